From an optimization exercise on the open Yosys and OpenROAD flow, aimed at small area and a short achievable clock period; shortcuts taken in it are not production practice.
At most, simulation tests tie the RTL to the original design; equivalence was not proved.
Runs are listed by start time; runs that overlapped did not see each other's results, and the first one shown may already differ from the original design.
Some runs may be left out. An edit can pass the tests and still lose a function that they never use.
The RTL of runs 7 and 13 was laid out without a check of its function.
Power is estimated from default activity; no workload was simulated.

### design/flow/design.v
module fdiv_mul #(
   parameter int unsigned FINV_LAT = 3
) (
   input  logic        clk,
   input  logic        rst,
   input  logic        in_valid,
   input  logic [31:0] x,
   input  logic [31:0] y,
   input  logic [31:0] y_inv,
   output logic        out_valid,
   output logic [31:0] q,
   output logic        dbz
);
   localparam int unsigned DEPTH = FINV_LAT + 1;
   localparam int unsigned MW    = 24;
   localparam int unsigned PW    = 2 * MW;
   localparam int unsigned KW    = PW - 23;
   localparam int unsigned EW    = 10;
   typedef struct packed {
      logic [31:0] x;
      logic        ss;
      logic        yz;
      logic        yi;
   } dl_t;
   logic [DEPTH-1:0] dv;
   logic [34:0]      dd [DEPTH];
   dl_t              tail;
   logic          sp_c;
   logic          spdbz_c;
   logic [31:0]   spq_c;
   logic [PW-1:0] p_c;
   logic          unused_lo;
   logic                 m1_v;
   logic                 m1_sp;
   logic                 m1_dbz;
   logic [31:0]          m1_spq;
   logic                 m1_s;
   logic [KW-1:0]        m1_p;
   logic signed [EW-1:0] m1_es;
   logic signed [EW-1:0] e_c;
   logic [22:0]          m_c;
   logic [31:0]          res_c;
   always_ff @(posedge clk) begin
      if (rst) begin
         dv <= '0;
      end else begin
         dv <= {dv[DEPTH-2:0], in_valid};
      end
   end
   always_ff @(posedge clk) begin
      dd[0] <= {x, x[31] ^ y[31], (y[30:23] == 8'h00), (y[30:23] == 8'hFF)};
      for (int i = 1; i < DEPTH; i++) begin
         dd[i] <= dd[i-1];
      end
   end
   assign tail = dd[DEPTH-1];
   always_comb begin
      sp_c    = 1'b0;
      spdbz_c = 1'b0;
      spq_c   = '0;
      if (tail.yz) begin
         sp_c    = 1'b1;
         spdbz_c = 1'b1;
         spq_c   = {tail.ss, 8'hFF, 23'h0};
      end else if (tail.yi) begin
         sp_c  = 1'b1;
         spq_c = {tail.ss, 31'h0};
      end else if (tail.x[30:23] == 8'hFF) begin
         sp_c  = 1'b1;
         spq_c = {tail.ss, 8'hFF, 23'h0};
      end else if (tail.x[30:23] == 8'h00) begin
         sp_c  = 1'b1;
         spq_c = {tail.ss, 31'h0};
      end
   end
   assign p_c = PW'({1'b1, tail.x[22:0]}) * PW'({1'b1, y_inv[22:0]});
   assign unused_lo = ^{y[22:0], p_c[22:0]};
   always_ff @(posedge clk) begin
      if (rst) begin
         m1_v <= 1'b0;
      end else begin
         m1_v <= dv[DEPTH-1];
      end
   end
   always_ff @(posedge clk) begin
      m1_sp  <= sp_c;
      m1_dbz <= spdbz_c;
      m1_spq <= spq_c;
      m1_s   <= tail.x[31] ^ y_inv[31];
      m1_p   <= p_c[PW-1:23];
      m1_es  <= EW'(tail.x[30:23]) + EW'(y_inv[30:23]);
   end
   always_comb begin
      e_c   = '0;
      m_c   = '0;
      res_c = '0;
      if (m1_p[KW-1]) begin
         e_c = m1_es - 10'sd126;
         m_c = m1_p[KW-2:1];
      end else begin
         e_c = m1_es - 10'sd127;
         m_c = m1_p[KW-3:0];
      end
      if (m1_sp) begin
         res_c = m1_spq;
      end else if (e_c <= 10'sd0) begin
         res_c = {m1_s, 31'h0};
      end else if (e_c >= 10'sd255) begin
         res_c = {m1_s, 8'hFF, 23'h0};
      end else begin
         res_c = {m1_s, e_c[7:0], m_c};
      end
   end
   always_ff @(posedge clk) begin
      if (rst) begin
         out_valid <= 1'b0;
         q         <= 32'h0;
         dbz       <= 1'b0;
      end else begin
         out_valid <= m1_v;
         if (m1_v) begin
            q   <= res_c;
            dbz <= m1_dbz;
         end
      end
   end
endmodule
### design/flow/run.sh
#!/bin/bash
# synth_recipe.tcl (not shown) runs the flow's synth.tcl, then flattens the netlist and writes it again
# the make line also repeats each setting of config.mk as NAME=value (left out here)
make -C /OpenROAD-flow-scripts/flow DESIGN_CONFIG=/design/flow/config.mk WORK_HOME=/design/flow/orfs CLKGATE_MAP_FILE= SYNTH_SCRIPT=/design/flow/synth_recipe.tcl finish
### design/flow/config.mk
export PLATFORM = sky130hd
export DESIGN_NAME = fdiv_mul
export DESIGN_NICKNAME = fdiv_mul
export VERILOG_FILES = /design/flow/design.v
export SDC_FILE = /design/flow/constraint.sdc
export NUM_CORES = 4
export LEC_CHECK = 0
export CAP_MARGIN = 20
export CORE_MARGIN = 2
export CORE_UTILIZATION = 40
export SLEW_MARGIN = 20
### design/flow/constraint.sdc
create_clock -name core_clock -period 9.0 [get_ports {clk}]
set_input_delay 1.8000 -clock core_clock [delete_from_list [all_inputs] [get_ports {clk}]]
set_output_delay 1.8000 -clock core_clock [all_outputs]
set_load 0.01 [all_outputs]
==> summary.txt, run 1 <==
synth top area cells fa_1 40%, dfxtp_1 18%, ha_1 9.4%; r2r setup slk ~1.3 ns; final setup skew 0.0130 ns; Max Used Layer met4; first-pass GRT wire length just under 100000 um; Die Wd about 250 um; CTS tree built; RSZ-0062 raised after global routing no; starting density of the core 0.405; wire per inst 17.5 um; Startpoint Class input port; Max clock buf depth 3; largest fanout on the critical path 14; Final ANT Viol Nets 0; DR iter-0 viols about 740; Tot GR Track Use 0.199; hold_sp dd[0][27]; CTS Buf Count 23; worst hold endpoint dd[1][27]; Synth Net Count between 3k and 4k; Critical R2R Capture m1_p[24]; Mapped Area ~24000 um^2; total grt overflow 0; share of cells above drive strength 1 0.0765; slew margin rel. 0.399; number of synthesis warnings 2; post-synth top area cell fa_1; Max Cap Viol 0; Routed WL slightly below 60000 um; Area Growth Syn to Fin 14.1%; commonest non-fill, non-tap cells in the layout 581 x inv_1, 482 x fa_1, 266 x nand2_1; cells after synthesis between 2k and 2.5k; Vias ~16k; Synth Flop Type dfxtp_1; WL met2 between 30000 and 40000 um; vias in the first global route 18.5k; Tmin final 8.62 ns; count of cell types in the netlist 63; CP endpoint kind flop; std cell rows between 80 and 90; Core ar. between 50000 and 60000 um^2; HP Class reg -> reg; final hold vios 0; post-DP HPWL ~48000 um; routed wl met3 roughly 3200 um; Worst-Skew Late Latency 0.56 ns; FF-to-FF Start dd[3][7]; Async SR Flop Fraction 0; H-tree depth 1; Worst Path Required between 9 and 10 ns; M1 WL roughly 23000 um; #FFs+latches synth about 220; Final nets 3317; port bufs 109; DRC viols 0; clock slew at reported path FFs approximately 0.060 ns; Die H around 250 um; largest net degree at the start of global routing 40; # hold bufs at CTS 0; Final Max Slew Viols 0; Worst Tran Pin Value roughly 0.90 ns; post-synth top area share 0.403; n_diodes 0; synthesized area per cell around 10 um^2; Fill cells between 5k and 6k; setup TNS 0 ns; Final period util 0.958; DIE AREA 61800 um^2; final setup fails 0; status timing/DRC/antenna clean; most common cell after layout, fill and taps aside inv_1; Detailed Routing Iterations Pass 1 5; Achievable Freq around 120 MHz; sequential area share after synthesis 0.182; # resized after CTS 0; Post-synth EDFFs 0; CP Class in -> reg; WHS Path Cells 0; crit path DAT 9.11 ns; # IOs 133; CTS sink count roughly 220; Post-CTS Setup Bufs 0; RePlAce Congestion about 0.87; r2r worst-path depth 22; antenna violations before repair 1; CTS root buf clkbuf_16; Vias/cell 4.84
flip-flops by register name, summed over array words and instances, names as in the netlist:
register   cells
dv             4
m1_p          25
m1_spq         2
dbz            1
m1_v           1
out_valid      1
m1_s           1
m1_sp          1
q             32
dd           140
m1_dbz         1
m1_es          9
cell usage after synthesis, drive strengths merged, types with 11 or more instances:
cell type,number
inv,581
fa,482
nand2,266
and2,255
dfxtp,218
ha,179
clkbuf,90
nor2,82
a21oi,33
xnor2,28
a21o,26
a22oi,23
mux2,23
o21ai,18
xor2,15
buf,14
a211oi,11
layer usage:
layer	vias up	GRT usage
met4	0	0.0614
met1	8343	0.234
met5	-	0
met3	111	0.0292
met2	374	0.371
li1	7372	-
layout make-up:
cell class	instances	area, um^2	area share
Multi-Input combinational cell	1523	16900	0.620
Clock inverter	15	236	0.00866
Sequential cell	218	4370	0.160
Inverter	584	2190	0.0803
Clock buffer	27	611	0.0224
Tap cell	773	967	0.0354
Timing Repair Buffer	207	2000	0.0732
per-stage QoR:
stage               setup WS [ns]  instance area [um^2]  instances  hold slack [ns]   util
floorplan                    1.04                 23900       2429            0.310      -
global placement           -0.106                 26400       3304            0.310  0.448
detailed placement         -0.214                 26500       3305            0.312  0.448
CTS                         0.349                 27300       3347            0.319  0.463
global route               0.0403                 27300       3347            0.327  0.463
finish                      0.378                 27300       3347            0.321  0.463
worst max-delay path by stage:
stage | cells past startpoint | endpoint | start | slack [ns]
2_1_floorplan | 26 | m1_p[24] | y_inv[12] | 1.04
3_3_place_gp | 25 | m1_p[24] | y_inv[8] | -0.11
3_5_place_dp | 26 | m1_p[24] | y_inv[0] | -0.21
4_1_cts | 26 | m1_p[24] | y_inv[0] | 0.35
5_1_grt | 27 | m1_p[24] | y_inv[8] | 0.04
6_report | 26 | m1_p[24] | y_inv[8] | 0.38
logic make-up (layout without fill, tap and decap cells):
group	Yosys count	after routing	synth area share
and+or+nand+nor	652	652	0.136
xor gates and xnor gates	43	43	0.0157
buffers and inverters	688	833	0.110
AOI/OAI and AO/OA	139	139	0.0453
adders and majority gates	661	661	0.497
DFF	218	218	0.182
muxes	28	28	0.0134
worst max-delay path, cell delays in order:
cell	delay [ns]
clkdlybuf4s50_1	0.56
buf_4	0.28
and2_1	0.18
fa_1	0.44
fa_1	0.52
inv_1	0.05
fa_1	0.47
fa_1	0.53
inv_1	0.07
fa_1	0.50
fa_1	0.51
inv_1	0.05
fa_1	0.51
inv_1	0.05
ha_1	0.30
a21oi_1	0.18
nor2_1	0.07
o311ai_0	0.35
buf_4	0.18
o211ai_1	0.20
nand4_1	0.30
and3_1	0.25
o31ai_1	0.09
buf_4	0.15
o41ai_1	0.33
xnor2_1	0.16
Power of run 1 is not shown: default switching activity piles up to over one toggle a cycle in this logic, so the estimate is an artifact.
==> inputs of run 2 (changes only) <==
==> design/flow/design.v (replaced) <==
module fdiv_mul #(
   parameter int unsigned FINV_LAT = 3
) (
   input  logic        clk,
   input  logic        rst,
   input  logic        in_valid,
   input  logic [31:0] x,
   input  logic [31:0] y,
   input  logic [31:0] y_inv,
   output logic        out_valid,
   output logic [31:0] q,
   output logic        dbz
);
   logic [6:0] vld;
   always_ff @(posedge clk) begin
      if (rst) vld <= '0;
      else     vld <= {vld[5:0], in_valid};
   end
   assign out_valid = vld[6];
   wire yz = (y[30:23] == 8'h00);
   wire yi = (y[30:23] == 8'hFF);
   wire xi = (x[30:23] == 8'hFF);
   wire xz = (x[30:23] == 8'h00);
   wire sp = yz | yi | xi | xz;
   wire [31:0] rec;
   assign rec[31]    = sp ? (x[31] ^ y[31]) : x[31];
   assign rec[30:23] = yz ? 8'hFF : (yi ? 8'h00 : x[30:23]);
   assign rec[22:1]  = x[22:1];
   assign rec[0]     = yz | (~sp & x[0]);
   logic [31:0] d0, d1, d2, d3, d4;
   always_ff @(posedge clk) begin
      d0 <= rec;
      d1 <= d0;
      d2 <= d1;
      d3 <= d2;
      d4 <= d3;
   end
   wire [24:0] bb = {1'b1, y_inv[22:0], 1'b0};
   logic [10:0] bneg;
   logic [11:0] bone, btwo;
   logic [7:0]  ve;
   logic        vs;
   always_ff @(posedge clk) begin
      for (int i = 0; i < 12; i++) begin
         bone[i] <= bb[2*i+1] ^ bb[2*i];
         btwo[i] <= (bb[2*i+2] & ~bb[2*i+1] & ~bb[2*i]) | (~bb[2*i+2] & bb[2*i+1] & bb[2*i]);
      end
      for (int i = 0; i < 11; i++) begin
         bneg[i] <= bb[2*i+2];
      end
      ve <= y_inv[30:23];
      vs <= y_inv[31];
   end
   wire [22:0] am = d4[22:0];
   wire [25:0] aa = {2'b01, am, 1'b0};   
   logic [24:0] pp0, pp1, pp2, pp3, pp4, pp5, pp6, pp7, pp8, pp9, pp10, pp11;
   always_comb begin
      pp0  = '0; pp1 = '0; pp2 = '0; pp3 = '0; pp4  = '0; pp5  = '0;
      pp6  = '0; pp7 = '0; pp8 = '0; pp9 = '0; pp10 = '0; pp11 = '0;
      for (int k = 0; k < 25; k++) begin
         pp0[k]  = ((bone[0]  & aa[k+1]) | (btwo[0]  & aa[k])) ^ bneg[0];
         pp1[k]  = ((bone[1]  & aa[k+1]) | (btwo[1]  & aa[k])) ^ bneg[1];
         pp2[k]  = ((bone[2]  & aa[k+1]) | (btwo[2]  & aa[k])) ^ bneg[2];
         pp3[k]  = ((bone[3]  & aa[k+1]) | (btwo[3]  & aa[k])) ^ bneg[3];
         pp4[k]  = ((bone[4]  & aa[k+1]) | (btwo[4]  & aa[k])) ^ bneg[4];
         pp5[k]  = ((bone[5]  & aa[k+1]) | (btwo[5]  & aa[k])) ^ bneg[5];
         pp6[k]  = ((bone[6]  & aa[k+1]) | (btwo[6]  & aa[k])) ^ bneg[6];
         pp7[k]  = ((bone[7]  & aa[k+1]) | (btwo[7]  & aa[k])) ^ bneg[7];
         pp8[k]  = ((bone[8]  & aa[k+1]) | (btwo[8]  & aa[k])) ^ bneg[8];
         pp9[k]  = ((bone[9]  & aa[k+1]) | (btwo[9]  & aa[k])) ^ bneg[9];
         pp10[k] = ((bone[10] & aa[k+1]) | (btwo[10] & aa[k])) ^ bneg[10];
         pp11[k] = ~((bone[11] & aa[k+1]) | (btwo[11] & aa[k]));
      end
   end
   wire [8:0] es  = {1'b0, d4[30:23]} + {1'b0, ve};
   wire       spc = (d4[30:23] == 8'h00) | (d4[30:23] == 8'hFF);
   wire       z0  = spc ? ~d4[23] : (es <= 9'd127);
   wire       f0  = spc ?  d4[23] : (es >= 9'd382);
   wire       z1  = spc ? ~d4[23] : (es <= 9'd126);
   wire       f1  = spc ?  d4[23] : (es >= 9'd381);
   wire [7:0] e0  = es[7:0] + 8'h81;
   wire fs0 = bneg[1] ^ pp0[2] ^ pp1[0];
   wire fc0 = (bneg[1] & pp0[2]) | (bneg[1] & pp1[0]) | (pp0[2] & pp1[0]);
   wire fs1 = pp0[3] ^ pp1[1] ^ fc0;
   wire fc1 = (pp0[3] & pp1[1]) | (pp0[3] & fc0) | (pp1[1] & fc0);
   wire fs2 = bneg[2] ^ pp0[4] ^ pp1[2];
   wire fc2 = (bneg[2] & pp0[4]) | (bneg[2] & pp1[2]) | (pp0[4] & pp1[2]);
   wire fs3 = pp2[0] ^ fs2 ^ fc1;
   wire fc3 = (pp2[0] & fs2) | (pp2[0] & fc1) | (fs2 & fc1);
   wire fs4 = pp0[5] ^ pp1[3] ^ pp2[1];
   wire fc4 = (pp0[5] & pp1[3]) | (pp0[5] & pp2[1]) | (pp1[3] & pp2[1]);
   wire fs5 = fc2 ^ fs4 ^ fc3;
   wire fc5 = (fc2 & fs4) | (fc2 & fc3) | (fs4 & fc3);
   wire fs6 = bneg[3] ^ pp0[6] ^ pp1[4];
   wire fc6 = (bneg[3] & pp0[6]) | (bneg[3] & pp1[4]) | (pp0[6] & pp1[4]);
   wire fs7 = pp2[2] ^ pp3[0] ^ fc4;
   wire fc7 = (pp2[2] & pp3[0]) | (pp2[2] & fc4) | (pp3[0] & fc4);
   wire fs8 = pp0[7] ^ pp1[5] ^ pp2[3];
   wire fc8 = (pp0[7] & pp1[5]) | (pp0[7] & pp2[3]) | (pp1[5] & pp2[3]);
   wire fs9 = pp3[1] ^ fc6 ^ fs8;
   wire fc9 = (pp3[1] & fc6) | (pp3[1] & fs8) | (fc6 & fs8);
   wire fs10 = bneg[4] ^ pp0[8] ^ pp1[6];
   wire fc10 = (bneg[4] & pp0[8]) | (bneg[4] & pp1[6]) | (pp0[8] & pp1[6]);
   wire fs11 = pp2[4] ^ pp3[2] ^ pp4[0];
   wire fc11 = (pp2[4] & pp3[2]) | (pp2[4] & pp4[0]) | (pp3[2] & pp4[0]);
   wire fs12 = fc8 ^ fs10 ^ fs11;
   wire fc12 = (fc8 & fs10) | (fc8 & fs11) | (fs10 & fs11);
   wire fs13 = pp0[9] ^ pp1[7] ^ pp2[5];
   wire fc13 = (pp0[9] & pp1[7]) | (pp0[9] & pp2[5]) | (pp1[7] & pp2[5]);
   wire fs14 = pp3[3] ^ pp4[1] ^ fc10;
   wire fc14 = (pp3[3] & pp4[1]) | (pp3[3] & fc10) | (pp4[1] & fc10);
   wire fs15 = fc11 ^ fs13 ^ fc12;
   wire fc15 = (fc11 & fs13) | (fc11 & fc12) | (fs13 & fc12);
   wire fs16 = bneg[5] ^ pp0[10] ^ pp1[8];
   wire fc16 = (bneg[5] & pp0[10]) | (bneg[5] & pp1[8]) | (pp0[10] & pp1[8]);
   wire fs17 = pp2[6] ^ pp3[4] ^ pp4[2];
   wire fc17 = (pp2[6] & pp3[4]) | (pp2[6] & pp4[2]) | (pp3[4] & pp4[2]);
   wire fs18 = pp5[0] ^ fc13 ^ fs16;
   wire fc18 = (pp5[0] & fc13) | (pp5[0] & fs16) | (fc13 & fs16);
   wire fs19 = fs17 ^ fc14 ^ fs18;
   wire fc19 = (fs17 & fc14) | (fs17 & fs18) | (fc14 & fs18);
   wire fs20 = pp0[11] ^ pp1[9] ^ pp2[7];
   wire fc20 = (pp0[11] & pp1[9]) | (pp0[11] & pp2[7]) | (pp1[9] & pp2[7]);
   wire fs21 = pp3[5] ^ pp4[3] ^ pp5[1];
   wire fc21 = (pp3[5] & pp4[3]) | (pp3[5] & pp5[1]) | (pp4[3] & pp5[1]);
   wire fs22 = fc16 ^ fc17 ^ fs20;
   wire fc22 = (fc16 & fc17) | (fc16 & fs20) | (fc17 & fs20);
   wire fs23 = fs21 ^ fc18 ^ fs22;
   wire fc23 = (fs21 & fc18) | (fs21 & fs22) | (fc18 & fs22);
   wire fs24 = bneg[6] ^ pp0[12] ^ pp1[10];
   wire fc24 = (bneg[6] & pp0[12]) | (bneg[6] & pp1[10]) | (pp0[12] & pp1[10]);
   wire fs25 = pp2[8] ^ pp3[6] ^ pp4[4];
   wire fc25 = (pp2[8] & pp3[6]) | (pp2[8] & pp4[4]) | (pp3[6] & pp4[4]);
   wire fs26 = pp5[2] ^ pp6[0] ^ fc20;
   wire fc26 = (pp5[2] & pp6[0]) | (pp5[2] & fc20) | (pp6[0] & fc20);
   wire fs27 = fc21 ^ fs24 ^ fs25;
   wire fc27 = (fc21 & fs24) | (fc21 & fs25) | (fs24 & fs25);
   wire fs28 = fc22 ^ fs26 ^ fs27;
   wire fc28 = (fc22 & fs26) | (fc22 & fs27) | (fs26 & fs27);
   wire fs29 = pp0[13] ^ pp1[11] ^ pp2[9];
   wire fc29 = (pp0[13] & pp1[11]) | (pp0[13] & pp2[9]) | (pp1[11] & pp2[9]);
   wire fs30 = pp3[7] ^ pp4[5] ^ pp5[3];
   wire fc30 = (pp3[7] & pp4[5]) | (pp3[7] & pp5[3]) | (pp4[5] & pp5[3]);
   wire fs31 = pp6[1] ^ fc24 ^ fc25;
   wire fc31 = (pp6[1] & fc24) | (pp6[1] & fc25) | (fc24 & fc25);
   wire fs32 = fs29 ^ fs30 ^ fc26;
   wire fc32 = (fs29 & fs30) | (fs29 & fc26) | (fs30 & fc26);
   wire fs33 = fc27 ^ fs31 ^ fs32;
   wire fc33 = (fc27 & fs31) | (fc27 & fs32) | (fs31 & fs32);
   wire fs34 = bneg[7] ^ pp0[14] ^ pp1[12];
   wire fc34 = (bneg[7] & pp0[14]) | (bneg[7] & pp1[12]) | (pp0[14] & pp1[12]);
   wire fs35 = pp2[10] ^ pp3[8] ^ pp4[6];
   wire fc35 = (pp2[10] & pp3[8]) | (pp2[10] & pp4[6]) | (pp3[8] & pp4[6]);
   wire fs36 = pp5[4] ^ pp6[2] ^ pp7[0];
   wire fc36 = (pp5[4] & pp6[2]) | (pp5[4] & pp7[0]) | (pp6[2] & pp7[0]);
   wire fs37 = fc29 ^ fc30 ^ fs34;
   wire fc37 = (fc29 & fc30) | (fc29 & fs34) | (fc30 & fs34);
   wire fs38 = fs35 ^ fs36 ^ fc31;
   wire fc38 = (fs35 & fs36) | (fs35 & fc31) | (fs36 & fc31);
   wire fs39 = fs37 ^ fc32 ^ fs38;
   wire fc39 = (fs37 & fc32) | (fs37 & fs38) | (fc32 & fs38);
   wire fs40 = pp0[15] ^ pp1[13] ^ pp2[11];
   wire fc40 = (pp0[15] & pp1[13]) | (pp0[15] & pp2[11]) | (pp1[13] & pp2[11]);
   wire fs41 = pp3[9] ^ pp4[7] ^ pp5[5];
   wire fc41 = (pp3[9] & pp4[7]) | (pp3[9] & pp5[5]) | (pp4[7] & pp5[5]);
   wire fs42 = pp6[3] ^ pp7[1] ^ fc34;
   wire fc42 = (pp6[3] & pp7[1]) | (pp6[3] & fc34) | (pp7[1] & fc34);
   wire fs43 = fc35 ^ fc36 ^ fs40;
   wire fc43 = (fc35 & fc36) | (fc35 & fs40) | (fc36 & fs40);
   wire fs44 = fs41 ^ fc37 ^ fs42;
   wire fc44 = (fs41 & fc37) | (fs41 & fs42) | (fc37 & fs42);
   wire fs45 = fs43 ^ fc38 ^ fs44;
   wire fc45 = (fs43 & fc38) | (fs43 & fs44) | (fc38 & fs44);
   wire fs46 = bneg[8] ^ pp0[16] ^ pp1[14];
   wire fc46 = (bneg[8] & pp0[16]) | (bneg[8] & pp1[14]) | (pp0[16] & pp1[14]);
   wire fs47 = pp2[12] ^ pp3[10] ^ pp4[8];
   wire fc47 = (pp2[12] & pp3[10]) | (pp2[12] & pp4[8]) | (pp3[10] & pp4[8]);
   wire fs48 = pp5[6] ^ pp6[4] ^ pp7[2];
   wire fc48 = (pp5[6] & pp6[4]) | (pp5[6] & pp7[2]) | (pp6[4] & pp7[2]);
   wire fs49 = pp8[0] ^ fc40 ^ fc41;
   wire fc49 = (pp8[0] & fc40) | (pp8[0] & fc41) | (fc40 & fc41);
   wire fs50 = fs46 ^ fs47 ^ fs48;
   wire fc50 = (fs46 & fs47) | (fs46 & fs48) | (fs47 & fs48);
   wire fs51 = fc42 ^ fc43 ^ fs49;
   wire fc51 = (fc42 & fc43) | (fc42 & fs49) | (fc43 & fs49);
   wire fs52 = fs50 ^ fc44 ^ fs51;
   wire fc52 = (fs50 & fc44) | (fs50 & fs51) | (fc44 & fs51);
   wire fs53 = pp0[17] ^ pp1[15] ^ pp2[13];
   wire fc53 = (pp0[17] & pp1[15]) | (pp0[17] & pp2[13]) | (pp1[15] & pp2[13]);
   wire fs54 = pp3[11] ^ pp4[9] ^ pp5[7];
   wire fc54 = (pp3[11] & pp4[9]) | (pp3[11] & pp5[7]) | (pp4[9] & pp5[7]);
   wire fs55 = pp6[5] ^ pp7[3] ^ pp8[1];
   wire fc55 = (pp6[5] & pp7[3]) | (pp6[5] & pp8[1]) | (pp7[3] & pp8[1]);
   wire fs56 = fc46 ^ fc47 ^ fc48;
   wire fc56 = (fc46 & fc47) | (fc46 & fc48) | (fc47 & fc48);
   wire fs57 = fs53 ^ fs54 ^ fs55;
   wire fc57 = (fs53 & fs54) | (fs53 & fs55) | (fs54 & fs55);
   wire fs58 = fc49 ^ fc50 ^ fs56;
   wire fc58 = (fc49 & fc50) | (fc49 & fs56) | (fc50 & fs56);
   wire fs59 = fs57 ^ fc51 ^ fs58;
   wire fc59 = (fs57 & fc51) | (fs57 & fs58) | (fc51 & fs58);
   wire fs60 = bneg[9] ^ pp0[18] ^ pp1[16];
   wire fc60 = (bneg[9] & pp0[18]) | (bneg[9] & pp1[16]) | (pp0[18] & pp1[16]);
   wire fs61 = pp2[14] ^ pp3[12] ^ pp4[10];
   wire fc61 = (pp2[14] & pp3[12]) | (pp2[14] & pp4[10]) | (pp3[12] & pp4[10]);
   wire fs62 = pp5[8] ^ pp6[6] ^ pp7[4];
   wire fc62 = (pp5[8] & pp6[6]) | (pp5[8] & pp7[4]) | (pp6[6] & pp7[4]);
   wire fs63 = pp8[2] ^ pp9[0] ^ fc53;
   wire fc63 = (pp8[2] & pp9[0]) | (pp8[2] & fc53) | (pp9[0] & fc53);
   wire fs64 = fc54 ^ fc55 ^ fs60;
   wire fc64 = (fc54 & fc55) | (fc54 & fs60) | (fc55 & fs60);
   wire fs65 = fs61 ^ fs62 ^ fc56;
   wire fc65 = (fs61 & fs62) | (fs61 & fc56) | (fs62 & fc56);
   wire fs66 = fc57 ^ fs63 ^ fs64;
   wire fc66 = (fc57 & fs63) | (fc57 & fs64) | (fs63 & fs64);
   wire fs67 = pp0[19] ^ pp1[17] ^ pp2[15];
   wire fc67 = (pp0[19] & pp1[17]) | (pp0[19] & pp2[15]) | (pp1[17] & pp2[15]);
   wire fs68 = pp3[13] ^ pp4[11] ^ pp5[9];
   wire fc68 = (pp3[13] & pp4[11]) | (pp3[13] & pp5[9]) | (pp4[11] & pp5[9]);
   wire fs69 = pp6[7] ^ pp7[5] ^ pp8[3];
   wire fc69 = (pp6[7] & pp7[5]) | (pp6[7] & pp8[3]) | (pp7[5] & pp8[3]);
   wire fs70 = pp9[1] ^ fc60 ^ fc61;
   wire fc70 = (pp9[1] & fc60) | (pp9[1] & fc61) | (fc60 & fc61);
   wire fs71 = fc62 ^ fs67 ^ fs68;
   wire fc71 = (fc62 & fs67) | (fc62 & fs68) | (fs67 & fs68);
   wire fs72 = fs69 ^ fc63 ^ fc64;
   wire fc72 = (fs69 & fc63) | (fs69 & fc64) | (fc63 & fc64);
   wire fs73 = fs70 ^ fs71 ^ fc65;
   wire fc73 = (fs70 & fs71) | (fs70 & fc65) | (fs71 & fc65);
   wire fs74 = bneg[10] ^ pp0[20] ^ pp1[18];
   wire fc74 = (bneg[10] & pp0[20]) | (bneg[10] & pp1[18]) | (pp0[20] & pp1[18]);
   wire fs75 = pp2[16] ^ pp3[14] ^ pp4[12];
   wire fc75 = (pp2[16] & pp3[14]) | (pp2[16] & pp4[12]) | (pp3[14] & pp4[12]);
   wire fs76 = pp5[10] ^ pp6[8] ^ pp7[6];
   wire fc76 = (pp5[10] & pp6[8]) | (pp5[10] & pp7[6]) | (pp6[8] & pp7[6]);
   wire fs77 = pp8[4] ^ pp9[2] ^ pp10[0];
   wire fc77 = (pp8[4] & pp9[2]) | (pp8[4] & pp10[0]) | (pp9[2] & pp10[0]);
   wire fs78 = fc67 ^ fc68 ^ fc69;
   wire fc78 = (fc67 & fc68) | (fc67 & fc69) | (fc68 & fc69);
   wire fs79 = fs74 ^ fs75 ^ fs76;
   wire fc79 = (fs74 & fs75) | (fs74 & fs76) | (fs75 & fs76);
   wire fs80 = fs77 ^ fc70 ^ fc71;
   wire fc80 = (fs77 & fc70) | (fs77 & fc71) | (fc70 & fc71);
   wire fs81 = fs78 ^ fs79 ^ fc72;
   wire fc81 = (fs78 & fs79) | (fs78 & fc72) | (fs79 & fc72);
   wire fs82 = pp0[21] ^ pp1[19] ^ pp2[17];
   wire fc82 = (pp0[21] & pp1[19]) | (pp0[21] & pp2[17]) | (pp1[19] & pp2[17]);
   wire fs83 = pp3[15] ^ pp4[13] ^ pp5[11];
   wire fc83 = (pp3[15] & pp4[13]) | (pp3[15] & pp5[11]) | (pp4[13] & pp5[11]);
   wire fs84 = pp6[9] ^ pp7[7] ^ pp8[5];
   wire fc84 = (pp6[9] & pp7[7]) | (pp6[9] & pp8[5]) | (pp7[7] & pp8[5]);
   wire fs85 = pp9[3] ^ pp10[1] ^ fc74;
   wire fc85 = (pp9[3] & pp10[1]) | (pp9[3] & fc74) | (pp10[1] & fc74);
   wire fs86 = fc75 ^ fc76 ^ fc77;
   wire fc86 = (fc75 & fc76) | (fc75 & fc77) | (fc76 & fc77);
   wire fs87 = fs82 ^ fs83 ^ fs84;
   wire fc87 = (fs82 & fs83) | (fs82 & fs84) | (fs83 & fs84);
   wire fs88 = fc78 ^ fc79 ^ fs85;
   wire fc88 = (fc78 & fc79) | (fc78 & fs85) | (fc79 & fs85);
   wire fs89 = fs86 ^ fs87 ^ fc80;
   wire fc89 = (fs86 & fs87) | (fs86 & fc80) | (fs87 & fc80);
   wire fs90 = 1'b1 ^ pp0[22] ^ pp1[20];
   wire fc90 = (1'b1 & pp0[22]) | (1'b1 & pp1[20]) | (pp0[22] & pp1[20]);
   wire fs91 = pp2[18] ^ pp3[16] ^ pp4[14];
   wire fc91 = (pp2[18] & pp3[16]) | (pp2[18] & pp4[14]) | (pp3[16] & pp4[14]);
   wire fs92 = pp5[12] ^ pp6[10] ^ pp7[8];
   wire fc92 = (pp5[12] & pp6[10]) | (pp5[12] & pp7[8]) | (pp6[10] & pp7[8]);
   wire fs93 = pp8[6] ^ pp9[4] ^ pp10[2];
   wire fc93 = (pp8[6] & pp9[4]) | (pp8[6] & pp10[2]) | (pp9[4] & pp10[2]);
   wire fs94 = pp11[0] ^ fc82 ^ fc83;
   wire fc94 = (pp11[0] & fc82) | (pp11[0] & fc83) | (fc82 & fc83);
   wire fs95 = fc84 ^ fs90 ^ fs91;
   wire fc95 = (fc84 & fs90) | (fc84 & fs91) | (fs90 & fs91);
   wire fs96 = fs92 ^ fs93 ^ fc85;
   wire fc96 = (fs92 & fs93) | (fs92 & fc85) | (fs93 & fc85);
   wire fs97 = fc86 ^ fc87 ^ fs94;
   wire fc97 = (fc86 & fc87) | (fc86 & fs94) | (fc87 & fs94);
   wire fs98 = fs95 ^ fc88 ^ fs96;
   wire fc98 = (fs95 & fc88) | (fs95 & fs96) | (fc88 & fs96);
   wire fs99 = pp0[23] ^ pp1[21] ^ pp2[19];
   wire fc99 = (pp0[23] & pp1[21]) | (pp0[23] & pp2[19]) | (pp1[21] & pp2[19]);
   wire fs100 = pp3[17] ^ pp4[15] ^ pp5[13];
   wire fc100 = (pp3[17] & pp4[15]) | (pp3[17] & pp5[13]) | (pp4[15] & pp5[13]);
   wire fs101 = pp6[11] ^ pp7[9] ^ pp8[7];
   wire fc101 = (pp6[11] & pp7[9]) | (pp6[11] & pp8[7]) | (pp7[9] & pp8[7]);
   wire fs102 = pp9[5] ^ pp10[3] ^ pp11[1];
   wire fc102 = (pp9[5] & pp10[3]) | (pp9[5] & pp11[1]) | (pp10[3] & pp11[1]);
   wire fs103 = fc90 ^ fc91 ^ fc92;
   wire fc103 = (fc90 & fc91) | (fc90 & fc92) | (fc91 & fc92);
   wire fs104 = fc93 ^ fs99 ^ fs100;
   wire fc104 = (fc93 & fs99) | (fc93 & fs100) | (fs99 & fs100);
   wire fs105 = fs101 ^ fs102 ^ fc94;
   wire fc105 = (fs101 & fs102) | (fs101 & fc94) | (fs102 & fc94);
   wire fs106 = fc95 ^ fs103 ^ fs104;
   wire fc106 = (fc95 & fs103) | (fc95 & fs104) | (fs103 & fs104);
   wire fs107 = fc96 ^ fc97 ^ fs105;
   wire fc107 = (fc96 & fc97) | (fc96 & fs105) | (fc97 & fs105);
   wire fs108 = am[0] ^ pp0[24] ^ pp1[22];
   wire fc108 = (am[0] & pp0[24]) | (am[0] & pp1[22]) | (pp0[24] & pp1[22]);
   wire fs109 = pp2[20] ^ pp3[18] ^ pp4[16];
   wire fc109 = (pp2[20] & pp3[18]) | (pp2[20] & pp4[16]) | (pp3[18] & pp4[16]);
   wire fs110 = pp5[14] ^ pp6[12] ^ pp7[10];
   wire fc110 = (pp5[14] & pp6[12]) | (pp5[14] & pp7[10]) | (pp6[12] & pp7[10]);
   wire fs111 = pp8[8] ^ pp9[6] ^ pp10[4];
   wire fc111 = (pp8[8] & pp9[6]) | (pp8[8] & pp10[4]) | (pp9[6] & pp10[4]);
   wire fs112 = pp11[2] ^ fc99 ^ fc100;
   wire fc112 = (pp11[2] & fc99) | (pp11[2] & fc100) | (fc99 & fc100);
   wire fs113 = fc101 ^ fc102 ^ fs108;
   wire fc113 = (fc101 & fc102) | (fc101 & fs108) | (fc102 & fs108);
   wire fs114 = fs109 ^ fs110 ^ fs111;
   wire fc114 = (fs109 & fs110) | (fs109 & fs111) | (fs110 & fs111);
   wire fs115 = fc103 ^ fc104 ^ fs112;
   wire fc115 = (fc103 & fc104) | (fc103 & fs112) | (fc104 & fs112);
   wire fs116 = fs113 ^ fs114 ^ fc105;
   wire fc116 = (fs113 & fs114) | (fs113 & fc105) | (fs114 & fc105);
   wire fs117 = 1'b1 ^ ~bneg[0] ^ am[1];
   wire fc117 = (1'b1 & ~bneg[0]) | (1'b1 & am[1]) | (~bneg[0] & am[1]);
   wire fs118 = pp1[23] ^ pp2[21] ^ pp3[19];
   wire fc118 = (pp1[23] & pp2[21]) | (pp1[23] & pp3[19]) | (pp2[21] & pp3[19]);
   wire fs119 = pp4[17] ^ pp5[15] ^ pp6[13];
   wire fc119 = (pp4[17] & pp5[15]) | (pp4[17] & pp6[13]) | (pp5[15] & pp6[13]);
   wire fs120 = pp7[11] ^ pp8[9] ^ pp9[7];
   wire fc120 = (pp7[11] & pp8[9]) | (pp7[11] & pp9[7]) | (pp8[9] & pp9[7]);
   wire fs121 = pp10[5] ^ pp11[3] ^ fs117;
   wire fc121 = (pp10[5] & pp11[3]) | (pp10[5] & fs117) | (pp11[3] & fs117);
   wire fs122 = fc108 ^ fc109 ^ fc110;
   wire fc122 = (fc108 & fc109) | (fc108 & fc110) | (fc109 & fc110);
   wire fs123 = fc111 ^ fs118 ^ fs119;
   wire fc123 = (fc111 & fs118) | (fc111 & fs119) | (fs118 & fs119);
   wire fs124 = fs120 ^ fs121 ^ fc112;
   wire fc124 = (fs120 & fs121) | (fs120 & fc112) | (fs121 & fc112);
   wire fs125 = fc113 ^ fc114 ^ fs122;
   wire fc125 = (fc113 & fc114) | (fc113 & fs122) | (fc114 & fs122);
   wire fs126 = fs123 ^ fc115 ^ fs124;
   wire fc126 = (fs123 & fc115) | (fs123 & fs124) | (fc115 & fs124);
   wire fs127 = 1'b1 ^ am[2] ^ pp1[24];
   wire fc127 = (1'b1 & am[2]) | (1'b1 & pp1[24]) | (am[2] & pp1[24]);
   wire fs128 = pp2[22] ^ pp3[20] ^ pp4[18];
   wire fc128 = (pp2[22] & pp3[20]) | (pp2[22] & pp4[18]) | (pp3[20] & pp4[18]);
   wire fs129 = pp5[16] ^ pp6[14] ^ pp7[12];
   wire fc129 = (pp5[16] & pp6[14]) | (pp5[16] & pp7[12]) | (pp6[14] & pp7[12]);
   wire fs130 = pp8[10] ^ pp9[8] ^ pp10[6];
   wire fc130 = (pp8[10] & pp9[8]) | (pp8[10] & pp10[6]) | (pp9[8] & pp10[6]);
   wire fs131 = pp11[4] ^ fc117 ^ fc118;
   wire fc131 = (pp11[4] & fc117) | (pp11[4] & fc118) | (fc117 & fc118);
   wire fs132 = fc119 ^ fc120 ^ fs127;
   wire fc132 = (fc119 & fc120) | (fc119 & fs127) | (fc120 & fs127);
   wire fs133 = fs128 ^ fs129 ^ fs130;
   wire fc133 = (fs128 & fs129) | (fs128 & fs130) | (fs129 & fs130);
   wire fs134 = fc121 ^ fc122 ^ fc123;
   wire fc134 = (fc121 & fc122) | (fc121 & fc123) | (fc122 & fc123);
   wire fs135 = fs131 ^ fs132 ^ fs133;
   wire fc135 = (fs131 & fs132) | (fs131 & fs133) | (fs132 & fs133);
   wire fs136 = fc124 ^ fc125 ^ fs134;
   wire fc136 = (fc124 & fc125) | (fc124 & fs134) | (fc125 & fs134);
   wire fs137 = ~bneg[1] ^ am[3] ^ pp2[23];
   wire fc137 = (~bneg[1] & am[3]) | (~bneg[1] & pp2[23]) | (am[3] & pp2[23]);
   wire fs138 = pp3[21] ^ pp4[19] ^ pp5[17];
   wire fc138 = (pp3[21] & pp4[19]) | (pp3[21] & pp5[17]) | (pp4[19] & pp5[17]);
   wire fs139 = pp6[15] ^ pp7[13] ^ pp8[11];
   wire fc139 = (pp6[15] & pp7[13]) | (pp6[15] & pp8[11]) | (pp7[13] & pp8[11]);
   wire fs140 = pp9[9] ^ pp10[7] ^ pp11[5];
   wire fc140 = (pp9[9] & pp10[7]) | (pp9[9] & pp11[5]) | (pp10[7] & pp11[5]);
   wire fs141 = fc127 ^ fc128 ^ fc129;
   wire fc141 = (fc127 & fc128) | (fc127 & fc129) | (fc128 & fc129);
   wire fs142 = fc130 ^ fs137 ^ fs138;
   wire fc142 = (fc130 & fs137) | (fc130 & fs138) | (fs137 & fs138);
   wire fs143 = fs139 ^ fs140 ^ fc131;
   wire fc143 = (fs139 & fs140) | (fs139 & fc131) | (fs140 & fc131);
   wire fs144 = fc132 ^ fc133 ^ fs141;
   wire fc144 = (fc132 & fc133) | (fc132 & fs141) | (fc133 & fs141);
   wire fs145 = fs142 ^ fc134 ^ fs143;
   wire fc145 = (fs142 & fc134) | (fs142 & fs143) | (fc134 & fs143);
   wire fs146 = 1'b1 ^ am[4] ^ pp2[24];
   wire fc146 = (1'b1 & am[4]) | (1'b1 & pp2[24]) | (am[4] & pp2[24]);
   wire fs147 = pp3[22] ^ pp4[20] ^ pp5[18];
   wire fc147 = (pp3[22] & pp4[20]) | (pp3[22] & pp5[18]) | (pp4[20] & pp5[18]);
   wire fs148 = pp6[16] ^ pp7[14] ^ pp8[12];
   wire fc148 = (pp6[16] & pp7[14]) | (pp6[16] & pp8[12]) | (pp7[14] & pp8[12]);
   wire fs149 = pp9[10] ^ pp10[8] ^ pp11[6];
   wire fc149 = (pp9[10] & pp10[8]) | (pp9[10] & pp11[6]) | (pp10[8] & pp11[6]);
   wire fs150 = fc137 ^ fc138 ^ fc139;
   wire fc150 = (fc137 & fc138) | (fc137 & fc139) | (fc138 & fc139);
   wire fs151 = fc140 ^ fs146 ^ fs147;
   wire fc151 = (fc140 & fs146) | (fc140 & fs147) | (fs146 & fs147);
   wire fs152 = fs148 ^ fs149 ^ fc141;
   wire fc152 = (fs148 & fs149) | (fs148 & fc141) | (fs149 & fc141);
   wire fs153 = fc142 ^ fs150 ^ fs151;
   wire fc153 = (fc142 & fs150) | (fc142 & fs151) | (fs150 & fs151);
   wire fs154 = fc143 ^ fc144 ^ fs152;
   wire fc154 = (fc143 & fc144) | (fc143 & fs152) | (fc144 & fs152);
   wire fs155 = ~bneg[2] ^ am[5] ^ pp3[23];
   wire fc155 = (~bneg[2] & am[5]) | (~bneg[2] & pp3[23]) | (am[5] & pp3[23]);
   wire fs156 = pp4[21] ^ pp5[19] ^ pp6[17];
   wire fc156 = (pp4[21] & pp5[19]) | (pp4[21] & pp6[17]) | (pp5[19] & pp6[17]);
   wire fs157 = pp7[15] ^ pp8[13] ^ pp9[11];
   wire fc157 = (pp7[15] & pp8[13]) | (pp7[15] & pp9[11]) | (pp8[13] & pp9[11]);
   wire fs158 = pp10[9] ^ pp11[7] ^ fc146;
   wire fc158 = (pp10[9] & pp11[7]) | (pp10[9] & fc146) | (pp11[7] & fc146);
   wire fs159 = fc147 ^ fc148 ^ fc149;
   wire fc159 = (fc147 & fc148) | (fc147 & fc149) | (fc148 & fc149);
   wire fs160 = fs155 ^ fs156 ^ fs157;
   wire fc160 = (fs155 & fs156) | (fs155 & fs157) | (fs156 & fs157);
   wire fs161 = fc150 ^ fc151 ^ fs158;
   wire fc161 = (fc150 & fc151) | (fc150 & fs158) | (fc151 & fs158);
   wire fs162 = fs159 ^ fs160 ^ fc152;
   wire fc162 = (fs159 & fs160) | (fs159 & fc152) | (fs160 & fc152);
   wire fs163 = 1'b1 ^ am[6] ^ pp3[24];
   wire fc163 = (1'b1 & am[6]) | (1'b1 & pp3[24]) | (am[6] & pp3[24]);
   wire fs164 = pp4[22] ^ pp5[20] ^ pp6[18];
   wire fc164 = (pp4[22] & pp5[20]) | (pp4[22] & pp6[18]) | (pp5[20] & pp6[18]);
   wire fs165 = pp7[16] ^ pp8[14] ^ pp9[12];
   wire fc165 = (pp7[16] & pp8[14]) | (pp7[16] & pp9[12]) | (pp8[14] & pp9[12]);
   wire fs166 = pp10[10] ^ pp11[8] ^ fc155;
   wire fc166 = (pp10[10] & pp11[8]) | (pp10[10] & fc155) | (pp11[8] & fc155);
   wire fs167 = fc156 ^ fc157 ^ fs163;
   wire fc167 = (fc156 & fc157) | (fc156 & fs163) | (fc157 & fs163);
   wire fs168 = fs164 ^ fs165 ^ fc158;
   wire fc168 = (fs164 & fs165) | (fs164 & fc158) | (fs165 & fc158);
   wire fs169 = fc159 ^ fc160 ^ fs166;
   wire fc169 = (fc159 & fc160) | (fc159 & fs166) | (fc160 & fs166);
   wire fs170 = fs167 ^ fc161 ^ fs168;
   wire fc170 = (fs167 & fc161) | (fs167 & fs168) | (fc161 & fs168);
   wire fs171 = ~bneg[3] ^ am[7] ^ pp4[23];
   wire fc171 = (~bneg[3] & am[7]) | (~bneg[3] & pp4[23]) | (am[7] & pp4[23]);
   wire fs172 = pp5[21] ^ pp6[19] ^ pp7[17];
   wire fc172 = (pp5[21] & pp6[19]) | (pp5[21] & pp7[17]) | (pp6[19] & pp7[17]);
   wire fs173 = pp8[15] ^ pp9[13] ^ pp10[11];
   wire fc173 = (pp8[15] & pp9[13]) | (pp8[15] & pp10[11]) | (pp9[13] & pp10[11]);
   wire fs174 = pp11[9] ^ fc163 ^ fc164;
   wire fc174 = (pp11[9] & fc163) | (pp11[9] & fc164) | (fc163 & fc164);
   wire fs175 = fc165 ^ fs171 ^ fs172;
   wire fc175 = (fc165 & fs171) | (fc165 & fs172) | (fs171 & fs172);
   wire fs176 = fs173 ^ fc166 ^ fc167;
   wire fc176 = (fs173 & fc166) | (fs173 & fc167) | (fc166 & fc167);
   wire fs177 = fs174 ^ fs175 ^ fc168;
   wire fc177 = (fs174 & fs175) | (fs174 & fc168) | (fs175 & fc168);
   wire fs178 = 1'b1 ^ am[8] ^ pp4[24];
   wire fc178 = (1'b1 & am[8]) | (1'b1 & pp4[24]) | (am[8] & pp4[24]);
   wire fs179 = pp5[22] ^ pp6[20] ^ pp7[18];
   wire fc179 = (pp5[22] & pp6[20]) | (pp5[22] & pp7[18]) | (pp6[20] & pp7[18]);
   wire fs180 = pp8[16] ^ pp9[14] ^ pp10[12];
   wire fc180 = (pp8[16] & pp9[14]) | (pp8[16] & pp10[12]) | (pp9[14] & pp10[12]);
   wire fs181 = pp11[10] ^ fc171 ^ fc172;
   wire fc181 = (pp11[10] & fc171) | (pp11[10] & fc172) | (fc171 & fc172);
   wire fs182 = fc173 ^ fs178 ^ fs179;
   wire fc182 = (fc173 & fs178) | (fc173 & fs179) | (fs178 & fs179);
   wire fs183 = fs180 ^ fc174 ^ fc175;
   wire fc183 = (fs180 & fc174) | (fs180 & fc175) | (fc174 & fc175);
   wire fs184 = fs181 ^ fs182 ^ fc176;
   wire fc184 = (fs181 & fs182) | (fs181 & fc176) | (fs182 & fc176);
   wire fs185 = ~bneg[4] ^ am[9] ^ pp5[23];
   wire fc185 = (~bneg[4] & am[9]) | (~bneg[4] & pp5[23]) | (am[9] & pp5[23]);
   wire fs186 = pp6[21] ^ pp7[19] ^ pp8[17];
   wire fc186 = (pp6[21] & pp7[19]) | (pp6[21] & pp8[17]) | (pp7[19] & pp8[17]);
   wire fs187 = pp9[15] ^ pp10[13] ^ pp11[11];
   wire fc187 = (pp9[15] & pp10[13]) | (pp9[15] & pp11[11]) | (pp10[13] & pp11[11]);
   wire fs188 = fc178 ^ fc179 ^ fc180;
   wire fc188 = (fc178 & fc179) | (fc178 & fc180) | (fc179 & fc180);
   wire fs189 = fs185 ^ fs186 ^ fs187;
   wire fc189 = (fs185 & fs186) | (fs185 & fs187) | (fs186 & fs187);
   wire fs190 = fc181 ^ fc182 ^ fs188;
   wire fc190 = (fc181 & fc182) | (fc181 & fs188) | (fc182 & fs188);
   wire fs191 = fs189 ^ fc183 ^ fs190;
   wire fc191 = (fs189 & fc183) | (fs189 & fs190) | (fc183 & fs190);
   wire fs192 = 1'b1 ^ am[10] ^ pp5[24];
   wire fc192 = (1'b1 & am[10]) | (1'b1 & pp5[24]) | (am[10] & pp5[24]);
   wire fs193 = pp6[22] ^ pp7[20] ^ pp8[18];
   wire fc193 = (pp6[22] & pp7[20]) | (pp6[22] & pp8[18]) | (pp7[20] & pp8[18]);
   wire fs194 = pp9[16] ^ pp10[14] ^ pp11[12];
   wire fc194 = (pp9[16] & pp10[14]) | (pp9[16] & pp11[12]) | (pp10[14] & pp11[12]);
   wire fs195 = fc185 ^ fc186 ^ fc187;
   wire fc195 = (fc185 & fc186) | (fc185 & fc187) | (fc186 & fc187);
   wire fs196 = fs192 ^ fs193 ^ fs194;
   wire fc196 = (fs192 & fs193) | (fs192 & fs194) | (fs193 & fs194);
   wire fs197 = fc188 ^ fc189 ^ fs195;
   wire fc197 = (fc188 & fc189) | (fc188 & fs195) | (fc189 & fs195);
   wire fs198 = fs196 ^ fc190 ^ fs197;
   wire fc198 = (fs196 & fc190) | (fs196 & fs197) | (fc190 & fs197);
   wire fs199 = ~bneg[5] ^ am[11] ^ pp6[23];
   wire fc199 = (~bneg[5] & am[11]) | (~bneg[5] & pp6[23]) | (am[11] & pp6[23]);
   wire fs200 = pp7[21] ^ pp8[19] ^ pp9[17];
   wire fc200 = (pp7[21] & pp8[19]) | (pp7[21] & pp9[17]) | (pp8[19] & pp9[17]);
   wire fs201 = pp10[15] ^ pp11[13] ^ fc192;
   wire fc201 = (pp10[15] & pp11[13]) | (pp10[15] & fc192) | (pp11[13] & fc192);
   wire fs202 = fc193 ^ fc194 ^ fs199;
   wire fc202 = (fc193 & fc194) | (fc193 & fs199) | (fc194 & fs199);
   wire fs203 = fs200 ^ fc195 ^ fc196;
   wire fc203 = (fs200 & fc195) | (fs200 & fc196) | (fc195 & fc196);
   wire fs204 = fs201 ^ fs202 ^ fc197;
   wire fc204 = (fs201 & fs202) | (fs201 & fc197) | (fs202 & fc197);
   wire fs205 = 1'b1 ^ am[12] ^ pp6[24];
   wire fc205 = (1'b1 & am[12]) | (1'b1 & pp6[24]) | (am[12] & pp6[24]);
   wire fs206 = pp7[22] ^ pp8[20] ^ pp9[18];
   wire fc206 = (pp7[22] & pp8[20]) | (pp7[22] & pp9[18]) | (pp8[20] & pp9[18]);
   wire fs207 = pp10[16] ^ pp11[14] ^ fc199;
   wire fc207 = (pp10[16] & pp11[14]) | (pp10[16] & fc199) | (pp11[14] & fc199);
   wire fs208 = fc200 ^ fs205 ^ fs206;
   wire fc208 = (fc200 & fs205) | (fc200 & fs206) | (fs205 & fs206);
   wire fs209 = fc201 ^ fc202 ^ fs207;
   wire fc209 = (fc201 & fc202) | (fc201 & fs207) | (fc202 & fs207);
   wire fs210 = fs208 ^ fc203 ^ fs209;
   wire fc210 = (fs208 & fc203) | (fs208 & fs209) | (fc203 & fs209);
   wire fs211 = ~bneg[6] ^ am[13] ^ pp7[23];
   wire fc211 = (~bneg[6] & am[13]) | (~bneg[6] & pp7[23]) | (am[13] & pp7[23]);
   wire fs212 = pp8[21] ^ pp9[19] ^ pp10[17];
   wire fc212 = (pp8[21] & pp9[19]) | (pp8[21] & pp10[17]) | (pp9[19] & pp10[17]);
   wire fs213 = pp11[15] ^ fc205 ^ fc206;
   wire fc213 = (pp11[15] & fc205) | (pp11[15] & fc206) | (fc205 & fc206);
   wire fs214 = fs211 ^ fs212 ^ fc207;
   wire fc214 = (fs211 & fs212) | (fs211 & fc207) | (fs212 & fc207);
   wire fs215 = fc208 ^ fs213 ^ fc209;
   wire fc215 = (fc208 & fs213) | (fc208 & fc209) | (fs213 & fc209);
   wire fs216 = 1'b1 ^ am[14] ^ pp7[24];
   wire fc216 = (1'b1 & am[14]) | (1'b1 & pp7[24]) | (am[14] & pp7[24]);
   wire fs217 = pp8[22] ^ pp9[20] ^ pp10[18];
   wire fc217 = (pp8[22] & pp9[20]) | (pp8[22] & pp10[18]) | (pp9[20] & pp10[18]);
   wire fs218 = pp11[16] ^ fc211 ^ fc212;
   wire fc218 = (pp11[16] & fc211) | (pp11[16] & fc212) | (fc211 & fc212);
   wire fs219 = fs216 ^ fs217 ^ fc213;
   wire fc219 = (fs216 & fs217) | (fs216 & fc213) | (fs217 & fc213);
   wire fs220 = fs218 ^ fc214 ^ fs219;
   wire fc220 = (fs218 & fc214) | (fs218 & fs219) | (fc214 & fs219);
   wire fs221 = ~bneg[7] ^ am[15] ^ pp8[23];
   wire fc221 = (~bneg[7] & am[15]) | (~bneg[7] & pp8[23]) | (am[15] & pp8[23]);
   wire fs222 = pp9[21] ^ pp10[19] ^ pp11[17];
   wire fc222 = (pp9[21] & pp10[19]) | (pp9[21] & pp11[17]) | (pp10[19] & pp11[17]);
   wire fs223 = fc216 ^ fc217 ^ fs221;
   wire fc223 = (fc216 & fc217) | (fc216 & fs221) | (fc217 & fs221);
   wire fs224 = fs222 ^ fc218 ^ fs223;
   wire fc224 = (fs222 & fc218) | (fs222 & fs223) | (fc218 & fs223);
   wire fs225 = 1'b1 ^ am[16] ^ pp8[24];
   wire fc225 = (1'b1 & am[16]) | (1'b1 & pp8[24]) | (am[16] & pp8[24]);
   wire fs226 = pp9[22] ^ pp10[20] ^ pp11[18];
   wire fc226 = (pp9[22] & pp10[20]) | (pp9[22] & pp11[18]) | (pp10[20] & pp11[18]);
   wire fs227 = fc221 ^ fc222 ^ fs225;
   wire fc227 = (fc221 & fc222) | (fc221 & fs225) | (fc222 & fs225);
   wire fs228 = fs226 ^ fc223 ^ fs227;
   wire fc228 = (fs226 & fc223) | (fs226 & fs227) | (fc223 & fs227);
   wire fs229 = ~bneg[8] ^ am[17] ^ pp9[23];
   wire fc229 = (~bneg[8] & am[17]) | (~bneg[8] & pp9[23]) | (am[17] & pp9[23]);
   wire fs230 = pp10[21] ^ pp11[19] ^ fc225;
   wire fc230 = (pp10[21] & pp11[19]) | (pp10[21] & fc225) | (pp11[19] & fc225);
   wire fs231 = fc226 ^ fs229 ^ fc227;
   wire fc231 = (fc226 & fs229) | (fc226 & fc227) | (fs229 & fc227);
   wire fs232 = fs230 ^ fc228 ^ fs231;
   wire fc232 = (fs230 & fc228) | (fs230 & fs231) | (fc228 & fs231);
   wire fs233 = 1'b1 ^ am[18] ^ pp9[24];
   wire fc233 = (1'b1 & am[18]) | (1'b1 & pp9[24]) | (am[18] & pp9[24]);
   wire fs234 = pp10[22] ^ pp11[20] ^ fc229;
   wire fc234 = (pp10[22] & pp11[20]) | (pp10[22] & fc229) | (pp11[20] & fc229);
   wire fs235 = fs233 ^ fc230 ^ fs234;
   wire fc235 = (fs233 & fc230) | (fs233 & fs234) | (fc230 & fs234);
   wire fs236 = ~bneg[9] ^ am[19] ^ pp10[23];
   wire fc236 = (~bneg[9] & am[19]) | (~bneg[9] & pp10[23]) | (am[19] & pp10[23]);
   wire fs237 = pp11[21] ^ fc233 ^ fs236;
   wire fc237 = (pp11[21] & fc233) | (pp11[21] & fs236) | (fc233 & fs236);
   wire fs238 = fc234 ^ fs237 ^ fc235;
   wire fc238 = (fc234 & fs237) | (fc234 & fc235) | (fs237 & fc235);
   wire fs239 = 1'b1 ^ am[20] ^ pp10[24];
   wire fc239 = (1'b1 & am[20]) | (1'b1 & pp10[24]) | (am[20] & pp10[24]);
   wire fs240 = pp11[22] ^ fc236 ^ fs239;
   wire fc240 = (pp11[22] & fc236) | (pp11[22] & fs239) | (fc236 & fs239);
   wire fs241 = ~bneg[10] ^ am[21] ^ pp11[23];
   wire fc241 = (~bneg[10] & am[21]) | (~bneg[10] & pp11[23]) | (am[21] & pp11[23]);
   wire fs242 = fc239 ^ fs241 ^ fc240;
   wire fc242 = (fc239 & fs241) | (fc239 & fc240) | (fs241 & fc240);
   wire fs243 = 1'b1 ^ am[22] ^ pp11[24];
   wire fc243 = (1'b1 & am[22]) | (1'b1 & pp11[24]) | (am[22] & pp11[24]);
   wire fs244 = fc241 ^ fs243 ^ fc242;
   wire fc244 = (fc241 & fs243) | (fc241 & fc242) | (fs243 & fc242);
   logic [112:0] cs_q;
   logic       s_q, dbz_q, z0_q, f0_q, z1_q, f1_q;
   logic [7:0] e0_q;
   always_ff @(posedge clk) begin
      cs_q[0] <= bneg[0];
      cs_q[1] <= pp0[0];
      cs_q[2] <= pp0[1];
      cs_q[3] <= fs0;
      cs_q[4] <= fs1;
      cs_q[5] <= fs3;
      cs_q[6] <= fs5;
      cs_q[7] <= fs6;
      cs_q[8] <= fs7;
      cs_q[9] <= fc5;
      cs_q[10] <= fc7;
      cs_q[11] <= fs9;
      cs_q[12] <= fc9;
      cs_q[13] <= fs12;
      cs_q[14] <= fs14;
      cs_q[15] <= fs15;
      cs_q[16] <= fc15;
      cs_q[17] <= fs19;
      cs_q[18] <= fc19;
      cs_q[19] <= fs23;
      cs_q[20] <= fc23;
      cs_q[21] <= fs28;
      cs_q[22] <= fc28;
      cs_q[23] <= fs33;
      cs_q[24] <= fc33;
      cs_q[25] <= fs39;
      cs_q[26] <= fc39;
      cs_q[27] <= fs45;
      cs_q[28] <= fc45;
      cs_q[29] <= fs52;
      cs_q[30] <= fc52;
      cs_q[31] <= fs59;
      cs_q[32] <= fc58;
      cs_q[33] <= fs65;
      cs_q[34] <= fs66;
      cs_q[35] <= fc59;
      cs_q[36] <= fc66;
      cs_q[37] <= fs72;
      cs_q[38] <= fs73;
      cs_q[39] <= fs80;
      cs_q[40] <= fc73;
      cs_q[41] <= fs81;
      cs_q[42] <= fs88;
      cs_q[43] <= fc81;
      cs_q[44] <= fs89;
      cs_q[45] <= fs97;
      cs_q[46] <= fc89;
      cs_q[47] <= fs98;
      cs_q[48] <= fs106;
      cs_q[49] <= fc98;
      cs_q[50] <= fs107;
      cs_q[51] <= fc106;
      cs_q[52] <= fs115;
      cs_q[53] <= fc107;
      cs_q[54] <= fs116;
      cs_q[55] <= fs125;
      cs_q[56] <= fc116;
      cs_q[57] <= fs126;
      cs_q[58] <= fs135;
      cs_q[59] <= fc126;
      cs_q[60] <= fs136;
      cs_q[61] <= fc135;
      cs_q[62] <= fs144;
      cs_q[63] <= fc136;
      cs_q[64] <= fs145;
      cs_q[65] <= fs153;
      cs_q[66] <= fc145;
      cs_q[67] <= fs154;
      cs_q[68] <= fc153;
      cs_q[69] <= fs161;
      cs_q[70] <= fc154;
      cs_q[71] <= fs162;
      cs_q[72] <= fs169;
      cs_q[73] <= fc162;
      cs_q[74] <= fs170;
      cs_q[75] <= fc169;
      cs_q[76] <= fs176;
      cs_q[77] <= fc170;
      cs_q[78] <= fs177;
      cs_q[79] <= fs183;
      cs_q[80] <= fc177;
      cs_q[81] <= fs184;
      cs_q[82] <= fc184;
      cs_q[83] <= fs191;
      cs_q[84] <= fc191;
      cs_q[85] <= fs198;
      cs_q[86] <= fs203;
      cs_q[87] <= fc198;
      cs_q[88] <= fs204;
      cs_q[89] <= fc204;
      cs_q[90] <= fs210;
      cs_q[91] <= fs214;
      cs_q[92] <= fc210;
      cs_q[93] <= fs215;
      cs_q[94] <= fc215;
      cs_q[95] <= fs220;
      cs_q[96] <= fc219;
      cs_q[97] <= fs224;
      cs_q[98] <= fc220;
      cs_q[99] <= fc224;
      cs_q[100] <= fs228;
      cs_q[101] <= fs232;
      cs_q[102] <= fc231;
      cs_q[103] <= fs235;
      cs_q[104] <= fc232;
      cs_q[105] <= fs238;
      cs_q[106] <= fc237;
      cs_q[107] <= fs240;
      cs_q[108] <= fc238;
      cs_q[109] <= fs242;
      cs_q[110] <= fs244;
      cs_q[111] <= fc243;
      cs_q[112] <= fc244;
      s_q   <= spc ? d4[31] : (d4[31] ^ vs);
      dbz_q <= spc & d4[0];
      z0_q  <= z0;
      f0_q  <= f0;
      z1_q  <= z1;
      f1_q  <= f1;
      e0_q  <= e0;
   end
   wire hs245 = cs_q[32] ^ cs_q[33];
   wire hc245 = cs_q[32] & cs_q[33];
   wire hs246 = cs_q[36] ^ cs_q[37];
   wire hc246 = cs_q[36] & cs_q[37];
   wire hs247 = cs_q[39] ^ cs_q[40];
   wire hc247 = cs_q[39] & cs_q[40];
   wire hs248 = cs_q[42] ^ cs_q[43];
   wire hc248 = cs_q[42] & cs_q[43];
   wire hs249 = cs_q[45] ^ cs_q[46];
   wire hc249 = cs_q[45] & cs_q[46];
   wire hs250 = cs_q[48] ^ cs_q[49];
   wire hc250 = cs_q[48] & cs_q[49];
   wire fs251 = cs_q[51] ^ cs_q[52] ^ cs_q[53];
   wire fc251 = (cs_q[51] & cs_q[52]) | (cs_q[51] & cs_q[53]) | (cs_q[52] & cs_q[53]);
   wire hs252 = cs_q[55] ^ cs_q[56];
   wire hc252 = cs_q[55] & cs_q[56];
   wire hs253 = cs_q[58] ^ cs_q[59];
   wire hc253 = cs_q[58] & cs_q[59];
   wire fs254 = cs_q[61] ^ cs_q[62] ^ cs_q[63];
   wire fc254 = (cs_q[61] & cs_q[62]) | (cs_q[61] & cs_q[63]) | (cs_q[62] & cs_q[63]);
   wire hs255 = cs_q[65] ^ cs_q[66];
   wire hc255 = cs_q[65] & cs_q[66];
   wire fs256 = cs_q[68] ^ cs_q[69] ^ cs_q[70];
   wire fc256 = (cs_q[68] & cs_q[69]) | (cs_q[68] & cs_q[70]) | (cs_q[69] & cs_q[70]);
   wire hs257 = cs_q[72] ^ cs_q[73];
   wire hc257 = cs_q[72] & cs_q[73];
   wire fs258 = cs_q[75] ^ cs_q[76] ^ cs_q[77];
   wire fc258 = (cs_q[75] & cs_q[76]) | (cs_q[75] & cs_q[77]) | (cs_q[76] & cs_q[77]);
   wire hs259 = cs_q[79] ^ cs_q[80];
   wire hc259 = cs_q[79] & cs_q[80];
   wire hs260 = cs_q[7] ^ cs_q[8];
   wire hc260 = cs_q[7] & cs_q[8];
   wire hs261 = cs_q[10] ^ cs_q[11];
   wire hc261 = cs_q[10] & cs_q[11];
   wire hs262 = cs_q[12] ^ cs_q[13];
   wire hc262 = cs_q[12] & cs_q[13];
   wire hs263 = cs_q[14] ^ cs_q[15];
   wire hc263 = cs_q[14] & cs_q[15];
   wire hs264 = cs_q[16] ^ cs_q[17];
   wire hc264 = cs_q[16] & cs_q[17];
   wire hs265 = cs_q[18] ^ cs_q[19];
   wire hc265 = cs_q[18] & cs_q[19];
   wire hs266 = cs_q[20] ^ cs_q[21];
   wire hc266 = cs_q[20] & cs_q[21];
   wire hs267 = cs_q[22] ^ cs_q[23];
   wire hc267 = cs_q[22] & cs_q[23];
   wire hs268 = cs_q[24] ^ cs_q[25];
   wire hc268 = cs_q[24] & cs_q[25];
   wire hs269 = cs_q[26] ^ cs_q[27];
   wire hc269 = cs_q[26] & cs_q[27];
   wire hs270 = cs_q[28] ^ cs_q[29];
   wire hc270 = cs_q[28] & cs_q[29];
   wire hs271 = cs_q[30] ^ cs_q[31];
   wire hc271 = cs_q[30] & cs_q[31];
   wire fs272 = cs_q[34] ^ cs_q[35] ^ hs245;
   wire fc272 = (cs_q[34] & cs_q[35]) | (cs_q[34] & hs245) | (cs_q[35] & hs245);
   wire fs273 = cs_q[38] ^ hc245 ^ hs246;
   wire fc273 = (cs_q[38] & hc245) | (cs_q[38] & hs246) | (hc245 & hs246);
   wire fs274 = cs_q[41] ^ hc246 ^ hs247;
   wire fc274 = (cs_q[41] & hc246) | (cs_q[41] & hs247) | (hc246 & hs247);
   wire fs275 = cs_q[44] ^ hc247 ^ hs248;
   wire fc275 = (cs_q[44] & hc247) | (cs_q[44] & hs248) | (hc247 & hs248);
   wire fs276 = cs_q[47] ^ hc248 ^ hs249;
   wire fc276 = (cs_q[47] & hc248) | (cs_q[47] & hs249) | (hc248 & hs249);
   wire fs277 = cs_q[50] ^ hc249 ^ hs250;
   wire fc277 = (cs_q[50] & hc249) | (cs_q[50] & hs250) | (hc249 & hs250);
   wire fs278 = cs_q[54] ^ hc250 ^ fs251;
   wire fc278 = (cs_q[54] & hc250) | (cs_q[54] & fs251) | (hc250 & fs251);
   wire fs279 = cs_q[57] ^ hs252 ^ fc251;
   wire fc279 = (cs_q[57] & hs252) | (cs_q[57] & fc251) | (hs252 & fc251);
   wire fs280 = cs_q[60] ^ hc252 ^ hs253;
   wire fc280 = (cs_q[60] & hc252) | (cs_q[60] & hs253) | (hc252 & hs253);
   wire fs281 = cs_q[64] ^ hc253 ^ fs254;
   wire fc281 = (cs_q[64] & hc253) | (cs_q[64] & fs254) | (hc253 & fs254);
   wire fs282 = cs_q[67] ^ hs255 ^ fc254;
   wire fc282 = (cs_q[67] & hs255) | (cs_q[67] & fc254) | (hs255 & fc254);
   wire fs283 = cs_q[71] ^ hc255 ^ fs256;
   wire fc283 = (cs_q[71] & hc255) | (cs_q[71] & fs256) | (hc255 & fs256);
   wire fs284 = cs_q[74] ^ hs257 ^ fc256;
   wire fc284 = (cs_q[74] & hs257) | (cs_q[74] & fc256) | (hs257 & fc256);
   wire fs285 = cs_q[78] ^ hc257 ^ fs258;
   wire fc285 = (cs_q[78] & hc257) | (cs_q[78] & fs258) | (hc257 & fs258);
   wire fs286 = cs_q[81] ^ hs259 ^ fc258;
   wire fc286 = (cs_q[81] & hs259) | (cs_q[81] & fc258) | (hs259 & fc258);
   wire fs287 = cs_q[82] ^ cs_q[83] ^ hc259;
   wire fc287 = (cs_q[82] & cs_q[83]) | (cs_q[82] & hc259) | (cs_q[83] & hc259);
   wire hs288 = cs_q[84] ^ cs_q[85];
   wire hc288 = cs_q[84] & cs_q[85];
   wire fs289 = cs_q[86] ^ cs_q[87] ^ cs_q[88];
   wire fc289 = (cs_q[86] & cs_q[87]) | (cs_q[86] & cs_q[88]) | (cs_q[87] & cs_q[88]);
   wire hs290 = cs_q[89] ^ cs_q[90];
   wire hc290 = cs_q[89] & cs_q[90];
   wire fs291 = cs_q[91] ^ cs_q[92] ^ cs_q[93];
   wire fc291 = (cs_q[91] & cs_q[92]) | (cs_q[91] & cs_q[93]) | (cs_q[92] & cs_q[93]);
   wire hs292 = cs_q[94] ^ cs_q[95];
   wire hc292 = cs_q[94] & cs_q[95];
   wire fs293 = cs_q[96] ^ cs_q[97] ^ cs_q[98];
   wire fc293 = (cs_q[96] & cs_q[97]) | (cs_q[96] & cs_q[98]) | (cs_q[97] & cs_q[98]);
   wire hs294 = cs_q[99] ^ cs_q[100];
   wire hc294 = cs_q[99] & cs_q[100];
   wire hs295 = cs_q[102] ^ cs_q[103];
   wire hc295 = cs_q[102] & cs_q[103];
   wire hs296 = cs_q[106] ^ cs_q[107];
   wire hc296 = cs_q[106] & cs_q[107];
   wire hs297 = 1'b1 ^ cs_q[111];
   wire hc297 = 1'b1 & cs_q[111];
   wire [47:0] ra = {hs297, cs_q[110], hc296, hs296, hc295, hs295, hc294, fc293, hc292, fc291, hc290, fc289, hc288, fc287, fc286, fc285, fc284, fc283, fc282, fc281, fc280, fc279, fc278, fc277, fc276, fc275, fc274, fc273, fc272, hc271, hc270, hc269, hc268, hc267, hc266, hc265, hc264, hc263, hc262, hc261, hc260, hs260, cs_q[6], cs_q[5], cs_q[4], cs_q[3], cs_q[2], cs_q[0]};
   wire [47:0] rb = {cs_q[112], 1'b0, cs_q[109], cs_q[108], cs_q[105], cs_q[104], cs_q[101], hs294, fs293, hs292, fs291, hs290, fs289, hs288, fs287, fs286, fs285, fs284, fs283, fs282, fs281, fs280, fs279, fs278, fs277, fs276, fs275, fs274, fs273, fs272, hs271, hs270, hs269, hs268, hs267, hs266, hs265, hs264, hs263, hs262, hs261, cs_q[9], 1'b0, 1'b0, 1'b0, 1'b0, 1'b0, cs_q[1]};
   wire [47:0] ps = ra + rb;
   wire        p47 = ps[47];
   wire        zz  = p47 ? z1_q : z0_q;
   wire        ff  = p47 ? f1_q : f0_q;
   wire [7:0]  ee  = p47 ? (e0_q + 8'd1) : e0_q;
   wire [22:0] mm  = p47 ? ps[46:24] : ps[45:23];
   always_ff @(posedge clk) begin
      q[31]    <= s_q;
      q[30:23] <= ff ? 8'hFF : (zz ? 8'h00 : ee);
      q[22:0]  <= (zz | ff) ? 23'h0 : mm;
      dbz      <= dbz_q;
   end
endmodule
==> run 2 against run 1 <==
First-iteration DRC count increased by 85%. Count of clock-buffer cells in the layout increased by 21. Utilization fell by 0.34 points. Worst hold slack worse by 0.011 ns. Critical path depth fell by 19. Wire length rose by 6.4%. Clock skew is 0.034 ns higher. Critical path type is now reg -> reg. Critical endpoint is now cs_q[60]. Largest cell class unchanged.
==> summary.txt, run 2 <==
Tot GR Track Use 0.209; WHS 0.309 ns; Post-synth EDFFs 0; number of flip-flops in the largest register approximately 110; largest fanout on the critical path 14; CTS Buf Count 39; crit-path cells clkinv_1, xnor2_1, fa_1, fa_1, fa_1, inv_1, fa_1; post-synth top area cell dfxtp_1; Final nets ~2.8k; placed cells about 3.1k; post-DP HPWL roughly 42000 um; n_diodes 0; Final Max Slew Viols 0; fin cells ~3.1k; RSZ-0062 raised after global routing no; DR iter-0 viols approximately 1.4k; total grt overflow 0; largest net degree at the start of global routing 39; cells after synthesis between 2k and 2.5k; most instantiated cells after synthesis 371 x dfxtp_1, 333 x inv_1, 256 x a22oi_1; share of cells above drive strength 1 0.0705; Die Wd between 200 and 250 um; status timing/DRC/antenna clean; wire per inst about 20 um; antenna violations before repair 1; RePlAce Congestion between 0.8 and 0.9; CP endpoint kind flop; CP dominant cell by count fa_1; Max clock buf depth 3; CP top delay family adder cells; CTS sink count between 300 and 400; Tmin final 4.68 ns; CTS root buf clkbuf_16; Synth Net Count ~2.7k; Final ANT Viol Nets 0; HP Class reg -> reg; crit path DAT 5.14 ns; Vias about 17k; most common cell after layout, fill and taps aside dfxtp_1; starting density of the core 0.404; # resized after CTS 0; Area Growth Syn to Fin 13.5%; DRC viols 0; sequential area share after synthesis 0.318; final setup fails 0; synth top area cells dfxtp_1 32%, fa_1 22%, xnor2_1 9.5%; most numerous cell in the Yosys netlist dfxtp_1; port bufs around 110; Detailed Routing Iterations Pass 1 6; setup TNS 0 ns; slowest stage delay, CP approximately 1.1 ns; std cell rows 88; final hold vios 0; H-tree depth 2; worst slack, placed about 4.4 ns; setup ws final between 4 and 5 ns; #FFs+latches synth between 300 and 400; Vias/cell 5.31; Final period util 0.520; Routed WL ~62000 um; Die H between 200 and 250 um; Core ar. about 58000 um^2; post-synth top area share 0.318; final setup skew 0.0472 ns; count of cell types in the netlist 79; Async SR Flop Fraction 0; Max Cap Viol 0; Post-CTS Setup Bufs 0; Mapped Area 23300 um^2; synthesized area per cell 10.2 um^2; DIE AREA 60300 um^2; Achievable Freq roughly 210 MHz; clock slew at reported path FFs 0.06 ns; Crit-path slowest cell clkinv_1; Worst Tran Pin Value about 1.2 ns; CP Class reg -> reg; Worst Path Required 9.46 ns; number of synthesis warnings 1; vias in the first global route approximately 18k; Worst-Skew Late Latency a little under 0.6 ns; Most flops, register cs_q; slew margin rel. 0.207; Synth Flop Type dfxtp_1; first-pass GRT wire length about 98000 um; # IOs 133; Fill cells between 5k and 6k; # hold bufs at CTS 0; Startpoint Class flop; commonest non-fill, non-tap cells in the layout 367 x dfxtp_1, 333 x inv_1, 256 x a22oi_1; CTS tree built; worst path buffer plus inverter count 2
==> run 2: changes by cell type after synthesis, moves of 83 or more <==
cell,previous run,this run
ha_1,179,96
dfxtp_1,218,371
and2_1,255,6
xnor2_1,28,253
inv_1,581,333
a22oi_1,3,256
nand2_1,266,84
fa_1,482,255
==> run 2: metrics by stage <==
stage                     instance area, um^2   util
after floorplan                         23300      -
after global placement                  25100  0.436
after detailed placement                25100  0.436
after CTS                               26500  0.459
after global routing                    26500  0.459
final                                   26500  0.459
==> run 2: layer usage <==
metal	wire, um	part of all wire	global-route usage
met1	25700	0.41	0.273
met4	2380	0.038	0.0884
met5	9	0.00014	0
met2	27200	0.44	0.318
met3	6890	0.11	0.0652
==> run 2: cells by family after synthesis <==
| group | synth area share |
|---|---|
| flops | 0.318 |
| buf+inv | 0.0800 |
| simple gates | 0.0548 |
| mux | 0.00225 |
| fa+ha+maj | 0.270 |
| compound gates | 0.153 |
| xor+xnor | 0.122 |
==> run 2: final cells by class <==
cell class	instances	area (um^2)	share of cell area
Sequential cell	371	7430	0.281
Clock buffer	48	1040	0.0393
Clock inverter	22	299	0.0113
Multi-Input combinational cell	1421	14000	0.530
Inverter	338	1270	0.0479
Timing Repair Buffer	156	1440	0.0545
Tap cell	765	957	0.0361
==> run 2: path summary, 6_finish.rpt <==
check	from	endpoint	slack (ns)	cells past startpoint
setup / recovery	bneg[9]	cs_q[60]	4.32	7
hold / removal	dbz_q	dbz	0.31	0
setup reg to reg	bneg[9]	cs_q[60]	4.32	7
hold reg to reg	dbz_q	dbz	0.31	0
==> run 2: worst register-to-register path, stage by stage, from the launching register on <==
cell      delay (ns)
dfxtp_1         1.04
clkinv_1        1.14
xnor2_1         0.53
fa_1            0.48
fa_1            0.40
fa_1            0.48
inv_1           0.11
fa_1            0.41
Power of run 2 is not shown: the default activity estimate is doubtful for this run.
==> inputs of run 3 (changes only) <==
--- a/design/flow/config.mk
+++ b/design/flow/config.mk
@@ -6,4 +6,5 @@
 export NUM_CORES = 4
 export LEC_CHECK = 0
+export ABC_CLOCK_PERIOD_IN_PS = 2500
 export CAP_MARGIN = 20
 export CORE_MARGIN = 2
==> run 3 against run 2 <==
Register-to-register slack barely moved. Critical path type unchanged. Final cell count unchanged. Worst hold slack unchanged. Wire length stayed put. Critical endpoint unchanged. Fmax unchanged. Die area did not move. Still clean on timing, DRC and antenna. Via count is the same.
==> summary.txt, run 3 <==
status timing/DRC/antenna clean; Compound-Gate Fraction of Synth Area 0.153; CP Class reg -> reg; final setup fails 0; most instantiated cells after synthesis 371 x dfxtp_1, 333 x inv_1, 256 x a22oi_1; Final period util 0.520; post-synth top area cell dfxtp_1; Most flops, register cs_q; Die H between 200 and 250 um; RePlAce Congestion roughly 0.90; synth top area cells dfxtp_1 32%, fa_1 22%, xnor2_1 9.5%; antenna violations before repair 1; Worst setup startpoint bneg[9]; # resized after CTS 0; post-synthesis adder-cell area fraction 0.270; CP endpoint kind flop; largest fanout on the critical path 14; met3 GRT Util 0.0652; Post-synth EDFFs 0; n_diodes 0; Worst-Skew Late Latency 0.59 ns; std cell rows 88; Detailed Routing Iterations Pass 1 6; RSZ-0062 raised after global routing no; H-tree depth 2; number of flip-flops in the largest register about 110; Synth Net Count roughly 2.7k; final setup skew between 0.04 and 0.05 ns; DRC viols 0; Async SR Flop Fraction 0; Final nets 2777; commonest non-fill, non-tap cells in the layout 367 x dfxtp_1, 333 x inv_1, 256 x a22oi_1; Achievable Freq between 200 and 250 MHz; Post-CTS Setup Bufs 0; Die Wd 246 um; Final ANT Viol Nets 0; GR Layer Usage met1 0.273; xor and xnor fraction of the mapped netlist area 0.122; CTS tree built; r2r worst-path depth 7; Final Max Slew Viols 0; Worst Tran Pin Value roughly 1.2 ns; DR iter-0 viols about 1.4k; count of cell types in the netlist just under 80; Vias/cell roughly 5.3; #FFs+latches synth about 370; busiest grt layer met2; Max Cap Viol 0; port bufs 109; Tot GR Track Use 0.209; Mapped Area around 23000 um^2; CTS sink count 371; CTS root buf clkbuf_16; # IOs 133; number of synthesis warnings 1; FF-to-FF Start bneg[9]; Routed WL approximately 62000 um; Worst Path Required roughly 9.5 ns; mux contribution to synthesized area 0.00225; first-pass GRT wire length about 98000 um; Max clock buf depth 3; Vias between 15k and 20k; Startpoint Class flop; synthesized area per cell 10.2 um^2; post-synth top area share 0.318; vias in the first global route approximately 18k; Critical R2R Capture cs_q[60]; most common cell after layout, fill and taps aside dfxtp_1; cells after synthesis around 2.3k; HP Class reg -> reg; largest family of logic cells by synthesized area adder cells; Core ar. ~58000 um^2; slew margin rel. 0.207; DIE AREA 60300 um^2; final hold vios 0; Area Growth Syn to Fin 13.5%; Worst Setup EP cs_q[60]; wire per inst around 20 um; largest net degree at the start of global routing 39; sequential area share after synthesis 0.318; share of cells above drive strength 1 0.0705; setup TNS 0 ns; met2 usage 0.318; r2r setup slk 4.32 ns; Synth Flop Type dfxtp_1; area share of and/or/nand/nor cells after synthesis 0.0548; # hold bufs at CTS 0; post-DP HPWL approximately 42000 um; Fill cells approximately 5.5k; crit path DAT 5.14 ns; starting density of the core 0.404; total grt overflow 0; CTS Buf Count 39; clock slew at reported path FFs approximately 0.060 ns; most numerous cell in the Yosys netlist dfxtp_1; Tmin final between 4 and 5 ns
run 3: stage by stage:
step                instances  cell area, um^2  worst slack [ns]  hold WS (ns)  utilization
floorplan                2281            23300              5.27         0.310            -
global placement         3051            25100              4.38         0.309        0.436
detailed placement       3051            25100              4.35         0.312        0.436
CTS                      3121            26500              4.37         0.321        0.459
global route             3121            26500              3.99         0.330        0.459
finish                   3121            26500              4.32         0.309        0.459
run 3: worst min path at each step:
| stage | endpoint | slack [ns] | depth (start not counted) | startpoint |
|---|---|---|---|---|
| finish | dbz | 0.31 | 0 | dbz_q |
| floorplan | d1[0] | 0.31 | 0 | d0[0] |
| CTS | dbz | 0.32 | 0 | dbz_q |
| global placement | d2[12] | 0.31 | 0 | d1[12] |
| detailed placement | d1[10] | 0.31 | 0 | d0[10] |
| global route | d1[23] | 0.33 | 0 | d0[23] |
run 3: cell families after synthesis:
| logic type | count (synthesis) |
|---|---|
| buffers and inverters | 489 |
| xor gates and xnor gates | 324 |
| muxes | 5 |
| and+or+nand+nor | 246 |
| adders and majority gates | 351 |
| DFF | 371 |
| AOI/OAI and AO/OA | 495 |
run 3: critical path, stage by stage (launching register included):
cell and delay (ns):
dfxtp_1 1.04, clkinv_1 1.13, xnor2_1 0.52, fa_1 0.48, fa_1 0.40, fa_1 0.48, inv_1 0.11, fa_1 0.41
run 3: final cells by class:
cell class | instances | area, um^2 | share of cell area
Inverter | 338 | 1270 | 0.0479
Multi-Input combinational cell | 1421 | 14000 | 0.530
Timing Repair Buffer | 156 | 1440 | 0.0545
Tap cell | 765 | 957 | 0.0361
Sequential cell | 371 | 7430 | 0.281
Clock inverter | 22 | 299 | 0.0113
Clock buffer | 48 | 1040 | 0.0393
run 3: per-layer routing:
metal | share of wire | wire length [um]
met1 | 0.41 | 25700
met2 | 0.44 | 27200
met3 | 0.11 | 6890
met4 | 0.038 | 2380
met5 | 0.00014 | 9
Power of run 3 is not shown: the default activity estimate is doubtful for this run.
==> inputs of run 4 (changes only) <==
--- a/design/flow/config.mk
+++ b/design/flow/config.mk
@@ -6,7 +6,7 @@
 export NUM_CORES = 4
 export LEC_CHECK = 0
-export ABC_CLOCK_PERIOD_IN_PS = 2500
 export CAP_MARGIN = 20
 export CORE_MARGIN = 2
 export CORE_UTILIZATION = 40
+export SETUP_SLACK_MARGIN = 5
 export SLEW_MARGIN = 20
==> run 4 against run 3 <==
Sequential cell count stayed put. Worst hold slack worse by 0.00091 ns. Critical endpoint is now q[13]. Critical path depth is 8 higher. Sequential share of layout area is 0.37 points lower. Global-route usage is 0.30 points higher. Critical path type unchanged. First-iteration DRC count is 1.4% lower. Clock skew hardly changed. Design area is 1.5% higher. Non-clock buffer count is 16 higher. Still clean.
==> summary.txt, run 4 <==
status timing/DRC/antenna clean; fin cells 3140; Die H 246 um; post-synth top area cell dfxtp_1; CP endpoint kind flop; Final ANT Viol Nets 0; utilization after layout 0.466; Achievable Freq between 200 and 300 MHz; final hold vios 0; Final period util 0.444; final setup skew around 0.048 ns; Fill cells roughly 5.5k; most common cell after layout, fill and taps aside dfxtp_1; wire per inst between 20 and 25 um; RePlAce Congestion around 0.9; Worst setup startpoint cs_q[75]; placed cells around 3.1k; DR iter-0 viols 1347; CP Class reg -> reg; setup TNS 0 ns; Vias about 17k; WHS Path Cells 0; Area Growth Syn to Fin 15.2%; Max Cap Viol 0; synth top area cells dfxtp_1 32%, fa_1 22%, xnor2_1 9.5%; antenna violations before repair 1; number of synthesis warnings 1; std cell rows just under 90; port bufs 109; share of cells above drive strength 1 0.0893; largest net degree at the start of global routing 28; Detailed Routing Iterations Pass 1 8; Tot GR Track Use 0.212; total grt overflow 0; Vias/cell roughly 5.3; Final nets ~2.8k; #FFs+latches synth 371; sequential area share after synthesis 0.318; RSZ-0062 raised after global routing yes; r2r worst-path depth 15; Core ar. 57700 um^2; FF-to-FF Start cs_q[75]; Post-synth EDFFs 0; CTS sink count approximately 370; starting density of the core 0.404; crit path DAT about 4.5 ns; most numerous cell in the Yosys netlist dfxtp_1; Mapped Area about 23000 um^2; Startpoint Class flop; WHS between 0.3 and 0.4 ns; slew margin rel. 0.217; number of flip-flops in the largest register roughly 110; Worst Path Required 9.49 ns; Synth Net Count between 2k and 3k; first-pass GRT wire length approximately 99000 um; final setup fails 0; worst hold endpoint dbz; CTS tree built; Die Wd approximately 250 um; post-DP HPWL about 42000 um; commonest non-fill, non-tap cells in the layout 360 x dfxtp_1, 331 x inv_1, 256 x a22oi_1; Critical R2R Capture q[13]; hold_sp dbz_q; DIE AREA around 60000 um^2; synthesized area per cell 10.2 um^2; # hold bufs at CTS 0; n_diodes 0; Worst-Skew Late Latency 0.59 ns; # IOs 133; largest fanout on the critical path 6; HP Class reg -> reg; post-synth top area share 0.318; r2r setup slk 5.01 ns; Most flops, register cs_q; Synth Flop Type dfxtp_1; clock slew at reported path FFs approximately 0.060 ns; most instantiated cells after synthesis 371 x dfxtp_1, 333 x inv_1, 256 x a22oi_1; vias in the first global route approximately 18k; CTS root buf clkbuf_16; H-tree depth 2; count of cell types in the netlist 79; cells after synthesis roughly 2.3k; Routed WL 63000 um; CTS Buf Count 39; Final Max Slew Viols 0; Max clock buf depth 3; DRC viols 0; Worst Tran Pin Value 1.17 ns; Tmin final 3.99 ns; Async SR Flop Fraction 0
[run 4: cell counts after synthesis]
Identical to the previous run, type by type.
[run 4: per-stage QoR]
step / instance area, um^2 / setup WS (ns)
CTS: 26700 / 4.98
detailed placement: 25100 / 4.35
global placement: 25100 / 4.38
finish: 26900 / 5.01
floorplan: 23300 / 5.27
global route: 26900 / 4.81
[run 4: timing repair]
action                     in CTS  in global routing
gates cloned                    4                  0
setup buffers                   6                  9
gates resized for setup        19                 26
setup endpoints to repair      82                 41
pin swaps                       5                 11
[run 4: logic make-up (layout without fill, tap and decap cells)]
family	after synthesis	count (layout)	synth area share
buffers and inverters	489	580	0.0800
DFF	371	371	0.318
muxes	5	5	0.00225
xor gates and xnor gates	324	325	0.122
and+or+nand+nor	246	248	0.0548
adders and majority gates	351	351	0.270
AOI/OAI and AO/OA	495	495	0.153
[run 4: cell type report]
cell class / count / area [um^2] / area share
timing repair buffer: 172 / 1620 / 0.0603
sequential: 371 / 7440 / 0.277
inverter: 338 / 1270 / 0.0472
tap: 765 / 957 / 0.0356
clock inverter: 22 / 299 / 0.0111
multi-input combinational: 1424 / 14300 / 0.530
clock buffer: 48 / 1040 / 0.0387
[run 4: worst max-delay path by stage]
stage | cells past startpoint | endpoint
floorplan | 15 | q[22]
global route | 15 | q[13]
detailed placement | 15 | q[13]
finish | 15 | q[13]
global placement | 7 | cs_q[60]
CTS | 14 | q[13]
[run 4: worst max-delay path, stage by stage (launching register included)]
cell and delay (ns):
dfxtp_1 0.32, fa_1 0.56, inv_1 0.06, fa_1 0.50
inv_1 0.07, ha_4 0.29, nand2_2 0.09, or3_4 0.38
nor2_4 0.13, o21ai_2 0.08, a21oi_2 0.20, o211ai_2 0.16
buf_12 0.16, mux2_4 0.33, or2_4 0.30, a2111oi_4 0.27
[run 4: per-layer routing]
layer | global-route usage | part of all wire | vias to the layer above
met5 | 0 | 0.00014 | -
met4 | 0.0913 | 0.041 | 2
met3 | 0.0650 | 0.11 | 192
met2 | 0.326 | 0.44 | 893
met1 | 0.274 | 0.41 | 8038
li1 | - | - | 7599
Power of run 4 is not shown: the default activity estimate is doubtful for this run.
==> inputs of run 5 (changes only) <==
==> design/flow/flow/run.sh (new file) <==
#!/bin/bash
set -euo pipefail
MARGIN=$(cat flow/margin.txt)
echo "export SETUP_SLACK_MARGIN = ${MARGIN}" >> config.mk
bash standard.sh > standard.log 2>&1
==> design/flow/flow/margin.txt (new file) <==
6.0
==> design/flow/standard.sh (new file) <==
#!/bin/bash
# synth_recipe.tcl (not shown) runs the flow's synth.tcl, then flattens the netlist and writes it again
# the make line also repeats each setting of config.mk as NAME=value (left out here)
make -C /OpenROAD-flow-scripts/flow DESIGN_CONFIG=/design/flow/config.mk WORK_HOME=/design/flow/orfs CLKGATE_MAP_FILE= SYNTH_SCRIPT=/design/flow/synth_recipe.tcl "${@:-finish}"
--- a/design/flow/config.mk
+++ b/design/flow/config.mk
@@ -9,4 +9,4 @@
 export CORE_MARGIN = 2
 export CORE_UTILIZATION = 40
-export SETUP_SLACK_MARGIN = 5
 export SLEW_MARGIN = 20
+export SETUP_SLACK_MARGIN = 6.0
removed: design/flow/run.sh
==> run 5 against run 4 <==
Still clean on timing, DRC and antenna. Wire length increased by 14%. Sequential cell count stayed put. Via count grew 7.0%. Die area stayed put. Worst hold slack better by 0.00089 ns. Fmax up 1.9%. Synthesized area is the same. Clock skew fell by 0.022 ns. Final cell count up 3.2%. Highest routed layer unchanged.
==> summary.txt, run 5 <==
register area 7560 um^2; crit-path cells fa_1, inv_2, fa_1, inv_2, ha_4, a21o_1, a211o_1, a21oi_4, buf_6, o21ai_4, nand4_1, o211ai_4, buf_12, mux2_4, or2_4, buf_12, a21oi_2; DRC viols 0; count of cell types in the netlist a little under 80; synthesized area per cell 10.2 um^2; Async SR Flop Fraction 0; most common cell after layout, fill and taps aside dfxtp_1; # hold bufs at CTS 0; starting density of the core 0.404; largest family of logic cells by synthesized area adder cells; Post-synth EDFFs 0; share of cells above drive strength 1 0.196; worst hold endpoint q[31]; Final nets 2897; Tmin final 3.92 ns; Mapped Area between 20000 and 25000 um^2; FF-to-FF Start cs_q[51]; clock slew at reported path FFs 0.06 ns; Compound-Gate Fraction of Synth Area 0.153; Routed WL about 72000 um; r2r worst-path depth 17; Worst Tran Pin Value ~1.2 ns; first-pass GRT wire length about 100000 um; Synth Net Count roughly 2.7k; Achievable Freq 255 MHz; Critical R2R Capture q[4]; most instantiated cells after synthesis 371 x dfxtp_1, 333 x inv_1, 256 x a22oi_1; vias in the first global route 18.1k; Max Cap Viol 0; Vias/cell roughly 5.5; CP Class reg -> reg; Most flops, register cs_q; Detailed Routing Iterations Pass 1 6; Area Growth Syn to Fin 27.0%; Tot GR Track Use 0.220; mux contribution to synthesized area 0.00225; sequential area share after synthesis 0.318; final setup fails 0; wire per inst 22.2 um; total grt overflow 0; HP Class reg -> reg; worst path buffer plus inverter count 5; CP endpoint kind flop; Synth Flop Type dfxtp_1; post-synth top area share 0.318; area share of and/or/nand/nor cells after synthesis 0.0548; post-DP HPWL 41800 um; post-synth top area cell dfxtp_1; commonest non-fill, non-tap cells in the layout 334 x dfxtp_1, 315 x inv_1, 230 x xnor2_1; Startpoint Class flop; Max clock buf depth 3; number of synthesis warnings 1; synth top area cells dfxtp_1 32%, fa_1 22%, xnor2_1 9.5%; combined area of the multi-input logic cells between 10000 and 15000 um^2; CP top delay family adder cells; DIE AREA 60300 um^2; CTS root buf clkbuf_16; xor and xnor fraction of the mapped netlist area 0.122; largest fanout on the critical path 8; final setup skew about 0.025 ns; hold_sp s_q; largest net degree at the start of global routing 28; Core ar. just under 60000 um^2; Final ANT Viol Nets 0; Worst Path Required around 9.5 ns; #FFs+latches synth about 370; setup TNS 0 ns; CTS tree built; RSZ-0062 raised after global routing yes; most numerous cell in the Yosys netlist dfxtp_1; Die Wd approximately 250 um; cells after synthesis approximately 2.3k; utilization after layout 0.514; Final Max Slew Viols 0; WHS Path Cells 0; Crit-path slowest cell fa_1; Fill cells just over 5k; H-tree depth 2; final hold vios 0; CTS sink count between 300 and 400; Vias roughly 18k; port bufs approximately 110; slew margin rel. 0.208; slowest stage delay, CP approximately 0.54 ns; CTS Buf Count 39; number of flip-flops in the largest register about 110; r2r setup slk about 5.1 ns; Final period util 0.435; # IOs 133; RePlAce Congestion around 0.90; std cell rows approximately 90; antenna violations before repair 2; post-synthesis adder-cell area fraction 0.270; Die H between 200 and 250 um; status timing/DRC/antenna clean; Worst-Skew Late Latency 0.56 ns; DR iter-0 viols 1733; crit path DAT 4.39 ns
==> run 5: cell counts after synthesis <==
Identical to the previous run, type by type.
==> run 5: cell type report <==
| class | count | share of cell area |
|---|---|---|
| Tap cell | 765 | 0.0323 |
| Multi-Input combinational cell | 1424 | 0.504 |
| Clock inverter | 14 | 0.00621 |
| Sequential cell | 371 | 0.255 |
| Antenna cell | 1 | 0.0000845 |
| Timing Repair Buffer | 273 | 0.120 |
| Clock buffer | 54 | 0.0383 |
| Inverter | 338 | 0.0439 |
==> run 5: worst max-delay path by stage <==
stage                         from     to  cells after the start
after floorplan           cs_q[51]  q[22]                     15
after global placement    cs_q[51]  q[13]                     15
after detailed placement  cs_q[51]  q[13]                     14
after CTS                 cs_q[51]   q[4]                     16
after global routing      cs_q[51]   q[1]                     16
final                     cs_q[51]   q[4]                     17
==> run 5: routing by layer <==
layer  vias up  track usage  share of wire
met1      8587        0.282           0.39
met5         -            0        0.00013
met2      1143        0.340           0.43
met3       336       0.0622           0.12
li1       7819            -              -
met4         2        0.107          0.066
==> run 5: cell families (layout without fill, tap and decap cells) <==
group,after synthesis,after routing
compound gates,495,495
flops,371,371
simple gates,246,248
fa+ha+maj,351,351
xor+xnor,324,325
buf+inv,489,679
other cells,0,1
mux,5,5
==> run 5: repair_timing <==
action	4_1_cts	5_1_grt
setup buffers	43	40
setup endpoints to repair	160	57
gates cloned	12	22
resized for setup	242	206
pin swaps	32	84
==> run 5: stage by stage <==
stage | setup slack (ns) | cell area [um^2] | instances | hold slack (ns)
6_report | 5.08 | 29600 | 3240 | 0.309
5_1_grt | 4.96 | 29600 | 3239 | 0.313
4_1_cts | 5.11 | 28000 | 3177 | 0.305
3_5_place_dp | 4.64 | 25200 | 3054 | 0.312
3_3_place_gp | 4.66 | 25200 | 3054 | 0.310
2_1_floorplan | 5.51 | 23500 | 2281 | 0.310
==> run 5: worst register-to-register path, stage by stage, from the launching register on <==
cell	delay [ns]
dfxtp_2	0.32
fa_1	0.54
inv_2	0.04
fa_1	0.48
inv_2	0.05
ha_4	0.23
a21o_1	0.17
a211o_1	0.34
a21oi_4	0.20
buf_6	0.13
o21ai_4	0.07
nand4_1	0.19
o211ai_4	0.11
buf_12	0.15
mux2_4	0.33
or2_4	0.28
buf_12	0.15
a21oi_2	0.10
Power of run 5 is not shown: the default activity estimate is doubtful for this run.
==> inputs of run 6 (changes only) <==
==> design/flow/design.v (replaced) <==
module fdiv_mul #(
   parameter int unsigned FINV_LAT = 3
) (
   input  logic        clk,
   input  logic        rst,
   input  logic        in_valid,
   input  logic [31:0] x,
   input  logic [31:0] y,
   input  logic [31:0] y_inv,
   output logic        out_valid,
   output logic [31:0] q,
   output logic        dbz
);
   logic [7:0] vld;
   always_ff @(posedge clk) begin
      if (rst) vld <= '0;
      else     vld <= {vld[6:0], in_valid};
   end
   assign out_valid = vld[7];
   wire yz = (y[30:23] == 8'h00);
   wire yi = (y[30:23] == 8'hFF);
   wire xi = (x[30:23] == 8'hFF);
   wire xz = (x[30:23] == 8'h00);
   wire sp = yz | yi | xi | xz;
   wire [31:0] rec;
   assign rec[31]    = sp ? (x[31] ^ y[31]) : x[31];
   assign rec[30:23] = yz ? 8'hFF : (yi ? 8'h00 : x[30:23]);
   assign rec[22:1]  = x[22:1];
   assign rec[0]     = yz | (~sp & x[0]);
   logic [31:0] d0, d1, d2, d3, d4;
   always_ff @(posedge clk) begin
      d0 <= rec;
      d1 <= d0;
      d2 <= d1;
      d3 <= d2;
      d4 <= d3;
   end
   wire [24:0] bb = {1'b1, y_inv[22:0], 1'b0};
   logic [10:0] bneg;
   logic [11:0] bone, btwo;
   logic [7:0]  ve;
   logic        vs;
   always_ff @(posedge clk) begin
      for (int i = 0; i < 12; i++) begin
         bone[i] <= bb[2*i+1] ^ bb[2*i];
         btwo[i] <= (bb[2*i+2] & ~bb[2*i+1] & ~bb[2*i]) | (~bb[2*i+2] & bb[2*i+1] & bb[2*i]);
      end
      for (int i = 0; i < 11; i++) begin
         bneg[i] <= bb[2*i+2];
      end
      ve <= y_inv[30:23];
      vs <= y_inv[31];
   end
   wire [22:0] am = d4[22:0];
   wire [25:0] aa = {2'b01, am, 1'b0};   
   logic [24:0] pp0, pp1, pp2, pp3, pp4, pp5, pp6, pp7, pp8, pp9, pp10, pp11;
   always_comb begin
      for (int k = 0; k < 25; k++) begin
         pp0[k]  = ((bone[0]  & aa[k+1]) | (btwo[0]  & aa[k])) ^ bneg[0];
         pp1[k]  = ((bone[1]  & aa[k+1]) | (btwo[1]  & aa[k])) ^ bneg[1];
         pp2[k]  = ((bone[2]  & aa[k+1]) | (btwo[2]  & aa[k])) ^ bneg[2];
         pp3[k]  = ((bone[3]  & aa[k+1]) | (btwo[3]  & aa[k])) ^ bneg[3];
         pp4[k]  = ((bone[4]  & aa[k+1]) | (btwo[4]  & aa[k])) ^ bneg[4];
         pp5[k]  = ((bone[5]  & aa[k+1]) | (btwo[5]  & aa[k])) ^ bneg[5];
         pp6[k]  = ((bone[6]  & aa[k+1]) | (btwo[6]  & aa[k])) ^ bneg[6];
         pp7[k]  = ((bone[7]  & aa[k+1]) | (btwo[7]  & aa[k])) ^ bneg[7];
         pp8[k]  = ((bone[8]  & aa[k+1]) | (btwo[8]  & aa[k])) ^ bneg[8];
         pp9[k]  = ((bone[9]  & aa[k+1]) | (btwo[9]  & aa[k])) ^ bneg[9];
         pp10[k] = ((bone[10] & aa[k+1]) | (btwo[10] & aa[k])) ^ bneg[10];
         pp11[k] = ~((bone[11] & aa[k+1]) | (btwo[11] & aa[k]));
      end
   end
   wire [8:0] es  = {1'b0, d4[30:23]} + {1'b0, ve};
   wire       spc = (d4[30:23] == 8'h00) | (d4[30:23] == 8'hFF);
   wire       z0  = spc ? ~d4[23] : (es <= 9'd127);
   wire       f0  = spc ?  d4[23] : (es >= 9'd382);
   wire       z1  = spc ? ~d4[23] : (es <= 9'd126);
   wire       f1  = spc ?  d4[23] : (es >= 9'd381);
   wire [7:0] e0  = es[7:0] + 8'h81;
   wire       s1_s   = spc ? d4[31] : (d4[31] ^ vs);
   wire       s1_dbz = spc & d4[0];
   wire [13:0] side1 = {s1_s, s1_dbz, ~(z0 | f0), ~(z1 | f1), f0, f1, e0};
   wire fs0 = bneg[1] ^ pp0[2] ^ pp1[0];
   wire fc1 = (bneg[1] & pp0[2]) | (bneg[1] & pp1[0]) | (pp0[2] & pp1[0]);
   wire fs2 = pp0[3] ^ pp1[1] ^ fc1;
   wire fc3 = (pp0[3] & pp1[1]) | (pp0[3] & fc1) | (pp1[1] & fc1);
   wire fs4 = bneg[2] ^ pp0[4] ^ pp1[2];
   wire fc5 = (bneg[2] & pp0[4]) | (bneg[2] & pp1[2]) | (pp0[4] & pp1[2]);
   wire fs6 = pp2[0] ^ fs4 ^ fc3;
   wire fc7 = (pp2[0] & fs4) | (pp2[0] & fc3) | (fs4 & fc3);
   wire fs8 = pp0[5] ^ pp1[3] ^ pp2[1];
   wire fc9 = (pp0[5] & pp1[3]) | (pp0[5] & pp2[1]) | (pp1[3] & pp2[1]);
   wire fs10 = bneg[3] ^ pp0[6] ^ pp1[4];
   wire fc11 = (bneg[3] & pp0[6]) | (bneg[3] & pp1[4]) | (pp0[6] & pp1[4]);
   wire fs12 = pp2[2] ^ pp3[0] ^ fc9;
   wire fc13 = (pp2[2] & pp3[0]) | (pp2[2] & fc9) | (pp3[0] & fc9);
   wire fs14 = pp0[7] ^ pp1[5] ^ pp2[3];
   wire fc15 = (pp0[7] & pp1[5]) | (pp0[7] & pp2[3]) | (pp1[5] & pp2[3]);
   wire fs16 = pp3[1] ^ fc11 ^ fs14;
   wire fc17 = (pp3[1] & fc11) | (pp3[1] & fs14) | (fc11 & fs14);
   wire fs18 = bneg[4] ^ pp0[8] ^ pp1[6];
   wire fc19 = (bneg[4] & pp0[8]) | (bneg[4] & pp1[6]) | (pp0[8] & pp1[6]);
   wire fs20 = pp2[4] ^ pp3[2] ^ pp4[0];
   wire fc21 = (pp2[4] & pp3[2]) | (pp2[4] & pp4[0]) | (pp3[2] & pp4[0]);
   wire fs22 = fc15 ^ fs18 ^ fs20;
   wire fc23 = (fc15 & fs18) | (fc15 & fs20) | (fs18 & fs20);
   wire fs24 = pp0[9] ^ pp1[7] ^ pp2[5];
   wire fc25 = (pp0[9] & pp1[7]) | (pp0[9] & pp2[5]) | (pp1[7] & pp2[5]);
   wire fs26 = pp3[3] ^ pp4[1] ^ fc19;
   wire fc27 = (pp3[3] & pp4[1]) | (pp3[3] & fc19) | (pp4[1] & fc19);
   wire fs28 = fc21 ^ fs24 ^ fc23;
   wire fc29 = (fc21 & fs24) | (fc21 & fc23) | (fs24 & fc23);
   wire fs30 = bneg[5] ^ pp0[10] ^ pp1[8];
   wire fc31 = (bneg[5] & pp0[10]) | (bneg[5] & pp1[8]) | (pp0[10] & pp1[8]);
   wire fs32 = pp2[6] ^ pp3[4] ^ pp4[2];
   wire fc33 = (pp2[6] & pp3[4]) | (pp2[6] & pp4[2]) | (pp3[4] & pp4[2]);
   wire fs34 = pp5[0] ^ fc25 ^ fs30;
   wire fc35 = (pp5[0] & fc25) | (pp5[0] & fs30) | (fc25 & fs30);
   wire fs36 = fs32 ^ fc27 ^ fs34;
   wire fc37 = (fs32 & fc27) | (fs32 & fs34) | (fc27 & fs34);
   wire fs38 = pp0[11] ^ pp1[9] ^ pp2[7];
   wire fc39 = (pp0[11] & pp1[9]) | (pp0[11] & pp2[7]) | (pp1[9] & pp2[7]);
   wire fs40 = pp3[5] ^ pp4[3] ^ pp5[1];
   wire fc41 = (pp3[5] & pp4[3]) | (pp3[5] & pp5[1]) | (pp4[3] & pp5[1]);
   wire fs42 = fc31 ^ fc33 ^ fs38;
   wire fc43 = (fc31 & fc33) | (fc31 & fs38) | (fc33 & fs38);
   wire fs44 = fs40 ^ fc35 ^ fs42;
   wire fc45 = (fs40 & fc35) | (fs40 & fs42) | (fc35 & fs42);
   wire fs46 = bneg[6] ^ pp0[12] ^ pp1[10];
   wire fc47 = (bneg[6] & pp0[12]) | (bneg[6] & pp1[10]) | (pp0[12] & pp1[10]);
   wire fs48 = pp2[8] ^ pp3[6] ^ pp4[4];
   wire fc49 = (pp2[8] & pp3[6]) | (pp2[8] & pp4[4]) | (pp3[6] & pp4[4]);
   wire fs50 = pp5[2] ^ pp6[0] ^ fc39;
   wire fc51 = (pp5[2] & pp6[0]) | (pp5[2] & fc39) | (pp6[0] & fc39);
   wire fs52 = fc41 ^ fs46 ^ fs48;
   wire fc53 = (fc41 & fs46) | (fc41 & fs48) | (fs46 & fs48);
   wire fs54 = fc43 ^ fs50 ^ fs52;
   wire fc55 = (fc43 & fs50) | (fc43 & fs52) | (fs50 & fs52);
   wire fs56 = pp0[13] ^ pp1[11] ^ pp2[9];
   wire fc57 = (pp0[13] & pp1[11]) | (pp0[13] & pp2[9]) | (pp1[11] & pp2[9]);
   wire fs58 = pp3[7] ^ pp4[5] ^ pp5[3];
   wire fc59 = (pp3[7] & pp4[5]) | (pp3[7] & pp5[3]) | (pp4[5] & pp5[3]);
   wire fs60 = pp6[1] ^ fc47 ^ fc49;
   wire fc61 = (pp6[1] & fc47) | (pp6[1] & fc49) | (fc47 & fc49);
   wire fs62 = fs56 ^ fs58 ^ fc51;
   wire fc63 = (fs56 & fs58) | (fs56 & fc51) | (fs58 & fc51);
   wire fs64 = bneg[7] ^ pp0[14] ^ pp1[12];
   wire fc65 = (bneg[7] & pp0[14]) | (bneg[7] & pp1[12]) | (pp0[14] & pp1[12]);
   wire fs66 = pp2[10] ^ pp3[8] ^ pp4[6];
   wire fc67 = (pp2[10] & pp3[8]) | (pp2[10] & pp4[6]) | (pp3[8] & pp4[6]);
   wire fs68 = pp5[4] ^ pp6[2] ^ pp7[0];
   wire fc69 = (pp5[4] & pp6[2]) | (pp5[4] & pp7[0]) | (pp6[2] & pp7[0]);
   wire fs70 = fc57 ^ fc59 ^ fs64;
   wire fc71 = (fc57 & fc59) | (fc57 & fs64) | (fc59 & fs64);
   wire fs72 = fs66 ^ fs68 ^ fc61;
   wire fc73 = (fs66 & fs68) | (fs66 & fc61) | (fs68 & fc61);
   wire fs74 = pp0[15] ^ pp1[13] ^ pp2[11];
   wire fc75 = (pp0[15] & pp1[13]) | (pp0[15] & pp2[11]) | (pp1[13] & pp2[11]);
   wire fs76 = pp3[9] ^ pp4[7] ^ pp5[5];
   wire fc77 = (pp3[9] & pp4[7]) | (pp3[9] & pp5[5]) | (pp4[7] & pp5[5]);
   wire fs78 = pp6[3] ^ pp7[1] ^ fc65;
   wire fc79 = (pp6[3] & pp7[1]) | (pp6[3] & fc65) | (pp7[1] & fc65);
   wire fs80 = fc67 ^ fc69 ^ fs74;
   wire fc81 = (fc67 & fc69) | (fc67 & fs74) | (fc69 & fs74);
   wire fs82 = fs76 ^ fc71 ^ fs78;
   wire fc83 = (fs76 & fc71) | (fs76 & fs78) | (fc71 & fs78);
   wire fs84 = bneg[8] ^ pp0[16] ^ pp1[14];
   wire fc85 = (bneg[8] & pp0[16]) | (bneg[8] & pp1[14]) | (pp0[16] & pp1[14]);
   wire fs86 = pp2[12] ^ pp3[10] ^ pp4[8];
   wire fc87 = (pp2[12] & pp3[10]) | (pp2[12] & pp4[8]) | (pp3[10] & pp4[8]);
   wire fs88 = pp5[6] ^ pp6[4] ^ pp7[2];
   wire fc89 = (pp5[6] & pp6[4]) | (pp5[6] & pp7[2]) | (pp6[4] & pp7[2]);
   wire fs90 = pp8[0] ^ fc75 ^ fc77;
   wire fc91 = (pp8[0] & fc75) | (pp8[0] & fc77) | (fc75 & fc77);
   wire fs92 = fs84 ^ fs86 ^ fs88;
   wire fc93 = (fs84 & fs86) | (fs84 & fs88) | (fs86 & fs88);
   wire fs94 = fc79 ^ fc81 ^ fs90;
   wire fc95 = (fc79 & fc81) | (fc79 & fs90) | (fc81 & fs90);
   wire fs96 = pp0[17] ^ pp1[15] ^ pp2[13];
   wire fc97 = (pp0[17] & pp1[15]) | (pp0[17] & pp2[13]) | (pp1[15] & pp2[13]);
   wire fs98 = pp3[11] ^ pp4[9] ^ pp5[7];
   wire fc99 = (pp3[11] & pp4[9]) | (pp3[11] & pp5[7]) | (pp4[9] & pp5[7]);
   wire fs100 = pp6[5] ^ pp7[3] ^ pp8[1];
   wire fc101 = (pp6[5] & pp7[3]) | (pp6[5] & pp8[1]) | (pp7[3] & pp8[1]);
   wire fs102 = fc85 ^ fc87 ^ fc89;
   wire fc103 = (fc85 & fc87) | (fc85 & fc89) | (fc87 & fc89);
   wire fs104 = fs96 ^ fs98 ^ fs100;
   wire fc105 = (fs96 & fs98) | (fs96 & fs100) | (fs98 & fs100);
   wire fs106 = fc91 ^ fc93 ^ fs102;
   wire fc107 = (fc91 & fc93) | (fc91 & fs102) | (fc93 & fs102);
   wire fs108 = bneg[9] ^ pp0[18] ^ pp1[16];
   wire fc109 = (bneg[9] & pp0[18]) | (bneg[9] & pp1[16]) | (pp0[18] & pp1[16]);
   wire fs110 = pp2[14] ^ pp3[12] ^ pp4[10];
   wire fc111 = (pp2[14] & pp3[12]) | (pp2[14] & pp4[10]) | (pp3[12] & pp4[10]);
   wire fs112 = pp5[8] ^ pp6[6] ^ pp7[4];
   wire fc113 = (pp5[8] & pp6[6]) | (pp5[8] & pp7[4]) | (pp6[6] & pp7[4]);
   wire fs114 = pp8[2] ^ pp9[0] ^ fc97;
   wire fc115 = (pp8[2] & pp9[0]) | (pp8[2] & fc97) | (pp9[0] & fc97);
   wire fs116 = fc99 ^ fc101 ^ fs108;
   wire fc117 = (fc99 & fc101) | (fc99 & fs108) | (fc101 & fs108);
   wire fs118 = fs110 ^ fs112 ^ fc103;
   wire fc119 = (fs110 & fs112) | (fs110 & fc103) | (fs112 & fc103);
   wire fs120 = fc105 ^ fs114 ^ fs116;
   wire fc121 = (fc105 & fs114) | (fc105 & fs116) | (fs114 & fs116);
   wire fs122 = pp0[19] ^ pp1[17] ^ pp2[15];
   wire fc123 = (pp0[19] & pp1[17]) | (pp0[19] & pp2[15]) | (pp1[17] & pp2[15]);
   wire fs124 = pp3[13] ^ pp4[11] ^ pp5[9];
   wire fc125 = (pp3[13] & pp4[11]) | (pp3[13] & pp5[9]) | (pp4[11] & pp5[9]);
   wire fs126 = pp6[7] ^ pp7[5] ^ pp8[3];
   wire fc127 = (pp6[7] & pp7[5]) | (pp6[7] & pp8[3]) | (pp7[5] & pp8[3]);
   wire fs128 = pp9[1] ^ fc109 ^ fc111;
   wire fc129 = (pp9[1] & fc109) | (pp9[1] & fc111) | (fc109 & fc111);
   wire fs130 = fc113 ^ fs122 ^ fs124;
   wire fc131 = (fc113 & fs122) | (fc113 & fs124) | (fs122 & fs124);
   wire fs132 = fs126 ^ fc115 ^ fc117;
   wire fc133 = (fs126 & fc115) | (fs126 & fc117) | (fc115 & fc117);
   wire fs134 = bneg[10] ^ pp0[20] ^ pp1[18];
   wire fc135 = (bneg[10] & pp0[20]) | (bneg[10] & pp1[18]) | (pp0[20] & pp1[18]);
   wire fs136 = pp2[16] ^ pp3[14] ^ pp4[12];
   wire fc137 = (pp2[16] & pp3[14]) | (pp2[16] & pp4[12]) | (pp3[14] & pp4[12]);
   wire fs138 = pp5[10] ^ pp6[8] ^ pp7[6];
   wire fc139 = (pp5[10] & pp6[8]) | (pp5[10] & pp7[6]) | (pp6[8] & pp7[6]);
   wire fs140 = pp8[4] ^ pp9[2] ^ pp10[0];
   wire fc141 = (pp8[4] & pp9[2]) | (pp8[4] & pp10[0]) | (pp9[2] & pp10[0]);
   wire fs142 = fc123 ^ fc125 ^ fc127;
   wire fc143 = (fc123 & fc125) | (fc123 & fc127) | (fc125 & fc127);
   wire fs144 = fs134 ^ fs136 ^ fs138;
   wire fc145 = (fs134 & fs136) | (fs134 & fs138) | (fs136 & fs138);
   wire fs146 = fs140 ^ fc129 ^ fc131;
   wire fc147 = (fs140 & fc129) | (fs140 & fc131) | (fc129 & fc131);
   wire fs148 = pp0[21] ^ pp1[19] ^ pp2[17];
   wire fc149 = (pp0[21] & pp1[19]) | (pp0[21] & pp2[17]) | (pp1[19] & pp2[17]);
   wire fs150 = pp3[15] ^ pp4[13] ^ pp5[11];
   wire fc151 = (pp3[15] & pp4[13]) | (pp3[15] & pp5[11]) | (pp4[13] & pp5[11]);
   wire fs152 = pp6[9] ^ pp7[7] ^ pp8[5];
   wire fc153 = (pp6[9] & pp7[7]) | (pp6[9] & pp8[5]) | (pp7[7] & pp8[5]);
   wire fs154 = pp9[3] ^ pp10[1] ^ fc135;
   wire fc155 = (pp9[3] & pp10[1]) | (pp9[3] & fc135) | (pp10[1] & fc135);
   wire fs156 = fc137 ^ fc139 ^ fc141;
   wire fc157 = (fc137 & fc139) | (fc137 & fc141) | (fc139 & fc141);
   wire fs158 = fs148 ^ fs150 ^ fs152;
   wire fc159 = (fs148 & fs150) | (fs148 & fs152) | (fs150 & fs152);
   wire fs160 = fc143 ^ fc145 ^ fs154;
   wire fc161 = (fc143 & fc145) | (fc143 & fs154) | (fc145 & fs154);
   wire fs162 = 1'b1 ^ pp0[22] ^ pp1[20];
   wire fc163 = (1'b1 & pp0[22]) | (1'b1 & pp1[20]) | (pp0[22] & pp1[20]);
   wire fs164 = pp2[18] ^ pp3[16] ^ pp4[14];
   wire fc165 = (pp2[18] & pp3[16]) | (pp2[18] & pp4[14]) | (pp3[16] & pp4[14]);
   wire fs166 = pp5[12] ^ pp6[10] ^ pp7[8];
   wire fc167 = (pp5[12] & pp6[10]) | (pp5[12] & pp7[8]) | (pp6[10] & pp7[8]);
   wire fs168 = pp8[6] ^ pp9[4] ^ pp10[2];
   wire fc169 = (pp8[6] & pp9[4]) | (pp8[6] & pp10[2]) | (pp9[4] & pp10[2]);
   wire fs170 = pp11[0] ^ fc149 ^ fc151;
   wire fc171 = (pp11[0] & fc149) | (pp11[0] & fc151) | (fc149 & fc151);
   wire fs172 = fc153 ^ fs162 ^ fs164;
   wire fc173 = (fc153 & fs162) | (fc153 & fs164) | (fs162 & fs164);
   wire fs174 = fs166 ^ fs168 ^ fc155;
   wire fc175 = (fs166 & fs168) | (fs166 & fc155) | (fs168 & fc155);
   wire fs176 = fc157 ^ fc159 ^ fs170;
   wire fc177 = (fc157 & fc159) | (fc157 & fs170) | (fc159 & fs170);
   wire fs178 = pp0[23] ^ pp1[21] ^ pp2[19];
   wire fc179 = (pp0[23] & pp1[21]) | (pp0[23] & pp2[19]) | (pp1[21] & pp2[19]);
   wire fs180 = pp3[17] ^ pp4[15] ^ pp5[13];
   wire fc181 = (pp3[17] & pp4[15]) | (pp3[17] & pp5[13]) | (pp4[15] & pp5[13]);
   wire fs182 = pp6[11] ^ pp7[9] ^ pp8[7];
   wire fc183 = (pp6[11] & pp7[9]) | (pp6[11] & pp8[7]) | (pp7[9] & pp8[7]);
   wire fs184 = pp9[5] ^ pp10[3] ^ pp11[1];
   wire fc185 = (pp9[5] & pp10[3]) | (pp9[5] & pp11[1]) | (pp10[3] & pp11[1]);
   wire fs186 = fc163 ^ fc165 ^ fc167;
   wire fc187 = (fc163 & fc165) | (fc163 & fc167) | (fc165 & fc167);
   wire fs188 = fc169 ^ fs178 ^ fs180;
   wire fc189 = (fc169 & fs178) | (fc169 & fs180) | (fs178 & fs180);
   wire fs190 = fs182 ^ fs184 ^ fc171;
   wire fc191 = (fs182 & fs184) | (fs182 & fc171) | (fs184 & fc171);
   wire fs192 = fc173 ^ fs186 ^ fs188;
   wire fc193 = (fc173 & fs186) | (fc173 & fs188) | (fs186 & fs188);
   wire fs194 = am[0] ^ pp0[24] ^ pp1[22];
   wire fc195 = (am[0] & pp0[24]) | (am[0] & pp1[22]) | (pp0[24] & pp1[22]);
   wire fs196 = pp2[20] ^ pp3[18] ^ pp4[16];
   wire fc197 = (pp2[20] & pp3[18]) | (pp2[20] & pp4[16]) | (pp3[18] & pp4[16]);
   wire fs198 = pp5[14] ^ pp6[12] ^ pp7[10];
   wire fc199 = (pp5[14] & pp6[12]) | (pp5[14] & pp7[10]) | (pp6[12] & pp7[10]);
   wire fs200 = pp8[8] ^ pp9[6] ^ pp10[4];
   wire fc201 = (pp8[8] & pp9[6]) | (pp8[8] & pp10[4]) | (pp9[6] & pp10[4]);
   wire fs202 = pp11[2] ^ fc179 ^ fc181;
   wire fc203 = (pp11[2] & fc179) | (pp11[2] & fc181) | (fc179 & fc181);
   wire fs204 = fc183 ^ fc185 ^ fs194;
   wire fc205 = (fc183 & fc185) | (fc183 & fs194) | (fc185 & fs194);
   wire fs206 = fs196 ^ fs198 ^ fs200;
   wire fc207 = (fs196 & fs198) | (fs196 & fs200) | (fs198 & fs200);
   wire fs208 = fc187 ^ fc189 ^ fs202;
   wire fc209 = (fc187 & fc189) | (fc187 & fs202) | (fc189 & fs202);
   wire fs210 = 1'b1 ^ ~bneg[0] ^ am[1];
   wire fc211 = (1'b1 & ~bneg[0]) | (1'b1 & am[1]) | (~bneg[0] & am[1]);
   wire fs212 = pp1[23] ^ pp2[21] ^ pp3[19];
   wire fc213 = (pp1[23] & pp2[21]) | (pp1[23] & pp3[19]) | (pp2[21] & pp3[19]);
   wire fs214 = pp4[17] ^ pp5[15] ^ pp6[13];
   wire fc215 = (pp4[17] & pp5[15]) | (pp4[17] & pp6[13]) | (pp5[15] & pp6[13]);
   wire fs216 = pp7[11] ^ pp8[9] ^ pp9[7];
   wire fc217 = (pp7[11] & pp8[9]) | (pp7[11] & pp9[7]) | (pp8[9] & pp9[7]);
   wire fs218 = pp10[5] ^ pp11[3] ^ fs210;
   wire fc219 = (pp10[5] & pp11[3]) | (pp10[5] & fs210) | (pp11[3] & fs210);
   wire fs220 = fc195 ^ fc197 ^ fc199;
   wire fc221 = (fc195 & fc197) | (fc195 & fc199) | (fc197 & fc199);
   wire fs222 = fc201 ^ fs212 ^ fs214;
   wire fc223 = (fc201 & fs212) | (fc201 & fs214) | (fs212 & fs214);
   wire fs224 = fs216 ^ fs218 ^ fc203;
   wire fc225 = (fs216 & fs218) | (fs216 & fc203) | (fs218 & fc203);
   wire fs226 = fc205 ^ fc207 ^ fs220;
   wire fc227 = (fc205 & fc207) | (fc205 & fs220) | (fc207 & fs220);
   wire fs228 = 1'b1 ^ am[2] ^ pp1[24];
   wire fc229 = (1'b1 & am[2]) | (1'b1 & pp1[24]) | (am[2] & pp1[24]);
   wire fs230 = pp2[22] ^ pp3[20] ^ pp4[18];
   wire fc231 = (pp2[22] & pp3[20]) | (pp2[22] & pp4[18]) | (pp3[20] & pp4[18]);
   wire fs232 = pp5[16] ^ pp6[14] ^ pp7[12];
   wire fc233 = (pp5[16] & pp6[14]) | (pp5[16] & pp7[12]) | (pp6[14] & pp7[12]);
   wire fs234 = pp8[10] ^ pp9[8] ^ pp10[6];
   wire fc235 = (pp8[10] & pp9[8]) | (pp8[10] & pp10[6]) | (pp9[8] & pp10[6]);
   wire fs236 = pp11[4] ^ fc211 ^ fc213;
   wire fc237 = (pp11[4] & fc211) | (pp11[4] & fc213) | (fc211 & fc213);
   wire fs238 = fc215 ^ fc217 ^ fs228;
   wire fc239 = (fc215 & fc217) | (fc215 & fs228) | (fc217 & fs228);
   wire fs240 = fs230 ^ fs232 ^ fs234;
   wire fc241 = (fs230 & fs232) | (fs230 & fs234) | (fs232 & fs234);
   wire fs242 = fc219 ^ fc221 ^ fc223;
   wire fc243 = (fc219 & fc221) | (fc219 & fc223) | (fc221 & fc223);
   wire fs244 = fs236 ^ fs238 ^ fs240;
   wire fc245 = (fs236 & fs238) | (fs236 & fs240) | (fs238 & fs240);
   wire fs246 = ~bneg[1] ^ am[3] ^ pp2[23];
   wire fc247 = (~bneg[1] & am[3]) | (~bneg[1] & pp2[23]) | (am[3] & pp2[23]);
   wire fs248 = pp3[21] ^ pp4[19] ^ pp5[17];
   wire fc249 = (pp3[21] & pp4[19]) | (pp3[21] & pp5[17]) | (pp4[19] & pp5[17]);
   wire fs250 = pp6[15] ^ pp7[13] ^ pp8[11];
   wire fc251 = (pp6[15] & pp7[13]) | (pp6[15] & pp8[11]) | (pp7[13] & pp8[11]);
   wire fs252 = pp9[9] ^ pp10[7] ^ pp11[5];
   wire fc253 = (pp9[9] & pp10[7]) | (pp9[9] & pp11[5]) | (pp10[7] & pp11[5]);
   wire fs254 = fc229 ^ fc231 ^ fc233;
   wire fc255 = (fc229 & fc231) | (fc229 & fc233) | (fc231 & fc233);
   wire fs256 = fc235 ^ fs246 ^ fs248;
   wire fc257 = (fc235 & fs246) | (fc235 & fs248) | (fs246 & fs248);
   wire fs258 = fs250 ^ fs252 ^ fc237;
   wire fc259 = (fs250 & fs252) | (fs250 & fc237) | (fs252 & fc237);
   wire fs260 = fc239 ^ fc241 ^ fs254;
   wire fc261 = (fc239 & fc241) | (fc239 & fs254) | (fc241 & fs254);
   wire fs262 = 1'b1 ^ am[4] ^ pp2[24];
   wire fc263 = (1'b1 & am[4]) | (1'b1 & pp2[24]) | (am[4] & pp2[24]);
   wire fs264 = pp3[22] ^ pp4[20] ^ pp5[18];
   wire fc265 = (pp3[22] & pp4[20]) | (pp3[22] & pp5[18]) | (pp4[20] & pp5[18]);
   wire fs266 = pp6[16] ^ pp7[14] ^ pp8[12];
   wire fc267 = (pp6[16] & pp7[14]) | (pp6[16] & pp8[12]) | (pp7[14] & pp8[12]);
   wire fs268 = pp9[10] ^ pp10[8] ^ pp11[6];
   wire fc269 = (pp9[10] & pp10[8]) | (pp9[10] & pp11[6]) | (pp10[8] & pp11[6]);
   wire fs270 = fc247 ^ fc249 ^ fc251;
   wire fc271 = (fc247 & fc249) | (fc247 & fc251) | (fc249 & fc251);
   wire fs272 = fc253 ^ fs262 ^ fs264;
   wire fc273 = (fc253 & fs262) | (fc253 & fs264) | (fs262 & fs264);
   wire fs274 = fs266 ^ fs268 ^ fc255;
   wire fc275 = (fs266 & fs268) | (fs266 & fc255) | (fs268 & fc255);
   wire fs276 = fc257 ^ fs270 ^ fs272;
   wire fc277 = (fc257 & fs270) | (fc257 & fs272) | (fs270 & fs272);
   wire fs278 = ~bneg[2] ^ am[5] ^ pp3[23];
   wire fc279 = (~bneg[2] & am[5]) | (~bneg[2] & pp3[23]) | (am[5] & pp3[23]);
   wire fs280 = pp4[21] ^ pp5[19] ^ pp6[17];
   wire fc281 = (pp4[21] & pp5[19]) | (pp4[21] & pp6[17]) | (pp5[19] & pp6[17]);
   wire fs282 = pp7[15] ^ pp8[13] ^ pp9[11];
   wire fc283 = (pp7[15] & pp8[13]) | (pp7[15] & pp9[11]) | (pp8[13] & pp9[11]);
   wire fs284 = pp10[9] ^ pp11[7] ^ fc263;
   wire fc285 = (pp10[9] & pp11[7]) | (pp10[9] & fc263) | (pp11[7] & fc263);
   wire fs286 = fc265 ^ fc267 ^ fc269;
   wire fc287 = (fc265 & fc267) | (fc265 & fc269) | (fc267 & fc269);
   wire fs288 = fs278 ^ fs280 ^ fs282;
   wire fc289 = (fs278 & fs280) | (fs278 & fs282) | (fs280 & fs282);
   wire fs290 = fc271 ^ fc273 ^ fs284;
   wire fc291 = (fc271 & fc273) | (fc271 & fs284) | (fc273 & fs284);
   wire fs292 = 1'b1 ^ am[6] ^ pp3[24];
   wire fc293 = (1'b1 & am[6]) | (1'b1 & pp3[24]) | (am[6] & pp3[24]);
   wire fs294 = pp4[22] ^ pp5[20] ^ pp6[18];
   wire fc295 = (pp4[22] & pp5[20]) | (pp4[22] & pp6[18]) | (pp5[20] & pp6[18]);
   wire fs296 = pp7[16] ^ pp8[14] ^ pp9[12];
   wire fc297 = (pp7[16] & pp8[14]) | (pp7[16] & pp9[12]) | (pp8[14] & pp9[12]);
   wire fs298 = pp10[10] ^ pp11[8] ^ fc279;
   wire fc299 = (pp10[10] & pp11[8]) | (pp10[10] & fc279) | (pp11[8] & fc279);
   wire fs300 = fc281 ^ fc283 ^ fs292;
   wire fc301 = (fc281 & fc283) | (fc281 & fs292) | (fc283 & fs292);
   wire fs302 = fs294 ^ fs296 ^ fc285;
   wire fc303 = (fs294 & fs296) | (fs294 & fc285) | (fs296 & fc285);
   wire fs304 = fc287 ^ fc289 ^ fs298;
   wire fc305 = (fc287 & fc289) | (fc287 & fs298) | (fc289 & fs298);
   wire fs306 = ~bneg[3] ^ am[7] ^ pp4[23];
   wire fc307 = (~bneg[3] & am[7]) | (~bneg[3] & pp4[23]) | (am[7] & pp4[23]);
   wire fs308 = pp5[21] ^ pp6[19] ^ pp7[17];
   wire fc309 = (pp5[21] & pp6[19]) | (pp5[21] & pp7[17]) | (pp6[19] & pp7[17]);
   wire fs310 = pp8[15] ^ pp9[13] ^ pp10[11];
   wire fc311 = (pp8[15] & pp9[13]) | (pp8[15] & pp10[11]) | (pp9[13] & pp10[11]);
   wire fs312 = pp11[9] ^ fc293 ^ fc295;
   wire fc313 = (pp11[9] & fc293) | (pp11[9] & fc295) | (fc293 & fc295);
   wire fs314 = fc297 ^ fs306 ^ fs308;
   wire fc315 = (fc297 & fs306) | (fc297 & fs308) | (fs306 & fs308);
   wire fs316 = fs310 ^ fc299 ^ fc301;
   wire fc317 = (fs310 & fc299) | (fs310 & fc301) | (fc299 & fc301);
   wire fs318 = 1'b1 ^ am[8] ^ pp4[24];
   wire fc319 = (1'b1 & am[8]) | (1'b1 & pp4[24]) | (am[8] & pp4[24]);
   wire fs320 = pp5[22] ^ pp6[20] ^ pp7[18];
   wire fc321 = (pp5[22] & pp6[20]) | (pp5[22] & pp7[18]) | (pp6[20] & pp7[18]);
   wire fs322 = pp8[16] ^ pp9[14] ^ pp10[12];
   wire fc323 = (pp8[16] & pp9[14]) | (pp8[16] & pp10[12]) | (pp9[14] & pp10[12]);
   wire fs324 = pp11[10] ^ fc307 ^ fc309;
   wire fc325 = (pp11[10] & fc307) | (pp11[10] & fc309) | (fc307 & fc309);
   wire fs326 = fc311 ^ fs318 ^ fs320;
   wire fc327 = (fc311 & fs318) | (fc311 & fs320) | (fs318 & fs320);
   wire fs328 = fs322 ^ fc313 ^ fc315;
   wire fc329 = (fs322 & fc313) | (fs322 & fc315) | (fc313 & fc315);
   wire fs330 = ~bneg[4] ^ am[9] ^ pp5[23];
   wire fc331 = (~bneg[4] & am[9]) | (~bneg[4] & pp5[23]) | (am[9] & pp5[23]);
   wire fs332 = pp6[21] ^ pp7[19] ^ pp8[17];
   wire fc333 = (pp6[21] & pp7[19]) | (pp6[21] & pp8[17]) | (pp7[19] & pp8[17]);
   wire fs334 = pp9[15] ^ pp10[13] ^ pp11[11];
   wire fc335 = (pp9[15] & pp10[13]) | (pp9[15] & pp11[11]) | (pp10[13] & pp11[11]);
   wire fs336 = fc319 ^ fc321 ^ fc323;
   wire fc337 = (fc319 & fc321) | (fc319 & fc323) | (fc321 & fc323);
   wire fs338 = fs330 ^ fs332 ^ fs334;
   wire fc339 = (fs330 & fs332) | (fs330 & fs334) | (fs332 & fs334);
   wire fs340 = fc325 ^ fc327 ^ fs336;
   wire fc341 = (fc325 & fc327) | (fc325 & fs336) | (fc327 & fs336);
   wire fs342 = 1'b1 ^ am[10] ^ pp5[24];
   wire fc343 = (1'b1 & am[10]) | (1'b1 & pp5[24]) | (am[10] & pp5[24]);
   wire fs344 = pp6[22] ^ pp7[20] ^ pp8[18];
   wire fc345 = (pp6[22] & pp7[20]) | (pp6[22] & pp8[18]) | (pp7[20] & pp8[18]);
   wire fs346 = pp9[16] ^ pp10[14] ^ pp11[12];
   wire fc347 = (pp9[16] & pp10[14]) | (pp9[16] & pp11[12]) | (pp10[14] & pp11[12]);
   wire fs348 = fc331 ^ fc333 ^ fc335;
   wire fc349 = (fc331 & fc333) | (fc331 & fc335) | (fc333 & fc335);
   wire fs350 = fs342 ^ fs344 ^ fs346;
   wire fc351 = (fs342 & fs344) | (fs342 & fs346) | (fs344 & fs346);
   wire fs352 = fc337 ^ fc339 ^ fs348;
   wire fc353 = (fc337 & fc339) | (fc337 & fs348) | (fc339 & fs348);
   wire fs354 = ~bneg[5] ^ am[11] ^ pp6[23];
   wire fc355 = (~bneg[5] & am[11]) | (~bneg[5] & pp6[23]) | (am[11] & pp6[23]);
   wire fs356 = pp7[21] ^ pp8[19] ^ pp9[17];
   wire fc357 = (pp7[21] & pp8[19]) | (pp7[21] & pp9[17]) | (pp8[19] & pp9[17]);
   wire fs358 = pp10[15] ^ pp11[13] ^ fc343;
   wire fc359 = (pp10[15] & pp11[13]) | (pp10[15] & fc343) | (pp11[13] & fc343);
   wire fs360 = fc345 ^ fc347 ^ fs354;
   wire fc361 = (fc345 & fc347) | (fc345 & fs354) | (fc347 & fs354);
   wire fs362 = fs356 ^ fc349 ^ fc351;
   wire fc363 = (fs356 & fc349) | (fs356 & fc351) | (fc349 & fc351);
   wire fs364 = 1'b1 ^ am[12] ^ pp6[24];
   wire fc365 = (1'b1 & am[12]) | (1'b1 & pp6[24]) | (am[12] & pp6[24]);
   wire fs366 = pp7[22] ^ pp8[20] ^ pp9[18];
   wire fc367 = (pp7[22] & pp8[20]) | (pp7[22] & pp9[18]) | (pp8[20] & pp9[18]);
   wire fs368 = pp10[16] ^ pp11[14] ^ fc355;
   wire fc369 = (pp10[16] & pp11[14]) | (pp10[16] & fc355) | (pp11[14] & fc355);
   wire fs370 = fc357 ^ fs364 ^ fs366;
   wire fc371 = (fc357 & fs364) | (fc357 & fs366) | (fs364 & fs366);
   wire fs372 = fc359 ^ fc361 ^ fs368;
   wire fc373 = (fc359 & fc361) | (fc359 & fs368) | (fc361 & fs368);
   wire fs374 = ~bneg[6] ^ am[13] ^ pp7[23];
   wire fc375 = (~bneg[6] & am[13]) | (~bneg[6] & pp7[23]) | (am[13] & pp7[23]);
   wire fs376 = pp8[21] ^ pp9[19] ^ pp10[17];
   wire fc377 = (pp8[21] & pp9[19]) | (pp8[21] & pp10[17]) | (pp9[19] & pp10[17]);
   wire fs378 = pp11[15] ^ fc365 ^ fc367;
   wire fc379 = (pp11[15] & fc365) | (pp11[15] & fc367) | (fc365 & fc367);
   wire fs380 = fs374 ^ fs376 ^ fc369;
   wire fc381 = (fs374 & fs376) | (fs374 & fc369) | (fs376 & fc369);
   wire fs382 = 1'b1 ^ am[14] ^ pp7[24];
   wire fc383 = (1'b1 & am[14]) | (1'b1 & pp7[24]) | (am[14] & pp7[24]);
   wire fs384 = pp8[22] ^ pp9[20] ^ pp10[18];
   wire fc385 = (pp8[22] & pp9[20]) | (pp8[22] & pp10[18]) | (pp9[20] & pp10[18]);
   wire fs386 = pp11[16] ^ fc375 ^ fc377;
   wire fc387 = (pp11[16] & fc375) | (pp11[16] & fc377) | (fc375 & fc377);
   wire fs388 = fs382 ^ fs384 ^ fc379;
   wire fc389 = (fs382 & fs384) | (fs382 & fc379) | (fs384 & fc379);
   wire fs390 = ~bneg[7] ^ am[15] ^ pp8[23];
   wire fc391 = (~bneg[7] & am[15]) | (~bneg[7] & pp8[23]) | (am[15] & pp8[23]);
   wire fs392 = pp9[21] ^ pp10[19] ^ pp11[17];
   wire fc393 = (pp9[21] & pp10[19]) | (pp9[21] & pp11[17]) | (pp10[19] & pp11[17]);
   wire fs394 = fc383 ^ fc385 ^ fs390;
   wire fc395 = (fc383 & fc385) | (fc383 & fs390) | (fc385 & fs390);
   wire fs396 = fs392 ^ fc387 ^ fs394;
   wire fc397 = (fs392 & fc387) | (fs392 & fs394) | (fc387 & fs394);
   wire fs398 = 1'b1 ^ am[16] ^ pp8[24];
   wire fc399 = (1'b1 & am[16]) | (1'b1 & pp8[24]) | (am[16] & pp8[24]);
   wire fs400 = pp9[22] ^ pp10[20] ^ pp11[18];
   wire fc401 = (pp9[22] & pp10[20]) | (pp9[22] & pp11[18]) | (pp10[20] & pp11[18]);
   wire fs402 = fc391 ^ fc393 ^ fs398;
   wire fc403 = (fc391 & fc393) | (fc391 & fs398) | (fc393 & fs398);
   wire fs404 = fs400 ^ fc395 ^ fs402;
   wire fc405 = (fs400 & fc395) | (fs400 & fs402) | (fc395 & fs402);
   wire fs406 = ~bneg[8] ^ am[17] ^ pp9[23];
   wire fc407 = (~bneg[8] & am[17]) | (~bneg[8] & pp9[23]) | (am[17] & pp9[23]);
   wire fs408 = pp10[21] ^ pp11[19] ^ fc399;
   wire fc409 = (pp10[21] & pp11[19]) | (pp10[21] & fc399) | (pp11[19] & fc399);
   wire fs410 = fc401 ^ fs406 ^ fc403;
   wire fc411 = (fc401 & fs406) | (fc401 & fc403) | (fs406 & fc403);
   wire fs412 = 1'b1 ^ am[18] ^ pp9[24];
   wire fc413 = (1'b1 & am[18]) | (1'b1 & pp9[24]) | (am[18] & pp9[24]);
   wire fs414 = pp10[22] ^ pp11[20] ^ fc407;
   wire fc415 = (pp10[22] & pp11[20]) | (pp10[22] & fc407) | (pp11[20] & fc407);
   wire fs416 = fs412 ^ fc409 ^ fs414;
   wire fc417 = (fs412 & fc409) | (fs412 & fs414) | (fc409 & fs414);
   wire fs418 = ~bneg[9] ^ am[19] ^ pp10[23];
   wire fc419 = (~bneg[9] & am[19]) | (~bneg[9] & pp10[23]) | (am[19] & pp10[23]);
   wire fs420 = pp11[21] ^ fc413 ^ fs418;
   wire fc421 = (pp11[21] & fc413) | (pp11[21] & fs418) | (fc413 & fs418);
   wire fs422 = 1'b1 ^ am[20] ^ pp10[24];
   wire fc423 = (1'b1 & am[20]) | (1'b1 & pp10[24]) | (am[20] & pp10[24]);
   wire fs424 = pp11[22] ^ fc419 ^ fs422;
   wire fc425 = (pp11[22] & fc419) | (pp11[22] & fs422) | (fc419 & fs422);
   wire fs426 = ~bneg[10] ^ am[21] ^ pp11[23];
   wire fc427 = (~bneg[10] & am[21]) | (~bneg[10] & pp11[23]) | (am[21] & pp11[23]);
   wire fs428 = fc423 ^ fs426 ^ fc425;
   wire fc429 = (fc423 & fs426) | (fc423 & fc425) | (fs426 & fc425);
   wire fs430 = 1'b1 ^ am[22] ^ pp11[24];
   wire fc431 = (1'b1 & am[22]) | (1'b1 & pp11[24]) | (am[22] & pp11[24]);
   logic [141:0] t1_q;
   logic [13:0] side2;
   always_ff @(posedge clk) begin
      t1_q[0] <= bneg[0];
      t1_q[1] <= pp0[0];
      t1_q[2] <= pp0[1];
      t1_q[3] <= fs0;
      t1_q[4] <= fs2;
      t1_q[5] <= fs6;
      t1_q[6] <= fc5;
      t1_q[7] <= fs8;
      t1_q[8] <= fc7;
      t1_q[9] <= fs10;
      t1_q[10] <= fs12;
      t1_q[11] <= fc13;
      t1_q[12] <= fs16;
      t1_q[13] <= fc17;
      t1_q[14] <= fs22;
      t1_q[15] <= fs26;
      t1_q[16] <= fs28;
      t1_q[17] <= fc29;
      t1_q[18] <= fs36;
      t1_q[19] <= fc37;
      t1_q[20] <= fs44;
      t1_q[21] <= fc45;
      t1_q[22] <= fs54;
      t1_q[23] <= fc53;
      t1_q[24] <= fs60;
      t1_q[25] <= fs62;
      t1_q[26] <= fc55;
      t1_q[27] <= fs70;
      t1_q[28] <= fc63;
      t1_q[29] <= fs72;
      t1_q[30] <= fs80;
      t1_q[31] <= fc73;
      t1_q[32] <= fs82;
      t1_q[33] <= fs92;
      t1_q[34] <= fc83;
      t1_q[35] <= fs94;
      t1_q[36] <= fs104;
      t1_q[37] <= fc95;
      t1_q[38] <= fs106;
      t1_q[39] <= fc107;
      t1_q[40] <= fs118;
      t1_q[41] <= fs120;
      t1_q[42] <= fs128;
      t1_q[43] <= fs130;
      t1_q[44] <= fc119;
      t1_q[45] <= fc121;
      t1_q[46] <= fs132;
      t1_q[47] <= fs142;
      t1_q[48] <= fs144;
      t1_q[49] <= fc133;
      t1_q[50] <= fs146;
      t1_q[51] <= fs156;
      t1_q[52] <= fs158;
      t1_q[53] <= fc147;
      t1_q[54] <= fs160;
      t1_q[55] <= fs172;
      t1_q[56] <= fc161;
      t1_q[57] <= fs174;
      t1_q[58] <= fs176;
      t1_q[59] <= fc175;
      t1_q[60] <= fc177;
      t1_q[61] <= fs190;
      t1_q[62] <= fs192;
      t1_q[63] <= fs204;
      t1_q[64] <= fs206;
      t1_q[65] <= fc191;
      t1_q[66] <= fc193;
      t1_q[67] <= fs208;
      t1_q[68] <= fs222;
      t1_q[69] <= fc209;
      t1_q[70] <= fs224;
      t1_q[71] <= fs226;
      t1_q[72] <= fc225;
      t1_q[73] <= fc227;
      t1_q[74] <= fs242;
      t1_q[75] <= fs244;
      t1_q[76] <= fs256;
      t1_q[77] <= fc243;
      t1_q[78] <= fs258;
      t1_q[79] <= fc245;
      t1_q[80] <= fs260;
      t1_q[81] <= fc259;
      t1_q[82] <= fc261;
      t1_q[83] <= fs274;
      t1_q[84] <= fs276;
      t1_q[85] <= fs286;
      t1_q[86] <= fs288;
      t1_q[87] <= fc275;
      t1_q[88] <= fc277;
      t1_q[89] <= fs290;
      t1_q[90] <= fs300;
      t1_q[91] <= fc291;
      t1_q[92] <= fs302;
      t1_q[93] <= fs304;
      t1_q[94] <= fs312;
      t1_q[95] <= fs314;
      t1_q[96] <= fc303;
      t1_q[97] <= fc305;
      t1_q[98] <= fs316;
      t1_q[99] <= fs324;
      t1_q[100] <= fs326;
      t1_q[101] <= fc317;
      t1_q[102] <= fs328;
      t1_q[103] <= fs338;
      t1_q[104] <= fc329;
      t1_q[105] <= fs340;
      t1_q[106] <= fs350;
      t1_q[107] <= fc341;
      t1_q[108] <= fs352;
      t1_q[109] <= fs358;
      t1_q[110] <= fs360;
      t1_q[111] <= fc353;
      t1_q[112] <= fs362;
      t1_q[113] <= fs370;
      t1_q[114] <= fc363;
      t1_q[115] <= fs372;
      t1_q[116] <= fc371;
      t1_q[117] <= fs378;
      t1_q[118] <= fc373;
      t1_q[119] <= fs380;
      t1_q[120] <= fs386;
      t1_q[121] <= fc381;
      t1_q[122] <= fs388;
      t1_q[123] <= fc389;
      t1_q[124] <= fs396;
      t1_q[125] <= fc397;
      t1_q[126] <= fs404;
      t1_q[127] <= fs408;
      t1_q[128] <= fc405;
      t1_q[129] <= fs410;
      t1_q[130] <= fc411;
      t1_q[131] <= fs416;
      t1_q[132] <= fc415;
      t1_q[133] <= fs420;
      t1_q[134] <= fc417;
      t1_q[135] <= fc421;
      t1_q[136] <= fs424;
      t1_q[137] <= fs428;
      t1_q[138] <= fc427;
      t1_q[139] <= fs430;
      t1_q[140] <= fc429;
      t1_q[141] <= fc431;
      side2 <= side1;
   end
   wire fs432 = t1_q[6] ^ t1_q[7] ^ t1_q[8];
   wire fc433 = (t1_q[6] & t1_q[7]) | (t1_q[6] & t1_q[8]) | (t1_q[7] & t1_q[8]);
   wire fs434 = t1_q[9] ^ t1_q[10] ^ fc433;
   wire fc435 = (t1_q[9] & t1_q[10]) | (t1_q[9] & fc433) | (t1_q[10] & fc433);
   wire fs436 = t1_q[11] ^ t1_q[12] ^ fc435;
   wire fc437 = (t1_q[11] & t1_q[12]) | (t1_q[11] & fc435) | (t1_q[12] & fc435);
   wire fs438 = t1_q[13] ^ t1_q[14] ^ fc437;
   wire fc439 = (t1_q[13] & t1_q[14]) | (t1_q[13] & fc437) | (t1_q[14] & fc437);
   wire fs440 = t1_q[15] ^ t1_q[16] ^ fc439;
   wire fc441 = (t1_q[15] & t1_q[16]) | (t1_q[15] & fc439) | (t1_q[16] & fc439);
   wire fs442 = t1_q[23] ^ t1_q[24] ^ t1_q[25];
   wire fc443 = (t1_q[23] & t1_q[24]) | (t1_q[23] & t1_q[25]) | (t1_q[24] & t1_q[25]);
   wire fs444 = t1_q[27] ^ t1_q[28] ^ t1_q[29];
   wire fc445 = (t1_q[27] & t1_q[28]) | (t1_q[27] & t1_q[29]) | (t1_q[28] & t1_q[29]);
   wire fs446 = t1_q[30] ^ t1_q[31] ^ t1_q[32];
   wire fc447 = (t1_q[30] & t1_q[31]) | (t1_q[30] & t1_q[32]) | (t1_q[31] & t1_q[32]);
   wire fs448 = t1_q[33] ^ t1_q[34] ^ t1_q[35];
   wire fc449 = (t1_q[33] & t1_q[34]) | (t1_q[33] & t1_q[35]) | (t1_q[34] & t1_q[35]);
   wire fs450 = t1_q[36] ^ t1_q[37] ^ t1_q[38];
   wire fc451 = (t1_q[36] & t1_q[37]) | (t1_q[36] & t1_q[38]) | (t1_q[37] & t1_q[38]);
   wire fs452 = t1_q[39] ^ t1_q[40] ^ t1_q[41];
   wire fc453 = (t1_q[39] & t1_q[40]) | (t1_q[39] & t1_q[41]) | (t1_q[40] & t1_q[41]);
   wire fs454 = t1_q[42] ^ t1_q[43] ^ t1_q[44];
   wire fc455 = (t1_q[42] & t1_q[43]) | (t1_q[42] & t1_q[44]) | (t1_q[43] & t1_q[44]);
   wire fs456 = t1_q[45] ^ t1_q[46] ^ fc453;
   wire fc457 = (t1_q[45] & t1_q[46]) | (t1_q[45] & fc453) | (t1_q[46] & fc453);
   wire fs458 = t1_q[47] ^ t1_q[48] ^ t1_q[49];
   wire fc459 = (t1_q[47] & t1_q[48]) | (t1_q[47] & t1_q[49]) | (t1_q[48] & t1_q[49]);
   wire fs460 = t1_q[50] ^ fc455 ^ fs458;
   wire fc461 = (t1_q[50] & fc455) | (t1_q[50] & fs458) | (fc455 & fs458);
   wire fs462 = t1_q[51] ^ t1_q[52] ^ t1_q[53];
   wire fc463 = (t1_q[51] & t1_q[52]) | (t1_q[51] & t1_q[53]) | (t1_q[52] & t1_q[53]);
   wire fs464 = t1_q[54] ^ fc459 ^ fs462;
   wire fc465 = (t1_q[54] & fc459) | (t1_q[54] & fs462) | (fc459 & fs462);
   wire fs466 = t1_q[55] ^ t1_q[56] ^ t1_q[57];
   wire fc467 = (t1_q[55] & t1_q[56]) | (t1_q[55] & t1_q[57]) | (t1_q[56] & t1_q[57]);
   wire fs468 = t1_q[58] ^ fc463 ^ fs466;
   wire fc469 = (t1_q[58] & fc463) | (t1_q[58] & fs466) | (fc463 & fs466);
   wire fs470 = t1_q[59] ^ t1_q[60] ^ t1_q[61];
   wire fc471 = (t1_q[59] & t1_q[60]) | (t1_q[59] & t1_q[61]) | (t1_q[60] & t1_q[61]);
   wire fs472 = t1_q[62] ^ fc467 ^ fs470;
   wire fc473 = (t1_q[62] & fc467) | (t1_q[62] & fs470) | (fc467 & fs470);
   wire fs474 = t1_q[63] ^ t1_q[64] ^ t1_q[65];
   wire fc475 = (t1_q[63] & t1_q[64]) | (t1_q[63] & t1_q[65]) | (t1_q[64] & t1_q[65]);
   wire fs476 = t1_q[66] ^ t1_q[67] ^ fc471;
   wire fc477 = (t1_q[66] & t1_q[67]) | (t1_q[66] & fc471) | (t1_q[67] & fc471);
   wire fs478 = fs474 ^ fc473 ^ fs476;
   wire fc479 = (fs474 & fc473) | (fs474 & fs476) | (fc473 & fs476);
   wire fs480 = t1_q[68] ^ t1_q[69] ^ t1_q[70];
   wire fc481 = (t1_q[68] & t1_q[69]) | (t1_q[68] & t1_q[70]) | (t1_q[69] & t1_q[70]);
   wire fs482 = t1_q[71] ^ fc475 ^ fs480;
   wire fc483 = (t1_q[71] & fc475) | (t1_q[71] & fs480) | (fc475 & fs480);
   wire fs484 = fc477 ^ fs482 ^ fc479;
   wire fc485 = (fc477 & fs482) | (fc477 & fc479) | (fs482 & fc479);
   wire fs486 = t1_q[72] ^ t1_q[73] ^ t1_q[74];
   wire fc487 = (t1_q[72] & t1_q[73]) | (t1_q[72] & t1_q[74]) | (t1_q[73] & t1_q[74]);
   wire fs488 = t1_q[75] ^ fc481 ^ fs486;
   wire fc489 = (t1_q[75] & fc481) | (t1_q[75] & fs486) | (fc481 & fs486);
   wire fs490 = t1_q[76] ^ t1_q[77] ^ t1_q[78];
   wire fc491 = (t1_q[76] & t1_q[77]) | (t1_q[76] & t1_q[78]) | (t1_q[77] & t1_q[78]);
   wire fs492 = t1_q[79] ^ t1_q[80] ^ fc487;
   wire fc493 = (t1_q[79] & t1_q[80]) | (t1_q[79] & fc487) | (t1_q[80] & fc487);
   wire fs494 = fs490 ^ fc489 ^ fs492;
   wire fc495 = (fs490 & fc489) | (fs490 & fs492) | (fc489 & fs492);
   wire fs496 = t1_q[81] ^ t1_q[82] ^ t1_q[83];
   wire fc497 = (t1_q[81] & t1_q[82]) | (t1_q[81] & t1_q[83]) | (t1_q[82] & t1_q[83]);
   wire fs498 = t1_q[84] ^ fc491 ^ fs496;
   wire fc499 = (t1_q[84] & fc491) | (t1_q[84] & fs496) | (fc491 & fs496);
   wire fs500 = fc493 ^ fs498 ^ fc495;
   wire fc501 = (fc493 & fs498) | (fc493 & fc495) | (fs498 & fc495);
   wire fs502 = t1_q[85] ^ t1_q[86] ^ t1_q[87];
   wire fc503 = (t1_q[85] & t1_q[86]) | (t1_q[85] & t1_q[87]) | (t1_q[86] & t1_q[87]);
   wire fs504 = t1_q[88] ^ t1_q[89] ^ fc497;
   wire fc505 = (t1_q[88] & t1_q[89]) | (t1_q[88] & fc497) | (t1_q[89] & fc497);
   wire fs506 = fs502 ^ fc499 ^ fs504;
   wire fc507 = (fs502 & fc499) | (fs502 & fs504) | (fc499 & fs504);
   wire fs508 = t1_q[90] ^ t1_q[91] ^ t1_q[92];
   wire fc509 = (t1_q[90] & t1_q[91]) | (t1_q[90] & t1_q[92]) | (t1_q[91] & t1_q[92]);
   wire fs510 = t1_q[93] ^ fc503 ^ fs508;
   wire fc511 = (t1_q[93] & fc503) | (t1_q[93] & fs508) | (fc503 & fs508);
   wire fs512 = fc505 ^ fs510 ^ fc507;
   wire fc513 = (fc505 & fs510) | (fc505 & fc507) | (fs510 & fc507);
   wire fs514 = t1_q[94] ^ t1_q[95] ^ t1_q[96];
   wire fc515 = (t1_q[94] & t1_q[95]) | (t1_q[94] & t1_q[96]) | (t1_q[95] & t1_q[96]);
   wire fs516 = t1_q[97] ^ t1_q[98] ^ fc509;
   wire fc517 = (t1_q[97] & t1_q[98]) | (t1_q[97] & fc509) | (t1_q[98] & fc509);
   wire fs518 = fs514 ^ fc511 ^ fs516;
   wire fc519 = (fs514 & fc511) | (fs514 & fs516) | (fc511 & fs516);
   wire fs520 = t1_q[99] ^ t1_q[100] ^ t1_q[101];
   wire fc521 = (t1_q[99] & t1_q[100]) | (t1_q[99] & t1_q[101]) | (t1_q[100] & t1_q[101]);
   wire fs522 = t1_q[102] ^ fc515 ^ fs520;
   wire fc523 = (t1_q[102] & fc515) | (t1_q[102] & fs520) | (fc515 & fs520);
   wire fs524 = fc517 ^ fs522 ^ fc519;
   wire fc525 = (fc517 & fs522) | (fc517 & fc519) | (fs522 & fc519);
   wire fs526 = t1_q[103] ^ t1_q[104] ^ t1_q[105];
   wire fc527 = (t1_q[103] & t1_q[104]) | (t1_q[103] & t1_q[105]) | (t1_q[104] & t1_q[105]);
   wire fs528 = fc521 ^ fs526 ^ fc523;
   wire fc529 = (fc521 & fs526) | (fc521 & fc523) | (fs526 & fc523);
   wire fs530 = t1_q[106] ^ t1_q[107] ^ t1_q[108];
   wire fc531 = (t1_q[106] & t1_q[107]) | (t1_q[106] & t1_q[108]) | (t1_q[107] & t1_q[108]);
   wire fs532 = fc527 ^ fs530 ^ fc529;
   wire fc533 = (fc527 & fs530) | (fc527 & fc529) | (fs530 & fc529);
   wire fs534 = t1_q[109] ^ t1_q[110] ^ t1_q[111];
   wire fc535 = (t1_q[109] & t1_q[110]) | (t1_q[109] & t1_q[111]) | (t1_q[110] & t1_q[111]);
   wire fs536 = t1_q[112] ^ fc531 ^ fs534;
   wire fc537 = (t1_q[112] & fc531) | (t1_q[112] & fs534) | (fc531 & fs534);
   wire fs538 = t1_q[113] ^ t1_q[114] ^ t1_q[115];
   wire fc539 = (t1_q[113] & t1_q[114]) | (t1_q[113] & t1_q[115]) | (t1_q[114] & t1_q[115]);
   wire fs540 = fc535 ^ fs538 ^ fc537;
   wire fc541 = (fc535 & fs538) | (fc535 & fc537) | (fs538 & fc537);
   wire fs542 = t1_q[116] ^ t1_q[117] ^ t1_q[118];
   wire fc543 = (t1_q[116] & t1_q[117]) | (t1_q[116] & t1_q[118]) | (t1_q[117] & t1_q[118]);
   wire fs544 = t1_q[119] ^ fc539 ^ fs542;
   wire fc545 = (t1_q[119] & fc539) | (t1_q[119] & fs542) | (fc539 & fs542);
   wire fs546 = t1_q[120] ^ t1_q[121] ^ t1_q[122];
   wire fc547 = (t1_q[120] & t1_q[121]) | (t1_q[120] & t1_q[122]) | (t1_q[121] & t1_q[122]);
   wire fs548 = fc543 ^ fs546 ^ fc545;
   wire fc549 = (fc543 & fs546) | (fc543 & fc545) | (fs546 & fc545);
   wire fs550 = t1_q[123] ^ t1_q[124] ^ fc547;
   wire fc551 = (t1_q[123] & t1_q[124]) | (t1_q[123] & fc547) | (t1_q[124] & fc547);
   wire fs552 = t1_q[125] ^ t1_q[126] ^ fc551;
   wire fc553 = (t1_q[125] & t1_q[126]) | (t1_q[125] & fc551) | (t1_q[126] & fc551);
   wire fs554 = t1_q[127] ^ t1_q[128] ^ t1_q[129];
   wire fc555 = (t1_q[127] & t1_q[128]) | (t1_q[127] & t1_q[129]) | (t1_q[128] & t1_q[129]);
   wire fs556 = t1_q[130] ^ t1_q[131] ^ fc555;
   wire fc557 = (t1_q[130] & t1_q[131]) | (t1_q[130] & fc555) | (t1_q[131] & fc555);
   wire fs558 = t1_q[132] ^ t1_q[133] ^ t1_q[134];
   wire fc559 = (t1_q[132] & t1_q[133]) | (t1_q[132] & t1_q[134]) | (t1_q[133] & t1_q[134]);
   wire fs560 = t1_q[135] ^ t1_q[136] ^ fc559;
   wire fc561 = (t1_q[135] & t1_q[136]) | (t1_q[135] & fc559) | (t1_q[136] & fc559);
   wire fs562 = t1_q[138] ^ t1_q[139] ^ t1_q[140];
   wire fc563 = (t1_q[138] & t1_q[139]) | (t1_q[138] & t1_q[140]) | (t1_q[139] & t1_q[140]);
   wire fs564 = 1'b1 ^ t1_q[141] ^ fc563;
   wire fc565 = (1'b1 & t1_q[141]) | (1'b1 & fc563) | (t1_q[141] & fc563);
   wire hs566 = t1_q[17] ^ t1_q[18];
   wire hc567 = t1_q[17] & t1_q[18];
   wire hs568 = t1_q[19] ^ t1_q[20];
   wire hc569 = t1_q[19] & t1_q[20];
   wire hs570 = t1_q[21] ^ t1_q[22];
   wire hc571 = t1_q[21] & t1_q[22];
   wire hs572 = t1_q[26] ^ fs442;
   wire hc573 = t1_q[26] & fs442;
   wire hs574 = fc443 ^ fs444;
   wire hc575 = fc443 & fs444;
   wire hs576 = fc445 ^ fs446;
   wire hc577 = fc445 & fs446;
   wire hs578 = fc447 ^ fs448;
   wire hc579 = fc447 & fs448;
   wire hs580 = fc449 ^ fs450;
   wire hc581 = fc449 & fs450;
   wire hs582 = fc451 ^ fs452;
   wire hc583 = fc451 & fs452;
   wire hs584 = fs454 ^ fs456;
   wire hc585 = fs454 & fs456;
   wire hs586 = fc457 ^ fs460;
   wire hc587 = fc457 & fs460;
   wire hs588 = fc461 ^ fs464;
   wire hc589 = fc461 & fs464;
   wire hs590 = fc465 ^ fs468;
   wire hc591 = fc465 & fs468;
   wire hs592 = fc469 ^ fs472;
   wire hc593 = fc469 & fs472;
   wire hs594 = fc483 ^ fs488;
   wire hc595 = fc483 & fs488;
   wire lg596 = t1_q[0] & t1_q[1];
   wire lp597 = t1_q[0] | t1_q[1];
   wire pg598 = 1'b0 | (t1_q[3] & 1'b0);
   wire pp599 = t1_q[3] & t1_q[2];
   wire pg600 = 1'b0 | (t1_q[5] & 1'b0);
   wire pp601 = t1_q[5] & t1_q[4];
   wire pg602 = pg598 | (pp599 & lg596);
   wire pg603 = pg600 | (pp601 & pg602);
   wire pg604 = 1'b0 | (fs432 & pg603);
   wire pg605 = 1'b0 | (fs434 & pg604);
   wire pg606 = 1'b0 | (fs436 & pg605);
   wire pg607 = 1'b0 | (fs438 & pg606);
   logic [65:0] t2_q;
   logic [13:0] side3;
   always_ff @(posedge clk) begin
      t2_q[0] <= fs440;
      t2_q[1] <= hs566;
      t2_q[2] <= fc441;
      t2_q[3] <= hc567;
      t2_q[4] <= hs568;
      t2_q[5] <= hc569;
      t2_q[6] <= hs570;
      t2_q[7] <= hc571;
      t2_q[8] <= hs572;
      t2_q[9] <= hc573;
      t2_q[10] <= hs574;
      t2_q[11] <= hc575;
      t2_q[12] <= hs576;
      t2_q[13] <= hc577;
      t2_q[14] <= hs578;
      t2_q[15] <= hc579;
      t2_q[16] <= hs580;
      t2_q[17] <= hc581;
      t2_q[18] <= hs582;
      t2_q[19] <= hc583;
      t2_q[20] <= hs584;
      t2_q[21] <= hc585;
      t2_q[22] <= hs586;
      t2_q[23] <= hc587;
      t2_q[24] <= hs588;
      t2_q[25] <= hc589;
      t2_q[26] <= hs590;
      t2_q[27] <= hc591;
      t2_q[28] <= hs592;
      t2_q[29] <= hc593;
      t2_q[30] <= fs478;
      t2_q[31] <= fs484;
      t2_q[32] <= hs594;
      t2_q[33] <= fc485;
      t2_q[34] <= hc595;
      t2_q[35] <= fs494;
      t2_q[36] <= fs500;
      t2_q[37] <= fs506;
      t2_q[38] <= fc501;
      t2_q[39] <= fs512;
      t2_q[40] <= fs518;
      t2_q[41] <= fc513;
      t2_q[42] <= fs524;
      t2_q[43] <= fs528;
      t2_q[44] <= fc525;
      t2_q[45] <= fs532;
      t2_q[46] <= fs536;
      t2_q[47] <= fc533;
      t2_q[48] <= fs540;
      t2_q[49] <= fs544;
      t2_q[50] <= fc541;
      t2_q[51] <= fs548;
      t2_q[52] <= fs550;
      t2_q[53] <= fc549;
      t2_q[54] <= fs552;
      t2_q[55] <= fs554;
      t2_q[56] <= fc553;
      t2_q[57] <= fs556;
      t2_q[58] <= fs558;
      t2_q[59] <= fc557;
      t2_q[60] <= fs560;
      t2_q[61] <= t1_q[137];
      t2_q[62] <= fc561;
      t2_q[63] <= fs562;
      t2_q[64] <= fs564;
      t2_q[65] <= pg607;
      side3 <= side2;
   end
   wire [38:0] ra = {t2_q[64], t2_q[63], t2_q[61], t2_q[60], t2_q[58], t2_q[57], t2_q[55], t2_q[54], t2_q[52], t2_q[51], t2_q[49], t2_q[48], t2_q[46], t2_q[45], t2_q[43], t2_q[42], t2_q[40], t2_q[39], t2_q[37], t2_q[36], t2_q[34], t2_q[32], t2_q[31], t2_q[29], t2_q[27], t2_q[25], t2_q[23], t2_q[21], t2_q[19], t2_q[17], t2_q[15], t2_q[13], t2_q[11], t2_q[9], t2_q[7], t2_q[5], t2_q[3], t2_q[1], t2_q[0]};
   wire [38:0] rb = {1'b0, 1'b0, t2_q[62], 1'b0, t2_q[59], 1'b0, t2_q[56], 1'b0, t2_q[53], 1'b0, t2_q[50], 1'b0, t2_q[47], 1'b0, t2_q[44], 1'b0, t2_q[41], 1'b0, t2_q[38], 1'b0, t2_q[35], t2_q[33], 1'b0, t2_q[30], t2_q[28], t2_q[26], t2_q[24], t2_q[22], t2_q[20], t2_q[18], t2_q[16], t2_q[14], t2_q[12], t2_q[10], t2_q[8], t2_q[6], t2_q[4], t2_q[2], 1'b0};
   wire [39:0] pw = {ra, 1'b1} + {rb, t2_q[65]};
   wire [38:0] ps = pw[39:1];   
   wire       p47 = ps[38];
   wire       fs  = side3[13];
   wire       fd  = side3[12];
   wire       k0  = side3[11];
   wire       k1  = side3[10];
   wire       f0r = side3[9];
   wire       f1r = side3[8];
   wire [7:0] fe0 = side3[7:0];
   wire [7:0] ex0 = f0r ? 8'hFF : (k0 ? fe0 : 8'h00);
   wire [7:0] ex1 = f1r ? 8'hFF : (k1 ? fe0 + 8'd1 : 8'h00);
   wire [22:0] m0 = ps[36:14] & {23{k0}};
   wire [22:0] m1 = ps[37:15] & {23{k1}};
   always_ff @(posedge clk) begin
      q   <= {fs, p47 ? ex1 : ex0, p47 ? m1 : m0};
      dbz <= fd;
   end
endmodule
==> design/flow/flow/margin.txt (replaced) <==
6.2
--- a/design/flow/config.mk
+++ b/design/flow/config.mk
@@ -10,3 +10,3 @@
 export CORE_UTILIZATION = 40
 export SLEW_MARGIN = 20
-export SETUP_SLACK_MARGIN = 6.0
+export SETUP_SLACK_MARGIN = 6.2
==> run 6 against run 5 <==
Synthesized cell count down 3.2%. Wire length shrank 13%. Global-route usage shrank 2.3 points. Still clean on timing, DRC and antenna. Count of clock-buffer cells in the layout is 10 higher. Die area up 5.2%. Design area decreased by 2.3%. Final cell count is 4.0% lower. Sequential share of layout area up 8.0 points. Non-clock buffer count decreased by 85. Worst setup slack gained 1.0 ns. Largest cell class unchanged. Sequential cell count rose by 110.
==> summary.txt, run 6 <==
Synth Flop Type dfxtp_1; synth top area cells dfxtp_1 39%, fa_1 22%, xnor2_1 9.2%; CTS sink count ~480; Worst Path Required between 9 and 10 ns; CTS tree built; total grt overflow 0; Die Wd between 200 and 300 um; Synth Net Count 2643; P per Cell Area approximately 330 nW/um^2; RePlAce Congestion ~0.89; most numerous cell in the Yosys netlist dfxtp_1; wire per inst roughly 20 um; #FFs+latches synth 481; post-DP HPWL 40600 um; Achievable Freq 347 MHz; antenna violations before repair 0; Mapped Area roughly 25000 um^2; vias in the first global route ~17k; Worst-Skew Late Latency between 0.5 and 0.6 ns; Routed WL 62600 um; starting density of the core 0.405; CP Class reg -> reg; Vias about 17k; CTS root buf clkbuf_16; CP endpoint kind flop; Final Max Slew Viols 0; post-synth top area share 0.392; Die H between 200 and 300 um; DRC viols 0; setup TNS 0 ns; most instantiated cells after synthesis 481 x dfxtp_1, 278 x inv_1, 269 x fa_1; largest fanout on the critical path 4; Startpoint Class flop; Final nets between 2k and 3k; DIE AREA approximately 63000 um^2; Fill cells about 5.5k; Tmin final around 2.9 ns; Pint 6.01 mW; part of the power in registers 0.336; number of flip-flops in the largest register ~140; Design Power around 9.5 mW; biggest regs t1_q (142), t2_q (66); Async SR Flop Fraction 0; LEAKAGE about 12 nW; std cell rows 90; Most flops, register t1_q; final setup skew around 0.017 ns; RSZ-0062 raised after global routing yes; most common cell after layout, fill and taps aside dfxtp_1; Comb pwr share 0.441; Tot GR Track Use 0.197; count of cell types in the netlist 62; clock slew at reported path FFs around 0.070 ns; post-synth top area cell dfxtp_1; crit path DAT ~3.3 ns; CTS Buf Count between 40 and 50; port bufs between 100 and 150; H-tree depth 2; final setup fails 0; synthesized area per cell approximately 11 um^2; HP Class reg -> reg; Peak VDD IR 183 uV; share of cells above drive strength 1 0.131; Vias/cell ~5.3; Post-synth EDFFs 0; sw power approximately 3.5 mW; Max clock buf depth 3; slew margin rel. 0.600; sequential area share after synthesis 0.392; DR iter-0 viols around 1.5k; # hold bufs at CTS 0; status timing/DRC/antenna clean; clock network power share 0.223; Worst Tran Pin Value roughly 0.59 ns; Final ANT Viol Nets 0; first-pass GRT wire length around 100000 um; Max Cap Viol 0; largest net degree at the start of global routing 28; commonest non-fill, non-tap cells in the layout 446 x dfxtp_1, 275 x inv_1, 269 x fa_1; switching share of power 0.367; number of synthesis warnings 1; # IOs 133; Area Growth Syn to Fin 17.9%; Core ar. 60600 um^2; n_diodes 0; Final period util 0.320; Detailed Routing Iterations Pass 1 6; final hold vios 0; cells after synthesis 2207
-- run 6: cell types whose count changed in the layout (fill, tap and decap cells not counted), moves of 40 or more --
cell and delta:
nand2_1 -43, fa_2 -42, inv_1 -40, a22oi_1 +40, buf_12 -42, dfxtp_1 +112
a22oi_2 -40, fa_1 +56
-- run 6: critical path, cell delays in order (launching register included) --
cell and delay [ns]:
dfxtp_2 0.33, ha_4 0.29, nand4_4 0.12, or4_4 0.60
a2111oi_4 0.43, nor2_4 0.12, buf_4 0.16, mux2_4 0.33
a221oi_1 0.28, nor3_1 0.09
-- run 6: routing by layer --
metal / routed length [um] / vias to the layer above / global-route usage
met5: 0 / - / 0
met4: 1970 / 0 / 0.0671
met3: 5250 / 158 / 0.0400
met2: 28800 / 769 / 0.321
met1: 26600 / 8203 / 0.262
li1: - / 7403 / -
-- run 6: worst paths after layout --
check / from / endpoint / slack (ns) / cells after the start
hold reg to reg: d3[8] / d4[8] / 0.32 / 0
setup reg to reg: t2_q[47] / q[11] / 6.12 / 9
hold / removal: d3[8] / d4[8] / 0.32 / 0
setup / recovery: t2_q[47] / q[11] / 6.12 / 9
-- run 6: logic make-up (layout without fill, tap and decap cells) --
group,after synthesis,in the layout,synth area share
fa+ha+maj,340,340,0.255
compound gates,447,447,0.130
mux,3,4,0.00148
flops,481,481,0.392
simple gates,171,171,0.0374
xor+xnor,327,327,0.117
buf+inv,438,558,0.0673
-- run 6: final cells by class --
class	count	area [um^2]	share of cell area
clock buffer	64	1400	0.0485
clock inverter	24	330	0.0114
inverter	282	1100	0.0381
multi-input combinational	1289	13600	0.471
sequential	481	9700	0.335
tap	782	978	0.0338
timing repair buffer	188	1810	0.0624
-- run 6: metrics by stage --
| stage | worst slack, ns | area [um^2] | util | hold slack, ns | instances |
|---|---|---|---|---|---|
| after CTS | 6.13 | 28500 | 0.471 | 0.323 | 3095 |
| after global placement | 5.20 | 26400 | 0.436 | 0.310 | 2989 |
| after detailed placement | 5.33 | 26400 | 0.436 | 0.312 | 2989 |
| final | 6.12 | 29000 | 0.478 | 0.320 | 3110 |
| after global routing | 6.04 | 29000 | 0.478 | 0.320 | 3110 |
| after floorplan | 6.14 | 24600 | - | 0.310 | 2207 |
-- run 6: repair_timing --
| action | in CTS | in global routing |
|---|---|---|
| cloned | 0 | 1 |
| pin swaps | 5 | 11 |
| gates resized for setup | 236 | 68 |
| setup endpoints to repair | 172 | 86 |
| setup buffers | 18 | 14 |
-- run 6: power by group through the flow --
| stage | registers (mW) | logic, mW | clock network, mW |
|---|---|---|---|
| detailed placement | 3.20 | 3.94 | 0 |
| floorplan | 3.12 | 2.70 | 0 |
| global route | 3.26 | 4.79 | 2.26 |
| global placement | 3.18 | 3.87 | 0 |
| finish | 3.19 | 4.19 | 2.12 |
| CTS | 3.18 | 4.07 | 2.17 |
==> inputs of run 7 (changes only) <==
--- a/design/flow/design.v
+++ b/design/flow/design.v
@@ -18,18 +18,23 @@
    end
    assign out_valid = vld[7];
-   wire yz = (y[30:23] == 8'h00);
-   wire yi = (y[30:23] == 8'hFF);
-   wire xi = (x[30:23] == 8'hFF);
-   wire xz = (x[30:23] == 8'h00);
-   wire sp = yz | yi | xi | xz;
+   logic [31:0] d0x;
+   logic        d0yz, d0yi, d0ys;
+   always_ff @(posedge clk) begin
+      d0x  <= x;
+      d0yz <= (y[30:23] == 8'h00);
+      d0yi <= (y[30:23] == 8'hFF);
+      d0ys <= y[31];
+   end
+   wire xi = (d0x[30:23] == 8'hFF);
+   wire xz = (d0x[30:23] == 8'h00);
+   wire sp = d0yz | d0yi | xi | xz;
    wire [31:0] rec;
-   assign rec[31]    = sp ? (x[31] ^ y[31]) : x[31];
-   assign rec[30:23] = yz ? 8'hFF : (yi ? 8'h00 : x[30:23]);
-   assign rec[22:1]  = x[22:1];
-   assign rec[0]     = yz | (~sp & x[0]);
-   logic [31:0] d0, d1, d2, d3, d4;
+   assign rec[31]    = sp ? (d0x[31] ^ d0ys) : d0x[31];
+   assign rec[30:23] = d0yz ? 8'hFF : (d0yi ? 8'h00 : d0x[30:23]);
+   assign rec[22:1]  = d0x[22:1];
+   assign rec[0]     = d0yz | (~sp & d0x[0]);
+   logic [31:0] d1, d2, d3, d4;
    always_ff @(posedge clk) begin
-      d0 <= rec;
-      d1 <= d0;
+      d1 <= rec;
       d2 <= d1;
       d3 <= d2;
@@ -668,130 +673,130 @@
    wire fs438 = t1_q[13] ^ t1_q[14] ^ fc437;
    wire fc439 = (t1_q[13] & t1_q[14]) | (t1_q[13] & fc437) | (t1_q[14] & fc437);
-   wire fs440 = t1_q[15] ^ t1_q[16] ^ fc439;
-   wire fc441 = (t1_q[15] & t1_q[16]) | (t1_q[15] & fc439) | (t1_q[16] & fc439);
-   wire fs442 = t1_q[23] ^ t1_q[24] ^ t1_q[25];
-   wire fc443 = (t1_q[23] & t1_q[24]) | (t1_q[23] & t1_q[25]) | (t1_q[24] & t1_q[25]);
-   wire fs444 = t1_q[27] ^ t1_q[28] ^ t1_q[29];
-   wire fc445 = (t1_q[27] & t1_q[28]) | (t1_q[27] & t1_q[29]) | (t1_q[28] & t1_q[29]);
-   wire fs446 = t1_q[30] ^ t1_q[31] ^ t1_q[32];
-   wire fc447 = (t1_q[30] & t1_q[31]) | (t1_q[30] & t1_q[32]) | (t1_q[31] & t1_q[32]);
-   wire fs448 = t1_q[33] ^ t1_q[34] ^ t1_q[35];
-   wire fc449 = (t1_q[33] & t1_q[34]) | (t1_q[33] & t1_q[35]) | (t1_q[34] & t1_q[35]);
-   wire fs450 = t1_q[36] ^ t1_q[37] ^ t1_q[38];
-   wire fc451 = (t1_q[36] & t1_q[37]) | (t1_q[36] & t1_q[38]) | (t1_q[37] & t1_q[38]);
-   wire fs452 = t1_q[39] ^ t1_q[40] ^ t1_q[41];
-   wire fc453 = (t1_q[39] & t1_q[40]) | (t1_q[39] & t1_q[41]) | (t1_q[40] & t1_q[41]);
-   wire fs454 = t1_q[42] ^ t1_q[43] ^ t1_q[44];
-   wire fc455 = (t1_q[42] & t1_q[43]) | (t1_q[42] & t1_q[44]) | (t1_q[43] & t1_q[44]);
-   wire fs456 = t1_q[45] ^ t1_q[46] ^ fc453;
-   wire fc457 = (t1_q[45] & t1_q[46]) | (t1_q[45] & fc453) | (t1_q[46] & fc453);
-   wire fs458 = t1_q[47] ^ t1_q[48] ^ t1_q[49];
-   wire fc459 = (t1_q[47] & t1_q[48]) | (t1_q[47] & t1_q[49]) | (t1_q[48] & t1_q[49]);
-   wire fs460 = t1_q[50] ^ fc455 ^ fs458;
-   wire fc461 = (t1_q[50] & fc455) | (t1_q[50] & fs458) | (fc455 & fs458);
-   wire fs462 = t1_q[51] ^ t1_q[52] ^ t1_q[53];
-   wire fc463 = (t1_q[51] & t1_q[52]) | (t1_q[51] & t1_q[53]) | (t1_q[52] & t1_q[53]);
-   wire fs464 = t1_q[54] ^ fc459 ^ fs462;
-   wire fc465 = (t1_q[54] & fc459) | (t1_q[54] & fs462) | (fc459 & fs462);
-   wire fs466 = t1_q[55] ^ t1_q[56] ^ t1_q[57];
-   wire fc467 = (t1_q[55] & t1_q[56]) | (t1_q[55] & t1_q[57]) | (t1_q[56] & t1_q[57]);
-   wire fs468 = t1_q[58] ^ fc463 ^ fs466;
-   wire fc469 = (t1_q[58] & fc463) | (t1_q[58] & fs466) | (fc463 & fs466);
-   wire fs470 = t1_q[59] ^ t1_q[60] ^ t1_q[61];
-   wire fc471 = (t1_q[59] & t1_q[60]) | (t1_q[59] & t1_q[61]) | (t1_q[60] & t1_q[61]);
-   wire fs472 = t1_q[62] ^ fc467 ^ fs470;
-   wire fc473 = (t1_q[62] & fc467) | (t1_q[62] & fs470) | (fc467 & fs470);
-   wire fs474 = t1_q[63] ^ t1_q[64] ^ t1_q[65];
-   wire fc475 = (t1_q[63] & t1_q[64]) | (t1_q[63] & t1_q[65]) | (t1_q[64] & t1_q[65]);
-   wire fs476 = t1_q[66] ^ t1_q[67] ^ fc471;
-   wire fc477 = (t1_q[66] & t1_q[67]) | (t1_q[66] & fc471) | (t1_q[67] & fc471);
-   wire fs478 = fs474 ^ fc473 ^ fs476;
-   wire fc479 = (fs474 & fc473) | (fs474 & fs476) | (fc473 & fs476);
-   wire fs480 = t1_q[68] ^ t1_q[69] ^ t1_q[70];
-   wire fc481 = (t1_q[68] & t1_q[69]) | (t1_q[68] & t1_q[70]) | (t1_q[69] & t1_q[70]);
-   wire fs482 = t1_q[71] ^ fc475 ^ fs480;
-   wire fc483 = (t1_q[71] & fc475) | (t1_q[71] & fs480) | (fc475 & fs480);
-   wire fs484 = fc477 ^ fs482 ^ fc479;
-   wire fc485 = (fc477 & fs482) | (fc477 & fc479) | (fs482 & fc479);
-   wire fs486 = t1_q[72] ^ t1_q[73] ^ t1_q[74];
-   wire fc487 = (t1_q[72] & t1_q[73]) | (t1_q[72] & t1_q[74]) | (t1_q[73] & t1_q[74]);
-   wire fs488 = t1_q[75] ^ fc481 ^ fs486;
-   wire fc489 = (t1_q[75] & fc481) | (t1_q[75] & fs486) | (fc481 & fs486);
-   wire fs490 = t1_q[76] ^ t1_q[77] ^ t1_q[78];
-   wire fc491 = (t1_q[76] & t1_q[77]) | (t1_q[76] & t1_q[78]) | (t1_q[77] & t1_q[78]);
-   wire fs492 = t1_q[79] ^ t1_q[80] ^ fc487;
-   wire fc493 = (t1_q[79] & t1_q[80]) | (t1_q[79] & fc487) | (t1_q[80] & fc487);
-   wire fs494 = fs490 ^ fc489 ^ fs492;
-   wire fc495 = (fs490 & fc489) | (fs490 & fs492) | (fc489 & fs492);
-   wire fs496 = t1_q[81] ^ t1_q[82] ^ t1_q[83];
-   wire fc497 = (t1_q[81] & t1_q[82]) | (t1_q[81] & t1_q[83]) | (t1_q[82] & t1_q[83]);
-   wire fs498 = t1_q[84] ^ fc491 ^ fs496;
-   wire fc499 = (t1_q[84] & fc491) | (t1_q[84] & fs496) | (fc491 & fs496);
-   wire fs500 = fc493 ^ fs498 ^ fc495;
-   wire fc501 = (fc493 & fs498) | (fc493 & fc495) | (fs498 & fc495);
-   wire fs502 = t1_q[85] ^ t1_q[86] ^ t1_q[87];
-   wire fc503 = (t1_q[85] & t1_q[86]) | (t1_q[85] & t1_q[87]) | (t1_q[86] & t1_q[87]);
-   wire fs504 = t1_q[88] ^ t1_q[89] ^ fc497;
-   wire fc505 = (t1_q[88] & t1_q[89]) | (t1_q[88] & fc497) | (t1_q[89] & fc497);
-   wire fs506 = fs502 ^ fc499 ^ fs504;
-   wire fc507 = (fs502 & fc499) | (fs502 & fs504) | (fc499 & fs504);
-   wire fs508 = t1_q[90] ^ t1_q[91] ^ t1_q[92];
-   wire fc509 = (t1_q[90] & t1_q[91]) | (t1_q[90] & t1_q[92]) | (t1_q[91] & t1_q[92]);
-   wire fs510 = t1_q[93] ^ fc503 ^ fs508;
-   wire fc511 = (t1_q[93] & fc503) | (t1_q[93] & fs508) | (fc503 & fs508);
-   wire fs512 = fc505 ^ fs510 ^ fc507;
-   wire fc513 = (fc505 & fs510) | (fc505 & fc507) | (fs510 & fc507);
-   wire fs514 = t1_q[94] ^ t1_q[95] ^ t1_q[96];
-   wire fc515 = (t1_q[94] & t1_q[95]) | (t1_q[94] & t1_q[96]) | (t1_q[95] & t1_q[96]);
-   wire fs516 = t1_q[97] ^ t1_q[98] ^ fc509;
-   wire fc517 = (t1_q[97] & t1_q[98]) | (t1_q[97] & fc509) | (t1_q[98] & fc509);
-   wire fs518 = fs514 ^ fc511 ^ fs516;
-   wire fc519 = (fs514 & fc511) | (fs514 & fs516) | (fc511 & fs516);
-   wire fs520 = t1_q[99] ^ t1_q[100] ^ t1_q[101];
-   wire fc521 = (t1_q[99] & t1_q[100]) | (t1_q[99] & t1_q[101]) | (t1_q[100] & t1_q[101]);
-   wire fs522 = t1_q[102] ^ fc515 ^ fs520;
-   wire fc523 = (t1_q[102] & fc515) | (t1_q[102] & fs520) | (fc515 & fs520);
-   wire fs524 = fc517 ^ fs522 ^ fc519;
-   wire fc525 = (fc517 & fs522) | (fc517 & fc519) | (fs522 & fc519);
-   wire fs526 = t1_q[103] ^ t1_q[104] ^ t1_q[105];
-   wire fc527 = (t1_q[103] & t1_q[104]) | (t1_q[103] & t1_q[105]) | (t1_q[104] & t1_q[105]);
-   wire fs528 = fc521 ^ fs526 ^ fc523;
-   wire fc529 = (fc521 & fs526) | (fc521 & fc523) | (fs526 & fc523);
-   wire fs530 = t1_q[106] ^ t1_q[107] ^ t1_q[108];
-   wire fc531 = (t1_q[106] & t1_q[107]) | (t1_q[106] & t1_q[108]) | (t1_q[107] & t1_q[108]);
-   wire fs532 = fc527 ^ fs530 ^ fc529;
-   wire fc533 = (fc527 & fs530) | (fc527 & fc529) | (fs530 & fc529);
-   wire fs534 = t1_q[109] ^ t1_q[110] ^ t1_q[111];
-   wire fc535 = (t1_q[109] & t1_q[110]) | (t1_q[109] & t1_q[111]) | (t1_q[110] & t1_q[111]);
-   wire fs536 = t1_q[112] ^ fc531 ^ fs534;
-   wire fc537 = (t1_q[112] & fc531) | (t1_q[112] & fs534) | (fc531 & fs534);
-   wire fs538 = t1_q[113] ^ t1_q[114] ^ t1_q[115];
-   wire fc539 = (t1_q[113] & t1_q[114]) | (t1_q[113] & t1_q[115]) | (t1_q[114] & t1_q[115]);
-   wire fs540 = fc535 ^ fs538 ^ fc537;
-   wire fc541 = (fc535 & fs538) | (fc535 & fc537) | (fs538 & fc537);
-   wire fs542 = t1_q[116] ^ t1_q[117] ^ t1_q[118];
-   wire fc543 = (t1_q[116] & t1_q[117]) | (t1_q[116] & t1_q[118]) | (t1_q[117] & t1_q[118]);
-   wire fs544 = t1_q[119] ^ fc539 ^ fs542;
-   wire fc545 = (t1_q[119] & fc539) | (t1_q[119] & fs542) | (fc539 & fs542);
-   wire fs546 = t1_q[120] ^ t1_q[121] ^ t1_q[122];
-   wire fc547 = (t1_q[120] & t1_q[121]) | (t1_q[120] & t1_q[122]) | (t1_q[121] & t1_q[122]);
-   wire fs548 = fc543 ^ fs546 ^ fc545;
-   wire fc549 = (fc543 & fs546) | (fc543 & fc545) | (fs546 & fc545);
-   wire fs550 = t1_q[123] ^ t1_q[124] ^ fc547;
-   wire fc551 = (t1_q[123] & t1_q[124]) | (t1_q[123] & fc547) | (t1_q[124] & fc547);
-   wire fs552 = t1_q[125] ^ t1_q[126] ^ fc551;
-   wire fc553 = (t1_q[125] & t1_q[126]) | (t1_q[125] & fc551) | (t1_q[126] & fc551);
-   wire fs554 = t1_q[127] ^ t1_q[128] ^ t1_q[129];
-   wire fc555 = (t1_q[127] & t1_q[128]) | (t1_q[127] & t1_q[129]) | (t1_q[128] & t1_q[129]);
-   wire fs556 = t1_q[130] ^ t1_q[131] ^ fc555;
-   wire fc557 = (t1_q[130] & t1_q[131]) | (t1_q[130] & fc555) | (t1_q[131] & fc555);
-   wire fs558 = t1_q[132] ^ t1_q[133] ^ t1_q[134];
-   wire fc559 = (t1_q[132] & t1_q[133]) | (t1_q[132] & t1_q[134]) | (t1_q[133] & t1_q[134]);
-   wire fs560 = t1_q[135] ^ t1_q[136] ^ fc559;
-   wire fc561 = (t1_q[135] & t1_q[136]) | (t1_q[135] & fc559) | (t1_q[136] & fc559);
-   wire fs562 = t1_q[138] ^ t1_q[139] ^ t1_q[140];
-   wire fc563 = (t1_q[138] & t1_q[139]) | (t1_q[138] & t1_q[140]) | (t1_q[139] & t1_q[140]);
-   wire fs564 = 1'b1 ^ t1_q[141] ^ fc563;
-   wire fc565 = (1'b1 & t1_q[141]) | (1'b1 & fc563) | (t1_q[141] & fc563);
+   wire fs440 = t1_q[23] ^ t1_q[24] ^ t1_q[25];
+   wire fc441 = (t1_q[23] & t1_q[24]) | (t1_q[23] & t1_q[25]) | (t1_q[24] & t1_q[25]);
+   wire fs442 = t1_q[27] ^ t1_q[28] ^ t1_q[29];
+   wire fc443 = (t1_q[27] & t1_q[28]) | (t1_q[27] & t1_q[29]) | (t1_q[28] & t1_q[29]);
+   wire fs444 = t1_q[30] ^ t1_q[31] ^ t1_q[32];
+   wire fc445 = (t1_q[30] & t1_q[31]) | (t1_q[30] & t1_q[32]) | (t1_q[31] & t1_q[32]);
+   wire fs446 = t1_q[33] ^ t1_q[34] ^ t1_q[35];
+   wire fc447 = (t1_q[33] & t1_q[34]) | (t1_q[33] & t1_q[35]) | (t1_q[34] & t1_q[35]);
+   wire fs448 = t1_q[36] ^ t1_q[37] ^ t1_q[38];
+   wire fc449 = (t1_q[36] & t1_q[37]) | (t1_q[36] & t1_q[38]) | (t1_q[37] & t1_q[38]);
+   wire fs450 = t1_q[39] ^ t1_q[40] ^ t1_q[41];
+   wire fc451 = (t1_q[39] & t1_q[40]) | (t1_q[39] & t1_q[41]) | (t1_q[40] & t1_q[41]);
+   wire fs452 = t1_q[42] ^ t1_q[43] ^ t1_q[44];
+   wire fc453 = (t1_q[42] & t1_q[43]) | (t1_q[42] & t1_q[44]) | (t1_q[43] & t1_q[44]);
+   wire fs454 = t1_q[45] ^ t1_q[46] ^ fc451;
+   wire fc455 = (t1_q[45] & t1_q[46]) | (t1_q[45] & fc451) | (t1_q[46] & fc451);
+   wire fs456 = t1_q[47] ^ t1_q[48] ^ t1_q[49];
+   wire fc457 = (t1_q[47] & t1_q[48]) | (t1_q[47] & t1_q[49]) | (t1_q[48] & t1_q[49]);
+   wire fs458 = t1_q[50] ^ fc453 ^ fs456;
+   wire fc459 = (t1_q[50] & fc453) | (t1_q[50] & fs456) | (fc453 & fs456);
+   wire fs460 = t1_q[51] ^ t1_q[52] ^ t1_q[53];
+   wire fc461 = (t1_q[51] & t1_q[52]) | (t1_q[51] & t1_q[53]) | (t1_q[52] & t1_q[53]);
+   wire fs462 = t1_q[54] ^ fc457 ^ fs460;
+   wire fc463 = (t1_q[54] & fc457) | (t1_q[54] & fs460) | (fc457 & fs460);
+   wire fs464 = t1_q[55] ^ t1_q[56] ^ t1_q[57];
+   wire fc465 = (t1_q[55] & t1_q[56]) | (t1_q[55] & t1_q[57]) | (t1_q[56] & t1_q[57]);
+   wire fs466 = t1_q[58] ^ fc461 ^ fs464;
+   wire fc467 = (t1_q[58] & fc461) | (t1_q[58] & fs464) | (fc461 & fs464);
+   wire fs468 = t1_q[59] ^ t1_q[60] ^ t1_q[61];
+   wire fc469 = (t1_q[59] & t1_q[60]) | (t1_q[59] & t1_q[61]) | (t1_q[60] & t1_q[61]);
+   wire fs470 = t1_q[62] ^ fc465 ^ fs468;
+   wire fc471 = (t1_q[62] & fc465) | (t1_q[62] & fs468) | (fc465 & fs468);
+   wire fs472 = t1_q[63] ^ t1_q[64] ^ t1_q[65];
+   wire fc473 = (t1_q[63] & t1_q[64]) | (t1_q[63] & t1_q[65]) | (t1_q[64] & t1_q[65]);
+   wire fs474 = t1_q[66] ^ t1_q[67] ^ fc469;
+   wire fc475 = (t1_q[66] & t1_q[67]) | (t1_q[66] & fc469) | (t1_q[67] & fc469);
+   wire fs476 = fs472 ^ fc471 ^ fs474;
+   wire fc477 = (fs472 & fc471) | (fs472 & fs474) | (fc471 & fs474);
+   wire fs478 = t1_q[68] ^ t1_q[69] ^ t1_q[70];
+   wire fc479 = (t1_q[68] & t1_q[69]) | (t1_q[68] & t1_q[70]) | (t1_q[69] & t1_q[70]);
+   wire fs480 = t1_q[71] ^ fc473 ^ fs478;
+   wire fc481 = (t1_q[71] & fc473) | (t1_q[71] & fs478) | (fc473 & fs478);
+   wire fs482 = fc475 ^ fs480 ^ fc477;
+   wire fc483 = (fc475 & fs480) | (fc475 & fc477) | (fs480 & fc477);
+   wire fs484 = t1_q[72] ^ t1_q[73] ^ t1_q[74];
+   wire fc485 = (t1_q[72] & t1_q[73]) | (t1_q[72] & t1_q[74]) | (t1_q[73] & t1_q[74]);
+   wire fs486 = t1_q[75] ^ fc479 ^ fs484;
+   wire fc487 = (t1_q[75] & fc479) | (t1_q[75] & fs484) | (fc479 & fs484);
+   wire fs488 = t1_q[76] ^ t1_q[77] ^ t1_q[78];
+   wire fc489 = (t1_q[76] & t1_q[77]) | (t1_q[76] & t1_q[78]) | (t1_q[77] & t1_q[78]);
+   wire fs490 = t1_q[79] ^ t1_q[80] ^ fc485;
+   wire fc491 = (t1_q[79] & t1_q[80]) | (t1_q[79] & fc485) | (t1_q[80] & fc485);
+   wire fs492 = fs488 ^ fc487 ^ fs490;
+   wire fc493 = (fs488 & fc487) | (fs488 & fs490) | (fc487 & fs490);
+   wire fs494 = t1_q[81] ^ t1_q[82] ^ t1_q[83];
+   wire fc495 = (t1_q[81] & t1_q[82]) | (t1_q[81] & t1_q[83]) | (t1_q[82] & t1_q[83]);
+   wire fs496 = t1_q[84] ^ fc489 ^ fs494;
+   wire fc497 = (t1_q[84] & fc489) | (t1_q[84] & fs494) | (fc489 & fs494);
+   wire fs498 = fc491 ^ fs496 ^ fc493;
+   wire fc499 = (fc491 & fs496) | (fc491 & fc493) | (fs496 & fc493);
+   wire fs500 = t1_q[85] ^ t1_q[86] ^ t1_q[87];
+   wire fc501 = (t1_q[85] & t1_q[86]) | (t1_q[85] & t1_q[87]) | (t1_q[86] & t1_q[87]);
+   wire fs502 = t1_q[88] ^ t1_q[89] ^ fc495;
+   wire fc503 = (t1_q[88] & t1_q[89]) | (t1_q[88] & fc495) | (t1_q[89] & fc495);
+   wire fs504 = fs500 ^ fc497 ^ fs502;
+   wire fc505 = (fs500 & fc497) | (fs500 & fs502) | (fc497 & fs502);
+   wire fs506 = t1_q[90] ^ t1_q[91] ^ t1_q[92];
+   wire fc507 = (t1_q[90] & t1_q[91]) | (t1_q[90] & t1_q[92]) | (t1_q[91] & t1_q[92]);
+   wire fs508 = t1_q[93] ^ fc501 ^ fs506;
+   wire fc509 = (t1_q[93] & fc501) | (t1_q[93] & fs506) | (fc501 & fs506);
+   wire fs510 = fc503 ^ fs508 ^ fc505;
+   wire fc511 = (fc503 & fs508) | (fc503 & fc505) | (fs508 & fc505);
+   wire fs512 = t1_q[94] ^ t1_q[95] ^ t1_q[96];
+   wire fc513 = (t1_q[94] & t1_q[95]) | (t1_q[94] & t1_q[96]) | (t1_q[95] & t1_q[96]);
+   wire fs514 = t1_q[97] ^ t1_q[98] ^ fc507;
+   wire fc515 = (t1_q[97] & t1_q[98]) | (t1_q[97] & fc507) | (t1_q[98] & fc507);
+   wire fs516 = fs512 ^ fc509 ^ fs514;
+   wire fc517 = (fs512 & fc509) | (fs512 & fs514) | (fc509 & fs514);
+   wire fs518 = t1_q[99] ^ t1_q[100] ^ t1_q[101];
+   wire fc519 = (t1_q[99] & t1_q[100]) | (t1_q[99] & t1_q[101]) | (t1_q[100] & t1_q[101]);
+   wire fs520 = t1_q[102] ^ fc513 ^ fs518;
+   wire fc521 = (t1_q[102] & fc513) | (t1_q[102] & fs518) | (fc513 & fs518);
+   wire fs522 = fc515 ^ fs520 ^ fc517;
+   wire fc523 = (fc515 & fs520) | (fc515 & fc517) | (fs520 & fc517);
+   wire fs524 = t1_q[103] ^ t1_q[104] ^ t1_q[105];
+   wire fc525 = (t1_q[103] & t1_q[104]) | (t1_q[103] & t1_q[105]) | (t1_q[104] & t1_q[105]);
+   wire fs526 = fc519 ^ fs524 ^ fc521;
+   wire fc527 = (fc519 & fs524) | (fc519 & fc521) | (fs524 & fc521);
+   wire fs528 = t1_q[106] ^ t1_q[107] ^ t1_q[108];
+   wire fc529 = (t1_q[106] & t1_q[107]) | (t1_q[106] & t1_q[108]) | (t1_q[107] & t1_q[108]);
+   wire fs530 = fc525 ^ fs528 ^ fc527;
+   wire fc531 = (fc525 & fs528) | (fc525 & fc527) | (fs528 & fc527);
+   wire fs532 = t1_q[109] ^ t1_q[110] ^ t1_q[111];
+   wire fc533 = (t1_q[109] & t1_q[110]) | (t1_q[109] & t1_q[111]) | (t1_q[110] & t1_q[111]);
+   wire fs534 = t1_q[112] ^ fc529 ^ fs532;
+   wire fc535 = (t1_q[112] & fc529) | (t1_q[112] & fs532) | (fc529 & fs532);
+   wire fs536 = t1_q[113] ^ t1_q[114] ^ t1_q[115];
+   wire fc537 = (t1_q[113] & t1_q[114]) | (t1_q[113] & t1_q[115]) | (t1_q[114] & t1_q[115]);
+   wire fs538 = fc533 ^ fs536 ^ fc535;
+   wire fc539 = (fc533 & fs536) | (fc533 & fc535) | (fs536 & fc535);
+   wire fs540 = t1_q[116] ^ t1_q[117] ^ t1_q[118];
+   wire fc541 = (t1_q[116] & t1_q[117]) | (t1_q[116] & t1_q[118]) | (t1_q[117] & t1_q[118]);
+   wire fs542 = t1_q[119] ^ fc537 ^ fs540;
+   wire fc543 = (t1_q[119] & fc537) | (t1_q[119] & fs540) | (fc537 & fs540);
+   wire fs544 = t1_q[120] ^ t1_q[121] ^ t1_q[122];
+   wire fc545 = (t1_q[120] & t1_q[121]) | (t1_q[120] & t1_q[122]) | (t1_q[121] & t1_q[122]);
+   wire fs546 = fc541 ^ fs544 ^ fc543;
+   wire fc547 = (fc541 & fs544) | (fc541 & fc543) | (fs544 & fc543);
+   wire fs548 = t1_q[123] ^ t1_q[124] ^ fc545;
+   wire fc549 = (t1_q[123] & t1_q[124]) | (t1_q[123] & fc545) | (t1_q[124] & fc545);
+   wire fs550 = t1_q[125] ^ t1_q[126] ^ fc549;
+   wire fc551 = (t1_q[125] & t1_q[126]) | (t1_q[125] & fc549) | (t1_q[126] & fc549);
+   wire fs552 = t1_q[127] ^ t1_q[128] ^ t1_q[129];
+   wire fc553 = (t1_q[127] & t1_q[128]) | (t1_q[127] & t1_q[129]) | (t1_q[128] & t1_q[129]);
+   wire fs554 = t1_q[130] ^ t1_q[131] ^ fc553;
+   wire fc555 = (t1_q[130] & t1_q[131]) | (t1_q[130] & fc553) | (t1_q[131] & fc553);
+   wire fs556 = t1_q[132] ^ t1_q[133] ^ t1_q[134];
+   wire fc557 = (t1_q[132] & t1_q[133]) | (t1_q[132] & t1_q[134]) | (t1_q[133] & t1_q[134]);
+   wire fs558 = t1_q[135] ^ t1_q[136] ^ fc557;
+   wire fc559 = (t1_q[135] & t1_q[136]) | (t1_q[135] & fc557) | (t1_q[136] & fc557);
+   wire fs560 = t1_q[138] ^ t1_q[139] ^ t1_q[140];
+   wire fc561 = (t1_q[138] & t1_q[139]) | (t1_q[138] & t1_q[140]) | (t1_q[139] & t1_q[140]);
+   wire fs562 = 1'b1 ^ t1_q[141] ^ fc561;
+   wire fc563 = (1'b1 & t1_q[141]) | (1'b1 & fc561) | (t1_q[141] & fc561);
+   wire hs564 = t1_q[15] ^ t1_q[16];
+   wire hc565 = t1_q[15] & t1_q[16];
    wire hs566 = t1_q[17] ^ t1_q[18];
    wire hc567 = t1_q[17] & t1_q[18];
@@ -800,28 +805,28 @@
    wire hs570 = t1_q[21] ^ t1_q[22];
    wire hc571 = t1_q[21] & t1_q[22];
-   wire hs572 = t1_q[26] ^ fs442;
-   wire hc573 = t1_q[26] & fs442;
-   wire hs574 = fc443 ^ fs444;
-   wire hc575 = fc443 & fs444;
-   wire hs576 = fc445 ^ fs446;
-   wire hc577 = fc445 & fs446;
-   wire hs578 = fc447 ^ fs448;
-   wire hc579 = fc447 & fs448;
-   wire hs580 = fc449 ^ fs450;
-   wire hc581 = fc449 & fs450;
-   wire hs582 = fc451 ^ fs452;
-   wire hc583 = fc451 & fs452;
-   wire hs584 = fs454 ^ fs456;
-   wire hc585 = fs454 & fs456;
-   wire hs586 = fc457 ^ fs460;
-   wire hc587 = fc457 & fs460;
-   wire hs588 = fc461 ^ fs464;
-   wire hc589 = fc461 & fs464;
-   wire hs590 = fc465 ^ fs468;
-   wire hc591 = fc465 & fs468;
-   wire hs592 = fc469 ^ fs472;
-   wire hc593 = fc469 & fs472;
-   wire hs594 = fc483 ^ fs488;
-   wire hc595 = fc483 & fs488;
+   wire hs572 = t1_q[26] ^ fs440;
+   wire hc573 = t1_q[26] & fs440;
+   wire hs574 = fc441 ^ fs442;
+   wire hc575 = fc441 & fs442;
+   wire hs576 = fc443 ^ fs444;
+   wire hc577 = fc443 & fs444;
+   wire hs578 = fc445 ^ fs446;
+   wire hc579 = fc445 & fs446;
+   wire hs580 = fc447 ^ fs448;
+   wire hc581 = fc447 & fs448;
+   wire hs582 = fc449 ^ fs450;
+   wire hc583 = fc449 & fs450;
+   wire hs584 = fs452 ^ fs454;
+   wire hc585 = fs452 & fs454;
+   wire hs586 = fc455 ^ fs458;
+   wire hc587 = fc455 & fs458;
+   wire hs588 = fc459 ^ fs462;
+   wire hc589 = fc459 & fs462;
+   wire hs590 = fc463 ^ fs466;
+   wire hc591 = fc463 & fs466;
+   wire hs592 = fc467 ^ fs470;
+   wire hc593 = fc467 & fs470;
+   wire hs594 = fc481 ^ fs486;
+   wire hc595 = fc481 & fs486;
    wire lg596 = t1_q[0] & t1_q[1];
    wire lp597 = t1_q[0] | t1_q[1];
@@ -836,79 +841,446 @@
    wire pg606 = 1'b0 | (fs436 & pg605);
    wire pg607 = 1'b0 | (fs438 & pg606);
-   logic [65:0] t2_q;
+   wire hp608 = hs564 ^ fc439;
+   wire hg609 = hs564 & fc439;
+   wire hp610 = hc565 ^ hs566;
+   wire hg611 = hc565 & hs566;
+   wire hp612 = hc567 ^ hs568;
+   wire hg613 = hc567 & hs568;
+   wire hp614 = hc569 ^ hs570;
+   wire hg615 = hc569 & hs570;
+   wire hp616 = hc571 ^ hs572;
+   wire hg617 = hc571 & hs572;
+   wire hp618 = hc573 ^ hs574;
+   wire hg619 = hc573 & hs574;
+   wire hp620 = hc575 ^ hs576;
+   wire hg621 = hc575 & hs576;
+   wire hp622 = hc577 ^ hs578;
+   wire hg623 = hc577 & hs578;
+   wire hp624 = hc579 ^ hs580;
+   wire hg625 = hc579 & hs580;
+   wire hp626 = hc581 ^ hs582;
+   wire hg627 = hc581 & hs582;
+   wire hp628 = hc583 ^ hs584;
+   wire hg629 = hc583 & hs584;
+   wire hp630 = hc585 ^ hs586;
+   wire hg631 = hc585 & hs586;
+   wire hp632 = hc587 ^ hs588;
+   wire hg633 = hc587 & hs588;
+   wire hp634 = hc589 ^ hs590;
+   wire hg635 = hc589 & hs590;
+   wire hp636 = hc591 ^ hs592;
+   wire hg637 = hc591 & hs592;
+   wire hp638 = hc593 ^ fs476;
+   wire hg639 = hc593 & fs476;
+   wire hp640 = hs594 ^ fc483;
+   wire hg641 = hs594 & fc483;
+   wire hp642 = hc595 ^ fs492;
+   wire hg643 = hc595 & fs492;
+   wire hp644 = fs504 ^ fc499;
+   wire hg645 = fs504 & fc499;
+   wire hp646 = fs516 ^ fc511;
+   wire hg647 = fs516 & fc511;
+   wire hp648 = fs526 ^ fc523;
+   wire hg649 = fs526 & fc523;
+   wire hp650 = fs534 ^ fc531;
+   wire hg651 = fs534 & fc531;
+   wire hp652 = fs542 ^ fc539;
+   wire hg653 = fs542 & fc539;
+   wire hp654 = fs548 ^ fc547;
+   wire hg655 = fs548 & fc547;
+   wire hp656 = fs552 ^ fc551;
+   wire hg657 = fs552 & fc551;
+   wire hp658 = fs556 ^ fc555;
+   wire hg659 = fs556 & fc555;
+   wire hp660 = t1_q[137] ^ fc559;
+   wire hg661 = t1_q[137] & fc559;
+   logic [66:0] t2_q;
    logic [13:0] side3;
    always_ff @(posedge clk) begin
-      t2_q[0] <= fs440;
-      t2_q[1] <= hs566;
-      t2_q[2] <= fc441;
-      t2_q[3] <= hc567;
-      t2_q[4] <= hs568;
-      t2_q[5] <= hc569;
-      t2_q[6] <= hs570;
-      t2_q[7] <= hc571;
-      t2_q[8] <= hs572;
-      t2_q[9] <= hc573;
-      t2_q[10] <= hs574;
-      t2_q[11] <= hc575;
-      t2_q[12] <= hs576;
-      t2_q[13] <= hc577;
-      t2_q[14] <= hs578;
-      t2_q[15] <= hc579;
-      t2_q[16] <= hs580;
-      t2_q[17] <= hc581;
-      t2_q[18] <= hs582;
-      t2_q[19] <= hc583;
-      t2_q[20] <= hs584;
-      t2_q[21] <= hc585;
-      t2_q[22] <= hs586;
-      t2_q[23] <= hc587;
-      t2_q[24] <= hs588;
-      t2_q[25] <= hc589;
-      t2_q[26] <= hs590;
-      t2_q[27] <= hc591;
-      t2_q[28] <= hs592;
-      t2_q[29] <= hc593;
-      t2_q[30] <= fs478;
-      t2_q[31] <= fs484;
-      t2_q[32] <= hs594;
-      t2_q[33] <= fc485;
-      t2_q[34] <= hc595;
-      t2_q[35] <= fs494;
-      t2_q[36] <= fs500;
-      t2_q[37] <= fs506;
-      t2_q[38] <= fc501;
-      t2_q[39] <= fs512;
-      t2_q[40] <= fs518;
-      t2_q[41] <= fc513;
-      t2_q[42] <= fs524;
-      t2_q[43] <= fs528;
-      t2_q[44] <= fc525;
-      t2_q[45] <= fs532;
-      t2_q[46] <= fs536;
-      t2_q[47] <= fc533;
-      t2_q[48] <= fs540;
-      t2_q[49] <= fs544;
-      t2_q[50] <= fc541;
-      t2_q[51] <= fs548;
-      t2_q[52] <= fs550;
-      t2_q[53] <= fc549;
-      t2_q[54] <= fs552;
-      t2_q[55] <= fs554;
-      t2_q[56] <= fc553;
-      t2_q[57] <= fs556;
-      t2_q[58] <= fs558;
-      t2_q[59] <= fc557;
-      t2_q[60] <= fs560;
-      t2_q[61] <= t1_q[137];
-      t2_q[62] <= fc561;
-      t2_q[63] <= fs562;
-      t2_q[64] <= fs564;
-      t2_q[65] <= pg607;
+      t2_q[0] <= hp608;
+      t2_q[1] <= hg609;
+      t2_q[2] <= hp610;
+      t2_q[3] <= hg611;
+      t2_q[4] <= hp612;
+      t2_q[5] <= hg613;
+      t2_q[6] <= hp614;
+      t2_q[7] <= hg615;
+      t2_q[8] <= hp616;
+      t2_q[9] <= hg617;
+      t2_q[10] <= hp618;
+      t2_q[11] <= hg619;
+      t2_q[12] <= hp620;
+      t2_q[13] <= hg621;
+      t2_q[14] <= hp622;
+      t2_q[15] <= hg623;
+      t2_q[16] <= hp624;
+      t2_q[17] <= hg625;
+      t2_q[18] <= hp626;
+      t2_q[19] <= hg627;
+      t2_q[20] <= hp628;
+      t2_q[21] <= hg629;
+      t2_q[22] <= hp630;
+      t2_q[23] <= hg631;
+      t2_q[24] <= hp632;
+      t2_q[25] <= hg633;
+      t2_q[26] <= hp634;
+      t2_q[27] <= hg635;
+      t2_q[28] <= hp636;
+      t2_q[29] <= hg637;
+      t2_q[30] <= hp638;
+      t2_q[31] <= hg639;
+      t2_q[32] <= fs482;
+      t2_q[33] <= hp640;
+      t2_q[34] <= hg641;
+      t2_q[35] <= hp642;
+      t2_q[36] <= hg643;
+      t2_q[37] <= fs498;
+      t2_q[38] <= hp644;
+      t2_q[39] <= hg645;
+      t2_q[40] <= fs510;
+      t2_q[41] <= hp646;
+      t2_q[42] <= hg647;
+      t2_q[43] <= fs522;
+      t2_q[44] <= hp648;
+      t2_q[45] <= hg649;
+      t2_q[46] <= fs530;
+      t2_q[47] <= hp650;
+      t2_q[48] <= hg651;
+      t2_q[49] <= fs538;
+      t2_q[50] <= hp652;
+      t2_q[51] <= hg653;
+      t2_q[52] <= fs546;
+      t2_q[53] <= hp654;
+      t2_q[54] <= hg655;
+      t2_q[55] <= fs550;
+      t2_q[56] <= hp656;
+      t2_q[57] <= hg657;
+      t2_q[58] <= fs554;
+      t2_q[59] <= hp658;
+      t2_q[60] <= hg659;
+      t2_q[61] <= fs558;
+      t2_q[62] <= hp660;
+      t2_q[63] <= hg661;
+      t2_q[64] <= fs560;
+      t2_q[65] <= fs562;
+      t2_q[66] <= pg607;
       side3 <= side2;
    end
-   wire [38:0] ra = {t2_q[64], t2_q[63], t2_q[61], t2_q[60], t2_q[58], t2_q[57], t2_q[55], t2_q[54], t2_q[52], t2_q[51], t2_q[49], t2_q[48], t2_q[46], t2_q[45], t2_q[43], t2_q[42], t2_q[40], t2_q[39], t2_q[37], t2_q[36], t2_q[34], t2_q[32], t2_q[31], t2_q[29], t2_q[27], t2_q[25], t2_q[23], t2_q[21], t2_q[19], t2_q[17], t2_q[15], t2_q[13], t2_q[11], t2_q[9], t2_q[7], t2_q[5], t2_q[3], t2_q[1], t2_q[0]};
-   wire [38:0] rb = {1'b0, 1'b0, t2_q[62], 1'b0, t2_q[59], 1'b0, t2_q[56], 1'b0, t2_q[53], 1'b0, t2_q[50], 1'b0, t2_q[47], 1'b0, t2_q[44], 1'b0, t2_q[41], 1'b0, t2_q[38], 1'b0, t2_q[35], t2_q[33], 1'b0, t2_q[30], t2_q[28], t2_q[26], t2_q[24], t2_q[22], t2_q[20], t2_q[18], t2_q[16], t2_q[14], t2_q[12], t2_q[10], t2_q[8], t2_q[6], t2_q[4], t2_q[2], 1'b0};
-   wire [39:0] pw = {ra, 1'b1} + {rb, t2_q[65]};
-   wire [38:0] ps = pw[39:1];   
+   wire kg662 = t2_q[1] | (t2_q[0] & t2_q[66]);
+   wire kg663 = t2_q[3] | (t2_q[2] & t2_q[1]);
+   wire kp664 = t2_q[2] & t2_q[0];
+   wire kg665 = t2_q[5] | (t2_q[4] & t2_q[3]);
+   wire kp666 = t2_q[4] & t2_q[2];
+   wire kg667 = t2_q[7] | (t2_q[6] & t2_q[5]);
+   wire kp668 = t2_q[6] & t2_q[4];
+   wire kg669 = t2_q[9] | (t2_q[8] & t2_q[7]);
+   wire kp670 = t2_q[8] & t2_q[6];
+   wire kg671 = t2_q[11] | (t2_q[10] & t2_q[9]);
+   wire kp672 = t2_q[10] & t2_q[8];
+   wire kg673 = t2_q[13] | (t2_q[12] & t2_q[11]);
+   wire kp674 = t2_q[12] & t2_q[10];
+   wire kg675 = t2_q[15] | (t2_q[14] & t2_q[13]);
+   wire kp676 = t2_q[14] & t2_q[12];
+   wire kg677 = t2_q[17] | (t2_q[16] & t2_q[15]);
+   wire kp678 = t2_q[16] & t2_q[14];
+   wire kg679 = t2_q[19] | (t2_q[18] & t2_q[17]);
+   wire kp680 = t2_q[18] & t2_q[16];
+   wire kg681 = t2_q[21] | (t2_q[20] & t2_q[19]);
+   wire kp682 = t2_q[20] & t2_q[18];
+   wire kg683 = t2_q[23] | (t2_q[22] & t2_q[21]);
+   wire kp684 = t2_q[22] & t2_q[20];
+   wire kg685 = t2_q[25] | (t2_q[24] & t2_q[23]);
+   wire kp686 = t2_q[24] & t2_q[22];
+   wire kg687 = t2_q[27] | (t2_q[26] & t2_q[25]);
+   wire kp688 = t2_q[26] & t2_q[24];
+   wire kg689 = t2_q[29] | (t2_q[28] & t2_q[27]);
+   wire kp690 = t2_q[28] & t2_q[26];
+   wire kg691 = t2_q[31] | (t2_q[30] & t2_q[29]);
+   wire kp692 = t2_q[30] & t2_q[28];
+   wire kg693 = 1'b0 | (t2_q[32] & t2_q[31]);
+   wire kp694 = t2_q[32] & t2_q[30];
+   wire kg695 = t2_q[34] | (t2_q[33] & 1'b0);
+   wire kp696 = t2_q[33] & t2_q[32];
+   wire kg697 = t2_q[36] | (t2_q[35] & t2_q[34]);
+   wire kp698 = t2_q[35] & t2_q[33];
+   wire kg699 = 1'b0 | (t2_q[37] & t2_q[36]);
+   wire kp700 = t2_q[37] & t2_q[35];
+   wire kg701 = t2_q[39] | (t2_q[38] & 1'b0);
+   wire kp702 = t2_q[38] & t2_q[37];
+   wire kg703 = 1'b0 | (t2_q[40] & t2_q[39]);
+   wire kp704 = t2_q[40] & t2_q[38];
+   wire kg705 = t2_q[42] | (t2_q[41] & 1'b0);
+   wire kp706 = t2_q[41] & t2_q[40];
+   wire kg707 = 1'b0 | (t2_q[43] & t2_q[42]);
+   wire kp708 = t2_q[43] & t2_q[41];
+   wire kg709 = t2_q[45] | (t2_q[44] & 1'b0);
+   wire kp710 = t2_q[44] & t2_q[43];
+   wire kg711 = 1'b0 | (t2_q[46] & t2_q[45]);
+   wire kp712 = t2_q[46] & t2_q[44];
+   wire kg713 = t2_q[48] | (t2_q[47] & 1'b0);
+   wire kp714 = t2_q[47] & t2_q[46];
+   wire kg715 = 1'b0 | (t2_q[49] & t2_q[48]);
+   wire kp716 = t2_q[49] & t2_q[47];
+   wire kg717 = t2_q[51] | (t2_q[50] & 1'b0);
+   wire kp718 = t2_q[50] & t2_q[49];
+   wire kg719 = 1'b0 | (t2_q[52] & t2_q[51]);
+   wire kp720 = t2_q[52] & t2_q[50];
+   wire kg721 = t2_q[54] | (t2_q[53] & 1'b0);
+   wire kp722 = t2_q[53] & t2_q[52];
+   wire kg723 = 1'b0 | (t2_q[55] & t2_q[54]);
+   wire kp724 = t2_q[55] & t2_q[53];
+   wire kg725 = t2_q[57] | (t2_q[56] & 1'b0);
+   wire kp726 = t2_q[56] & t2_q[55];
+   wire kg727 = 1'b0 | (t2_q[58] & t2_q[57]);
+   wire kp728 = t2_q[58] & t2_q[56];
+   wire kg729 = t2_q[60] | (t2_q[59] & 1'b0);
+   wire kp730 = t2_q[59] & t2_q[58];
+   wire kg731 = 1'b0 | (t2_q[61] & t2_q[60]);
+   wire kp732 = t2_q[61] & t2_q[59];
+   wire kg733 = t2_q[63] | (t2_q[62] & 1'b0);
+   wire kp734 = t2_q[62] & t2_q[61];
+   wire kg735 = 1'b0 | (t2_q[64] & t2_q[63]);
+   wire kp736 = t2_q[64] & t2_q[62];
+   wire kg737 = 1'b0 | (t2_q[65] & 1'b0);
+   wire kp738 = t2_q[65] & t2_q[64];
+   wire kg739 = kg663 | (kp664 & t2_q[66]);
+   wire kg740 = kg665 | (kp666 & kg662);
+   wire kg741 = kg667 | (kp668 & kg663);
+   wire kp742 = kp668 & kp664;
+   wire kg743 = kg669 | (kp670 & kg665);
+   wire kp744 = kp670 & kp666;
+   wire kg745 = kg671 | (kp672 & kg667);
+   wire kp746 = kp672 & kp668;
+   wire kg747 = kg673 | (kp674 & kg669);
+   wire kp748 = kp674 & kp670;
+   wire kg749 = kg675 | (kp676 & kg671);
+   wire kp750 = kp676 & kp672;
+   wire kg751 = kg677 | (kp678 & kg673);
+   wire kp752 = kp678 & kp674;
+   wire kg753 = kg679 | (kp680 & kg675);
+   wire kp754 = kp680 & kp676;
+   wire kg755 = kg681 | (kp682 & kg677);
+   wire kp756 = kp682 & kp678;
+   wire kg757 = kg683 | (kp684 & kg679);
+   wire kp758 = kp684 & kp680;
+   wire kg759 = kg685 | (kp686 & kg681);
+   wire kp760 = kp686 & kp682;
+   wire kg761 = kg687 | (kp688 & kg683);
+   wire kp762 = kp688 & kp684;
+   wire kg763 = kg689 | (kp690 & kg685);
+   wire kp764 = kp690 & kp686;
+   wire kg765 = kg691 | (kp692 & kg687);
+   wire kp766 = kp692 & kp688;
+   wire kg767 = kg693 | (kp694 & kg689);
+   wire kp768 = kp694 & kp690;
+   wire kg769 = kg695 | (kp696 & kg691);
+   wire kp770 = kp696 & kp692;
+   wire kg771 = kg697 | (kp698 & kg693);
+   wire kp772 = kp698 & kp694;
+   wire kg773 = kg699 | (kp700 & kg695);
+   wire kp774 = kp700 & kp696;
+   wire kg775 = kg701 | (kp702 & kg697);
+   wire kp776 = kp702 & kp698;
+   wire kg777 = kg703 | (kp704 & kg699);
+   wire kp778 = kp704 & kp700;
+   wire kg779 = kg705 | (kp706 & kg701);
+   wire kp780 = kp706 & kp702;
+   wire kg781 = kg707 | (kp708 & kg703);
+   wire kp782 = kp708 & kp704;
+   wire kg783 = kg709 | (kp710 & kg705);
+   wire kp784 = kp710 & kp706;
+   wire kg785 = kg711 | (kp712 & kg707);
+   wire kp786 = kp712 & kp708;
+   wire kg787 = kg713 | (kp714 & kg709);
+   wire kp788 = kp714 & kp710;
+   wire kg789 = kg715 | (kp716 & kg711);
+   wire kp790 = kp716 & kp712;
+   wire kg791 = kg717 | (kp718 & kg713);
+   wire kp792 = kp718 & kp714;
+   wire kg793 = kg719 | (kp720 & kg715);
+   wire kp794 = kp720 & kp716;
+   wire kg795 = kg721 | (kp722 & kg717);
+   wire kp796 = kp722 & kp718;
+   wire kg797 = kg723 | (kp724 & kg719);
+   wire kp798 = kp724 & kp720;
+   wire kg799 = kg725 | (kp726 & kg721);
+   wire kp800 = kp726 & kp722;
+   wire kg801 = kg727 | (kp728 & kg723);
+   wire kp802 = kp728 & kp724;
+   wire kg803 = kg729 | (kp730 & kg725);
+   wire kp804 = kp730 & kp726;
+   wire kg805 = kg731 | (kp732 & kg727);
+   wire kp806 = kp732 & kp728;
+   wire kg807 = kg733 | (kp734 & kg729);
+   wire kp808 = kp734 & kp730;
+   wire kg809 = kg735 | (kp736 & kg731);
+   wire kp810 = kp736 & kp732;
+   wire kg811 = kg737 | (kp738 & kg733);
+   wire kp812 = kp738 & kp734;
+   wire kg813 = kg741 | (kp742 & t2_q[66]);
+   wire kg814 = kg743 | (kp744 & kg662);
+   wire kg815 = kg745 | (kp746 & kg739);
+   wire kg816 = kg747 | (kp748 & kg740);
+   wire kg817 = kg749 | (kp750 & kg741);
+   wire kp818 = kp750 & kp742;
+   wire kg819 = kg751 | (kp752 & kg743);
+   wire kp820 = kp752 & kp744;
+   wire kg821 = kg753 | (kp754 & kg745);
+   wire kp822 = kp754 & kp746;
+   wire kg823 = kg755 | (kp756 & kg747);
+   wire kp824 = kp756 & kp748;
+   wire kg825 = kg757 | (kp758 & kg749);
+   wire kp826 = kp758 & kp750;
+   wire kg827 = kg759 | (kp760 & kg751);
+   wire kp828 = kp760 & kp752;
+   wire kg829 = kg761 | (kp762 & kg753);
+   wire kp830 = kp762 & kp754;
+   wire kg831 = kg763 | (kp764 & kg755);
+   wire kp832 = kp764 & kp756;
+   wire kg833 = kg765 | (kp766 & kg757);
+   wire kp834 = kp766 & kp758;
+   wire kg835 = kg767 | (kp768 & kg759);
+   wire kp836 = kp768 & kp760;
+   wire kg837 = kg769 | (kp770 & kg761);
+   wire kp838 = kp770 & kp762;
+   wire kg839 = kg771 | (kp772 & kg763);
+   wire kp840 = kp772 & kp764;
+   wire kg841 = kg773 | (kp774 & kg765);
+   wire kp842 = kp774 & kp766;
+   wire kg843 = kg775 | (kp776 & kg767);
+   wire kp844 = kp776 & kp768;
+   wire kg845 = kg777 | (kp778 & kg769);
+   wire kp846 = kp778 & kp770;
+   wire kg847 = kg779 | (kp780 & kg771);
+   wire kp848 = kp780 & kp772;
+   wire kg849 = kg781 | (kp782 & kg773);
+   wire kp850 = kp782 & kp774;
+   wire kg851 = kg783 | (kp784 & kg775);
+   wire kp852 = kp784 & kp776;
+   wire kg853 = kg785 | (kp786 & kg777);
+   wire kp854 = kp786 & kp778;
+   wire kg855 = kg787 | (kp788 & kg779);
+   wire kp856 = kp788 & kp780;
+   wire kg857 = kg789 | (kp790 & kg781);
+   wire kp858 = kp790 & kp782;
+   wire kg859 = kg791 | (kp792 & kg783);
+   wire kp860 = kp792 & kp784;
+   wire kg861 = kg793 | (kp794 & kg785);
+   wire kp862 = kp794 & kp786;
+   wire kg863 = kg795 | (kp796 & kg787);
+   wire kp864 = kp796 & kp788;
+   wire kg865 = kg797 | (kp798 & kg789);
+   wire kp866 = kp798 & kp790;
+   wire kg867 = kg799 | (kp800 & kg791);
+   wire kp868 = kp800 & kp792;
+   wire kg869 = kg801 | (kp802 & kg793);
+   wire kp870 = kp802 & kp794;
+   wire kg871 = kg803 | (kp804 & kg795);
+   wire kp872 = kp804 & kp796;
+   wire kg873 = kg805 | (kp806 & kg797);
+   wire kp874 = kp806 & kp798;
+   wire kg875 = kg807 | (kp808 & kg799);
+   wire kp876 = kp808 & kp800;
+   wire kg877 = kg809 | (kp810 & kg801);
+   wire kp878 = kp810 & kp802;
+   wire kg879 = kg811 | (kp812 & kg803);
+   wire kp880 = kp812 & kp804;
+   wire kg881 = kg817 | (kp818 & t2_q[66]);
+   wire kg882 = kg819 | (kp820 & kg662);
+   wire kg883 = kg821 | (kp822 & kg739);
+   wire kg884 = kg823 | (kp824 & kg740);
+   wire kg885 = kg825 | (kp826 & kg813);
+   wire kg886 = kg827 | (kp828 & kg814);
+   wire kg887 = kg829 | (kp830 & kg815);
+   wire kg888 = kg831 | (kp832 & kg816);
+   wire kg889 = kg833 | (kp834 & kg817);
+   wire kp890 = kp834 & kp818;
+   wire kg891 = kg835 | (kp836 & kg819);
+   wire kp892 = kp836 & kp820;
+   wire kg893 = kg837 | (kp838 & kg821);
+   wire kp894 = kp838 & kp822;
+   wire kg895 = kg839 | (kp840 & kg823);
+   wire kp896 = kp840 & kp824;
+   wire kg897 = kg841 | (kp842 & kg825);
+   wire kp898 = kp842 & kp826;
+   wire kg899 = kg843 | (kp844 & kg827);
+   wire kp900 = kp844 & kp828;
+   wire kg901 = kg845 | (kp846 & kg829);
+   wire kp902 = kp846 & kp830;
+   wire kg903 = kg847 | (kp848 & kg831);
+   wire kp904 = kp848 & kp832;
+   wire kg905 = kg849 | (kp850 & kg833);
+   wire kp906 = kp850 & kp834;
+   wire kg907 = kg851 | (kp852 & kg835);
+   wire kp908 = kp852 & kp836;
+   wire kg909 = kg853 | (kp854 & kg837);
+   wire kp910 = kp854 & kp838;
+   wire kg911 = kg855 | (kp856 & kg839);
+   wire kp912 = kp856 & kp840;
+   wire kg913 = kg857 | (kp858 & kg841);
+   wire kp914 = kp858 & kp842;
+   wire kg915 = kg859 | (kp860 & kg843);
+   wire kp916 = kp860 & kp844;
+   wire kg917 = kg861 | (kp862 & kg845);
+   wire kp918 = kp862 & kp846;
+   wire kg919 = kg863 | (kp864 & kg847);
+   wire kp920 = kp864 & kp848;
+   wire kg921 = kg865 | (kp866 & kg849);
+   wire kp922 = kp866 & kp850;
+   wire kg923 = kg867 | (kp868 & kg851);
+   wire kp924 = kp868 & kp852;
+   wire kg925 = kg869 | (kp870 & kg853);
+   wire kp926 = kp870 & kp854;
+   wire kg927 = kg871 | (kp872 & kg855);
+   wire kp928 = kp872 & kp856;
+   wire kg929 = kg873 | (kp874 & kg857);
+   wire kp930 = kp874 & kp858;
+   wire kg931 = kg875 | (kp876 & kg859);
+   wire kp932 = kp876 & kp860;
+   wire kg933 = kg877 | (kp878 & kg861);
+   wire kp934 = kp878 & kp862;
+   wire kg935 = kg879 | (kp880 & kg863);
+   wire kp936 = kp880 & kp864;
+   wire kg937 = kg889 | (kp890 & t2_q[66]);
+   wire kg938 = kg891 | (kp892 & kg662);
+   wire kg939 = kg893 | (kp894 & kg739);
+   wire kg940 = kg895 | (kp896 & kg740);
+   wire kg941 = kg897 | (kp898 & kg813);
+   wire kg942 = kg899 | (kp900 & kg814);
+   wire kg943 = kg901 | (kp902 & kg815);
+   wire kg944 = kg903 | (kp904 & kg816);
+   wire kg945 = kg905 | (kp906 & kg881);
+   wire kg946 = kg907 | (kp908 & kg882);
+   wire kg947 = kg909 | (kp910 & kg883);
+   wire kg948 = kg911 | (kp912 & kg884);
+   wire kg949 = kg913 | (kp914 & kg885);
+   wire kg950 = kg915 | (kp916 & kg886);
+   wire kg951 = kg917 | (kp918 & kg887);
+   wire kg952 = kg919 | (kp920 & kg888);
+   wire kg953 = kg921 | (kp922 & kg889);
+   wire kp954 = kp922 & kp890;
+   wire kg955 = kg923 | (kp924 & kg891);
+   wire kp956 = kp924 & kp892;
+   wire kg957 = kg925 | (kp926 & kg893);
+   wire kp958 = kp926 & kp894;
+   wire kg959 = kg927 | (kp928 & kg895);
+   wire kp960 = kp928 & kp896;
+   wire kg961 = kg929 | (kp930 & kg897);
+   wire kp962 = kp930 & kp898;
+   wire kg963 = kg931 | (kp932 & kg899);
+   wire kp964 = kp932 & kp900;
+   wire kg965 = kg933 | (kp934 & kg901);
+   wire kp966 = kp934 & kp902;
+   wire kg967 = kg935 | (kp936 & kg903);
+   wire kp968 = kp936 & kp904;
+   wire kg969 = kg953 | (kp954 & t2_q[66]);
+   wire kg970 = kg955 | (kp956 & kg662);
+   wire kg971 = kg957 | (kp958 & kg739);
+   wire kg972 = kg959 | (kp960 & kg740);
+   wire kg973 = kg961 | (kp962 & kg813);
+   wire kg974 = kg963 | (kp964 & kg814);
+   wire kg975 = kg965 | (kp966 & kg815);
+   wire kg976 = kg967 | (kp968 & kg816);
+   wire [38:0] ps = {(t2_q[65] ^ kg975), (t2_q[64] ^ kg974), (t2_q[62] ^ kg973), (t2_q[61] ^ kg972), (t2_q[59] ^ kg971), (t2_q[58] ^ kg970), (t2_q[56] ^ kg969), (t2_q[55] ^ kg952), (t2_q[53] ^ kg951), (t2_q[52] ^ kg950), (t2_q[50] ^ kg949), (t2_q[49] ^ kg948), (t2_q[47] ^ kg947), (t2_q[46] ^ kg946), (t2_q[44] ^ kg945), (t2_q[43] ^ kg944), (t2_q[41] ^ kg943), (t2_q[40] ^ kg942), (t2_q[38] ^ kg941), (t2_q[37] ^ kg940), (t2_q[35] ^ kg939), (t2_q[33] ^ kg938), (t2_q[32] ^ kg937), (t2_q[30] ^ kg888), (t2_q[28] ^ kg887), (t2_q[26] ^ kg886), (t2_q[24] ^ kg885), (t2_q[22] ^ kg884), (t2_q[20] ^ kg883), (t2_q[18] ^ kg882), (t2_q[16] ^ kg881), (t2_q[14] ^ kg816), (t2_q[12] ^ kg815), (t2_q[10] ^ kg814), (t2_q[8] ^ kg813), (t2_q[6] ^ kg740), (t2_q[4] ^ kg739), (t2_q[2] ^ kg662), (t2_q[0] ^ t2_q[66])};   
    wire       p47 = ps[38];
    wire       fs  = side3[13];
==> design/flow/flow/margin.txt (replaced) <==
6.35
--- a/design/flow/config.mk
+++ b/design/flow/config.mk
@@ -10,3 +10,3 @@
 export CORE_UTILIZATION = 40
 export SLEW_MARGIN = 20
-export SETUP_SLACK_MARGIN = 6.2
+export SETUP_SLACK_MARGIN = 6.35
==> run 7 against run 6 <==
Combinational power up 2%. Still clean on timing, DRC and antenna. Total power increased by 0.68%. Largest cell class unchanged. First-iteration DRC count up 4.5%. Highest routed layer unchanged. Worst setup slack improved by 0.034 ns. Sequential power increased by 2%. Utilization is 1.5 points higher. Final cell count up 2.5%. Synthesized cell count increased by 0.95%. Die area increased by 0.60%.
==> summary.txt, run 7 <==
Final nets 2795; Crit-path slowest cell dfxtp_2; DR iter-0 viols roughly 1.6k; synth top area cells dfxtp_1 39%, fa_1 22%, xnor2_1 8.9%; Post-synth EDFFs 0; clock slew at reported path FFs approximately 0.070 ns; cells after synthesis between 2k and 2.5k; Worst-Skew Late Latency just over 0.6 ns; Die Wd around 250 um; register area 9820 um^2; number of synthesis warnings 1; H-tree depth 2; Pint between 5 and 6 mW; WL met2 29800 um; switching share of power 0.376; DIE AREA roughly 64000 um^2; synthesized area per cell around 11 um^2; antenna violations before repair 0; Core ar. just over 60000 um^2; CTS sink count just under 500; Fill cells between 5k and 6k; Worst Path Required 7.20 ns; HP Class reg -> reg; Async SR Flop Fraction 0; sequential area share after synthesis 0.393; first-pass GRT wire length 97100 um; Final period util 0.316; post-DP HPWL around 40000 um; crit path DAT about 1.0 ns; Tot GR Track Use 0.196; Peak VDD IR about 150 uV; std cell rows 91; post-synth top area cell dfxtp_1; DRC viols 0; sw power between 3 and 4 mW; Mapped Area between 20000 and 25000 um^2; Vias approximately 17k; total grt overflow 0; Area Growth Syn to Fin 22.4%; largest net degree at the start of global routing 28; setup TNS 0 ns; Most flops, register t1_q; Routed WL 66300 um; #FFs+latches synth a little under 500; CTS tree built; post-synth top area share 0.393; most numerous cell in the Yosys netlist dfxtp_1; CP endpoint kind output pin; worst path buffer plus inverter count 1; count of cell types in the netlist 66; Max Used Layer met4; starting density of the core 0.403; # hold bufs at CTS 0; share of cells above drive strength 1 0.163; part of the power in registers 0.341; commonest non-fill, non-tap cells in the layout 429 x dfxtp_1, 290 x inv_1, 259 x fa_1; most instantiated cells after synthesis 485 x dfxtp_1, 298 x inv_1, 268 x fa_1; Detailed Routing Iterations Pass 1 6; CTS Buf Count just under 50; Die H between 200 and 300 um; slowest stage delay, CP around 0.32 ns; Vias/cell approximately 5.3; P per Cell Area approximately 320 nW/um^2; Max clock buf depth 3; final setup fails 0; slew margin rel. 0.493; Max Cap Viol 0; largest fanout on the critical path 1; Comb pwr share 0.446; status timing/DRC/antenna clean; CP Class reg -> out; Tmin final between 2 and 3 ns; Worst Tran Pin Value around 0.74 ns; number of flip-flops in the largest register roughly 140; LEAKAGE 12.7 nW; Final Max Slew Viols 0; biggest regs t1_q (142), t2_q (67); crit-path cells buf_6; CP top delay family flip-flops; clock network power share 0.214; Final ANT Viol Nets 0; port bufs between 100 and 150; RSZ-0062 raised after global routing yes; most common cell after layout, fill and taps aside dfxtp_1; final setup skew between 0.04 and 0.05 ns; Synth Flop Type dfxtp_1; routed wl met3 around 7300 um; n_diodes 0; Startpoint Class flop; final hold vios 0; wire per inst 20.8 um; vias in the first global route between 15k and 20k; WHS slightly above 0.3 ns; M1 WL between 20000 and 30000 um; combined area of the multi-input logic cells 13600 um^2; # IOs ~130; CTS root buf clkbuf_16; Achievable Freq 352 MHz; RePlAce Congestion 0.880; Synth Net Count around 2.7k
==> run 7: per-stage QoR <==
| stage | setup WS [ns] | util | instances | cell area (um^2) | total power, mW |
|---|---|---|---|---|---|
| after floorplan | 6.29 | - | 2228 | 24800 | 5.90 |
| after CTS | 6.11 | 0.471 | 3139 | 28900 | 9.52 |
| after global routing | 6.12 | 0.493 | 3188 | 30200 | 10.5 |
| after detailed placement | 4.65 | 0.433 | 3021 | 26600 | 7.36 |
| after global placement | 4.66 | 0.433 | 3021 | 26600 | 7.21 |
| final | 6.16 | 0.493 | 3188 | 30200 | 9.57 |
==> run 7: kinds of logic after synthesis <==
logic type,share of synthesized area
AO/OA/AOI/OAI,0.130
buffers and inverters,0.0707
AND/OR/NAND/NOR,0.0365
multiplexers,0.00192
XOR/XNOR,0.115
adder cells (fa/ha/maj),0.253
flip-flops,0.393
==> run 7: final timing paths <==
path | depth (start not counted) | from | slack (ns) | end
worst max-delay path | 1 | q[31] | 6.16 | q[31]
worst min-delay path | 0 | d1[31] | 0.31 | d2[31]
worst max register to register | 7 | d4[10] | 6.36 | t1_q[71]
worst min register to register | 0 | d1[31] | 0.31 | d2[31]
==> run 7: area by class of cell <==
type,count,share of cell area
Multi-Input combinational cell,1285,0.451
Sequential cell,485,0.325
Timing Repair Buffer,235,0.0970
Clock buffer,59,0.0434
Inverter,302,0.0390
Tap cell,790,0.0327
Clock inverter,32,0.0117
==> run 7: worst register-to-register path, delay by kind of cell, from the launching register on <==
family	cells	cell delay (ns)
XOR/XNOR	1	0.16
AO/OA/AOI/OAI	1	0.15
adder cells (fa/ha/maj)	3	1.49
flip-flops	1	0.37
buffers and inverters	2	0.30
==> run 7: repair_timing <==
action / in CTS / in global routing
setup buffers: 24 / 33
endpoints found under the setup margin: 172 / 85
pin swaps: 2 / 46
gates cloned: 3 / 16
resized for setup: 293 / 171
==> run 7: power groups by stage <==
stage / logic [mW] / clock network, mW / registers, mW
2_1_floorplan: 2.70 / 0 / 3.19
3_3_place_gp: 3.95 / 0 / 3.26
3_5_place_dp: 4.08 / 0 / 3.28
4_1_cts: 4.18 / 2.10 / 3.25
5_1_grt: 4.94 / 2.19 / 3.33
6_report: 4.26 / 2.05 / 3.26
==> run 7: per-layer routing <==
metal | vias to the layer above | track usage
met5 | - | 0
met4 | 0 | 0.0862
met3 | 249 | 0.0493
met2 | 927 | 0.316
met1 | 8229 | 0.248
li1 | 7537 | -
==> inputs of run 8 (changes only) <==
==> design/flow/design.v (replaced) <==
module fdiv_mul #(
   parameter int unsigned FINV_LAT = 3
) (
   input  logic        clk,
   input  logic        rst,
   input  logic        in_valid,
   input  logic [31:0] x,
   input  logic [31:0] y,
   input  logic [31:0] y_inv,
   output logic        out_valid,
   output logic [31:0] q,
   output logic        dbz
);
   logic [7:0] vld;
   always_ff @(posedge clk) begin
      if (rst) vld <= '0;
      else     vld <= {vld[6:0], in_valid};
   end
   assign out_valid = vld[7];
   logic [31:0] d0x;
   logic        d0yz, d0yi, d0ys;
   always_ff @(posedge clk) begin
      d0x  <= x;
      d0yz <= (y[30:23] == 8'h00);
      d0yi <= (y[30:23] == 8'hFF);
      d0ys <= y[31];
   end
   wire xi = (d0x[30:23] == 8'hFF);
   wire xz = (d0x[30:23] == 8'h00);
   wire sp = d0yz | d0yi | xi | xz;
   wire [31:0] rec;
   assign rec[31]    = sp ? (d0x[31] ^ d0ys) : d0x[31];
   assign rec[30:23] = d0yz ? 8'hFF : (d0yi ? 8'h00 : d0x[30:23]);
   assign rec[22:1]  = d0x[22:1];
   assign rec[0]     = d0yz | (~sp & d0x[0]);
   logic [31:0] d1, d2, d3, d4;
   always_ff @(posedge clk) begin
      d1 <= rec;
      d2 <= d1;
      d3 <= d2;
      d4 <= d3;
   end
   wire [24:0] bb = {1'b1, y_inv[22:0], 1'b0};
   logic [10:0] bneg;
   logic [11:0] bone, btwo;
   logic [7:0]  ve;
   logic        vs;
   always_ff @(posedge clk) begin
      for (int i = 0; i < 12; i++) begin
         bone[i] <= bb[2*i+1] ^ bb[2*i];
         btwo[i] <= (bb[2*i+2] & ~bb[2*i+1] & ~bb[2*i]) | (~bb[2*i+2] & bb[2*i+1] & bb[2*i]);
      end
      for (int i = 0; i < 11; i++) begin
         bneg[i] <= bb[2*i+2];
      end
      ve <= y_inv[30:23];
      vs <= y_inv[31];
   end
   wire [22:0] am = d4[22:0];
   wire [25:0] aa = {2'b01, am, 1'b0};   
   logic [24:0] pp0, pp1, pp2, pp3, pp4, pp5, pp6, pp7, pp8, pp9, pp10, pp11;
   always_comb begin
      for (int k = 0; k < 25; k++) begin
         pp0[k]  = ((bone[0]  & aa[k+1]) | (btwo[0]  & aa[k])) ^ bneg[0];
         pp1[k]  = ((bone[1]  & aa[k+1]) | (btwo[1]  & aa[k])) ^ bneg[1];
         pp2[k]  = ((bone[2]  & aa[k+1]) | (btwo[2]  & aa[k])) ^ bneg[2];
         pp3[k]  = ((bone[3]  & aa[k+1]) | (btwo[3]  & aa[k])) ^ bneg[3];
         pp4[k]  = ((bone[4]  & aa[k+1]) | (btwo[4]  & aa[k])) ^ bneg[4];
         pp5[k]  = ((bone[5]  & aa[k+1]) | (btwo[5]  & aa[k])) ^ bneg[5];
         pp6[k]  = ((bone[6]  & aa[k+1]) | (btwo[6]  & aa[k])) ^ bneg[6];
         pp7[k]  = ((bone[7]  & aa[k+1]) | (btwo[7]  & aa[k])) ^ bneg[7];
         pp8[k]  = ((bone[8]  & aa[k+1]) | (btwo[8]  & aa[k])) ^ bneg[8];
         pp9[k]  = ((bone[9]  & aa[k+1]) | (btwo[9]  & aa[k])) ^ bneg[9];
         pp10[k] = ((bone[10] & aa[k+1]) | (btwo[10] & aa[k])) ^ bneg[10];
         pp11[k] = ~((bone[11] & aa[k+1]) | (btwo[11] & aa[k]));
      end
   end
   wire [8:0] es  = {1'b0, d4[30:23]} + {1'b0, ve};
   wire       spc = (d4[30:23] == 8'h00) | (d4[30:23] == 8'hFF);
   wire       z0  = spc ? ~d4[23] : (es <= 9'd127);
   wire       f0  = spc ?  d4[23] : (es >= 9'd382);
   wire       z1  = spc ? ~d4[23] : (es <= 9'd126);
   wire       f1  = spc ?  d4[23] : (es >= 9'd381);
   wire [7:0] e0  = es[7:0] + 8'h81;
   wire       s1_s   = spc ? d4[31] : (d4[31] ^ vs);
   wire       s1_dbz = spc & d4[0];
   wire [13:0] side1 = {s1_s, s1_dbz, ~(z0 | f0), ~(z1 | f1), f0, f1, e0};
   wire fs0, fc1;
   assign {fc1, fs0} = {1'b0, bneg[1]} + {1'b0, pp0[2]} + {1'b0, pp1[0]};
   wire fs2, fc3;
   assign {fc3, fs2} = {1'b0, pp0[3]} + {1'b0, pp1[1]} + {1'b0, fc1};
   wire fs4, fc5;
   assign {fc5, fs4} = {1'b0, bneg[2]} + {1'b0, pp0[4]} + {1'b0, pp1[2]};
   wire fs6, fc7;
   assign {fc7, fs6} = {1'b0, pp2[0]} + {1'b0, fs4} + {1'b0, fc3};
   wire fs8, fc9;
   assign {fc9, fs8} = {1'b0, pp0[5]} + {1'b0, pp1[3]} + {1'b0, pp2[1]};
   wire fs10, fc11;
   assign {fc11, fs10} = {1'b0, bneg[3]} + {1'b0, pp0[6]} + {1'b0, pp1[4]};
   wire fs12, fc13;
   assign {fc13, fs12} = {1'b0, pp2[2]} + {1'b0, pp3[0]} + {1'b0, fc9};
   wire fs14, fc15;
   assign {fc15, fs14} = {1'b0, pp0[7]} + {1'b0, pp1[5]} + {1'b0, pp2[3]};
   wire fs16, fc17;
   assign {fc17, fs16} = {1'b0, pp3[1]} + {1'b0, fc11} + {1'b0, fs14};
   wire fs18, fc19;
   assign {fc19, fs18} = {1'b0, bneg[4]} + {1'b0, pp0[8]} + {1'b0, pp1[6]};
   wire fs20, fc21;
   assign {fc21, fs20} = {1'b0, pp2[4]} + {1'b0, pp3[2]} + {1'b0, pp4[0]};
   wire fs22, fc23;
   assign {fc23, fs22} = {1'b0, fc15} + {1'b0, fs18} + {1'b0, fs20};
   wire fs24, fc25;
   assign {fc25, fs24} = {1'b0, pp0[9]} + {1'b0, pp1[7]} + {1'b0, pp2[5]};
   wire fs26, fc27;
   assign {fc27, fs26} = {1'b0, pp3[3]} + {1'b0, pp4[1]} + {1'b0, fc19};
   wire fs28, fc29;
   assign {fc29, fs28} = {1'b0, fc21} + {1'b0, fs24} + {1'b0, fc23};
   wire fs30, fc31;
   assign {fc31, fs30} = {1'b0, bneg[5]} + {1'b0, pp0[10]} + {1'b0, pp1[8]};
   wire fs32, fc33;
   assign {fc33, fs32} = {1'b0, pp2[6]} + {1'b0, pp3[4]} + {1'b0, pp4[2]};
   wire fs34, fc35;
   assign {fc35, fs34} = {1'b0, pp5[0]} + {1'b0, fc25} + {1'b0, fs30};
   wire fs36, fc37;
   assign {fc37, fs36} = {1'b0, fs32} + {1'b0, fc27} + {1'b0, fs34};
   wire fs38, fc39;
   assign {fc39, fs38} = {1'b0, pp0[11]} + {1'b0, pp1[9]} + {1'b0, pp2[7]};
   wire fs40, fc41;
   assign {fc41, fs40} = {1'b0, pp3[5]} + {1'b0, pp4[3]} + {1'b0, pp5[1]};
   wire fs42, fc43;
   assign {fc43, fs42} = {1'b0, fc31} + {1'b0, fc33} + {1'b0, fs38};
   wire fs44, fc45;
   assign {fc45, fs44} = {1'b0, fs40} + {1'b0, fc35} + {1'b0, fs42};
   wire fs46, fc47;
   assign {fc47, fs46} = {1'b0, bneg[6]} + {1'b0, pp0[12]} + {1'b0, pp1[10]};
   wire fs48, fc49;
   assign {fc49, fs48} = {1'b0, pp2[8]} + {1'b0, pp3[6]} + {1'b0, pp4[4]};
   wire fs50, fc51;
   assign {fc51, fs50} = {1'b0, pp5[2]} + {1'b0, pp6[0]} + {1'b0, fc39};
   wire fs52, fc53;
   assign {fc53, fs52} = {1'b0, fc41} + {1'b0, fs46} + {1'b0, fs48};
   wire fs54, fc55;
   assign {fc55, fs54} = {1'b0, fc43} + {1'b0, fs50} + {1'b0, fs52};
   wire fs56, fc57;
   assign {fc57, fs56} = {1'b0, pp0[13]} + {1'b0, pp1[11]} + {1'b0, pp2[9]};
   wire fs58, fc59;
   assign {fc59, fs58} = {1'b0, pp3[7]} + {1'b0, pp4[5]} + {1'b0, pp5[3]};
   wire fs60, fc61;
   assign {fc61, fs60} = {1'b0, pp6[1]} + {1'b0, fc47} + {1'b0, fc49};
   wire fs62, fc63;
   assign {fc63, fs62} = {1'b0, fs56} + {1'b0, fs58} + {1'b0, fc51};
   wire fs64, fc65;
   assign {fc65, fs64} = {1'b0, bneg[7]} + {1'b0, pp0[14]} + {1'b0, pp1[12]};
   wire fs66, fc67;
   assign {fc67, fs66} = {1'b0, pp2[10]} + {1'b0, pp3[8]} + {1'b0, pp4[6]};
   wire fs68, fc69;
   assign {fc69, fs68} = {1'b0, pp5[4]} + {1'b0, pp6[2]} + {1'b0, pp7[0]};
   wire fs70, fc71;
   assign {fc71, fs70} = {1'b0, fc57} + {1'b0, fc59} + {1'b0, fs64};
   wire fs72, fc73;
   assign {fc73, fs72} = {1'b0, fs66} + {1'b0, fs68} + {1'b0, fc61};
   wire fs74, fc75;
   assign {fc75, fs74} = {1'b0, pp0[15]} + {1'b0, pp1[13]} + {1'b0, pp2[11]};
   wire fs76, fc77;
   assign {fc77, fs76} = {1'b0, pp3[9]} + {1'b0, pp4[7]} + {1'b0, pp5[5]};
   wire fs78, fc79;
   assign {fc79, fs78} = {1'b0, pp6[3]} + {1'b0, pp7[1]} + {1'b0, fc65};
   wire fs80, fc81;
   assign {fc81, fs80} = {1'b0, fc67} + {1'b0, fc69} + {1'b0, fs74};
   wire fs82, fc83;
   assign {fc83, fs82} = {1'b0, fs76} + {1'b0, fc71} + {1'b0, fs78};
   wire fs84, fc85;
   assign {fc85, fs84} = {1'b0, bneg[8]} + {1'b0, pp0[16]} + {1'b0, pp1[14]};
   wire fs86, fc87;
   assign {fc87, fs86} = {1'b0, pp2[12]} + {1'b0, pp3[10]} + {1'b0, pp4[8]};
   wire fs88, fc89;
   assign {fc89, fs88} = {1'b0, pp5[6]} + {1'b0, pp6[4]} + {1'b0, pp7[2]};
   wire fs90, fc91;
   assign {fc91, fs90} = {1'b0, pp8[0]} + {1'b0, fc75} + {1'b0, fc77};
   wire fs92, fc93;
   assign {fc93, fs92} = {1'b0, fs84} + {1'b0, fs86} + {1'b0, fs88};
   wire fs94, fc95;
   assign {fc95, fs94} = {1'b0, fc79} + {1'b0, fc81} + {1'b0, fs90};
   wire fs96, fc97;
   assign {fc97, fs96} = {1'b0, pp0[17]} + {1'b0, pp1[15]} + {1'b0, pp2[13]};
   wire fs98, fc99;
   assign {fc99, fs98} = {1'b0, pp3[11]} + {1'b0, pp4[9]} + {1'b0, pp5[7]};
   wire fs100, fc101;
   assign {fc101, fs100} = {1'b0, pp6[5]} + {1'b0, pp7[3]} + {1'b0, pp8[1]};
   wire fs102, fc103;
   assign {fc103, fs102} = {1'b0, fc85} + {1'b0, fc87} + {1'b0, fc89};
   wire fs104, fc105;
   assign {fc105, fs104} = {1'b0, fs96} + {1'b0, fs98} + {1'b0, fs100};
   wire fs106, fc107;
   assign {fc107, fs106} = {1'b0, fc91} + {1'b0, fc93} + {1'b0, fs102};
   wire fs108, fc109;
   assign {fc109, fs108} = {1'b0, bneg[9]} + {1'b0, pp0[18]} + {1'b0, pp1[16]};
   wire fs110, fc111;
   assign {fc111, fs110} = {1'b0, pp2[14]} + {1'b0, pp3[12]} + {1'b0, pp4[10]};
   wire fs112, fc113;
   assign {fc113, fs112} = {1'b0, pp5[8]} + {1'b0, pp6[6]} + {1'b0, pp7[4]};
   wire fs114, fc115;
   assign {fc115, fs114} = {1'b0, pp8[2]} + {1'b0, pp9[0]} + {1'b0, fc97};
   wire fs116, fc117;
   assign {fc117, fs116} = {1'b0, fc99} + {1'b0, fc101} + {1'b0, fs108};
   wire fs118, fc119;
   assign {fc119, fs118} = {1'b0, fs110} + {1'b0, fs112} + {1'b0, fc103};
   wire fs120, fc121;
   assign {fc121, fs120} = {1'b0, fc105} + {1'b0, fs114} + {1'b0, fs116};
   wire fs122, fc123;
   assign {fc123, fs122} = {1'b0, pp0[19]} + {1'b0, pp1[17]} + {1'b0, pp2[15]};
   wire fs124, fc125;
   assign {fc125, fs124} = {1'b0, pp3[13]} + {1'b0, pp4[11]} + {1'b0, pp5[9]};
   wire fs126, fc127;
   assign {fc127, fs126} = {1'b0, pp6[7]} + {1'b0, pp7[5]} + {1'b0, pp8[3]};
   wire fs128, fc129;
   assign {fc129, fs128} = {1'b0, pp9[1]} + {1'b0, fc109} + {1'b0, fc111};
   wire fs130, fc131;
   assign {fc131, fs130} = {1'b0, fc113} + {1'b0, fs122} + {1'b0, fs124};
   wire fs132, fc133;
   assign {fc133, fs132} = {1'b0, fs126} + {1'b0, fc115} + {1'b0, fc117};
   wire fs134, fc135;
   assign {fc135, fs134} = {1'b0, bneg[10]} + {1'b0, pp0[20]} + {1'b0, pp1[18]};
   wire fs136, fc137;
   assign {fc137, fs136} = {1'b0, pp2[16]} + {1'b0, pp3[14]} + {1'b0, pp4[12]};
   wire fs138, fc139;
   assign {fc139, fs138} = {1'b0, pp5[10]} + {1'b0, pp6[8]} + {1'b0, pp7[6]};
   wire fs140, fc141;
   assign {fc141, fs140} = {1'b0, pp8[4]} + {1'b0, pp9[2]} + {1'b0, pp10[0]};
   wire fs142, fc143;
   assign {fc143, fs142} = {1'b0, fc123} + {1'b0, fc125} + {1'b0, fc127};
   wire fs144, fc145;
   assign {fc145, fs144} = {1'b0, fs134} + {1'b0, fs136} + {1'b0, fs138};
   wire fs146, fc147;
   assign {fc147, fs146} = {1'b0, fs140} + {1'b0, fc129} + {1'b0, fc131};
   wire fs148, fc149;
   assign {fc149, fs148} = {1'b0, pp0[21]} + {1'b0, pp1[19]} + {1'b0, pp2[17]};
   wire fs150, fc151;
   assign {fc151, fs150} = {1'b0, pp3[15]} + {1'b0, pp4[13]} + {1'b0, pp5[11]};
   wire fs152, fc153;
   assign {fc153, fs152} = {1'b0, pp6[9]} + {1'b0, pp7[7]} + {1'b0, pp8[5]};
   wire fs154, fc155;
   assign {fc155, fs154} = {1'b0, pp9[3]} + {1'b0, pp10[1]} + {1'b0, fc135};
   wire fs156, fc157;
   assign {fc157, fs156} = {1'b0, fc137} + {1'b0, fc139} + {1'b0, fc141};
   wire fs158, fc159;
   assign {fc159, fs158} = {1'b0, fs148} + {1'b0, fs150} + {1'b0, fs152};
   wire fs160, fc161;
   assign {fc161, fs160} = {1'b0, fc143} + {1'b0, fc145} + {1'b0, fs154};
   wire fs162, fc163;
   assign {fc163, fs162} = {1'b0, 1'b1} + {1'b0, pp0[22]} + {1'b0, pp1[20]};
   wire fs164, fc165;
   assign {fc165, fs164} = {1'b0, pp2[18]} + {1'b0, pp3[16]} + {1'b0, pp4[14]};
   wire fs166, fc167;
   assign {fc167, fs166} = {1'b0, pp5[12]} + {1'b0, pp6[10]} + {1'b0, pp7[8]};
   wire fs168, fc169;
   assign {fc169, fs168} = {1'b0, pp8[6]} + {1'b0, pp9[4]} + {1'b0, pp10[2]};
   wire fs170, fc171;
   assign {fc171, fs170} = {1'b0, pp11[0]} + {1'b0, fc149} + {1'b0, fc151};
   wire fs172, fc173;
   assign {fc173, fs172} = {1'b0, fc153} + {1'b0, fs162} + {1'b0, fs164};
   wire fs174, fc175;
   assign {fc175, fs174} = {1'b0, fs166} + {1'b0, fs168} + {1'b0, fc155};
   wire fs176, fc177;
   assign {fc177, fs176} = {1'b0, fc157} + {1'b0, fc159} + {1'b0, fs170};
   wire fs178, fc179;
   assign {fc179, fs178} = {1'b0, pp0[23]} + {1'b0, pp1[21]} + {1'b0, pp2[19]};
   wire fs180, fc181;
   assign {fc181, fs180} = {1'b0, pp3[17]} + {1'b0, pp4[15]} + {1'b0, pp5[13]};
   wire fs182, fc183;
   assign {fc183, fs182} = {1'b0, pp6[11]} + {1'b0, pp7[9]} + {1'b0, pp8[7]};
   wire fs184, fc185;
   assign {fc185, fs184} = {1'b0, pp9[5]} + {1'b0, pp10[3]} + {1'b0, pp11[1]};
   wire fs186, fc187;
   assign {fc187, fs186} = {1'b0, fc163} + {1'b0, fc165} + {1'b0, fc167};
   wire fs188, fc189;
   assign {fc189, fs188} = {1'b0, fc169} + {1'b0, fs178} + {1'b0, fs180};
   wire fs190, fc191;
   assign {fc191, fs190} = {1'b0, fs182} + {1'b0, fs184} + {1'b0, fc171};
   wire fs192, fc193;
   assign {fc193, fs192} = {1'b0, fc173} + {1'b0, fs186} + {1'b0, fs188};
   wire fs194, fc195;
   assign {fc195, fs194} = {1'b0, am[0]} + {1'b0, pp0[24]} + {1'b0, pp1[22]};
   wire fs196, fc197;
   assign {fc197, fs196} = {1'b0, pp2[20]} + {1'b0, pp3[18]} + {1'b0, pp4[16]};
   wire fs198, fc199;
   assign {fc199, fs198} = {1'b0, pp5[14]} + {1'b0, pp6[12]} + {1'b0, pp7[10]};
   wire fs200, fc201;
   assign {fc201, fs200} = {1'b0, pp8[8]} + {1'b0, pp9[6]} + {1'b0, pp10[4]};
   wire fs202, fc203;
   assign {fc203, fs202} = {1'b0, pp11[2]} + {1'b0, fc179} + {1'b0, fc181};
   wire fs204, fc205;
   assign {fc205, fs204} = {1'b0, fc183} + {1'b0, fc185} + {1'b0, fs194};
   wire fs206, fc207;
   assign {fc207, fs206} = {1'b0, fs196} + {1'b0, fs198} + {1'b0, fs200};
   wire fs208, fc209;
   assign {fc209, fs208} = {1'b0, fc187} + {1'b0, fc189} + {1'b0, fs202};
   wire fs210, fc211;
   assign {fc211, fs210} = {1'b0, 1'b1} + {1'b0, ~bneg[0]} + {1'b0, am[1]};
   wire fs212, fc213;
   assign {fc213, fs212} = {1'b0, pp1[23]} + {1'b0, pp2[21]} + {1'b0, pp3[19]};
   wire fs214, fc215;
   assign {fc215, fs214} = {1'b0, pp4[17]} + {1'b0, pp5[15]} + {1'b0, pp6[13]};
   wire fs216, fc217;
   assign {fc217, fs216} = {1'b0, pp7[11]} + {1'b0, pp8[9]} + {1'b0, pp9[7]};
   wire fs218, fc219;
   assign {fc219, fs218} = {1'b0, pp10[5]} + {1'b0, pp11[3]} + {1'b0, fs210};
   wire fs220, fc221;
   assign {fc221, fs220} = {1'b0, fc195} + {1'b0, fc197} + {1'b0, fc199};
   wire fs222, fc223;
   assign {fc223, fs222} = {1'b0, fc201} + {1'b0, fs212} + {1'b0, fs214};
   wire fs224, fc225;
   assign {fc225, fs224} = {1'b0, fs216} + {1'b0, fs218} + {1'b0, fc203};
   wire fs226, fc227;
   assign {fc227, fs226} = {1'b0, fc205} + {1'b0, fc207} + {1'b0, fs220};
   wire fs228, fc229;
   assign {fc229, fs228} = {1'b0, 1'b1} + {1'b0, am[2]} + {1'b0, pp1[24]};
   wire fs230, fc231;
   assign {fc231, fs230} = {1'b0, pp2[22]} + {1'b0, pp3[20]} + {1'b0, pp4[18]};
   wire fs232, fc233;
   assign {fc233, fs232} = {1'b0, pp5[16]} + {1'b0, pp6[14]} + {1'b0, pp7[12]};
   wire fs234, fc235;
   assign {fc235, fs234} = {1'b0, pp8[10]} + {1'b0, pp9[8]} + {1'b0, pp10[6]};
   wire fs236, fc237;
   assign {fc237, fs236} = {1'b0, pp11[4]} + {1'b0, fc211} + {1'b0, fc213};
   wire fs238, fc239;
   assign {fc239, fs238} = {1'b0, fc215} + {1'b0, fc217} + {1'b0, fs228};
   wire fs240, fc241;
   assign {fc241, fs240} = {1'b0, fs230} + {1'b0, fs232} + {1'b0, fs234};
   wire fs242, fc243;
   assign {fc243, fs242} = {1'b0, fc219} + {1'b0, fc221} + {1'b0, fc223};
   wire fs244, fc245;
   assign {fc245, fs244} = {1'b0, fs236} + {1'b0, fs238} + {1'b0, fs240};
   wire fs246, fc247;
   assign {fc247, fs246} = {1'b0, ~bneg[1]} + {1'b0, am[3]} + {1'b0, pp2[23]};
   wire fs248, fc249;
   assign {fc249, fs248} = {1'b0, pp3[21]} + {1'b0, pp4[19]} + {1'b0, pp5[17]};
   wire fs250, fc251;
   assign {fc251, fs250} = {1'b0, pp6[15]} + {1'b0, pp7[13]} + {1'b0, pp8[11]};
   wire fs252, fc253;
   assign {fc253, fs252} = {1'b0, pp9[9]} + {1'b0, pp10[7]} + {1'b0, pp11[5]};
   wire fs254, fc255;
   assign {fc255, fs254} = {1'b0, fc229} + {1'b0, fc231} + {1'b0, fc233};
   wire fs256, fc257;
   assign {fc257, fs256} = {1'b0, fc235} + {1'b0, fs246} + {1'b0, fs248};
   wire fs258, fc259;
   assign {fc259, fs258} = {1'b0, fs250} + {1'b0, fs252} + {1'b0, fc237};
   wire fs260, fc261;
   assign {fc261, fs260} = {1'b0, fc239} + {1'b0, fc241} + {1'b0, fs254};
   wire fs262, fc263;
   assign {fc263, fs262} = {1'b0, 1'b1} + {1'b0, am[4]} + {1'b0, pp2[24]};
   wire fs264, fc265;
   assign {fc265, fs264} = {1'b0, pp3[22]} + {1'b0, pp4[20]} + {1'b0, pp5[18]};
   wire fs266, fc267;
   assign {fc267, fs266} = {1'b0, pp6[16]} + {1'b0, pp7[14]} + {1'b0, pp8[12]};
   wire fs268, fc269;
   assign {fc269, fs268} = {1'b0, pp9[10]} + {1'b0, pp10[8]} + {1'b0, pp11[6]};
   wire fs270, fc271;
   assign {fc271, fs270} = {1'b0, fc247} + {1'b0, fc249} + {1'b0, fc251};
   wire fs272, fc273;
   assign {fc273, fs272} = {1'b0, fc253} + {1'b0, fs262} + {1'b0, fs264};
   wire fs274, fc275;
   assign {fc275, fs274} = {1'b0, fs266} + {1'b0, fs268} + {1'b0, fc255};
   wire fs276, fc277;
   assign {fc277, fs276} = {1'b0, fc257} + {1'b0, fs270} + {1'b0, fs272};
   wire fs278, fc279;
   assign {fc279, fs278} = {1'b0, ~bneg[2]} + {1'b0, am[5]} + {1'b0, pp3[23]};
   wire fs280, fc281;
   assign {fc281, fs280} = {1'b0, pp4[21]} + {1'b0, pp5[19]} + {1'b0, pp6[17]};
   wire fs282, fc283;
   assign {fc283, fs282} = {1'b0, pp7[15]} + {1'b0, pp8[13]} + {1'b0, pp9[11]};
   wire fs284, fc285;
   assign {fc285, fs284} = {1'b0, pp10[9]} + {1'b0, pp11[7]} + {1'b0, fc263};
   wire fs286, fc287;
   assign {fc287, fs286} = {1'b0, fc265} + {1'b0, fc267} + {1'b0, fc269};
   wire fs288, fc289;
   assign {fc289, fs288} = {1'b0, fs278} + {1'b0, fs280} + {1'b0, fs282};
   wire fs290, fc291;
   assign {fc291, fs290} = {1'b0, fc271} + {1'b0, fc273} + {1'b0, fs284};
   wire fs292, fc293;
   assign {fc293, fs292} = {1'b0, 1'b1} + {1'b0, am[6]} + {1'b0, pp3[24]};
   wire fs294, fc295;
   assign {fc295, fs294} = {1'b0, pp4[22]} + {1'b0, pp5[20]} + {1'b0, pp6[18]};
   wire fs296, fc297;
   assign {fc297, fs296} = {1'b0, pp7[16]} + {1'b0, pp8[14]} + {1'b0, pp9[12]};
   wire fs298, fc299;
   assign {fc299, fs298} = {1'b0, pp10[10]} + {1'b0, pp11[8]} + {1'b0, fc279};
   wire fs300, fc301;
   assign {fc301, fs300} = {1'b0, fc281} + {1'b0, fc283} + {1'b0, fs292};
   wire fs302, fc303;
   assign {fc303, fs302} = {1'b0, fs294} + {1'b0, fs296} + {1'b0, fc285};
   wire fs304, fc305;
   assign {fc305, fs304} = {1'b0, fc287} + {1'b0, fc289} + {1'b0, fs298};
   wire fs306, fc307;
   assign {fc307, fs306} = {1'b0, ~bneg[3]} + {1'b0, am[7]} + {1'b0, pp4[23]};
   wire fs308, fc309;
   assign {fc309, fs308} = {1'b0, pp5[21]} + {1'b0, pp6[19]} + {1'b0, pp7[17]};
   wire fs310, fc311;
   assign {fc311, fs310} = {1'b0, pp8[15]} + {1'b0, pp9[13]} + {1'b0, pp10[11]};
   wire fs312, fc313;
   assign {fc313, fs312} = {1'b0, pp11[9]} + {1'b0, fc293} + {1'b0, fc295};
   wire fs314, fc315;
   assign {fc315, fs314} = {1'b0, fc297} + {1'b0, fs306} + {1'b0, fs308};
   wire fs316, fc317;
   assign {fc317, fs316} = {1'b0, fs310} + {1'b0, fc299} + {1'b0, fc301};
   wire fs318, fc319;
   assign {fc319, fs318} = {1'b0, 1'b1} + {1'b0, am[8]} + {1'b0, pp4[24]};
   wire fs320, fc321;
   assign {fc321, fs320} = {1'b0, pp5[22]} + {1'b0, pp6[20]} + {1'b0, pp7[18]};
   wire fs322, fc323;
   assign {fc323, fs322} = {1'b0, pp8[16]} + {1'b0, pp9[14]} + {1'b0, pp10[12]};
   wire fs324, fc325;
   assign {fc325, fs324} = {1'b0, pp11[10]} + {1'b0, fc307} + {1'b0, fc309};
   wire fs326, fc327;
   assign {fc327, fs326} = {1'b0, fc311} + {1'b0, fs318} + {1'b0, fs320};
   wire fs328, fc329;
   assign {fc329, fs328} = {1'b0, fs322} + {1'b0, fc313} + {1'b0, fc315};
   wire fs330, fc331;
   assign {fc331, fs330} = {1'b0, ~bneg[4]} + {1'b0, am[9]} + {1'b0, pp5[23]};
   wire fs332, fc333;
   assign {fc333, fs332} = {1'b0, pp6[21]} + {1'b0, pp7[19]} + {1'b0, pp8[17]};
   wire fs334, fc335;
   assign {fc335, fs334} = {1'b0, pp9[15]} + {1'b0, pp10[13]} + {1'b0, pp11[11]};
   wire fs336, fc337;
   assign {fc337, fs336} = {1'b0, fc319} + {1'b0, fc321} + {1'b0, fc323};
   wire fs338, fc339;
   assign {fc339, fs338} = {1'b0, fs330} + {1'b0, fs332} + {1'b0, fs334};
   wire fs340, fc341;
   assign {fc341, fs340} = {1'b0, fc325} + {1'b0, fc327} + {1'b0, fs336};
   wire fs342, fc343;
   assign {fc343, fs342} = {1'b0, 1'b1} + {1'b0, am[10]} + {1'b0, pp5[24]};
   wire fs344, fc345;
   assign {fc345, fs344} = {1'b0, pp6[22]} + {1'b0, pp7[20]} + {1'b0, pp8[18]};
   wire fs346, fc347;
   assign {fc347, fs346} = {1'b0, pp9[16]} + {1'b0, pp10[14]} + {1'b0, pp11[12]};
   wire fs348, fc349;
   assign {fc349, fs348} = {1'b0, fc331} + {1'b0, fc333} + {1'b0, fc335};
   wire fs350, fc351;
   assign {fc351, fs350} = {1'b0, fs342} + {1'b0, fs344} + {1'b0, fs346};
   wire fs352, fc353;
   assign {fc353, fs352} = {1'b0, fc337} + {1'b0, fc339} + {1'b0, fs348};
   wire fs354, fc355;
   assign {fc355, fs354} = {1'b0, ~bneg[5]} + {1'b0, am[11]} + {1'b0, pp6[23]};
   wire fs356, fc357;
   assign {fc357, fs356} = {1'b0, pp7[21]} + {1'b0, pp8[19]} + {1'b0, pp9[17]};
   wire fs358, fc359;
   assign {fc359, fs358} = {1'b0, pp10[15]} + {1'b0, pp11[13]} + {1'b0, fc343};
   wire fs360, fc361;
   assign {fc361, fs360} = {1'b0, fc345} + {1'b0, fc347} + {1'b0, fs354};
   wire fs362, fc363;
   assign {fc363, fs362} = {1'b0, fs356} + {1'b0, fc349} + {1'b0, fc351};
   wire fs364, fc365;
   assign {fc365, fs364} = {1'b0, 1'b1} + {1'b0, am[12]} + {1'b0, pp6[24]};
   wire fs366, fc367;
   assign {fc367, fs366} = {1'b0, pp7[22]} + {1'b0, pp8[20]} + {1'b0, pp9[18]};
   wire fs368, fc369;
   assign {fc369, fs368} = {1'b0, pp10[16]} + {1'b0, pp11[14]} + {1'b0, fc355};
   wire fs370, fc371;
   assign {fc371, fs370} = {1'b0, fc357} + {1'b0, fs364} + {1'b0, fs366};
   wire fs372, fc373;
   assign {fc373, fs372} = {1'b0, fc359} + {1'b0, fc361} + {1'b0, fs368};
   wire fs374, fc375;
   assign {fc375, fs374} = {1'b0, ~bneg[6]} + {1'b0, am[13]} + {1'b0, pp7[23]};
   wire fs376, fc377;
   assign {fc377, fs376} = {1'b0, pp8[21]} + {1'b0, pp9[19]} + {1'b0, pp10[17]};
   wire fs378, fc379;
   assign {fc379, fs378} = {1'b0, pp11[15]} + {1'b0, fc365} + {1'b0, fc367};
   wire fs380, fc381;
   assign {fc381, fs380} = {1'b0, fs374} + {1'b0, fs376} + {1'b0, fc369};
   wire fs382, fc383;
   assign {fc383, fs382} = {1'b0, 1'b1} + {1'b0, am[14]} + {1'b0, pp7[24]};
   wire fs384, fc385;
   assign {fc385, fs384} = {1'b0, pp8[22]} + {1'b0, pp9[20]} + {1'b0, pp10[18]};
   wire fs386, fc387;
   assign {fc387, fs386} = {1'b0, pp11[16]} + {1'b0, fc375} + {1'b0, fc377};
   wire fs388, fc389;
   assign {fc389, fs388} = {1'b0, fs382} + {1'b0, fs384} + {1'b0, fc379};
   wire fs390, fc391;
   assign {fc391, fs390} = {1'b0, ~bneg[7]} + {1'b0, am[15]} + {1'b0, pp8[23]};
   wire fs392, fc393;
   assign {fc393, fs392} = {1'b0, pp9[21]} + {1'b0, pp10[19]} + {1'b0, pp11[17]};
   wire fs394, fc395;
   assign {fc395, fs394} = {1'b0, fc383} + {1'b0, fc385} + {1'b0, fs390};
   wire fs396, fc397;
   assign {fc397, fs396} = {1'b0, fs392} + {1'b0, fc387} + {1'b0, fs394};
   wire fs398, fc399;
   assign {fc399, fs398} = {1'b0, 1'b1} + {1'b0, am[16]} + {1'b0, pp8[24]};
   wire fs400, fc401;
   assign {fc401, fs400} = {1'b0, pp9[22]} + {1'b0, pp10[20]} + {1'b0, pp11[18]};
   wire fs402, fc403;
   assign {fc403, fs402} = {1'b0, fc391} + {1'b0, fc393} + {1'b0, fs398};
   wire fs404, fc405;
   assign {fc405, fs404} = {1'b0, fs400} + {1'b0, fc395} + {1'b0, fs402};
   wire fs406, fc407;
   assign {fc407, fs406} = {1'b0, ~bneg[8]} + {1'b0, am[17]} + {1'b0, pp9[23]};
   wire fs408, fc409;
   assign {fc409, fs408} = {1'b0, pp10[21]} + {1'b0, pp11[19]} + {1'b0, fc399};
   wire fs410, fc411;
   assign {fc411, fs410} = {1'b0, fc401} + {1'b0, fs406} + {1'b0, fc403};
   wire fs412, fc413;
   assign {fc413, fs412} = {1'b0, 1'b1} + {1'b0, am[18]} + {1'b0, pp9[24]};
   wire fs414, fc415;
   assign {fc415, fs414} = {1'b0, pp10[22]} + {1'b0, pp11[20]} + {1'b0, fc407};
   wire fs416, fc417;
   assign {fc417, fs416} = {1'b0, fs412} + {1'b0, fc409} + {1'b0, fs414};
   wire fs418, fc419;
   assign {fc419, fs418} = {1'b0, ~bneg[9]} + {1'b0, am[19]} + {1'b0, pp10[23]};
   wire fs420, fc421;
   assign {fc421, fs420} = {1'b0, pp11[21]} + {1'b0, fc413} + {1'b0, fs418};
   wire fs422, fc423;
   assign {fc423, fs422} = {1'b0, 1'b1} + {1'b0, am[20]} + {1'b0, pp10[24]};
   wire fs424, fc425;
   assign {fc425, fs424} = {1'b0, pp11[22]} + {1'b0, fc419} + {1'b0, fs422};
   wire fs426, fc427;
   assign {fc427, fs426} = {1'b0, ~bneg[10]} + {1'b0, am[21]} + {1'b0, pp11[23]};
   wire fs428, fc429;
   assign {fc429, fs428} = {1'b0, fc423} + {1'b0, fs426} + {1'b0, fc425};
   wire fs430, fc431;
   assign {fc431, fs430} = {1'b0, 1'b1} + {1'b0, am[22]} + {1'b0, pp11[24]};
   wire lg432 = bneg[0] & pp0[0];
   wire lp433 = bneg[0] | pp0[0];
   wire pg434 = 1'b0 | (pp0[1] & lg432);
   wire pg435 = 1'b0 | (fs0 & pg434);
   wire pg436 = 1'b0 | (fs2 & pg435);
   wire pg437 = 1'b0 | (fs6 & pg436);
   logic [136:0] t1_q;
   logic [13:0] side2;
   always_ff @(posedge clk) begin
      t1_q[0] <= fc5;
      t1_q[1] <= fs8;
      t1_q[2] <= fc7;
      t1_q[3] <= fs10;
      t1_q[4] <= fs12;
      t1_q[5] <= fc13;
      t1_q[6] <= fs16;
      t1_q[7] <= fc17;
      t1_q[8] <= fs22;
      t1_q[9] <= fs26;
      t1_q[10] <= fs28;
      t1_q[11] <= fc29;
      t1_q[12] <= fs36;
      t1_q[13] <= fc37;
      t1_q[14] <= fs44;
      t1_q[15] <= fc45;
      t1_q[16] <= fs54;
      t1_q[17] <= fc53;
      t1_q[18] <= fs60;
      t1_q[19] <= fs62;
      t1_q[20] <= fc55;
      t1_q[21] <= fs70;
      t1_q[22] <= fc63;
      t1_q[23] <= fs72;
      t1_q[24] <= fs80;
      t1_q[25] <= fc73;
      t1_q[26] <= fs82;
      t1_q[27] <= fs92;
      t1_q[28] <= fc83;
      t1_q[29] <= fs94;
      t1_q[30] <= fs104;
      t1_q[31] <= fc95;
      t1_q[32] <= fs106;
      t1_q[33] <= fc107;
      t1_q[34] <= fs118;
      t1_q[35] <= fs120;
      t1_q[36] <= fs128;
      t1_q[37] <= fs130;
      t1_q[38] <= fc119;
      t1_q[39] <= fc121;
      t1_q[40] <= fs132;
      t1_q[41] <= fs142;
      t1_q[42] <= fs144;
      t1_q[43] <= fc133;
      t1_q[44] <= fs146;
      t1_q[45] <= fs156;
      t1_q[46] <= fs158;
      t1_q[47] <= fc147;
      t1_q[48] <= fs160;
      t1_q[49] <= fs172;
      t1_q[50] <= fc161;
      t1_q[51] <= fs174;
      t1_q[52] <= fs176;
      t1_q[53] <= fc175;
      t1_q[54] <= fc177;
      t1_q[55] <= fs190;
      t1_q[56] <= fs192;
      t1_q[57] <= fs204;
      t1_q[58] <= fs206;
      t1_q[59] <= fc191;
      t1_q[60] <= fc193;
      t1_q[61] <= fs208;
      t1_q[62] <= fs222;
      t1_q[63] <= fc209;
      t1_q[64] <= fs224;
      t1_q[65] <= fs226;
      t1_q[66] <= fc225;
      t1_q[67] <= fc227;
      t1_q[68] <= fs242;
      t1_q[69] <= fs244;
      t1_q[70] <= fs256;
      t1_q[71] <= fc243;
      t1_q[72] <= fs258;
      t1_q[73] <= fc245;
      t1_q[74] <= fs260;
      t1_q[75] <= fc259;
      t1_q[76] <= fc261;
      t1_q[77] <= fs274;
      t1_q[78] <= fs276;
      t1_q[79] <= fs286;
      t1_q[80] <= fs288;
      t1_q[81] <= fc275;
      t1_q[82] <= fc277;
      t1_q[83] <= fs290;
      t1_q[84] <= fs300;
      t1_q[85] <= fc291;
      t1_q[86] <= fs302;
      t1_q[87] <= fs304;
      t1_q[88] <= fs312;
      t1_q[89] <= fs314;
      t1_q[90] <= fc303;
      t1_q[91] <= fc305;
      t1_q[92] <= fs316;
      t1_q[93] <= fs324;
      t1_q[94] <= fs326;
      t1_q[95] <= fc317;
      t1_q[96] <= fs328;
      t1_q[97] <= fs338;
      t1_q[98] <= fc329;
      t1_q[99] <= fs340;
      t1_q[100] <= fs350;
      t1_q[101] <= fc341;
      t1_q[102] <= fs352;
      t1_q[103] <= fs358;
      t1_q[104] <= fs360;
      t1_q[105] <= fc353;
      t1_q[106] <= fs362;
      t1_q[107] <= fs370;
      t1_q[108] <= fc363;
      t1_q[109] <= fs372;
      t1_q[110] <= fc371;
      t1_q[111] <= fs378;
      t1_q[112] <= fc373;
      t1_q[113] <= fs380;
      t1_q[114] <= fs386;
      t1_q[115] <= fc381;
      t1_q[116] <= fs388;
      t1_q[117] <= fc389;
      t1_q[118] <= fs396;
      t1_q[119] <= fc397;
      t1_q[120] <= fs404;
      t1_q[121] <= fs408;
      t1_q[122] <= fc405;
      t1_q[123] <= fs410;
      t1_q[124] <= fc411;
      t1_q[125] <= fs416;
      t1_q[126] <= fc415;
      t1_q[127] <= fs420;
      t1_q[128] <= fc417;
      t1_q[129] <= fc421;
      t1_q[130] <= fs424;
      t1_q[131] <= fs428;
      t1_q[132] <= fc427;
      t1_q[133] <= fs430;
      t1_q[134] <= fc429;
      t1_q[135] <= fc431;
      t1_q[136] <= pg437;
      side2 <= side1;
   end
   wire fs438, fc439;
   assign {fc439, fs438} = {1'b0, t1_q[0]} + {1'b0, t1_q[1]} + {1'b0, t1_q[2]};
   wire fs440, fc441;
   assign {fc441, fs440} = {1'b0, t1_q[3]} + {1'b0, t1_q[4]} + {1'b0, fc439};
   wire fs442, fc443;
   assign {fc443, fs442} = {1'b0, t1_q[5]} + {1'b0, t1_q[6]} + {1'b0, fc441};
   wire fs444, fc445;
   assign {fc445, fs444} = {1'b0, t1_q[7]} + {1'b0, t1_q[8]} + {1'b0, fc443};
   wire fs446, fc447;
   assign {fc447, fs446} = {1'b0, t1_q[17]} + {1'b0, t1_q[18]} + {1'b0, t1_q[19]};
   wire fs448, fc449;
   assign {fc449, fs448} = {1'b0, t1_q[21]} + {1'b0, t1_q[22]} + {1'b0, t1_q[23]};
   wire fs450, fc451;
   assign {fc451, fs450} = {1'b0, t1_q[24]} + {1'b0, t1_q[25]} + {1'b0, t1_q[26]};
   wire fs452, fc453;
   assign {fc453, fs452} = {1'b0, t1_q[27]} + {1'b0, t1_q[28]} + {1'b0, t1_q[29]};
   wire fs454, fc455;
   assign {fc455, fs454} = {1'b0, t1_q[30]} + {1'b0, t1_q[31]} + {1'b0, t1_q[32]};
   wire fs456, fc457;
   assign {fc457, fs456} = {1'b0, t1_q[33]} + {1'b0, t1_q[34]} + {1'b0, t1_q[35]};
   wire fs458, fc459;
   assign {fc459, fs458} = {1'b0, t1_q[36]} + {1'b0, t1_q[37]} + {1'b0, t1_q[38]};
   wire fs460, fc461;
   assign {fc461, fs460} = {1'b0, t1_q[39]} + {1'b0, t1_q[40]} + {1'b0, fc457};
   wire fs462, fc463;
   assign {fc463, fs462} = {1'b0, t1_q[41]} + {1'b0, t1_q[42]} + {1'b0, t1_q[43]};
   wire fs464, fc465;
   assign {fc465, fs464} = {1'b0, t1_q[44]} + {1'b0, fc459} + {1'b0, fs462};
   wire fs466, fc467;
   assign {fc467, fs466} = {1'b0, t1_q[45]} + {1'b0, t1_q[46]} + {1'b0, t1_q[47]};
   wire fs468, fc469;
   assign {fc469, fs468} = {1'b0, t1_q[48]} + {1'b0, fc463} + {1'b0, fs466};
   wire fs470, fc471;
   assign {fc471, fs470} = {1'b0, t1_q[49]} + {1'b0, t1_q[50]} + {1'b0, t1_q[51]};
   wire fs472, fc473;
   assign {fc473, fs472} = {1'b0, t1_q[52]} + {1'b0, fc467} + {1'b0, fs470};
   wire fs474, fc475;
   assign {fc475, fs474} = {1'b0, t1_q[53]} + {1'b0, t1_q[54]} + {1'b0, t1_q[55]};
   wire fs476, fc477;
   assign {fc477, fs476} = {1'b0, t1_q[56]} + {1'b0, fc471} + {1'b0, fs474};
   wire fs478, fc479;
   assign {fc479, fs478} = {1'b0, t1_q[57]} + {1'b0, t1_q[58]} + {1'b0, t1_q[59]};
   wire fs480, fc481;
   assign {fc481, fs480} = {1'b0, t1_q[60]} + {1'b0, t1_q[61]} + {1'b0, fc475};
   wire fs482, fc483;
   assign {fc483, fs482} = {1'b0, fs478} + {1'b0, fc477} + {1'b0, fs480};
   wire fs484, fc485;
   assign {fc485, fs484} = {1'b0, t1_q[62]} + {1'b0, t1_q[63]} + {1'b0, t1_q[64]};
   wire fs486, fc487;
   assign {fc487, fs486} = {1'b0, t1_q[65]} + {1'b0, fc479} + {1'b0, fs484};
   wire fs488, fc489;
   assign {fc489, fs488} = {1'b0, fc481} + {1'b0, fs486} + {1'b0, fc483};
   wire fs490, fc491;
   assign {fc491, fs490} = {1'b0, t1_q[66]} + {1'b0, t1_q[67]} + {1'b0, t1_q[68]};
   wire fs492, fc493;
   assign {fc493, fs492} = {1'b0, t1_q[69]} + {1'b0, fc485} + {1'b0, fs490};
   wire fs494, fc495;
   assign {fc495, fs494} = {1'b0, t1_q[70]} + {1'b0, t1_q[71]} + {1'b0, t1_q[72]};
   wire fs496, fc497;
   assign {fc497, fs496} = {1'b0, t1_q[73]} + {1'b0, t1_q[74]} + {1'b0, fc491};
   wire fs498, fc499;
   assign {fc499, fs498} = {1'b0, fs494} + {1'b0, fc493} + {1'b0, fs496};
   wire fs500, fc501;
   assign {fc501, fs500} = {1'b0, t1_q[75]} + {1'b0, t1_q[76]} + {1'b0, t1_q[77]};
   wire fs502, fc503;
   assign {fc503, fs502} = {1'b0, t1_q[78]} + {1'b0, fc495} + {1'b0, fs500};
   wire fs504, fc505;
   assign {fc505, fs504} = {1'b0, fc497} + {1'b0, fs502} + {1'b0, fc499};
   wire fs506, fc507;
   assign {fc507, fs506} = {1'b0, t1_q[79]} + {1'b0, t1_q[80]} + {1'b0, t1_q[81]};
   wire fs508, fc509;
   assign {fc509, fs508} = {1'b0, t1_q[82]} + {1'b0, t1_q[83]} + {1'b0, fc501};
   wire fs510, fc511;
   assign {fc511, fs510} = {1'b0, fs506} + {1'b0, fc503} + {1'b0, fs508};
   wire fs512, fc513;
   assign {fc513, fs512} = {1'b0, t1_q[84]} + {1'b0, t1_q[85]} + {1'b0, t1_q[86]};
   wire fs514, fc515;
   assign {fc515, fs514} = {1'b0, t1_q[87]} + {1'b0, fc507} + {1'b0, fs512};
   wire fs516, fc517;
   assign {fc517, fs516} = {1'b0, fc509} + {1'b0, fs514} + {1'b0, fc511};
   wire fs518, fc519;
   assign {fc519, fs518} = {1'b0, t1_q[88]} + {1'b0, t1_q[89]} + {1'b0, t1_q[90]};
   wire fs520, fc521;
   assign {fc521, fs520} = {1'b0, t1_q[91]} + {1'b0, t1_q[92]} + {1'b0, fc513};
   wire fs522, fc523;
   assign {fc523, fs522} = {1'b0, fs518} + {1'b0, fc515} + {1'b0, fs520};
   wire fs524, fc525;
   assign {fc525, fs524} = {1'b0, t1_q[93]} + {1'b0, t1_q[94]} + {1'b0, t1_q[95]};
   wire fs526, fc527;
   assign {fc527, fs526} = {1'b0, t1_q[96]} + {1'b0, fc519} + {1'b0, fs524};
   wire fs528, fc529;
   assign {fc529, fs528} = {1'b0, fc521} + {1'b0, fs526} + {1'b0, fc523};
   wire fs530, fc531;
   assign {fc531, fs530} = {1'b0, t1_q[97]} + {1'b0, t1_q[98]} + {1'b0, t1_q[99]};
   wire fs532, fc533;
   assign {fc533, fs532} = {1'b0, fc525} + {1'b0, fs530} + {1'b0, fc527};
   wire fs534, fc535;
   assign {fc535, fs534} = {1'b0, t1_q[100]} + {1'b0, t1_q[101]} + {1'b0, t1_q[102]};
   wire fs536, fc537;
   assign {fc537, fs536} = {1'b0, fc531} + {1'b0, fs534} + {1'b0, fc533};
   wire fs538, fc539;
   assign {fc539, fs538} = {1'b0, t1_q[103]} + {1'b0, t1_q[104]} + {1'b0, t1_q[105]};
   wire fs540, fc541;
   assign {fc541, fs540} = {1'b0, t1_q[106]} + {1'b0, fc535} + {1'b0, fs538};
   wire fs542, fc543;
   assign {fc543, fs542} = {1'b0, t1_q[107]} + {1'b0, t1_q[108]} + {1'b0, t1_q[109]};
   wire fs544, fc545;
   assign {fc545, fs544} = {1'b0, fc539} + {1'b0, fs542} + {1'b0, fc541};
   wire fs546, fc547;
   assign {fc547, fs546} = {1'b0, t1_q[110]} + {1'b0, t1_q[111]} + {1'b0, t1_q[112]};
   wire fs548, fc549;
   assign {fc549, fs548} = {1'b0, t1_q[113]} + {1'b0, fc543} + {1'b0, fs546};
   wire fs550, fc551;
   assign {fc551, fs550} = {1'b0, t1_q[114]} + {1'b0, t1_q[115]} + {1'b0, t1_q[116]};
   wire fs552, fc553;
   assign {fc553, fs552} = {1'b0, fc547} + {1'b0, fs550} + {1'b0, fc549};
   wire fs554, fc555;
   assign {fc555, fs554} = {1'b0, t1_q[117]} + {1'b0, t1_q[118]} + {1'b0, fc551};
   wire fs556, fc557;
   assign {fc557, fs556} = {1'b0, t1_q[119]} + {1'b0, t1_q[120]} + {1'b0, fc555};
   wire fs558, fc559;
   assign {fc559, fs558} = {1'b0, t1_q[121]} + {1'b0, t1_q[122]} + {1'b0, t1_q[123]};
   wire fs560, fc561;
   assign {fc561, fs560} = {1'b0, t1_q[124]} + {1'b0, t1_q[125]} + {1'b0, fc559};
   wire fs562, fc563;
   assign {fc563, fs562} = {1'b0, t1_q[126]} + {1'b0, t1_q[127]} + {1'b0, t1_q[128]};
   wire fs564, fc565;
   assign {fc565, fs564} = {1'b0, t1_q[129]} + {1'b0, t1_q[130]} + {1'b0, fc563};
   wire fs566, fc567;
   assign {fc567, fs566} = {1'b0, t1_q[132]} + {1'b0, t1_q[133]} + {1'b0, t1_q[134]};
   wire fs568, fc569;
   assign {fc569, fs568} = {1'b0, 1'b1} + {1'b0, t1_q[135]} + {1'b0, fc567};
   wire hs570 = t1_q[9] ^ t1_q[10];
   wire hc571 = t1_q[9] & t1_q[10];
   wire hs572 = t1_q[11] ^ t1_q[12];
   wire hc573 = t1_q[11] & t1_q[12];
   wire hs574 = t1_q[13] ^ t1_q[14];
   wire hc575 = t1_q[13] & t1_q[14];
   wire hs576 = t1_q[15] ^ t1_q[16];
   wire hc577 = t1_q[15] & t1_q[16];
   wire hs578 = t1_q[20] ^ fs446;
   wire hc579 = t1_q[20] & fs446;
   wire hs580 = fc447 ^ fs448;
   wire hc581 = fc447 & fs448;
   wire hs582 = fc449 ^ fs450;
   wire hc583 = fc449 & fs450;
   wire hs584 = fc451 ^ fs452;
   wire hc585 = fc451 & fs452;
   wire hs586 = fc453 ^ fs454;
   wire hc587 = fc453 & fs454;
   wire hs588 = fc455 ^ fs456;
   wire hc589 = fc455 & fs456;
   wire hs590 = fs458 ^ fs460;
   wire hc591 = fs458 & fs460;
   wire hs592 = fc461 ^ fs464;
   wire hc593 = fc461 & fs464;
   wire hs594 = fc465 ^ fs468;
   wire hc595 = fc465 & fs468;
   wire hs596 = fc469 ^ fs472;
   wire hc597 = fc469 & fs472;
   wire hs598 = fc473 ^ fs476;
   wire hc599 = fc473 & fs476;
   wire hs600 = fc487 ^ fs492;
   wire hc601 = fc487 & fs492;
   wire lg602 = hs570 & fc445;
   wire lp603 = hs570 | fc445;
   wire pg604 = 1'b0 | (fs438 & t1_q[136]);
   wire pg605 = 1'b0 | (fs440 & pg604);
   wire pg606 = 1'b0 | (fs442 & pg605);
   wire pg607 = 1'b0 | (fs444 & pg606);
   wire pg608 = lg602 | (lp603 & pg607);
   wire hp609 = hc571 ^ hs572;
   wire hg610 = hc571 & hs572;
   wire hp611 = hc573 ^ hs574;
   wire hg612 = hc573 & hs574;
   wire hp613 = hc575 ^ hs576;
   wire hg614 = hc575 & hs576;
   wire hp615 = hc577 ^ hs578;
   wire hg616 = hc577 & hs578;
   wire hp617 = hc579 ^ hs580;
   wire hg618 = hc579 & hs580;
   wire hp619 = hc581 ^ hs582;
   wire hg620 = hc581 & hs582;
   wire hp621 = hc583 ^ hs584;
   wire hg622 = hc583 & hs584;
   wire hp623 = hc585 ^ hs586;
   wire hg624 = hc585 & hs586;
   wire hp625 = hc587 ^ hs588;
   wire hg626 = hc587 & hs588;
   wire hp627 = hc589 ^ hs590;
   wire hg628 = hc589 & hs590;
   wire hp629 = hc591 ^ hs592;
   wire hg630 = hc591 & hs592;
   wire hp631 = hc593 ^ hs594;
   wire hg632 = hc593 & hs594;
   wire hp633 = hc595 ^ hs596;
   wire hg634 = hc595 & hs596;
   wire hp635 = hc597 ^ hs598;
   wire hg636 = hc597 & hs598;
   wire hp637 = hc599 ^ fs482;
   wire hg638 = hc599 & fs482;
   wire hp639 = hs600 ^ fc489;
   wire hg640 = hs600 & fc489;
   wire hp641 = hc601 ^ fs498;
   wire hg642 = hc601 & fs498;
   wire hp643 = fs510 ^ fc505;
   wire hg644 = fs510 & fc505;
   wire hp645 = fs522 ^ fc517;
   wire hg646 = fs522 & fc517;
   wire hp647 = fs532 ^ fc529;
   wire hg648 = fs532 & fc529;
   wire hp649 = fs540 ^ fc537;
   wire hg650 = fs540 & fc537;
   wire hp651 = fs548 ^ fc545;
   wire hg652 = fs548 & fc545;
   wire hp653 = fs554 ^ fc553;
   wire hg654 = fs554 & fc553;
   wire hp655 = fs558 ^ fc557;
   wire hg656 = fs558 & fc557;
   wire hp657 = fs562 ^ fc561;
   wire hg658 = fs562 & fc561;
   wire hp659 = t1_q[131] ^ fc565;
   wire hg660 = t1_q[131] & fc565;
   logic [64:0] t2_q;
   logic [13:0] side3;
   always_ff @(posedge clk) begin
      t2_q[0] <= hp609;
      t2_q[1] <= hg610;
      t2_q[2] <= hp611;
      t2_q[3] <= hg612;
      t2_q[4] <= hp613;
      t2_q[5] <= hg614;
      t2_q[6] <= hp615;
      t2_q[7] <= hg616;
      t2_q[8] <= hp617;
      t2_q[9] <= hg618;
      t2_q[10] <= hp619;
      t2_q[11] <= hg620;
      t2_q[12] <= hp621;
      t2_q[13] <= hg622;
      t2_q[14] <= hp623;
      t2_q[15] <= hg624;
      t2_q[16] <= hp625;
      t2_q[17] <= hg626;
      t2_q[18] <= hp627;
      t2_q[19] <= hg628;
      t2_q[20] <= hp629;
      t2_q[21] <= hg630;
      t2_q[22] <= hp631;
      t2_q[23] <= hg632;
      t2_q[24] <= hp633;
      t2_q[25] <= hg634;
      t2_q[26] <= hp635;
      t2_q[27] <= hg636;
      t2_q[28] <= hp637;
      t2_q[29] <= hg638;
      t2_q[30] <= fs488;
      t2_q[31] <= hp639;
      t2_q[32] <= hg640;
      t2_q[33] <= hp641;
      t2_q[34] <= hg642;
      t2_q[35] <= fs504;
      t2_q[36] <= hp643;
      t2_q[37] <= hg644;
      t2_q[38] <= fs516;
      t2_q[39] <= hp645;
      t2_q[40] <= hg646;
      t2_q[41] <= fs528;
      t2_q[42] <= hp647;
      t2_q[43] <= hg648;
      t2_q[44] <= fs536;
      t2_q[45] <= hp649;
      t2_q[46] <= hg650;
      t2_q[47] <= fs544;
      t2_q[48] <= hp651;
      t2_q[49] <= hg652;
      t2_q[50] <= fs552;
      t2_q[51] <= hp653;
      t2_q[52] <= hg654;
      t2_q[53] <= fs556;
      t2_q[54] <= hp655;
      t2_q[55] <= hg656;
      t2_q[56] <= fs560;
      t2_q[57] <= hp657;
      t2_q[58] <= hg658;
      t2_q[59] <= fs564;
      t2_q[60] <= hp659;
      t2_q[61] <= hg660;
      t2_q[62] <= fs566;
      t2_q[63] <= fs568;
      t2_q[64] <= pg608;
      side3 <= side2;
   end
   wire kg661 = t2_q[1] | (t2_q[0] & t2_q[64]);
   wire kg662 = t2_q[3] | (t2_q[2] & t2_q[1]);
   wire kp663 = t2_q[2] & t2_q[0];
   wire kg664 = t2_q[5] | (t2_q[4] & t2_q[3]);
   wire kp665 = t2_q[4] & t2_q[2];
   wire kg666 = t2_q[7] | (t2_q[6] & t2_q[5]);
   wire kp667 = t2_q[6] & t2_q[4];
   wire kg668 = t2_q[9] | (t2_q[8] & t2_q[7]);
   wire kp669 = t2_q[8] & t2_q[6];
   wire kg670 = t2_q[11] | (t2_q[10] & t2_q[9]);
   wire kp671 = t2_q[10] & t2_q[8];
   wire kg672 = t2_q[13] | (t2_q[12] & t2_q[11]);
   wire kp673 = t2_q[12] & t2_q[10];
   wire kg674 = t2_q[15] | (t2_q[14] & t2_q[13]);
   wire kp675 = t2_q[14] & t2_q[12];
   wire kg676 = t2_q[17] | (t2_q[16] & t2_q[15]);
   wire kp677 = t2_q[16] & t2_q[14];
   wire kg678 = t2_q[19] | (t2_q[18] & t2_q[17]);
   wire kp679 = t2_q[18] & t2_q[16];
   wire kg680 = t2_q[21] | (t2_q[20] & t2_q[19]);
   wire kp681 = t2_q[20] & t2_q[18];
   wire kg682 = t2_q[23] | (t2_q[22] & t2_q[21]);
   wire kp683 = t2_q[22] & t2_q[20];
   wire kg684 = t2_q[25] | (t2_q[24] & t2_q[23]);
   wire kp685 = t2_q[24] & t2_q[22];
   wire kg686 = t2_q[27] | (t2_q[26] & t2_q[25]);
   wire kp687 = t2_q[26] & t2_q[24];
   wire kg688 = t2_q[29] | (t2_q[28] & t2_q[27]);
   wire kp689 = t2_q[28] & t2_q[26];
   wire kg690 = 1'b0 | (t2_q[30] & t2_q[29]);
   wire kp691 = t2_q[30] & t2_q[28];
   wire kg692 = t2_q[32] | (t2_q[31] & 1'b0);
   wire kp693 = t2_q[31] & t2_q[30];
   wire kg694 = t2_q[34] | (t2_q[33] & t2_q[32]);
   wire kp695 = t2_q[33] & t2_q[31];
   wire kg696 = 1'b0 | (t2_q[35] & t2_q[34]);
   wire kp697 = t2_q[35] & t2_q[33];
   wire kg698 = t2_q[37] | (t2_q[36] & 1'b0);
   wire kp699 = t2_q[36] & t2_q[35];
   wire kg700 = 1'b0 | (t2_q[38] & t2_q[37]);
   wire kp701 = t2_q[38] & t2_q[36];
   wire kg702 = t2_q[40] | (t2_q[39] & 1'b0);
   wire kp703 = t2_q[39] & t2_q[38];
   wire kg704 = 1'b0 | (t2_q[41] & t2_q[40]);
   wire kp705 = t2_q[41] & t2_q[39];
   wire kg706 = t2_q[43] | (t2_q[42] & 1'b0);
   wire kp707 = t2_q[42] & t2_q[41];
   wire kg708 = 1'b0 | (t2_q[44] & t2_q[43]);
   wire kp709 = t2_q[44] & t2_q[42];
   wire kg710 = t2_q[46] | (t2_q[45] & 1'b0);
   wire kp711 = t2_q[45] & t2_q[44];
   wire kg712 = 1'b0 | (t2_q[47] & t2_q[46]);
   wire kp713 = t2_q[47] & t2_q[45];
   wire kg714 = t2_q[49] | (t2_q[48] & 1'b0);
   wire kp715 = t2_q[48] & t2_q[47];
   wire kg716 = 1'b0 | (t2_q[50] & t2_q[49]);
   wire kp717 = t2_q[50] & t2_q[48];
   wire kg718 = t2_q[52] | (t2_q[51] & 1'b0);
   wire kp719 = t2_q[51] & t2_q[50];
   wire kg720 = 1'b0 | (t2_q[53] & t2_q[52]);
   wire kp721 = t2_q[53] & t2_q[51];
   wire kg722 = t2_q[55] | (t2_q[54] & 1'b0);
   wire kp723 = t2_q[54] & t2_q[53];
   wire kg724 = 1'b0 | (t2_q[56] & t2_q[55]);
   wire kp725 = t2_q[56] & t2_q[54];
   wire kg726 = t2_q[58] | (t2_q[57] & 1'b0);
   wire kp727 = t2_q[57] & t2_q[56];
   wire kg728 = 1'b0 | (t2_q[59] & t2_q[58]);
   wire kp729 = t2_q[59] & t2_q[57];
   wire kg730 = t2_q[61] | (t2_q[60] & 1'b0);
   wire kp731 = t2_q[60] & t2_q[59];
   wire kg732 = 1'b0 | (t2_q[62] & t2_q[61]);
   wire kp733 = t2_q[62] & t2_q[60];
   wire kg734 = 1'b0 | (t2_q[63] & 1'b0);
   wire kp735 = t2_q[63] & t2_q[62];
   wire kg736 = kg662 | (kp663 & t2_q[64]);
   wire kg737 = kg664 | (kp665 & kg661);
   wire kg738 = kg666 | (kp667 & kg662);
   wire kp739 = kp667 & kp663;
   wire kg740 = kg668 | (kp669 & kg664);
   wire kp741 = kp669 & kp665;
   wire kg742 = kg670 | (kp671 & kg666);
   wire kp743 = kp671 & kp667;
   wire kg744 = kg672 | (kp673 & kg668);
   wire kp745 = kp673 & kp669;
   wire kg746 = kg674 | (kp675 & kg670);
   wire kp747 = kp675 & kp671;
   wire kg748 = kg676 | (kp677 & kg672);
   wire kp749 = kp677 & kp673;
   wire kg750 = kg678 | (kp679 & kg674);
   wire kp751 = kp679 & kp675;
   wire kg752 = kg680 | (kp681 & kg676);
   wire kp753 = kp681 & kp677;
   wire kg754 = kg682 | (kp683 & kg678);
   wire kp755 = kp683 & kp679;
   wire kg756 = kg684 | (kp685 & kg680);
   wire kp757 = kp685 & kp681;
   wire kg758 = kg686 | (kp687 & kg682);
   wire kp759 = kp687 & kp683;
   wire kg760 = kg688 | (kp689 & kg684);
   wire kp761 = kp689 & kp685;
   wire kg762 = kg690 | (kp691 & kg686);
   wire kp763 = kp691 & kp687;
   wire kg764 = kg692 | (kp693 & kg688);
   wire kp765 = kp693 & kp689;
   wire kg766 = kg694 | (kp695 & kg690);
   wire kp767 = kp695 & kp691;
   wire kg768 = kg696 | (kp697 & kg692);
   wire kp769 = kp697 & kp693;
   wire kg770 = kg698 | (kp699 & kg694);
   wire kp771 = kp699 & kp695;
   wire kg772 = kg700 | (kp701 & kg696);
   wire kp773 = kp701 & kp697;
   wire kg774 = kg702 | (kp703 & kg698);
   wire kp775 = kp703 & kp699;
   wire kg776 = kg704 | (kp705 & kg700);
   wire kp777 = kp705 & kp701;
   wire kg778 = kg706 | (kp707 & kg702);
   wire kp779 = kp707 & kp703;
   wire kg780 = kg708 | (kp709 & kg704);
   wire kp781 = kp709 & kp705;
   wire kg782 = kg710 | (kp711 & kg706);
   wire kp783 = kp711 & kp707;
   wire kg784 = kg712 | (kp713 & kg708);
   wire kp785 = kp713 & kp709;
   wire kg786 = kg714 | (kp715 & kg710);
   wire kp787 = kp715 & kp711;
   wire kg788 = kg716 | (kp717 & kg712);
   wire kp789 = kp717 & kp713;
   wire kg790 = kg718 | (kp719 & kg714);
   wire kp791 = kp719 & kp715;
   wire kg792 = kg720 | (kp721 & kg716);
   wire kp793 = kp721 & kp717;
   wire kg794 = kg722 | (kp723 & kg718);
   wire kp795 = kp723 & kp719;
   wire kg796 = kg724 | (kp725 & kg720);
   wire kp797 = kp725 & kp721;
   wire kg798 = kg726 | (kp727 & kg722);
   wire kp799 = kp727 & kp723;
   wire kg800 = kg728 | (kp729 & kg724);
   wire kp801 = kp729 & kp725;
   wire kg802 = kg730 | (kp731 & kg726);
   wire kp803 = kp731 & kp727;
   wire kg804 = kg732 | (kp733 & kg728);
   wire kp805 = kp733 & kp729;
   wire kg806 = kg734 | (kp735 & kg730);
   wire kp807 = kp735 & kp731;
   wire kg808 = kg738 | (kp739 & t2_q[64]);
   wire kg809 = kg740 | (kp741 & kg661);
   wire kg810 = kg742 | (kp743 & kg736);
   wire kg811 = kg744 | (kp745 & kg737);
   wire kg812 = kg746 | (kp747 & kg738);
   wire kp813 = kp747 & kp739;
   wire kg814 = kg748 | (kp749 & kg740);
   wire kp815 = kp749 & kp741;
   wire kg816 = kg750 | (kp751 & kg742);
   wire kp817 = kp751 & kp743;
   wire kg818 = kg752 | (kp753 & kg744);
   wire kp819 = kp753 & kp745;
   wire kg820 = kg754 | (kp755 & kg746);
   wire kp821 = kp755 & kp747;
   wire kg822 = kg756 | (kp757 & kg748);
   wire kp823 = kp757 & kp749;
   wire kg824 = kg758 | (kp759 & kg750);
   wire kp825 = kp759 & kp751;
   wire kg826 = kg760 | (kp761 & kg752);
   wire kp827 = kp761 & kp753;
   wire kg828 = kg762 | (kp763 & kg754);
   wire kp829 = kp763 & kp755;
   wire kg830 = kg764 | (kp765 & kg756);
   wire kp831 = kp765 & kp757;
   wire kg832 = kg766 | (kp767 & kg758);
   wire kp833 = kp767 & kp759;
   wire kg834 = kg768 | (kp769 & kg760);
   wire kp835 = kp769 & kp761;
   wire kg836 = kg770 | (kp771 & kg762);
   wire kp837 = kp771 & kp763;
   wire kg838 = kg772 | (kp773 & kg764);
   wire kp839 = kp773 & kp765;
   wire kg840 = kg774 | (kp775 & kg766);
   wire kp841 = kp775 & kp767;
   wire kg842 = kg776 | (kp777 & kg768);
   wire kp843 = kp777 & kp769;
   wire kg844 = kg778 | (kp779 & kg770);
   wire kp845 = kp779 & kp771;
   wire kg846 = kg780 | (kp781 & kg772);
   wire kp847 = kp781 & kp773;
   wire kg848 = kg782 | (kp783 & kg774);
   wire kp849 = kp783 & kp775;
   wire kg850 = kg784 | (kp785 & kg776);
   wire kp851 = kp785 & kp777;
   wire kg852 = kg786 | (kp787 & kg778);
   wire kp853 = kp787 & kp779;
   wire kg854 = kg788 | (kp789 & kg780);
   wire kp855 = kp789 & kp781;
   wire kg856 = kg790 | (kp791 & kg782);
   wire kp857 = kp791 & kp783;
   wire kg858 = kg792 | (kp793 & kg784);
   wire kp859 = kp793 & kp785;
   wire kg860 = kg794 | (kp795 & kg786);
   wire kp861 = kp795 & kp787;
   wire kg862 = kg796 | (kp797 & kg788);
   wire kp863 = kp797 & kp789;
   wire kg864 = kg798 | (kp799 & kg790);
   wire kp865 = kp799 & kp791;
   wire kg866 = kg800 | (kp801 & kg792);
   wire kp867 = kp801 & kp793;
   wire kg868 = kg802 | (kp803 & kg794);
   wire kp869 = kp803 & kp795;
   wire kg870 = kg804 | (kp805 & kg796);
   wire kp871 = kp805 & kp797;
   wire kg872 = kg806 | (kp807 & kg798);
   wire kp873 = kp807 & kp799;
   wire kg874 = kg812 | (kp813 & t2_q[64]);
   wire kg875 = kg814 | (kp815 & kg661);
   wire kg876 = kg816 | (kp817 & kg736);
   wire kg877 = kg818 | (kp819 & kg737);
   wire kg878 = kg820 | (kp821 & kg808);
   wire kg879 = kg822 | (kp823 & kg809);
   wire kg880 = kg824 | (kp825 & kg810);
   wire kg881 = kg826 | (kp827 & kg811);
   wire kg882 = kg828 | (kp829 & kg812);
   wire kp883 = kp829 & kp813;
   wire kg884 = kg830 | (kp831 & kg814);
   wire kp885 = kp831 & kp815;
   wire kg886 = kg832 | (kp833 & kg816);
   wire kp887 = kp833 & kp817;
   wire kg888 = kg834 | (kp835 & kg818);
   wire kp889 = kp835 & kp819;
   wire kg890 = kg836 | (kp837 & kg820);
   wire kp891 = kp837 & kp821;
   wire kg892 = kg838 | (kp839 & kg822);
   wire kp893 = kp839 & kp823;
   wire kg894 = kg840 | (kp841 & kg824);
   wire kp895 = kp841 & kp825;
   wire kg896 = kg842 | (kp843 & kg826);
   wire kp897 = kp843 & kp827;
   wire kg898 = kg844 | (kp845 & kg828);
   wire kp899 = kp845 & kp829;
   wire kg900 = kg846 | (kp847 & kg830);
   wire kp901 = kp847 & kp831;
   wire kg902 = kg848 | (kp849 & kg832);
   wire kp903 = kp849 & kp833;
   wire kg904 = kg850 | (kp851 & kg834);
   wire kp905 = kp851 & kp835;
   wire kg906 = kg852 | (kp853 & kg836);
   wire kp907 = kp853 & kp837;
   wire kg908 = kg854 | (kp855 & kg838);
   wire kp909 = kp855 & kp839;
   wire kg910 = kg856 | (kp857 & kg840);
   wire kp911 = kp857 & kp841;
   wire kg912 = kg858 | (kp859 & kg842);
   wire kp913 = kp859 & kp843;
   wire kg914 = kg860 | (kp861 & kg844);
   wire kp915 = kp861 & kp845;
   wire kg916 = kg862 | (kp863 & kg846);
   wire kp917 = kp863 & kp847;
   wire kg918 = kg864 | (kp865 & kg848);
   wire kp919 = kp865 & kp849;
   wire kg920 = kg866 | (kp867 & kg850);
   wire kp921 = kp867 & kp851;
   wire kg922 = kg868 | (kp869 & kg852);
   wire kp923 = kp869 & kp853;
   wire kg924 = kg870 | (kp871 & kg854);
   wire kp925 = kp871 & kp855;
   wire kg926 = kg872 | (kp873 & kg856);
   wire kp927 = kp873 & kp857;
   wire kg928 = kg882 | (kp883 & t2_q[64]);
   wire kg929 = kg884 | (kp885 & kg661);
   wire kg930 = kg886 | (kp887 & kg736);
   wire kg931 = kg888 | (kp889 & kg737);
   wire kg932 = kg890 | (kp891 & kg808);
   wire kg933 = kg892 | (kp893 & kg809);
   wire kg934 = kg894 | (kp895 & kg810);
   wire kg935 = kg896 | (kp897 & kg811);
   wire kg936 = kg898 | (kp899 & kg874);
   wire kg937 = kg900 | (kp901 & kg875);
   wire kg938 = kg902 | (kp903 & kg876);
   wire kg939 = kg904 | (kp905 & kg877);
   wire kg940 = kg906 | (kp907 & kg878);
   wire kg941 = kg908 | (kp909 & kg879);
   wire kg942 = kg910 | (kp911 & kg880);
   wire kg943 = kg912 | (kp913 & kg881);
   wire kg944 = kg914 | (kp915 & kg882);
   wire kp945 = kp915 & kp883;
   wire kg946 = kg916 | (kp917 & kg884);
   wire kp947 = kp917 & kp885;
   wire kg948 = kg918 | (kp919 & kg886);
   wire kp949 = kp919 & kp887;
   wire kg950 = kg920 | (kp921 & kg888);
   wire kp951 = kp921 & kp889;
   wire kg952 = kg922 | (kp923 & kg890);
   wire kp953 = kp923 & kp891;
   wire kg954 = kg924 | (kp925 & kg892);
   wire kp955 = kp925 & kp893;
   wire kg956 = kg926 | (kp927 & kg894);
   wire kp957 = kp927 & kp895;
   wire kg958 = kg944 | (kp945 & t2_q[64]);
   wire kg959 = kg946 | (kp947 & kg661);
   wire kg960 = kg948 | (kp949 & kg736);
   wire kg961 = kg950 | (kp951 & kg737);
   wire kg962 = kg952 | (kp953 & kg808);
   wire kg963 = kg954 | (kp955 & kg809);
   wire kg964 = kg956 | (kp957 & kg810);
   wire [37:0] ps = {(t2_q[63] ^ kg963), (t2_q[62] ^ kg962), (t2_q[60] ^ kg961), (t2_q[59] ^ kg960), (t2_q[57] ^ kg959), (t2_q[56] ^ kg958), (t2_q[54] ^ kg943), (t2_q[53] ^ kg942), (t2_q[51] ^ kg941), (t2_q[50] ^ kg940), (t2_q[48] ^ kg939), (t2_q[47] ^ kg938), (t2_q[45] ^ kg937), (t2_q[44] ^ kg936), (t2_q[42] ^ kg935), (t2_q[41] ^ kg934), (t2_q[39] ^ kg933), (t2_q[38] ^ kg932), (t2_q[36] ^ kg931), (t2_q[35] ^ kg930), (t2_q[33] ^ kg929), (t2_q[31] ^ kg928), (t2_q[30] ^ kg881), (t2_q[28] ^ kg880), (t2_q[26] ^ kg879), (t2_q[24] ^ kg878), (t2_q[22] ^ kg877), (t2_q[20] ^ kg876), (t2_q[18] ^ kg875), (t2_q[16] ^ kg874), (t2_q[14] ^ kg811), (t2_q[12] ^ kg810), (t2_q[10] ^ kg809), (t2_q[8] ^ kg808), (t2_q[6] ^ kg737), (t2_q[4] ^ kg736), (t2_q[2] ^ kg661), (t2_q[0] ^ t2_q[64])};   
   wire       p47 = ps[37];
   wire       fs  = side3[13];
   wire       fd  = side3[12];
   wire       k0  = side3[11];
   wire       k1  = side3[10];
   wire       f0r = side3[9];
   wire       f1r = side3[8];
   wire [7:0] fe0 = side3[7:0];
   wire [7:0] ex0 = f0r ? 8'hFF : (k0 ? fe0 : 8'h00);
   wire [7:0] ex1 = f1r ? 8'hFF : (k1 ? fe0 + 8'd1 : 8'h00);
   wire [22:0] m0 = ps[35:13] & {23{k0}};
   wire [22:0] m1 = ps[36:14] & {23{k1}};
   always_ff @(posedge clk) begin
      q   <= {fs, p47 ? ex1 : ex0, p47 ? m1 : m0};
      dbz <= fd;
   end
endmodule
==> design/flow/flow/run.sh (replaced) <==
#!/bin/bash
set -euo pipefail
cat flow/settings.mk >> config.mk
bash standard.sh > standard.log 2>&1
==> design/flow/flow/settings.mk (new file) <==
export SETUP_SLACK_MARGIN = 6.1
export CTS_ARGS = -sink_clustering_enable -repair_clock_nets -dont_use_dummy_load
export BUFFER_PORTS_ARGS = -buffer_cell sky130_fd_sc_hd__buf_2
--- a/design/flow/config.mk
+++ b/design/flow/config.mk
@@ -10,3 +10,5 @@
 export CORE_UTILIZATION = 40
 export SLEW_MARGIN = 20
-export SETUP_SLACK_MARGIN = 6.35
+export SETUP_SLACK_MARGIN = 6.1
+export CTS_ARGS = -sink_clustering_enable -repair_clock_nets -dont_use_dummy_load
+export BUFFER_PORTS_ARGS = -buffer_cell sky130_fd_sc_hd__buf_2
removed: design/flow/flow/margin.txt
==> run 8 against run 7 <==
Final cell count decreased by 5.8%. Synthesized area decreased by 2.2%. Die area shrank 2.2%. Non-clock buffer count fell by 71. First-iteration DRC count is 27% lower. Wire length shrank 9.8%. Sequential power is 3% lower. Clock skew up 0.0033 ns. Worst setup slack worse by 0.020 ns. Design area is 11% lower.
==> summary.txt, run 8 <==
dpl cell area 25500 um^2; Vias/cell approximately 5.3; n_diodes 0; number of flip-flops in the largest register between 100 and 150; DRC viols 0; Final period util 0.318; post-synth top area share 0.396; CP top delay family flip-flops; starting density of the core 0.403; part of the power in registers 0.361; clock slew at reported path FFs 0.06 ns; r2r worst-path depth 8; first-pass GRT wire length 94800 um; met2 usage 0.314; CTS root buf clkbuf_16; Async SR Flop Fraction 0; placed cells approximately 3k; CP endpoint kind output pin; Max Cap Viol 0; Die Wd between 200 and 250 um; RSZ-0062 raised after global routing yes; met3 GRT Util 0.0419; Final Max Slew Viols 0; share of cells above drive strength 1 0.117; count of cell types in the netlist 61; cell count along the critical path 1; sequential area share after synthesis 0.396; Area Growth Syn to Fin 11.6%; design area 27000 um^2; Pint roughly 5.5 mW; crit path DAT roughly 1.1 ns; CTS tree built; CTS sink count 478; Tot GR Track Use 0.194; most instantiated cells after synthesis 478 x dfxtp_1, 281 x inv_1, 274 x xnor2_1; clock network power share 0.193; worst slack, placed ~5.5 ns; setup ws final 6.14 ns; Crit-path slowest cell dfxtp_1; Comb pwr share 0.446; Die H ~250 um; Design Power between 8 and 9 mW; # IOs 133; final setup fails 0; Vias 15.8k; sw power 3.29 mW; Worst-Skew Late Latency 0.59 ns; Synth Flop Type dfxtp_1; utilization after layout 0.449; most common cell after layout, fill and taps aside dfxtp_1; LEAKAGE ~11 nW; crit-path cells buf_2; number of synthesis warnings 1; fin cells 3003; Startpoint Class flop; largest net degree at the start of global routing 27; synth top area cells dfxtp_1 40%, fa_1 22%, xnor2_1 9.9%; #FFs+latches synth approximately 480; Worst Path Required 7.20 ns; DIE AREA around 62000 um^2; Detailed Routing Iterations Pass 1 6; H-tree depth 2; final hold vios 0; Post-synth EDFFs 0; setup TNS 0 ns; P per Cell Area 326 nW/um^2; HP Class reg -> reg; total grt overflow 0; largest fanout on the critical path 1; status timing/DRC/antenna clean; slew margin rel. 0.490; busiest grt layer met2; DR iter-0 viols 1170; WHS between 0.3 and 0.4 ns; antenna violations before repair 0; wire per inst 19.9 um; cells after synthesis 2152; Final nets approximately 2.7k; Synth Net Count approximately 2.6k; Peak VDD IR 161 uV; most numerous cell in the Yosys netlist dfxtp_1; commonest non-fill, non-tap cells in the layout 463 x dfxtp_1, 279 x inv_1, 274 x xnor2_1; CTS Buf Count 50; post-synth top area cell dfxtp_1; Tmin final 2.86 ns; port bufs approximately 110; Final ANT Viol Nets 0; biggest regs t1_q (137), t2_q (65); post-DP HPWL 39500 um; vias in the first global route ~17k; Max clock buf depth 3; RePlAce Congestion ~0.87; GR Layer Usage met1 0.249; final setup skew ~0.044 ns; Worst Tran Pin Value 0.760 ns; switching share of power 0.374; synthesized area per cell 11.2 um^2; slowest stage delay, CP 0.35 ns; Mapped Area about 24000 um^2; Most flops, register t1_q; std cell rows 90; Core ar. approximately 60000 um^2; Achievable Freq roughly 350 MHz; WHS Path Cells 0; worst path buffer plus inverter count 1; CP Class reg -> out; Routed WL 59700 um
## run 8: routing by layer
metal / share of wire / wire [um]
met5: 0 / 0
met4: 0.043 / 2570
met3: 0.095 / 5700
met2: 0.46 / 27300
met1: 0.41 / 24200
## run 8: power groups by stage
stage          logic, mW  clock network, mW  registers, mW
6_report            3.93               1.69           3.17
3_5_place_dp        3.93                  0           3.22
5_1_grt             4.59               1.84           3.24
3_3_place_gp        3.81                  0           3.20
2_1_floorplan       2.63                  0           3.14
4_1_cts             3.98               1.76           3.18
## run 8: final timing paths
check	from	endpoint	slack, ns
max	q[0]	q[0]	6.14
min reg2reg	d3[5]	d4[5]	0.31
min	d3[5]	d4[5]	0.31
max reg2reg	d4[17]	t1_q[78]	6.17
## run 8: logic make-up after synthesis
kind of cell             after synthesis  synth area share
multiplexers                           6           0.00295
AO/OA/AOI/OAI                        419             0.125
adder cells (fa/ha/maj)              339             0.259
XOR/XNOR                             321             0.116
flip-flops                           478             0.396
AND/OR/NAND/NOR                      157            0.0330
buffers and inverters                432            0.0677
## run 8: final cells by class
cell class / instances / area [um^2]
Clock buffer: 50 / 1250
Tap cell: 782 / 978
Timing Repair Buffer: 164 / 973
Fill cell: 5516 / 33100
Inverter: 287 / 1100
Multi-Input combinational cell: 1242 / 13000
Sequential cell: 478 / 9620
## run 8: repair_timing
item | in CTS | in global routing
endpoints found under the setup margin | 102 | 44
pin swaps | 0 | 1
hold endpoints to repair | 0 | 0
hold buffers | 0 | 0
setup buffers | 6 | 0
gates resized for setup | 27 | 25
--- run 9: outline of the changes from run 8 ---
design/flow/design.v: 1282 -> 1282 lines; modules unchanged: 0
  fdiv_mul: edited, 1282 -> 1282 lines, shown in part
==> module fdiv_mul as of run 9, first 60 of 1282 lines <==
module fdiv_mul #(
   parameter int unsigned FINV_LAT = 3
) (
   input  logic        clk,
   input  logic        rst,
   input  logic        in_valid,
   input  logic [31:0] x,
   input  logic [31:0] y,
   input  logic [31:0] y_inv,
   output logic        out_valid,
   output logic [31:0] q,
   output logic        dbz
);
   logic [7:0] vld;
   always_ff @(posedge clk) begin
      if (rst) vld <= '0;
      else     vld <= {vld[6:0], in_valid};
   end
   assign out_valid = vld[7];
   logic [31:0] d0x;
   logic        d0yz, d0yi, d0ys;
   always_ff @(posedge clk) begin
      d0x  <= x;
      d0yz <= (y[30:23] == 8'h00);
      d0yi <= (y[30:23] == 8'hFF);
      d0ys <= y[31];
   end
   wire xi = (d0x[30:23] == 8'hFF);
   wire xz = (d0x[30:23] == 8'h00);
   wire sp = d0yz | d0yi | xi | xz;
   wire [31:0] rec;
   assign rec[31]    = sp ? (d0x[31] ^ d0ys) : d0x[31];
   assign rec[30:23] = d0yz ? 8'hFF : (d0yi ? 8'h00 : d0x[30:23]);
   assign rec[22:1]  = d0x[22:1];
   assign rec[0]     = d0yz | (~sp & d0x[0]);
   logic [31:0] d1, d2, d3, d4;
   always_ff @(posedge clk) begin
      d1 <= rec;
      d2 <= d1;
      d3 <= d2;
      d4 <= d3;
   end
   wire [24:0] bb = {1'b1, y_inv[22:0], 1'b0};
   logic [10:0] bneg;
   logic [11:0] bone, btwo;
   logic [7:0]  ve;
   logic        vs;
   always_ff @(posedge clk) begin
      for (int i = 0; i < 12; i++) begin
         bone[i] <= bb[2*i+1] ^ bb[2*i];
         btwo[i] <= (bb[2*i+2] & ~bb[2*i+1] & ~bb[2*i]) | (~bb[2*i+2] & bb[2*i+1] & bb[2*i]);
      end
      for (int i = 0; i < 11; i++) begin
         bneg[i] <= bb[2*i+2];
      end
      ve <= y_inv[30:23];
      vs <= y_inv[31];
   end
   wire [22:0] am = d4[22:0];
   wire [25:0] aa = {2'b01, am, 1'b0};   
==> run 9 against run 8 <==
Utilization grew 0.40 points. First-iteration DRC count grew 21%. Critical path depth did not move. Wire length is 2.3% higher. Non-clock buffer count rose by 5. Clock skew increased by 0.027 ns. Via count is 2.7% higher. Count of clock-buffer cells in the layout down 1. Clock power is essentially flat. Worst hold slack got worse by 0.0050 ns. Sequential cell count stayed put. Combinational power increased by 1%. Critical path type unchanged. Highest routed layer is now met5.
==> summary.txt, run 9 <==
final setup fails 0; slowest stage delay, CP between 0.3 and 0.4 ns; utilization after layout 0.453; DR iter-0 viols 1416; #FFs+latches synth between 400 and 500; status timing/DRC/antenna clean; Post-synth EDFFs 0; Synth Flop Type dfxtp_1; biggest regs t1_q (137), t2_q (65); number of synthesis warnings 1; fin cells between 3k and 4k; clock slew at reported path FFs around 0.050 ns; wire per inst 20.0 um; Final Max Slew Viols 0; Most flops, register t1_q; n_diodes 0; Die H around 250 um; worst path buffer plus inverter count 1; placed cells roughly 3k; synthesized area per cell between 10 and 15 um^2; Worst Tran Pin Value ~0.67 ns; vias in the first global route around 17k; starting density of the core 0.405; Max Used Layer met5; final hold vios 0; largest net degree at the start of global routing 28; r2r worst-path depth 7; M1 WL between 20000 and 30000 um; Detailed Routing Iterations Pass 1 6; routed wl met3 approximately 5700 um; largest fanout on the critical path 1; Crit-path slowest cell dfxtp_2; Final ANT Viol Nets 0; CTS tree built; sequential area share after synthesis 0.391; Design Power slightly below 9 mW; post-synth top area cell dfxtp_1; Tmin final 2.84 ns; CTS root buf clkbuf_16; Tot GR Track Use 0.194; CP endpoint kind output pin; CP top delay family flip-flops; Achievable Freq around 350 MHz; # hold bufs at CTS 0; Synth Net Count 2638; Core ar. about 60000 um^2; cells after synthesis 2202; # IOs between 100 and 150; crit-path cells buf_6; first-pass GRT wire length around 96000 um; Max Cap Viol 0; Worst-Skew Late Latency between 0.5 and 0.6 ns; total grt overflow 0; cell count along the critical path 1; synth top area cells dfxtp_1 39%, fa_1 22%, xnor2_1 8.8%; Peak VDD IR 142 uV; share of cells above drive strength 1 0.119; WL met2 27700 um; Area Growth Syn to Fin 11.8%; Die Wd about 250 um; Mapped Area ~24000 um^2; CP Class reg -> out; Routed WL between 60000 and 70000 um; RSZ-0062 raised after global routing no; final setup skew 0.0701 ns; H-tree depth 2; most instantiated cells after synthesis 478 x dfxtp_1, 302 x inv_1, 268 x fa_1; port bufs between 100 and 150; antenna violations before repair 1; RePlAce Congestion between 0.8 and 0.9; Vias/cell around 5.3; Max clock buf depth 3; Final nets ~2.7k; count of cell types in the netlist 75; std cell rows 90; LEAKAGE around 12 nW; setup TNS 0 ns; P per Cell Area ~320 nW/um^2; commonest non-fill, non-tap cells in the layout 462 x dfxtp_1, 299 x inv_1, 267 x fa_1; Startpoint Class flop; HP Class reg -> reg; most numerous cell in the Yosys netlist dfxtp_1; post-DP HPWL 40100 um; DRC viols 0; crit path DAT between 1 and 1.5 ns; CTS Buf Count a little under 50; DIE AREA 63100 um^2; number of flip-flops in the largest register around 140; post-synth top area share 0.391; Worst Path Required between 7 and 8 ns; slew margin rel. 0.553; WHS Path Cells 0; Async SR Flop Fraction 0; Final period util 0.316; most common cell after layout, fill and taps aside dfxtp_1; Vias roughly 16k; CTS sink count between 400 and 500
-- run 9: changes by cell type in the layout (fill, tap and decap cells not counted), moves of 9 or more --
cell     change
buf_4       -10
buf_6       +16
inv_1       +20
or3_1        +9
xnor2_1     -28
xor2_1      +23
-- run 9: path summary, 6_finish.rpt --
kind | from | to | slack [ns]
worst max-delay path | q[0] | q[0] | 6.16
worst min-delay path | d0x[11] | d1[11] | 0.30
worst max register to register | bone[7] | t1_q[65] | 6.16
worst min register to register | d0x[11] | d1[11] | 0.30
-- run 9: timing repair --
item | in CTS | in global routing
endpoints found under the setup margin | 138 | 34
pin swaps | 0 | 1
gates resized for setup | 36 | 37
setup buffers | 11 | 0
-- run 9: where the power goes --
group	switching (mW)	total (mW)	internal, mW	leakage (nW)
Sequential	0.374	3.20	2.83	4.03
Clock	0.729	1.68	0.949	0.604
Combinational	2.25	3.98	1.73	7.06
-- run 9: through the flow --
stage	setup WS (ns)	hold WS (ns)	area (um^2)
after global routing	6.10	0.300	27400
final	6.16	0.302	27400
after CTS	6.07	0.302	27200
after floorplan	6.08	0.310	24500
after detailed placement	5.42	0.312	25800
after global placement	5.41	0.310	25800
-- run 9: layer usage --
layer / vias to the layer above / track usage
met5: - / 0
met4: 2 / 0.0733
met3: 188 / 0.0474
met2: 805 / 0.312
met1: 7946 / 0.252
li1: 7281 / -
-- run 9: cell families (layout without fill, tap and decap cells) --
logic type | count (synthesis) | after routing | synth area share
simple gates | 175 | 175 | 0.0391
compound gates | 434 | 434 | 0.130
mux | 2 | 2 | 0.000870
flops | 478 | 478 | 0.391
xor+xnor | 317 | 317 | 0.113
fa+ha+maj | 338 | 338 | 0.255
buf+inv | 458 | 524 | 0.0707
-- run 9: layout make-up --
| cell class | instances | area (um^2) |
|---|---|---|
| repair buffers | 169 | 1080 |
| well taps | 782 | 978 |
| fillers | 5577 | 33000 |
| multi-input cells | 1266 | 13300 |
| inverters | 306 | 1190 |
| flip-flops and latches | 478 | 9610 |
| clock buffers | 49 | 1230 |
==> inputs of run 10 (changes only) <==
==> design/flow/design.v: back to that of run 8 <==
--- a/design/flow/config.mk
+++ b/design/flow/config.mk
@@ -8,5 +8,6 @@
 export CAP_MARGIN = 20
 export CORE_MARGIN = 2
-export CORE_UTILIZATION = 40
+export CORE_UTILIZATION = 60
+export PLACE_DENSITY = 0.75
 export SLEW_MARGIN = 20
 export SETUP_SLACK_MARGIN = 6.1
==> run 10 against run 9 <==
First-iteration DRC count up 14%. Via count up 0.51%. Clock skew down 0.016 ns. Register-to-register slack about the same. Wire length down 4.3%. Clock power down 3%. Critical path type is now reg -> reg. Critical endpoint is now t1_q[69]. Largest power group unchanged. Highest routed layer unchanged.
==> summary.txt, run 10 <==
# hold bufs at CTS 0; Vias 16.3k; Tmin final 2.86 ns; # IOs between 100 and 150; register area slightly below 10000 um^2; largest net degree at the start of global routing 27; antenna violations before repair 1; Worst Setup EP t1_q[69]; Area Growth Syn to Fin 9.70%; setup TNS 0 ns; Post-synth EDFFs 0; HP Class reg -> reg; DIE AREA ~42000 um^2; CTS Buf Count 47; synth top area cells dfxtp_1 40%, fa_1 22%, xnor2_1 9.9%; Fill cells ~3.0k; synthesized area per cell 11.2 um^2; WHS Path Cells 0; CP dominant cell by count fa_1; r2r worst-path depth 6; Die H just over 200 um; P per Cell Area between 300 and 400 nW/um^2; Final ANT Viol Nets 0; number of synthesis warnings 1; #FFs+latches synth 478; Core ar. approximately 40000 um^2; CP endpoint kind flop; crit path DAT 3.32 ns; cells after synthesis ~2.2k; Max clock buf depth 3; Detailed Routing Iterations Pass 1 7; Worst Tran Pin Value ~0.76 ns; DRC viols 0; CTS root buf clkbuf_16; Routed WL approximately 58000 um; Achievable Freq about 350 MHz; port bufs between 100 and 150; first-pass GRT wire length just over 90000 um; post-synth top area cell dfxtp_1; Critical R2R Capture t1_q[69]; DR iter-0 viols 1610; share of cells above drive strength 1 0.116; sequential area share after synthesis 0.396; biggest regs t1_q (137), t2_q (65); FF-to-FF Start bone[7]; Vias/cell between 5 and 6; worst slack, placed 5.55 ns; Die Wd between 200 and 250 um; RePlAce Congestion about 0.9; Final Max Slew Viols 0; largest fanout on the critical path 24; final hold vios 0; wire per inst ~21 um; Async SR Flop Fraction 0; most common cell after layout, fill and taps aside dfxtp_1; CTS sink count roughly 480; Crit-path slowest cell dfxtp_2; clock slew at reported path FFs approximately 0.06 ns; Peak VDD IR approximately 190 uV; LEAKAGE approximately 11 nW; most instantiated cells after synthesis 478 x dfxtp_1, 281 x inv_1, 274 x xnor2_1; CP Class reg -> reg; vias in the first global route 17.5k; Final period util 0.317; setup ws final approximately 6.1 ns; Synth Net Count roughly 2.6k; crit-path cells a22oi_1, xnor2_1, fa_1, fa_1, fa_1, inv_1; n_diodes 0; number of flip-flops in the largest register 137; r2r setup slk ~6 ns; Tot GR Track Use 0.285; post-synth top area share 0.396; CTS tree built; Worst-Skew Late Latency about 0.58 ns; most numerous cell in the Yosys netlist dfxtp_1; slowest stage delay, CP between 0.7 and 0.8 ns; Mapped Area ~24000 um^2; slew margin rel. 0.494; total grt overflow 0; Worst setup startpoint bone[7]; combined area of the multi-input logic cells around 13000 um^2; commonest non-fill, non-tap cells in the layout 458 x dfxtp_1, 280 x inv_1, 274 x xnor2_1; status timing/DRC/antenna clean; Final nets roughly 2.7k; Worst Path Required ~9.5 ns; std cell rows 73; Most flops, register t1_q; Startpoint Class flop; final setup skew roughly 0.054 ns; RSZ-0062 raised after global routing yes; final setup fails 0; count of cell types in the netlist 61; post-DP HPWL around 38000 um; H-tree depth 2; starting density of the core 0.608; Max Cap Viol 0; Synth Flop Type dfxtp_1
==> run 10: layout make-up <==
| class | count | share of cell area |
|---|---|---|
| clock buffers | 47 | 0.0444 |
| well taps | 525 | 0.0248 |
| inverters | 287 | 0.0413 |
| flip-flops and latches | 478 | 0.363 |
| multi-input cells | 1242 | 0.491 |
| repair buffers | 162 | 0.0360 |
==> run 10: worst max-delay path: cells and delay by family, from the launching register on <==
| kind | cells | cell delay (ns) |
|---|---|---|
| buffers and inverters | 1 | 0.04 |
| flip-flops | 1 | 0.79 |
| adder cells (fa/ha/maj) | 3 | 1.50 |
| AO/OA/AOI/OAI | 1 | 0.22 |
| XOR/XNOR | 1 | 0.23 |
==> run 10: worst min path at each step <==
stage | start | to | slack (ns)
floorplan | d0x[10] | d1[10] | 0.31
global placement | d3[13] | d4[13] | 0.31
detailed placement | d0x[20] | d1[20] | 0.31
CTS | d3[8] | d4[8] | 0.30
global route | d3[8] | d4[8] | 0.30
finish | d3[8] | d4[8] | 0.30
==> run 10: what timing repair did <==
action	4_1_cts	5_1_grt
setup buffers	3	8
endpoints found under the hold margin	0	0
gates resized for setup	31	18
pin swaps	0	2
setup endpoints to repair	102	32
==> run 10: power by group <==
part           internal (mW)  switching [mW]
clock network          0.912           0.715
registers               2.83           0.377
logic                   1.76            2.24
total                   5.49            3.33
==> run 10: cell families (layout without fill, tap and decap cells) <==
kind of cell	Yosys count	count (layout)	synth area share
flops	478	478	0.396
buf+inv	432	496	0.0677
compound gates	419	419	0.125
fa+ha+maj	339	339	0.259
xor+xnor	321	321	0.116
simple gates	157	157	0.0330
mux	6	6	0.00295
==> run 10: metrics by stage <==
stage	std cells	hold WS [ns]	util	total power, mW	cell area (um^2)
final	2741	0.301	0.667	8.82	26500
after global placement	2683	0.310	0.632	6.89	25100
after CTS	2733	0.304	0.664	8.85	26400
after detailed placement	2683	0.312	0.632	7.12	25100
after floorplan	2152	0.310	-	5.76	24200
after global routing	2741	0.304	0.667	9.59	26500
==> run 10: routing by layer <==
layer,track usage,part of all wire,vias up
met5,0,0.00022,-
met4,0.139,0.047,2
met3,0.0843,0.12,266
met2,0.464,0.46,1011
met1,0.345,0.37,7928
li1,-,-,7097
==> inputs of run 11 (changes only) <==
==> design/flow/flow/run.sh (replaced) <==
#!/bin/bash
# The standard layout (standard.sh, with its unchanged synthesis), plus:
#  - flow/fapol.py: after synthesis, choose each full adder's polarity to drop
#    the inverters Yosys leaves between adders (registers untouched).
# The SDC (clock period, I/O delays, loads) is not touched.
set -euo pipefail
cat flow/settings.mk >> config.mk
bash standard.sh synth > synth.log 2>&1
R=orfs/results/sky130hd/fdiv_mul/base
cp $R/1_2_yosys.v $R/1_2_yosys.orig.v
python3 flow/fapol.py $R/1_2_yosys.orig.v $R/1_2_yosys.v > fapol.log 2>&1
rm -f $R/1_synth.odb $R/1_synth.sdc
bash standard.sh > standard.log 2>&1
==> design/flow/flow/fapol.py (new file) <==
#!/usr/bin/env python3
"""Full-adder polarity pass on a Yosys gate-level netlist (sky130hd cells).

A full adder is self-dual: FA(~a, ~b, ~c) = (~cout, ~sum). Yosys's adder
extraction often leaves an inverter on each adder-to-adder connection. This
pass picks, for each fa_* cell, whether to flip it (feed it the complements of
its inputs; its outputs then carry the complements) so that the number of
inverters needed is smallest, then rewires the netlist with at most one
inverter per signal and polarity. Registers, ports and every other cell are
kept as they are; the logic function at every register and port is unchanged.

usage: fapol.py IN.v OUT.v
"""
import re
import sys
from collections import defaultdict

src = open(sys.argv[1]).read()
m = re.search(r"^(.*?\);\n)(.*?)(^\s*sky130_fd_sc_hd__.*)(endmodule\s*)$", src, re.S | re.M)
head_ports, decls, body, tail = m.group(1), m.group(2), m.group(3), m.group(4)

inst_re = re.compile(r"^\s*(sky130_fd_sc_hd__\w+)\s+(\\\S+ |\S+)\s*\((.*?)\);\s*$", re.S | re.M)
pin_re = re.compile(r"\.(\w+)\(\s*(.*?)\s*\)(?=\s*,|\s*$)", re.S)
cells = {}
order = []
for im in inst_re.finditer(body):
    typ, name, pins = im.group(1), im.group(2), im.group(3)
    pd = {}
    for pm in pin_re.finditer(pins):
        pd[pm.group(1)] = pm.group(2).strip()
    cells[name] = [typ, pd]
    order.append(name)
# every instance must have been parsed
assert len(order) == body.count("sky130_fd_sc_hd__"), "netlist parse mismatch"

OUTS = {"Y", "X", "Q", "Q_N", "SUM", "COUT", "HI", "LO"}
is_inv = lambda t: re.search(r"__(inv|clkinv|clkinvlp)_\d+$", t) is not None
is_fa = lambda t: re.search(r"__fa_\d+$", t) is not None

ports = set()
for pm in re.finditer(r"^\s*(input|output|inout)\s+(\[\d+:\d+\]\s+)?(\S+);", head_ports + decls, re.M):
    ports.add(pm.group(3))


def base(net):
    return re.sub(r"\[\d+\]$", "", net.strip())


def is_port(net):
    return base(net) in ports or net.startswith("1'b")


driver = {}
loads = defaultdict(list)
for n in order:
    typ, pd = cells[n]
    for p, net in pd.items():
        if p in OUTS:
            driver[net] = (n, p)
        else:
            loads[net].append((n, p))

# classes: follow inverters back to a root net
root = {}


def find(net):
    if net in root:
        return root[net]
    d = driver.get(net)
    if d and is_inv(cells[d[0]][0]):
        r, par = find(cells[d[0]][1]["A"])
        root[net] = (r, par ^ 1)
    else:
        root[net] = (net, 0)
    return root[net]


allnets = set(driver) | set(loads)
members = defaultdict(list)
for net in allnets:
    r, par = find(net)
    members[r].append((net, par))

frozen = set()
for r, ms in members.items():
    if any(is_port(net) for net, _ in ms) or r not in driver:
        frozen.add(r)

fas = [n for n in order if is_fa(cells[n][0])]
flip = {f: False for f in fas}


def class_loads(r):
    """(cell, pin, parity needed) for every non-inverter load in the class."""
    out = []
    for net, par in members[r]:
        for (c, p) in loads[net]:
            if is_inv(cells[c][0]):
                continue
            out.append((c, p, par))
    return out


cl_cache = {r: class_loads(r) for r in members}


def cost(r):
    dcell, dpin = driver[r]
    dp = 1 if (dcell in flip and flip[dcell]) else 0
    for c, p, par in cl_cache[r]:
        need = par ^ (1 if (c in flip and flip[c]) else 0)
        if need != dp:
            return 1
    return 0


def touched(f):
    pd = cells[f][1]
    rs = set()
    for p in ("A", "B", "CIN", "SUM", "COUT"):
        rs.add(find(pd[p])[0])
    return rs


orig_inv = sum(1 for n in order if is_inv(cells[n][0]))
okfa = [f for f in fas if not (touched(f) & frozen)]
# simulated annealing over the flips, from a fixed seed (deterministic)
import math
import random
rng = random.Random(1)
tc = {f: touched(f) for f in okfa}
total = sum(cost(r) for r in members if r not in frozen and r in driver)
best = total
best_flip = dict(flip)
N = 200000
passes = N
for it in range(N):
    temp = 2.0 * (1 - it / N) + 0.01
    f = okfa[rng.randrange(len(okfa))]
    rs = tc[f]
    before = sum(cost(r) for r in rs)
    flip[f] = not flip[f]
    d = sum(cost(r) for r in rs) - before
    if d <= 0 or rng.random() < math.exp(-d / temp):
        total += d
        if total < best:
            best = total
            best_flip = dict(flip)
    else:
        flip[f] = not flip[f]
flip = best_flip
nflip = sum(flip.values())
# rebuild every class touched by a flipped adder
dirty = set()
for f in fas:
    if flip[f]:
        dirty |= touched(f)
new_wires = []
removed = set()
ninv_new = [0]
for r in dirty:
    assert r not in frozen
    dcell, dpin = driver[r]
    dp = 1 if (dcell in flip and flip[dcell]) else 0
    invs = []
    for net, par in members[r]:
        d = driver.get(net)
        if d and is_inv(cells[d[0]][0]):
            invs.append(d[0])
    need_other = False
    for c, p, par in cl_cache[r]:
        need = par ^ (1 if (c in flip and flip[c]) else 0)
        if need != dp:
            need_other = True
    inv_net = None
    if need_other:
        if invs:
            keep = invs[0]
            inv_net = cells[keep][1]["Y"]
            cells[keep][1]["A"] = r
            invs = invs[1:]
        else:
            ninv_new[0] += 1
            keep = f"_fapol_inv{ninv_new[0]}_"
            inv_net = f"_fapol_n{ninv_new[0]}_"
            new_wires.append(inv_net)
            cells[keep] = ["sky130_fd_sc_hd__inv_1", {"A": r, "Y": inv_net}]
            order.append(keep)
    for c in invs:
        removed.add(c)
    for c, p, par in cl_cache[r]:
        need = par ^ (1 if (c in flip and flip[c]) else 0)
        cells[c][1][p] = r if need == dp else inv_net

out_inv = sum(1 for n in order if is_inv(cells[n][0]) and n not in removed)
sys.stderr.write(f"fapol: {len(fas)} adders, {nflip} flipped in {passes} passes, inverters {orig_inv} -> {out_inv}\n")

lines = [head_ports, decls]
for w in new_wires:
    lines.append(f"  wire {w};\n")
for n in order:
    if n in removed:
        continue
    typ, pd = cells[n]
    pins = ",\n".join(f"    .{p}({net + ' ' if net.startswith(chr(92)) else net})" for p, net in pd.items())
    lines.append(f"  {typ} {n} (\n{pins}\n  );\n")
lines.append(tail)
open(sys.argv[2], "w").write("".join(lines))
--- a/design/flow/config.mk
+++ b/design/flow/config.mk
@@ -8,6 +8,5 @@
 export CAP_MARGIN = 20
 export CORE_MARGIN = 2
-export CORE_UTILIZATION = 60
-export PLACE_DENSITY = 0.75
+export CORE_UTILIZATION = 40
 export SLEW_MARGIN = 20
 export SETUP_SLACK_MARGIN = 6.1
==> run 11 against run 10 <==
Final cell count up 5.8%. Still clean. Sequential cell count unchanged. Largest cell class unchanged. Count of clock-buffer cells in the layout up 2. Highest routed layer is now met4. Combinational power down 5%. Worst hold slack better by 0.020 ns. Global-route usage down 8.5 points.
==> summary.txt, run 11 <==
final setup fails 0; met2 usage 0.328; Die Wd about 250 um; H-tree depth 2; largest net degree at the start of global routing 27; number of synthesis warnings 1; Die H 248 um; Startpoint Class flop; number of flip-flops in the largest register about 140; WHS between 0.3 and 0.4 ns; n_diodes 0; total grt overflow 0; # IOs roughly 130; post-DP HPWL approximately 40000 um; Core ar. between 50000 and 60000 um^2; Vias approximately 16k; most common cell after layout, fill and taps aside dfxtp_1; antenna violations before repair 1; P per Cell Area around 330 nW/um^2; CTS Buf Count 49; final setup skew between 0.02 and 0.03 ns; DRC viols 0; GR Layer Usage met1 0.250; final hold vios 0; first-pass GRT wire length roughly 94000 um; CP Class reg -> reg; port bufs 109; CTS sink count around 480; Crit-path slowest cell fa_1; Vias/cell approximately 5.4; Detailed Routing Iterations Pass 1 5; CTS root buf clkbuf_16; HP Class reg -> reg; Synth Net Count about 2.5k; Worst Path Required between 9 and 10 ns; slew margin rel. 0.534; Max Cap Viol 0; Final Max Slew Viols 0; slowest stage delay, CP 0.58 ns; clock slew at reported path FFs about 0.060 ns; CP endpoint kind flop; cells after synthesis between 2k and 2.5k; Final ANT Viol Nets 0; Routed WL 60300 um; Final nets between 2k and 3k; DR iter-0 viols between 1k and 1.5k; std cell rows 89; Tot GR Track Use 0.200; Achievable Freq around 350 MHz; wire per inst a little over 20 um; RePlAce Congestion between 0.8 and 0.9; Most flops, register t1_q; RSZ-0062 raised after global routing no; crit-path cells buf_4, a22oi_1, xnor2_1, fa_1, fa_1, fa_1, inv_1; Fill cells 5437; utilization after layout 0.451; Worst Tran Pin Value 0.700 ns; busiest grt layer met2; placed cells between 2k and 3k; largest fanout on the critical path 25; setup TNS 0 ns; Peak VDD IR around 180 uV; Max clock buf depth 3; # hold bufs at CTS 0; commonest non-fill, non-tap cells in the layout 459 x dfxtp_1, 274 x xnor2_1, 268 x fa_1; CP dominant cell by count fa_1; Worst-Skew Late Latency between 0.5 and 0.6 ns; starting density of the core 0.404; CTS tree built; synthesized area per cell roughly 12 um^2; vias in the first global route 16.7k; Mapped Area roughly 24000 um^2; status timing/DRC/antenna clean; crit path DAT 3.32 ns; Area Growth Syn to Fin 11.8%; fin cells 2900; share of cells above drive strength 1 0.127; Final period util 0.318; Tmin final between 2 and 3 ns; DIE AREA 61400 um^2; LEAKAGE 10.9 nW; biggest regs t1_q (137), t2_q (65); met3 GRT Util 0.0434
## run 11: timing repair
action,4_1_cts,5_1_grt
pin swaps,0,1
gates resized for setup,31,24
gates cloned,0,0
hold endpoints to repair,0,0
endpoints found under the setup margin,131,27
setup buffers,4,7
## run 11: final timing paths
| kind | slack, ns | cells past startpoint | start | endpoint |
|---|---|---|---|---|
| worst max-delay path | 6.14 | 7 | d4[17] | t1_q[56] |
| worst min register to register | 0.32 | 0 | d3[5] | d4[5] |
| worst min-delay path | 0.32 | 0 | d3[5] | d4[5] |
| worst max register to register | 6.14 | 7 | d4[17] | t1_q[56] |
## run 11: final cells by class
class,instances,area (um^2),area share
Sequential cell,478,9620,0.362
Timing Repair Buffer,171,1030,0.0389
Tap cell,773,967,0.0364
Multi-Input combinational cell,1242,13000,0.489
Clock buffer,49,1230,0.0461
Inverter,187,727,0.0273
## run 11: per-layer routing
layer | wire (um) | up-vias
met5 | 0 | -
met4 | 2800 | 0
met3 | 5330 | 211
met2 | 28000 | 745
met1 | 24200 | 7700
li1 | - | 6912
## run 11: stage by stage
step                      power (mW)  cell area, um^2  setup WS, ns
final                           8.67            26600          6.14
after global routing            9.53            26600          6.10
after CTS                       8.77            26500          6.04
after detailed placement        7.02            25100          5.30
after global placement          6.92            25100          5.37
after floorplan                 5.69            23800          6.09
## run 11: critical path, delay by kind of cell (launching register included)
family                   cells  cell delay (ns)
AO/OA/AOI/OAI                1             0.19
buffers and inverters        2             0.43
flip-flops                   1             0.31
XOR/XNOR                     1             0.18
adder cells (fa/ha/maj)      3             1.61
## run 11: where the power goes
part / switching [mW] / internal, mW
clock: 0.726 / 0.949
sequential: 0.353 / 2.83
combinational: 2.09 / 1.72
total: 3.17 / 5.50
==> inputs of run 12 (changes only) <==
--- a/design/flow/flow/run.sh
+++ b/design/flow/flow/run.sh
@@ -1,4 +1,5 @@
 #!/bin/bash
 # The standard layout (standard.sh, with its unchanged synthesis), plus:
+#  - flow/outbuf.tcl (PRE_RESIZE hook): sizes the output-port buffers up.
 #  - flow/fapol.py: after synthesis, choose each full adder's polarity to drop
 #    the inverters Yosys leaves between adders (registers untouched).
@@ -6,4 +7,5 @@
 set -euo pipefail
 cat flow/settings.mk >> config.mk
+echo "export PRE_RESIZE_TCL = $PWD/flow/outbuf.tcl" >> config.mk
 bash standard.sh synth > synth.log 2>&1
 R=orfs/results/sky130hd/fdiv_mul/base
==> design/flow/flow/outbuf.tcl (new file) <==
# Size each output port's buffer up (the output paths set the period here).
set block [ord::get_db_block]
foreach bterm [$block getBTerms] {
  if {[$bterm getIoType] != "OUTPUT"} { continue }
  set net [$bterm getNet]
  foreach iterm [$net getITerms] {
    if {![$iterm isOutputSignal]} { continue }
    set inst [$iterm getInst]
    if {[string match "sky130_fd_sc_hd__buf_*" [[$inst getMaster] getName]]} {
      replace_cell [$inst getName] sky130_fd_sc_hd__buf_6
    }
  }
}
==> design/flow/flow/settings.mk (replaced) <==
export SETUP_SLACK_MARGIN = 6.15
export CTS_ARGS = -sink_clustering_enable -repair_clock_nets -dont_use_dummy_load
export BUFFER_PORTS_ARGS = -buffer_cell sky130_fd_sc_hd__buf_1
--- a/design/flow/config.mk
+++ b/design/flow/config.mk
@@ -10,5 +10,6 @@
 export CORE_UTILIZATION = 40
 export SLEW_MARGIN = 20
-export SETUP_SLACK_MARGIN = 6.1
+export SETUP_SLACK_MARGIN = 6.15
 export CTS_ARGS = -sink_clustering_enable -repair_clock_nets -dont_use_dummy_load
-export BUFFER_PORTS_ARGS = -buffer_cell sky130_fd_sc_hd__buf_2
+export BUFFER_PORTS_ARGS = -buffer_cell sky130_fd_sc_hd__buf_1
+export PRE_RESIZE_TCL = /design/flow/flow/outbuf.tcl
==> run 12 against run 11 <==
Die area unchanged. Fmax increased by 0.72%. Largest cell class unchanged. Sequential power about the same. Non-clock buffer count decreased by 2. Still clean. Highest routed layer unchanged. Utilization increased by 0.35 points. Synthesized area unchanged. Sequential share of layout area decreased by 0.24 points. Clock power about the same. Worst hold slack got worse by 0.0082 ns.
==> summary.txt, run 12 <==
Synth Net Count approximately 2.5k; Worst-Skew Late Latency 0.59 ns; RePlAce Congestion 0.861; RSZ-0062 raised after global routing yes; CTS sink count roughly 480; biggest regs t1_q (137), t2_q (65); Final nets approximately 2.6k; part of the power in registers 0.367; Max Cap Viol 0; wire per inst approximately 21 um; clock slew at reported path FFs ~0.060 ns; CTS root buf clkbuf_16; final setup skew approximately 0.030 ns; Area Growth Syn to Fin 12.6%; Vias 15.6k; Worst Path Required approximately 7.2 ns; DR iter-0 viols about 1.3k; total grt overflow 0; CTS Buf Count 49; largest fanout on the critical path 1; DIE AREA between 60000 and 70000 um^2; status timing/DRC/antenna clean; post-DP HPWL 39300 um; Worst Tran Pin Value 0.596 ns; setup TNS 0 ns; final hold vios 0; Peak VDD IR ~200 uV; first-pass GRT wire length between 90000 and 100000 um; hold_sp d3[9]; H-tree depth 2; # IOs approximately 130; crit-path cells buf_6; Design Power roughly 8.7 mW; n_diodes 0; Tmin final ~2.8 ns; DRC viols 0; HP Class reg -> reg; std cell rows 89; Vias/cell ~5.4; Mapped Area around 24000 um^2; switching share of power 0.363; CTS tree built; Achievable Freq around 350 MHz; CP Class reg -> out; Core ar. 58900 um^2; clock network power share 0.192; cells after synthesis approximately 2.1k; Final Max Slew Viols 0; LEAKAGE between 10 and 15 nW; starting density of the core 0.404; most common cell after layout, fill and taps aside dfxtp_1; antenna violations before repair 0; final setup fails 0; Worst setup startpoint q[1]; synthesized area per cell about 12 um^2; commonest non-fill, non-tap cells in the layout 450 x dfxtp_1, 272 x xnor2_1, 268 x fa_1; CP top delay family flip-flops; slew margin rel. 0.602; P per Cell Area between 300 and 400 nW/um^2; Final period util 0.316; Crit-path slowest cell dfxtp_2; design area 26800 um^2; number of synthesis warnings 1; Final ANT Viol Nets 0; dpl cell area approximately 25000 um^2; Die H between 200 and 250 um; Comb pwr share 0.441; number of flip-flops in the largest register about 140; sw power between 3 and 4 mW; worst path buffer plus inverter count 1; Die Wd ~250 um; Tot GR Track Use 0.198; Max clock buf depth 3; vias in the first global route between 15k and 20k; FF-to-FF Start d4[19]; Detailed Routing Iterations Pass 1 6; CP endpoint kind output pin; largest net degree at the start of global routing 27; share of cells above drive strength 1 0.0969; Pint about 5.6 mW; port bufs approximately 110; Startpoint Class flop; Most flops, register t1_q; crit path DAT 1.04 ns; slowest stage delay, CP approximately 0.35 ns; Routed WL 59800 um
## run 12: cell count changes in the layout (fill, tap and decap cells not counted), sizes merged
cell      before  now
buf          171  169
clkinvlp       2    0
inv          185  187
## run 12: cell type report
type / instances / area [um^2]
Tap cell: 773 / 967
Inverter: 187 / 724
Timing Repair Buffer: 169 / 1190
Fill cell: 5343 / 32100
Sequential cell: 478 / 9630
Clock buffer: 49 / 1230
Multi-Input combinational cell: 1242 / 13100
## run 12: layer usage
metal,global-route usage,vias to the layer above,routed length [um]
met5,0,-,0
met4,0.110,0,2900
met3,0.0492,200,5380
met2,0.321,768,27600
met1,0.240,7741,23900
li1,-,6903,-
## run 12: stage by stage
stage               utilization  cells  hold slack, ns  setup WS [ns]
floorplan                     -   2052           0.310           6.16
global placement          0.424   2840           0.310           5.54
detailed placement        0.429   2840           0.312           5.48
CTS                       0.452   2893           0.309           6.09
global route              0.455   2898           0.324           6.02
finish                    0.455   2898           0.313           6.16
## run 12: timing repair
| action | CTS | global route |
|---|---|---|
| pin swaps | 0 | 2 |
| endpoints found under the setup margin | 116 | 60 |
| resized for setup | 43 | 42 |
| hold buffers | 0 | 0 |
| setup buffers | 4 | 5 |
## run 12: power groups by stage
| stage | clock network [mW] | registers (mW) | logic (mW) |
|---|---|---|---|
| 2_1_floorplan | 0 | 3.16 | 2.54 |
| 3_3_place_gp | 0 | 3.21 | 3.64 |
| 3_5_place_dp | 0 | 3.25 | 3.82 |
| 4_1_cts | 1.74 | 3.21 | 3.87 |
| 5_1_grt | 1.81 | 3.27 | 4.49 |
| 6_report | 1.68 | 3.20 | 3.86 |
## run 12: path summary, 6_finish.rpt
check	end	slack [ns]	depth (start not counted)
max	q[1]	6.16	1
max reg2reg	t1_q[56]	6.17	7
min	d4[9]	0.31	0
min reg2reg	d4[9]	0.31	0
==> inputs of run 13 (changes only) <==
--- a/design/flow/design.v
+++ b/design/flow/design.v
@@ -18,23 +18,18 @@
    end
    assign out_valid = vld[7];
-   logic [31:0] d0x;
-   logic        d0yz, d0yi, d0ys;
-   always_ff @(posedge clk) begin
-      d0x  <= x;
-      d0yz <= (y[30:23] == 8'h00);
-      d0yi <= (y[30:23] == 8'hFF);
-      d0ys <= y[31];
-   end
-   wire xi = (d0x[30:23] == 8'hFF);
-   wire xz = (d0x[30:23] == 8'h00);
-   wire sp = d0yz | d0yi | xi | xz;
+   wire yz = (y[30:23] == 8'h00);
+   wire yi = (y[30:23] == 8'hFF);
+   wire xi = (x[30:23] == 8'hFF);
+   wire xz = (x[30:23] == 8'h00);
+   wire sp = yz | yi | xi | xz;
    wire [31:0] rec;
-   assign rec[31]    = sp ? (d0x[31] ^ d0ys) : d0x[31];
-   assign rec[30:23] = d0yz ? 8'hFF : (d0yi ? 8'h00 : d0x[30:23]);
-   assign rec[22:1]  = d0x[22:1];
-   assign rec[0]     = d0yz | (~sp & d0x[0]);
-   logic [31:0] d1, d2, d3, d4;
+   assign rec[31]    = sp ? (x[31] ^ y[31]) : x[31];
+   assign rec[30:23] = yz ? 8'hFF : (yi ? 8'h00 : x[30:23]);
+   assign rec[22:1]  = x[22:1];
+   assign rec[0]     = yz | (~sp & x[0]);
+   logic [31:0] d0, d1, d2, d3, d4;
    always_ff @(posedge clk) begin
-      d1 <= rec;
+      d0 <= rec;
+      d1 <= d0;
       d2 <= d1;
       d3 <= d2;
==> run 13 against run 12 <==
Global-route usage grew 0.23 points. Non-clock buffer count did not move. Sequential cell count is 3 lower. Sequential share of layout area decreased by 0.38 points. Final cell count increased by 0.35%. Fmax shrank 0.72%. Register-to-register slack improved by 0.03 ns. Combinational power is 1% higher. Worst setup slack worse by 0.021 ns. First-iteration DRC count fell by 0.79%. Synthesized area rose by 0.47%. Count of clock-buffer cells in the layout grew 1. Highest routed layer unchanged.
==> summary.txt, run 13 <==
Max clock buf depth 3; commonest non-fill, non-tap cells in the layout 439 x dfxtp_1, 270 x xnor2_1, 268 x fa_1; Worst-Skew Late Latency roughly 0.6 ns; crit-path cells buf_6; Most flops, register t1_q; Startpoint Class flop; number of flip-flops in the largest register 137; synthesized area per cell ~12 um^2; Detailed Routing Iterations Pass 1 6; status timing/DRC/antenna clean; setup TNS 0 ns; CTS Buf Count 50; cells after synthesis about 2k; P per Cell Area 327 nW/um^2; worst path buffer plus inverter count 1; Final Max Slew Viols 0; final setup fails 0; Die Wd ~250 um; slew margin rel. 0.521; Final nets ~2.6k; vias in the first global route 16.9k; Final period util 0.318; Mapped Area 23900 um^2; r2r setup slk between 6 and 7 ns; worst hold endpoint d3[25]; final setup skew about 0.06 ns; crit path DAT 1.06 ns; Design Power roughly 8.8 mW; Area Growth Syn to Fin 12.6%; # hold bufs at CTS 0; DRC viols 0; FF-to-FF Start bneg[3]; first-pass GRT wire length 96500 um; Worst Path Required around 7.2 ns; met3 GRT Util 0.0546; busiest grt layer met2; std cell rows between 80 and 90; RePlAce Congestion just under 0.9; Critical R2R Capture t1_q[35]; wire per inst 21.4 um; n_diodes 0; Vias/cell around 5.4; share of cells above drive strength 1 0.101; H-tree depth 2; largest fanout on the critical path 1; most common cell after layout, fill and taps aside dfxtp_1; Tot GR Track Use 0.200; WHS Path Cells 0; largest net degree at the start of global routing 27; antenna violations before repair 0; CTS sink count 475; Core ar. approximately 59000 um^2; Achievable Freq 349 MHz; CP endpoint kind output pin; r2r worst-path depth 7; CP top delay family flip-flops; Peak VDD IR 202 uV; hold_sp d2[25]; Max Cap Viol 0; clock slew at reported path FFs about 0.060 ns; Crit-path slowest cell dfxtp_2; CTS tree built; slowest stage delay, CP 0.35 ns; Final ANT Viol Nets 0; DR iter-0 viols between 1k and 1.5k; Vias 15.7k; biggest regs t1_q (137), t2_q (65); met2 usage 0.316; Routed WL 62200 um; total grt overflow 0; # IOs approximately 130; Die H 248 um; final hold vios 0; Synth Net Count 2496; Worst Tran Pin Value 0.713 ns; CTS root buf clkbuf_16; GR Layer Usage met1 0.256; Tmin final ~2.9 ns; CP Class reg -> out; DIE AREA roughly 62000 um^2; HP Class reg -> reg; RSZ-0062 raised after global routing yes; post-DP HPWL between 30000 and 40000 um; port bufs 109; starting density of the core 0.405; number of synthesis warnings 1; LEAKAGE between 10 and 15 nW
-- run 13: cell types whose count changed in the layout (fill, tap and decap cells not counted), sizes merged, moves of 4 or more --
cell | before | now
o21ai | 18 | 28
o21bai | 8 | 2
o32ai | 3 | 8
and3 | 3 | 7
nor2 | 31 | 25
and2 | 3 | 7
a21o | 16 | 10
and4 | 1 | 7
-- run 13: what timing repair did --
action                                  4_1_cts  5_1_grt
hold endpoints to repair                      0        0
endpoints found under the setup margin      147       62
pin swaps                                     0        1
gates cloned                                  0        1
gates resized for setup                      43       44
setup buffers                                 1        4
-- run 13: area by class of cell --
type | count | area (um^2)
Fill cell | 5455 | 32100
Multi-Input combinational cell | 1250 | 13200
Sequential cell | 475 | 9570
Clock buffer | 50 | 1250
Timing Repair Buffer | 169 | 1220
Tap cell | 773 | 967
Inverter | 191 | 744
-- run 13: how the worst max path moves through the flow --
stage	from	to	cells past startpoint
after global placement	bneg[7]	t1_q[69]	6
after detailed placement	bneg[7]	t1_q[69]	6
after global routing	q[3]	q[3]	1
after CTS	q[3]	q[3]	1
final	q[3]	q[3]	1
after floorplan	y[27]	d0[31]	4
-- run 13: per-stage QoR --
step                       util  hold WS [ns]  setup WS, ns  area [um^2]  cells
after floorplan               -         0.310          6.08        23900   2060
after CTS                 0.453         0.319          6.09        26700   2903
after global placement    0.426         0.310          5.41        25100   2852
after global routing      0.456         0.326          6.09        26900   2908
after detailed placement  0.430         0.312          5.40        25400   2852
final                     0.456         0.314          6.14        26900   2908
-- run 13: power breakdown --
| part | switching [mW] | internal (mW) |
|---|---|---|
| Clock | 0.729 | 0.967 |
| Combinational | 2.13 | 1.78 |
| Sequential | 0.363 | 2.83 |
-- run 13: metal layers --
metal	vias up	routed length, um
li1	6976	-
met1	7756	25500
met2	828	27700
met3	187	6260
met4	0	2760
met5	-	0
==> inputs of run 14 (changes only) <==
--- a/design/flow/design.v
+++ b/design/flow/design.v
@@ -18,18 +18,23 @@
    end
    assign out_valid = vld[7];
-   wire yz = (y[30:23] == 8'h00);
-   wire yi = (y[30:23] == 8'hFF);
-   wire xi = (x[30:23] == 8'hFF);
-   wire xz = (x[30:23] == 8'h00);
-   wire sp = yz | yi | xi | xz;
+   logic [31:0] d0x;
+   logic        d0yz, d0yi, d0ys;
+   always_ff @(posedge clk) begin
+      d0x  <= x;
+      d0yz <= (y[30:23] == 8'h00);
+      d0yi <= (y[30:23] == 8'hFF);
+      d0ys <= y[31];
+   end
+   wire xi = (d0x[30:23] == 8'hFF);
+   wire xz = (d0x[30:23] == 8'h00);
+   wire sp = d0yz | d0yi | xi | xz;
    wire [31:0] rec;
-   assign rec[31]    = sp ? (x[31] ^ y[31]) : x[31];
-   assign rec[30:23] = yz ? 8'hFF : (yi ? 8'h00 : x[30:23]);
-   assign rec[22:1]  = x[22:1];
-   assign rec[0]     = yz | (~sp & x[0]);
-   logic [31:0] d0, d1, d2, d3, d4;
+   assign rec[31]    = sp ? (d0x[31] ^ d0ys) : d0x[31];
+   assign rec[30:23] = d0yz ? 8'hFF : (d0yi ? 8'h00 : d0x[30:23]);
+   assign rec[22:1]  = d0x[22:1];
+   assign rec[0]     = d0yz | (~sp & d0x[0]);
+   logic [31:0] d1, d2, d3, d4;
    always_ff @(posedge clk) begin
-      d0 <= rec;
-      d1 <= d0;
+      d1 <= rec;
       d2 <= d1;
       d3 <= d2;
==> design/flow/flow/settings.mk (replaced) <==
export SETUP_SLACK_MARGIN = 6.15
export CTS_ARGS = -sink_clustering_enable -repair_clock_nets -dont_use_dummy_load -root_buf sky130_fd_sc_hd__clkbuf_16 -buf_list sky130_fd_sc_hd__clkbuf_8
export BUFFER_PORTS_ARGS = -buffer_cell sky130_fd_sc_hd__buf_1
--- a/design/flow/config.mk
+++ b/design/flow/config.mk
@@ -11,5 +11,5 @@
 export SLEW_MARGIN = 20
 export SETUP_SLACK_MARGIN = 6.15
-export CTS_ARGS = -sink_clustering_enable -repair_clock_nets -dont_use_dummy_load
+export CTS_ARGS = -sink_clustering_enable -repair_clock_nets -dont_use_dummy_load -root_buf sky130_fd_sc_hd__clkbuf_16 -buf_list sky130_fd_sc_hd__clkbuf_8
 export BUFFER_PORTS_ARGS = -buffer_cell sky130_fd_sc_hd__buf_1
 export PRE_RESIZE_TCL = /design/flow/flow/outbuf.tcl
==> run 14 against run 13 <==
Still clean on timing, DRC and antenna. Wire length decreased by 3.3%. Die area decreased by 0.46%. Fmax increased by 0.50%.
==> summary.txt, run 14 <==
Mapped Area ~24000 um^2; Critical R2R Capture t1_q[56]; Final period util 0.317; # IOs around 130; clock network power share 0.186; Core ar. roughly 59000 um^2; Die H approximately 250 um; Crit-path slowest cell fa_1; placed cells about 2.8k; CTS sink count 478; share of cells above drive strength 1 0.105; final hold vios 0; # hold bufs at CTS 0; post-DP HPWL 39200 um; Fill cells roughly 5.4k; r2r setup slk approximately 6.2 ns; first-pass GRT wire length around 94000 um; fin cells ~2.9k; worst path buffer plus inverter count 3; Achievable Freq approximately 350 MHz; Worst setup startpoint bneg[8]; Final Max Slew Viols 0; DR iter-0 viols 1214; largest fanout on the critical path 18; Worst-Skew Late Latency roughly 0.57 ns; cells after synthesis between 2k and 2.5k; Die Wd approximately 250 um; biggest regs t1_q (137), t2_q (65); DIE AREA between 60000 and 70000 um^2; CP endpoint kind flop; cell count along the critical path 7; crit path DAT about 3.3 ns; CP dominant cell by count fa_1; status timing/DRC/antenna clean; P per Cell Area ~330 nW/um^2; Peak VDD IR ~180 uV; final setup skew between 0.03 and 0.04 ns; synthesized area per cell about 12 um^2; starting density of the core 0.404; crit-path cells buf_6, inv_4, xnor2_1, fa_1, fa_1, fa_1, inv_1; Worst Path Required 9.44 ns; CP Class reg -> reg; HP Class reg -> reg; wire per inst just over 20 um; CTS root buf clkbuf_16; total grt overflow 0; H-tree depth 3; RePlAce Congestion 0.852; FF-to-FF Start bneg[8]; Design Power around 8.7 mW; most common cell after layout, fill and taps aside dfxtp_1; antenna violations before repair 0; Most flops, register t1_q; part of the power in registers 0.368; Pint 5.50 mW; utilization after layout 0.454; Vias/cell 5.36; commonest non-fill, non-tap cells in the layout 454 x dfxtp_1, 273 x xnor2_1, 268 x fa_1; slew margin rel. 0.658; Tot GR Track Use 0.201; Tmin final 2.85 ns; Vias between 15k and 20k; port bufs 109; LEAKAGE 10.7 nW; slowest stage delay, CP roughly 0.65 ns; switching share of power 0.369; Detailed Routing Iterations Pass 1 6; Max clock buf depth 3; sw power 3.21 mW; r2r worst-path depth 7; Area Growth Syn to Fin 12.5%; CTS tree built; Max Cap Viol 0; RSZ-0062 raised after global routing yes; Worst Tran Pin Value approximately 0.51 ns; clock slew at reported path FFs roughly 0.06 ns; std cell rows ~90; CP top delay family adder cells; Final ANT Viol Nets 0; number of flip-flops in the largest register around 140; Routed WL roughly 60000 um; CTS Buf Count 80; Final nets between 2k and 3k; Startpoint Class flop; DRC viols 0; largest net degree at the start of global routing 27; Comb pwr share 0.446; vias in the first global route roughly 17k; Worst Setup EP t1_q[56]; final setup fails 0; number of synthesis warnings 1; Synth Net Count about 2.5k; setup TNS 0 ns
[run 14: worst min path at each step]
stage | cells after the start | slack (ns) | start | end
after global routing | 0 | 0.30 | d2[28] | d3[28]
after detailed placement | 0 | 0.31 | d0x[11] | d1[11]
final | 0 | 0.29 | d2[28] | d3[28]
after global placement | 0 | 0.31 | d3[3] | d4[3]
after floorplan | 0 | 0.31 | d0x[10] | d1[10]
after CTS | 0 | 0.29 | d2[28] | d3[28]
[run 14: through the flow]
stage / setup slack (ns) / hold slack [ns] / instance area (um^2)
finish: 6.15 / 0.291 / 26800
global route: 6.08 / 0.300 / 26800
CTS: 6.15 / 0.292 / 26600
detailed placement: 5.51 / 0.312 / 25200
global placement: 5.42 / 0.310 / 25000
floorplan: 6.16 / 0.310 / 23800
[run 14: layer usage]
metal | routed length (um) | track usage | vias up
met5 | 0 | 0 | -
met4 | 2760 | 0.0981 | 0
met3 | 6250 | 0.0662 | 217
met2 | 27500 | 0.320 | 789
met1 | 23600 | 0.244 | 7706
li1 | - | - | 6961
[run 14: cell type report]
class                   count  area, um^2  share of cell area
well taps                 773         967              0.0361
diodes                      1        2.50           0.0000935
multi-input cells        1242       13100               0.489
flip-flops and latches    478        9630               0.360
clock buffers              80        1200              0.0449
repair buffers            162        1160              0.0433
inverters                 187         719              0.0269
[run 14: what timing repair did]
action	4_1_cts	5_1_grt
setup buffers	4	1
resized for setup	54	29
pin swaps	0	3
setup endpoints to repair	131	29
[run 14: power groups by stage]
stage	Combinational, mW	Clock [mW]	Sequential (mW)
floorplan	2.54	0	3.16
global placement	3.67	0	3.22
detailed placement	3.84	0	3.25
CTS	3.91	1.70	3.21
global route	4.55	1.77	3.27
finish	3.88	1.62	3.21
==> inputs of run 15 (changes only) <==
==> design/flow/flow/settings.mk (replaced) <==
export SETUP_SLACK_MARGIN = 6.05
export CTS_ARGS = -sink_clustering_enable -repair_clock_nets -dont_use_dummy_load
export BUFFER_PORTS_ARGS = -buffer_cell sky130_fd_sc_hd__buf_1
==> design/flow/config.mk (replaced) <==
export PLATFORM = sky130hd
export DESIGN_NAME = fdiv_mul
export DESIGN_NICKNAME = fdiv_mul
export VERILOG_FILES = /design/flow/design.v
export SDC_FILE = /design/flow/constraint.sdc
export NUM_CORES = 4
export LEC_CHECK = 0
export CAP_MARGIN = 20
export CORE_MARGIN = 2
export CORE_UTILIZATION = 40
export SLEW_MARGIN = 20
export SETUP_SLACK_MARGIN = 6.05
export CTS_ARGS = -sink_clustering_enable -repair_clock_nets -dont_use_dummy_load
export BUFFER_PORTS_ARGS = -buffer_cell sky130_fd_sc_hd__buf_1
export PRE_RESIZE_TCL = /design/flow/flow/outbuf.tcl
==> run 15 against run 14 <==
Die area unchanged. Synthesized cell count did not move. Combinational power barely moved. Critical path type unchanged. Critical endpoint unchanged. Largest power group unchanged. Highest routed layer unchanged.
==> summary.txt, run 15 <==
number of flip-flops in the largest register around 140; LEAKAGE about 11 nW; largest fanout on the critical path 25; Fill cells between 5k and 6k; DRC viols 0; total grt overflow 0; synthesized area per cell about 12 um^2; Tot GR Track Use 0.202; utilization after layout 0.453; final hold vios 0; Die H 248 um; std cell rows a little under 90; Core ar. between 50000 and 60000 um^2; Startpoint Class flop; # IOs ~130; Final ANT Viol Nets 0; slowest stage delay, CP between 0.6 and 0.7 ns; RSZ-0062 raised after global routing no; number of synthesis warnings 1; antenna violations before repair 0; Worst-Skew Late Latency around 0.6 ns; CP dominant cell by count fa_1; worst path buffer plus inverter count 2; P per Cell Area 329 nW/um^2; vias in the first global route about 17k; Detailed Routing Iterations Pass 1 6; Worst setup startpoint d4[17]; most common cell after layout, fill and taps aside dfxtp_1; CTS sink count between 400 and 500; share of cells above drive strength 1 0.0853; Achievable Freq 343 MHz; Final nets ~2.6k; r2r worst-path depth 7; Tmin final slightly below 3 ns; Critical R2R Capture t1_q[56]; Mapped Area 23800 um^2; CP top delay family adder cells; wire per inst about 21 um; setup TNS 0 ns; CP Class reg -> reg; Die Wd ~250 um; Peak VDD IR ~180 uV; Most flops, register t1_q; H-tree depth 2; Crit-path slowest cell fa_1; largest net degree at the start of global routing 27; Worst Tran Pin Value slightly below 0.6 ns; Vias/cell approximately 5.4; Area Growth Syn to Fin 12.1%; cells after synthesis 2052; biggest regs t1_q (137), t2_q (65); # hold bufs at CTS 0; status timing/DRC/antenna clean; Max clock buf depth 3; Vias between 15k and 20k; CTS tree built; r2r setup slk about 6 ns; commonest non-fill, non-tap cells in the layout 467 x dfxtp_1, 273 x xnor2_1, 268 x fa_1; Final Max Slew Viols 0; FF-to-FF Start d4[17]; HP Class reg -> reg; Routed WL slightly above 60000 um; Synth Net Count ~2.5k; n_diodes 0; post-DP HPWL 39400 um; RePlAce Congestion between 0.8 and 0.9; Final period util 0.324; crit path DAT around 3.4 ns; clock slew at reported path FFs about 0.06 ns; DIE AREA slightly above 60000 um^2; slew margin rel. 0.609; cell count along the critical path 7; worst slack, placed between 5 and 6 ns; final setup skew slightly above 0.05 ns; CP endpoint kind flop; final setup fails 0; Max Cap Viol 0; CTS Buf Count 49; CTS root buf clkbuf_16; crit-path cells buf_4, a22oi_1, xnor2_1, fa_1, fa_1, fa_1, inv_1; Worst Path Required 9.44 ns; Worst Setup EP t1_q[56]; DR iter-0 viols between 1k and 1.5k; first-pass GRT wire length between 90000 and 100000 um; port bufs about 110; starting density of the core 0.404; setup ws final between 6 and 7 ns
[run 15: area by class of cell]
cell class	count	area (um^2)	share of cell area
Inverter	187	719	0.0270
Tap cell	773	967	0.0363
Sequential cell	478	9610	0.360
Multi-Input combinational cell	1242	13000	0.489
Timing Repair Buffer	166	1110	0.0418
Clock buffer	49	1230	0.0460
[run 15: worst min-delay path by stage]
| stage | start | to | slack, ns | cells after the start |
|---|---|---|---|---|
| after floorplan | d0x[10] | d1[10] | 0.31 | 0 |
| after global placement | d3[2] | d4[2] | 0.31 | 0 |
| after detailed placement | d0x[20] | d1[20] | 0.31 | 0 |
| after CTS | d3[6] | d4[6] | 0.29 | 0 |
| after global routing | d3[6] | d4[6] | 0.31 | 0 |
| final | d3[6] | d4[6] | 0.30 | 0 |
[run 15: stage by stage]
stage	hold slack (ns)	power, mW	cell area (um^2)	std cells
finish	0.298	8.77	26700	2895
global placement	0.310	6.88	25000	2840
detailed placement	0.312	7.12	25200	2840
global route	0.314	9.60	26700	2895
floorplan	0.310	5.69	23800	2052
CTS	0.294	8.87	26500	2892
[run 15: what timing repair did]
| action | 4_1_cts | 5_1_grt |
|---|---|---|
| endpoints found under the setup margin | 87 | 38 |
| setup buffers | 3 | 3 |
| pin swaps | 0 | 1 |
| gates resized for setup | 21 | 23 |
[run 15: metal layers]
layer / share of wire / vias to the layer above / global-route usage / wire [um]
li1: - / 6908 / - / -
met1: 0.40 / 7725 / 0.251 / 24100
met2: 0.47 / 745 / 0.333 / 28300
met3: 0.091 / 193 / 0.0448 / 5520
met4: 0.045 / 0 / 0.0946 / 2750
met5: 0 / - / 0 / 0
[run 15: power by group]
group	total [mW]	switching, mW	leakage [nW]	internal (mW)
clock network	1.69	0.744	0.604	0.949
logic	3.88	2.09	6.07	1.79
registers	3.20	0.371	4.02	2.83
total	8.77	3.21	10.7	5.56
==> inputs of run 16 (changes only) <==
==> design/flow/flow/settings.mk (replaced) <==
export SETUP_SLACK_MARGIN = 6.4
export CTS_ARGS = -sink_clustering_enable -repair_clock_nets -dont_use_dummy_load
export BUFFER_PORTS_ARGS = -buffer_cell sky130_fd_sc_hd__buf_1
--- a/design/flow/config.mk
+++ b/design/flow/config.mk
@@ -10,5 +10,5 @@
 export CORE_UTILIZATION = 40
 export SLEW_MARGIN = 20
-export SETUP_SLACK_MARGIN = 6.05
+export SETUP_SLACK_MARGIN = 6.4
 export CTS_ARGS = -sink_clustering_enable -repair_clock_nets -dont_use_dummy_load
 export BUFFER_PORTS_ARGS = -buffer_cell sky130_fd_sc_hd__buf_1
==> run 16 against run 15 <==
Still clean on timing, DRC and antenna. Sequential power barely moved. Total power rose by 2.7%. Wire length rose by 6.8%. Largest power group unchanged. Highest routed layer is now met5.
==> summary.txt, run 16 <==
DRC viols 0; crit-path cells buf_6; CP endpoint kind output pin; std cell rows approximately 90; n_diodes 0; Worst-Skew Late Latency 0.59 ns; DIE AREA about 61000 um^2; commonest non-fill, non-tap cells in the layout 416 x dfxtp_1, 262 x xnor2_1, 257 x fa_1; setup TNS 0 ns; FF-to-FF Start bone[2]; crit path DAT about 1.0 ns; starting density of the core 0.404; Routed WL 64800 um; Final period util 0.316; utilization after layout 0.482; Mapped Area 23800 um^2; CTS Buf Count 50; DR iter-0 viols 1219; Worst setup startpoint q[4]; GR Layer Usage met1 0.253; Startpoint Class flop; final setup fails 0; cell count along the critical path 1; biggest regs t1_q (137), t2_q (65); clock slew at reported path FFs 0.06 ns; Die H 248 um; H-tree depth 2; Worst Path Required 7.20 ns; port bufs around 110; r2r worst-path depth 7; r2r setup slk roughly 6.4 ns; total grt overflow 0; Achievable Freq ~350 MHz; CP top delay family flip-flops; Worst Tran Pin Value between 0.5 and 0.6 ns; dpl cell area around 25000 um^2; slew margin rel. 0.649; Critical R2R Capture t1_q[65]; Most flops, register t1_q; final hold vios 0; Synth Net Count around 2.5k; Tmin final between 2 and 3 ns; Max clock buf depth 3; busiest grt layer met2; Die Wd 248 um; met3 GRT Util 0.0484; RSZ-0062 raised after global routing yes; Tot GR Track Use 0.204; number of synthesis warnings 1; slowest stage delay, CP between 0.3 and 0.4 ns; # IOs 133; vias in the first global route ~17k; Detailed Routing Iterations Pass 1 6; met2 usage 0.336; first-pass GRT wire length approximately 95000 um; Final nets roughly 2.6k; P per Cell Area 318 nW/um^2; RePlAce Congestion approximately 0.87; WHS 0.311 ns; Core ar. just under 60000 um^2; post-DP HPWL just under 40000 um; worst path buffer plus inverter count 1; Peak VDD IR approximately 180 uV; register area roughly 9700 um^2; Final ANT Viol Nets 0; HP Class reg -> reg; CTS sink count around 480; number of flip-flops in the largest register 137; Vias/cell ~5.4; Area Growth Syn to Fin 19.3%; Worst Setup EP q[4]; Vias around 16k; combined area of the multi-input logic cells 13400 um^2; LEAKAGE approximately 11 nW; largest fanout on the critical path 1; CP Class reg -> out; status timing/DRC/antenna clean; share of cells above drive strength 1 0.164; Final Max Slew Viols 0; wire per inst around 22 um; Crit-path slowest cell dfxtp_2; design area 28400 um^2; most common cell after layout, fill and taps aside dfxtp_1; CTS root buf clkbuf_16; cells after synthesis between 2k and 2.5k; final setup skew 0.0433 ns; largest net degree at the start of global routing 27; Max Cap Viol 0; antenna violations before repair 1; synthesized area per cell roughly 12 um^2; CTS tree built; Fill cells 5192
run 16: per-stage QoR:
| step | total power, mW | cells | worst slack (ns) |
|---|---|---|---|
| after floorplan | 5.70 | 2052 | 6.37 |
| after global placement | 6.87 | 2840 | 5.57 |
| after detailed placement | 7.11 | 2840 | 5.49 |
| after CTS | 9.00 | 2915 | 6.12 |
| after global routing | 9.83 | 2941 | 6.12 |
| final | 9.01 | 2941 | 6.16 |
run 16: worst min-delay path by stage:
stage / end / cells past startpoint / startpoint / slack [ns]
3_3_place_gp: d4[5] / 0 / d3[5] / 0.31
6_report: d4[28] / 0 / d3[28] / 0.31
4_1_cts: d4[28] / 0 / d3[28] / 0.32
5_1_grt: d4[18] / 0 / d3[18] / 0.33
2_1_floorplan: d1[10] / 0 / d0x[10] / 0.31
3_5_place_dp: d1[10] / 0 / d0x[10] / 0.31
run 16: layer usage:
metal | vias to the layer above | wire length, um
met3 | 250 | 6590
met5 | - | 13
met1 | 7845 | 25000
met4 | 2 | 3490
li1 | 7002 | -
met2 | 878 | 29700
run 16: layout make-up:
| cell class | count | share of cell area |
|---|---|---|
| clock buffer | 50 | 0.0441 |
| inverter | 187 | 0.0262 |
| multi-input combinational | 1242 | 0.474 |
| sequential | 478 | 0.342 |
| tap | 773 | 0.0341 |
| timing repair buffer | 211 | 0.0800 |
run 16: what timing repair did:
item,4_1_cts,5_1_grt
hold buffers,0,0
resized for setup,194,121
setup buffers,21,17
cloned,4,9
pin swaps,14,40
setup endpoints to repair,188,91
run 16: where the power goes:
part | internal, mW | total (mW) | switching [mW] | leakage, nW
registers | 2.84 | 3.21 | 0.366 | 4.03
logic | 1.92 | 4.10 | 2.19 | 6.70
clock network | 0.967 | 1.70 | 0.736 | 0.616
==> inputs of run 17 (changes only) <==
==> design/flow/flow/settings.mk (replaced) <==
export SETUP_SLACK_MARGIN = 6.3
export CTS_ARGS = -sink_clustering_enable -repair_clock_nets -dont_use_dummy_load
export BUFFER_PORTS_ARGS = -buffer_cell sky130_fd_sc_hd__buf_1
--- a/design/flow/config.mk
+++ b/design/flow/config.mk
@@ -10,5 +10,5 @@
 export CORE_UTILIZATION = 40
 export SLEW_MARGIN = 20
-export SETUP_SLACK_MARGIN = 6.4
+export SETUP_SLACK_MARGIN = 6.3
 export CTS_ARGS = -sink_clustering_enable -repair_clock_nets -dont_use_dummy_load
 export BUFFER_PORTS_ARGS = -buffer_cell sky130_fd_sc_hd__buf_1
==> run 17 against run 16 <==
Still clean. Die area stayed put. Total power fell by 1.0%. Fmax grew 0.33%. Sequential share of layout area is 0.66 points higher. Synthesized cell count is the same. Wire length down 2.4%. Combinational power is 2% lower. Synthesized area stayed put. Utilization down 0.95 points. Critical path type unchanged. Highest routed layer is now met4.
==> summary.txt, run 17 <==
status timing/DRC/antenna clean; utilization after layout 0.472; Vias/cell about 5.5; most common cell after layout, fill and taps aside dfxtp_1; Crit-path slowest cell dfxtp_2; CP Class reg -> out; Die Wd approximately 250 um; largest fanout on the critical path 1; Mapped Area about 24000 um^2; Max Cap Viol 0; sw power ~3.3 mW; std cell rows 89; setup ws final a little over 6 ns; Final ANT Viol Nets 0; LEAKAGE between 10 and 15 nW; part of the power in registers 0.361; Max clock buf depth 3; vias in the first global route around 17k; Critical R2R Capture t1_q[61]; CP top delay family flip-flops; largest net degree at the start of global routing 27; Die H around 250 um; HP Class reg -> reg; Tot GR Track Use 0.200; switching share of power 0.365; worst slack, placed 5.50 ns; # IOs around 130; slew margin rel. 0.641; cells after synthesis just over 2k; biggest regs t1_q (137), t2_q (65); Design Power between 8 and 9 mW; RePlAce Congestion 0.865; Area Growth Syn to Fin 16.9%; CTS Buf Count 49; Pint between 5 and 6 mW; Synth Net Count around 2.5k; Peak VDD IR around 160 uV; Final nets 2586; port bufs between 100 and 150; Worst-Skew Late Latency between 0.5 and 0.6 ns; r2r setup slk around 6.3 ns; total grt overflow 0; Fill cells approximately 5.2k; share of cells above drive strength 1 0.134; CTS sink count approximately 480; worst path buffer plus inverter count 1; DR iter-0 viols 1305; crit-path cells buf_6; CTS tree built; hold_sp d2[28]; Tmin final 2.83 ns; CP endpoint kind output pin; P per Cell Area between 300 and 400 nW/um^2; clock slew at reported path FFs 0.06 ns; Achievable Freq roughly 350 MHz; post-DP HPWL 39000 um; starting density of the core 0.404; CTS root buf clkbuf_16; H-tree depth 2; Routed WL ~63000 um; Comb pwr share 0.451; Worst Path Required between 7 and 8 ns; final setup fails 0; Final Max Slew Viols 0; setup TNS 0 ns; clock network power share 0.189; number of flip-flops in the largest register 137; Final period util 0.315; commonest non-fill, non-tap cells in the layout 421 x dfxtp_1, 266 x xnor2_1, 264 x fa_1; Core ar. approximately 59000 um^2; number of synthesis warnings 1; r2r worst-path depth 7; Vias between 15k and 20k; Startpoint Class flop; dpl cell area between 20000 and 30000 um^2; slowest stage delay, CP around 0.36 ns; Most flops, register t1_q; wire per inst between 20 and 25 um; FF-to-FF Start bneg[7]; final hold vios 0; RSZ-0062 raised after global routing yes; design area 27800 um^2; DIE AREA slightly above 60000 um^2; DRC viols 0; first-pass GRT wire length approximately 94000 um; Worst Tran Pin Value between 0.5 and 0.6 ns; crit path DAT between 1 and 1.5 ns; synthesized area per cell between 10 and 15 um^2; antenna violations before repair 0; WHS Path Cells 0; Detailed Routing Iterations Pass 1 6; final setup skew ~0.028 ns; worst hold endpoint d3[28]
[run 17: cell types whose count changed in the layout (fill, tap and decap cells not counted), sizes merged]
cell,before,now
buf,197,184
bufbuf,4,0
clkbuf,60,57
clkinvlp,2,0
inv,185,187
diode,0,1
[run 17: worst max path at each step]
stage | startpoint | end | slack, ns | cells after the start
after detailed placement | t2_q[4] | q[21] | 5.50 | 8
after global placement | bneg[10] | t1_q[56] | 5.53 | 6
after floorplan | bneg[6] | t1_q[35] | 6.26 | 8
final | q[2] | q[2] | 6.17 | 1
after global routing | q[2] | q[2] | 6.13 | 1
after CTS | q[2] | q[2] | 6.13 | 1
[run 17: power by group through the flow]
stage                     Clock (mW)  Sequential (mW)  Combinational [mW]
after floorplan                    0             3.16                2.54
after global placement             0             3.22                3.64
after detailed placement           0             3.25                3.83
after CTS                       1.74             3.22                3.95
after global routing            1.82             3.28                4.64
final                           1.68             3.22                4.02
[run 17: timing repair]
item | 4_1_cts | 5_1_grt
setup buffers | 10 | 15
pin swaps | 2 | 21
endpoints found under the setup margin | 173 | 85
hold buffers | 0 | 0
gates cloned | 0 | 9
hold endpoints to repair | 0 | 0
resized for setup | 136 | 118
[run 17: worst register-to-register path: stages (launching register included)]
cell and delay (ns):
dfxtp_1 0.36, buf_8 0.22, inv_6 0.16, xnor2_1 0.21, fa_1 0.44, fa_1 0.43, fa_1 0.68, inv_1 0.07
[run 17: routing by layer]
layer  track usage  share of wire
met1         0.246           0.39
met4         0.107          0.049
met5             0              0
met2         0.324           0.46
met3        0.0503          0.096
[run 17: cell type report]
cell class / instances / area, um^2 / share of cell area
Tap cell: 773 / 967 / 0.0348
Clock buffer: 49 / 1230 / 0.0441
Multi-Input combinational cell: 1242 / 13300 / 0.476
Inverter: 187 / 732 / 0.0263
Timing Repair Buffer: 192 / 1950 / 0.0701
Sequential cell: 478 / 9690 / 0.348
Antenna cell: 1 / 2.50 / 0.0000900
[run 17: metrics by stage]
stage	hold WS, ns	std cells
6_report	0.300	2922
5_1_grt	0.306	2921
4_1_cts	0.299	2897
3_5_place_dp	0.312	2838
3_3_place_gp	0.310	2838
2_1_floorplan	0.310	2052
==> inputs of run 18 (changes only) <==
==> design/flow/flow/settings.mk (replaced) <==
export SETUP_SLACK_MARGIN = 6.22
export CTS_ARGS = -sink_clustering_enable -repair_clock_nets -dont_use_dummy_load
export BUFFER_PORTS_ARGS = -buffer_cell sky130_fd_sc_hd__buf_1
--- a/design/flow/config.mk
+++ b/design/flow/config.mk
@@ -10,5 +10,5 @@
 export CORE_UTILIZATION = 40
 export SLEW_MARGIN = 20
-export SETUP_SLACK_MARGIN = 6.3
+export SETUP_SLACK_MARGIN = 6.22
 export CTS_ARGS = -sink_clustering_enable -repair_clock_nets -dont_use_dummy_load
 export BUFFER_PORTS_ARGS = -buffer_cell sky130_fd_sc_hd__buf_1
==> run 18 against run 17 <==
Count of clock-buffer cells in the layout rose by 1. Critical path depth did not move. Final cell count fell by 0.48%.
==> summary.txt, run 18 <==
part of the power in registers 0.364; Max clock buf depth 3; P per Cell Area ~320 nW/um^2; Die Wd between 200 and 250 um; design area approximately 27000 um^2; CTS Buf Count 50; slew margin rel. 0.614; wire per inst a little over 20 um; share of cells above drive strength 1 0.112; final setup skew 0.0345 ns; biggest regs t1_q (137), t2_q (65); first-pass GRT wire length 93400 um; Worst Path Required ~7.2 ns; slowest stage delay, CP ~0.35 ns; Tmin final 2.83 ns; port bufs between 100 and 150; Achievable Freq about 350 MHz; final hold vios 0; Core ar. around 59000 um^2; RSZ-0062 raised after global routing yes; Pint between 5 and 6 mW; Final Max Slew Viols 0; DR iter-0 viols 1101; switching share of power 0.362; Most flops, register t1_q; Crit-path slowest cell dfxtp_2; vias in the first global route 16.7k; antenna violations before repair 0; Area Growth Syn to Fin 14.0%; status timing/DRC/antenna clean; commonest non-fill, non-tap cells in the layout 434 x dfxtp_1, 269 x xnor2_1, 267 x fa_1; number of flip-flops in the largest register ~140; number of synthesis warnings 1; H-tree depth 2; DRC viols 0; CTS tree built; final setup fails 0; # IOs ~130; post-DP HPWL about 40000 um; Max Cap Viol 0; largest fanout on the critical path 1; sw power about 3.2 mW; worst path buffer plus inverter count 1; starting density of the core 0.404; # hold bufs at CTS 0; std cell rows 89; HP Class reg -> reg; Startpoint Class flop; most common cell after layout, fill and taps aside dfxtp_1; Final ANT Viol Nets 0; DIE AREA 61400 um^2; Comb pwr share 0.444; dpl cell area 25300 um^2; CP Class reg -> out; Worst-Skew Late Latency ~0.58 ns; largest net degree at the start of global routing 27; Final period util 0.315; Peak VDD IR 183 uV; synthesized area per cell ~12 um^2; CP endpoint kind output pin; clock network power share 0.192; Final nets between 2k and 3k; crit path DAT about 1.0 ns; total grt overflow 0; Vias 15.6k; CTS root buf clkbuf_16; Fill cells ~5.3k; Tot GR Track Use 0.198; Mapped Area between 20000 and 25000 um^2; Routed WL approximately 60000 um; LEAKAGE 10.9 nW; CTS sink count 478; RePlAce Congestion between 0.8 and 0.9; Worst Tran Pin Value about 0.56 ns; Detailed Routing Iterations Pass 1 6; setup TNS 0 ns; cells after synthesis about 2.1k; clock slew at reported path FFs 0.06 ns; Synth Net Count 2488; crit-path cells buf_6; Die H 248 um; CP top delay family flip-flops; Vias/cell between 5 and 6
[run 18: cell types whose count changed in the layout (fill, tap and decap cells not counted), moves of 3 or more]
cell,delta
fa_1,+3
buf_4,+13
fa_2,-3
a22oi_1,+8
dfxtp_1,+13
xnor2_1,+3
buf_8,-5
a22oi_2,-8
dfxtp_4,-11
buf_12,-25
buf_6,+10
clkbuf_16,-6
[run 18: what timing repair did]
| item | CTS | global route |
|---|---|---|
| gates cloned | 0 | 1 |
| setup buffers | 5 | 8 |
| setup endpoints to repair | 152 | 72 |
| hold endpoints to repair | 0 | 0 |
| pin swaps | 1 | 6 |
| gates resized for setup | 80 | 66 |
[run 18: worst paths after layout]
kind | from | endpoint | slack [ns] | cells past startpoint
worst min-delay path | d3[30] | d4[30] | 0.31 | 0
worst min register to register | d3[30] | d4[30] | 0.31 | 0
worst max-delay path | q[4] | q[4] | 6.17 | 1
worst max register to register | btwo[6] | t1_q[74] | 6.28 | 7
[run 18: cell type report]
class	count	area, um^2	share of cell area
multi-input cells	1242	13100	0.484
flip-flops and latches	478	9640	0.356
repair buffers	177	1410	0.0518
clock buffers	50	1250	0.0461
well taps	773	967	0.0357
inverters	187	737	0.0272
diodes	1	2.50	0.0000923
[run 18: power groups by stage]
| stage | Sequential [mW] | Combinational, mW | Clock, mW |
|---|---|---|---|
| after floorplan | 3.16 | 2.54 | 0 |
| after global placement | 3.20 | 3.66 | 0 |
| after detailed placement | 3.24 | 3.86 | 0 |
| after CTS | 3.20 | 3.94 | 1.77 |
| after global routing | 3.27 | 4.54 | 1.84 |
| final | 3.21 | 3.91 | 1.70 |
[run 18: metrics by stage]
stage / hold slack (ns) / utilization / std cells / setup WS [ns] / power [mW]
2_1_floorplan: 0.310 / - / 2052 / 6.20 / 5.69
3_3_place_gp: 0.310 / 0.425 / 2843 / 5.57 / 6.87
3_5_place_dp: 0.312 / 0.429 / 2843 / 5.50 / 7.10
4_1_cts: 0.313 / 0.455 / 2898 / 6.12 / 8.91
5_1_grt: 0.317 / 0.460 / 2907 / 6.12 / 9.66
6_report: 0.308 / 0.460 / 2908 / 6.17 / 8.81
[run 18: metal layers]
layer  up-vias  share of wire  global-route usage
li1       6945              -                   -
met4         0          0.046              0.0951
met5         -              0                   0
met2       718           0.47               0.326
met3       205          0.086              0.0439
met1      7765           0.40               0.245
==> inputs of run 19 (changes only) <==
==> design/flow/flow/settings.mk (replaced) <==
export SETUP_SLACK_MARGIN = 6.22
export CTS_ARGS = -sink_clustering_enable -repair_clock_nets -dont_use_dummy_load -sink_clustering_size 24 -sink_clustering_max_diameter 80
export BUFFER_PORTS_ARGS = -buffer_cell sky130_fd_sc_hd__buf_1
--- a/design/flow/config.mk
+++ b/design/flow/config.mk
@@ -11,5 +11,5 @@
 export SLEW_MARGIN = 20
 export SETUP_SLACK_MARGIN = 6.22
-export CTS_ARGS = -sink_clustering_enable -repair_clock_nets -dont_use_dummy_load
+export CTS_ARGS = -sink_clustering_enable -repair_clock_nets -dont_use_dummy_load -sink_clustering_size 24 -sink_clustering_max_diameter 80
 export BUFFER_PORTS_ARGS = -buffer_cell sky130_fd_sc_hd__buf_1
 export PRE_RESIZE_TCL = /design/flow/flow/outbuf.tcl
==> run 19 against run 18 <==
Final cell count is 0.41% lower. Non-clock buffer count is 10 higher. Sequential cell count stayed put. Wire length is 0.71% higher. Critical path type unchanged. Critical endpoint is now q[2].
==> summary.txt, run 19 <==
status timing/DRC/antenna clean; Max clock buf depth 3; Tmin final 2.84 ns; largest net degree at the start of global routing 27; number of synthesis warnings 1; RePlAce Congestion about 0.86; most common cell after layout, fill and taps aside dfxtp_1; final setup fails 0; placed cells roughly 2.8k; Achievable Freq about 350 MHz; slew margin rel. 0.658; HP Class reg -> reg; Max Cap Viol 0; DIE AREA roughly 61000 um^2; hold_sp d2[30]; Crit-path slowest cell dfxtp_2; vias in the first global route between 15k and 20k; commonest non-fill, non-tap cells in the layout 428 x dfxtp_1, 269 x xnor2_1, 267 x fa_1; Die H about 250 um; Worst Tran Pin Value between 0.5 and 0.6 ns; Design Power between 8 and 9 mW; P per Cell Area between 300 and 400 nW/um^2; design area around 27000 um^2; Core ar. 58900 um^2; # hold bufs at CTS 0; Detailed Routing Iterations Pass 1 6; setup ws final slightly above 6 ns; largest fanout on the critical path 1; worst path buffer plus inverter count 1; CP endpoint kind output pin; Final period util 0.316; Area Growth Syn to Fin 12.7%; setup TNS 0 ns; dpl cell area ~25000 um^2; Vias around 16k; port bufs roughly 110; CP top delay family flip-flops; CP Class reg -> out; # IOs 133; share of cells above drive strength 1 0.112; Final nets 2561; Peak VDD IR roughly 240 uV; clock slew at reported path FFs around 0.090 ns; Mapped Area approximately 24000 um^2; first-pass GRT wire length between 90000 and 100000 um; Most flops, register t1_q; total grt overflow 0; Final Max Slew Viols 0; WHS Path Cells 0; std cell rows between 80 and 90; Fill cells approximately 5.3k; Final ANT Viol Nets 0; H-tree depth 1; wire per inst approximately 21 um; r2r worst-path depth 7; RSZ-0062 raised after global routing yes; n_diodes 0; Die Wd ~250 um; CTS sink count approximately 480; r2r setup slk 6.28 ns; synthesized area per cell 11.6 um^2; worst slack, placed roughly 5.5 ns; Worst-Skew Late Latency roughly 0.6 ns; cells after synthesis about 2.1k; LEAKAGE 10.7 nW; crit path DAT ~1.0 ns; fin cells around 2.9k; post-DP HPWL 39600 um; biggest regs t1_q (137), t2_q (65); starting density of the core 0.404; Tot GR Track Use 0.198; final setup skew roughly 0.05 ns; crit-path cells buf_6; slowest stage delay, CP 0.36 ns; Routed WL approximately 61000 um; DRC viols 0; CTS root buf clkbuf_16; FF-to-FF Start d4[18]; antenna violations before repair 1; Synth Net Count about 2.5k; Critical R2R Capture t1_q[56]; Startpoint Class flop; CTS Buf Count 29; Worst Path Required about 7.2 ns; final hold vios 0; Vias/cell ~5.4; worst hold endpoint d3[30]; CTS tree built; number of flip-flops in the largest register 137; DR iter-0 viols 1120
[run 19: worst max path at each step]
stage               startpoint  endpoint  slack (ns)  cells past startpoint
global placement       bneg[5]  t1_q[69]        5.45                      7
detailed placement     bneg[5]  t1_q[35]        5.45                      7
finish                    q[2]      q[2]        6.16                      1
floorplan              bneg[0]  t1_q[35]        6.20                      8
global route              q[2]      q[2]        6.10                      1
CTS                      q[22]     q[22]        6.10                      1
[run 19: through the flow]
step	util	hold slack [ns]
after floorplan	-	0.310
after global placement	0.424	0.310
after detailed placement	0.429	0.312
after CTS	0.446	0.286
after global routing	0.455	0.283
final	0.455	0.280
[run 19: what timing repair did]
item,4_1_cts,5_1_grt
setup buffers,9,17
gates cloned,0,1
setup endpoints to repair,164,69
pin swaps,0,8
gates resized for setup,79,90
[run 19: layer usage]
metal / global-route usage / up-vias / part of all wire
met5: 0 / - / 0
met4: 0.0787 / 0 / 0.043
li1: - / 6908 / -
met3: 0.0377 / 186 / 0.084
met2: 0.330 / 757 / 0.47
met1: 0.252 / 7749 / 0.40
[run 19: area by class of cell]
type                       instances  area, um^2  area share
sequential                       478        9660       0.360
clock buffer                      29         726      0.0271
timing repair buffer             187        1590      0.0592
inverter                         187         734      0.0274
multi-input combinational       1242       13100       0.490
tap                              773         967      0.0361
[run 19: worst reg2reg max path, delay by kind of cell (launching register included)]
kind | cells | cell delay, ns
adder cells (fa/ha/maj) | 3 | 1.60
buffers and inverters | 2 | 0.32
flip-flops | 1 | 0.33
AO/OA/AOI/OAI | 1 | 0.19
XOR/XNOR | 1 | 0.17
[run 19: report_power, final]
part / total (mW) / switching [mW] / internal (mW)
sequential: 3.21 / 0.368 / 2.84
combinational: 3.99 / 2.14 / 1.85
clock: 1.22 / 0.649 / 0.567
==> inputs of run 20 (changes only) <==
--- a/design/flow/flow/run.sh
+++ b/design/flow/flow/run.sh
@@ -1,5 +1,5 @@
 #!/bin/bash
 # The standard layout (standard.sh, with its unchanged synthesis), plus:
-#  - flow/outbuf.tcl (PRE_RESIZE hook): sizes the output-port buffers up.
+#  - flow/outbuf.tcl (PRE_RESIZE hook): sizes the output-port buffers (buf_4).
 #  - flow/fapol.py: after synthesis, choose each full adder's polarity to drop
 #    the inverters Yosys leaves between adders (registers untouched).
--- a/design/flow/flow/outbuf.tcl
+++ b/design/flow/flow/outbuf.tcl
@@ -8,5 +8,5 @@
     set inst [$iterm getInst]
     if {[string match "sky130_fd_sc_hd__buf_*" [[$inst getMaster] getName]]} {
-      replace_cell [$inst getName] sky130_fd_sc_hd__buf_6
+      replace_cell [$inst getName] sky130_fd_sc_hd__buf_4
     }
   }
==> design/flow/flow/settings.mk (replaced) <==
export SETUP_SLACK_MARGIN = 6.22
export CTS_ARGS = -sink_clustering_enable -repair_clock_nets -dont_use_dummy_load
export BUFFER_PORTS_ARGS = -buffer_cell sky130_fd_sc_hd__buf_1
--- a/design/flow/config.mk
+++ b/design/flow/config.mk
@@ -11,5 +11,5 @@
 export SLEW_MARGIN = 20
 export SETUP_SLACK_MARGIN = 6.22
-export CTS_ARGS = -sink_clustering_enable -repair_clock_nets -dont_use_dummy_load -sink_clustering_size 24 -sink_clustering_max_diameter 80
+export CTS_ARGS = -sink_clustering_enable -repair_clock_nets -dont_use_dummy_load
 export BUFFER_PORTS_ARGS = -buffer_cell sky130_fd_sc_hd__buf_1
 export PRE_RESIZE_TCL = /design/flow/flow/outbuf.tcl
==> run 20 against run 19 <==
Still clean on timing, DRC and antenna. Global-route usage rose by 0.38 points. First-iteration DRC count up 23%. Critical path depth is the same. Sequential share of layout area is 0.41 points lower. Fmax increased by 0.52%. Register-to-register slack about the same. Worst hold slack gained 0.032 ns. Count of clock-buffer cells in the layout increased by 19. Largest cell class unchanged.
==> summary.txt, run 20 <==
starting density of the core 0.404; port bufs roughly 110; CTS Buf Count 48; final setup skew ~0.025 ns; biggest regs t1_q (137), t2_q (65); Achievable Freq between 300 and 400 MHz; Tmin final around 2.8 ns; CTS root buf clkbuf_16; CTS tree built; cells after synthesis approximately 2.1k; Die H between 200 and 250 um; Startpoint Class flop; r2r worst-path depth 7; Core ar. around 60000 um^2; n_diodes 0; worst hold endpoint side3[11]; CP endpoint kind output pin; CP top delay family flip-flops; largest fanout on the critical path 1; CP Class reg -> out; most common cell after layout, fill and taps aside dfxtp_1; first-pass GRT wire length 94800 um; vias in the first global route between 15k and 20k; Vias/cell between 5 and 6; clock slew at reported path FFs ~0.050 ns; commonest non-fill, non-tap cells in the layout 431 x dfxtp_1, 268 x xnor2_1, 267 x fa_1; Final nets approximately 2.6k; Most flops, register t1_q; crit-path cells buf_6; utilization after layout 0.460; total grt overflow 0; largest net degree at the start of global routing 27; final hold vios 0; RePlAce Congestion 0.857; Detailed Routing Iterations Pass 1 6; Peak VDD IR about 200 uV; number of flip-flops in the largest register 137; hold_sp side2[11]; DR iter-0 viols 1378; DIE AREA approximately 61000 um^2; Synth Net Count 2488; Vias ~16k; Area Growth Syn to Fin 14.0%; Routed WL a little over 60000 um; post-DP HPWL 39600 um; synthesized area per cell roughly 12 um^2; Tot GR Track Use 0.202; Worst-Skew Late Latency 0.58 ns; Worst Tran Pin Value ~0.51 ns; Final Max Slew Viols 0; Crit-path slowest cell dfxtp_2; CTS sink count about 480; Die Wd 248 um; Final period util 0.314; fin cells between 2k and 3k; placed cells between 2k and 3k; P per Cell Area between 300 and 400 nW/um^2; crit path DAT roughly 1 ns; Max clock buf depth 3; DRC viols 0; final setup fails 0; HP Class reg -> reg; Final ANT Viol Nets 0; wire per inst 21.1 um; Max Cap Viol 0; Worst Path Required around 7.2 ns; status timing/DRC/antenna clean; slowest stage delay, CP 0.35 ns; WHS Path Cells 0; slew margin rel. 0.659; setup TNS 0 ns; r2r setup slk 6.27 ns; Critical R2R Capture t1_q[69]; Fill cells approximately 5.4k; antenna violations before repair 2; # IOs between 100 and 150; H-tree depth 2; Worst setup startpoint q[1]; FF-to-FF Start bone[6]; worst path buffer plus inverter count 1; dpl cell area 25100 um^2; number of synthesis warnings 1; RSZ-0062 raised after global routing yes; share of cells above drive strength 1 0.111; design area about 27000 um^2; std cell rows 89; LEAKAGE between 10 and 15 nW; Mapped Area 23800 um^2
## run 20: cell types whose count changed in the layout (fill, tap and decap cells not counted), moves of 3 or more
cell and change:
dfxtp_1 +3, dfxtp_2 -3, buf_4 -12, clkbuf_16 +18, buf_12 -5, buf_8 +4
## run 20: worst max-delay path by stage
| stage | to | slack (ns) | cells after the start |
|---|---|---|---|
| 2_1_floorplan | t1_q[35] | 6.20 | 8 |
| 3_3_place_gp | t1_q[56] | 5.51 | 6 |
| 3_5_place_dp | q[21] | 5.47 | 8 |
| 4_1_cts | q[21] | 6.10 | 8 |
| 5_1_grt | q[2] | 6.14 | 1 |
| 6_report | q[1] | 6.17 | 1 |
## run 20: final cells by class
| type | count | area [um^2] | area share |
|---|---|---|---|
| well taps | 773 | 967 | 0.0357 |
| clock buffers | 48 | 1200 | 0.0443 |
| flip-flops and latches | 478 | 9660 | 0.356 |
| repair buffers | 171 | 1410 | 0.0520 |
| multi-input cells | 1242 | 13100 | 0.485 |
| inverters | 187 | 731 | 0.0269 |
## run 20: stage by stage
| stage | hold WS, ns | setup WS [ns] | power, mW |
|---|---|---|---|
| detailed placement | 0.312 | 5.47 | 7.04 |
| global placement | 0.310 | 5.51 | 6.86 |
| CTS | 0.317 | 6.10 | 8.85 |
| finish | 0.312 | 6.17 | 8.79 |
| global route | 0.316 | 6.14 | 9.62 |
| floorplan | 0.310 | 6.20 | 5.69 |
## run 20: routing by layer
| layer | GRT usage | wire length (um) |
|---|---|---|
| met3 | 0.0403 | 5260 |
| met2 | 0.329 | 28800 |
| met1 | 0.256 | 24500 |
| met5 | 0 | 0 |
| met4 | 0.0949 | 2620 |
## run 20: repair_timing
| item | in CTS | in global routing |
|---|---|---|
| gates resized for setup | 115 | 92 |
| pin swaps | 0 | 3 |
| setup endpoints to repair | 153 | 79 |
| setup buffers | 5 | 7 |
| hold buffers | 0 | 0 |
## run 20: report_power, final
group / internal [mW] / switching, mW / total, mW
clock: 0.930 / 0.733 / 1.66
sequential: 2.84 / 0.374 / 3.21
combinational: 1.81 / 2.11 / 3.91
total: 5.58 / 3.21 / 8.79
==> inputs of run 21 (changes only) <==
--- a/design/flow/flow/run.sh
+++ b/design/flow/flow/run.sh
@@ -1,5 +1,5 @@
 #!/bin/bash
 # The standard layout (standard.sh, with its unchanged synthesis), plus:
-#  - flow/outbuf.tcl (PRE_RESIZE hook): sizes the output-port buffers (buf_4).
+#  - flow/outbuf.tcl (PRE_RESIZE hook): sizes the output-port buffers up.
 #  - flow/fapol.py: after synthesis, choose each full adder's polarity to drop
 #    the inverters Yosys leaves between adders (registers untouched).
--- a/design/flow/flow/outbuf.tcl
+++ b/design/flow/flow/outbuf.tcl
@@ -8,5 +8,5 @@
     set inst [$iterm getInst]
     if {[string match "sky130_fd_sc_hd__buf_*" [[$inst getMaster] getName]]} {
-      replace_cell [$inst getName] sky130_fd_sc_hd__buf_4
+      replace_cell [$inst getName] sky130_fd_sc_hd__buf_6
     }
   }
--- a/design/flow/config.mk
+++ b/design/flow/config.mk
@@ -9,4 +9,5 @@
 export CORE_MARGIN = 2
 export CORE_UTILIZATION = 40
+export PLACE_DENSITY = 0.7
 export SLEW_MARGIN = 20
 export SETUP_SLACK_MARGIN = 6.22
==> run 21 against run 20 <==
Critical path type unchanged. Worst setup slack improved by 0.0025 ns. Final cell count about the same. Combinational power about the same. Total power increased by 0.18%. Register-to-register slack got worse by 0.02 ns. Synthesized cell count unchanged. Largest power group unchanged. Clock skew increased by 0.011 ns.
==> summary.txt, run 21 <==
synthesized area per cell 11.6 um^2; n_diodes 0; Mapped Area roughly 24000 um^2; antenna violations before repair 2; Core ar. 58900 um^2; Area Growth Syn to Fin 13.9%; DIE AREA ~60000 um^2; Vias/cell around 5.4; Max clock buf depth 3; std cell rows between 80 and 90; Final period util 0.314; port bufs 109; crit path DAT 1.03 ns; HP Class reg -> reg; CTS sink count roughly 480; most common cell after layout, fill and taps aside dfxtp_1; Detailed Routing Iterations Pass 1 6; setup TNS 0 ns; commonest non-fill, non-tap cells in the layout 426 x dfxtp_1, 271 x xnor2_1, 268 x fa_1; total grt overflow 0; number of flip-flops in the largest register between 100 and 150; design area between 20000 and 30000 um^2; Tot GR Track Use 0.193; Worst Tran Pin Value between 0.5 and 0.6 ns; Peak VDD IR 218 uV; starting density of the core 0.404; cells after synthesis ~2k; Tmin final 2.83 ns; Max Cap Viol 0; vias in the first global route 16.7k; first-pass GRT wire length roughly 90000 um; clock slew at reported path FFs approximately 0.06 ns; WHS 0.305 ns; Die Wd approximately 250 um; final hold vios 0; Die H about 250 um; RSZ-0062 raised after global routing yes; CTS tree built; worst path buffer plus inverter count 1; DR iter-0 viols roughly 1.3k; CTS root buf clkbuf_16; number of synthesis warnings 1; Vias roughly 16k; CP Class reg -> out; Startpoint Class flop; final setup fails 0; post-DP HPWL a little under 40000 um; H-tree depth 2; crit-path cells buf_6; Achievable Freq approximately 350 MHz; slew margin rel. 0.638; Worst Path Required ~7.2 ns; Most flops, register t1_q; Final Max Slew Viols 0; wire per inst approximately 21 um; slowest stage delay, CP around 0.34 ns; CP top delay family flip-flops; Fill cells about 5.2k; # IOs 133; CTS Buf Count 48; RePlAce Congestion approximately 0.9; worst slack, placed about 5.5 ns; LEAKAGE between 10 and 15 nW; Final ANT Viol Nets 0; final setup skew around 0.036 ns; Synth Net Count ~2.5k; largest fanout on the critical path 1; largest net degree at the start of global routing 27; CP endpoint kind output pin; Worst-Skew Late Latency ~0.58 ns; Final nets approximately 2.6k; P per Cell Area approximately 320 nW/um^2; dpl cell area between 20000 and 30000 um^2; Routed WL ~60000 um; # hold bufs at CTS 0; setup ws final a little over 6 ns; status timing/DRC/antenna clean; DRC viols 0; Crit-path slowest cell dfxtp_2; biggest regs t1_q (137), t2_q (65); share of cells above drive strength 1 0.112
[run 21: stage by stage]
step	utilization	total power, mW	cells
4_1_cts	0.453	8.85	2890
2_1_floorplan	-	5.69	2052
5_1_grt	0.460	9.57	2900
3_5_place_dp	0.428	7.09	2834
3_3_place_gp	0.423	6.81	2833
6_report	0.460	8.81	2900
[run 21: power breakdown]
| part | switching (mW) | internal (mW) | total (mW) |
|---|---|---|---|
| sequential | 0.395 | 2.84 | 3.23 |
| combinational | 2.09 | 1.81 | 3.90 |
| clock | 0.737 | 0.931 | 1.67 |
| total | 3.22 | 5.58 | 8.81 |
[run 21: area by class of cell]
cell class              instances  area [um^2]  area share
clock buffers                  48         1200      0.0443
inverters                     187          732      0.0270
multi-input cells            1242        13100       0.484
flip-flops and latches        478         9680       0.357
well taps                     773          967      0.0357
repair buffers                172         1410      0.0519
[run 21: final timing paths]
kind              from        end  slack (ns)  cells past startpoint
max               q[3]       q[3]        6.17                      1
min          side2[10]  side3[10]        0.30                      0
max reg2reg    bneg[5]   t1_q[69]        6.25                      7
min reg2reg  side2[10]  side3[10]        0.30                      0
[run 21: timing repair]
action	4_1_cts	5_1_grt
pin swaps	0	6
resized for setup	82	72
cloned	0	2
hold endpoints to repair	0	0
endpoints found under the setup margin	149	92
setup buffers	8	8
[run 21: metal layers]
layer / vias to the layer above / wire [um] / global-route usage
li1: 6919 / - / -
met2: 925 / 27100 / 0.310
met3: 207 / 6520 / 0.0597
met4: 4 / 2660 / 0.0874
met5: - / 25 / 0
met1: 7740 / 23200 / 0.237

==> separate check: timing with driven ports <==
The results above use ideal ports. As a check the final layouts listed here were re-extracted and re-timed, cells and wires unchanged.
Step 1 (the two cells are an assumption about what drives the block):
set clk [get_ports {clk}]
set_driving_cell -lib_cell sky130_fd_sc_hd__clkbuf_16 $clk
set_driving_cell -lib_cell sky130_fd_sc_hd__buf_2 [delete_from_list [all_inputs] $clk]
Step 2 adds t to the input delays and takes it off the output delays; t is the mean of the earliest and latest rising clock arrival at the registers after step 1. Input paths then give back, and output paths get back, about the clock's delay inside the block.
Slacks: ideal ports / drivers / drivers and shift; pairs: ideal ports / drivers.
| run | t, ns | slack for setup (ns) | worst setup path at the end | clock arrival spread, ns | slew at the worst register clock pin (ns) |
|---|---|---|---|---|---|
| run 1 | 0.605 | 0.378 / 0.409 / -0.197 | input to register | 0.013 / 0.013 | 0.07 / 0.07 |
| run 2 | 0.629 | 4.320 / 4.320 / 4.320 | register to register | 0.047 / 0.048 | 0.06 / 0.06 |
| run 3 | 0.629 | 4.320 / 4.320 / 4.320 | register to register | 0.047 / 0.048 | 0.06 / 0.06 |
| run 4 | 0.629 | 5.007 / 5.007 / 5.007 | register to register | 0.048 / 0.048 | 0.06 / 0.06 |
| run 5 | 0.608 | 5.083 / 5.083 / 5.083 | register to register | 0.028 / 0.028 | 0.07 / 0.07 |
| run 6 | 0.633 | 6.122 / 6.118 / 5.626 | input to register | 0.018 / 0.018 | 0.07 / 0.07 |
| run 7 | 0.652 | 6.156 / 6.097 / 6.072 | input to register | 0.041 / 0.040 | 0.07 / 0.07 |
| run 8 | 0.626 | 6.136 / 6.075 / 6.173 | register to register | 0.045 / 0.044 | 0.06 / 0.06 |
| run 9 | 0.622 | 6.158 / 6.095 / 6.163 | register to register | 0.080 / 0.080 | 0.07 / 0.07 |
| run 10 | 0.614 | 6.144 / 6.108 / 6.144 | register to register | 0.058 / 0.058 | 0.06 / 0.06 |
| run 11 | 0.621 | 6.137 / 6.087 / 6.137 | register to register | 0.033 / 0.033 | 0.06 / 0.06 |
| run 12 | 0.634 | 6.157 / 6.096 / 6.167 | register to register | 0.030 / 0.030 | 0.06 / 0.06 |
| run 13 | 0.633 | 6.136 / 6.077 / 5.830 | input to register | 0.061 / 0.061 | 0.06 / 0.06 |
| run 14 | 0.610 | 6.151 / 6.132 / 6.151 | register to register | 0.041 / 0.042 | 0.06 / 0.06 |
| run 15 | 0.633 | 6.085 / 6.051 / 6.085 | register to register | 0.051 / 0.051 | 0.06 / 0.06 |
| run 16 | 0.628 | 6.157 / 6.098 / 6.387 | register to register | 0.044 / 0.044 | 0.06 / 0.06 |
| run 17 | 0.635 | 6.166 / 6.105 / 6.321 | register to register | 0.029 / 0.029 | 0.06 / 0.06 |
| run 18 | 0.619 | 6.169 / 6.113 / 6.276 | register to register | 0.035 / 0.035 | 0.06 / 0.06 |
| run 19 | 0.626 | 6.156 / 6.098 / 6.281 | register to register | 0.064 / 0.064 | 0.09 / 0.09 |
| run 20 | 0.624 | 6.171 / 6.115 / 6.266 | register to register | 0.028 / 0.028 | 0.06 / 0.06 |
| run 21 | 0.623 | 6.174 / 6.116 / 6.251 | register to register | 0.041 / 0.041 | 0.07 / 0.07 |
Met with ideal ports but missed after step 2: setup timing in run 1. The setup slack of run 1, which loses most, moves by +0.031 ns with the drivers and by -0.575 ns with both steps.
